Context: an optimization exercise on an open-source flow, tuned for small area, a short achievable clock period and few clock cycles. The choices shown serve that exercise and are no tape-out recipe. RTL that was checked went through simulation tests only; none was proved equivalent to the original. The runs stand in the order in which they began. Some may have run side by side, so a run need not build on the results above it, and the first need not be the original design. Some runs may be left out. An edit can pass the tests and still lose a function that they never use. Function not checked in runs 5 to 8: the RTL went through the layout flow alone. Power figures rest on the tool's default switching activity, not on a simulated workload.

[design.v]
`timescale 1ns/1ps
package char_draw_pkg;
    localparam int GLYPH_COLS = 5;
    localparam int GLYPH_ROWS = 9;
    localparam int BOX_COLS = GLYPH_COLS + 1;
    localparam int BOX_ROWS = GLYPH_ROWS + 1;
    typedef logic [9:0]  pixel_x_t;       
    typedef logic [8:0]  pixel_y_t;       
    typedef logic [18:0] vga_addr_t;      
    typedef logic [7:0]  color_id_t;      
    typedef logic [7:0]  char_code_t;
    typedef logic [3:0]  glyph_size_t;    
    typedef logic [GLYPH_COLS-1:0] glyph_row_t;
    typedef logic [GLYPH_ROWS*GLYPH_COLS-1:0] glyph_bitmap_t;
    typedef enum logic [1:0] {
        MODE_PLACE    = 2'd0,    
        MODE_STYLE    = 2'd1,    
        MODE_FULL     = 2'd2,
        MODE_FULL_ALT = 2'd3
    } cmd_mode_e;
endpackage
`timescale 1ns/1ps
module draw_cmd_regs (
    input  logic                       clk,
    input  logic                       rst,
    input  char_draw_pkg::pixel_x_t    x,
    input  char_draw_pkg::pixel_y_t    y,
    input  char_draw_pkg::char_code_t  code,
    input  char_draw_pkg::glyph_size_t size,
    input  logic [1:0]                 mode,
    input  char_draw_pkg::color_id_t   idata_fg,
    input  char_draw_pkg::color_id_t   idata_bg,
    input  logic                       idata_vld,
    input  logic                       busy,
    output char_draw_pkg::pixel_x_t    origin_x,
    output char_draw_pkg::pixel_y_t    origin_y,
    output char_draw_pkg::char_code_t  char_code,
    output char_draw_pkg::glyph_size_t glyph_size,
    output char_draw_pkg::color_id_t   fg_color,
    output char_draw_pkg::color_id_t   bg_color,
    output logic                       start
);
    char_draw_pkg::cmd_mode_e cmd_mode;
    logic      accept;
    assign cmd_mode = char_draw_pkg::cmd_mode_e'(mode);
    assign accept   = idata_vld && !busy && !start;    
    always_ff @(posedge clk) begin
        if (rst) begin
            origin_x   <= '0;
            origin_y   <= '0;
            char_code  <= '0;
            glyph_size <= '0;
            fg_color   <= '0;
            bg_color   <= '0;
            start      <= 1'b0;
        end else begin
            start <= accept && (cmd_mode != char_draw_pkg::MODE_PLACE);
            if (accept) begin
                case (cmd_mode)
                    char_draw_pkg::MODE_PLACE: begin
                        char_code <= code;
                        origin_x  <= x;
                        origin_y  <= y;
                    end
                    char_draw_pkg::MODE_STYLE: begin
                        glyph_size <= size;
                        fg_color   <= idata_fg;
                        bg_color   <= idata_bg;
                    end
                    char_draw_pkg::MODE_FULL, char_draw_pkg::MODE_FULL_ALT: begin
                        char_code  <= code;
                        origin_x   <= x;
                        origin_y   <= y;
                        glyph_size <= size;
                        fg_color   <= idata_fg;
                        bg_color   <= idata_bg;
                    end
                endcase
            end
        end
    end
endmodule
`timescale 1ns/1ps
module glyph_rom (
    input  logic                         clk,
    input  char_draw_pkg::char_code_t    char_code,
    output char_draw_pkg::glyph_bitmap_t bitmap
);
    always_ff @(posedge clk) begin
        case (char_code)
            8'h30: bitmap <= {5'b01110, 5'b10001, 5'b10001, 5'b10001, 5'b10001,
                              5'b10001, 5'b10001, 5'b10001, 5'b01110};   
            8'h31: bitmap <= {5'b00100, 5'b01100, 5'b00100, 5'b00100, 5'b00100,
                              5'b00100, 5'b00100, 5'b00100, 5'b01110};   
            8'h32: bitmap <= {5'b01110, 5'b10001, 5'b10001, 5'b00001, 5'b00010,
                              5'b00100, 5'b01000, 5'b10000, 5'b11111};   
            8'h33: bitmap <= {5'b01110, 5'b10001, 5'b10001, 5'b00001, 5'b00110,
                              5'b00001, 5'b10001, 5'b10001, 5'b01110};   
            8'h34: bitmap <= {5'b00010, 5'b00110, 5'b00110, 5'b01010, 5'b01010,
                              5'b10010, 5'b11111, 5'b00010, 5'b00010};   
            8'h35: bitmap <= {5'b11111, 5'b10000, 5'b10000, 5'b11110, 5'b10001,
                              5'b00001, 5'b00001, 5'b10001, 5'b01110};   
            8'h36: bitmap <= {5'b00110, 5'b01000, 5'b10000, 5'b11110, 5'b10001,
                              5'b10001, 5'b10001, 5'b10001, 5'b01110};   
            8'h37: bitmap <= {5'b11111, 5'b10001, 5'b00001, 5'b00010, 5'b00010,
                              5'b00010, 5'b00100, 5'b00100, 5'b00100};   
            8'h38: bitmap <= {5'b01110, 5'b10001, 5'b10001, 5'b10001, 5'b01110,
                              5'b10001, 5'b10001, 5'b10001, 5'b01110};   
            8'h39: bitmap <= {5'b01110, 5'b10001, 5'b10001, 5'b10001, 5'b01111,
                              5'b00001, 5'b00001, 5'b00010, 5'b01100};   
            8'h3A: bitmap <= {5'b00000, 5'b00000, 5'b00100, 5'b00000, 5'b00000,
                              5'b00000, 5'b00000, 5'b00100, 5'b00000};   
            8'h41: bitmap <= {5'b00100, 5'b01010, 5'b10001, 5'b10001, 5'b11111,
                              5'b10001, 5'b10001, 5'b10001, 5'b10001};   
            8'h43: bitmap <= {5'b01110, 5'b10001, 5'b10000, 5'b10000, 5'b10000,
                              5'b10000, 5'b10000, 5'b10001, 5'b01110};   
            8'h44: bitmap <= {5'b11110, 5'b10001, 5'b10001, 5'b10001, 5'b10001,
                              5'b10001, 5'b10001, 5'b10001, 5'b11110};   
            8'h45: bitmap <= {5'b11111, 5'b10000, 5'b10000, 5'b10000, 5'b11111,
                              5'b10000, 5'b10000, 5'b10000, 5'b11111};   
            8'h47: bitmap <= {5'b01110, 5'b10001, 5'b10000, 5'b10000, 5'b10000,
                              5'b10111, 5'b10001, 5'b10011, 5'b01101};   
            8'h49: bitmap <= {5'b01110, 5'b00100, 5'b00100, 5'b00100, 5'b00100,
                              5'b00100, 5'b00100, 5'b00100, 5'b01110};   
            8'h4B: bitmap <= {5'b10001, 5'b10010, 5'b10100, 5'b11000, 5'b11000,
                              5'b10100, 5'b10010, 5'b10001, 5'b10001};   
            8'h4C: bitmap <= {5'b10000, 5'b10000, 5'b10000, 5'b10000, 5'b10000,
                              5'b10000, 5'b10000, 5'b10000, 5'b11111};   
            8'h4D: bitmap <= {5'b10001, 5'b11011, 5'b10101, 5'b10001, 5'b10001,
                              5'b10001, 5'b10001, 5'b10001, 5'b10001};   
            8'h4E: bitmap <= {5'b10001, 5'b11001, 5'b10101, 5'b10011, 5'b10001,
                              5'b10001, 5'b10001, 5'b10001, 5'b10001};   
            8'h4F: bitmap <= {5'b01110, 5'b10001, 5'b10001, 5'b10001, 5'b10001,
                              5'b10001, 5'b10001, 5'b10001, 5'b01110};   
            8'h50: bitmap <= {5'b11110, 5'b10001, 5'b10001, 5'b10001, 5'b11110,
                              5'b10000, 5'b10000, 5'b10000, 5'b10000};   
            8'h52: bitmap <= {5'b11110, 5'b10001, 5'b10001, 5'b10001, 5'b11110,
                              5'b10100, 5'b10010, 5'b10001, 5'b10001};   
            8'h53: bitmap <= {5'b01110, 5'b10001, 5'b10000, 5'b11000, 5'b01110,
                              5'b00011, 5'b00001, 5'b10001, 5'b01110};   
            8'h54: bitmap <= {5'b11111, 5'b00100, 5'b00100, 5'b00100, 5'b00100,
                              5'b00100, 5'b00100, 5'b00100, 5'b00100};   
            8'h56: bitmap <= {5'b10001, 5'b10001, 5'b10001, 5'b10001, 5'b10001,
                              5'b10001, 5'b10001, 5'b01010, 5'b00100};   
            8'h59: bitmap <= {5'b10001, 5'b10001, 5'b01010, 5'b01010, 5'b00100,
                              5'b00100, 5'b00100, 5'b00100, 5'b00100};   
            default: bitmap <= {40'd0, 5'b01111};                         
        endcase
    end
endmodule
`timescale 1ns/1ps
module glyph_hit (
    input  logic                         clk,
    input  char_draw_pkg::pixel_x_t      origin_x,
    input  char_draw_pkg::pixel_y_t      origin_y,
    input  char_draw_pkg::glyph_size_t   glyph_size,
    input  char_draw_pkg::glyph_bitmap_t bitmap,
    input  char_draw_pkg::pixel_x_t      scan_x,
    input  char_draw_pkg::pixel_y_t      scan_y,
    output logic                         fg_hit
);
    logic [4:0]              scale;
    char_draw_pkg::pixel_x_t                col_edge [char_draw_pkg::GLYPH_COLS+1];    
    char_draw_pkg::pixel_y_t                row_edge [char_draw_pkg::GLYPH_ROWS+1];
    logic [char_draw_pkg::GLYPH_COLS-1:0]   in_col;
    logic [char_draw_pkg::GLYPH_ROWS-1:0]   in_row;
    assign scale = {1'b0, glyph_size} + 5'd1;
    always_ff @(posedge clk) begin
        for (int k = 0; k <= char_draw_pkg::GLYPH_COLS; k++) begin
            col_edge[k] <= origin_x + char_draw_pkg::pixel_x_t'(k + 1) * char_draw_pkg::pixel_x_t'(scale);
        end
        for (int k = 0; k <= char_draw_pkg::GLYPH_ROWS; k++) begin
            row_edge[k] <= origin_y + char_draw_pkg::pixel_y_t'(k + 1) * char_draw_pkg::pixel_y_t'(scale);
        end
    end
    always_comb begin
        for (int j = 0; j < char_draw_pkg::GLYPH_COLS; j++) begin
            in_col[j] = (scan_x >= col_edge[j]) && (scan_x < col_edge[j+1]);
        end
        for (int i = 0; i < char_draw_pkg::GLYPH_ROWS; i++) begin
            in_row[i] = (scan_y >= row_edge[i]) && (scan_y < row_edge[i+1]);
        end
    end
    always_comb begin
        char_draw_pkg::glyph_row_t row_bits;
        fg_hit = 1'b0;
        for (int i = 0; i < char_draw_pkg::GLYPH_ROWS; i++) begin
            row_bits = bitmap[(char_draw_pkg::GLYPH_ROWS-1-i)*char_draw_pkg::GLYPH_COLS +: char_draw_pkg::GLYPH_COLS];
            for (int j = 0; j < char_draw_pkg::GLYPH_COLS; j++) begin
                fg_hit = fg_hit | (row_bits[char_draw_pkg::GLYPH_COLS-1-j] & in_col[j] & in_row[i]);
            end
        end
    end
endmodule
`timescale 1ns/1ps
module char_scanner #(
    parameter int SCREEN_W = 640,
    parameter int SCREEN_H = 480
) (
    input  logic                       clk,
    input  logic                       rst,
    input  logic                       start,
    input  char_draw_pkg::pixel_x_t    origin_x,
    input  char_draw_pkg::pixel_y_t    origin_y,
    input  char_draw_pkg::glyph_size_t glyph_size,
    output char_draw_pkg::pixel_x_t    scan_x,
    output char_draw_pkg::pixel_y_t    scan_y,
    output logic                       scan_wren,
    output logic                       busy,
    output logic                       done
);
    localparam int XW = $clog2(SCREEN_W);
    localparam int YW = $clog2(SCREEN_H);
    typedef logic [XW-1:0] corner_x_t;
    typedef logic [YW-1:0] corner_y_t;
    typedef enum logic [1:0] {
        IDLE,
        SETUP,     
        SCAN,
        FINISH
    } state_e;
    state_e    state;
    logic [4:0] scale;
    char_draw_pkg::pixel_x_t  box_w;
    char_draw_pkg::pixel_y_t  box_h;
    corner_x_t x1;
    corner_y_t y1;
    logic      row_end;
    logic      box_end;
    assign scale   = {1'b0, glyph_size} + 5'd1;
    assign box_w   = char_draw_pkg::pixel_x_t'(char_draw_pkg::BOX_COLS) * char_draw_pkg::pixel_x_t'(scale);
    assign box_h   = char_draw_pkg::pixel_y_t'(char_draw_pkg::BOX_ROWS) * char_draw_pkg::pixel_y_t'(scale);
    assign row_end = scan_x == char_draw_pkg::pixel_x_t'(x1);
    assign box_end = row_end && (scan_y == char_draw_pkg::pixel_y_t'(y1));
    always_ff @(posedge clk) begin
        if (rst) begin
            state <= IDLE;
        end else begin
            case (state)
                IDLE: begin
                    if (start) begin
                        state <= SETUP;
                    end
                end
                SETUP: state <= SCAN;
                SCAN: begin
                    if (box_end) begin
                        state <= FINISH;
                    end
                end
                FINISH: state <= IDLE;
            endcase
        end
    end
    always_ff @(posedge clk) begin
        if (state == IDLE && start) begin
            scan_x <= origin_x;
            scan_y <= origin_y;
            x1     <= corner_x_t'(origin_x + box_w - char_draw_pkg::pixel_x_t'(1));
            y1     <= corner_y_t'(origin_y + box_h - char_draw_pkg::pixel_y_t'(1));
        end else if (state == SCAN) begin
            if (row_end) begin
                scan_x <= origin_x;                 
                scan_y <= scan_y + char_draw_pkg::pixel_y_t'(1);
            end else begin
                scan_x <= scan_x + char_draw_pkg::pixel_x_t'(1);
            end
        end
    end
    assign scan_wren = state == SCAN;
    assign busy      = state != IDLE;
    assign done      = state == FINISH;
endmodule
`timescale 1ns/1ps
module pixel_writer #(
    parameter int SCREEN_W = 640
) (
    input  logic                     clk,
    input  logic                     rst,
    input  char_draw_pkg::pixel_x_t  scan_x,
    input  char_draw_pkg::pixel_y_t  scan_y,
    input  logic                     scan_wren,
    input  logic                     fg_hit,
    input  char_draw_pkg::color_id_t fg_color,
    input  char_draw_pkg::color_id_t bg_color,
    input  logic                     done,
    output char_draw_pkg::vga_addr_t oaddr,
    output char_draw_pkg::color_id_t odata,
    output logic                     owren,
    output logic                     odone
);
    char_draw_pkg::vga_addr_t addr;
    assign addr = char_draw_pkg::vga_addr_t'(scan_y) * char_draw_pkg::vga_addr_t'(SCREEN_W) + char_draw_pkg::vga_addr_t'(scan_x);
    always_ff @(posedge clk) begin
        if (rst) begin
            oaddr <= '0;
            odata <= '0;
            owren <= 1'b0;
            odone <= 1'b0;
        end else begin
            oaddr <= scan_wren ? addr : '0;                            
            odata <= scan_wren ? (fg_hit ? fg_color : bg_color) : '0;
            owren <= scan_wren;
            odone <= done;                                             
        end
    end
endmodule
`timescale 1ns/1ps
module char_draw_top #(
    parameter int SCREEN_W = 640,
    parameter int SCREEN_H = 480
) (
    input  logic                       clk,
    input  logic                       rst,
    input  char_draw_pkg::pixel_x_t    x,
    input  char_draw_pkg::pixel_y_t    y,
    input  char_draw_pkg::char_code_t  code,
    input  char_draw_pkg::glyph_size_t size,
    input  logic [1:0]                 mode,
    input  char_draw_pkg::color_id_t   idata_fg,
    input  char_draw_pkg::color_id_t   idata_bg,
    input  logic                       idata_vld,
    output logic                       odone,
    output char_draw_pkg::vga_addr_t   oaddr,
    output char_draw_pkg::color_id_t   odata,
    output logic                       owren
);
    char_draw_pkg::pixel_x_t      origin_x;
    char_draw_pkg::pixel_y_t      origin_y;
    char_draw_pkg::char_code_t    char_code;
    char_draw_pkg::glyph_size_t   glyph_size;
    char_draw_pkg::color_id_t     fg_color;
    char_draw_pkg::color_id_t     bg_color;
    logic          start;
    char_draw_pkg::glyph_bitmap_t bitmap;
    char_draw_pkg::pixel_x_t      scan_x;
    char_draw_pkg::pixel_y_t      scan_y;
    logic          scan_wren;
    logic          busy;
    logic          done;
    logic          fg_hit;
    draw_cmd_regs u_cmd_regs (
        .clk        (clk),
        .rst        (rst),
        .x          (x),
        .y          (y),
        .code       (code),
        .size       (size),
        .mode       (mode),
        .idata_fg   (idata_fg),
        .idata_bg   (idata_bg),
        .idata_vld  (idata_vld),
        .busy       (busy),
        .origin_x   (origin_x),
        .origin_y   (origin_y),
        .char_code  (char_code),
        .glyph_size (glyph_size),
        .fg_color   (fg_color),
        .bg_color   (bg_color),
        .start      (start)
    );
    glyph_rom u_glyph_rom (
        .clk       (clk),
        .char_code (char_code),
        .bitmap    (bitmap)
    );
    glyph_hit u_glyph_hit (
        .clk        (clk),
        .origin_x   (origin_x),
        .origin_y   (origin_y),
        .glyph_size (glyph_size),
        .bitmap     (bitmap),
        .scan_x     (scan_x),
        .scan_y     (scan_y),
        .fg_hit     (fg_hit)
    );
    char_scanner #(
        .SCREEN_W (SCREEN_W),
        .SCREEN_H (SCREEN_H)
    ) u_scanner (
        .clk        (clk),
        .rst        (rst),
        .start      (start),
        .origin_x   (origin_x),
        .origin_y   (origin_y),
        .glyph_size (glyph_size),
        .scan_x     (scan_x),
        .scan_y     (scan_y),
        .scan_wren  (scan_wren),
        .busy       (busy),
        .done       (done)
    );
    pixel_writer #(
        .SCREEN_W (SCREEN_W)
    ) u_writer (
        .clk       (clk),
        .rst       (rst),
        .scan_x    (scan_x),
        .scan_y    (scan_y),
        .scan_wren (scan_wren),
        .fg_hit    (fg_hit),
        .fg_color  (fg_color),
        .bg_color  (bg_color),
        .done      (done),
        .oaddr     (oaddr),
        .odata     (odata),
        .owren     (owren),
        .odone     (odone)
    );
endmodule
[run.sh]
#!/bin/bash
# synth_recipe.tcl (not shown) runs the flow's synth.tcl, then flattens the netlist and writes it again
# the make line also repeats each setting of config.mk as NAME=value (left out here)
make -C /OpenROAD-flow-scripts/flow DESIGN_CONFIG=/design/flow/config.mk WORK_HOME=/design/flow/orfs CLKGATE_MAP_FILE= SYNTH_SCRIPT=/design/flow/synth_recipe.tcl finish
[config.mk]
export PLATFORM = sky130hd
export DESIGN_NAME = char_draw_top
export DESIGN_NICKNAME = char_draw_top
export VERILOG_FILES = /design/flow/design.v
export SDC_FILE = /design/flow/constraint.sdc
export NUM_CORES = 4
export LEC_CHECK = 0
export CAP_MARGIN = 20
export CORE_MARGIN = 2
export CORE_UTILIZATION = 40
export SLEW_MARGIN = 20
export SYNTH_MEMORY_MAX_BITS = 16384
[constraint.sdc]
create_clock -name core_clock -period 5.0 [get_ports {clk}]
set_input_delay 1.0000 -clock core_clock [delete_from_list [all_inputs] [get_ports {clk}]]
set_output_delay 1.0000 -clock core_clock [all_outputs]
set_load 0.01 [all_outputs]
==> impl_metrics.yaml, run 1 <==
outcome:
  status: "finished clean"
finish:
  final_nets: 2507
  regArea_sq_um: 6188
  postLayoutCoreUtil_pct: 46.51
  multi_input_area_sq_um: 10990
  diodes: 0
  drive_gt1_share_pct: 4.934
  synthToLayoutAreaGrowth_pct: 15.07
  n_fill_cell: 4370
route:
  drt_iter0_drc: 1081
  vias: 14790
  drtPass1Iterations: 6
  drt_wl_total_microns: 51650
  viasPerCell: 5.304
  ant_nets: 0
  routedWlPerCell_microns: 18.52
  drc_errors: 0
timing:
  max_slew_margin_pct: 27.20
  min_period_over_period_pct: 84.36
  max_freq_ghz: 0.2371
  timing.hold.ws_ns: 0.4499
  hold_viol: 0
  maxSlewViolCount: 0
  finalSetupViolations: 0
  fin_skew_ns: 0.01936
  rsz0062_at_grt: "no"
  post-route-min-period_ns: 4.218
  fin_tns_setup_ns: 0
  tightest_slew_ns: 1.092
setup_path:
  rr_worst_depth: 14
  required_ns: 5.26
  path_common_cell: "ha_1"
  r2r_slack_ns: 0.78
  regToRegEndpoint: "u_scanner.x1[9]"
  crit_type: "flop to flop"
  slowest_stage: "dfxtp_1"
  worstPathMaxFanout: 10
  rr_startpoint: "u_cmd_regs.glyph_size[0]"
  critPathTopFamily: "adder cells"
  crit_arrival_ns: 4.48
  cp_num_buf_inv: 2
  worstPathCellList: "inv_1, ha_1, inv_1, ha_1, a21o_1, a21o_1, xor2_1, ha_1, a21oi_1, o21bai_1, a21oi_1, xnor2_1, nor4_1, xor2_1"
  end_kind: "flop"
  setup.worst_path.start_class: "flop"
  cp-startpoint: "u_cmd_regs.glyph_size[0]"
  critPathMaxStageDelay_ns: 0.45
yosys:
  ys.flop_type: "dfxtp_1"
  syn_avg_cell_area_sq_um: 8.831
  ys_ff_latch: 290
  async_flop_share_pct: 0
  ys_types: 65
  synth.cell_area_sq_um: 18260
  synthesis.nets: 2411
  yosysSeqAreaShare_pct: 33.87
  yosysWarnings: 7
  synth-edff-count: 38
  postSynthCellCount: 2068
placement:
  port_buffers: 80
  hpwl_microns: 39000
  gp_congestion: 0.9049
global_routing:
  antenna_found_initial: 0
  grt_pass1_wl_microns: 81270
  grt_usage_pct: 21.96
  grt_pass1_vias: 14670
  grt_max_degree: 65
  gr-total-overflow: 0
cts:
  cts_tree: "built"
  post_cts_resized: 0
  cts_num_sinks: 290
  clock_latency_ns: 0.52
  cts_setup_buffers: 0
  cts_root_buf: "clkbuf_16"
  clk_pin_slew_ns: 0.06
  cts_inserted_buffers: 36
  hold_buffers: 0
  cts_buffer_depth: 3
  ctsHtreeMaxLevel: 2
floorplanning:
  die_x_microns: 217.7
  start_util_pct: 40.42
  dieArea_sq_um: 47380
  num_io_pins: 81
  die_y_microns: 217.7
  rows: 78
  core_area_sq_um: 45190
power_and_ir_drop:
  p_per_area_nw_per_um2: 441.7
  peakVddDrop_mv: 0.2465
  p_leak_nw: 9.242
hold_path:
  worstHoldStart: "u_cmd_regs.fg_color[1]"
  hp-class: "flop to flop"
  hold_depth: 2
  min_to: "u_writer.odata[1]"
flow_run:
  drv_cap: 0
-- through the flow --
step | worst slack [ns] | power, W | std cells | instance area (sq um)
after floorplan | 1.127 | 0.005662 | 2068 | 18260
after CTS | 0.8260 | 0.009305 | 2789 | 21020
after global placement | 0.9186 | 0.006642 | 2726 | 19860
final | 0.7821 | 0.009282 | 2789 | 21020
after detailed placement | 0.8267 | 0.006743 | 2726 | 19860
after global routing | 0.5447 | 0.009918 | 2789 | 21020
-- area by class of cell --
type                       count  area share (%)
multi-input combinational   1493           52.30
sequential                   290           29.45
clock buffer                  57           5.198
timing repair buffer         119           5.180
inverter                     224           4.001
tap                          600           3.572
clock inverter                 6          0.2977
-- placed cells by master, fill, tap and decap left out, types with 44 or more instances in the layout --
master,instances
xnor2_1,117
ha_1,267
nand2_1,221
dfxtp_1,250
a21o_1,44
xor2_1,66
o21ai_0,71
clkdlybuf4s50_1,79
nor2_1,111
inv_1,224
a21oi_1,227
-- power by group --
group / internal (W) / switching [W] / total (W) / leakage, nW
sequential: 0.00288 / 0.000269 / 0.00314 / 2.41
combinational: 0.00143 / 0.00216 / 0.00359 / 6.28
clock: 0.00155 / 0.00100 / 0.00255 / 0.555
-- cells in the mapped netlist, types with 38 or more instances --
cell type,n,area (sq um)
xor2_1,66,578.1
xnor2_1,117,1025
inv_1,224,840.8
ha_1,267,3341
a21oi_1,227,1136
nand2_1,221,829.6
a21o_1,44,330.3
o21ai_0,71,355.3
edfxtp_1,38,1141
dfxtp_1,252,5045
clkbuf_1,53,198.9
nor2_1,111,416.7
o21bai_1,43,322.8
-- registers in the layout, indices dropped and copies added (netlist names), 10 cells and up --
name                  count
u_glyph_hit.col_edge     54
u_glyph_hit.row_edge     75
u_writer.oaddr           19
u_scanner.scan_x         10
u_cmd_regs.origin_x      10
u_scanner.x1             10
u_glyph_rom.bitmap       44
-- routing by layer --
metal | track usage, % | wire length (microns) | part of all wire (%)
met5 | 0 | 0 | 0
met4 | 5.845 | 1224 | 2.4
met3 | 3.612 | 3095 | 6.0
met2 | 36.60 | 23850 | 46
met1 | 29.39 | 23480 | 45
-- cell families (layout without fill, tap and decap cells) --
| kind of cell | Yosys count | after routing | share of synthesized area, % |
|---|---|---|---|
| adder cells (fa/ha/maj) | 291 | 291 | 20.92 |
| flip-flops | 290 | 290 | 33.87 |
| AND/OR/NAND/NOR | 504 | 504 | 12.61 |
| AO/OA/AOI/OAI | 498 | 498 | 16.92 |
| buffers and inverters | 285 | 406 | 5.940 |
| multiplexers | 17 | 17 | 0.9523 |
| XOR/XNOR | 183 | 183 | 8.776 |
-- worst max path at each step --
stage / to / slack [ns] / depth (start not counted)
6_report: u_scanner.x1[9] / 0.78 / 14
5_1_grt: u_scanner.x1[9] / 0.54 / 14
4_1_cts: u_scanner.x1[9] / 0.83 / 14
3_5_place_dp: u_scanner.x1[9] / 0.83 / 14
3_3_place_gp: u_scanner.x1[9] / 0.92 / 14
2_1_floorplan: u_scanner.x1[9] / 1.13 / 14
-- worst reg2reg max path, stage by stage, from the launching register on --
cell and delay, ns:
dfxtp_1 0.45, inv_1 0.30, ha_1 0.44, inv_1 0.38, ha_1 0.32, a21o_1 0.15, a21o_1 0.19, xor2_1 0.37
ha_1 0.36, a21oi_1 0.24, o21bai_1 0.09, a21oi_1 0.18, xnor2_1 0.13, nor4_1 0.25, xor2_1 0.11
Testbench counts, summed over its fixed seeds: cycles 175,420.
==> run 2, diff against run 1 <==
==> design.v (replaced) <==
`timescale 1ns/1ps
package char_draw_pkg;
    localparam int GLYPH_COLS = 5;
    localparam int GLYPH_ROWS = 9;
    localparam int BOX_COLS = GLYPH_COLS + 1;
    localparam int BOX_ROWS = GLYPH_ROWS + 1;
    typedef logic [9:0]  pixel_x_t;       
    typedef logic [8:0]  pixel_y_t;       
    typedef logic [18:0] vga_addr_t;      
    typedef logic [7:0]  color_id_t;      
    typedef logic [7:0]  char_code_t;
    typedef logic [3:0]  glyph_size_t;    
    typedef logic [GLYPH_COLS-1:0] glyph_row_t;
    typedef logic [GLYPH_ROWS*GLYPH_COLS-1:0] glyph_bitmap_t;
    typedef enum logic [1:0] {
        MODE_PLACE    = 2'd0,    
        MODE_STYLE    = 2'd1,    
        MODE_FULL     = 2'd2,
        MODE_FULL_ALT = 2'd3
    } cmd_mode_e;
endpackage
`timescale 1ns/1ps
`timescale 1ns/1ps
module glyph_rom (
    input  logic [7:0] char_code,
    input  logic [3:0] row,
    output logic [4:0] bits
);
    logic [44:0] bitmap;
    always_comb begin
        case (char_code)
            8'h30: bitmap = 45'b01110_10001_10001_10001_10001_10001_10001_10001_01110;   
            8'h31: bitmap = 45'b00100_01100_00100_00100_00100_00100_00100_00100_01110;   
            8'h32: bitmap = 45'b01110_10001_10001_00001_00010_00100_01000_10000_11111;   
            8'h33: bitmap = 45'b01110_10001_10001_00001_00110_00001_10001_10001_01110;   
            8'h34: bitmap = 45'b00010_00110_00110_01010_01010_10010_11111_00010_00010;   
            8'h35: bitmap = 45'b11111_10000_10000_11110_10001_00001_00001_10001_01110;   
            8'h36: bitmap = 45'b00110_01000_10000_11110_10001_10001_10001_10001_01110;   
            8'h37: bitmap = 45'b11111_10001_00001_00010_00010_00010_00100_00100_00100;   
            8'h38: bitmap = 45'b01110_10001_10001_10001_01110_10001_10001_10001_01110;   
            8'h39: bitmap = 45'b01110_10001_10001_10001_01111_00001_00001_00010_01100;   
            8'h3A: bitmap = 45'b00000_00000_00100_00000_00000_00000_00000_00100_00000;   
            8'h41: bitmap = 45'b00100_01010_10001_10001_11111_10001_10001_10001_10001;   
            8'h43: bitmap = 45'b01110_10001_10000_10000_10000_10000_10000_10001_01110;   
            8'h44: bitmap = 45'b11110_10001_10001_10001_10001_10001_10001_10001_11110;   
            8'h45: bitmap = 45'b11111_10000_10000_10000_11111_10000_10000_10000_11111;   
            8'h47: bitmap = 45'b01110_10001_10000_10000_10000_10111_10001_10011_01101;   
            8'h49: bitmap = 45'b01110_00100_00100_00100_00100_00100_00100_00100_01110;   
            8'h4B: bitmap = 45'b10001_10010_10100_11000_11000_10100_10010_10001_10001;   
            8'h4C: bitmap = 45'b10000_10000_10000_10000_10000_10000_10000_10000_11111;   
            8'h4D: bitmap = 45'b10001_11011_10101_10001_10001_10001_10001_10001_10001;   
            8'h4E: bitmap = 45'b10001_11001_10101_10011_10001_10001_10001_10001_10001;   
            8'h4F: bitmap = 45'b01110_10001_10001_10001_10001_10001_10001_10001_01110;   
            8'h50: bitmap = 45'b11110_10001_10001_10001_11110_10000_10000_10000_10000;   
            8'h52: bitmap = 45'b11110_10001_10001_10001_11110_10100_10010_10001_10001;   
            8'h53: bitmap = 45'b01110_10001_10000_11000_01110_00011_00001_10001_01110;   
            8'h54: bitmap = 45'b11111_00100_00100_00100_00100_00100_00100_00100_00100;   
            8'h56: bitmap = 45'b10001_10001_10001_10001_10001_10001_10001_01010_00100;   
            8'h59: bitmap = 45'b10001_10001_01010_01010_00100_00100_00100_00100_00100;   
            default: bitmap = 45'b00000_00000_00000_00000_00000_00000_00000_00000_01111;
        endcase
        case (row)
            4'd1: bits = bitmap[44:40];
            4'd2: bits = bitmap[39:35];
            4'd3: bits = bitmap[34:30];
            4'd4: bits = bitmap[29:25];
            4'd5: bits = bitmap[24:20];
            4'd6: bits = bitmap[19:15];
            4'd7: bits = bitmap[14:10];
            4'd8: bits = bitmap[9:5];
            4'd9: bits = bitmap[4:0];
            default: bits = 5'b00000;
        endcase
    end
endmodule
`timescale 1ns/1ps
`timescale 1ns/1ps
`timescale 1ns/1ps
`timescale 1ns/1ps
module char_draw_top #(
    parameter int SCREEN_W = 640,
    parameter int SCREEN_H = 480
) (
    input  logic                       clk,
    input  logic                       rst,
    input  char_draw_pkg::pixel_x_t    x,
    input  char_draw_pkg::pixel_y_t    y,
    input  char_draw_pkg::char_code_t  code,
    input  char_draw_pkg::glyph_size_t size,
    input  logic [1:0]                 mode,
    input  char_draw_pkg::color_id_t   idata_fg,
    input  char_draw_pkg::color_id_t   idata_bg,
    input  logic                       idata_vld,
    output logic                       odone,
    output char_draw_pkg::vga_addr_t   oaddr,
    output char_draw_pkg::color_id_t   odata,
    output logic                       owren
);
    char_draw_pkg::pixel_x_t      origin_x;
    char_draw_pkg::pixel_y_t      origin_y;
    char_draw_pkg::char_code_t    char_code;
    char_draw_pkg::glyph_size_t   glyph_size;
    char_draw_pkg::color_id_t     fg_color;
    char_draw_pkg::color_id_t     bg_color;
    logic        busy;        
    logic        init;        
    logic        scan_vld;    
    logic [11:0] nb_hi;       
    logic [3:0]  sx;          
    logic [2:0]  col;         
    logic [3:0]  sy;          
    logic [3:0]  crn;         
    logic [4:0]  grow;        
    logic [4:0]  gnext;       
    logic        s_rowstart;  
    logic        s_bit;       
    logic [4:0]  rom_bits;
    logic        accept;
    logic        row_end;
    logic        last_pix;
    assign accept   = idata_vld && !busy;
    assign row_end  = (col == 3'd5) && (sx == 4'd0);
    assign last_pix = row_end && (sy == 4'd0) && (crn == 4'd10);
    always_ff @(posedge clk) begin
        if (rst) begin
            origin_x  <= '0;
            origin_y  <= '0;
            char_code <= '0;
        end else if (accept && mode != 2'd1) begin
            origin_x  <= x;
            origin_y  <= y;
            char_code <= code;
        end
    end
    always_ff @(posedge clk) begin
        if (!busy) begin
            glyph_size <= size;
            fg_color   <= idata_fg;
            bg_color   <= idata_bg;
        end
    end
    always_ff @(posedge clk) begin
        if (rst) begin
            busy     <= 1'b0;
            init     <= 1'b0;
            scan_vld <= 1'b0;
            owren    <= 1'b0;
            odone    <= 1'b0;
        end else begin
            init  <= accept && mode != 2'd0;
            owren <= scan_vld;
            odone <= scan_vld && last_pix;
            if (accept && mode != 2'd0)
                busy <= 1'b1;
            else if (scan_vld && last_pix)
                busy <= 1'b0;
            if (init)
                scan_vld <= 1'b1;
            else if (last_pix)
                scan_vld <= 1'b0;
        end
    end
    glyph_rom u_glyph_rom (
        .char_code (char_code),
        .row       (crn),
        .bits      (rom_bits)
    );
    always_ff @(posedge clk) begin
        gnext <= rom_bits;
        if (init) begin
            sx         <= glyph_size;
            col        <= 3'd0;
            sy         <= glyph_size;
            crn        <= 4'd1;
            grow       <= 5'd0;
            s_rowstart <= 1'b1;
            s_bit      <= 1'b0;
        end else begin
            s_rowstart <= row_end;
            if (sx == 4'd0) begin
                sx <= glyph_size;
                if (row_end) begin
                    col   <= 3'd0;
                    s_bit <= 1'b0;
                    if (sy == 4'd0) begin
                        sy   <= glyph_size;
                        crn  <= crn + 4'd1;
                        grow <= gnext;
                    end else begin
                        sy <= sy - 4'd1;
                    end
                end else begin
                    col   <= col + 3'd1;
                    s_bit <= grow[3'd4 - col];
                end
            end else begin
                sx <= sx - 4'd1;
            end
        end
    end
    always_ff @(posedge clk) begin
        if (init)
            nb_hi <= 12'(origin_y) * 12'd5 + 12'(origin_x[9:7]);
        else if (scan_vld && s_rowstart)
            nb_hi <= nb_hi + 12'd5;
        if (s_rowstart)
            oaddr <= {nb_hi, origin_x[6:0]};
        else
            oaddr <= oaddr + 19'd1;
        odata <= s_bit ? fg_color : bg_color;
    end
endmodule
==> impl_metrics.yaml, run 2 <==
yosys:
  synthTopCellsByArea: "dfxtp_1 30%, edfxtp_1 13%, ha_1 6.9%"
  ys.flop_type: "dfxtp_1"
  synth-edff-count: 36
  synth_common_cells: "126 x dfxtp_1, 114 x nand2_1, 80 x a21oi_1, 58 x o21ai_0, 57 x nor2_1"
  ys_types: 85
  yosysWarnings: 2
  synth.cell_area_sq_um: 8541
  syn_avg_cell_area_sq_um: 9.047
  postSynthCellCount: 944
  async_flop_share_pct: 0
  yosysMostFrequentCell: "dfxtp_1"
  ys_ff_latch: 162
  yosys.area.top_type: "dfxtp_1"
  synthesis.nets: 1044
  synth_top_cell_area_share_pct: 29.53
  yosysSeqAreaShare_pct: 42.19
timing:
  min_period_over_period_pct: 80.50
  hold_viol: 0
  fin_tns_setup_ns: 0
  timing.hold.ws_ns: 0.4541
  postLayoutSetupSlackWorst_ns: 0.9751
  maxSlewViolCount: 0
  max_freq_ghz: 0.2485
  fin_skew_ns: 0.01029
  tightest_slew_ns: 0.9805
  rsz0062_at_grt: "no"
  max_slew_margin_pct: 34.39
  post-route-min-period_ns: 4.025
  finalSetupViolations: 0
route:
  viasPerCell: 5.563
  vias: 7159
  drt_iter0_drc: 782
  routedWlPerCell_microns: 17.25
  drc_errors: 0
  ant_nets: 0
  drt_wl_total_microns: 22210
  drtPass1Iterations: 5
finish:
  diodes: 0
  finalNonFillerCells: 1287
  layout_common_cells: "126 x dfxtp_1, 114 x nand2_1, 80 x a21oi_1, 80 x clkdlybuf4s50_1, 58 x o21ai_0"
  final_nets: 1099
  drive_gt1_share_pct: 8.794
  regArea_sq_um: 3603
  finalInstanceArea_sq_um: 10120
  multi_input_area_sq_um: 4551
  n_fill_cell: 2054
  layout_commonest_cell: "dfxtp_1"
  synthToLayoutAreaGrowth_pct: 18.50
power_and_ir_drop:
  power_frac_comb_pct: 19.0
  peakVddDrop_mv: 0.1866
  p_per_area_nw_per_um2: 354.8
  p_clk_share_pct: 36.9
  p_switching_w: 0.001067
  p_seq_share_pct: 44.2
  switching_share_pct: 29.71
  intPower_w: 0.002524
  p_leak_nw: 3.822
global_routing:
  grt_pass1_vias: 6784
  grt_pass1_wl_microns: 35800
  grt_util_met1_pct: 27.43
  grt_use_met3_pct: 2.848
  grt.met2_usage_pct: 31.55
  gr-total-overflow: 0
  antenna_found_initial: 0
  grt_usage_pct: 20.13
  grt_max_degree: 38
  grt_most_used_layer: "met2"
floorplanning:
  rows: 53
  start_util_pct: 40.63
  die_y_microns: 150.1
  num_io_pins: 81
  die_x_microns: 150.1
  core_area_sq_um: 21020
  dieArea_sq_um: 22540
cts:
  cts_inserted_buffers: 17
  clock_latency_ns: 0.42
  cts_setup_buffers: 0
  cts_root_buf: "clkbuf_16"
  post_cts_resized: 0
  cts_buffer_depth: 2
  ctsHtreeMaxLevel: 4
  clk_pin_slew_ns: 0.07
  cts_tree: "built"
  hold_buffers: 0
  cts_num_sinks: 162
setup_path:
  required_ns: 5.32
  setup.worst_path.start_class: "input pin"
  crit_arrival_ns: 4.35
  crit_type: "input pin to flop"
  critPathMaxStageDelay_ns: 0.55
  end_kind: "flop"
  r2r_slack_ns: 1.72
  slowest_stage: "a21oi_1"
  cp_num_buf_inv: 2
  worstPathMaxFanout: 13
  worstPathCellList: "clkdlybuf4s50_1, nand2b_1, nand3_1, a21oi_1, inv_1, ha_1, o21a_1, o31ai_2, a221oi_1, o32ai_1"
  critPathTopFamily: "compound AO/OA/AOI/OAI gates"
hold_path:
  hp-class: "flop to flop"
placement:
  port_buffers: 80
  place_inst: 1255
  place_ws_ns: 0.6771
  placed_cell_area_sq_um: 9509
  hpwl_microns: 16020
  gp_congestion: 0.9533
flow_run:
  drv_cap: 0
outcome:
  status: "finished clean"
## run 2: worst paths after layout
kind,endpoint,depth (start not counted),startpoint
setup / recovery,flop,10,mode[1]
hold / removal,oaddr[0],2,origin_x[0]
hold reg to reg,oaddr[0],2,origin_x[0]
setup reg to reg,flop,9,busy
## run 2: stage by stage
stage	util (%)	total power, W
detailed placement	45.24	0.002291
finish	48.15	0.003591
floorplan	-	0.002029
global route	48.15	0.003769
global placement	45.24	0.002288
CTS	48.15	0.003621
## run 2: cell families after synthesis
logic type	Yosys count	share of synthesized area (%)
fa+ha+maj	48	7.120
flops	162	42.19
mux	31	3.999
simple gates	285	16.17
buf+inv	89	4.556
xor+xnor	41	4.205
compound gates	288	21.76
## run 2: layout make-up
cell class	count	area share [%]
inverters	34	1.261
clock inverters	15	1.842
well taps	275	3.400
repair buffers	91	8.728
flip-flops and latches	162	35.60
clock buffers	17	4.203
multi-input cells	693	44.96
## run 2: power by group through the flow
stage	sequential, W	clock [W]	combinational [W]
final	0.00159	0.00132	0.000681
after global routing	0.00161	0.00141	0.000753
after CTS	0.00159	0.00135	0.000678
after detailed placement	0.00162	0	0.000675
after global placement	0.00162	0	0.000673
after floorplan	0.00161	0	0.000418
## run 2: layer usage
metal / share of wire (%) / routed length [microns] / up-vias
li1: - / - / 3531
met2: 45 / 9973 / 239
met5: 0 / 0 / -
met4: 3.4 / 744 / 0
met3: 5.2 / 1162 / 53
met1: 47 / 10330 / 3336
## run 2: worst register-to-register path, cell delays in order (launching register included)
cell	delay, ns
dfxtp_1	0.48
nand2b_4	0.34
o21ai_0	0.17
a21oi_1	0.57
inv_1	0.23
ha_1	0.44
o21a_1	0.24
o31ai_2	0.33
a221oi_1	0.10
o32ai_1	0.30
Testbench counts for the RTL of run 2, summed over its fixed seeds: cycles 175,036.
==> run 3, diff against run 2 <==
--- a/design.v
+++ b/design.v
@@ -28,48 +28,92 @@
 );
-    logic [44:0] bitmap;
-    always_comb begin
-        case (char_code)
-            8'h30: bitmap = 45'b01110_10001_10001_10001_10001_10001_10001_10001_01110;   
-            8'h31: bitmap = 45'b00100_01100_00100_00100_00100_00100_00100_00100_01110;   
-            8'h32: bitmap = 45'b01110_10001_10001_00001_00010_00100_01000_10000_11111;   
-            8'h33: bitmap = 45'b01110_10001_10001_00001_00110_00001_10001_10001_01110;   
-            8'h34: bitmap = 45'b00010_00110_00110_01010_01010_10010_11111_00010_00010;   
-            8'h35: bitmap = 45'b11111_10000_10000_11110_10001_00001_00001_10001_01110;   
-            8'h36: bitmap = 45'b00110_01000_10000_11110_10001_10001_10001_10001_01110;   
-            8'h37: bitmap = 45'b11111_10001_00001_00010_00010_00010_00100_00100_00100;   
-            8'h38: bitmap = 45'b01110_10001_10001_10001_01110_10001_10001_10001_01110;   
-            8'h39: bitmap = 45'b01110_10001_10001_10001_01111_00001_00001_00010_01100;   
-            8'h3A: bitmap = 45'b00000_00000_00100_00000_00000_00000_00000_00100_00000;   
-            8'h41: bitmap = 45'b00100_01010_10001_10001_11111_10001_10001_10001_10001;   
-            8'h43: bitmap = 45'b01110_10001_10000_10000_10000_10000_10000_10001_01110;   
-            8'h44: bitmap = 45'b11110_10001_10001_10001_10001_10001_10001_10001_11110;   
-            8'h45: bitmap = 45'b11111_10000_10000_10000_11111_10000_10000_10000_11111;   
-            8'h47: bitmap = 45'b01110_10001_10000_10000_10000_10111_10001_10011_01101;   
-            8'h49: bitmap = 45'b01110_00100_00100_00100_00100_00100_00100_00100_01110;   
-            8'h4B: bitmap = 45'b10001_10010_10100_11000_11000_10100_10010_10001_10001;   
-            8'h4C: bitmap = 45'b10000_10000_10000_10000_10000_10000_10000_10000_11111;   
-            8'h4D: bitmap = 45'b10001_11011_10101_10001_10001_10001_10001_10001_10001;   
-            8'h4E: bitmap = 45'b10001_11001_10101_10011_10001_10001_10001_10001_10001;   
-            8'h4F: bitmap = 45'b01110_10001_10001_10001_10001_10001_10001_10001_01110;   
-            8'h50: bitmap = 45'b11110_10001_10001_10001_11110_10000_10000_10000_10000;   
-            8'h52: bitmap = 45'b11110_10001_10001_10001_11110_10100_10010_10001_10001;   
-            8'h53: bitmap = 45'b01110_10001_10000_11000_01110_00011_00001_10001_01110;   
-            8'h54: bitmap = 45'b11111_00100_00100_00100_00100_00100_00100_00100_00100;   
-            8'h56: bitmap = 45'b10001_10001_10001_10001_10001_10001_10001_01010_00100;   
-            8'h59: bitmap = 45'b10001_10001_01010_01010_00100_00100_00100_00100_00100;   
-            default: bitmap = 45'b00000_00000_00000_00000_00000_00000_00000_00000_01111;
-        endcase
-        case (row)
-            4'd1: bits = bitmap[44:40];
-            4'd2: bits = bitmap[39:35];
-            4'd3: bits = bitmap[34:30];
-            4'd4: bits = bitmap[29:25];
-            4'd5: bits = bitmap[24:20];
-            4'd6: bits = bitmap[19:15];
-            4'd7: bits = bitmap[14:10];
-            4'd8: bits = bitmap[9:5];
-            4'd9: bits = bitmap[4:0];
-            default: bits = 5'b00000;
-        endcase
-    end
+    logic [27:0] hit;    
+    logic        other;  
+    logic [9:1]  rs;     
+    assign hit[0] = char_code == 8'h30;
+    assign hit[1] = char_code == 8'h31;
+    assign hit[2] = char_code == 8'h32;
+    assign hit[3] = char_code == 8'h33;
+    assign hit[4] = char_code == 8'h34;
+    assign hit[5] = char_code == 8'h35;
+    assign hit[6] = char_code == 8'h36;
+    assign hit[7] = char_code == 8'h37;
+    assign hit[8] = char_code == 8'h38;
+    assign hit[9] = char_code == 8'h39;
+    assign hit[10] = char_code == 8'h3A;
+    assign hit[11] = char_code == 8'h41;
+    assign hit[12] = char_code == 8'h43;
+    assign hit[13] = char_code == 8'h44;
+    assign hit[14] = char_code == 8'h45;
+    assign hit[15] = char_code == 8'h47;
+    assign hit[16] = char_code == 8'h49;
+    assign hit[17] = char_code == 8'h4B;
+    assign hit[18] = char_code == 8'h4C;
+    assign hit[19] = char_code == 8'h4D;
+    assign hit[20] = char_code == 8'h4E;
+    assign hit[21] = char_code == 8'h4F;
+    assign hit[22] = char_code == 8'h50;
+    assign hit[23] = char_code == 8'h52;
+    assign hit[24] = char_code == 8'h53;
+    assign hit[25] = char_code == 8'h54;
+    assign hit[26] = char_code == 8'h56;
+    assign hit[27] = char_code == 8'h59;
+    assign other = ~|hit;
+    assign rs[1] = row == 4'd1;
+    assign rs[2] = row == 4'd2;
+    assign rs[3] = row == 4'd3;
+    assign rs[4] = row == 4'd4;
+    assign rs[5] = row == 4'd5;
+    assign rs[6] = row == 4'd6;
+    assign rs[7] = row == 4'd7;
+    assign rs[8] = row == 4'd8;
+    assign rs[9] = row == 4'd9;
+    assign bits[0] =
+        (rs[1] & (hit[5] | hit[7] | hit[14] | hit[17] | hit[19] | hit[20] | hit[25] | hit[26] | hit[27])) |
+        (rs[2] & (hit[0] | hit[2] | hit[3] | hit[7] | hit[8] | hit[9] | hit[12] | hit[13] | hit[15] | hit[19] | hit[20] | hit[21] | hit[22] | hit[23] | hit[24] | hit[26] | hit[27])) |
+        (rs[3] & (hit[0] | hit[2] | hit[3] | hit[7] | hit[8] | hit[9] | hit[11] | hit[13] | hit[19] | hit[20] | hit[21] | hit[22] | hit[23] | hit[26])) |
+        (rs[4] & (hit[0] | hit[2] | hit[3] | hit[8] | hit[9] | hit[11] | hit[13] | hit[19] | hit[20] | hit[21] | hit[22] | hit[23] | hit[26])) |
+        (rs[5] & (hit[0] | hit[5] | hit[6] | hit[9] | hit[11] | hit[13] | hit[14] | hit[19] | hit[20] | hit[21] | hit[26])) |
+        (rs[6] & (hit[0] | hit[3] | hit[5] | hit[6] | hit[8] | hit[9] | hit[11] | hit[13] | hit[15] | hit[19] | hit[20] | hit[21] | hit[24] | hit[26])) |
+        (rs[7] & (hit[0] | hit[3] | hit[4] | hit[5] | hit[6] | hit[8] | hit[9] | hit[11] | hit[13] | hit[15] | hit[19] | hit[20] | hit[21] | hit[24] | hit[26])) |
+        (rs[8] & (hit[0] | hit[3] | hit[5] | hit[6] | hit[8] | hit[11] | hit[12] | hit[13] | hit[15] | hit[17] | hit[19] | hit[20] | hit[21] | hit[23] | hit[24])) |
+        (rs[9] & (hit[2] | hit[11] | hit[14] | hit[15] | hit[17] | hit[18] | hit[19] | hit[20] | hit[23] | other));
+    assign bits[1] =
+        (rs[1] & (hit[0] | hit[2] | hit[3] | hit[4] | hit[5] | hit[6] | hit[7] | hit[8] | hit[9] | hit[12] | hit[13] | hit[14] | hit[15] | hit[16] | hit[21] | hit[22] | hit[23] | hit[24] | hit[25])) |
+        (rs[2] & (hit[4] | hit[11] | hit[17] | hit[19])) |
+        (rs[3] & (hit[4] | hit[27])) |
+        (rs[4] & (hit[4] | hit[5] | hit[6] | hit[7] | hit[20] | hit[27])) |
+        (rs[5] & (hit[2] | hit[3] | hit[4] | hit[7] | hit[8] | hit[9] | hit[11] | hit[14] | hit[22] | hit[23] | hit[24])) |
+        (rs[6] & (hit[4] | hit[7] | hit[15] | hit[24])) |
+        (rs[7] & (hit[4] | hit[17] | hit[23])) |
+        (rs[8] & (hit[4] | hit[9] | hit[15] | hit[26])) |
+        (rs[9] & (hit[0] | hit[1] | hit[2] | hit[3] | hit[4] | hit[5] | hit[6] | hit[8] | hit[12] | hit[13] | hit[14] | hit[16] | hit[18] | hit[21] | hit[24] | other));
+    assign bits[2] =
+        (rs[1] & (hit[0] | hit[1] | hit[2] | hit[3] | hit[5] | hit[6] | hit[7] | hit[8] | hit[9] | hit[11] | hit[12] | hit[13] | hit[14] | hit[15] | hit[16] | hit[21] | hit[22] | hit[23] | hit[24] | hit[25])) |
+        (rs[2] & (hit[1] | hit[4] | hit[16] | hit[25])) |
+        (rs[3] & (hit[1] | hit[4] | hit[10] | hit[16] | hit[17] | hit[19] | hit[20] | hit[25])) |
+        (rs[4] & (hit[1] | hit[5] | hit[6] | hit[16] | hit[25])) |
+        (rs[5] & (hit[1] | hit[3] | hit[8] | hit[9] | hit[11] | hit[14] | hit[16] | hit[22] | hit[23] | hit[24] | hit[25] | hit[27])) |
+        (rs[6] & (hit[1] | hit[2] | hit[15] | hit[16] | hit[17] | hit[23] | hit[25] | hit[27])) |
+        (rs[7] & (hit[1] | hit[4] | hit[7] | hit[16] | hit[25] | hit[27])) |
+        (rs[8] & (hit[1] | hit[7] | hit[10] | hit[16] | hit[25] | hit[27])) |
+        (rs[9] & (hit[0] | hit[1] | hit[2] | hit[3] | hit[5] | hit[6] | hit[7] | hit[8] | hit[9] | hit[12] | hit[13] | hit[14] | hit[15] | hit[16] | hit[18] | hit[21] | hit[24] | hit[25] | hit[26] | hit[27] | other));
+    assign bits[3] =
+        (rs[1] & (hit[0] | hit[2] | hit[3] | hit[5] | hit[7] | hit[8] | hit[9] | hit[12] | hit[13] | hit[14] | hit[15] | hit[16] | hit[21] | hit[22] | hit[23] | hit[24] | hit[25])) |
+        (rs[2] & (hit[1] | hit[6] | hit[11] | hit[19] | hit[20])) |
+        (rs[3] & (hit[27])) |
+        (rs[4] & (hit[4] | hit[5] | hit[6] | hit[17] | hit[24] | hit[27])) |
+        (rs[5] & (hit[4] | hit[8] | hit[9] | hit[11] | hit[14] | hit[17] | hit[22] | hit[23] | hit[24])) |
+        (rs[7] & (hit[2] | hit[4])) |
+        (rs[8] & (hit[26])) |
+        (rs[9] & (hit[0] | hit[1] | hit[2] | hit[3] | hit[5] | hit[6] | hit[8] | hit[9] | hit[12] | hit[13] | hit[14] | hit[15] | hit[16] | hit[18] | hit[21] | hit[24] | other));
+    assign bits[4] =
+        (rs[1] & (hit[5] | hit[7] | hit[13] | hit[14] | hit[17] | hit[18] | hit[19] | hit[20] | hit[22] | hit[23] | hit[25] | hit[26] | hit[27])) |
+        (rs[2] & (hit[0] | hit[2] | hit[3] | hit[5] | hit[7] | hit[8] | hit[9] | hit[12] | hit[13] | hit[14] | hit[15] | hit[17] | hit[18] | hit[19] | hit[20] | hit[21] | hit[22] | hit[23] | hit[24] | hit[26] | hit[27])) |
+        (rs[3] & (hit[0] | hit[2] | hit[3] | hit[5] | hit[6] | hit[8] | hit[9] | hit[11] | hit[12] | hit[13] | hit[14] | hit[15] | hit[17] | hit[18] | hit[19] | hit[20] | hit[21] | hit[22] | hit[23] | hit[24] | hit[26])) |
+        (rs[4] & (hit[0] | hit[5] | hit[6] | hit[8] | hit[9] | hit[11] | hit[12] | hit[13] | hit[14] | hit[15] | hit[17] | hit[18] | hit[19] | hit[20] | hit[21] | hit[22] | hit[23] | hit[24] | hit[26])) |
+        (rs[5] & (hit[0] | hit[5] | hit[6] | hit[11] | hit[12] | hit[13] | hit[14] | hit[15] | hit[17] | hit[18] | hit[19] | hit[20] | hit[21] | hit[22] | hit[23] | hit[26])) |
+        (rs[6] & (hit[0] | hit[4] | hit[6] | hit[8] | hit[11] | hit[12] | hit[13] | hit[14] | hit[15] | hit[17] | hit[18] | hit[19] | hit[20] | hit[21] | hit[22] | hit[23] | hit[26])) |
+        (rs[7] & (hit[0] | hit[3] | hit[4] | hit[6] | hit[8] | hit[11] | hit[12] | hit[13] | hit[14] | hit[15] | hit[17] | hit[18] | hit[19] | hit[20] | hit[21] | hit[22] | hit[23] | hit[26])) |
+        (rs[8] & (hit[0] | hit[2] | hit[3] | hit[5] | hit[6] | hit[8] | hit[11] | hit[12] | hit[13] | hit[14] | hit[15] | hit[17] | hit[18] | hit[19] | hit[20] | hit[21] | hit[22] | hit[23] | hit[24])) |
+        (rs[9] & (hit[2] | hit[11] | hit[13] | hit[14] | hit[17] | hit[18] | hit[19] | hit[20] | hit[22] | hit[23]));
 endmodule
==> impl_metrics.yaml, run 3 <==
flow_run:
  drv_cap: 0
floorplanning:
  die_y_microns: 135.6
  core_area_sq_um: 17120
  start_util_pct: 40.45
  rows: 48
  die_x_microns: 135.6
  dieArea_sq_um: 18380
  num_io_pins: 81
route:
  routedWlPerCell_microns: 15.93
  drc_errors: 0
  drt_wl_total_microns: 17820
  vias: 6186
  drtPass1Iterations: 5
  viasPerCell: 5.528
  drt_iter0_drc: 512
  ant_nets: 0
setup_path:
  rr_worst_depth: 10
  worstPathMaxFanout: 3
  cp-startpoint: "origin_y[0]"
  crit_type: "flop to flop"
  end_kind: "flop"
  crit_arrival_ns: 3.13
  rr_startpoint: "origin_y[0]"
  setup.worst_path.start_class: "flop"
  required_ns: 5.18
power_and_ir_drop:
  intPower_w: 0.002078
  p_switching_w: 0.0009145
  p_seq_share_pct: 41.2
  p_clk_share_pct: 40.2
  switching_share_pct: 30.56
  p_per_area_nw_per_um2: 353.3
  p_total_w: 0.002993
  p_leak_nw: 3.207
  peakVddDrop_mv: 0.2266
  power_frac_comb_pct: 18.7
finish:
  multi_input_area_sq_um: 3943
  final_nets: 972
  layout_common_cells: "137 x nand2_1, 82 x dfxtp_1, 80 x clkdlybuf4s50_1"
  synthToLayoutAreaGrowth_pct: 22.36
  reg_top3: "oaddr x19, nb_hi x12, origin_x x10"
  layout_commonest_cell: "nand2_1"
  drive_gt1_share_pct: 7.942
  n_fill_cell: 1664
  diodes: 0
  regArea_sq_um: 2723
  finalInstanceArea_sq_um: 8471
  top_register: "oaddr"
  largest_register_ffs: 19
cts:
  hold_buffers: 0
  ctsHtreeMaxLevel: 4
  clk_pin_slew_ns: 0.06
  cts_buffer_depth: 2
  clock_latency_ns: 0.43
  cts_num_sinks: 118
  cts_tree: "built"
  post_cts_resized: 0
  cts_inserted_buffers: 17
  cts_setup_buffers: 0
  cts_root_buf: "clkbuf_16"
timing:
  hold_viol: 0
  fin_tns_setup_ns: 0
  fin_skew_ns: 0.01141
  max_freq_ghz: 0.3392
  max_slew_margin_pct: 34.04
  tightest_slew_ns: 0.9894
  min_period_over_period_pct: 58.96
  finalSetupViolations: 0
  post-route-min-period_ns: 2.948
  timing.hold.ws_ns: 0.4529
  maxSlewViolCount: 0
  rsz0062_at_grt: "no"
yosys:
  yosys.area.top_type: "dfxtp_1"
  ys_ff_latch: 118
  synth_common_cells: "137 x nand2_1, 82 x dfxtp_1, 73 x a21oi_1, 70 x nor2_1, 42 x o21ai_0"
  ys_types: 77
  synth_top_cell_area_share_pct: 23.71
  yosysSeqAreaShare_pct: 39.33
  yosysMostFrequentCell: "nand2_1"
  postSynthCellCount: 814
  synthTopCellsByArea: "dfxtp_1 24%, edfxtp_1 16%, nand2_1 7.4%"
  syn_avg_cell_area_sq_um: 8.505
  ys.flop_type: "dfxtp_1"
  async_flop_share_pct: 0
  yosysWarnings: 1
  synthesis.nets: 905
  synth.cell_area_sq_um: 6923
  synth-edff-count: 36
placement:
  placed_cell_area_sq_um: 7889
  port_buffers: 80
  hpwl_microns: 12800
  gp_congestion: 0.9947
global_routing:
  gr-total-overflow: 0
  grt_max_degree: 38
  grt_pass1_wl_microns: 28980
  grt_usage_pct: 19.87
  antenna_found_initial: 0
  grt_pass1_vias: 5712
hold_path:
  worstHoldStart: "origin_x[0]"
  hp-class: "flop to flop"
  hold_depth: 2
outcome:
  status: "finished clean"
[run 3: cell types whose count changed after synthesis, sizes merged, moves of 10 or more]
| cell | change |
|---|---|
| a22oi | -12 |
| nor2 | +10 |
| clkbuf | -11 |
| o21ai | -29 |
| o22ai | -13 |
| dfxtp | -44 |
| inv | -13 |
| nand2 | +23 |
[run 3: per-stage QoR]
| stage | instances | setup WS, ns | util [%] |
|---|---|---|---|
| floorplan | 814 | 2.200 | - |
| global placement | 1087 | 2.091 | 46.09 |
| detailed placement | 1087 | 2.065 | 46.09 |
| CTS | 1119 | 2.065 | 49.46 |
| global route | 1119 | 1.847 | 49.49 |
| finish | 1119 | 2.052 | 49.49 |
[run 3: worst paths after layout]
path         endpoint  slack, ns
min reg2reg  oaddr[0]       0.45
min          oaddr[0]       0.45
max reg2reg  nb_hi[8]       2.05
max          nb_hi[8]       2.05
[run 3: critical path, stage by stage (launching register included)]
cell and delay (ns):
dfxtp_1 0.33, ha_1 0.31, ha_1 0.33, ha_1 0.30
a21o_1 0.18, a21oi_1 0.17, nor2_1 0.09, o31a_1 0.28
o21a_1 0.19, or3_1 0.30, a31o_2 0.24
[run 3: power groups by stage]
| stage | Combinational (W) | Clock (W) | Sequential [W] |
|---|---|---|---|
| after global routing | 0.000625 | 0.00128 | 0.00125 |
| final | 0.000558 | 0.00120 | 0.00123 |
| after floorplan | 0.000323 | 0 | 0.00125 |
| after detailed placement | 0.000555 | 0 | 0.00125 |
| after global placement | 0.000554 | 0 | 0.00125 |
| after CTS | 0.000560 | 0.00123 | 0.00123 |
[run 3: final cells by class]
type,instances,share of cell area [%]
clock inverter,15,1.787
timing repair buffer,89,10.25
multi-input combinational,634,46.54
sequential,118,32.14
clock buffer,17,5.022
tap,225,3.323
inverter,21,0.9306
[run 3: kinds of logic after synthesis]
family                   synth area share, %
multiplexers                           3.416
XOR/XNOR                               4.808
AND/OR/NAND/NOR                        22.90
adder cells (fa/ha/maj)                7.302
flip-flops                             39.33
buffers and inverters                  3.886
AO/OA/AOI/OAI                          18.36
[run 3: metal layers]
| metal | share of wire (%) | routed length [microns] | GRT usage [%] |
|---|---|---|---|
| met5 | 0 | 0 | 0 |
| met4 | 3.1 | 554 | 8.449 |
| met3 | 6.8 | 1210 | 5.499 |
| met2 | 43 | 7752 | 29.60 |
| met1 | 47 | 8306 | 27.02 |
Testbench counts for the RTL of run 3, summed over its fixed seeds: cycles 175,036.
==> run 4, diff against run 3 <==
--- a/config.mk
+++ b/config.mk
@@ -10,2 +10,3 @@
 export CORE_UTILIZATION = 40
+export SETUP_SLACK_MARGIN = 3.0
 export SLEW_MARGIN = 20
==> impl_metrics.yaml, run 4 <==
finish:
  diodes: 0
  layout_common_cells: "131 x nand2_1, 66 x a21oi_1, 58 x buf_4"
  reg_top3: "oaddr x19, nb_hi x12, origin_x x10"
  finalInstanceArea_sq_um: 9931
  final_nets: 1038
  largest_register_ffs: 19
  layout_commonest_cell: "nand2_1"
  top_register: "oaddr"
  synthToLayoutAreaGrowth_pct: 43.45
  drive_gt1_share_pct: 30.10
yosys:
  yosysWarnings: 1
  synth_mux_area_share_pct: 3.416
  synthesis.nets: 905
  ys_ff_latch: 118
  synth.cell_area_sq_um: 6923
  async_flop_share_pct: 0
  synth-xor-area-share_pct: 4.808
  ys.flop_type: "dfxtp_1"
  synth-simple-area-share_pct: 22.90
  synth-edff-count: 36
  yosys.area.top_type: "dfxtp_1"
  syn_avg_cell_area_sq_um: 8.505
  yosysSeqAreaShare_pct: 39.33
  postSynthCellCount: 814
  yosysMostFrequentCell: "nand2_1"
  ys_types: 77
  synth_comb_area_leader: "simple AND/OR/NAND/NOR gates"
  synthTopCellsByArea: "dfxtp_1 24%, edfxtp_1 16%, nand2_1 7.4%"
  synth_adder_area_share_pct: 7.302
  synth_compound_area_share_pct: 18.36
  synth_top_cell_area_share_pct: 23.71
  synth_common_cells: "137 x nand2_1, 82 x dfxtp_1, 73 x a21oi_1, 70 x nor2_1, 42 x o21ai_0"
global_routing:
  grt_max_degree: 53
  grt_pass1_wl_microns: 31150
  grt_pass1_vias: 6142
  antenna_found_initial: 0
  grt_most_used_layer: "met2"
  grt_usage_pct: 21.66
  grt.met2_usage_pct: 32.58
  grt_use_met3_pct: 5.163
  grt_util_met1_pct: 28.72
  gr-total-overflow: 0
cts:
  cts_root_buf: "clkbuf_16"
  clk_pin_slew_ns: 0.06
  clock_latency_ns: 0.42
  cts_num_sinks: 118
  cts_inserted_buffers: 17
  cts_tree: "built"
  ctsHtreeMaxLevel: 4
  cts_buffer_depth: 2
timing:
  fin_skew_ns: 0.006356
  max_slew_margin_pct: 48.04
  hold_viol: 0
  fin_tns_setup_ns: 0
  min_period_over_period_pct: 54.46
  tightest_slew_ns: 0.7794
  post-route-min-period_ns: 2.723
  max_freq_ghz: 0.3672
  timing.hold.ws_ns: 0.4572
  maxSlewViolCount: 0
  rsz0062_at_grt: "yes"
  finalSetupViolations: 0
setup_path:
  critPathMaxStageDelay_ns: 0.36
  path_common_cell: "ha_4"
  critPathTopFamily: "compound AO/OA/AOI/OAI gates"
  end_kind: "flop"
  crit_arrival_ns: 2.89
  required_ns: 5.17
  setup.worst_path.start_class: "flop"
  slowest_stage: "dfxtp_4"
  worstPathMaxFanout: 3
  cp_num_buf_inv: 0
  crit_type: "flop to flop"
  worstPathCellList: "ha_4, ha_4, ha_4, a21o_1, a21oi_2, nor2_2, o31a_1, o21a_1, or3_1, a31o_2"
route:
  drtPass1Iterations: 6
  viasPerCell: 5.598
  vias: 6634
  drc_errors: 0
  routedWlPerCell_microns: 17.73
  drt_wl_total_microns: 21010
  ant_nets: 0
  drt_iter0_drc: 573
power_and_ir_drop:
  peakVddDrop_mv: 0.2570
  p_per_area_nw_per_um2: 325.9
  p_leak_nw: 3.785
floorplanning:
  die_y_microns: 135.6
  dieArea_sq_um: 18380
  core_area_sq_um: 17120
  rows: 48
  die_x_microns: 135.6
  start_util_pct: 40.45
  num_io_pins: 81
placement:
  placed_cell_area_sq_um: 7988
  gp_congestion: 0.9305
  hpwl_microns: 13060
  port_buffers: 80
outcome:
  status: "finished clean"
hold_path:
  hp-class: "flop to flop"
flow_run:
  drv_cap: 0
==> run 4: cell counts after synthesis <==
No cell type changed its count.
==> run 4: worst paths after layout <==
| path | startpoint | endpoint | slack [ns] | depth (start not counted) |
|---|---|---|---|---|
| max | origin_y[2] | nb_hi[8] | 2.28 | 10 |
| min | origin_x[2] | origin_x[2] | 0.46 | 2 |
| max reg2reg | origin_y[2] | nb_hi[8] | 2.28 | 10 |
| min reg2reg | origin_x[2] | origin_x[2] | 0.46 | 2 |
==> run 4: what timing repair did <==
action,4_1_cts,5_1_grt
cloned,2,3
hold buffers,0,0
resized for setup,178,105
pin swaps,21,29
setup buffers,31,29
setup endpoints to repair,79,64
==> run 4: layout make-up <==
type,count,area [sq um]
clock buffer,17,425.4
multi-input combinational,636,4663
inverter,21,87.58
fill,1522,7186
tap,225,281.5
sequential,118,2788
clock inverter,15,203.9
timing repair buffer,153,1481
==> run 4: worst reg2reg max path, delay by kind of cell (launching register included) <==
family                   cells  cell delay, ns
adder cells (fa/ha/maj)      3            0.73
flip-flops                   1            0.36
AND/OR/NAND/NOR              2            0.36
AO/OA/AOI/OAI                5            1.04
==> run 4: report_power, final <==
group	total [W]	internal, W	switching [W]
clock network	0.00129	0.000836	0.000451
logic	0.000735	0.000376	0.000359
registers	0.00121	0.00113	0.0000846
==> run 4: per-stage QoR <==
step / power, W / util [%] / cells / setup WS [ns]
2_1_floorplan: 0.001582 / - / 814 / 2.380
3_3_place_gp: 0.001819 / 46.67 / 1088 / 2.095
3_5_place_dp: 0.001822 / 46.67 / 1088 / 2.065
4_1_cts: 0.003205 / 54.46 / 1153 / 2.291
5_1_grt: 0.003398 / 58.02 / 1185 / 2.199
6_report: 0.003237 / 58.02 / 1185 / 2.277
==> run 4: layer usage <==
metal,part of all wire [%],up-vias
met4,5.1,0
met5,0,-
met1,44,3036
li1,-,3199
met3,6.6,98
met2,44,301
==> run 4: cells by family (layout without fill, tap and decap cells) <==
group / after synthesis / after routing
AOI/OAI and AO/OA: 201 / 201
xor gates and xnor gates: 38 / 38
adders and majority gates: 40 / 40
buffers and inverters: 62 / 206
DFF: 118 / 118
muxes: 21 / 21
and+or+nand+nor: 334 / 336
==> run 5, diff against run 4 <==
--- a/design.v
+++ b/design.v
@@ -149,3 +149,5 @@
     logic        busy;        
-    logic        init;        
+    logic        init1;       
+    logic        init2;       
+    logic [1:0]  nb_cy;       
     logic        scan_vld;    
@@ -188,3 +190,4 @@
             busy     <= 1'b0;
-            init     <= 1'b0;
+            init1    <= 1'b0;
+            init2    <= 1'b0;
             scan_vld <= 1'b0;
@@ -193,3 +196,4 @@
         end else begin
-            init  <= accept && mode != 2'd0;
+            init1 <= accept && mode != 2'd0;
+            init2 <= init1;
             owren <= scan_vld;
@@ -200,3 +204,3 @@
                 busy <= 1'b0;
-            if (init)
+            if (init2)
                 scan_vld <= 1'b1;
@@ -213,3 +217,3 @@
         gnext <= rom_bits;
-        if (init) begin
+        if (init2) begin
             sx         <= glyph_size;
@@ -245,4 +249,6 @@
     always_ff @(posedge clk) begin
-        if (init)
-            nb_hi <= 12'(origin_y) * 12'd5 + 12'(origin_x[9:7]);
+        if (init1)
+            {nb_cy, nb_hi[5:0]} <= {origin_y[3:0], 2'b00} + {2'b00, origin_y[5:0]} + {5'd0, origin_x[9:7]};
+        else if (init2)
+            nb_hi[11:6] <= {1'b0, origin_y[8:4]} + {3'd0, origin_y[8:6]} + {4'd0, nb_cy};
         else if (scan_vld && s_rowstart)
--- a/config.mk
+++ b/config.mk
@@ -10,3 +10,2 @@
 export CORE_UTILIZATION = 40
-export SETUP_SLACK_MARGIN = 3.0
 export SLEW_MARGIN = 20
==> impl_metrics.yaml, run 5 <==
yosys:
  yosysWarnings: 1
  ys_ff_latch: 121
  synth-edff-count: 38
  syn_avg_cell_area_sq_um: 8.423
  postSynthCellCount: 877
  yosys.area.top_type: "dfxtp_1"
  synth_top_cell_area_share_pct: 22.49
  synthesis.nets: 959
  ys.flop_type: "dfxtp_1"
  async_flop_share_pct: 0
  synthTopCellsByArea: "dfxtp_1 22%, edfxtp_1 15%, nand2_1 6.7%"
  yosysMostFrequentCell: "nand2_1"
  synth_common_cells: "132 x nand2_1, 83 x dfxtp_1, 72 x a21oi_1, 61 x o21ai_0, 59 x nor2_1"
  ys_types: 81
  yosysSeqAreaShare_pct: 37.94
  synth.cell_area_sq_um: 7387
global_routing:
  grt_usage_pct: 22.25
  grt_pass1_vias: 6238
  grt_pass1_wl_microns: 34850
  grt_max_degree: 51
  gr-total-overflow: 0
  antenna_found_initial: 1
setup_path:
  setup.worst_path.start_class: "flop"
  end_kind: "flop"
  regToRegEndpoint: "gnext[1]"
  r2r_slack_ns: 1.46
  required_ns: 5.28
  worstPathCellList: "buf_4, and4bb_1, nand2_1, a221o_1, nand4_1, a31oi_1, or4_1"
  crit_arrival_ns: 3.82
  worstPathMaxFanout: 31
  rr_startpoint: "char_code[4]"
  critPathMaxStageDelay_ns: 1.02
  rr_worst_depth: 7
  crit_type: "flop to flop"
  endpoint: "gnext[1]"
  cp-startpoint: "char_code[4]"
  slowest_stage: "dfxtp_1"
finish:
  drive_gt1_share_pct: 7.188
  postLayoutCoreUtil_pct: 49.53
  layout_commonest_cell: "nand2_1"
  final_nets: 1015
  largest_register_ffs: 19
  reg_top3: "oaddr x19, nb_hi x12, origin_x x10"
  layout_common_cells: "132 x nand2_1, 83 x dfxtp_1, 80 x clkdlybuf4s50_1"
  regArea_sq_um: 2803
  synthToLayoutAreaGrowth_pct: 20.85
  top_register: "oaddr"
  n_fill_cell: 1783
  multi_input_area_sq_um: 4218
timing:
  maxSlewViolCount: 0
  rsz0062_at_grt: "no"
  hold_viol: 0
  max_slew_margin_pct: 28.96
  finalSetupViolations: 0
  fin_skew_ns: 0.008118
  post-route-min-period_ns: 3.538
  fin_tns_setup_ns: 0
  min_period_over_period_pct: 70.75
  max_freq_ghz: 0.2827
  tightest_slew_ns: 1.064
  postLayoutSetupSlackWorst_ns: 1.462
cts:
  cts_root_buf: "clkbuf_16"
  cts_tree: "built"
  cts_inserted_buffers: 17
  hold_buffers: 0
  cts_buffer_depth: 2
  ctsHtreeMaxLevel: 4
  clock_latency_ns: 0.42
  clk_pin_slew_ns: 0.06
  post_cts_resized: 0
  cts_num_sinks: 121
  cts_setup_buffers: 0
power_and_ir_drop:
  p_per_area_nw_per_um2: 370.3
  peakVddDrop_mv: 0.2823
  p_leak_nw: 3.249
floorplanning:
  rows: 49
  die_x_microns: 139.9
  start_util_pct: 40.98
  num_io_pins: 81
  dieArea_sq_um: 19570
  core_area_sq_um: 18020
  die_y_microns: 139.9
outcome:
  status: "finished clean"
route:
  drtPass1Iterations: 6
  drt_iter0_drc: 743
  drt_wl_total_microns: 21950
  routedWlPerCell_microns: 18.67
  viasPerCell: 5.798
  drc_errors: 0
  vias: 6818
  ant_nets: 0
placement:
  port_buffers: 80
  gp_congestion: 1.028
  hpwl_microns: 15540
  place_ws_ns: 1.593
flow_run:
  drv_cap: 0
hold_path:
  hp-class: "flop to flop"
run 5: changes by cell type after synthesis, sizes merged, moves of 5 or more:
| cell | delta |
|---|---|
| nand3 | +5 |
| inv | +6 |
| nor2 | -10 |
| ha | -13 |
| and3b | +6 |
| o21ai | +18 |
| xnor2 | +6 |
| o211ai | +8 |
| clkbuf | +13 |
| o21a | -5 |
| a32oi | +5 |
| nand4 | +8 |
| nand2 | -5 |
run 5: how the worst min path moves through the flow:
stage,from,endpoint,slack (ns),cells after the start
final,sx[0],sx[0],0.45,1
after global routing,origin_x[3],origin_x[3],0.47,2
after CTS,sx[0],sx[0],0.45,1
after detailed placement,sx[0],sx[0],0.44,1
after global placement,origin_x[2],oaddr[2],0.44,2
after floorplan,sx[0],sx[0],0.42,1
run 5: power breakdown:
part	leakage [nW]	internal [W]	switching [W]	total [W]
logic	1.91	0.000373	0.000364	0.000737
registers	1.05	0.00117	0.000142	0.00132
clock network	0.287	0.000786	0.000466	0.00125
total	3.25	0.00233	0.000972	0.00331
run 5: kinds of logic (layout without fill, tap and decap cells):
logic type | after synthesis | count (layout) | share of synthesized area, %
AND/OR/NAND/NOR | 344 | 344 | 23.07
AO/OA/AOI/OAI | 227 | 227 | 19.34
flip-flops | 121 | 121 | 37.94
buffers and inverters | 86 | 155 | 5.115
XOR/XNOR | 46 | 46 | 5.454
adder cells (fa/ha/maj) | 31 | 31 | 5.725
multiplexers | 22 | 22 | 3.354
other | 0 | 1 | 0
run 5: cell type report:
cell class,count,area share (%)
tap,229,3.210
inverter,28,1.177
clock inverter,14,1.906
multi-input combinational,670,47.25
clock buffer,18,4.807
antenna,1,0.02803
timing repair buffer,95,10.23
sequential,121,31.39
run 5: worst max-delay path, delay by kind of cell, from the launching register on:
| kind | cells | cell delay, ns |
|---|---|---|
| AND/OR/NAND/NOR | 4 | 1.54 |
| AO/OA/AOI/OAI | 2 | 0.53 |
| buffers and inverters | 1 | 0.31 |
| flip-flops | 1 | 1.02 |
run 5: routing by layer:
layer  global-route usage, %  wire length (microns)
met2                   32.22                   9381
met5                       0                      0
met4                   8.842                    688
met1                   31.73                  10020
met3                   5.641                   1864
run 5: metrics by stage:
stage               total power (W)  cell area, sq um  hold WS (ns)  std cells
floorplan                  0.001756              7387        0.4224        877
global placement           0.002065              8320        0.4376       1143
detailed placement         0.002068              8320        0.4448       1143
CTS                        0.003327              8920        0.4539       1175
global route               0.003471              8925        0.4706       1175
finish                     0.003305              8927        0.4482       1176
==> run 6, diff against run 5 <==
==> flow/run.sh (new file) <==
#!/bin/bash
# The standard layout, with plain buffers on the ports in place of the delay-cell
# buffers buffer_ports picks by default. Each tool's output goes to the ORFS logs
# under orfs/logs/; make's own output goes to make_finish.log here.
set -euo pipefail
export BUFFER_PORTS_ARGS="-buffer_cell sky130_fd_sc_hd__buf_1"
bash standard.sh finish > make_finish.log 2>&1
==> standard.sh (new file) <==
#!/bin/bash
# synth_recipe.tcl (not shown) runs the flow's synth.tcl, then flattens the netlist and writes it again
# the make line also repeats each setting of config.mk as NAME=value (left out here)
make -C /OpenROAD-flow-scripts/flow DESIGN_CONFIG=/design/flow/config.mk WORK_HOME=/design/flow/orfs CLKGATE_MAP_FILE= SYNTH_SCRIPT=/design/flow/synth_recipe.tcl "${@:-finish}"
removed: run.sh
==> impl_metrics.yaml, run 6 <==
yosys:
  yosysWarnings: 1
  synthesis.nets: 959
  syn_avg_cell_area_sq_um: 8.423
  yosysSeqAreaShare_pct: 37.94
  postSynthCellCount: 877
  ys_ff_latch: 121
  yosysMostFrequentCell: "nand2_1"
  synth_common_cells: "132 x nand2_1, 83 x dfxtp_1, 72 x a21oi_1, 61 x o21ai_0, 59 x nor2_1"
  synthTopCellsByArea: "dfxtp_1 22%, edfxtp_1 15%, nand2_1 6.7%"
  synth_top_cell_area_share_pct: 22.49
  ys_types: 81
  synth-edff-count: 38
  synth.cell_area_sq_um: 7387
  ys.flop_type: "dfxtp_1"
  async_flop_share_pct: 0
  yosys.area.top_type: "dfxtp_1"
cts:
  ctsHtreeMaxLevel: 4
  cts_setup_buffers: 0
  cts_tree: "built"
  cts_inserted_buffers: 17
  clk_pin_slew_ns: 0.06
  cts_num_sinks: 121
  cts_root_buf: "clkbuf_16"
  cts_buffer_depth: 2
  post_cts_resized: 0
  hold_buffers: 0
  clock_latency_ns: 0.42
finish:
  regArea_sq_um: 2803
  reg_top3: "oaddr x19, nb_hi x12, origin_x x10"
  multi_input_area_sq_um: 4213
  diodes: 0
  layout_common_cells: "132 x nand2_1, 83 x dfxtp_1, 80 x buf_1"
  top_register: "oaddr"
  largest_register_ffs: 19
  synthToLayoutAreaGrowth_pct: 13.67
  layout_commonest_cell: "nand2_1"
  n_fill_cell: 1807
  final_nets: 1015
  drive_gt1_share_pct: 7.196
setup_path:
  r2r_slack_ns: 1.63
  setup.worst_path.start_class: "flop"
  required_ns: 5.28
  crit_type: "flop to flop"
  worstPathMaxFanout: 22
  rr_startpoint: "char_code[4]"
  end_kind: "flop"
  regToRegEndpoint: "gnext[0]"
  rr_worst_depth: 8
  crit_arrival_ns: 3.64
hold_path:
  min_to: "sx[0]"
  worstHoldStart: "sx[0]"
  hp-class: "flop to flop"
  hold_depth: 1
floorplanning:
  dieArea_sq_um: 19570
  rows: 49
  die_y_microns: 139.9
  num_io_pins: 81
  die_x_microns: 139.9
  start_util_pct: 40.98
  core_area_sq_um: 18020
outcome:
  status: "finished clean"
timing:
  finalSetupViolations: 0
  maxSlewViolCount: 0
  max_freq_ghz: 0.2971
  min_period_over_period_pct: 67.31
  tightest_slew_ns: 1.064
  fin_tns_setup_ns: 0
  post-route-min-period_ns: 3.366
  rsz0062_at_grt: "no"
  fin_skew_ns: 0.009485
  max_slew_margin_pct: 28.85
  hold_viol: 0
  postLayoutSetupSlackWorst_ns: 1.635
global_routing:
  grt_usage_pct: 22.14
  gr-total-overflow: 0
  grt_pass1_vias: 6441
  antenna_found_initial: 1
  grt_pass1_wl_microns: 34830
  grt_max_degree: 51
route:
  drtPass1Iterations: 6
  viasPerCell: 5.844
  drc_errors: 0
  ant_nets: 0
  routedWlPerCell_microns: 18.41
  drt_wl_total_microns: 21610
  vias: 6861
  drt_iter0_drc: 726
power_and_ir_drop:
  p_leak_nw: 3.027
  p_per_area_nw_per_um2: 372.1
  peakVddDrop_mv: 0.3789
flow_run:
  drv_cap: 0
placement:
  hpwl_microns: 15320
  gp_congestion: 1.060
  place_ws_ns: 1.775
  port_buffers: 80
## run 6: power breakdown
group	leakage [nW]	total (W)	switching, W	internal [W]
registers	1.05	0.00132	0.000142	0.00117
logic	1.69	0.000620	0.000361	0.000259
clock network	0.281	0.00119	0.000456	0.000732
## run 6: how the worst max path moves through the flow
stage | startpoint | to | slack, ns | cells after the start
after floorplan | crn[0] | gnext[0] | 2.60 | 9
after global placement | char_code[4] | gnext[0] | 1.85 | 8
after detailed placement | char_code[4] | gnext[0] | 1.78 | 8
after CTS | char_code[4] | gnext[0] | 1.74 | 8
after global routing | char_code[4] | gnext[0] | 1.40 | 8
final | char_code[4] | gnext[0] | 1.63 | 8
## run 6: through the flow
stage	area, sq um	hold WS (ns)	utilization (%)	instances	power (W)
4_1_cts	8397	0.4515	46.58	1174	0.003159
6_report	8397	0.4443	46.58	1174	0.003124
3_5_place_dp	7820	0.4431	43.38	1143	0.001952
2_1_floorplan	7387	0.4224	-	877	0.001756
5_1_grt	8397	0.4770	46.58	1174	0.003307
3_3_place_gp	7820	0.4369	43.38	1143	0.001946
## run 6: kinds of logic (layout without fill, tap and decap cells)
kind of cell	after synthesis	count (layout)	share of synthesized area, %
AOI/OAI and AO/OA	227	227	19.34
xor gates and xnor gates	46	46	5.454
adders and majority gates	31	31	5.725
buffers and inverters	86	154	5.115
DFF	121	121	37.94
muxes	22	22	3.354
and+or+nand+nor	344	344	23.07
## run 6: layout make-up
class / instances / share of cell area, %
clock buffer: 17 / 5.066
clock inverter: 14 / 1.803
inverter: 28 / 1.252
multi-input combinational: 670 / 50.17
sequential: 121 / 33.38
tap: 229 / 3.412
timing repair buffer: 95 / 4.917
## run 6: critical path, cell delays in order (launching register included)
cell,delay [ns]
dfxtp_1,0.83
buf_4,0.35
nor2b_1,0.11
o2111ai_1,0.36
nor2_1,0.08
o32a_1,0.34
a2111oi_1,0.50
o21ai_1,0.12
or4_1,0.54
## run 6: routing by layer
layer	GRT usage [%]	vias up	routed length [microns]
met5	0	-	0
met4	9.579	0	757
met1	31.08	3140	9910
li1	-	3283	-
met2	32.02	365	9111
met3	5.949	73	1833
==> run 7, diff against run 6 <==
--- a/config.mk
+++ b/config.mk
@@ -10,2 +10,3 @@
 export CORE_UTILIZATION = 40
+export SETUP_SLACK_MARGIN = 3.0
 export SLEW_MARGIN = 20
==> impl_metrics.yaml, run 7 <==
route:
  ant_nets: 0
  routedWlPerCell_microns: 20.21
  drtPass1Iterations: 6
  drt_wl_total_microns: 24510
  viasPerCell: 5.938
  drc_errors: 0
  vias: 7203
  drt_iter0_drc: 735
placement:
  place_ws_ns: 1.839
  placed_cell_area_sq_um: 7855
  port_buffers: 80
  hpwl_microns: 15560
  gp_congestion: 0.9695
setup_path:
  cp_num_buf_inv: 1
  end_kind: "flop"
  r2r_slack_ns: 2.51
  crit_type: "flop to flop"
  rr_startpoint: "char_code[1]"
  worstPathCellList: "buf_12, and2b_4, nand2_1, a32oi_2, nand4b_1, a2111oi_4, o21ai_1, or4_1"
  critPathTopFamily: "simple AND/OR/NAND/NOR gates"
  worstPathMaxFanout: 25
  required_ns: 5.30
  critPathMaxStageDelay_ns: 0.40
  regToRegEndpoint: "gnext[0]"
  rr_worst_depth: 8
  crit_arrival_ns: 2.80
  slowest_stage: "or4_1"
  setup.worst_path.start_class: "flop"
finish:
  layout_commonest_cell: "nand2_1"
  largest_register_ffs: 19
  layout_common_cells: "126 x nand2_1, 74 x buf_1, 70 x a21oi_1"
  top_register: "oaddr"
  final_nets: 1053
  diodes: 0
  finalInstanceArea_sq_um: 9320
  reg_top3: "oaddr x19, nb_hi x12, origin_x x10"
  drive_gt1_share_pct: 21.14
  synthToLayoutAreaGrowth_pct: 26.17
yosys:
  synthTopCellsByArea: "dfxtp_1 22%, edfxtp_1 15%, nand2_1 6.7%"
  yosysWarnings: 1
  ys.flop_type: "dfxtp_1"
  synth_top_cell_area_share_pct: 22.49
  synth-edff-count: 38
  yosys.area.top_type: "dfxtp_1"
  ys_types: 81
  yosysMostFrequentCell: "nand2_1"
  postSynthCellCount: 877
  synth_common_cells: "132 x nand2_1, 83 x dfxtp_1, 72 x a21oi_1, 61 x o21ai_0, 59 x nor2_1"
  synthesis.nets: 959
  ys_ff_latch: 121
  async_flop_share_pct: 0
  syn_avg_cell_area_sq_um: 8.423
  yosysSeqAreaShare_pct: 37.94
  synth.cell_area_sq_um: 7387
timing:
  timing.hold.ws_ns: 0.4532
  post-route-min-period_ns: 2.493
  hold_viol: 0
  postLayoutSetupSlackWorst_ns: 2.507
  tightest_slew_ns: 0.8373
  maxSlewViolCount: 0
  max_slew_margin_pct: 44.06
  finalSetupViolations: 0
  min_period_over_period_pct: 49.86
  fin_skew_ns: 0.01089
  max_freq_ghz: 0.4011
  rsz0062_at_grt: "yes"
  fin_tns_setup_ns: 0
floorplanning:
  start_util_pct: 40.98
  num_io_pins: 81
  rows: 49
  core_area_sq_um: 18020
  dieArea_sq_um: 19570
  die_y_microns: 139.9
  die_x_microns: 139.9
cts:
  cts_root_buf: "clkbuf_16"
  cts_num_sinks: 121
  clock_latency_ns: 0.42
  cts_tree: "built"
  cts_buffer_depth: 2
  ctsHtreeMaxLevel: 4
  clk_pin_slew_ns: 0.07
  cts_inserted_buffers: 17
  hold_buffers: 0
power_and_ir_drop:
  p_leak_nw: 3.320
  intPower_w: 0.002139
  p_seq_share_pct: 41.4
  power_frac_comb_pct: 22.7
  p_total_w: 0.003200
  p_clk_share_pct: 35.9
  peakVddDrop_mv: 0.2610
  p_per_area_nw_per_um2: 343.3
  p_switching_w: 0.001060
  switching_share_pct: 33.14
global_routing:
  grt_pass1_wl_microns: 37890
  gr-total-overflow: 0
  grt_pass1_vias: 6919
  antenna_found_initial: 0
  grt_usage_pct: 24.43
  grt_max_degree: 38
hold_path:
  min_to: "sx[0]"
  hp-class: "flop to flop"
  worstHoldStart: "sx[0]"
  hold_depth: 1
flow_run:
  drv_cap: 0
outcome:
  status: "finished clean"
[run 7: cell counts after synthesis]
No cell type changed its count.
[run 7: through the flow]
stage / utilization (%) / instances
2_1_floorplan: - / 877
3_3_place_gp: 43.58 / 1138
3_5_place_dp: 43.58 / 1138
4_1_cts: 50.02 / 1199
5_1_grt: 51.71 / 1213
6_report: 51.71 / 1213
[run 7: power groups by stage]
stage	Combinational (W)	Clock (W)	Sequential [W]
finish	0.000727	0.00115	0.00132
global route	0.000798	0.00121	0.00135
CTS	0.000688	0.00117	0.00132
detailed placement	0.000620	0	0.00134
global placement	0.000621	0	0.00134
floorplan	0.000439	0	0.00132
[run 7: layout make-up]
class | instances | area, sq um
Clock inverter | 15 | 120.1
Fill cell | 1690 | 8705
Tap cell | 229 | 286.5
Timing Repair Buffer | 131 | 870.8
Clock buffer | 17 | 425.4
Sequential cell | 121 | 2860
Inverter | 28 | 118.9
Multi-Input combinational cell | 672 | 4638
[run 7: repair_timing]
action / CTS / global route
pin swaps: 14 / 10
setup buffers: 25 / 13
gates cloned: 4 / 1
resized for setup: 81 / 53
setup endpoints to repair: 45 / 39
[run 7: worst max-delay path by stage]
stage,startpoint,endpoint,cells past startpoint
finish,char_code[1],gnext[0],8
floorplan,crn[1],gnext[0],9
CTS,char_code[1],gnext[0],8
detailed placement,char_code[2],gnext[0],6
global placement,char_code[2],gnext[0],6
global route,char_code[1],gnext[0],8
[run 7: cell families after synthesis]
family	synth area share, %
flops	37.94
fa+ha+maj	5.725
buf+inv	5.115
compound gates	19.34
mux	3.354
xor+xnor	5.454
simple gates	23.07
[run 7: worst register-to-register path, cell delays in order, from the launching register on]
cell and delay (ns):
dfxtp_2 0.36, buf_12 0.18, and2b_4 0.36, nand2_1 0.11
a32oi_2 0.29, nand4b_1 0.21, a2111oi_4 0.36, o21ai_1 0.11
or4_1 0.40
[run 7: metal layers]
layer | part of all wire (%) | GRT usage (%) | routed length, microns
met1 | 44 | 33.46 | 10760
met4 | 4.3 | 12.21 | 1056
met2 | 43 | 36.61 | 10630
met5 | 0 | 0 | 0
met3 | 8.4 | 5.162 | 2065
==> run 8, diff against run 7 <==
--- a/config.mk
+++ b/config.mk
@@ -10,2 +10,3 @@
 export CORE_UTILIZATION = 40
+export CTS_BUF_LIST = sky130_fd_sc_hd__clkbuf_4 sky130_fd_sc_hd__clkbuf_8
 export SETUP_SLACK_MARGIN = 3.0
==> impl_metrics.yaml, run 8 <==
setup_path:
  cp_num_buf_inv: 1
  worstPathMaxFanout: 25
  critPathMaxStageDelay_ns: 0.40
  slowest_stage: "or4_1"
  end_kind: "flop"
  critPathTopFamily: "simple AND/OR/NAND/NOR gates"
  worstPathCellList: "buf_12, and2b_4, nand2_1, a32oi_2, nand4b_1, a2111oi_4, o21ai_1, or4_1"
  crit_type: "flop to flop"
  required_ns: 5.34
  crit_arrival_ns: 2.82
  setup.worst_path.start_class: "flop"
route:
  vias: 7278
  ant_nets: 0
  routedWlPerCell_microns: 20.21
  viasPerCell: 5.946
  drt_iter0_drc: 708
  drt_wl_total_microns: 24740
  drc_errors: 0
  drtPass1Iterations: 7
floorplanning:
  start_util_pct: 40.98
  die_y_microns: 139.9
  die_x_microns: 139.9
  dieArea_sq_um: 19570
  num_io_pins: 81
  rows: 49
  core_area_sq_um: 18020
placement:
  placed_cell_area_sq_um: 7855
  port_buffers: 80
  hpwl_microns: 15560
  gp_congestion: 0.9695
power_and_ir_drop:
  intPower_w: 0.001868
  switching_share_pct: 35.13
  p_clk_share_pct: 28.1
  p_switching_w: 0.001012
  p_leak_nw: 3.343
  peakVddDrop_mv: 0.1825
  p_seq_share_pct: 46.1
  power_frac_comb_pct: 25.8
  p_per_area_nw_per_um2: 311.6
  p_total_w: 0.002880
yosys:
  synth_top_cell_area_share_pct: 22.49
  synthesis.nets: 959
  yosysMostFrequentCell: "nand2_1"
  ys_types: 81
  syn_avg_cell_area_sq_um: 8.423
  postSynthCellCount: 877
  ys_ff_latch: 121
  synth.cell_area_sq_um: 7387
  ys.flop_type: "dfxtp_1"
  yosysWarnings: 1
  synth_common_cells: "132 x nand2_1, 83 x dfxtp_1, 72 x a21oi_1, 61 x o21ai_0, 59 x nor2_1"
  async_flop_share_pct: 0
  synthTopCellsByArea: "dfxtp_1 22%, edfxtp_1 15%, nand2_1 6.7%"
  yosys.area.top_type: "dfxtp_1"
  synth-edff-count: 38
  yosysSeqAreaShare_pct: 37.94
finish:
  layout_common_cells: "124 x nand2_1, 70 x a21oi_1, 61 x buf_1"
  drive_gt1_share_pct: 24.32
  layout_commonest_cell: "nand2_1"
  top_register: "oaddr"
  synthToLayoutAreaGrowth_pct: 25.10
  largest_register_ffs: 19
  finalInstanceArea_sq_um: 9241
  postLayoutCoreUtil_pct: 51.27
  reg_top3: "oaddr x19, nb_hi x12, origin_x x10"
  diodes: 0
  final_nets: 1064
cts:
  ctsHtreeMaxLevel: 4
  cts_root_buf: "clkbuf_8"
  cts_inserted_buffers: 17
  clk_pin_slew_ns: 0.10
  clock_latency_ns: 0.45
  cts_buffer_depth: 2
  hold_buffers: 0
  cts_num_sinks: 121
  cts_tree: "built"
timing:
  finalSetupViolations: 0
  maxSlewViolCount: 0
  rsz0062_at_grt: "yes"
  post-route-min-period_ns: 2.482
  tightest_slew_ns: 0.7751
  max_freq_ghz: 0.4030
  min_period_over_period_pct: 49.63
  fin_skew_ns: 0.01902
  hold_viol: 0
  fin_tns_setup_ns: 0
  timing.hold.ws_ns: 0.4561
  max_slew_margin_pct: 46.99
global_routing:
  antenna_found_initial: 0
  grt_max_degree: 38
  grt_pass1_vias: 6942
  grt_pass1_wl_microns: 38030
  gr-total-overflow: 0
  grt_usage_pct: 24.53
outcome:
  status: "finished clean"
flow_run:
  drv_cap: 0
hold_path:
  hp-class: "flop to flop"
## run 8: cell counts after synthesis
No cell type changed its count.
## run 8: path summary, 6_finish.rpt
kind	endpoint	cells past startpoint	from	slack (ns)
setup / recovery	gnext[0]	8	char_code[1]	2.52
hold reg to reg	origin_x[2]	2	origin_x[2]	0.46
hold / removal	origin_x[2]	2	origin_x[2]	0.46
setup reg to reg	gnext[0]	8	char_code[1]	2.52
## run 8: cells by family (layout without fill, tap and decap cells)
group / count (synthesis) / in the layout / synth area share (%)
AO/OA/AOI/OAI: 227 / 227 / 19.34
XOR/XNOR: 46 / 46 / 5.454
adder cells (fa/ha/maj): 31 / 31 / 5.725
buffers and inverters: 86 / 202 / 5.115
flip-flops: 121 / 121 / 37.94
multiplexers: 22 / 22 / 3.354
AND/OR/NAND/NOR: 344 / 346 / 23.07
## run 8: power groups by stage
stage          Sequential, W  Clock (W)  Combinational [W]
2_1_floorplan        0.00132          0           0.000439
3_3_place_gp         0.00134          0           0.000621
3_5_place_dp         0.00134          0           0.000620
4_1_cts              0.00132   0.000830           0.000704
5_1_grt              0.00135   0.000868           0.000813
6_report             0.00133   0.000809           0.000742
## run 8: repair_timing
item                       in CTS  in global routing
gates cloned                    4                  1
setup endpoints to repair      56                 44
gates resized for setup       117                 46
setup buffers                  31                 18
pin swaps                      16                  9
## run 8: worst reg2reg max path, stage by stage, from the launching register on
cell       delay [ns]
dfxtp_2          0.37
buf_12           0.18
and2b_4          0.35
nand2_1          0.10
a32oi_2          0.29
nand4b_1         0.21
a2111oi_4        0.35
o21ai_1          0.12
or4_1            0.40
## run 8: stage by stage
stage                     worst slack [ns]  instances
after floorplan                      2.922        877
after global placement               1.864       1138
after detailed placement             1.839       1138
after CTS                            2.603       1205
after global routing                 2.478       1224
final                                2.518       1224
## run 8: cell type report
class,instances,area (sq um)
Tap cell,229,286.5
Sequential cell,121,2883
Clock inverter,15,120.1
Fill cell,1735,8783
Multi-Input combinational cell,672,4638
Inverter,28,118.9
Timing Repair Buffer,142,960.9
Clock buffer,17,234.0
## run 8: layer usage
metal	wire length [microns]	vias up	track usage, %	share of wire (%)
met3	2371	106	5.641	9.6
met1	10600	3354	33.63	43
met2	10570	433	35.97	43
met4	1199	0	13.11	4.8
li1	-	3385	-	-
met5	0	-	0	0
==> run 9, diff against run 8 <==
==> design.v (replaced) <==
`timescale 1ns/1ps
package char_draw_pkg;
    localparam int GLYPH_COLS = 5;
    localparam int GLYPH_ROWS = 9;
    localparam int BOX_COLS = GLYPH_COLS + 1;
    localparam int BOX_ROWS = GLYPH_ROWS + 1;
    typedef logic [9:0]  pixel_x_t;       
    typedef logic [8:0]  pixel_y_t;       
    typedef logic [18:0] vga_addr_t;      
    typedef logic [7:0]  color_id_t;      
    typedef logic [7:0]  char_code_t;
    typedef logic [3:0]  glyph_size_t;    
    typedef logic [GLYPH_COLS-1:0] glyph_row_t;
    typedef logic [GLYPH_ROWS*GLYPH_COLS-1:0] glyph_bitmap_t;
    typedef enum logic [1:0] {
        MODE_PLACE    = 2'd0,    
        MODE_STYLE    = 2'd1,    
        MODE_FULL     = 2'd2,
        MODE_FULL_ALT = 2'd3
    } cmd_mode_e;
endpackage
`timescale 1ns/1ps
`timescale 1ns/1ps
module glyph_enc (
    input  logic [7:0] char_code,
    output logic [4:0] gidx
);
    always_comb begin
        case (char_code)
            8'h30: gidx = 5'd0;
            8'h31: gidx = 5'd1;
            8'h32: gidx = 5'd2;
            8'h33: gidx = 5'd3;
            8'h34: gidx = 5'd4;
            8'h35: gidx = 5'd5;
            8'h36: gidx = 5'd6;
            8'h37: gidx = 5'd7;
            8'h38: gidx = 5'd8;
            8'h39: gidx = 5'd9;
            8'h3A: gidx = 5'd10;
            8'h41: gidx = 5'd11;
            8'h43: gidx = 5'd12;
            8'h44: gidx = 5'd13;
            8'h45: gidx = 5'd14;
            8'h47: gidx = 5'd15;
            8'h49: gidx = 5'd16;
            8'h4B: gidx = 5'd17;
            8'h4C: gidx = 5'd18;
            8'h4D: gidx = 5'd19;
            8'h4E: gidx = 5'd20;
            8'h4F: gidx = 5'd0;
            8'h50: gidx = 5'd21;
            8'h52: gidx = 5'd22;
            8'h53: gidx = 5'd23;
            8'h54: gidx = 5'd24;
            8'h56: gidx = 5'd25;
            8'h59: gidx = 5'd26;
            default: gidx = 5'd27;   
        endcase
    end
endmodule
module glyph_rom (
    input  logic [4:0] gidx,
    input  logic [3:0] row,
    output logic [4:0] bits
);
    logic [44:0] bitmap;
    always_comb begin
        case (gidx)
            5'd0: bitmap = 45'b01110_10001_10001_10001_10001_10001_10001_10001_01110;
            5'd1: bitmap = 45'b00100_01100_00100_00100_00100_00100_00100_00100_01110;
            5'd2: bitmap = 45'b01110_10001_10001_00001_00010_00100_01000_10000_11111;
            5'd3: bitmap = 45'b01110_10001_10001_00001_00110_00001_10001_10001_01110;
            5'd4: bitmap = 45'b00010_00110_00110_01010_01010_10010_11111_00010_00010;
            5'd5: bitmap = 45'b11111_10000_10000_11110_10001_00001_00001_10001_01110;
            5'd6: bitmap = 45'b00110_01000_10000_11110_10001_10001_10001_10001_01110;
            5'd7: bitmap = 45'b11111_10001_00001_00010_00010_00010_00100_00100_00100;
            5'd8: bitmap = 45'b01110_10001_10001_10001_01110_10001_10001_10001_01110;
            5'd9: bitmap = 45'b01110_10001_10001_10001_01111_00001_00001_00010_01100;
            5'd10: bitmap = 45'b00000_00000_00100_00000_00000_00000_00000_00100_00000;
            5'd11: bitmap = 45'b00100_01010_10001_10001_11111_10001_10001_10001_10001;
            5'd12: bitmap = 45'b01110_10001_10000_10000_10000_10000_10000_10001_01110;
            5'd13: bitmap = 45'b11110_10001_10001_10001_10001_10001_10001_10001_11110;
            5'd14: bitmap = 45'b11111_10000_10000_10000_11111_10000_10000_10000_11111;
            5'd15: bitmap = 45'b01110_10001_10000_10000_10000_10111_10001_10011_01101;
            5'd16: bitmap = 45'b01110_00100_00100_00100_00100_00100_00100_00100_01110;
            5'd17: bitmap = 45'b10001_10010_10100_11000_11000_10100_10010_10001_10001;
            5'd18: bitmap = 45'b10000_10000_10000_10000_10000_10000_10000_10000_11111;
            5'd19: bitmap = 45'b10001_11011_10101_10001_10001_10001_10001_10001_10001;
            5'd20: bitmap = 45'b10001_11001_10101_10011_10001_10001_10001_10001_10001;
            5'd21: bitmap = 45'b11110_10001_10001_10001_11110_10000_10000_10000_10000;
            5'd22: bitmap = 45'b11110_10001_10001_10001_11110_10100_10010_10001_10001;
            5'd23: bitmap = 45'b01110_10001_10000_11000_01110_00011_00001_10001_01110;
            5'd24: bitmap = 45'b11111_00100_00100_00100_00100_00100_00100_00100_00100;
            5'd25: bitmap = 45'b10001_10001_10001_10001_10001_10001_10001_01010_00100;
            5'd26: bitmap = 45'b10001_10001_01010_01010_00100_00100_00100_00100_00100;
            5'd27: bitmap = 45'b00000_00000_00000_00000_00000_00000_00000_00000_01111;
            default: bitmap = 45'd0;
        endcase
        case (row)
            4'd1: bits = bitmap[44:40];
            4'd2: bits = bitmap[39:35];
            4'd3: bits = bitmap[34:30];
            4'd4: bits = bitmap[29:25];
            4'd5: bits = bitmap[24:20];
            4'd6: bits = bitmap[19:15];
            4'd7: bits = bitmap[14:10];
            4'd8: bits = bitmap[9:5];
            4'd9: bits = bitmap[4:0];
            default: bits = 5'b00000;
        endcase
    end
endmodule
`timescale 1ns/1ps
`timescale 1ns/1ps
`timescale 1ns/1ps
`timescale 1ns/1ps
module char_draw_top #(
    parameter int SCREEN_W = 640,
    parameter int SCREEN_H = 480
) (
    input  logic                       clk,
    input  logic                       rst,
    input  char_draw_pkg::pixel_x_t    x,
    input  char_draw_pkg::pixel_y_t    y,
    input  char_draw_pkg::char_code_t  code,
    input  char_draw_pkg::glyph_size_t size,
    input  logic [1:0]                 mode,
    input  char_draw_pkg::color_id_t   idata_fg,
    input  char_draw_pkg::color_id_t   idata_bg,
    input  logic                       idata_vld,
    output logic                       odone,
    output char_draw_pkg::vga_addr_t   oaddr,
    output char_draw_pkg::color_id_t   odata,
    output logic                       owren
);
    char_draw_pkg::pixel_x_t      origin_x;
    char_draw_pkg::pixel_y_t      origin_y;
    char_draw_pkg::char_code_t    char_code;
    char_draw_pkg::glyph_size_t   glyph_size;
    char_draw_pkg::color_id_t     fg_color;
    char_draw_pkg::color_id_t     bg_color;
    logic        busy;        
    logic        init1;       
    logic        init2;       
    logic        init3;       
    logic [1:0]  nb_cy;       
    logic [4:0]  gidx;        
    logic [4:0]  gidx_d;
    logic        scan_vld;    
    logic [11:0] nb_hi;       
    logic [3:0]  sx;          
    logic [2:0]  col;         
    logic [3:0]  sy;          
    logic [3:0]  crn;         
    logic [4:0]  grow;        
    logic [4:0]  gnext;       
    logic        s_rowstart;  
    logic        s_bit;       
    logic [4:0]  rom_bits;
    logic        accept;
    logic        row_end;
    logic        last_pix;
    assign accept   = idata_vld && !busy;
    assign row_end  = (col == 3'd5) && (sx == 4'd0);
    assign last_pix = row_end && (sy == 4'd0) && (crn == 4'd10);
    always_ff @(posedge clk) begin
        if (rst) begin
            origin_x  <= '0;
            origin_y  <= '0;
            char_code <= '0;
        end else if (accept && mode != 2'd1) begin
            origin_x  <= x;
            origin_y  <= y;
            char_code <= code;
        end
    end
    always_ff @(posedge clk) begin
        if (!busy) begin
            glyph_size <= size;
            fg_color   <= idata_fg;
            bg_color   <= idata_bg;
        end
    end
    always_ff @(posedge clk) begin
        if (rst) begin
            busy     <= 1'b0;
            init1    <= 1'b0;
            init2    <= 1'b0;
            init3    <= 1'b0;
            scan_vld <= 1'b0;
            owren    <= 1'b0;
            odone    <= 1'b0;
        end else begin
            init1 <= accept && mode != 2'd0;
            init2 <= init1;
            init3 <= init2;
            owren <= scan_vld;
            odone <= scan_vld && last_pix;
            if (accept && mode != 2'd0)
                busy <= 1'b1;
            else if (scan_vld && last_pix)
                busy <= 1'b0;
            if (init3)
                scan_vld <= 1'b1;
            else if (last_pix)
                scan_vld <= 1'b0;
        end
    end
    glyph_enc u_glyph_enc (
        .char_code (char_code),
        .gidx      (gidx_d)
    );
    glyph_rom u_glyph_rom (
        .gidx (gidx),
        .row  (crn),
        .bits (rom_bits)
    );
    always_ff @(posedge clk) begin
        gidx <= gidx_d;
    end
    always_ff @(posedge clk) begin
        gnext <= rom_bits;
        if (init3) begin
            sx         <= glyph_size;
            col        <= 3'd0;
            sy         <= glyph_size;
            crn        <= 4'd1;
            grow       <= 5'd0;
            s_rowstart <= 1'b1;
            s_bit      <= 1'b0;
        end else begin
            s_rowstart <= row_end;
            if (sx == 4'd0) begin
                sx <= glyph_size;
                if (row_end) begin
                    col   <= 3'd0;
                    s_bit <= 1'b0;
                    if (sy == 4'd0) begin
                        sy   <= glyph_size;
                        crn  <= crn + 4'd1;
                        grow <= gnext;
                    end else begin
                        sy <= sy - 4'd1;
                    end
                end else begin
                    col   <= col + 3'd1;
                    s_bit <= grow[3'd4 - col];
                end
            end else begin
                sx <= sx - 4'd1;
            end
        end
    end
    always_ff @(posedge clk) begin
        if (init1)
            {nb_cy, nb_hi[3:0]} <= {2'b00, origin_y[1:0], 2'b00} + {2'b00, origin_y[3:0]} + {3'd0, origin_x[9:7]};
        else if (init2)
            {nb_cy, nb_hi[7:4]} <= {2'b00, origin_y[5:2]} + {2'b00, origin_y[7:4]} + {4'd0, nb_cy};
        else if (init3)
            nb_hi[11:8] <= {1'b0, origin_y[8:6]} + {3'd0, origin_y[8]} + {2'd0, nb_cy};
        else if (scan_vld && s_rowstart)
            nb_hi <= nb_hi + 12'd5;
        if (s_rowstart)
            oaddr <= {nb_hi, origin_x[6:0]};
        else
            oaddr <= oaddr + 19'd1;
        odata <= s_bit ? fg_color : bg_color;
    end
endmodule
==> impl_metrics.yaml, run 9 <==
finish:
  regArea_sq_um: 2980
  layout_common_cells: "123 x nand2_1, 61 x dfxtp_1, 61 x buf_1"
  final_nets: 1032
  finalNonFillerCells: 1181
  diodes: 0
  reg_top3: "oaddr x19, nb_hi x12, origin_x x10"
  largest_register_ffs: 19
  postLayoutCoreUtil_pct: 49.92
  drive_gt1_share_pct: 21.53
  layout_commonest_cell: "nand2_1"
  top_register: "oaddr"
  synthToLayoutAreaGrowth_pct: 21.38
  multi_input_area_sq_um: 4358
  n_fill_cell: 1712
setup_path:
  critPathMaxStageDelay_ns: 0.51
  worstPathMaxFanout: 7
  end_kind: "flop"
  crit_arrival_ns: 2.34
  rr_worst_depth: 9
  worstPathCellList: "buf_8, buf_8, ha_4, buf_6, nand4b_1, a211oi_2, a21oi_1, nand3_1, or4_1"
  regToRegEndpoint: "gnext[3]"
  critPathTopFamily: "simple AND/OR/NAND/NOR gates"
  path_common_cell: "buf_8"
  required_ns: 5.31
  rr_startpoint: "gidx[0]"
  setup.worst_path.start_class: "flop"
  crit_type: "flop to flop"
  cp_num_buf_inv: 3
  slowest_stage: "or4_1"
  r2r_slack_ns: 2.97
yosys:
  synth_top_cell_area_share_pct: 23.95
  yosysWarnings: 3
  ys_ff_latch: 127
  synth-edff-count: 38
  ys.flop_type: "dfxtp_1"
  synth.cell_area_sq_um: 7438
  async_flop_share_pct: 0
  yosysSeqAreaShare_pct: 39.29
  yosysMostFrequentCell: "nand2_1"
  synth_common_cells: "126 x nand2_1, 89 x dfxtp_1, 61 x a21oi_1, 52 x o21ai_0, 46 x inv_1"
  ys_types: 75
  postSynthCellCount: 852
  syn_avg_cell_area_sq_um: 8.730
  synthTopCellsByArea: "dfxtp_1 24%, edfxtp_1 15%, nand2_1 6.4%"
  yosys.area.top_type: "dfxtp_1"
  synthesis.nets: 945
timing:
  tightest_slew_ns: 0.5635
  max_slew_margin_pct: 62.35
  maxSlewViolCount: 0
  hold_viol: 0
  fin_skew_ns: 0.01222
  fin_tns_setup_ns: 0
  max_freq_ghz: 0.4927
  post-route-min-period_ns: 2.029
  rsz0062_at_grt: "yes"
  min_period_over_period_pct: 40.59
  finalSetupViolations: 0
floorplanning:
  start_util_pct: 41.13
  dieArea_sq_um: 19700
  core_area_sq_um: 18090
  rows: 49
  die_y_microns: 140.4
  die_x_microns: 140.4
  num_io_pins: 81
placement:
  place_inst: 1106
  port_buffers: 80
  gp_congestion: 0.9330
  hpwl_microns: 12200
cts:
  cts_buffer_depth: 2
  cts_num_sinks: 127
  cts_inserted_buffers: 17
  ctsHtreeMaxLevel: 4
  cts_tree: "built"
  clock_latency_ns: 0.44
  cts_root_buf: "clkbuf_8"
  hold_buffers: 0
  clk_pin_slew_ns: 0.07
global_routing:
  grt_usage_pct: 18.30
  gr-total-overflow: 0
  grt_pass1_vias: 5947
  grt_pass1_wl_microns: 29350
  antenna_found_initial: 0
  grt_max_degree: 56
hold_path:
  hp-class: "flop to flop"
  worstHoldStart: "oaddr[0]"
  hold_depth: 1
  min_to: "oaddr[0]"
power_and_ir_drop:
  peakVddDrop_mv: 0.3276
  switching_share_pct: 30.33
  p_leak_nw: 3.390
  p_seq_share_pct: 46.6
  power_frac_comb_pct: 22.7
  p_per_area_nw_per_um2: 340.3
  p_switching_w: 0.0009319
  intPower_w: 0.002141
  p_clk_share_pct: 30.7
route:
  drt_iter0_drc: 488
  viasPerCell: 5.593
  drtPass1Iterations: 5
  ant_nets: 0
  routedWlPerCell_microns: 15.90
  vias: 6605
  drt_wl_total_microns: 18780
  drc_errors: 0
outcome:
  status: "finished clean"
flow_run:
  drv_cap: 0
run 9: cell types whose count changed in the layout (fill, tap and decap cells not counted), sizes merged, moves of 7 or more:
cell    change
buf        -16
nand3       -9
ha          +9
nand3b      +8
clkbuf     +10
inv        +17
a21oi      -11
nor2       -19
o21ai      -11
xor2        -7
run 9: repair_timing:
action                                  in CTS  in global routing
pin swaps                                   15                 21
endpoints found under the setup margin      64                 38
cloned                                       0                  1
setup buffers                               27                 15
gates resized for setup                     72                 60
run 9: layer usage:
layer / vias to the layer above / global-route usage [%] / part of all wire, %
met5: - / 0 / 0
met4: 0 / 8.506 / 3.4
met3: 65 / 5.470 / 7.9
met2: 314 / 27.14 / 45
met1: 3035 / 24.51 / 44
li1: 3191 / - / -
run 9: final cells by class:
class	count	share of cell area, %
clock inverters	10	1.483
inverters	46	2.065
repair buffers	129	8.786
clock buffers	22	3.215
well taps	229	3.174
multi-input cells	618	48.27
flip-flops and latches	127	33.01
run 9: per-stage QoR:
step           instance area, sq um  hold slack [ns]  setup slack [ns]  total power (W)
5_1_grt                        9029           0.4856             2.880         0.003254
4_1_cts                        8688           0.4627             2.952         0.003058
3_3_place_gp                   7850           0.4461             2.525         0.002056
2_1_floorplan                  7523           0.4249             2.968         0.001870
3_5_place_dp                   7850           0.4482             2.435         0.002064
6_report                       9029           0.4531             2.971         0.003073
run 9: how the worst max path moves through the flow:
stage                      startpoint          end  slack (ns)  cells past startpoint
after floorplan               gidx[0]     gnext[3]        2.97                      9
after global placement           busy  origin_y[3]        2.52                      4
after detailed placement         busy  origin_x[5]        2.43                      4
after CTS                    nb_cy[1]     nb_hi[7]        2.95                      7
after global routing      origin_y[0]     nb_cy[0]        2.88                      9
final                         gidx[0]     gnext[3]        2.97                      9
run 9: cells by family (layout without fill, tap and decap cells):
logic type | after synthesis | after routing | share of synthesized area (%)
XOR/XNOR | 43 | 43 | 5.063
buffers and inverters | 107 | 207 | 5.971
AND/OR/NAND/NOR | 292 | 292 | 19.33
multiplexers | 29 | 29 | 4.289
adder cells (fa/ha/maj) | 42 | 42 | 7.738
AO/OA/AOI/OAI | 212 | 212 | 18.32
flip-flops | 127 | 127 | 39.29
run 9: power groups by stage:
stage	combinational (W)	sequential (W)	clock (W)
6_report	0.000698	0.00143	0.000943
3_3_place_gp	0.000625	0.00143	0
3_5_place_dp	0.000632	0.00143	0
5_1_grt	0.000783	0.00146	0.00101
4_1_cts	0.000674	0.00142	0.000968
2_1_floorplan	0.000449	0.00142	0
Testbench counts for the RTL of run 9, summed over its fixed seeds: cycles 175,420.
==> run 10, diff against run 9 <==
--- a/design.v
+++ b/design.v
@@ -154,5 +154,4 @@
     logic [3:0]  sy;          
-    logic [3:0]  crn;         
-    logic [4:0]  grow;        
-    logic [4:0]  gnext;       
+    logic [3:0]  rrow;        
+    logic [4:0]  gbits;       
     logic        s_rowstart;  
@@ -165,3 +164,3 @@
     assign row_end  = (col == 3'd5) && (sx == 4'd0);
-    assign last_pix = row_end && (sy == 4'd0) && (crn == 4'd10);
+    assign last_pix = row_end && (sy == 4'd0) && (rrow == 4'd10);
     always_ff @(posedge clk) begin
@@ -215,3 +214,3 @@
         .gidx (gidx),
-        .row  (crn),
+        .row  (rrow),
         .bits (rom_bits)
@@ -222,3 +221,2 @@
     always_ff @(posedge clk) begin
-        gnext <= rom_bits;
         if (init3) begin
@@ -227,4 +225,4 @@
             sy         <= glyph_size;
-            crn        <= 4'd1;
-            grow       <= 5'd0;
+            rrow       <= 4'd0;
+            gbits      <= 5'd0;
             s_rowstart <= 1'b1;
@@ -232,2 +230,3 @@
         end else begin
+            gbits      <= rom_bits;
             s_rowstart <= row_end;
@@ -239,5 +238,3 @@
                     if (sy == 4'd0) begin
-                        sy   <= glyph_size;
-                        crn  <= crn + 4'd1;
-                        grow <= gnext;
+                        sy <= glyph_size;
                     end else begin
@@ -247,3 +244,5 @@
                     col   <= col + 3'd1;
-                    s_bit <= grow[3'd4 - col];
+                    s_bit <= gbits[3'd4 - col];
+                    if (col == 3'd4 && sy == 4'd0)
+                        rrow <= rrow + 4'd1;
                 end
==> impl_metrics.yaml, run 10 <==
outcome:
  status: "finished clean"
flow_run:
  drv_cap: 0
finish:
  postLayoutCoreUtil_pct: 48.85
  synthToLayoutAreaGrowth_pct: 18.73
  reg_top3: "oaddr x19, nb_hi x12, origin_x x10"
  regArea_sq_um: 2883
  largest_register_ffs: 19
  n_fill_cell: 1721
  layout_commonest_cell: "nand2_1"
  multi_input_area_sq_um: 4427
  top_register: "oaddr"
  final_nets: 1043
  layout_common_cells: "127 x nand2_1, 71 x a21oi_1, 61 x buf_1"
  finalNonFillerCells: 1185
  diodes: 0
  drive_gt1_share_pct: 18.93
  finalInstanceArea_sq_um: 8835
timing:
  postLayoutSetupSlackWorst_ns: 2.960
  rsz0062_at_grt: "yes"
  tightest_slew_ns: 0.5039
  max_freq_ghz: 0.4901
  min_period_over_period_pct: 40.80
  finalSetupViolations: 0
  hold_viol: 0
  max_slew_margin_pct: 66.41
  fin_tns_setup_ns: 0
  maxSlewViolCount: 0
  post-route-min-period_ns: 2.040
  fin_skew_ns: 0.008418
setup_path:
  rr_worst_depth: 9
  critPathMaxStageDelay_ns: 0.54
  setup.worst_path.start_class: "flop"
  crit_arrival_ns: 2.22
  worstPathMaxFanout: 3
  end_kind: "flop"
  slowest_stage: "fa_1"
  required_ns: 5.18
  worstPathCellList: "inv_2, fa_1, inv_1, ha_1, a21o_1, a21oi_2, xnor2_1, nand2_1, o21ai_1"
  crit_type: "flop to flop"
yosys:
  synth.cell_area_sq_um: 7441
  yosysWarnings: 3
  yosysSeqAreaShare_pct: 37.94
  synth_top_cell_area_share_pct: 22.60
  synth-edff-count: 38
  yosys.area.top_type: "dfxtp_1"
  yosysMostFrequentCell: "nand2_1"
  ys.flop_type: "dfxtp_1"
  ys_types: 73
  async_flop_share_pct: 0
  postSynthCellCount: 866
  synth_common_cells: "128 x nand2_1, 84 x dfxtp_1, 72 x a21oi_1, 57 x o21ai_0, 48 x inv_1"
  synthesis.nets: 966
  ys_ff_latch: 122
  syn_avg_cell_area_sq_um: 8.592
  synthTopCellsByArea: "dfxtp_1 23%, edfxtp_1 15%, ha_1 6.9%"
global_routing:
  grt_usage_pct: 18.68
  grt_max_degree: 68
  grt_pass1_wl_microns: 29820
  grt_pass1_vias: 6070
  gr-total-overflow: 0
  antenna_found_initial: 0
placement:
  placed_cell_area_sq_um: 7868
  port_buffers: 80
  place_ws_ns: 2.508
  hpwl_microns: 12450
  place_inst: 1125
  gp_congestion: 0.9164
power_and_ir_drop:
  p_leak_nw: 3.310
  peakVddDrop_mv: 0.2187
  p_per_area_nw_per_um2: 337.2
route:
  maxUsedRoutingLayer: "met4"
  drc_errors: 0
  dr_wl_met3_microns: 1245
  ant_nets: 0
  vias: 6543
  drt_iter0_drc: 680
  routedWlPerCell_microns: 15.79
  drt_wl_total_microns: 18710
  wl_met2_microns: 8534
  viasPerCell: 5.522
  met1Wirelength_microns: 8493
  drtPass1Iterations: 6
floorplanning:
  dieArea_sq_um: 19710
  start_util_pct: 41.14
  core_area_sq_um: 18090
  num_io_pins: 81
  die_y_microns: 140.4
  rows: 49
  die_x_microns: 140.4
cts:
  clk_pin_slew_ns: 0.08
  cts_tree: "built"
  cts_num_sinks: 122
  cts_buffer_depth: 2
  ctsHtreeMaxLevel: 4
  cts_inserted_buffers: 17
  cts_root_buf: "clkbuf_8"
  hold_buffers: 0
  clock_latency_ns: 0.44
hold_path:
  hp-class: "flop to flop"
  hold_depth: 1
==> run 10: final cells by class <==
type | instances | share of cell area, %
clock buffers | 17 | 2.648
clock inverters | 15 | 1.983
inverters | 49 | 2.323
multi-input cells | 639 | 50.11
flip-flops and latches | 122 | 32.63
well taps | 229 | 3.243
repair buffers | 114 | 7.067
==> run 10: per-layer routing <==
layer  up-vias  GRT usage (%)
met5         -              0
met4         0          7.709
met3        43          5.060
met2       259          29.15
met1      3019          24.54
li1       3222              -
==> run 10: logic make-up after synthesis <==
kind of cell    count (synthesis)  synth area share [%]
flops                         122                 37.93
fa+ha+maj                      49                 8.912
xor+xnor                       39                 4.590
buf+inv                       105                 5.885
compound gates                230                 19.72
simple gates                  297                 19.35
mux                            24                 3.598
==> run 10: where the power goes <==
part | switching (W) | internal, W
Combinational | 0.000374 | 0.000333
Sequential | 0.000161 | 0.00120
Clock | 0.000414 | 0.000492
==> run 10: repair_timing <==
action / in CTS / in global routing
setup endpoints to repair: 59 / 61
hold endpoints to repair: 0 / 0
resized for setup: 69 / 56
setup buffers: 11 / 17
pin swaps: 4 / 10
==> run 10: final timing paths <==
| path | startpoint | endpoint | slack [ns] |
|---|---|---|---|
| worst max-delay path | origin_y[0] | nb_cy[0] | 2.96 |
| worst max register to register | origin_y[0] | nb_cy[0] | 2.96 |
| worst min-delay path | oaddr[0] | oaddr[0] | 0.43 |
| worst min register to register | oaddr[0] | oaddr[0] | 0.43 |
==> run 10: worst max-delay path: cells and delay by family (launching register included) <==
family	cells	cell delay (ns)
adders and majority gates	2	0.80
AOI/OAI and AO/OA	3	0.39
DFF	1	0.35
buffers and inverters	2	0.09
xor gates and xnor gates	1	0.08
and+or+nand+nor	1	0.07
==> run 10: metrics by stage <==
step	total power, W	hold slack [ns]
6_report	0.002979	0.4320
5_1_grt	0.003160	0.4473
4_1_cts	0.002952	0.4550
3_5_place_dp	0.001979	0.4403
3_3_place_gp	0.001977	0.4412
2_1_floorplan	0.001778	0.4249
Testbench counts for the RTL of run 10, summed over its fixed seeds: cycles 175,420.
==> run 11, diff against run 10 <==
--- a/config.mk
+++ b/config.mk
@@ -7,2 +7,3 @@
 export LEC_CHECK = 0
+export ABC_AREA = 1
 export CAP_MARGIN = 20
==> impl_metrics.yaml, run 11 <==
finish:
  layout_commonest_cell: "nand2_1"
  largest_register_ffs: 19
  diodes: 0
  layout_common_cells: "266 x nand2_1, 97 x nor2_1, 91 x nand3_1"
  drive_gt1_share_pct: 14.36
  reg_top3: "oaddr x19, nb_hi x12, origin_x x10"
  top_register: "oaddr"
  synthToLayoutAreaGrowth_pct: 17.57
  postLayoutCoreUtil_pct: 48.32
  final_nets: 1187
floorplanning:
  num_io_pins: 81
  rows: 48
  core_area_sq_um: 17420
  die_x_microns: 137.8
  start_util_pct: 41.10
  die_y_microns: 137.8
  dieArea_sq_um: 18980
yosys:
  synth.cell_area_sq_um: 7158
  ys.flop_type: "dfxtp_1"
  ys_ff_latch: 122
  syn_avg_cell_area_sq_um: 7.267
  synth_compound_area_share_pct: 12.62
  synthesis.nets: 1085
  yosysWarnings: 3
  yosysMostFrequentCell: "nand2_1"
  synth_top_cell_area_share_pct: 23.49
  postSynthCellCount: 985
  async_flop_share_pct: 0
  synth_common_cells: "266 x nand2_1, 100 x inv_1, 99 x nor2_1, 91 x nand3_1, 87 x o21ai_0"
  yosysSeqAreaShare_pct: 39.43
  synth-simple-area-share_pct: 28.96
  yosys.area.top_type: "dfxtp_1"
  synthTopCellsByArea: "dfxtp_1 23%, edfxtp_1 16%, nand2_1 14%"
  synth_comb_area_leader: "simple AND/OR/NAND/NOR gates"
  synth-edff-count: 38
  synth_mux_area_share_pct: 0
  ys_types: 43
  synth_adder_area_share_pct: 9.124
  synth-xor-area-share_pct: 1.835
route:
  drt_iter0_drc: 616
  routedWlPerCell_microns: 14.41
  vias: 6713
  drc_errors: 0
  ant_nets: 0
  drtPass1Iterations: 5
  drt_wl_total_microns: 19090
  viasPerCell: 5.066
timing:
  fin_skew_ns: 0.01696
  fin_tns_setup_ns: 0
  max_slew_margin_pct: 59.52
  finalSetupViolations: 0
  tightest_slew_ns: 0.6065
  rsz0062_at_grt: "yes"
  hold_viol: 0
  postLayoutSetupSlackWorst_ns: 2.964
  min_period_over_period_pct: 40.71
  timing.hold.ws_ns: 0.4213
  post-route-min-period_ns: 2.036
  max_freq_ghz: 0.4912
  maxSlewViolCount: 0
power_and_ir_drop:
  p_clk_share_pct: 26.7
  p_seq_share_pct: 42.8
  intPower_w: 0.002093
  power_frac_comb_pct: 30.6
  p_per_area_nw_per_um2: 387.3
  p_switching_w: 0.001167
  p_leak_nw: 3.796
  peakVddDrop_mv: 0.2392
  switching_share_pct: 35.79
hold_path:
  hp-class: "flop to flop"
  worstHoldStart: "char_code[7]"
cts:
  clock_latency_ns: 0.45
  ctsHtreeMaxLevel: 4
  cts_buffer_depth: 2
  cts_root_buf: "clkbuf_8"
  cts_num_sinks: 122
  cts_inserted_buffers: 17
  hold_buffers: 0
  clk_pin_slew_ns: 0.08
  cts_tree: "built"
placement:
  gp_congestion: 0.9393
  place_ws_ns: 1.860
  hpwl_microns: 13480
  port_buffers: 80
setup_path:
  end_kind: "flop"
  required_ns: 5.20
  critPathMaxStageDelay_ns: 0.54
  crit_arrival_ns: 2.24
  crit_type: "flop to flop"
  rr_startpoint: "nb_cy[1]"
  setup.worst_path.start_class: "flop"
  slowest_stage: "fa_1"
  worstPathCellList: "fa_1, ha_2, inv_2, fa_2, inv_2, a21oi_1, o21ai_1, o21ai_1"
  worstPathMaxFanout: 3
  cp-startpoint: "nb_cy[1]"
global_routing:
  grt_util_met1_pct: 26.91
  grt_pass1_wl_microns: 30550
  grt_most_used_layer: "met2"
  gr-total-overflow: 0
  grt_use_met3_pct: 5.224
  grt_usage_pct: 20.75
  antenna_found_initial: 0
  grt_max_degree: 33
  grt.met2_usage_pct: 33.39
  grt_pass1_vias: 6277
outcome:
  status: "finished clean"
flow_run:
  drv_cap: 0
==> run 11: cell types whose count changed in the layout (fill, tap and decap cells not counted), sizes merged, moves of 12 or more <==
| cell | change |
|---|---|
| nand2b | -22 |
| xnor2 | -14 |
| nor2b | -15 |
| nor2 | +65 |
| inv | +52 |
| o21ai | +37 |
| nand2 | +139 |
| mux2 | -12 |
| and3 | -12 |
| a21oi | -22 |
| nand3 | +71 |
==> run 11: kinds of logic (layout without fill, tap and decap cells) <==
family / Yosys count / after routing
and+or+nand+nor: 493 / 493
AOI/OAI and AO/OA: 168 / 168
buffers and inverters: 139 / 254
DFF: 122 / 122
adders and majority gates: 48 / 48
xor gates and xnor gates: 15 / 15
==> run 11: through the flow <==
stage	cell area (sq um)	instances	power (W)
global placement	7591	1261	0.002244
finish	8416	1325	0.003260
CTS	8245	1311	0.003198
floorplan	7158	985	0.001974
detailed placement	7591	1261	0.002248
global route	8416	1325	0.003485
==> run 11: final timing paths <==
check        slack (ns)       end  cells after the start
max                2.96  nb_hi[7]                      8
min                0.42   gidx[2]                      1
max reg2reg        2.96  nb_hi[7]                      8
min reg2reg        0.42   gidx[2]                      1
==> run 11: cell type report <==
cell class / count / area [sq um]
Multi-Input combinational cell: 724 / 3827
Clock inverter: 14 / 146.4
Timing Repair Buffer: 108 / 563.0
Sequential cell: 122 / 2875
Timing Repair inverter: 6 / 42.54
Clock buffer: 18 / 241.5
Tap cell: 225 / 281.5
Fill cell: 1787 / 9001
Inverter: 108 / 437.9
==> run 11: layer usage <==
metal  up-vias  wire (microns)
met4         0             489
met5         -               0
li1       3440               -
met1      3000            8524
met2       237            8797
met3        36            1278
==> run 11: power by group through the flow <==
stage	Sequential [W]	Combinational (W)	Clock, W
final	0.00139	0.000996	0.000869
after global routing	0.00142	0.00113	0.000930
after CTS	0.00140	0.000915	0.000885
after detailed placement	0.00140	0.000846	0
after global placement	0.00140	0.000843	0
after floorplan	0.00141	0.000564	0
==> run 11: repair_timing <==
action / 4_1_cts / 5_1_grt
setup endpoints to repair: 62 / 29
setup buffers: 13 / 13
resized for setup: 68 / 32
hold endpoints to repair: 0 / 0
pin swaps: 7 / 4
cloned: 5 / 1
==> run 11: worst max-delay path: cells and delay by family (launching register included) <==
family	cells	cell delay, ns
buf+inv	2	0.11
fa+ha+maj	3	1.05
flops	1	0.44
compound gates	3	0.20
==> run 12, diff against run 11 <==
==> flow/run.sh (replaced) <==
#!/bin/bash
# The standard layout with two changes: plain buffers on the ports in place of the
# delay-cell buffers buffer_ports picks by default, and power recovery after global
# routing (repair_timing -recover_power), which downsizes cells on paths that have
# slack to spare. Each tool's output goes to the ORFS logs under orfs/logs/; make's
# own output goes to make_finish.log here.
set -euo pipefail
export BUFFER_PORTS_ARGS="-buffer_cell sky130_fd_sc_hd__buf_1"
export RECOVER_POWER=100
bash standard.sh finish > make_finish.log 2>&1
==> impl_metrics.yaml, run 12 <==
outcome:
  status: "finished clean"
yosys:
  ys.flop_type: "dfxtp_1"
  ys_ff_latch: 122
  async_flop_share_pct: 0
  yosys.area.top_type: "dfxtp_1"
  synthTopCellsByArea: "dfxtp_1 23%, edfxtp_1 16%, nand2_1 14%"
  synth-edff-count: 38
  yosysMostFrequentCell: "nand2_1"
  synth_common_cells: "266 x nand2_1, 100 x inv_1, 99 x nor2_1, 91 x nand3_1, 87 x o21ai_0"
  synth.cell_area_sq_um: 7158
  yosysSeqAreaShare_pct: 39.43
  postSynthCellCount: 985
  ys_types: 43
  syn_avg_cell_area_sq_um: 7.267
  yosysWarnings: 3
  synth_top_cell_area_share_pct: 23.49
  synthesis.nets: 1085
timing:
  maxSlewViolCount: 0
  rsz0062_at_grt: "yes"
  post-route-min-period_ns: 2.741
  hold_viol: 0
  max_slew_margin_pct: 34.09
  fin_tns_setup_ns: 0
  fin_skew_ns: 0.01476
  max_freq_ghz: 0.3648
  min_period_over_period_pct: 54.83
  tightest_slew_ns: 0.9832
  finalSetupViolations: 0
finish:
  synthToLayoutAreaGrowth_pct: 16.15
  final_nets: 1187
  postLayoutCoreUtil_pct: 47.74
  reg_top3: "oaddr x19, nb_hi x12, origin_x x10"
  drive_gt1_share_pct: 11.00
  layout_commonest_cell: "nand2_1"
  largest_register_ffs: 19
  layout_common_cells: "266 x nand2_1, 98 x nor2_1, 91 x nand3_1"
  diodes: 0
  top_register: "oaddr"
setup_path:
  end_kind: "flop"
  rr_worst_depth: 4
  worstPathMaxFanout: 22
  worstPathCellList: "clkinvlp_2, o21ai_0, nand3_1, inv_1"
  crit_type: "flop to flop"
  required_ns: 5.14
  crit_arrival_ns: 2.88
  regToRegEndpoint: "nb_hi[10]"
  slowest_stage: "clkinvlp_2"
  setup.worst_path.start_class: "flop"
  r2r_slack_ns: 2.26
  critPathMaxStageDelay_ns: 0.87
  rr_startpoint: "s_rowstart"
cts:
  hold_buffers: 0
  cts_buffer_depth: 2
  clock_latency_ns: 0.45
  cts_root_buf: "clkbuf_8"
  cts_inserted_buffers: 17
  cts_tree: "built"
  cts_num_sinks: 122
  clk_pin_slew_ns: 0.08
  ctsHtreeMaxLevel: 4
hold_path:
  min_to: "gidx[2]"
  hold_depth: 1
  worstHoldStart: "char_code[7]"
  hp-class: "flop to flop"
route:
  ant_nets: 0
  vias: 6734
  routedWlPerCell_microns: 14.45
  drt_wl_total_microns: 19140
  drc_errors: 0
  viasPerCell: 5.082
  drt_iter0_drc: 612
  drtPass1Iterations: 5
placement:
  hpwl_microns: 13480
  gp_congestion: 0.9393
  port_buffers: 80
global_routing:
  grt_pass1_vias: 6277
  gr-total-overflow: 0
  grt_max_degree: 33
  grt_pass1_wl_microns: 30550
  grt_usage_pct: 20.75
  antenna_found_initial: 0
power_and_ir_drop:
  p_per_area_nw_per_um2: 387.2
  peakVddDrop_mv: 0.2417
  p_leak_nw: 3.753
  p_total_w: 0.003219
floorplanning:
  core_area_sq_um: 17420
  die_x_microns: 137.8
  start_util_pct: 41.10
  num_io_pins: 81
  rows: 48
  dieArea_sq_um: 18980
  die_y_microns: 137.8
flow_run:
  drv_cap: 0
==> run 12: worst max-delay path by stage <==
stage | start | end | slack (ns) | cells after the start
2_1_floorplan | nb_cy[1] | nb_hi[7] | 3.03 | 8
3_3_place_gp | idata_vld | origin_y[8] | 1.88 | 6
3_5_place_dp | idata_vld | origin_x[9] | 1.86 | 6
4_1_cts | origin_y[0] | nb_cy[0] | 2.96 | 9
5_1_grt | s_rowstart | nb_hi[8] | 2.00 | 4
6_report | s_rowstart | nb_hi[10] | 2.26 | 4
==> run 12: cell type report <==
class / instances / area, sq um
fill: 1811 / 9102
multi-input combinational: 724 / 3796
sequential: 122 / 2840
timing repair buffer: 108 / 541.8
inverter: 108 / 431.7
tap: 225 / 281.5
clock buffer: 18 / 241.5
clock inverter: 14 / 146.4
timing repair inverter: 6 / 35.03
==> run 12: cells by family (layout without fill, tap and decap cells) <==
logic type,count (synthesis),in the layout,synth area share (%)
buffers and inverters,139,254,8.023
AOI/OAI and AO/OA,168,168,12.62
and+or+nand+nor,493,493,28.96
DFF,122,122,39.43
xor gates and xnor gates,15,15,1.835
adders and majority gates,48,48,9.124
==> run 12: worst max-delay path, delay by kind of cell (launching register included) <==
kind,cells,cell delay (ns)
buffers and inverters,2,1.05
flip-flops,1,0.85
AND/OR/NAND/NOR,1,0.11
AO/OA/AOI/OAI,1,0.42
==> run 12: layer usage <==
layer  up-vias  track usage, %  routed length (microns)
li1       3436               -                        -
met1      3042           26.91                     8670
met2       222           33.39                     8838
met3        34           5.224                     1165
met4         0           7.766                      468
met5         -               0                        0
==> run 12: what timing repair did <==
item | 4_1_cts | 5_1_grt
setup endpoints to repair | 62 | 29
setup buffers | 13 | 13
gates resized for setup | 68 | 32
cloned | 5 | 1
pin swaps | 7 | 4
hold endpoints to repair | 0 | 0
==> run 12: per-stage QoR <==
stage / instances / hold WS [ns] / cell area [sq um] / worst slack (ns)
2_1_floorplan: 985 / 0.3887 / 7158 / 3.026
3_3_place_gp: 1261 / 0.4076 / 7591 / 1.877
3_5_place_dp: 1261 / 0.4041 / 7591 / 1.860
4_1_cts: 1311 / 0.4122 / 8245 / 2.961
5_1_grt: 1325 / 0.4596 / 8314 / 2.004
6_report: 1325 / 0.4237 / 8314 / 2.259
==> run 12: power by group <==
part | total, W | internal [W] | switching, W
logic | 0.000975 | 0.000384 | 0.000591
registers | 0.00137 | 0.00122 | 0.000152
clock network | 0.000869 | 0.000449 | 0.000420
==> run 13, diff against run 12 <==
==> flow/run.sh (replaced) <==
#!/bin/bash
# The standard layout, with plain buffers on the ports in place of the delay-cell
# buffers buffer_ports picks by default. Each tool's output goes to the ORFS logs
# under orfs/logs/; make's own output goes to make_finish.log here.
set -euo pipefail
export BUFFER_PORTS_ARGS="-buffer_cell sky130_fd_sc_hd__buf_1"
bash standard.sh finish > make_finish.log 2>&1
--- a/config.mk
+++ b/config.mk
@@ -12,3 +12,3 @@
 export CTS_BUF_LIST = sky130_fd_sc_hd__clkbuf_4 sky130_fd_sc_hd__clkbuf_8
-export SETUP_SLACK_MARGIN = 3.0
+export SETUP_SLACK_MARGIN = 2.85
 export SLEW_MARGIN = 20
==> impl_metrics.yaml, run 13 <==
outcome:
  status: "finished clean"
finish:
  drive_gt1_share_pct: 8.748
  largest_register_ffs: 19
  synthToLayoutAreaGrowth_pct: 14.70
  diodes: 0
  layout_common_cells: "265 x nand2_1, 99 x nor2_1, 92 x inv_1"
  layout_commonest_cell: "nand2_1"
  final_nets: 1173
  finalInstanceArea_sq_um: 8210
  top_register: "oaddr"
  finalNonFillerCells: 1311
  reg_top3: "oaddr x19, nb_hi x12, origin_x x10"
timing:
  hold_viol: 0
  rsz0062_at_grt: "no"
  maxSlewViolCount: 0
  post-route-min-period_ns: 2.076
  max_freq_ghz: 0.4816
  tightest_slew_ns: 0.6271
  min_period_over_period_pct: 41.53
  finalSetupViolations: 0
  max_slew_margin_pct: 58.14
  fin_tns_setup_ns: 0
  fin_skew_ns: 0.01456
global_routing:
  grt_pass1_vias: 6171
  grt_max_degree: 32
  antenna_found_initial: 0
  grt_usage_pct: 20.48
  gr-total-overflow: 0
  grt_pass1_wl_microns: 30150
yosys:
  yosys.area.top_type: "dfxtp_1"
  synth_comb_area_leader: "simple AND/OR/NAND/NOR gates"
  ys.flop_type: "dfxtp_1"
  ys_ff_latch: 122
  synth.cell_area_sq_um: 7158
  async_flop_share_pct: 0
  postSynthCellCount: 985
  synthesis.nets: 1085
  synth_top_cell_area_share_pct: 23.49
  synth_common_cells: "266 x nand2_1, 100 x inv_1, 99 x nor2_1, 91 x nand3_1, 87 x o21ai_0"
  synth_compound_area_share_pct: 12.62
  synth-edff-count: 38
  synth-xor-area-share_pct: 1.835
  syn_avg_cell_area_sq_um: 7.267
  yosysMostFrequentCell: "nand2_1"
  yosysSeqAreaShare_pct: 39.43
  synthTopCellsByArea: "dfxtp_1 23%, edfxtp_1 16%, nand2_1 14%"
  synth_adder_area_share_pct: 9.124
  synth_mux_area_share_pct: 0
  synth-simple-area-share_pct: 28.96
  ys_types: 43
  yosysWarnings: 3
setup_path:
  cp_num_buf_inv: 1
  slowest_stage: "dfxtp_1"
  worstPathMaxFanout: 5
  critPathTopFamily: "flip-flops"
  setup.worst_path.start_class: "flop"
  crit_arrival_ns: 1.08
  end_kind: "output port"
  worstPathCellList: "buf_1"
  required_ns: 4.00
  critPathMaxStageDelay_ns: 0.45
  crit_type: "flop to output port"
floorplanning:
  die_x_microns: 137.8
  num_io_pins: 81
  die_y_microns: 137.8
  start_util_pct: 41.10
  rows: 48
  dieArea_sq_um: 18980
  core_area_sq_um: 17420
cts:
  clock_latency_ns: 0.44
  clk_pin_slew_ns: 0.08
  cts_inserted_buffers: 17
  cts_num_sinks: 122
  cts_buffer_depth: 2
  ctsHtreeMaxLevel: 4
  cts_tree: "built"
  cts_root_buf: "clkbuf_8"
power_and_ir_drop:
  peakVddDrop_mv: 0.2363
  p_leak_nw: 3.645
  switching_share_pct: 36.56
  p_clk_share_pct: 27.6
  intPower_w: 0.001991
  power_frac_comb_pct: 28.3
  p_seq_share_pct: 44.1
  p_total_w: 0.003138
  p_per_area_nw_per_um2: 382.1
  p_switching_w: 0.001147
placement:
  placed_cell_area_sq_um: 7591
  hpwl_microns: 13480
  place_inst: 1261
  port_buffers: 80
  gp_congestion: 0.9393
route:
  drc_errors: 0
  routedWlPerCell_microns: 14.33
  drt_wl_total_microns: 18780
  drtPass1Iterations: 5
  viasPerCell: 5.067
  drt_iter0_drc: 571
  ant_nets: 0
  vias: 6643
flow_run:
  drv_cap: 0
hold_path:
  hp-class: "flop to flop"
==> run 13: worst paths after layout <==
check	slack, ns	endpoint	cells after the start	start
hold / removal	0.41	gidx[2]	1	char_code[7]
setup / recovery	2.92	oaddr[9]	1	oaddr[9]
setup reg to reg	2.92	nb_hi[7]	8	nb_cy[1]
hold reg to reg	0.41	gidx[2]	1	char_code[7]
==> run 13: layer usage <==
metal	vias up	track usage [%]	share of wire, %
met1	2974	26.85	45
met2	221	32.64	46
met3	38	5.004	6.0
li1	3410	-	-
met4	0	7.823	2.4
met5	-	0	0
==> run 13: area by class of cell <==
| class | count | area (sq um) |
|---|---|---|
| Fill cell | 1812 | 9206 |
| Timing Repair inverter | 5 | 37.54 |
| Timing Repair Buffer | 95 | 437.9 |
| Tap cell | 225 | 281.5 |
| Sequential cell | 122 | 2836 |
| Multi-Input combinational cell | 724 | 3791 |
| Clock buffer | 18 | 241.5 |
| Clock inverter | 14 | 146.4 |
| Inverter | 108 | 437.9 |
==> run 13: what timing repair did <==
action,CTS,global route
gates cloned,4,1
gates resized for setup,15,15
hold buffers,0,0
setup buffers,1,12
pin swaps,0,2
endpoints found under the setup margin,37,44
==> run 13: stage by stage <==
stage,util [%],hold WS [ns],worst slack (ns)
after floorplan,-,0.3887,3.026
after global placement,43.58,0.4076,1.877
after detailed placement,43.58,0.4041,1.860
after CTS,46.26,0.4121,2.853
after global routing,47.14,0.4563,2.838
final,47.14,0.4113,2.924
==> run 13: cell families after synthesis <==
kind of cell / count (synthesis)
AND/OR/NAND/NOR: 493
AO/OA/AOI/OAI: 168
buffers and inverters: 139
flip-flops: 122
adder cells (fa/ha/maj): 48
XOR/XNOR: 15
==> run 13: power groups by stage <==
stage / Clock, W / Sequential (W) / Combinational (W)
finish: 0.000865 / 0.00138 / 0.000889
global route: 0.000930 / 0.00141 / 0.00102
CTS: 0.000885 / 0.00138 / 0.000864
detailed placement: 0 / 0.00140 / 0.000846
global placement: 0 / 0.00140 / 0.000843
floorplan: 0 / 0.00141 / 0.000564
==> run 13: worst register-to-register path, stage by stage (launching register included) <==
cell	delay [ns]
edfxtp_1	0.44
fa_1	0.51
ha_1	0.15
inv_1	0.06
fa_1	0.37
inv_2	0.07
a21oi_1	0.05
o21ai_0	0.08
o21ai_0	0.10
==> run 14, diff against run 13 <==
--- a/config.mk
+++ b/config.mk
@@ -12,3 +12,3 @@
 export CTS_BUF_LIST = sky130_fd_sc_hd__clkbuf_4 sky130_fd_sc_hd__clkbuf_8
-export SETUP_SLACK_MARGIN = 2.85
+export SETUP_SLACK_MARGIN = 3.15
 export SLEW_MARGIN = 20
==> impl_metrics.yaml, run 14 <==
outcome:
  status: "finished clean"
timing:
  maxSlewViolCount: 0
  min_period_over_period_pct: 39.93
  hold_viol: 0
  postLayoutSetupSlackWorst_ns: 3.003
  fin_tns_setup_ns: 0
  tightest_slew_ns: 0.5127
  max_freq_ghz: 0.5008
  post-route-min-period_ns: 1.997
  fin_skew_ns: 0.008408
  max_slew_margin_pct: 65.70
  rsz0062_at_grt: "yes"
  finalSetupViolations: 0
placement:
  gp_congestion: 0.9604
  port_buffers: 80
  place_ws_ns: 2.205
  hpwl_microns: 13370
  place_inst: 1261
yosys:
  synthesis.nets: 1085
  synth_comb_area_leader: "simple AND/OR/NAND/NOR gates"
  ys_types: 43
  yosys.area.top_type: "dfxtp_1"
  synth_mux_area_share_pct: 0
  yosysSeqAreaShare_pct: 39.43
  async_flop_share_pct: 0
  synth.cell_area_sq_um: 7158
  ys.flop_type: "dfxtp_1"
  synth-xor-area-share_pct: 1.835
  synthTopCellsByArea: "dfxtp_1 23%, edfxtp_1 16%, nand2_1 14%"
  yosysMostFrequentCell: "nand2_1"
  synth-edff-count: 38
  postSynthCellCount: 985
  synth_adder_area_share_pct: 9.124
  yosysWarnings: 3
  syn_avg_cell_area_sq_um: 7.267
  ys_ff_latch: 122
  synth_common_cells: "266 x nand2_1, 100 x inv_1, 99 x nor2_1, 91 x nand3_1, 87 x o21ai_0"
  synth_compound_area_share_pct: 12.62
  synth_top_cell_area_share_pct: 23.49
  synth-simple-area-share_pct: 28.96
hold_path:
  hp-class: "flop to flop"
setup_path:
  worstPathCellList: "inv_4, fa_1, inv_2, ha_4, a21oi_2, o21ba_4, xnor2_2, nand2_1, o21ai_1"
  crit_arrival_ns: 2.19
  end_kind: "flop"
  required_ns: 5.19
  critPathMaxStageDelay_ns: 0.57
  setup.worst_path.start_class: "flop"
  worstPathMaxFanout: 3
  slowest_stage: "fa_1"
  crit_type: "flop to flop"
  r2r_slack_ns: 3.00
cts:
  cts_buffer_depth: 2
  clk_pin_slew_ns: 0.07
  clock_latency_ns: 0.43
  cts_tree: "built"
  cts_inserted_buffers: 17
  cts_root_buf: "clkbuf_8"
  ctsHtreeMaxLevel: 4
  cts_num_sinks: 122
route:
  drt_wl_total_microns: 19550
  ant_nets: 0
  drtPass1Iterations: 5
  routedWlPerCell_microns: 14.49
  vias: 6781
  drt_iter0_drc: 586
  viasPerCell: 5.027
  drc_errors: 0
floorplanning:
  dieArea_sq_um: 18980
  die_y_microns: 137.8
  core_area_sq_um: 17420
  rows: 48
  start_util_pct: 41.10
  num_io_pins: 81
  die_x_microns: 137.8
finish:
  reg_top3: "oaddr x19, nb_hi x12, origin_x x10"
  finalNonFillerCells: 1349
  n_fill_cell: 1682
  postLayoutCoreUtil_pct: 51.47
  synthToLayoutAreaGrowth_pct: 25.22
  layout_commonest_cell: "nand2_1"
  diodes: 0
  layout_common_cells: "262 x nand2_1, 92 x nor2_1, 84 x inv_1"
  top_register: "oaddr"
  drive_gt1_share_pct: 20.37
  final_nets: 1211
  largest_register_ffs: 19
global_routing:
  grt_max_degree: 33
  antenna_found_initial: 0
  gr-total-overflow: 0
  grt_usage_pct: 20.89
  grt_pass1_vias: 6257
  grt_pass1_wl_microns: 30800
power_and_ir_drop:
  p_per_area_nw_per_um2: 393.2
  peakVddDrop_mv: 0.2839
  p_leak_nw: 4.016
flow_run:
  drv_cap: 0
## run 14: cell counts after synthesis
No cell type changed its count.
## run 14: layout make-up
cell class | instances | area, sq um | share of cell area [%]
multi-input combinational | 724 | 3988 | 44.49
clock inverter | 15 | 175.2 | 1.954
timing repair inverter | 7 | 50.05 | 0.5583
clock buffer | 17 | 234.0 | 2.610
sequential | 122 | 2879 | 32.12
timing repair buffer | 131 | 900.9 | 10.05
tap | 225 | 281.5 | 3.141
inverter | 108 | 455.4 | 5.081
## run 14: path summary, 6_finish.rpt
| path | start | to | cells after the start |
|---|---|---|---|
| max | origin_y[2] | nb_cy[0] | 9 |
| min | char_code[7] | gidx[2] | 1 |
| max reg2reg | origin_y[2] | nb_cy[0] | 9 |
| min reg2reg | char_code[7] | gidx[2] | 1 |
## run 14: metrics by stage
step                total power, W  instance area (sq um)  hold WS [ns]
finish                    0.003525                   8964        0.4119
global route              0.003763                   8964        0.4281
floorplan                 0.001976                   7168        0.3887
detailed placement        0.002245                   7601        0.4060
global placement          0.002244                   7601        0.4019
CTS                       0.003464                   8603        0.4107
## run 14: cell families (layout without fill, tap and decap cells)
kind of cell	after synthesis	after routing
and+or+nand+nor	493	493
AOI/OAI and AO/OA	168	168
buffers and inverters	139	278
DFF	122	122
adders and majority gates	48	48
xor gates and xnor gates	15	15
## run 14: power breakdown
group / switching (W) / leakage (nW) / internal, W
Clock: 0.000410 / 0.203 / 0.000493
Combinational: 0.000665 / 2.74 / 0.000574
Sequential: 0.000141 / 1.07 / 0.00124
## run 14: what timing repair did
item,in CTS,in global routing
hold buffers,0,0
endpoints found under the setup margin,92,84
setup buffers,35,14
cloned,5,2
gates resized for setup,115,68
pin swaps,5,27
## run 14: critical path: cells and delay by family (launching register included)
family	cells	cell delay, ns
flip-flops	1	0.34
adder cells (fa/ha/maj)	2	0.83
AND/OR/NAND/NOR	1	0.06
AO/OA/AOI/OAI	3	0.31
XOR/XNOR	1	0.12
buffers and inverters	2	0.10
## run 14: layer usage
| metal | vias to the layer above | global-route usage (%) | routed length (microns) | part of all wire, % |
|---|---|---|---|---|
| met2 | 200 | 33.50 | 9161 | 47 |
| li1 | 3482 | - | - | - |
| met4 | 0 | 7.370 | 429 | 2.2 |
| met1 | 3069 | 27.75 | 8792 | 45 |
| met5 | - | 0 | 0 | 0 |
| met3 | 30 | 4.636 | 1170 | 6.0 |
==> run 15, diff against run 14 <==
--- a/design.v
+++ b/design.v
@@ -143,6 +143,9 @@
     logic        busy;        
-    logic        init1;       
-    logic        init2;       
-    logic        init3;       
+    localparam int IW = 4;   
+    localparam int IN = 3;   
+    logic [IN-1:0] init;      
     logic [1:0]  nb_cy;       
+    logic [11:0] base_a;      
+    logic [11:0] base_b;      
+    logic [11:0] base_c;      
     logic [4:0]  gidx;        
@@ -163,2 +166,15 @@
     assign accept   = idata_vld && !busy;
+    logic [IW+1:0] chunk_sum [IN];
+    logic [1:0]    cy_sel;
+    always_comb begin
+        cy_sel = 2'd0;
+        for (int k = 0; k < IN; k++) begin
+            chunk_sum[k] = (IW+2)'(base_a[IW*k +: IW]) + (IW+2)'(base_b[IW*k +: IW])
+                         + (IW+2)'(base_c[IW*k +: IW]) + (IW+2)'(k == 0 ? 2'd0 : nb_cy);
+            cy_sel = cy_sel | (init[k] ? chunk_sum[k][IW+1:IW] : 2'd0);
+        end
+    end
+    assign base_a   = {1'b0, origin_y, 2'b00};
+    assign base_b   = {3'b000, origin_y};
+    assign base_c   = {9'd0, origin_x[9:7]};
     assign row_end  = (col == 3'd5) && (sx == 4'd0);
@@ -186,5 +202,3 @@
             busy     <= 1'b0;
-            init1    <= 1'b0;
-            init2    <= 1'b0;
-            init3    <= 1'b0;
+            init     <= '0;
             scan_vld <= 1'b0;
@@ -193,5 +207,3 @@
         end else begin
-            init1 <= accept && mode != 2'd0;
-            init2 <= init1;
-            init3 <= init2;
+            init  <= {init[IN-2:0], accept && mode != 2'd0};
             owren <= scan_vld;
@@ -202,3 +214,3 @@
                 busy <= 1'b0;
-            if (init3)
+            if (init[IN-1])
                 scan_vld <= 1'b1;
@@ -221,3 +233,3 @@
     always_ff @(posedge clk) begin
-        if (init3) begin
+        if (init[IN-1]) begin
             sx         <= glyph_size;
@@ -254,9 +266,8 @@
     always_ff @(posedge clk) begin
-        if (init1)
-            {nb_cy, nb_hi[3:0]} <= {2'b00, origin_y[1:0], 2'b00} + {2'b00, origin_y[3:0]} + {3'd0, origin_x[9:7]};
-        else if (init2)
-            {nb_cy, nb_hi[7:4]} <= {2'b00, origin_y[5:2]} + {2'b00, origin_y[7:4]} + {4'd0, nb_cy};
-        else if (init3)
-            nb_hi[11:8] <= {1'b0, origin_y[8:6]} + {3'd0, origin_y[8]} + {2'd0, nb_cy};
-        else if (scan_vld && s_rowstart)
+        nb_cy <= cy_sel;
+        for (int k = 0; k < IN; k++) begin
+            if (init[k])
+                nb_hi[IW*k +: IW] <= chunk_sum[k][IW-1:0];
+        end
+        if (scan_vld && s_rowstart)
             nb_hi <= nb_hi + 12'd5;
--- a/config.mk
+++ b/config.mk
@@ -12,3 +12,3 @@
 export CTS_BUF_LIST = sky130_fd_sc_hd__clkbuf_4 sky130_fd_sc_hd__clkbuf_8
-export SETUP_SLACK_MARGIN = 3.15
+export SETUP_SLACK_MARGIN = 3.0
 export SLEW_MARGIN = 20
==> impl_metrics.yaml, run 15 <==
outcome:
  status: "finished clean"
global_routing:
  gr-total-overflow: 0
  antenna_found_initial: 1
  grt_pass1_wl_microns: 29740
  grt_usage_pct: 20.43
  grt_pass1_vias: 6126
  grt_max_degree: 34
yosys:
  synth.cell_area_sq_um: 7030
  synth_top_cell_area_share_pct: 24.49
  synthTopCellsByArea: "dfxtp_1 24%, edfxtp_1 15%, nand2_1 14%"
  yosysMostFrequentCell: "nand2_1"
  ys_types: 39
  ys_ff_latch: 122
  synth_common_cells: "266 x nand2_1, 120 x nor2_1, 108 x inv_1, 99 x o21ai_0, 86 x dfxtp_1"
  yosys.area.top_type: "dfxtp_1"
  syn_avg_cell_area_sq_um: 7.130
  yosysSeqAreaShare_pct: 39.86
  yosysWarnings: 4
  postSynthCellCount: 986
  synth-edff-count: 36
  ys.flop_type: "dfxtp_1"
  synthesis.nets: 1080
  async_flop_share_pct: 0
route:
  viasPerCell: 5.029
  drt_wl_total_microns: 18530
  drt_iter0_drc: 545
  routedWlPerCell_microns: 14.14
  ant_nets: 0
  drtPass1Iterations: 6
  vias: 6588
  drc_errors: 0
timing:
  fin_tns_setup_ns: 0
  finalSetupViolations: 0
  tightest_slew_ns: 0.6847
  hold_viol: 0
  min_period_over_period_pct: 39.06
  fin_skew_ns: 0.01077
  maxSlewViolCount: 0
  post-route-min-period_ns: 1.953
  max_freq_ghz: 0.5120
  max_slew_margin_pct: 54.30
  rsz0062_at_grt: "yes"
finish:
  reg_top3: "oaddr x19, nb_hi x12, origin_x x10"
  top_register: "oaddr"
  layout_common_cells: "262 x nand2_1, 117 x nor2_1, 101 x inv_1"
  n_fill_cell: 1801
  regArea_sq_um: 2868
  layout_commonest_cell: "nand2_1"
  synthToLayoutAreaGrowth_pct: 16.23
  drive_gt1_share_pct: 12.27
  multi_input_area_sq_um: 3725
  finalNonFillerCells: 1310
  final_nets: 1165
  largest_register_ffs: 19
  postLayoutCoreUtil_pct: 47.41
flow_run:
  drv_cap: 0
floorplanning:
  die_x_microns: 136.6
  die_y_microns: 136.6
  rows: 48
  num_io_pins: 81
  core_area_sq_um: 17240
  start_util_pct: 40.79
  dieArea_sq_um: 18650
setup_path:
  slowest_stage: "fa_1"
  crit_arrival_ns: 2.15
  rr_startpoint: "origin_y[3]"
  rr_worst_depth: 8
  crit_type: "flop to flop"
  regToRegEndpoint: "nb_hi[7]"
  setup.worst_path.start_class: "flop"
  critPathMaxStageDelay_ns: 0.53
  worstPathCellList: "fa_1, ha_1, inv_2, fa_2, inv_2, a21oi_1, o21ai_1, o21ai_1"
  worstPathMaxFanout: 3
  required_ns: 5.20
  r2r_slack_ns: 3.05
  end_kind: "flop"
cts:
  cts_tree: "built"
  clock_latency_ns: 0.44
  cts_inserted_buffers: 17
  hold_buffers: 0
  cts_num_sinks: 122
  clk_pin_slew_ns: 0.07
  cts_buffer_depth: 2
  cts_root_buf: "clkbuf_8"
  ctsHtreeMaxLevel: 4
hold_path:
  hold_depth: 1
  min_to: "gidx[2]"
  worstHoldStart: "char_code[7]"
  hp-class: "flop to flop"
power_and_ir_drop:
  p_leak_nw: 3.648
  intPower_w: 0.002104
  peakVddDrop_mv: 0.2310
  power_frac_comb_pct: 28.2
  switching_share_pct: 35.54
  p_per_area_nw_per_um2: 399.5
  p_switching_w: 0.001160
  p_clk_share_pct: 27.8
  p_seq_share_pct: 44.0
placement:
  hpwl_microns: 13420
  port_buffers: 80
  gp_congestion: 0.9634
  place_inst: 1264
## run 15: metal layers
metal / global-route usage (%) / share of wire [%]
met1: 27.22 / 45
met4: 8.218 / 3.0
met5: 0 / 0
met3: 4.630 / 5.7
met2: 32.06 / 46
## run 15: repair_timing
action,CTS,global route
pin swaps,0,1
resized for setup,39,56
cloned,2,1
endpoints found under the hold margin,0,0
setup buffers,9,1
setup endpoints to repair,48,48
## run 15: critical path, delay by kind of cell (launching register included)
family          cells  cell delay (ns)
fa+ha+maj           3             1.02
flops               1             0.33
compound gates      3             0.25
buf+inv             2             0.13
## run 15: how the worst max path moves through the flow
stage / slack [ns] / to / cells past startpoint / start
floorplan: 3.09 / nb_hi[7] / 8 / origin_y[3]
CTS: 3.00 / oaddr[2] / 1 / oaddr[2]
global route: 2.96 / gbits[0] / 10 / gidx[0]
global placement: 2.04 / origin_y[8] / 6 / idata_vld
detailed placement: 1.92 / char_code[6] / 6 / busy
finish: 3.05 / nb_hi[7] / 8 / origin_y[3]
## run 15: kinds of logic (layout without fill, tap and decap cells)
logic type,Yosys count,in the layout,share of synthesized area [%]
buf+inv,142,240,7.955
flops,122,122,39.86
other cells,0,1,0
fa+ha+maj,42,42,8.222
xor+xnor,17,17,2.118
compound gates,167,167,12.74
mux,1,1,0.1602
simple gates,495,495,28.94
## run 15: cell type report
type,instances,area share [%]
clock inverters,15,2.159
flip-flops and latches,122,35.09
repair buffers,92,5.160
diodes,1,0.03062
inverters,113,5.420
clock buffers,17,2.863
repair inverters,3,0.2450
well taps,225,3.445
multi-input cells,722,45.58
## run 15: power by group through the flow
stage,combinational (W),sequential (W),clock (W)
finish,0.000922,0.00144,0.000908
global route,0.00107,0.00146,0.000974
detailed placement,0.000862,0.00142,0
floorplan,0.000595,0.00142,0
global placement,0.000856,0.00142,0
CTS,0.000893,0.00141,0.000925
## run 15: through the flow
step	total power, W	cell area, sq um	setup slack, ns	hold slack [ns]
final	0.003265	8172	3.047	0.4196
after global routing	0.003505	8172	2.958	0.4349
after global placement	0.002275	7492	2.036	0.4097
after CTS	0.003230	8051	3.001	0.4190
after floorplan	0.002014	7030	3.094	0.3887
after detailed placement	0.002281	7492	1.923	0.4145
Testbench counts for the RTL of run 15, summed over its fixed seeds: cycles 175,420.
==> run 16, diff against run 15 <==
--- a/design.v
+++ b/design.v
@@ -61,53 +61,574 @@
 endmodule
-module glyph_rom (
-    input  logic [4:0] gidx,
-    input  logic [3:0] row,
-    output logic [4:0] bits
-);
-    logic [44:0] bitmap;
-    always_comb begin
-        case (gidx)
-            5'd0: bitmap = 45'b01110_10001_10001_10001_10001_10001_10001_10001_01110;
-            5'd1: bitmap = 45'b00100_01100_00100_00100_00100_00100_00100_00100_01110;
-            5'd2: bitmap = 45'b01110_10001_10001_00001_00010_00100_01000_10000_11111;
-            5'd3: bitmap = 45'b01110_10001_10001_00001_00110_00001_10001_10001_01110;
-            5'd4: bitmap = 45'b00010_00110_00110_01010_01010_10010_11111_00010_00010;
-            5'd5: bitmap = 45'b11111_10000_10000_11110_10001_00001_00001_10001_01110;
-            5'd6: bitmap = 45'b00110_01000_10000_11110_10001_10001_10001_10001_01110;
-            5'd7: bitmap = 45'b11111_10001_00001_00010_00010_00010_00100_00100_00100;
-            5'd8: bitmap = 45'b01110_10001_10001_10001_01110_10001_10001_10001_01110;
-            5'd9: bitmap = 45'b01110_10001_10001_10001_01111_00001_00001_00010_01100;
-            5'd10: bitmap = 45'b00000_00000_00100_00000_00000_00000_00000_00100_00000;
-            5'd11: bitmap = 45'b00100_01010_10001_10001_11111_10001_10001_10001_10001;
-            5'd12: bitmap = 45'b01110_10001_10000_10000_10000_10000_10000_10001_01110;
-            5'd13: bitmap = 45'b11110_10001_10001_10001_10001_10001_10001_10001_11110;
-            5'd14: bitmap = 45'b11111_10000_10000_10000_11111_10000_10000_10000_11111;
-            5'd15: bitmap = 45'b01110_10001_10000_10000_10000_10111_10001_10011_01101;
-            5'd16: bitmap = 45'b01110_00100_00100_00100_00100_00100_00100_00100_01110;
-            5'd17: bitmap = 45'b10001_10010_10100_11000_11000_10100_10010_10001_10001;
-            5'd18: bitmap = 45'b10000_10000_10000_10000_10000_10000_10000_10000_11111;
-            5'd19: bitmap = 45'b10001_11011_10101_10001_10001_10001_10001_10001_10001;
-            5'd20: bitmap = 45'b10001_11001_10101_10011_10001_10001_10001_10001_10001;
-            5'd21: bitmap = 45'b11110_10001_10001_10001_11110_10000_10000_10000_10000;
-            5'd22: bitmap = 45'b11110_10001_10001_10001_11110_10100_10010_10001_10001;
-            5'd23: bitmap = 45'b01110_10001_10000_11000_01110_00011_00001_10001_01110;
-            5'd24: bitmap = 45'b11111_00100_00100_00100_00100_00100_00100_00100_00100;
-            5'd25: bitmap = 45'b10001_10001_10001_10001_10001_10001_10001_01010_00100;
-            5'd26: bitmap = 45'b10001_10001_01010_01010_00100_00100_00100_00100_00100;
-            5'd27: bitmap = 45'b00000_00000_00000_00000_00000_00000_00000_00000_01111;
-            default: bitmap = 45'd0;
-        endcase
-        case (row)
-            4'd1: bits = bitmap[44:40];
-            4'd2: bits = bitmap[39:35];
-            4'd3: bits = bitmap[34:30];
-            4'd4: bits = bitmap[29:25];
-            4'd5: bits = bitmap[24:20];
-            4'd6: bits = bitmap[19:15];
-            4'd7: bits = bitmap[14:10];
-            4'd8: bits = bitmap[9:5];
-            4'd9: bits = bitmap[4:0];
-            default: bits = 5'b00000;
-        endcase
-    end
+module glyph_rom(gidx, row, bits);
+  input [4:0] gidx;
+  wire [4:0] gidx;
+  input [3:0] row;
+  wire [3:0] row;
+  output [4:0] bits;
+  wire [4:0] bits;
+  wire _000_;
+  wire _001_;
+  wire _002_;
+  wire _003_;
+  wire _004_;
+  wire _005_;
+  wire _006_;
+  wire _007_;
+  wire _008_;
+  wire _009_;
+  wire _010_;
+  wire _011_;
+  wire _012_;
+  wire _013_;
+  wire _014_;
+  wire _015_;
+  wire _016_;
+  wire _017_;
+  wire _018_;
+  wire _019_;
+  wire _020_;
+  wire _021_;
+  wire _022_;
+  wire _023_;
+  wire _024_;
+  wire _025_;
+  wire _026_;
+  wire _027_;
+  wire _028_;
+  wire _029_;
+  wire _030_;
+  wire _031_;
+  wire _032_;
+  wire _033_;
+  wire _034_;
+  wire _035_;
+  wire _036_;
+  wire _037_;
+  wire _038_;
+  wire _039_;
+  wire _040_;
+  wire _041_;
+  wire _042_;
+  wire _043_;
+  wire _044_;
+  wire _045_;
+  wire _046_;
+  wire _047_;
+  wire _048_;
+  wire _049_;
+  wire _050_;
+  wire _051_;
+  wire _052_;
+  wire _053_;
+  wire _054_;
+  wire _055_;
+  wire _056_;
+  wire _057_;
+  wire _058_;
+  wire _059_;
+  wire _060_;
+  wire _061_;
+  wire _062_;
+  wire _063_;
+  wire _064_;
+  wire _065_;
+  wire _066_;
+  wire _067_;
+  wire _068_;
+  wire _069_;
+  wire _070_;
+  wire _071_;
+  wire _072_;
+  wire _073_;
+  wire _074_;
+  wire _075_;
+  wire _076_;
+  wire _077_;
+  wire _078_;
+  wire _079_;
+  wire _080_;
+  wire _081_;
+  wire _082_;
+  wire _083_;
+  wire _084_;
+  wire _085_;
+  wire _086_;
+  wire _087_;
+  wire _088_;
+  wire _089_;
+  wire _090_;
+  wire _091_;
+  wire _092_;
+  wire _093_;
+  wire _094_;
+  wire _095_;
+  wire _096_;
+  wire _097_;
+  wire _098_;
+  wire _099_;
+  wire _100_;
+  wire _101_;
+  wire _102_;
+  wire _103_;
+  wire _104_;
+  wire _105_;
+  wire _106_;
+  wire _107_;
+  wire _108_;
+  wire _109_;
+  wire _110_;
+  wire _111_;
+  wire _112_;
+  wire _113_;
+  wire _114_;
+  wire _115_;
+  wire _116_;
+  wire _117_;
+  wire _118_;
+  wire _119_;
+  wire _120_;
+  wire _121_;
+  wire _122_;
+  wire _123_;
+  wire _124_;
+  wire _125_;
+  wire _126_;
+  wire _127_;
+  wire _128_;
+  wire _129_;
+  wire _130_;
+  wire _131_;
+  wire _132_;
+  wire _133_;
+  wire _134_;
+  wire _135_;
+  wire _136_;
+  wire _137_;
+  wire _138_;
+  wire _139_;
+  wire _140_;
+  wire _141_;
+  wire _142_;
+  wire _143_;
+  wire _144_;
+  wire _145_;
+  wire _146_;
+  wire _147_;
+  wire _148_;
+  wire _149_;
+  wire _150_;
+  wire _151_;
+  wire _152_;
+  wire _153_;
+  wire _154_;
+  wire _155_;
+  wire _156_;
+  wire _157_;
+  wire _158_;
+  wire _159_;
+  wire _160_;
+  wire _161_;
+  wire _162_;
+  wire _163_;
+  wire _164_;
+  wire _165_;
+  wire _166_;
+  wire _167_;
+  wire _168_;
+  wire _169_;
+  wire _170_;
+  wire _171_;
+  wire _172_;
+  wire _173_;
+  wire _174_;
+  wire _175_;
+  wire _176_;
+  wire _177_;
+  wire _178_;
+  wire _179_;
+  wire _180_;
+  wire _181_;
+  wire _182_;
+  wire _183_;
+  wire _184_;
+  wire _185_;
+  wire _186_;
+  wire _187_;
+  wire _188_;
+  wire _189_;
+  wire _190_;
+  wire _191_;
+  wire _192_;
+  wire _193_;
+  wire _194_;
+  wire _195_;
+  wire _196_;
+  wire _197_;
+  wire _198_;
+  wire _199_;
+  wire _200_;
+  wire _201_;
+  wire _202_;
+  wire _203_;
+  wire _204_;
+  wire _205_;
+  wire _206_;
+  wire _207_;
+  wire _208_;
+  wire _209_;
+  wire _210_;
+  wire _211_;
+  wire _212_;
+  wire _213_;
+  wire _214_;
+  wire _215_;
+  wire _216_;
+  wire _217_;
+  wire _218_;
+  wire _219_;
+  wire _220_;
+  wire _221_;
+  wire _222_;
+  wire _223_;
+  wire _224_;
+  wire _225_;
+  wire _226_;
+  wire _227_;
+  wire _228_;
+  wire _229_;
+  wire _230_;
+  wire _231_;
+  wire _232_;
+  wire _233_;
+  wire _234_;
+  wire _235_;
+  wire _236_;
+  wire _237_;
+  wire _238_;
+  wire _239_;
+  wire _240_;
+  wire _241_;
+  wire _242_;
+  wire _243_;
+  wire _244_;
+  wire _245_;
+  wire _246_;
+  wire _247_;
+  wire _248_;
+  wire _249_;
+  wire _250_;
+  wire _251_;
+  wire _252_;
+  wire _253_;
+  wire _254_;
+  wire _255_;
+  wire _256_;
+  wire _257_;
+  wire _258_;
+  wire _259_;
+  wire _260_;
+  wire _261_;
+  wire _262_;
+  wire _263_;
+  wire _264_;
+  wire _265_;
+  wire _266_;
+  wire _267_;
+  wire _268_;
+  wire _269_;
+  wire _270_;
+  wire _271_;
+  wire _272_;
+  wire _273_;
+  wire _274_;
+  wire _275_;
+  wire _276_;
+  wire _277_;
+  wire _278_;
+  wire [44:0] bitmap;
+  assign _049_ = 4'h1 >> { gidx[3], gidx[4] };
+  assign _060_ = 4'h2 >> row[1:0];
+  assign _071_ = 4'h4 >> { gidx[0], gidx[3] };
+  assign _082_ = 4'h1 >> { gidx[1], gidx[2] };
+  assign _093_ = 4'h8 >> { _082_, _071_ };
+  assign _103_ = 4'h8 >> { gidx[2], gidx[3] };
+  assign _114_ = 4'h4 >> { _103_, gidx[4] };
+  assign _125_ = 4'h2 >> { gidx[3], gidx[4] };
+  assign _135_ = 4'h1 >> { _125_, _114_ };
+  assign _146_ = 4'h2 >> { _071_, gidx[2] };
+  assign _157_ = 4'h8 >> { _146_, _135_ };
+  assign _168_ = 4'h4 >> { _103_, gidx[0] };
+  assign _179_ = 4'h1 >> { _168_, _093_ };
+  assign _189_ = 4'h4 >> { _179_, _157_ };
+  assign _200_ = 4'h2 >> { gidx[2], gidx[4] };
+  assign _209_ = 4'h1 >> { _200_, _103_ };
+  assign _210_ = 4'h8 >> { gidx[0], gidx[1] };
+  assign _211_ = 4'h8 >> { _210_, _209_ };
+  assign _212_ = 4'h8 >> { gidx[1], gidx[3] };
+  assign _213_ = 4'h4 >> { _071_, gidx[4] };
+  assign _214_ = 4'h1 >> { _213_, _212_ };
+  assign _215_ = 4'h1 >> { _214_, _211_ };
+  assign _216_ = 4'h2 >> { _215_, _189_ };
+  assign _217_ = 4'h1 >> { gidx[0], gidx[1] };
+  assign _218_ = 4'h4 >> { _217_, gidx[3] };
+  assign _219_ = 4'h2 >> { _218_, _209_ };
+  assign _220_ = 4'h8 >> { _219_, _216_ };
+  assign _221_ = 4'h1 >> { _220_, _093_ };
+  assign _222_ = 4'h2 >> { _221_, _060_ };
+  assign _223_ = 4'h1 >> { _222_, _049_ };
+  assign _224_ = 4'h2 >> row[3:2];
+  assign _225_ = 4'h2 >> { _217_, row[0] };
+  assign _226_ = 4'h4 >> row[1:0];
+  assign _227_ = 4'h2 >> { _226_, gidx[2] };
+  assign _228_ = 4'h4 >> { _227_, _210_ };
+  assign _229_ = 4'h4 >> { _228_, _225_ };
+  assign _230_ = 4'h2 >> { gidx[0], gidx[1] };
+  assign _231_ = 4'h8 >> row[1:0];
+  assign _232_ = 4'h4 >> { _231_, gidx[2] };
+  assign _233_ = 4'h8 >> { _232_, _230_ };
+  assign _234_ = 4'h2 >> { _233_, _049_ };
+  assign _235_ = 4'h4 >> { _234_, _229_ };
+  assign _236_ = 4'h2 >> { _235_, _224_ };
+  assign _237_ = 4'h4 >> { _236_, _223_ };
+  assign _238_ = 4'h1 >> { gidx[0], gidx[2] };
+  assign _239_ = 4'h8 >> { _238_, _212_ };
+  assign _240_ = 4'h8 >> { gidx[1], gidx[2] };
+  assign _241_ = 4'h1 >> { _240_, _082_ };
+  assign _242_ = 4'h2 >> { _241_, _071_ };
+  assign _243_ = 4'h1 >> { _242_, _239_ };
+  assign _244_ = 4'h1 >> row[1:0];
+  assign _245_ = 4'h8 >> { _244_, _224_ };
+  assign _246_ = 4'h8 >> { _245_, gidx[4] };
+  assign _247_ = 4'h4 >> { _246_, _243_ };
+  assign _248_ = 4'h8 >> { _224_, _060_ };
+  assign _249_ = 4'h4 >> { gidx[2], gidx[4] };
+  assign _250_ = 4'h8 >> { _249_, _218_ };
+  assign _251_ = 4'h2 >> { gidx[0], gidx[3] };
+  assign _252_ = 4'h8 >> { _251_, gidx[1] };
+  assign _253_ = 4'h8 >> { _252_, _249_ };
+  assign _254_ = 4'h1 >> { _253_, _250_ };
+  assign _255_ = 4'h2 >> { _254_, _248_ };
+  assign _256_ = 4'h1 >> { _255_, _247_ };
+  assign _257_ = 4'h4 >> { _256_, _237_ };
+  assign _258_ = 4'h1 >> row[3:2];
+  assign _259_ = 4'h8 >> { _258_, _226_ };
+  assign _260_ = 4'h8 >> { _209_, gidx[4] };
+  assign _261_ = 4'h8 >> { _260_, _218_ };
+  assign _262_ = 4'h1 >> { _261_, _239_ };
+  assign _263_ = 4'h8 >> { _200_, _071_ };
+  assign _264_ = 4'h2 >> { _263_, _262_ };
+  assign _265_ = 4'h2 >> { gidx[2], gidx[3] };
+  assign _266_ = 4'h8 >> { _265_, _210_ };
+  assign _267_ = 4'h2 >> { _266_, _264_ };
+  assign _268_ = 4'h2 >> { _267_, _216_ };
+  assign _269_ = 4'h4 >> { _219_, _189_ };
+  assign _270_ = 4'h1 >> { _269_, _268_ };
+  assign _271_ = 4'h2 >> { _270_, _259_ };
+  assign _272_ = 4'h8 >> { _240_, gidx[0] };
+  assign _273_ = 4'h4 >> row[3:2];
+  assign _274_ = 4'h8 >> { _273_, _060_ };
+  assign _275_ = 4'h4 >> { _274_, gidx[4] };
+  assign _276_ = 4'h4 >> { _275_, _272_ };
+  assign _277_ = 4'h8 >> { _258_, _060_ };
+  assign _278_ = 4'h1 >> { _277_, _276_ };
+  assign _000_ = 4'h4 >> { gidx[3], gidx[4] };
+  assign _001_ = 4'h4 >> { _000_, row[3] };
+  assign _002_ = 4'h1 >> { _001_, _238_ };
+  assign _003_ = 4'h1 >> { _002_, gidx[1] };
+  assign _004_ = 4'h2 >> { _217_, gidx[2] };
+  assign _005_ = 4'h1 >> { _004_, row[3] };
+  assign _006_ = 4'h1 >> { _005_, gidx[3] };
+  assign _007_ = 4'h1 >> { _082_, gidx[4] };
+  assign _008_ = 4'h4 >> { _007_, _265_ };
+  assign _009_ = 4'h1 >> { _008_, _006_ };
+  assign _010_ = 4'h4 >> { _009_, _003_ };
+  assign _011_ = 4'h1 >> { _010_, _278_ };
+  assign _012_ = 4'h4 >> { _011_, _157_ };
+  assign _013_ = 4'h1 >> { _272_, _238_ };
+  assign _014_ = 4'h1 >> { _013_, gidx[3] };
+  assign _015_ = 4'h1 >> { _014_, _266_ };
+  assign _016_ = 4'h2 >> { _015_, _274_ };
+  assign _017_ = 4'h4 >> { gidx[0], gidx[1] };
+  assign _018_ = 4'h8 >> { _017_, _265_ };
+  assign _019_ = 4'h8 >> { _273_, _244_ };
+  assign _020_ = 4'h8 >> { _019_, _018_ };
+  assign _021_ = 4'h8 >> { _258_, _231_ };
+  assign _022_ = 4'h4 >> { _245_, _241_ };
+  assign _023_ = 4'h1 >> { _022_, _021_ };
+  assign _024_ = 4'h2 >> { _023_, _239_ };
+  assign _025_ = 4'h1 >> { _024_, _020_ };
+  assign _026_ = 4'h4 >> { _025_, _016_ };
+  assign _027_ = 4'h1 >> { _251_, _213_ };
+  assign _028_ = 4'h1 >> { _027_, gidx[2] };
+  assign _029_ = 4'h8 >> { _240_, _071_ };
+  assign _030_ = 4'h1 >> { _029_, _250_ };
+  assign _031_ = 4'h4 >> { _030_, _028_ };
+  assign _032_ = 4'h8 >> { _031_, _275_ };
+  assign _033_ = 4'h8 >> { _032_, _026_ };
+  assign _034_ = 4'h2 >> { _026_, gidx[4] };
+  assign _035_ = 4'h1 >> { _034_, _033_ };
+  assign _036_ = 4'h4 >> { _035_, _012_ };
+  assign _037_ = 4'h4 >> { _036_, _271_ };
+  assign bits[3] = 4'h7 >> { _037_, _257_ };
+  assign _038_ = 4'h2 >> { _030_, _249_ };
+  assign _039_ = 4'h8 >> { gidx[0], gidx[2] };
+  assign _040_ = 4'h1 >> { _039_, _238_ };
+  assign _041_ = 4'h2 >> { gidx[1], gidx[4] };
+  assign _042_ = 4'h4 >> { _041_, _040_ };
+  assign _043_ = 4'h1 >> { _042_, _252_ };
+  assign _044_ = 4'h2 >> { _043_, _200_ };
+  assign _045_ = 4'h1 >> { _019_, _093_ };
+  assign _046_ = 4'h1 >> { _045_, gidx[4] };
+  assign _047_ = 4'h1 >> { _046_, _044_ };
+  assign _048_ = 4'h4 >> { _047_, _038_ };
+  assign _050_ = 4'h4 >> { _243_, gidx[4] };
+  assign _051_ = 4'h2 >> { _050_, _019_ };
+  assign _052_ = 4'h4 >> { row[1], gidx[1] };
+  assign _053_ = 4'h8 >> { _052_, _258_ };
+  assign _054_ = 4'h1 >> { _231_, _082_ };
+  assign _055_ = 4'h2 >> { _054_, _224_ };
+  assign _056_ = 4'h1 >> { _055_, _053_ };
+  assign _057_ = 4'h4 >> { _056_, _051_ };
+  assign _058_ = 4'h1 >> { _057_, _048_ };
+  assign _059_ = 4'h8 >> { _058_, _258_ };
+  assign _061_ = 4'h1 >> { _059_, _245_ };
+  assign _062_ = 4'h4 >> { _262_, _249_ };
+  assign _063_ = 4'h1 >> { _062_, _000_ };
+  assign _064_ = 4'h4 >> { _063_, _061_ };
+  assign _065_ = 4'h8 >> { _000_, _272_ };
+  assign _066_ = 4'h2 >> { _065_, _030_ };
+  assign _067_ = 4'h8 >> { _066_, _026_ };
+  assign _068_ = 4'h8 >> { _224_, row[1] };
+  assign _069_ = 4'h4 >> { _068_, row[0] };
+  assign _070_ = 4'h4 >> { _019_, _071_ };
+  assign _072_ = 4'h1 >> { _070_, _069_ };
+  assign _073_ = 4'h4 >> { _072_, _034_ };
+  assign _074_ = 4'h1 >> { _073_, _067_ };
+  assign _075_ = 4'h8 >> { _248_, _220_ };
+  assign _076_ = 4'h1 >> { _011_, _255_ };
+  assign _077_ = 4'h4 >> { _076_, _075_ };
+  assign _078_ = 4'h8 >> { _238_, _049_ };
+  assign _079_ = 4'h1 >> { _078_, _018_ };
+  assign _080_ = 4'h4 >> { _079_, _260_ };
+  assign _081_ = 4'h2 >> { _080_, _230_ };
+  assign _083_ = 4'h8 >> { gidx[3], gidx[4] };
+  assign _084_ = 4'h8 >> { _083_, _238_ };
+  assign _085_ = 4'h1 >> { _084_, _093_ };
+  assign _086_ = 4'h4 >> { _085_, _065_ };
+  assign _087_ = 4'h4 >> { _086_, _081_ };
+  assign _088_ = 4'h1 >> { _017_, _230_ };
+  assign _089_ = 4'h1 >> { _088_, _135_ };
+  assign _090_ = 4'h4 >> { _089_, _087_ };
+  assign _091_ = 4'h1 >> { _090_, _250_ };
+  assign _092_ = 4'h8 >> { _068_, row[0] };
+  assign _094_ = 4'h4 >> { _092_, _091_ };
+  assign _095_ = 4'h4 >> { _266_, gidx[4] };
+  assign _096_ = 4'h1 >> { _095_, _263_ };
+  assign _097_ = 4'h2 >> { _096_, _259_ };
+  assign _098_ = 4'h1 >> { _097_, _094_ };
+  assign _099_ = 4'h8 >> { _098_, _077_ };
+  assign _100_ = 4'h4 >> { _099_, _074_ };
+  assign bits[1] = 4'hb >> { _100_, _064_ };
+  assign _101_ = 4'h2 >> { _088_, _249_ };
+  assign _102_ = 4'h1 >> { _079_, gidx[1] };
+  assign _104_ = 4'h1 >> { _102_, _101_ };
+  assign _105_ = 4'h1 >> { _104_, _257_ };
+  assign _106_ = 4'h1 >> { gidx[2], gidx[4] };
+  assign _107_ = 4'h1 >> { _106_, _238_ };
+  assign _108_ = 4'h2 >> { _107_, _248_ };
+  assign _109_ = 4'h1 >> { _108_, _274_ };
+  assign _110_ = 4'h4 >> { _109_, _105_ };
+  assign _111_ = 4'h8 >> { _265_, gidx[4] };
+  assign _112_ = 4'h1 >> { _111_, _213_ };
+  assign _113_ = 4'h4 >> { _112_, bits[3] };
+  assign _115_ = 4'h1 >> { _113_, _110_ };
+  assign _116_ = 4'h2 >> { _077_, gidx[4] };
+  assign _117_ = 4'h4 >> { _021_, _264_ };
+  assign _118_ = 4'h1 >> { _117_, _011_ };
+  assign _119_ = 4'h2 >> { _118_, _048_ };
+  assign _120_ = 4'h4 >> { gidx[0], gidx[4] };
+  assign _121_ = 4'h8 >> { _120_, _277_ };
+  assign _122_ = 4'h2 >> { _087_, _069_ };
+  assign _123_ = 4'h1 >> { _122_, _121_ };
+  assign _124_ = 4'h4 >> { _123_, _058_ };
+  assign _126_ = 4'h4 >> { _124_, _119_ };
+  assign _127_ = 4'h4 >> { _126_, _116_ };
+  assign bits[2] = 4'hb >> { _127_, _115_ };
+  assign _128_ = 4'h8 >> { _120_, _082_ };
+  assign _129_ = 4'h2 >> { _083_, _019_ };
+  assign _130_ = 4'h4 >> { _129_, _128_ };
+  assign _131_ = 4'h4 >> { _130_, _038_ };
+  assign _132_ = 4'h1 >> { _048_, row[0] };
+  assign _133_ = 4'h8 >> { gidx[1], gidx[4] };
+  assign _134_ = 4'h4 >> { _133_, _071_ };
+  assign _136_ = 4'h2 >> { _134_, _068_ };
+  assign _137_ = 4'h8 >> { _136_, _179_ };
+  assign _138_ = 4'h4 >> { _137_, _132_ };
+  assign _139_ = 4'h1 >> { _138_, _131_ };
+  assign _140_ = 4'h8 >> { _249_, _071_ };
+  assign _141_ = 4'h1 >> { _140_, _238_ };
+  assign _142_ = 4'h2 >> { _141_, gidx[1] };
+  assign _143_ = 4'h2 >> { _142_, _043_ };
+  assign _144_ = 4'h4 >> { _143_, _139_ };
+  assign _145_ = 4'h4 >> { _104_, _268_ };
+  assign _147_ = 4'h2 >> { _145_, _248_ };
+  assign _148_ = 4'h8 >> { _066_, _245_ };
+  assign _149_ = 4'h1 >> { _148_, _021_ };
+  assign _150_ = 4'h2 >> { _013_, gidx[4] };
+  assign _151_ = 4'h2 >> { _150_, _216_ };
+  assign _152_ = 4'h4 >> { _151_, _149_ };
+  assign _153_ = 4'h1 >> { _212_, gidx[2] };
+  assign _154_ = 4'h8 >> { _153_, _107_ };
+  assign _155_ = 4'h1 >> { _140_, _084_ };
+  assign _156_ = 4'h4 >> { _155_, _253_ };
+  assign _158_ = 4'h4 >> { _156_, _154_ };
+  assign _159_ = 4'h4 >> { _158_, _261_ };
+  assign _160_ = 4'h2 >> { _159_, _277_ };
+  assign _161_ = 4'h1 >> { _160_, _152_ };
+  assign _162_ = 4'h8 >> { _014_, _230_ };
+  assign _163_ = 4'h8 >> { _040_, _125_ };
+  assign _164_ = 4'h8 >> { _249_, _212_ };
+  assign _165_ = 4'h1 >> { _164_, _266_ };
+  assign _166_ = 4'h4 >> { _165_, _163_ };
+  assign _167_ = 4'h4 >> { _166_, _162_ };
+  assign _169_ = 4'h2 >> { _167_, _274_ };
+  assign _170_ = 4'h4 >> { _086_, _071_ };
+  assign _171_ = 4'h2 >> { _170_, gidx[1] };
+  assign _172_ = 4'h4 >> { _000_, gidx[1] };
+  assign _173_ = 4'h2 >> { _172_, _080_ };
+  assign _174_ = 4'h4 >> { _173_, _171_ };
+  assign _175_ = 4'h2 >> { _174_, _259_ };
+  assign _176_ = 4'h1 >> { _175_, _169_ };
+  assign _177_ = 4'h8 >> { _176_, _161_ };
+  assign _178_ = 4'h4 >> { _177_, _147_ };
+  assign bits[0] = 4'hb >> { _178_, _144_ };
+  assign _180_ = 4'h4 >> { _058_, gidx[2] };
+  assign _181_ = 4'h8 >> { _162_, row[3] };
+  assign _182_ = 4'h1 >> { _181_, _089_ };
+  assign _183_ = 4'h8 >> { _182_, _161_ };
+  assign _184_ = 4'h4 >> { _060_, row[2] };
+  assign _185_ = 4'h4 >> { _184_, _183_ };
+  assign _186_ = 4'h4 >> { _083_, _082_ };
+  assign _187_ = 4'h1 >> { _052_, _232_ };
+  assign _188_ = 4'h4 >> { _187_, _031_ };
+  assign _190_ = 4'h8 >> { _052_, _213_ };
+  assign _191_ = 4'h4 >> { _106_, _088_ };
+  assign _192_ = 4'h2 >> { _191_, _224_ };
+  assign _193_ = 4'h4 >> { _192_, _190_ };
+  assign _194_ = 4'h4 >> { _193_, _188_ };
+  assign _195_ = 4'h4 >> { _026_, _023_ };
+  assign _196_ = 4'h8 >> { _195_, _048_ };
+  assign _197_ = 4'h1 >> { _196_, _194_ };
+  assign _198_ = 4'h1 >> { _197_, _186_ };
+  assign _199_ = 4'h8 >> { _274_, _268_ };
+  assign _201_ = 4'h8 >> { _106_, _212_ };
+  assign _202_ = 4'h2 >> { _266_, _259_ };
+  assign _203_ = 4'h4 >> { _202_, _201_ };
+  assign _204_ = 4'h4 >> { _203_, _157_ };
+  assign _205_ = 4'h1 >> { _204_, _131_ };
+  assign _206_ = 4'h4 >> { _205_, _199_ };
+  assign _207_ = 4'h4 >> { _206_, _198_ };
+  assign _208_ = 4'h4 >> { _207_, _185_ };
+  assign bits[4] = 4'h1 >> { _208_, _180_ };
+  assign bitmap[18] = 1'h0;
 endmodule
==> impl_metrics.yaml, run 16 <==
yosys:
  yosysMostFrequentCell: "nand2_1"
  postSynthCellCount: 870
  syn_avg_cell_area_sq_um: 7.667
  synthTopCellsByArea: "dfxtp_1 26%, edfxtp_1 16%, nand2_1 13%"
  synth-edff-count: 36
  synth.cell_area_sq_um: 6670
  ys_ff_latch: 122
  ys.flop_type: "dfxtp_1"
  async_flop_share_pct: 0
  yosysWarnings: 3
  yosysSeqAreaShare_pct: 42.02
  synthesis.nets: 963
  yosys.area.top_type: "dfxtp_1"
  synth_common_cells: "225 x nand2_1, 95 x inv_1, 86 x dfxtp_1, 80 x nor2_1, 59 x o21ai_0"
  synth_top_cell_area_share_pct: 25.81
  ys_types: 46
timing:
  fin_skew_ns: 0.01158
  post-route-min-period_ns: 2.024
  max_freq_ghz: 0.4941
  hold_viol: 0
  tightest_slew_ns: 0.4421
  finalSetupViolations: 0
  timing.hold.ws_ns: 0.4231
  min_period_over_period_pct: 40.47
  max_slew_margin_pct: 70.49
  rsz0062_at_grt: "yes"
  fin_tns_setup_ns: 0
  maxSlewViolCount: 0
finish:
  diodes: 0
  n_fill_cell: 1667
  regArea_sq_um: 2861
  synthToLayoutAreaGrowth_pct: 21.50
  reg_top3: "oaddr x19, nb_hi x12, origin_x x10"
  layout_commonest_cell: "nand2_1"
  largest_register_ffs: 19
  layout_common_cells: "218 x nand2_1, 87 x inv_1, 75 x nor2_1"
  top_register: "oaddr"
  multi_input_area_sq_um: 3545
  drive_gt1_share_pct: 17.58
  final_nets: 1064
  finalInstanceArea_sq_um: 8104
cts:
  cts_root_buf: "clkbuf_8"
  cts_tree: "built"
  clock_latency_ns: 0.44
  cts_num_sinks: 122
  cts_buffer_depth: 2
  cts_inserted_buffers: 17
  clk_pin_slew_ns: 0.07
  ctsHtreeMaxLevel: 4
hold_path:
  hold_depth: 1
  worstHoldStart: "char_code[7]"
  hp-class: "flop to flop"
  min_to: "gidx[2]"
power_and_ir_drop:
  peakVddDrop_mv: 0.2601
  p_per_area_nw_per_um2: 405.8
  p_switching_w: 0.001077
  switching_share_pct: 32.74
  p_clk_share_pct: 31.3
  p_leak_nw: 3.542
  p_seq_share_pct: 42.2
  power_frac_comb_pct: 26.5
  intPower_w: 0.002212
outcome:
  status: "finished clean"
floorplanning:
  core_area_sq_um: 16470
  die_y_microns: 133.1
  dieArea_sq_um: 17720
  num_io_pins: 81
  die_x_microns: 133.1
  start_util_pct: 40.51
  rows: 47
setup_path:
  worstPathCellList: "buf_6, buf_6"
  rr_startpoint: "oaddr[1]"
  rr_worst_depth: 13
  end_kind: "output port"
  critPathMaxStageDelay_ns: 0.36
  slowest_stage: "dfxtp_4"
  cp_num_buf_inv: 2
  r2r_slack_ns: 3.01
  path_common_cell: "buf_6"
  required_ns: 4.00
  worstPathMaxFanout: 3
  critPathTopFamily: "flip-flops"
  crit_type: "flop to output port"
  crit_arrival_ns: 1.02
  regToRegEndpoint: "oaddr[18]"
  setup.worst_path.start_class: "flop"
placement:
  hpwl_microns: 12330
  gp_congestion: 0.9962
  placed_cell_area_sq_um: 7158
  port_buffers: 80
route:
  vias: 6115
  drt_wl_total_microns: 17190
  ant_nets: 0
  drt_iter0_drc: 404
  drc_errors: 0
  viasPerCell: 5.079
  routedWlPerCell_microns: 14.28
  drtPass1Iterations: 6
global_routing:
  grt_pass1_vias: 5810
  grt_pass1_wl_microns: 27880
  grt_usage_pct: 19.66
  gr-total-overflow: 0
  grt_max_degree: 31
  antenna_found_initial: 0
flow_run:
  drv_cap: 0
## run 16: repair_timing
action / in CTS / in global routing
hold buffers: 0 / 0
pin swaps: 0 / 21
gates cloned: 1 / 1
endpoints found under the setup margin: 50 / 58
setup buffers: 3 / 15
resized for setup: 49 / 82
## run 16: cell families after synthesis
family,count (synthesis),synth area share (%)
simple gates,403,25.64
fa+ha+maj,41,8.479
compound gates,161,13.99
buf+inv,125,7.503
flops,122,42.02
xor+xnor,18,2.364
## run 16: how the worst max path moves through the flow
stage / startpoint / endpoint / cells past startpoint
floorplan: idata_vld / char_code[2] / 6
global placement: idata_vld / origin_y[8] / 7
detailed placement: idata_vld / char_code[4] / 7
CTS: oaddr[10] / oaddr[10] / 1
global route: oaddr[1] / oaddr[18] / 13
finish: oaddr[0] / oaddr[0] / 2
## run 16: final cells by class
type	instances	share of cell area, %
clock buffers	21	3.412
clock inverters	11	2.393
inverters	104	5.218
multi-input cells	623	43.74
flip-flops and latches	122	35.31
well taps	220	3.397
repair buffers	101	6.346
repair inverters	2	0.1853
## run 16: metal layers
| metal | vias to the layer above | track usage, % | part of all wire (%) |
|---|---|---|---|
| met3 | 35 | 4.262 | 6.3 |
| met2 | 233 | 31.00 | 47 |
| met1 | 2762 | 26.67 | 45 |
| li1 | 3085 | - | - |
| met4 | 0 | 7.270 | 2.0 |
| met5 | - | 0 | 0 |
## run 16: per-stage QoR
step	worst slack, ns	cells	total power, W	utilization [%]
after global placement	2.361	1152	0.002129	43.47
after global routing	2.864	1204	0.003514	49.22
after detailed placement	2.288	1152	0.002125	43.47
after floorplan	3.002	870	0.001896	-
after CTS	3.002	1188	0.003196	47.09
final	2.976	1204	0.003289	49.22
## run 16: power by group through the flow
stage	Combinational, W	Clock (W)	Sequential [W]
CTS	0.000772	0.00105	0.00137
floorplan	0.000508	0	0.00139
finish	0.000871	0.00103	0.00139
global route	0.000994	0.00110	0.00142
global placement	0.000745	0	0.00138
detailed placement	0.000743	0	0.00138
Testbench counts for the RTL of run 16, summed over its fixed seeds: cycles 175,420.
==> run 17, diff against run 16 <==
--- a/config.mk
+++ b/config.mk
@@ -11,3 +11,3 @@
 export CORE_UTILIZATION = 40
-export CTS_BUF_LIST = sky130_fd_sc_hd__clkbuf_4 sky130_fd_sc_hd__clkbuf_8
+export CTS_BUF_LIST = sky130_fd_sc_hd__clkbuf_4
 export SETUP_SLACK_MARGIN = 3.0
==> impl_metrics.yaml, run 17 <==
cts:
  cts_buffer_depth: 2
  cts_root_buf: "clkbuf_4"
  clock_latency_ns: 0.54
  clk_pin_slew_ns: 0.12
  cts_tree: "built"
  ctsHtreeMaxLevel: 4
  cts_inserted_buffers: 17
  cts_num_sinks: 122
finish:
  top_register: "oaddr"
  layout_common_cells: "218 x nand2_1, 87 x inv_1, 75 x nor2_1"
  synthToLayoutAreaGrowth_pct: 23.86
  drive_gt1_share_pct: 20.72
  n_fill_cell: 1654
  regArea_sq_um: 2868
  layout_commonest_cell: "nand2_1"
  final_nets: 1084
  finalNonFillerCells: 1224
  multi_input_area_sq_um: 3547
  reg_top3: "oaddr x19, nb_hi x12, origin_x x10"
  largest_register_ffs: 19
  diodes: 0
setup_path:
  r2r_slack_ns: 2.88
  required_ns: 5.44
  worstPathMaxFanout: 4
  crit_type: "flop to flop"
  regToRegEndpoint: "oaddr[18]"
  setup.worst_path.start_class: "flop"
  crit_arrival_ns: 2.56
  rr_worst_depth: 14
  rr_startpoint: "oaddr[1]"
  end_kind: "flop"
yosys:
  ys_types: 46
  synth_adder_area_share_pct: 8.479
  ys_ff_latch: 122
  yosysSeqAreaShare_pct: 42.02
  yosysMostFrequentCell: "nand2_1"
  syn_avg_cell_area_sq_um: 7.667
  synthTopCellsByArea: "dfxtp_1 26%, edfxtp_1 16%, nand2_1 13%"
  synth-xor-area-share_pct: 2.364
  synth_top_cell_area_share_pct: 25.81
  synth_mux_area_share_pct: 0
  synth_compound_area_share_pct: 13.99
  ys.flop_type: "dfxtp_1"
  synthesis.nets: 963
  synth-edff-count: 36
  synth_common_cells: "225 x nand2_1, 95 x inv_1, 86 x dfxtp_1, 80 x nor2_1, 59 x o21ai_0"
  async_flop_share_pct: 0
  synth_comb_area_leader: "simple AND/OR/NAND/NOR gates"
  synth-simple-area-share_pct: 25.64
  synth.cell_area_sq_um: 6670
  postSynthCellCount: 870
  yosys.area.top_type: "dfxtp_1"
  yosysWarnings: 3
floorplanning:
  dieArea_sq_um: 17720
  die_y_microns: 133.1
  rows: 47
  num_io_pins: 81
  start_util_pct: 40.51
  core_area_sq_um: 16470
  die_x_microns: 133.1
global_routing:
  grt_max_degree: 31
  grt_pass1_vias: 5939
  antenna_found_initial: 0
  gr-total-overflow: 0
  grt_usage_pct: 19.86
  grt_pass1_wl_microns: 28160
placement:
  place_ws_ns: 2.288
  place_inst: 1152
  hpwl_microns: 12330
  port_buffers: 80
  gp_congestion: 0.9962
route:
  vias: 6228
  drt_wl_total_microns: 17380
  drtPass1Iterations: 5
  drc_errors: 0
  routedWlPerCell_microns: 14.20
  drt_iter0_drc: 401
  viasPerCell: 5.088
  ant_nets: 0
power_and_ir_drop:
  peakVddDrop_mv: 0.2688
  p_leak_nw: 3.654
  p_per_area_nw_per_um2: 398.2
  p_total_w: 0.003290
hold_path:
  hp-class: "flop to flop"
  hold_depth: 1
  worstHoldStart: "char_code[7]"
  min_to: "gidx[2]"
timing:
  min_period_over_period_pct: 42.48
  rsz0062_at_grt: "yes"
  maxSlewViolCount: 0
  postLayoutSetupSlackWorst_ns: 2.876
  post-route-min-period_ns: 2.124
  tightest_slew_ns: 0.8476
  fin_skew_ns: 0.01679
  hold_viol: 0
  max_slew_margin_pct: 43.50
  max_freq_ghz: 0.4708
  fin_tns_setup_ns: 0
  finalSetupViolations: 0
outcome:
  status: "finished clean"
flow_run:
  drv_cap: 0
-- run 17: logic make-up (layout without fill, tap and decap cells) --
family	count (synthesis)	in the layout
buffers and inverters	125	259
AOI/OAI and AO/OA	161	161
xor gates and xnor gates	18	18
DFF	122	122
adders and majority gates	41	41
and+or+nand+nor	403	403
-- run 17: stage by stage --
stage               instance area (sq um)  hold slack [ns]  utilization [%]
CTS                                  7931           0.4330            48.17
global placement                     7158           0.4158            43.47
global route                         8262           0.4548            50.17
floorplan                            6671           0.3887                -
finish                               8262           0.4265            50.17
detailed placement                   7158           0.4208            43.47
-- run 17: timing repair --
item,CTS,global route
hold endpoints to repair,0,0
pin swaps,0,17
setup buffers,19,19
hold buffers,0,0
gates cloned,1,1
resized for setup,106,59
setup endpoints to repair,63,69
-- run 17: worst max-delay path by stage --
stage / from / endpoint / slack, ns / cells after the start
finish: oaddr[1] / oaddr[18] / 2.88 / 14
global placement: idata_vld / origin_y[8] / 2.36 / 7
CTS: oaddr[7] / oaddr[7] / 2.93 / 1
global route: oaddr[1] / oaddr[18] / 2.75 / 14
floorplan: idata_vld / char_code[2] / 3.00 / 6
detailed placement: idata_vld / char_code[4] / 2.29 / 7
-- run 17: layout make-up --
class	count	area share, %
timing repair buffer	121	9.556
tap	220	3.332
clock buffer	19	1.726
inverter	104	5.119
timing repair inverter	2	0.1817
sequential	122	34.71
clock inverter	13	2.438
multi-input combinational	623	42.94
-- run 17: metal layers --
| metal | track usage, % | wire length (microns) |
|---|---|---|
| met1 | 26.69 | 7800 |
| met2 | 31.49 | 8073 |
| met3 | 4.833 | 1090 |
| met4 | 6.738 | 415 |
| met5 | 0 | 0 |
-- run 17: power breakdown --
part	total (W)	internal (W)	leakage, nW	switching, W
Clock	0.000834	0.000454	0.170	0.000380
Combinational	0.00109	0.000512	2.41	0.000580
Sequential	0.00136	0.00123	1.07	0.000135
-- run 17: worst max-delay path, stage by stage (launching register included) --
cell and delay, ns:
dfxtp_2 0.36, buf_4 0.12, ha_4 0.12, nand2_2 0.07, nor2_4 0.14, nand2_2 0.10, nor3_4 0.21, nand2_1 0.11
nor2_2 0.16, nand2_2 0.10, nor3_2 0.20, nand2_1 0.08, xnor2_1 0.12, nand2_1 0.06, nand2_1 0.06
==> run 18, diff against run 17 <==
==> design.v: back to that of run 15 <==
==> flow/run.sh (replaced) <==
#!/bin/bash
# The standard layout with two changes: plain buffers on the ports in place of the
# delay-cell buffers buffer_ports picks by default, and no second timing repair after
# global routing (the repair after clock tree synthesis already meets the margin).
# Each tool's output goes to the ORFS logs under orfs/logs/; make's own output goes
# to make_finish.log here.
set -euo pipefail
export BUFFER_PORTS_ARGS="-buffer_cell sky130_fd_sc_hd__buf_1"
export SKIP_INCREMENTAL_REPAIR=1
bash standard.sh finish > make_finish.log 2>&1
--- a/config.mk
+++ b/config.mk
@@ -11,3 +11,3 @@
 export CORE_UTILIZATION = 40
-export CTS_BUF_LIST = sky130_fd_sc_hd__clkbuf_4
+export CTS_BUF_LIST = sky130_fd_sc_hd__clkbuf_4 sky130_fd_sc_hd__clkbuf_8
 export SETUP_SLACK_MARGIN = 3.0
==> impl_metrics.yaml, run 18 <==
cts:
  cts_setup_buffers: 9
  clk_pin_slew_ns: 0.07
  cts_root_buf: "clkbuf_8"
  ctsHtreeMaxLevel: 4
  cts_buffer_depth: 2
  cts_num_sinks: 122
  post_cts_resized: 39
  hold_buffers: 0
  cts_inserted_buffers: 17
  cts_tree: "built"
  clock_latency_ns: 0.44
floorplanning:
  start_util_pct: 40.79
  die_x_microns: 136.6
  num_io_pins: 81
  rows: 48
  dieArea_sq_um: 18650
  core_area_sq_um: 17240
  die_y_microns: 136.6
yosys:
  yosysSeqAreaShare_pct: 39.86
  yosys.area.top_type: "dfxtp_1"
  ys_types: 39
  synth_comb_area_leader: "simple AND/OR/NAND/NOR gates"
  synth-xor-area-share_pct: 2.118
  postSynthCellCount: 986
  synth.cell_area_sq_um: 7030
  synth-simple-area-share_pct: 28.94
  synth_common_cells: "266 x nand2_1, 120 x nor2_1, 108 x inv_1, 99 x o21ai_0, 86 x dfxtp_1"
  yosysWarnings: 4
  synth_top_cell_area_share_pct: 24.49
  synthesis.nets: 1080
  async_flop_share_pct: 0
  syn_avg_cell_area_sq_um: 7.130
  synth_mux_area_share_pct: 0.1602
  yosysMostFrequentCell: "nand2_1"
  synth_adder_area_share_pct: 8.222
  synth_compound_area_share_pct: 12.74
  synth-edff-count: 36
  ys_ff_latch: 122
  ys.flop_type: "dfxtp_1"
  synthTopCellsByArea: "dfxtp_1 24%, edfxtp_1 15%, nand2_1 14%"
route:
  drt_iter0_drc: 587
  drc_errors: 0
  ant_nets: 0
  drtPass1Iterations: 7
  drt_wl_total_microns: 18310
  viasPerCell: 5.007
  routedWlPerCell_microns: 14.00
  vias: 6549
timing:
  fin_skew_ns: 0.01447
  timing.hold.ws_ns: 0.4210
  fin_tns_setup_ns: 0
  post-route-min-period_ns: 2.118
  finalSetupViolations: 0
  hold_viol: 0
  min_period_over_period_pct: 42.36
  maxSlewViolCount: 0
  max_slew_margin_pct: 53.87
  max_freq_ghz: 0.4721
  tightest_slew_ns: 0.6912
setup_path:
  crit_arrival_ns: 2.47
  cp_num_buf_inv: 2
  worstPathMaxFanout: 33
  critPathMaxStageDelay_ns: 0.64
  slowest_stage: "dfxtp_2"
  path_common_cell: "nand2_1"
  end_kind: "flop"
  required_ns: 5.35
  setup.worst_path.start_class: "flop"
  crit_type: "flop to flop"
  worstPathCellList: "inv_2, nor2_1, nand2_1, nand2_1, inv_1, o21ai_0, nand3_1, nand2_1, nor2_1, a21oi_1"
  critPathTopFamily: "simple AND/OR/NAND/NOR gates"
power_and_ir_drop:
  intPower_w: 0.002062
  p_per_area_nw_per_um2: 398.7
  p_seq_share_pct: 43.9
  p_switching_w: 0.001150
  peakVddDrop_mv: 0.2216
  p_leak_nw: 3.602
  switching_share_pct: 35.80
  p_total_w: 0.003211
  p_clk_share_pct: 28.3
  power_frac_comb_pct: 27.7
placement:
  hpwl_microns: 13420
  port_buffers: 80
  gp_congestion: 0.9634
global_routing:
  gr-total-overflow: 0
  grt_usage_pct: 20.43
  grt_max_degree: 34
  antenna_found_initial: 1
  grt_pass1_wl_microns: 29740
  grt_pass1_vias: 6126
flow_run:
  drv_cap: 0
hold_path:
  hp-class: "flop to flop"
finish:
  largest_register_ffs: 19
  n_fill_cell: 1809
  layout_commonest_cell: "nand2_1"
  reg_top3: "oaddr x19, nb_hi x12, origin_x x10"
  final_nets: 1163
  drive_gt1_share_pct: 8.688
  top_register: "oaddr"
  synthToLayoutAreaGrowth_pct: 14.56
  layout_common_cells: "266 x nand2_1, 120 x nor2_1, 104 x inv_1"
outcome:
  status: "finished clean"
run 18: cell count changes after synthesis, moves of 12 or more:
cell,delta
nand3_1,+28
a211oi_1,-12
nand2_1,+41
nor2_1,+40
inv_1,+13
o21ai_0,+40
run 18: worst register-to-register path, stage by stage, from the launching register on:
cell and delay [ns]:
dfxtp_2 0.64, inv_2 0.37, nor2_1 0.22, nand2_1 0.12
nand2_1 0.11, inv_1 0.07, o21ai_0 0.09, nand3_1 0.09
nand2_1 0.08, nor2_1 0.06, a21oi_1 0.19
run 18: final timing paths:
kind | startpoint | slack, ns | to | depth (start not counted)
max | gidx[3] | 2.88 | gbits[0] | 10
min | char_code[7] | 0.42 | gidx[2] | 1
max reg2reg | gidx[3] | 2.88 | gbits[0] | 10
min reg2reg | char_code[7] | 0.42 | gidx[2] | 1
run 18: logic make-up (layout without fill, tap and decap cells):
group,count (synthesis),after routing
buffers and inverters,142,238
xor gates and xnor gates,17,17
adders and majority gates,42,42
and+or+nand+nor,495,495
other,0,1
DFF,122,122
muxes,1,1
AOI/OAI and AO/OA,167,167
run 18: final cells by class:
type	count	area [sq um]	share of cell area, %
Timing Repair Buffer	91	391.6	4.863
Tap cell	225	281.5	3.495
Antenna cell	1	2.502	0.03107
Sequential cell	122	2834	35.19
Clock inverter	15	176.4	2.190
Clock buffer	17	234.0	2.905
Timing Repair inverter	2	15.01	0.1864
Multi-Input combinational cell	722	3684	45.74
Inverter	113	435.4	5.406
run 18: metrics by stage:
step | worst slack (ns) | util (%) | area [sq um] | cells
floorplan | 3.094 | - | 7030 | 986
global placement | 2.036 | 43.47 | 7492 | 1264
detailed placement | 1.923 | 43.47 | 7492 | 1264
CTS | 3.001 | 46.71 | 8051 | 1307
global route | 2.800 | 46.73 | 8054 | 1308
finish | 2.882 | 46.73 | 8054 | 1308
run 18: power groups by stage:
stage               clock [W]  sequential, W  combinational, W
detailed placement          0        0.00142          0.000862
floorplan                   0        0.00142          0.000595
CTS                  0.000925        0.00141          0.000893
global placement            0        0.00142          0.000856
finish               0.000910        0.00141          0.000891
global route         0.000972        0.00144           0.00103
run 18: per-layer routing:
layer	part of all wire (%)	track usage, %	wire length [microns]
met4	3.1	8.218	566
met3	5.4	4.630	990
met1	46	27.22	8445
met5	0	0	0
met2	45	32.06	8307
Testbench counts for the RTL of run 18, summed over its fixed seeds: cycles 175,420.
==> run 19, diff against run 18 <==
==> design.v: back to that of run 16 <==
==> impl_metrics.yaml, run 19 <==
yosys:
  synth_common_cells: "225 x nand2_1, 95 x inv_1, 86 x dfxtp_1, 80 x nor2_1, 59 x o21ai_0"
  ys_types: 46
  async_flop_share_pct: 0
  postSynthCellCount: 870
  yosys.area.top_type: "dfxtp_1"
  yosysMostFrequentCell: "nand2_1"
  yosysSeqAreaShare_pct: 42.02
  synthesis.nets: 963
  yosysWarnings: 3
  ys_ff_latch: 122
  synthTopCellsByArea: "dfxtp_1 26%, edfxtp_1 16%, nand2_1 13%"
  synth-edff-count: 36
  synth.cell_area_sq_um: 6670
  synth_top_cell_area_share_pct: 25.81
  ys.flop_type: "dfxtp_1"
  syn_avg_cell_area_sq_um: 7.667
floorplanning:
  die_y_microns: 133.1
  dieArea_sq_um: 17720
  start_util_pct: 40.51
  die_x_microns: 133.1
  num_io_pins: 81
  rows: 47
  core_area_sq_um: 16470
cts:
  cts_num_sinks: 122
  cts_inserted_buffers: 17
  post_cts_resized: 49
  cts_buffer_depth: 2
  clock_latency_ns: 0.44
  cts_tree: "built"
  hold_buffers: 0
  cts_root_buf: "clkbuf_8"
  ctsHtreeMaxLevel: 4
  cts_setup_buffers: 3
  clk_pin_slew_ns: 0.07
timing:
  max_freq_ghz: 0.4852
  tightest_slew_ns: 0.8636
  hold_viol: 0
  post-route-min-period_ns: 2.061
  finalSetupViolations: 0
  min_period_over_period_pct: 41.22
  fin_skew_ns: 0.01077
  maxSlewViolCount: 0
  max_slew_margin_pct: 42.43
  fin_tns_setup_ns: 0
  timing.hold.ws_ns: 0.4223
setup_path:
  crit_type: "flop to flop"
  rr_startpoint: "gidx[4]"
  regToRegEndpoint: "gbits[1]"
  worstPathMaxFanout: 14
  r2r_slack_ns: 2.94
  required_ns: 5.39
  rr_worst_depth: 13
  crit_arrival_ns: 2.45
  end_kind: "flop"
  setup.worst_path.start_class: "flop"
hold_path:
  worstHoldStart: "char_code[7]"
  hp-class: "flop to flop"
  hold_depth: 1
  min_to: "gidx[2]"
power_and_ir_drop:
  p_per_area_nw_per_um2: 409.3
  peakVddDrop_mv: 0.2549
  p_leak_nw: 3.394
finish:
  layout_commonest_cell: "nand2_1"
  diodes: 0
  top_register: "oaddr"
  drive_gt1_share_pct: 11.36
  largest_register_ffs: 19
  synthToLayoutAreaGrowth_pct: 16.24
  n_fill_cell: 1704
  layout_common_cells: "225 x nand2_1, 91 x inv_1, 78 x nor2_1"
  final_nets: 1048
  postLayoutCoreUtil_pct: 47.09
  reg_top3: "oaddr x19, nb_hi x12, origin_x x10"
global_routing:
  gr-total-overflow: 0
  antenna_found_initial: 0
  grt_pass1_wl_microns: 27880
  grt_max_degree: 31
  grt_pass1_vias: 5810
  grt_usage_pct: 19.66
route:
  drc_errors: 0
  vias: 5938
  viasPerCell: 4.998
  drtPass1Iterations: 5
  drt_iter0_drc: 325
  ant_nets: 0
  routedWlPerCell_microns: 13.97
  drt_wl_total_microns: 16600
placement:
  port_buffers: 80
  hpwl_microns: 12330
  gp_congestion: 0.9962
flow_run:
  drv_cap: 0
outcome:
  status: "finished clean"
-- run 19: cells by family (layout without fill, tap and decap cells) --
kind of cell | count (synthesis) | in the layout | synth area share (%)
flops | 122 | 122 | 42.02
simple gates | 403 | 403 | 25.64
xor+xnor | 18 | 18 | 2.364
buf+inv | 125 | 223 | 7.503
compound gates | 161 | 161 | 13.99
fa+ha+maj | 41 | 41 | 8.479
-- run 19: metrics by stage --
| step | cell area, sq um | setup WS [ns] | std cells | power (W) |
|---|---|---|---|---|
| 2_1_floorplan | 6671 | 3.002 | 870 | 0.001896 |
| 3_3_place_gp | 7158 | 2.361 | 1152 | 0.002129 |
| 3_5_place_dp | 7158 | 2.288 | 1152 | 0.002125 |
| 4_1_cts | 7754 | 3.002 | 1188 | 0.003196 |
| 5_1_grt | 7754 | 2.761 | 1188 | 0.003388 |
| 6_report | 7754 | 2.939 | 1188 | 0.003174 |
-- run 19: how the worst max path moves through the flow --
stage | slack, ns | end | depth (start not counted) | start
2_1_floorplan | 3.00 | char_code[2] | 6 | idata_vld
3_3_place_gp | 2.36 | origin_y[8] | 7 | idata_vld
3_5_place_dp | 2.29 | char_code[4] | 7 | idata_vld
4_1_cts | 3.00 | oaddr[10] | 1 | oaddr[10]
5_1_grt | 2.76 | rrow[3] | 11 | sx[0]
6_report | 2.94 | gbits[1] | 13 | gidx[4]
-- run 19: layout make-up --
cell class,instances,area (sq um),share of cell area [%]
clock inverters,11,193.9,2.501
inverters,104,405.4,5.228
clock buffers,21,276.5,3.566
well taps,220,275.3,3.550
multi-input cells,623,3406,43.92
flip-flops and latches,122,2830,36.50
repair inverters,1,7.507,0.09682
repair buffers,86,359.1,4.631
-- run 19: per-layer routing --
| layer | GRT usage (%) | wire [microns] | vias to the layer above |
|---|---|---|---|
| li1 | - | - | 3049 |
| met1 | 26.67 | 7706 | 2661 |
| met3 | 4.262 | 925 | 39 |
| met2 | 31.00 | 7585 | 189 |
| met5 | 0 | 0 | - |
| met4 | 7.270 | 382 | 0 |
-- run 19: critical path, cell delays in order, from the launching register on --
cell     delay [ns]
dfxtp_2        0.42
inv_2          0.25
nand2_2        0.19
nor2_2         0.22
nor2_2         0.07
nor2_2         0.17
nor2_4         0.09
a21oi_2        0.20
nand2_1        0.07
nand2_1        0.06
nand3_1        0.06
nand3_1        0.10
nand2_1        0.05
inv_1          0.05
-- run 19: power by group --
part           total, W  internal [W]  switching (W)
clock           0.00103      0.000631       0.000400
sequential      0.00137       0.00122       0.000155
combinational  0.000771      0.000288       0.000483
Testbench counts for the RTL of run 19, summed over its fixed seeds: cycles 175,420.
==> run 20, diff against run 19 <==
--- a/design.v
+++ b/design.v
@@ -674,3 +674,9 @@
     logic        scan_vld;    
-    logic [11:0] nb_hi;       
+    logic        first_row;   
+    logic        row_cy;      
+    logic        lo_wrap;     
+    logic [2:0]  hi_step;     
+    logic [3:0]  hi_low;      
+    logic [8:0]  hi_inc;      
+    logic [11:0] hi_next;     
     logic [3:0]  sx;          
@@ -687,2 +693,16 @@
     assign accept   = idata_vld && !busy;
+    always_comb begin
+        if (!scan_vld)
+            hi_step = 3'd0;
+        else if (s_rowstart)
+            hi_step = first_row ? 3'd0 : row_cy ? 3'd4 : 3'd5;
+        else
+            hi_step = {2'b00, lo_wrap};
+    end
+    assign hi_low    = {1'b0, oaddr[9:7]} + {1'b0, hi_step};
+    assign hi_inc[0] = ~oaddr[10];
+    for (genvar i = 1; i < 9; i++) begin : g_inc
+        assign hi_inc[i] = oaddr[10+i] ^ (&oaddr[10+i-1:10]);
+    end
+    assign hi_next   = {hi_low[3] ? hi_inc : oaddr[18:10], hi_low[2:0]};
     logic [IW+1:0] chunk_sum [IN];
@@ -788,12 +808,22 @@
         nb_cy <= cy_sel;
+        oaddr[18:7] <= hi_next;
         for (int k = 0; k < IN; k++) begin
             if (init[k])
-                nb_hi[IW*k +: IW] <= chunk_sum[k][IW-1:0];
+                oaddr[7+IW*k +: IW] <= chunk_sum[k][IW-1:0];
         end
-        if (scan_vld && s_rowstart)
-            nb_hi <= nb_hi + 12'd5;
+        if (scan_vld && s_rowstart) begin
+            oaddr[6:0] <= origin_x[6:0];
+            lo_wrap    <= origin_x[6:0] == 7'h7f;
+        end else begin
+            oaddr[6:0] <= oaddr[6:0] + 7'd1;
+            lo_wrap    <= oaddr[6:0] == 7'h7e;
+        end
+        if (init[0])
+            first_row <= 1'b1;
+        else if (scan_vld && s_rowstart)
+            first_row <= 1'b0;
         if (s_rowstart)
-            oaddr <= {nb_hi, origin_x[6:0]};
-        else
-            oaddr <= oaddr + 19'd1;
+            row_cy <= 1'b0;
+        else if (scan_vld && lo_wrap)
+            row_cy <= 1'b1;
         odata <= s_bit ? fg_color : bg_color;
==> flow/run.sh (replaced) <==
#!/bin/bash
# The standard layout, with plain buffers on the ports in place of the delay-cell
# buffers buffer_ports picks by default. Each tool's output goes to the ORFS logs
# under orfs/logs/; make's own output goes to make_finish.log here.
set -euo pipefail
export BUFFER_PORTS_ARGS="-buffer_cell sky130_fd_sc_hd__buf_1"
bash standard.sh finish > make_finish.log 2>&1
==> impl_metrics.yaml, run 20 <==
finish:
  layout_commonest_cell: "nand2_1"
  final_nets: 984
  layout_common_cells: "159 x nand2_1, 88 x o21ai_0, 84 x inv_1"
  diodes: 0
  reg_top3: "oaddr x19, origin_x x10, origin_y x9"
  drive_gt1_share_pct: 15.92
  postLayoutCoreUtil_pct: 49.46
  largest_register_ffs: 19
  finalInstanceArea_sq_um: 7463
  top_register: "oaddr"
  synthToLayoutAreaGrowth_pct: 21.73
timing:
  fin_tns_setup_ns: 0
  tightest_slew_ns: 0.6352
  max_freq_ghz: 0.4815
  hold_viol: 0
  fin_skew_ns: 0.01020
  post-route-min-period_ns: 2.077
  finalSetupViolations: 0
  postLayoutSetupSlackWorst_ns: 2.923
  min_period_over_period_pct: 41.53
  maxSlewViolCount: 0
  rsz0062_at_grt: "yes"
  max_slew_margin_pct: 57.61
global_routing:
  grt_usage_pct: 19.27
  grt_max_degree: 28
  antenna_found_initial: 0
  grt_pass1_wl_microns: 24900
  gr-total-overflow: 0
  grt_pass1_vias: 5068
route:
  dr_wl_met3_microns: 889
  ant_nets: 0
  maxUsedRoutingLayer: "met4"
  drc_errors: 0
  routedWlPerCell_microns: 14.24
  viasPerCell: 5.037
  drt_iter0_drc: 317
  met1Wirelength_microns: 7035
  wl_met2_microns: 7104
  vias: 5470
  drt_wl_total_microns: 15470
  drtPass1Iterations: 5
cts:
  clock_latency_ns: 0.44
  cts_tree: "built"
  cts_root_buf: "clkbuf_8"
  clk_pin_slew_ns: 0.07
  cts_buffer_depth: 2
  cts_num_sinks: 113
  ctsHtreeMaxLevel: 4
  cts_inserted_buffers: 17
flow_run:
  drv_cap: 0
yosys:
  ys_types: 46
  synthTopCellsByArea: "dfxtp_1 26%, edfxtp_1 16%, nand2_1 9.8%"
  yosysWarnings: 3
  synth_common_cells: "160 x nand2_1, 92 x inv_1, 91 x o21ai_0, 80 x dfxtp_1, 75 x nor2_1"
  synthesis.nets: 877
  ys.flop_type: "dfxtp_1"
  async_flop_share_pct: 0
  yosysMostFrequentCell: "nand2_1"
  postSynthCellCount: 778
  synth.cell_area_sq_um: 6131
  yosysSeqAreaShare_pct: 42.29
  synth_top_cell_area_share_pct: 26.12
  yosys.area.top_type: "dfxtp_1"
  synth-edff-count: 33
  ys_ff_latch: 113
  syn_avg_cell_area_sq_um: 7.880
setup_path:
  critPathMaxStageDelay_ns: 0.47
  regToRegEndpoint: "oaddr[14]"
  critPathTopFamily: "flip-flops"
  crit_type: "flop to output port"
  rr_startpoint: "origin_y[5]"
  crit_arrival_ns: 1.08
  r2r_slack_ns: 3.07
  end_kind: "output port"
  slowest_stage: "edfxtp_1"
  worstPathMaxFanout: 4
  setup.worst_path.start_class: "flop"
  cp_num_buf_inv: 1
  endpoint: "oaddr[14]"
  worstPathCellList: "buf_1"
  required_ns: 4.00
  cp-startpoint: "oaddr[14]"
  path_depth: 1
  rr_worst_depth: 8
floorplanning:
  dieArea_sq_um: 16330
  die_x_microns: 127.8
  die_y_microns: 127.8
  num_io_pins: 81
  rows: 45
  core_area_sq_um: 15090
  start_util_pct: 40.63
power_and_ir_drop:
  switching_share_pct: 30.25
  power_frac_comb_pct: 22.0
  p_switching_w: 0.0008347
  p_total_w: 0.002759
  peakVddDrop_mv: 0.2212
  p_seq_share_pct: 42.7
  p_per_area_nw_per_um2: 369.7
  p_leak_nw: 3.250
  intPower_w: 0.001924
  p_clk_share_pct: 35.3
placement:
  port_buffers: 80
  place_ws_ns: 1.608
  gp_congestion: 0.9900
  hpwl_microns: 11080
  placed_cell_area_sq_um: 6581
hold_path:
  hp-class: "flop to flop"
outcome:
  status: "finished clean"
-- run 20: cell types whose count changed in the layout (fill, tap and decap cells not counted), moves of 5 or more --
| cell | delta |
|---|---|
| nand2_1 | -66 |
| a21oi_1 | -5 |
| buf_2 | -8 |
| a211oi_1 | -13 |
| buf_1 | -6 |
| o21ai_0 | +30 |
| inv_1 | -7 |
| clkbuf_2 | +12 |
| dfxtp_1 | -5 |
| nor2_1 | -6 |
| buf_4 | +12 |
-- run 20: cell families (layout without fill, tap and decap cells) --
| family | Yosys count | in the layout | share of synthesized area, % |
|---|---|---|---|
| buffers and inverters | 118 | 238 | 7.633 |
| adders and majority gates | 47 | 47 | 10.45 |
| xor gates and xnor gates | 14 | 14 | 2.000 |
| AOI/OAI and AO/OA | 165 | 165 | 15.20 |
| muxes | 1 | 1 | 0.1633 |
| DFF | 113 | 113 | 42.29 |
| and+or+nand+nor | 320 | 320 | 22.27 |
-- run 20: power groups by stage --
| stage | combinational (W) | sequential, W | clock, W |
|---|---|---|---|
| finish | 0.000607 | 0.00118 | 0.000973 |
| global route | 0.000694 | 0.00120 | 0.00103 |
| CTS | 0.000575 | 0.00118 | 0.000993 |
| detailed placement | 0.000543 | 0.00119 | 0 |
| global placement | 0.000549 | 0.00119 | 0 |
| floorplan | 0.000389 | 0.00119 | 0 |
-- run 20: cell type report --
type	count	area [sq um]
Inverter	102	411.6
Tap cell	188	235.2
Timing Repair inverter	3	22.52
Sequential cell	113	2626
Timing Repair Buffer	101	529.3
Clock inverter	12	188.9
Clock buffer	20	256.5
Fill cell	1488	7626
Multi-Input combinational cell	547	3193
-- run 20: metal layers --
| layer | vias to the layer above | track usage [%] |
|---|---|---|
| met5 | - | 0 |
| met4 | 0 | 9.373 |
| met3 | 38 | 4.925 |
| met2 | 185 | 29.32 |
| met1 | 2435 | 25.58 |
| li1 | 2812 | - |
-- run 20: what timing repair did --
item | CTS | global route
setup buffers | 12 | 9
gates cloned | 3 | 0
hold buffers | 0 | 0
pin swaps | 0 | 4
resized for setup | 34 | 56
endpoints found under the setup margin | 47 | 44
-- run 20: metrics by stage --
step | instances | hold WS [ns]
6_report | 1086 | 0.4094
5_1_grt | 1086 | 0.4265
4_1_cts | 1077 | 0.4078
3_5_place_dp | 1030 | 0.4075
3_3_place_gp | 1030 | 0.4171
2_1_floorplan | 778 | 0.3887
-- run 20: how the worst min path moves through the flow --
stage / startpoint / end / slack (ns) / depth (start not counted)
3_5_place_dp: char_code[7] / gidx[2] / 0.41 / 1
3_3_place_gp: char_code[7] / gidx[2] / 0.42 / 1
4_1_cts: char_code[7] / gidx[2] / 0.41 / 1
6_report: char_code[7] / gidx[2] / 0.41 / 1
5_1_grt: char_code[7] / gidx[2] / 0.43 / 1
2_1_floorplan: char_code[7] / gidx[2] / 0.39 / 1
Testbench counts for the RTL of run 20, summed over its fixed seeds: cycles 175,420.
==> run 21, diff against run 20 <==
--- a/design.v
+++ b/design.v
@@ -679,3 +679,3 @@
     logic [3:0]  hi_low;      
-    logic [8:0]  hi_inc;      
+    logic [8:0]  hi_tog;      
     logic [11:0] hi_next;     
@@ -702,7 +702,7 @@
     assign hi_low    = {1'b0, oaddr[9:7]} + {1'b0, hi_step};
-    assign hi_inc[0] = ~oaddr[10];
-    for (genvar i = 1; i < 9; i++) begin : g_inc
-        assign hi_inc[i] = oaddr[10+i] ^ (&oaddr[10+i-1:10]);
+    assign hi_tog[0] = 1'b1;
+    for (genvar i = 1; i < 9; i++) begin : g_tog
+        assign hi_tog[i] = &oaddr[10+i-1:10];
     end
-    assign hi_next   = {hi_low[3] ? hi_inc : oaddr[18:10], hi_low[2:0]};
+    assign hi_next   = {oaddr[18:10] ^ (hi_tog & {9{hi_low[3]}}), hi_low[2:0]};
     logic [IW+1:0] chunk_sum [IN];
==> impl_metrics.yaml, run 21 <==
finish:
  layout_commonest_cell: "nand2_1"
  top_register: "oaddr"
  regArea_sq_um: 2555
  n_fill_cell: 1486
  diodes: 0
  reg_top3: "oaddr x19, origin_x x10, origin_y x9"
  drive_gt1_share_pct: 19.87
  synthToLayoutAreaGrowth_pct: 23.31
  multi_input_area_sq_um: 3323
  layout_common_cells: "156 x nand2_1, 81 x inv_1, 74 x o21ai_0"
  final_nets: 990
  largest_register_ffs: 19
  finalInstanceArea_sq_um: 7545
power_and_ir_drop:
  switching_share_pct: 30.93
  intPower_w: 0.002111
  p_leak_nw: 3.423
  p_clk_share_pct: 35.3
  peakVddDrop_mv: 0.2717
  p_per_area_nw_per_um2: 405.0
  p_switching_w: 0.0009453
  power_frac_comb_pct: 24.0
  p_seq_share_pct: 40.7
yosys:
  synth_mux_area_share_pct: 0
  postSynthCellCount: 783
  syn_avg_cell_area_sq_um: 7.814
  synthTopCellsByArea: "dfxtp_1 29%, edfxtp_1 12%, nand2_1 10%"
  yosys.area.top_type: "dfxtp_1"
  ys.flop_type: "dfxtp_1"
  synth-simple-area-share_pct: 25.03
  synth-xor-area-share_pct: 1.861
  synth_common_cells: "165 x nand2_1, 89 x dfxtp_1, 89 x inv_1, 77 x nor2_1, 77 x o21ai_0"
  synth_adder_area_share_pct: 10.06
  synth_top_cell_area_share_pct: 29.12
  yosysWarnings: 3
  synth_compound_area_share_pct: 14.70
  synth.cell_area_sq_um: 6118
  synth-edff-count: 24
  synth_comb_area_leader: "simple AND/OR/NAND/NOR gates"
  ys_types: 53
  yosysMostFrequentCell: "nand2_1"
  ys_ff_latch: 113
  synthesis.nets: 880
  async_flop_share_pct: 0
  yosysSeqAreaShare_pct: 40.90
timing:
  timing.hold.ws_ns: 0.4147
  hold_viol: 0
  tightest_slew_ns: 0.7267
  fin_tns_setup_ns: 0
  post-route-min-period_ns: 1.955
  min_period_over_period_pct: 39.11
  fin_skew_ns: 0.008890
  max_freq_ghz: 0.5114
  rsz0062_at_grt: "yes"
  finalSetupViolations: 0
  maxSlewViolCount: 0
  max_slew_margin_pct: 51.50
route:
  wl_met2_microns: 7183
  ant_nets: 0
  viasPerCell: 5.023
  routedWlPerCell_microns: 14.03
  drt_iter0_drc: 312
  dr_wl_met3_microns: 894
  drc_errors: 0
  met1Wirelength_microns: 6899
  vias: 5495
  drt_wl_total_microns: 15350
  maxUsedRoutingLayer: "met4"
  drtPass1Iterations: 5
floorplanning:
  core_area_sq_um: 15090
  num_io_pins: 81
  start_util_pct: 40.55
  die_y_microns: 127.7
  die_x_microns: 127.7
  rows: 45
  dieArea_sq_um: 16300
placement:
  placed_cell_area_sq_um: 6571
  port_buffers: 80
  hpwl_microns: 11040
  gp_congestion: 0.9732
setup_path:
  worstPathMaxFanout: 7
  required_ns: 5.31
  setup.worst_path.start_class: "flop"
  end_kind: "flop"
  crit_type: "flop to flop"
  crit_arrival_ns: 2.26
global_routing:
  gr-total-overflow: 0
  grt_max_degree: 29
  grt_pass1_vias: 5093
  antenna_found_initial: 0
  grt_usage_pct: 19.23
  grt_pass1_wl_microns: 24870
cts:
  cts_tree: "built"
  clock_latency_ns: 0.43
  clk_pin_slew_ns: 0.06
  cts_inserted_buffers: 17
  cts_num_sinks: 113
  cts_root_buf: "clkbuf_8"
  ctsHtreeMaxLevel: 4
  cts_buffer_depth: 2
outcome:
  status: "finished clean"
flow_run:
  drv_cap: 0
hold_path:
  hp-class: "flop to flop"
-- run 21: cell types whose count changed after synthesis, moves of 4 or more --
cell | before | now
nand2_1 | 160 | 165
edfxtp_1 | 33 | 24
o21ai_1 | 3 | 8
dfxtp_1 | 80 | 89
o21ai_0 | 91 | 77
nor2_2 | 1 | 6
a21oi_1 | 38 | 34
-- run 21: what timing repair did --
action,in CTS,in global routing
resized for setup,47,64
hold buffers,0,0
setup buffers,11,13
pin swaps,3,12
cloned,2,1
endpoints found under the setup margin,51,39
-- run 21: power by group through the flow --
stage / sequential, W / combinational, W / clock (W)
after floorplan: 0.00124 / 0.000464 / 0
after global placement: 0.00125 / 0.000663 / 0
after detailed placement: 0.00125 / 0.000656 / 0
after CTS: 0.00124 / 0.000695 / 0.00110
after global routing: 0.00127 / 0.000840 / 0.00114
final: 0.00124 / 0.000734 / 0.00108
-- run 21: logic make-up after synthesis --
group | Yosys count
and+or+nand+nor | 342
AOI/OAI and AO/OA | 157
buffers and inverters | 113
DFF | 113
adders and majority gates | 45
xor gates and xnor gates | 13
-- run 21: layout make-up --
class | count | share of cell area, %
Sequential cell | 113 | 33.86
Clock buffer | 20 | 3.483
Clock inverter | 12 | 3.118
Multi-Input combinational cell | 557 | 44.05
Timing Repair inverter | 3 | 0.2653
Inverter | 97 | 5.158
Tap cell | 188 | 3.118
Timing Repair Buffer | 104 | 6.949
-- run 21: worst max-delay path, stage by stage, from the launching register on --
cell	delay, ns
dfxtp_4	0.38
buf_4	0.14
ha_1	0.18
nand2_1	0.10
o21ai_0	0.12
nand2_1	0.12
nand2_1	0.07
nand2_1	0.13
nand3_2	0.10
nand2_2	0.09
nand3_2	0.08
nor2_4	0.11
nand4_1	0.07
nand2_1	0.09
a21oi_2	0.05
-- run 21: path summary, 6_finish.rpt --
check               start        to  slack, ns  cells after the start
min reg2reg  char_code[7]   gidx[2]       0.41                      1
min          char_code[7]   gidx[2]       0.41                      1
max               gidx[2]  gbits[2]       3.04                     14
max reg2reg       gidx[2]  gbits[2]       3.04                     14
-- run 21: metrics by stage --
stage                     worst slack [ns]  cells  util [%]  power, W
after floorplan                      3.065    783         -  0.001705
after global placement               2.167   1035     43.55  0.001914
after detailed placement             2.113   1035     43.55  0.001907
after CTS                            2.862   1080     48.18  0.003035
after global routing                 2.946   1094     50.00  0.003243
final                                3.045   1094     50.00  0.003056
-- run 21: per-layer routing --
metal  vias up  global-route usage [%]
met4         0                   7.886
met3        34                   4.758
met1      2453                   25.40
met2       179                   30.23
li1       2829                       -
met5         -                       0
Testbench counts for the RTL of run 21, summed over its fixed seeds: cycles 175,420.
==> run 22, diff against run 21 <==
--- a/config.mk
+++ b/config.mk
@@ -12,3 +12,3 @@
 export CTS_BUF_LIST = sky130_fd_sc_hd__clkbuf_4 sky130_fd_sc_hd__clkbuf_8
-export SETUP_SLACK_MARGIN = 3.0
+export SETUP_SLACK_MARGIN = 2.9
 export SLEW_MARGIN = 20
==> impl_metrics.yaml, run 22 <==
floorplanning:
  die_x_microns: 127.7
  num_io_pins: 81
  core_area_sq_um: 15090
  die_y_microns: 127.7
  dieArea_sq_um: 16300
  start_util_pct: 40.55
  rows: 45
finish:
  synthToLayoutAreaGrowth_pct: 17.73
  finalNonFillerCells: 1079
  drive_gt1_share_pct: 12.79
  final_nets: 975
  top_register: "oaddr"
  layout_commonest_cell: "nand2_1"
  layout_common_cells: "160 x nand2_1, 84 x inv_1, 79 x dfxtp_1, 79 x buf_1, 76 x o21ai_0"
  diodes: 0
  reg_top3: "oaddr x19, origin_x x10, origin_y x9"
  largest_register_ffs: 19
timing:
  rsz0062_at_grt: "yes"
  fin_skew_ns: 0.01237
  min_period_over_period_pct: 40.95
  post-route-min-period_ns: 2.047
  finalSetupViolations: 0
  max_freq_ghz: 0.4884
  max_slew_margin_pct: 51.06
  maxSlewViolCount: 0
  fin_tns_setup_ns: 0
  tightest_slew_ns: 0.7333
  hold_viol: 0
placement:
  place_inst: 1036
  port_buffers: 80
  hpwl_microns: 11080
  gp_congestion: 1.031
yosys:
  ys.flop_type: "dfxtp_1"
  async_flop_share_pct: 0
  yosysSeqAreaShare_pct: 40.90
  synth-edff-count: 24
  ys_ff_latch: 113
  yosys.area.top_type: "dfxtp_1"
  postSynthCellCount: 783
  ys_types: 53
  yosysMostFrequentCell: "nand2_1"
  synth_common_cells: "165 x nand2_1, 89 x dfxtp_1, 89 x inv_1, 77 x nor2_1, 77 x o21ai_0"
  synthTopCellsByArea: "dfxtp_1 29%, edfxtp_1 12%, nand2_1 10%"
  yosysWarnings: 3
  synth_top_cell_area_share_pct: 29.12
  synthesis.nets: 880
  synth.cell_area_sq_um: 6118
  syn_avg_cell_area_sq_um: 7.814
power_and_ir_drop:
  peakVddDrop_mv: 0.2821
  p_leak_nw: 3.248
  p_per_area_nw_per_um2: 394.3
route:
  drc_errors: 0
  drtPass1Iterations: 6
  drt_iter0_drc: 393
  drt_wl_total_microns: 15130
  viasPerCell: 5.079
  vias: 5480
  ant_nets: 0
  routedWlPerCell_microns: 14.02
global_routing:
  gr-total-overflow: 0
  grt_util_met1_pct: 24.97
  grt_pass1_wl_microns: 24590
  grt_max_degree: 29
  grt_use_met3_pct: 5.008
  grt.met2_usage_pct: 28.81
  grt_pass1_vias: 5071
  grt_most_used_layer: "met2"
  antenna_found_initial: 0
  grt_usage_pct: 18.85
setup_path:
  crit_type: "flop to flop"
  worstPathCellList: "inv_4, ha_1, inv_1, nor2_2, inv_2, o21ai_1, o21ai_0, nand3_1, nand2_1, nand3_1, nor3_1, a21oi_2"
  end_kind: "flop"
  crit_arrival_ns: 2.35
  worstPathMaxFanout: 10
  critPathTopFamily: "simple AND/OR/NAND/NOR gates"
  critPathMaxStageDelay_ns: 0.43
  slowest_stage: "dfxtp_4"
  required_ns: 5.31
  path_common_cell: "nand3_1"
  cp_num_buf_inv: 3
  setup.worst_path.start_class: "flop"
cts:
  cts_tree: "built"
  cts_root_buf: "clkbuf_8"
  ctsHtreeMaxLevel: 4
  clock_latency_ns: 0.43
  cts_inserted_buffers: 17
  hold_buffers: 0
  cts_num_sinks: 113
  cts_buffer_depth: 2
  clk_pin_slew_ns: 0.07
hold_path:
  hp-class: "flop to flop"
flow_run:
  drv_cap: 0
outcome:
  status: "finished clean"
==> run 22: cell counts after synthesis <==
No cell type changed its count.
==> run 22: cell families (layout without fill, tap and decap cells) <==
family                   count (synthesis)  after routing  share of synthesized area [%]
AND/OR/NAND/NOR                        342            342                          25.03
AO/OA/AOI/OAI                          157            157                          14.70
flip-flops                             113            113                          40.90
buffers and inverters                  113            221                          7.444
adder cells (fa/ha/maj)                 45             45                          10.06
XOR/XNOR                                13             13                          1.861
==> run 22: worst paths after layout <==
| kind | slack (ns) | end | depth (start not counted) | start |
|---|---|---|---|---|
| worst max-delay path | 2.95 | gbits[2] | 12 | gidx[0] |
| worst min-delay path | 0.43 | gidx[2] | 1 | char_code[7] |
| worst max register to register | 2.95 | gbits[2] | 12 | gidx[0] |
| worst min register to register | 0.43 | gidx[2] | 1 | char_code[7] |
==> run 22: per-stage QoR <==
stage	setup slack, ns	hold WS, ns	area [sq um]	total power, W	utilization (%)
floorplan	2.983	0.3887	6118	0.001705	-
finish	2.953	0.4264	7203	0.002840	47.74
global placement	2.435	0.4057	6575	0.001922	43.57
detailed placement	2.385	0.4084	6575	0.001913	43.57
global route	2.821	0.4429	7203	0.003030	47.74
CTS	2.916	0.4249	7072	0.002842	46.87
==> run 22: cell type report <==
class	instances	area [sq um]
Sequential cell	113	2525
Inverter	97	382.9
Timing Repair inverter	2	15.01
Tap cell	188	235.2
Multi-Input combinational cell	557	3231
Fill cell	1513	7886
Clock inverter	6	105.1
Clock buffer	26	320.3
Timing Repair Buffer	90	389.1
==> run 22: report_power, final <==
part	switching, W	leakage (nW)	internal [W]	total (W)
clock network	0.000349	0.226	0.000564	0.000913
logic	0.000435	2.04	0.000259	0.000694
registers	0.000134	0.980	0.00110	0.00123
total	0.000918	3.25	0.00192	0.00284
==> run 22: timing repair <==
action	CTS	global route
cloned	1	1
gates resized for setup	18	26
setup endpoints to repair	34	33
pin swaps	1	2
setup buffers	4	5
==> run 22: metal layers <==
metal,up-vias,routed length [microns]
li1,2792,-
met1,2435,6866
met2,208,6828
met3,45,974
met4,0,461
met5,-,0
==> run 23, diff against run 22 <==
--- a/config.mk
+++ b/config.mk
@@ -10,5 +10,5 @@
 export CORE_MARGIN = 2
-export CORE_UTILIZATION = 40
+export CORE_UTILIZATION = 60
 export CTS_BUF_LIST = sky130_fd_sc_hd__clkbuf_4 sky130_fd_sc_hd__clkbuf_8
-export SETUP_SLACK_MARGIN = 2.9
+export SETUP_SLACK_MARGIN = 3.0
 export SLEW_MARGIN = 20
==> impl_metrics.yaml, run 23 <==
outcome:
  status: "finished clean"
route:
  ant_nets: 0
  vias: 5870
  drt_wl_total_microns: 16980
  drc_errors: 0
  routedWlPerCell_microns: 16.39
  viasPerCell: 5.666
  drt_iter0_drc: 535
  drtPass1Iterations: 8
finish:
  synthToLayoutAreaGrowth_pct: 21.74
  finalNonFillerCells: 1036
  regArea_sq_um: 2549
  top_register: "oaddr"
  diodes: 0
  drive_gt1_share_pct: 19.49
  postLayoutCoreUtil_pct: 75.85
  layout_commonest_cell: "nand2_1"
  largest_register_ffs: 19
  reg_top3: "oaddr x19, origin_x x10, origin_y x9"
  layout_common_cells: "157 x nand2_1, 78 x inv_1, 72 x o21ai_0"
  n_fill_cell: 734
  multi_input_area_sq_um: 3361
  final_nets: 987
setup_path:
  crit_type: "flop to output port"
  worstPathMaxFanout: 3
  critPathMaxStageDelay_ns: 0.39
  worstPathCellList: "clkbuf_2"
  critPathTopFamily: "flip-flops"
  crit_arrival_ns: 0.98
  cp_num_buf_inv: 1
  setup.worst_path.start_class: "flop"
  path_depth: 1
  slowest_stage: "dfxtp_1"
  end_kind: "output port"
  required_ns: 4.00
  rr_worst_depth: 10
global_routing:
  grt_max_degree: 29
  grt_most_used_layer: "met2"
  antenna_found_initial: 0
  grt_use_met3_pct: 9.046
  gr-total-overflow: 0
  grt_util_met1_pct: 36.33
  grt.met2_usage_pct: 51.67
  grt_usage_pct: 30.49
  grt_pass1_vias: 5701
  grt_pass1_wl_microns: 26810
cts:
  clk_pin_slew_ns: 0.07
  hold_buffers: 0
  clock_latency_ns: 0.43
  cts_root_buf: "clkbuf_8"
  cts_tree: "built"
  ctsHtreeMaxLevel: 4
  cts_buffer_depth: 2
  cts_inserted_buffers: 17
  cts_num_sinks: 113
placement:
  hpwl_microns: 11400
  port_buffers: 80
  gp_congestion: 1.009
  place_inst: 980
timing:
  finalSetupViolations: 0
  max_slew_margin_pct: 54.19
  maxSlewViolCount: 0
  post-route-min-period_ns: 1.978
  rsz0062_at_grt: "yes"
  min_period_over_period_pct: 39.55
  fin_tns_setup_ns: 0
  tightest_slew_ns: 0.6864
  fin_skew_ns: 0.009815
  max_freq_ghz: 0.5057
  timing.hold.ws_ns: 0.4208
  hold_viol: 0
floorplanning:
  dieArea_sq_um: 11020
  die_y_microns: 105.0
  die_x_microns: 105.0
  rows: 36
  core_area_sq_um: 9819
  num_io_pins: 81
  start_util_pct: 62.31
yosys:
  synthesis.nets: 880
  yosys.area.top_type: "dfxtp_1"
  ys.flop_type: "dfxtp_1"
  ys_types: 53
  yosysMostFrequentCell: "nand2_1"
  postSynthCellCount: 783
  synth_common_cells: "165 x nand2_1, 89 x dfxtp_1, 89 x inv_1, 77 x nor2_1, 77 x o21ai_0"
  synth.cell_area_sq_um: 6118
  synthTopCellsByArea: "dfxtp_1 29%, edfxtp_1 12%, nand2_1 10%"
  async_flop_share_pct: 0
  yosysSeqAreaShare_pct: 40.90
  syn_avg_cell_area_sq_um: 7.814
  synth-edff-count: 24
  synth_top_cell_area_share_pct: 29.12
  ys_ff_latch: 113
  yosysWarnings: 3
hold_path:
  hold_depth: 1
  hp-class: "flop to flop"
power_and_ir_drop:
  peakVddDrop_mv: 0.3157
  p_leak_nw: 3.371
  p_per_area_nw_per_um2: 405.8
flow_run:
  drv_cap: 0
==> run 23: changes by cell type in the layout (fill, tap and decap cells not counted), moves of 4 or more <==
cell	change
buf_1	-14
clkbuf_2	+12
buf_4	+11
dfxtp_1	-11
dfxtp_2	+7
inv_1	-6
clkbuf_4	-5
dfxtp_4	+4
ha_1	-4
inv_2	+4
nand3_1	-4
nor2_4	+4
o21ai_0	-4
==> run 23: path summary, 6_finish.rpt <==
check	slack, ns	end	start
worst min register to register	0.42	gidx[2]	char_code[7]
worst max register to register	3.05	gbits[2]	gidx[2]
worst max-delay path	3.02	oaddr[5]	oaddr[5]
worst min-delay path	0.42	gidx[2]	char_code[7]
==> run 23: metal layers <==
| layer | share of wire, % | wire length [microns] | vias up |
|---|---|---|---|
| li1 | - | - | 2831 |
| met1 | 39 | 6579 | 2707 |
| met2 | 50 | 8538 | 292 |
| met3 | 8.7 | 1477 | 40 |
| met4 | 2.3 | 385 | 0 |
| met5 | 0 | 0 | - |
==> run 23: repair_timing <==
action                     4_1_cts  5_1_grt
setup endpoints to repair       42       28
setup buffers                    9       12
gates cloned                     2        1
pin swaps                        4       11
gates resized for setup         38       75
==> run 23: cells by family after synthesis <==
| family | after synthesis | synth area share (%) |
|---|---|---|
| adders and majority gates | 45 | 10.06 |
| xor gates and xnor gates | 13 | 1.861 |
| AOI/OAI and AO/OA | 157 | 14.70 |
| buffers and inverters | 113 | 7.444 |
| DFF | 113 | 40.90 |
| and+or+nand+nor | 342 | 25.03 |
==> run 23: area by class of cell <==
type / instances / area share, %
multi-input cells: 557 / 45.12
flip-flops and latches: 113 / 34.22
repair buffers: 101 / 6.568
inverters: 97 / 5.258
clock buffers: 24 / 4.351
well taps: 133 / 2.234
clock inverters: 8 / 1.982
repair inverters: 3 / 0.2688
==> run 23: worst reg2reg max path, stage by stage (launching register included) <==
cell and delay (ns):
dfxtp_4 0.38, inv_4 0.08, ha_1 0.19, inv_2 0.15, nor2_1 0.08, nand3b_1 0.22
o21bai_2 0.24, nand2_1 0.07, nand3_1 0.11, nor3_2 0.23, a21oi_2 0.08
==> run 23: metrics by stage <==
step	power (W)	setup WS [ns]	cell area [sq um]
final	0.003023	3.023	7448
after detailed placement	0.001923	2.236	6502
after floorplan	0.001705	3.065	6122
after global placement	0.001892	2.334	6502
after CTS	0.002959	2.906	7161
after global routing	0.003180	2.948	7448
==> run 23: report_power, final <==
part | total [W] | internal, W | leakage, nW | switching [W]
Clock | 0.000994 | 0.000629 | 0.243 | 0.000365
Sequential | 0.00125 | 0.00111 | 0.982 | 0.000142
Combinational | 0.000781 | 0.000285 | 2.15 | 0.000496
Total | 0.00302 | 0.00202 | 3.37 | 0.00100
==> run 24, diff against run 23 <==
==> flow/run.sh (replaced) <==
#!/bin/bash
# The standard layout with two changes:
#  - plain buffers on the ports in place of the delay-cell buffers buffer_ports
#    picks by default;
#  - clock tree synthesis without dummy loads (cells that only load clock nets to
#    even out their delays); its other arguments are the standard ones.
# Each tool's output goes to the ORFS logs under orfs/logs/; make's own output goes
# to make_finish.log here.
set -euo pipefail
export BUFFER_PORTS_ARGS="-buffer_cell sky130_fd_sc_hd__buf_1"
export CTS_ARGS="-sink_clustering_enable -repair_clock_nets -buf_list {sky130_fd_sc_hd__clkbuf_4 sky130_fd_sc_hd__clkbuf_8} -dont_use_dummy_load"
bash standard.sh finish > make_finish.log 2>&1
==> impl_metrics.yaml, run 24 <==
outcome:
  status: "finished clean"
setup_path:
  r2r_slack_ns: 3.06
  required_ns: 4.00
  critPathTopFamily: "flip-flops"
  rr_startpoint: "gidx[2]"
  regToRegEndpoint: "gbits[2]"
  worstPathMaxFanout: 2
  cp_num_buf_inv: 1
  slowest_stage: "dfxtp_1"
  end_kind: "output port"
  setup.worst_path.start_class: "flop"
  crit_arrival_ns: 0.96
  worstPathCellList: "buf_1"
  cp-startpoint: "oaddr[9]"
  critPathMaxStageDelay_ns: 0.35
  crit_type: "flop to output port"
  rr_worst_depth: 12
finish:
  largest_register_ffs: 19
  layout_commonest_cell: "nand2_1"
  final_nets: 985
  top_register: "oaddr"
  n_fill_cell: 798
  layout_common_cells: "155 x nand2_1, 80 x inv_1, 71 x o21ai_0"
  reg_top3: "oaddr x19, origin_x x10, origin_y x9"
  diodes: 0
  finalNonFillerCells: 1019
  drive_gt1_share_pct: 17.16
  postLayoutCoreUtil_pct: 73.15
  synthToLayoutAreaGrowth_pct: 17.40
yosys:
  ys_types: 53
  synthTopCellsByArea: "dfxtp_1 29%, edfxtp_1 12%, nand2_1 10%"
  syn_avg_cell_area_sq_um: 7.814
  yosysWarnings: 3
  yosysMostFrequentCell: "nand2_1"
  ys_ff_latch: 113
  ys.flop_type: "dfxtp_1"
  synthesis.nets: 880
  synth_top_cell_area_share_pct: 29.12
  synth.cell_area_sq_um: 6118
  synth_common_cells: "165 x nand2_1, 89 x dfxtp_1, 89 x inv_1, 77 x nor2_1, 77 x o21ai_0"
  postSynthCellCount: 783
  yosysSeqAreaShare_pct: 40.90
  synth-edff-count: 24
  async_flop_share_pct: 0
  yosys.area.top_type: "dfxtp_1"
cts:
  cts_buffer_depth: 2
  cts_tree: "built"
  cts_num_sinks: 113
  hold_buffers: 0
  cts_inserted_buffers: 17
  ctsHtreeMaxLevel: 4
  clock_latency_ns: 0.42
  clk_pin_slew_ns: 0.06
  cts_root_buf: "clkbuf_8"
route:
  vias: 5728
  drc_errors: 0
  viasPerCell: 5.621
  drt_iter0_drc: 416
  ant_nets: 0
  drtPass1Iterations: 5
  drt_wl_total_microns: 15920
  routedWlPerCell_microns: 15.63
timing:
  post-route-min-period_ns: 1.963
  hold_viol: 0
  timing.hold.ws_ns: 0.4121
  fin_skew_ns: 0.01977
  maxSlewViolCount: 0
  finalSetupViolations: 0
  max_freq_ghz: 0.5094
  min_period_over_period_pct: 39.26
  max_slew_margin_pct: 51.56
  tightest_slew_ns: 0.7257
  fin_tns_setup_ns: 0
  rsz0062_at_grt: "yes"
global_routing:
  gr-total-overflow: 0
  grt_pass1_wl_microns: 25540
  grt_max_degree: 29
  grt_usage_pct: 28.91
  grt_pass1_vias: 5495
  antenna_found_initial: 0
power_and_ir_drop:
  p_per_area_nw_per_um2: 359.2
  p_clk_share_pct: 22.7
  intPower_w: 0.001679
  p_leak_nw: 3.234
  p_switching_w: 0.0009012
  peakVddDrop_mv: 0.3307
  p_seq_share_pct: 48.1
  switching_share_pct: 34.92
  power_frac_comb_pct: 29.1
floorplanning:
  die_y_microns: 105.0
  dieArea_sq_um: 11020
  start_util_pct: 62.31
  num_io_pins: 81
  core_area_sq_um: 9819
  rows: 36
  die_x_microns: 105.0
hold_path:
  hp-class: "flop to flop"
  min_to: "gidx[2]"
  worstHoldStart: "char_code[7]"
  hold_depth: 1
placement:
  place_inst: 980
  hpwl_microns: 11400
  port_buffers: 80
  gp_congestion: 1.009
flow_run:
  drv_cap: 0
run 24: metal layers:
layer | vias up | share of wire, % | track usage, %
met1 | 2627 | 40 | 35.76
li1 | 2812 | - | -
met5 | - | 0 | 0
met3 | 33 | 8.5 | 9.108
met4 | 0 | 2.1 | 10.19
met2 | 256 | 49 | 47.54
run 24: worst reg2reg max path, stage by stage, from the launching register on:
cell	delay, ns
dfxtp_4	0.38
inv_4	0.08
ha_1	0.19
inv_2	0.15
nor2_4	0.08
inv_2	0.08
o21ai_1	0.08
o21ai_1	0.13
nand3_1	0.09
nand2_1	0.11
nand3_1	0.13
nor3_2	0.24
a21oi_2	0.08
run 24: worst max path at each step:
stage	endpoint	cells past startpoint
floorplan	char_code[0]	6
global placement	char_code[6]	6
detailed placement	char_code[5]	6
CTS	gbits[2]	12
global route	gbits[2]	16
finish	oaddr[9]	1
run 24: cell families after synthesis:
| group | after synthesis | share of synthesized area [%] |
|---|---|---|
| flip-flops | 113 | 40.90 |
| adder cells (fa/ha/maj) | 45 | 10.06 |
| AO/OA/AOI/OAI | 157 | 14.70 |
| AND/OR/NAND/NOR | 342 | 25.03 |
| buffers and inverters | 113 | 7.444 |
| XOR/XNOR | 13 | 1.861 |
run 24: repair_timing:
item,in CTS,in global routing
gates cloned,2,0
gates resized for setup,38,67
endpoints found under the setup margin,40,22
pin swaps,6,11
setup buffers,12,8
endpoints found under the hold margin,0,0
run 24: power groups by stage:
stage | logic [W] | registers [W] | clock network [W]
floorplan | 0.000464 | 0.00124 | 0
global placement | 0.000649 | 0.00124 | 0
detailed placement | 0.000672 | 0.00125 | 0
CTS | 0.000706 | 0.00123 | 0.000598
global route | 0.000848 | 0.00126 | 0.000640
finish | 0.000752 | 0.00124 | 0.000587
run 24: layout make-up:
class                      instances  area, sq um  area share [%]
inverter                          97        391.6           5.452
multi-input combinational        557         3359           46.77
timing repair buffer             100        475.5           6.619
tap                              133        166.4           2.317
sequential                       113         2541           35.38
clock buffer                      17        234.0           3.257
timing repair inverter             2        15.01          0.2090
run 24: stage by stage:
step | worst slack, ns | area, sq um | total power (W)
after floorplan | 3.065 | 6122 | 0.001705
after global placement | 2.334 | 6502 | 0.001892
after detailed placement | 2.236 | 6502 | 0.001923
after CTS | 3.002 | 6947 | 0.002537
after global routing | 2.938 | 7183 | 0.002748
final | 3.037 | 7183 | 0.002581
==> run 25, diff against run 24 <==
--- a/config.mk
+++ b/config.mk
@@ -10,3 +10,3 @@
 export CORE_MARGIN = 2
-export CORE_UTILIZATION = 60
+export CORE_UTILIZATION = 40
 export CTS_BUF_LIST = sky130_fd_sc_hd__clkbuf_4 sky130_fd_sc_hd__clkbuf_8
==> impl_metrics.yaml, run 25 <==
flow_run:
  drv_cap: 0
cts:
  hold_buffers: 0
  cts_tree: "built"
  cts_root_buf: "clkbuf_8"
  cts_inserted_buffers: 17
  cts_buffer_depth: 2
  ctsHtreeMaxLevel: 4
  cts_num_sinks: 113
  clock_latency_ns: 0.43
  clk_pin_slew_ns: 0.06
placement:
  hpwl_microns: 11040
  gp_congestion: 0.9732
  place_ws_ns: 2.113
  place_inst: 1035
  port_buffers: 80
timing:
  hold_viol: 0
  postLayoutSetupSlackWorst_ns: 3.050
  finalSetupViolations: 0
  timing.hold.ws_ns: 0.4138
  min_period_over_period_pct: 39.00
  fin_skew_ns: 0.02032
  rsz0062_at_grt: "yes"
  fin_tns_setup_ns: 0
  post-route-min-period_ns: 1.950
  max_freq_ghz: 0.5128
  max_slew_margin_pct: 52.74
  maxSlewViolCount: 0
  tightest_slew_ns: 0.7081
finish:
  reg_top3: "oaddr x19, origin_x x10, origin_y x9"
  drive_gt1_share_pct: 19.66
  synthToLayoutAreaGrowth_pct: 20.00
  top_register: "oaddr"
  finalNonFillerCells: 1083
  layout_common_cells: "154 x nand2_1, 79 x inv_1, 74 x o21ai_0"
  layout_commonest_cell: "nand2_1"
  final_nets: 994
  largest_register_ffs: 19
  diodes: 0
route:
  drt_iter0_drc: 318
  drc_errors: 0
  drtPass1Iterations: 5
  routedWlPerCell_microns: 14.19
  vias: 5487
  ant_nets: 0
  drt_wl_total_microns: 15370
  viasPerCell: 5.066
power_and_ir_drop:
  p_leak_nw: 3.327
  switching_share_pct: 34.33
  p_switching_w: 0.0008861
  peakVddDrop_mv: 0.1927
  power_frac_comb_pct: 28.7
  p_per_area_nw_per_um2: 351.5
  p_seq_share_pct: 48.1
  intPower_w: 0.001695
  p_total_w: 0.002581
  p_clk_share_pct: 23.2
floorplanning:
  rows: 45
  core_area_sq_um: 15090
  die_y_microns: 127.7
  dieArea_sq_um: 16300
  die_x_microns: 127.7
  start_util_pct: 40.55
  num_io_pins: 81
yosys:
  syn_avg_cell_area_sq_um: 7.814
  synth-edff-count: 24
  yosysSeqAreaShare_pct: 40.90
  synthTopCellsByArea: "dfxtp_1 29%, edfxtp_1 12%, nand2_1 10%"
  ys_types: 53
  ys.flop_type: "dfxtp_1"
  synth_top_cell_area_share_pct: 29.12
  postSynthCellCount: 783
  ys_ff_latch: 113
  yosysMostFrequentCell: "nand2_1"
  synthesis.nets: 880
  synth.cell_area_sq_um: 6118
  synth_common_cells: "165 x nand2_1, 89 x dfxtp_1, 89 x inv_1, 77 x nor2_1, 77 x o21ai_0"
  async_flop_share_pct: 0
  yosys.area.top_type: "dfxtp_1"
  yosysWarnings: 3
setup_path:
  crit_arrival_ns: 2.26
  slowest_stage: "dfxtp_4"
  required_ns: 5.31
  worstPathMaxFanout: 8
  path_common_cell: "nand2_1"
  critPathTopFamily: "simple AND/OR/NAND/NOR gates"
  worstPathCellList: "buf_4, ha_1, nand2_1, o221ai_1, o21ai_0, nand2_1, nor2_2, nand3_1, nand2_1, inv_1"
  end_kind: "flop"
  crit_type: "flop to flop"
  setup.worst_path.start_class: "flop"
  critPathMaxStageDelay_ns: 0.36
  cp_num_buf_inv: 2
global_routing:
  grt_usage_pct: 19.04
  antenna_found_initial: 0
  gr-total-overflow: 0
  grt_pass1_vias: 5051
  grt_max_degree: 29
  grt_pass1_wl_microns: 24580
hold_path:
  hp-class: "flop to flop"
outcome:
  status: "finished clean"
## run 25: cell counts after synthesis
Identical to the previous run, type by type.
## run 25: worst paths after layout
kind,from,end,slack (ns),depth (start not counted)
worst max-delay path,gidx[0],gbits[0],3.05,10
worst min-delay path,char_code[7],gidx[2],0.41,1
worst max register to register,gidx[0],gbits[0],3.05,10
worst min register to register,char_code[7],gidx[2],0.41,1
## run 25: logic make-up (layout without fill, tap and decap cells)
logic type / Yosys count / after routing / share of synthesized area (%)
AOI/OAI and AO/OA: 157 / 157 / 14.70
xor gates and xnor gates: 13 / 13 / 1.861
adders and majority gates: 45 / 45 / 10.06
buffers and inverters: 113 / 225 / 7.444
DFF: 113 / 113 / 40.90
and+or+nand+nor: 342 / 342 / 25.03
## run 25: layout make-up
class	count	area [sq um]
Clock buffer	17	234.0
Timing Repair inverter	3	20.02
Fill cell	1521	7747
Tap cell	188	235.2
Sequential cell	113	2549
Inverter	97	391.6
Timing Repair Buffer	108	544.3
Multi-Input combinational cell	557	3368
## run 25: stage by stage
stage	cell area, sq um	utilization (%)
after floorplan	6122	-
after global placement	6571	43.55
after detailed placement	6571	43.55
after CTS	6985	46.29
after global routing	7342	48.66
final	7342	48.66
## run 25: what timing repair did
| action | 4_1_cts | 5_1_grt |
|---|---|---|
| gates cloned | 2 | 1 |
| resized for setup | 36 | 81 |
| pin swaps | 3 | 15 |
| setup buffers | 11 | 17 |
| endpoints found under the setup margin | 49 | 49 |
## run 25: per-layer routing
layer | global-route usage, % | routed length, microns | vias to the layer above
li1 | - | - | 2818
met1 | 25.33 | 6944 | 2444
met2 | 29.66 | 7127 | 191
met3 | 4.758 | 942 | 34
met4 | 7.886 | 358 | 0
met5 | 0 | 0 | -
## run 25: power by group through the flow
stage	combinational (W)	sequential, W	clock, W
detailed placement	0.000656	0.00125	0
finish	0.000741	0.00124	0.000598
CTS	0.000689	0.00124	0.000621
floorplan	0.000464	0.00124	0
global placement	0.000663	0.00125	0
global route	0.000844	0.00126	0.000655
==> run 26, diff against run 25 <==
--- a/config.mk
+++ b/config.mk
@@ -10,3 +10,3 @@
 export CORE_MARGIN = 2
-export CORE_UTILIZATION = 40
+export CORE_UTILIZATION = 60
 export CTS_BUF_LIST = sky130_fd_sc_hd__clkbuf_4 sky130_fd_sc_hd__clkbuf_8
@@ -15 +15,2 @@
 export SYNTH_MEMORY_MAX_BITS = 16384
+export TNS_END_PERCENT = 5
==> impl_metrics.yaml, run 26 <==
outcome:
  status: "finished clean"
floorplanning:
  die_x_microns: 105.0
  num_io_pins: 81
  rows: 36
  start_util_pct: 62.31
  dieArea_sq_um: 11020
  core_area_sq_um: 9819
  die_y_microns: 105.0
timing:
  maxSlewViolCount: 0
  hold_viol: 0
  rsz0062_at_grt: "yes"
  finalSetupViolations: 0
  timing.hold.ws_ns: 0.4121
  postLayoutSetupSlackWorst_ns: 2.983
  max_freq_ghz: 0.4958
  max_slew_margin_pct: 52.59
  min_period_over_period_pct: 40.34
  fin_skew_ns: 0.01990
  tightest_slew_ns: 0.7104
  fin_tns_setup_ns: 0
  post-route-min-period_ns: 2.017
cts:
  cts_inserted_buffers: 17
  ctsHtreeMaxLevel: 4
  clock_latency_ns: 0.42
  cts_tree: "built"
  hold_buffers: 0
  cts_root_buf: "clkbuf_8"
  clk_pin_slew_ns: 0.06
  cts_buffer_depth: 2
  cts_num_sinks: 113
setup_path:
  rr_startpoint: "gidx[1]"
  slowest_stage: "dfxtp_1"
  worstPathMaxFanout: 4
  crit_type: "flop to output port"
  r2r_slack_ns: 3.05
  crit_arrival_ns: 1.02
  regToRegEndpoint: "gbits[2]"
  critPathTopFamily: "flip-flops"
  worstPathCellList: "buf_1"
  critPathMaxStageDelay_ns: 0.42
  setup.worst_path.start_class: "flop"
  required_ns: 4.00
  rr_worst_depth: 11
  end_kind: "output port"
  cp_num_buf_inv: 1
global_routing:
  gr-total-overflow: 0
  grt_usage_pct: 28.65
  grt_max_degree: 29
  antenna_found_initial: 0
  grt_pass1_wl_microns: 25320
  grt_pass1_vias: 5470
hold_path:
  hp-class: "flop to flop"
  hold_depth: 1
  min_to: "gidx[2]"
  worstHoldStart: "char_code[7]"
yosys:
  ys_ff_latch: 113
  synth-edff-count: 24
  synthesis.nets: 880
  async_flop_share_pct: 0
  ys.flop_type: "dfxtp_1"
  yosys.area.top_type: "dfxtp_1"
  syn_avg_cell_area_sq_um: 7.814
  synth_common_cells: "165 x nand2_1, 89 x dfxtp_1, 89 x inv_1, 77 x nor2_1, 77 x o21ai_0"
  synth_top_cell_area_share_pct: 29.12
  synth.cell_area_sq_um: 6118
  yosysMostFrequentCell: "nand2_1"
  postSynthCellCount: 783
  synthTopCellsByArea: "dfxtp_1 29%, edfxtp_1 12%, nand2_1 10%"
  ys_types: 53
  yosysSeqAreaShare_pct: 40.90
  yosysWarnings: 3
finish:
  drive_gt1_share_pct: 13.38
  largest_register_ffs: 19
  layout_commonest_cell: "nand2_1"
  final_nets: 981
  synthToLayoutAreaGrowth_pct: 15.89
  layout_common_cells: "159 x nand2_1, 80 x inv_1, 80 x buf_1"
  top_register: "oaddr"
  diodes: 0
  reg_top3: "oaddr x19, origin_x x10, origin_y x9"
power_and_ir_drop:
  p_switching_w: 0.0008930
  peakVddDrop_mv: 0.3392
  p_total_w: 0.002558
  p_seq_share_pct: 48.3
  switching_share_pct: 34.91
  power_frac_comb_pct: 28.7
  intPower_w: 0.001665
  p_clk_share_pct: 23.0
  p_leak_nw: 3.179
  p_per_area_nw_per_um2: 360.8
placement:
  hpwl_microns: 11400
  gp_congestion: 1.009
  place_ws_ns: 2.236
  port_buffers: 80
flow_run:
  drv_cap: 0
route:
  drtPass1Iterations: 5
  drt_wl_total_microns: 15760
  ant_nets: 0
  drt_iter0_drc: 451
  vias: 5679
  viasPerCell: 5.595
  routedWlPerCell_microns: 15.52
  drc_errors: 0
-- run 26: changes by cell type in the layout (fill, tap and decap cells not counted), sizes merged --
| cell | before | now |
|---|---|---|
| clkinvlp | 7 | 6 |
| buf | 102 | 96 |
| clkbuf | 23 | 17 |
-- run 26: area by class of cell --
cell class              count  area (sq um)
clock buffers              17         234.0
fillers                   800          2729
inverters                  97         391.6
multi-input cells         557          3317
flip-flops and latches    113          2534
well taps                 133         166.4
repair buffers             96         432.9
repair inverters            2         15.01
-- run 26: per-stage QoR --
step           area [sq um]  instances  util [%]
2_1_floorplan          6122        783         -
6_report               7091       1015     72.21
3_5_place_dp           6502        980     66.22
4_1_cts                6863       1005     69.89
3_3_place_gp           6502        980     66.22
5_1_grt                7091       1015     72.21
-- run 26: cells by family (layout without fill, tap and decap cells) --
| kind of cell | count (synthesis) | count (layout) | share of synthesized area (%) |
|---|---|---|---|
| AOI/OAI and AO/OA | 157 | 157 | 14.70 |
| xor gates and xnor gates | 13 | 13 | 1.861 |
| adders and majority gates | 45 | 45 | 10.06 |
| buffers and inverters | 113 | 212 | 7.444 |
| DFF | 113 | 113 | 40.90 |
| and+or+nand+nor | 342 | 342 | 25.03 |
-- run 26: worst max-delay path by stage --
| stage | end | start | slack [ns] | cells after the start |
|---|---|---|---|---|
| final | oaddr[11] | oaddr[11] | 2.98 | 1 |
| after global routing | oaddr[17] | s_rowstart | 2.90 | 13 |
| after CTS | gbits[2] | gidx[2] | 2.89 | 12 |
| after detailed placement | char_code[5] | mode[1] | 2.24 | 6 |
| after global placement | char_code[6] | idata_vld | 2.33 | 6 |
| after floorplan | char_code[0] | idata_vld | 3.07 | 6 |
-- run 26: power by group through the flow --
| stage | combinational, W | sequential, W | clock [W] |
|---|---|---|---|
| 5_1_grt | 0.000827 | 0.00126 | 0.000640 |
| 4_1_cts | 0.000695 | 0.00123 | 0.000598 |
| 6_report | 0.000734 | 0.00123 | 0.000589 |
| 3_5_place_dp | 0.000672 | 0.00125 | 0 |
| 2_1_floorplan | 0.000464 | 0.00124 | 0 |
| 3_3_place_gp | 0.000649 | 0.00124 | 0 |
-- run 26: what timing repair did --
action / CTS / global route
gates resized for setup: 21 / 51
pin swaps: 2 / 6
endpoints found under the setup margin: 40 / 25
setup buffers: 6 / 10
cloned: 2 / 0
-- run 26: per-layer routing --
| metal | vias up | global-route usage (%) | routed length [microns] |
|---|---|---|---|
| li1 | 2809 | - | - |
| met1 | 2597 | 35.50 | 6412 |
| met2 | 247 | 46.85 | 7771 |
| met3 | 26 | 9.233 | 1320 |
| met4 | 0 | 10.19 | 252 |
| met5 | - | 0 | 0 |
==> run 27, diff against run 26 <==
--- a/config.mk
+++ b/config.mk
@@ -8,3 +8,3 @@
 export ABC_AREA = 1
-export CAP_MARGIN = 20
+export CAP_MARGIN = 0
 export CORE_MARGIN = 2
@@ -13,4 +13,3 @@
 export SETUP_SLACK_MARGIN = 3.0
-export SLEW_MARGIN = 20
+export SLEW_MARGIN = 0
 export SYNTH_MEMORY_MAX_BITS = 16384
-export TNS_END_PERCENT = 5
==> impl_metrics.yaml, run 27 <==
setup_path:
  critPathTopFamily: "flip-flops"
  crit_type: "flop to output port"
  crit_arrival_ns: 0.96
  required_ns: 4.00
  slowest_stage: "dfxtp_1"
  worstPathCellList: "buf_1"
  worstPathMaxFanout: 2
  end_kind: "output port"
  critPathMaxStageDelay_ns: 0.35
  setup.worst_path.start_class: "flop"
  cp_num_buf_inv: 1
floorplanning:
  dieArea_sq_um: 11020
  num_io_pins: 81
  die_x_microns: 105.0
  rows: 36
  die_y_microns: 105.0
  start_util_pct: 62.31
  core_area_sq_um: 9819
power_and_ir_drop:
  peakVddDrop_mv: 0.3307
  p_per_area_nw_per_um2: 359.2
  p_leak_nw: 3.234
  p_total_w: 0.002581
global_routing:
  grt_pass1_vias: 5495
  grt_max_degree: 29
  grt_usage_pct: 28.91
  gr-total-overflow: 0
  antenna_found_initial: 0
  grt_pass1_wl_microns: 25540
finish:
  reg_top3: "oaddr x19, origin_x x10, origin_y x9"
  postLayoutCoreUtil_pct: 73.15
  diodes: 0
  final_nets: 985
  layout_common_cells: "155 x nand2_1, 80 x inv_1, 71 x o21ai_0"
  layout_commonest_cell: "nand2_1"
  synthToLayoutAreaGrowth_pct: 17.40
  top_register: "oaddr"
  drive_gt1_share_pct: 17.16
  largest_register_ffs: 19
  finalInstanceArea_sq_um: 7183
placement:
  port_buffers: 80
  place_ws_ns: 2.236
  hpwl_microns: 11400
  placed_cell_area_sq_um: 6502
  gp_congestion: 1.009
yosys:
  yosysWarnings: 3
  synth-edff-count: 24
  ys.flop_type: "dfxtp_1"
  postSynthCellCount: 783
  synth.cell_area_sq_um: 6118
  yosysMostFrequentCell: "nand2_1"
  ys_ff_latch: 113
  synthTopCellsByArea: "dfxtp_1 29%, edfxtp_1 12%, nand2_1 10%"
  synth_common_cells: "165 x nand2_1, 89 x dfxtp_1, 89 x inv_1, 77 x nor2_1, 77 x o21ai_0"
  ys_types: 53
  synth_top_cell_area_share_pct: 29.12
  synthesis.nets: 880
  yosysSeqAreaShare_pct: 40.90
  async_flop_share_pct: 0
  syn_avg_cell_area_sq_um: 7.814
  yosys.area.top_type: "dfxtp_1"
route:
  drt_wl_total_microns: 15920
  maxUsedRoutingLayer: "met4"
  routedWlPerCell_microns: 15.63
  drc_errors: 0
  viasPerCell: 5.621
  ant_nets: 0
  dr_wl_met3_microns: 1350
  drtPass1Iterations: 5
  vias: 5728
  wl_met2_microns: 7824
  met1Wirelength_microns: 6416
  drt_iter0_drc: 416
cts:
  clock_latency_ns: 0.42
  cts_root_buf: "clkbuf_8"
  cts_tree: "built"
  cts_num_sinks: 113
  clk_pin_slew_ns: 0.06
  cts_buffer_depth: 2
  ctsHtreeMaxLevel: 4
  cts_inserted_buffers: 17
outcome:
  status: "finished clean"
timing:
  fin_tns_setup_ns: 0
  finalSetupViolations: 0
  hold_viol: 0
  tightest_slew_ns: 0.7257
  rsz0062_at_grt: "yes"
  maxSlewViolCount: 0
  min_period_over_period_pct: 39.26
  fin_skew_ns: 0.01977
  max_freq_ghz: 0.5094
  post-route-min-period_ns: 1.963
  max_slew_margin_pct: 51.56
  postLayoutSetupSlackWorst_ns: 3.037
hold_path:
  hp-class: "flop to flop"
flow_run:
  drv_cap: 0
## run 27: cell count changes in the layout (fill, tap and decap cells not counted), moves of 3 or more
| cell | previous run | this run |
|---|---|---|
| ha_2 | 3 | 6 |
| dfxtp_2 | 4 | 13 |
| nand2_1 | 159 | 155 |
| buf_1 | 80 | 70 |
| nand2_2 | 10 | 13 |
| dfxtp_1 | 78 | 70 |
| clkbuf_2 | 0 | 9 |
| buf_4 | 15 | 19 |
| nor2_1 | 74 | 70 |
## run 27: cell type report
| type | count | area (sq um) |
|---|---|---|
| multi-input combinational | 557 | 3359 |
| fill | 798 | 2636 |
| sequential | 113 | 2541 |
| timing repair buffer | 100 | 475.5 |
| inverter | 97 | 391.6 |
| clock buffer | 17 | 234.0 |
| tap | 133 | 166.4 |
| timing repair inverter | 2 | 15.01 |
## run 27: cells by family after synthesis
| family | Yosys count | share of synthesized area [%] |
|---|---|---|
| compound gates | 157 | 14.70 |
| xor+xnor | 13 | 1.861 |
| fa+ha+maj | 45 | 10.06 |
| buf+inv | 113 | 7.444 |
| flops | 113 | 40.90 |
| simple gates | 342 | 25.03 |
## run 27: where the power goes
part | total [W] | internal (W) | switching [W] | leakage [nW]
logic | 0.000752 | 0.000277 | 0.000475 | 2.13
clock network | 0.000587 | 0.000296 | 0.000290 | 0.122
registers | 0.00124 | 0.00111 | 0.000135 | 0.981
total | 0.00258 | 0.00168 | 0.000901 | 3.23
## run 27: worst paths after layout
check / cells past startpoint / endpoint / start / slack (ns)
setup reg to reg: 12 / gbits[2] / gidx[2] / 3.06
setup / recovery: 1 / oaddr[9] / oaddr[9] / 3.04
hold reg to reg: 1 / gidx[2] / char_code[7] / 0.41
hold / removal: 1 / gidx[2] / char_code[7] / 0.41
## run 27: through the flow
stage,hold slack (ns),instances
finish,0.4121,1019
global route,0.4338,1019
CTS,0.4159,1011
detailed placement,0.4171,980
global placement,0.4069,980
floorplan,0.3887,783
## run 27: what timing repair did
| action | in CTS | in global routing |
|---|---|---|
| pin swaps | 6 | 11 |
| endpoints found under the setup margin | 40 | 22 |
| setup buffers | 12 | 8 |
| hold buffers | 0 | 0 |
| gates cloned | 2 | 0 |
| gates resized for setup | 38 | 67 |
## run 27: per-layer routing
| layer | up-vias | global-route usage (%) |
|---|---|---|
| met5 | - | 0 |
| met1 | 2627 | 35.76 |
| met4 | 0 | 10.19 |
| li1 | 2812 | - |
| met2 | 256 | 47.54 |
| met3 | 33 | 9.108 |
==> run 28, diff against run 27 <==
--- a/config.mk
+++ b/config.mk
@@ -8,8 +8,8 @@
 export ABC_AREA = 1
-export CAP_MARGIN = 0
+export CAP_MARGIN = 20
 export CORE_MARGIN = 2
-export CORE_UTILIZATION = 60
+export CORE_UTILIZATION = 50
 export CTS_BUF_LIST = sky130_fd_sc_hd__clkbuf_4 sky130_fd_sc_hd__clkbuf_8
 export SETUP_SLACK_MARGIN = 3.0
-export SLEW_MARGIN = 0
+export SLEW_MARGIN = 20
 export SYNTH_MEMORY_MAX_BITS = 16384
==> impl_metrics.yaml, run 28 <==
hold_path:
  min_to: "gidx[2]"
  worstHoldStart: "char_code[7]"
  hp-class: "flop to flop"
  hold_depth: 1
yosys:
  yosysWarnings: 3
  ys_ff_latch: 113
  async_flop_share_pct: 0
  synth.cell_area_sq_um: 6118
  yosys.area.top_type: "dfxtp_1"
  ys_types: 53
  synth_common_cells: "165 x nand2_1, 89 x dfxtp_1, 89 x inv_1, 77 x nor2_1, 77 x o21ai_0"
  yosysSeqAreaShare_pct: 40.90
  yosysMostFrequentCell: "nand2_1"
  postSynthCellCount: 783
  ys.flop_type: "dfxtp_1"
  synth-edff-count: 24
  syn_avg_cell_area_sq_um: 7.814
  synthTopCellsByArea: "dfxtp_1 29%, edfxtp_1 12%, nand2_1 10%"
  synthesis.nets: 880
  synth_top_cell_area_share_pct: 29.12
timing:
  post-route-min-period_ns: 1.945
  tightest_slew_ns: 0.6963
  fin_tns_setup_ns: 0
  min_period_over_period_pct: 38.91
  timing.hold.ws_ns: 0.3893
  finalSetupViolations: 0
  fin_skew_ns: 0.01400
  rsz0062_at_grt: "yes"
  hold_viol: 0
  max_slew_margin_pct: 53.53
  maxSlewViolCount: 0
  max_freq_ghz: 0.5141
finish:
  layout_commonest_cell: "nand2_1"
  finalInstanceArea_sq_um: 7241
  layout_common_cells: "155 x nand2_1, 80 x inv_1, 75 x o21ai_0"
  top_register: "oaddr"
  synthToLayoutAreaGrowth_pct: 18.34
  multi_input_area_sq_um: 3359
  final_nets: 989
  largest_register_ffs: 19
  regArea_sq_um: 2539
  n_fill_cell: 1067
  drive_gt1_share_pct: 17.75
  diodes: 0
  reg_top3: "oaddr x19, origin_x x10, origin_y x9"
floorplanning:
  rows: 40
  die_x_microns: 114.6
  die_y_microns: 114.6
  start_util_pct: 51.15
  core_area_sq_um: 11960
  dieArea_sq_um: 13140
  num_io_pins: 81
cts:
  hold_buffers: 0
  cts_root_buf: "clkbuf_8"
  ctsHtreeMaxLevel: 4
  clk_pin_slew_ns: 0.05
  clock_latency_ns: 0.41
  cts_tree: "built"
  cts_inserted_buffers: 17
  cts_num_sinks: 113
  cts_buffer_depth: 2
setup_path:
  regToRegEndpoint: "gbits[1]"
  critPathMaxStageDelay_ns: 0.37
  required_ns: 4.00
  worstPathMaxFanout: 3
  rr_startpoint: "gidx[1]"
  end_kind: "output port"
  setup.worst_path.start_class: "flop"
  critPathTopFamily: "flip-flops"
  cp-startpoint: "oaddr[8]"
  r2r_slack_ns: 3.06
  slowest_stage: "dfxtp_1"
  worstPathCellList: "buf_2"
  rr_worst_depth: 13
  crit_type: "flop to output port"
  cp_num_buf_inv: 1
  crit_arrival_ns: 0.95
placement:
  port_buffers: 80
  hpwl_microns: 11710
  gp_congestion: 0.9779
  placed_cell_area_sq_um: 6520
global_routing:
  gr-total-overflow: 0
  grt_pass1_vias: 5543
  grt.met2_usage_pct: 40.63
  grt_usage_pct: 25.11
  antenna_found_initial: 0
  grt_most_used_layer: "met2"
  grt_util_met1_pct: 31.34
  grt_use_met3_pct: 6.353
  grt_max_degree: 29
  grt_pass1_wl_microns: 26030
outcome:
  status: "finished clean"
route:
  drtPass1Iterations: 5
  viasPerCell: 5.500
  ant_nets: 0
  drc_errors: 0
  routedWlPerCell_microns: 15.53
  drt_iter0_drc: 403
  vias: 5703
  drt_wl_total_microns: 16110
power_and_ir_drop:
  peakVddDrop_mv: 0.2045
  p_total_w: 0.002583
  p_per_area_nw_per_um2: 356.7
  p_leak_nw: 3.283
flow_run:
  drv_cap: 0
## run 28: cell counts after synthesis
No cell type changed its count.
## run 28: metal layers
layer,part of all wire [%],vias up
met5,0,-
met1,42,2596
met2,48,245
met4,3.4,0
met3,6.5,48
li1,-,2814
## run 28: what timing repair did
item | CTS | global route
pin swaps | 7 | 12
setup endpoints to repair | 41 | 25
gates cloned | 2 | 0
gates resized for setup | 41 | 64
setup buffers | 17 | 7
## run 28: power breakdown
| group | internal, W | switching, W | total [W] |
|---|---|---|---|
| clock network | 0.000297 | 0.000294 | 0.000591 |
| registers | 0.00111 | 0.000132 | 0.00124 |
| logic | 0.000288 | 0.000467 | 0.000754 |
## run 28: cell type report
| type | instances | area share, % |
|---|---|---|
| clock buffers | 17 | 3.231 |
| inverters | 97 | 5.391 |
| multi-input cells | 557 | 46.40 |
| flip-flops and latches | 113 | 35.06 |
| well taps | 147 | 2.540 |
| repair buffers | 104 | 7.171 |
| repair inverters | 2 | 0.2074 |
## run 28: worst reg2reg max path: stages (launching register included)
cell and delay, ns:
dfxtp_4 0.38, clkinvlp_4 0.18, buf_6 0.17, ha_1 0.18, inv_2 0.09, o22ai_4 0.09, nor2_2 0.14, o21bai_2 0.12
nand3_1 0.09, nand2_1 0.09, a21oi_2 0.13, nand3_1 0.07, nand2_1 0.07, inv_1 0.05
## run 28: cell families (layout without fill, tap and decap cells)
kind of cell	Yosys count	count (layout)	share of synthesized area, %
simple gates	342	342	25.03
xor+xnor	13	13	1.861
fa+ha+maj	45	45	10.06
compound gates	157	157	14.70
buf+inv	113	220	7.444
flops	113	113	40.90
## run 28: through the flow
step	instances	util [%]	setup WS (ns)
after global routing	1037	60.53	2.970
after detailed placement	994	54.51	2.186
after global placement	994	54.51	2.299
after floorplan	783	-	3.065
final	1037	60.53	3.055
after CTS	1030	58.58	2.989
## run 28: worst max-delay path by stage
stage	endpoint	slack (ns)	cells after the start
floorplan	char_code[0]	3.07	6
global route	gbits[1]	2.97	14
detailed placement	char_code[4]	2.19	6
global placement	char_code[6]	2.30	6
CTS	oaddr[8]	2.99	1
finish	oaddr[8]	3.05	1
==> run 29, diff against run 28 <==
--- a/config.mk
+++ b/config.mk
@@ -10,3 +10,3 @@
 export CORE_MARGIN = 2
-export CORE_UTILIZATION = 50
+export CORE_UTILIZATION = 65
 export CTS_BUF_LIST = sky130_fd_sc_hd__clkbuf_4 sky130_fd_sc_hd__clkbuf_8
==> impl_metrics.yaml, run 29 <==
outcome:
  status: "finished clean"
route:
  routedWlPerCell_microns: 18.33
  drt_wl_total_microns: 18470
  vias: 6158
  viasPerCell: 6.109
  drc_errors: 0
  ant_nets: 0
  drtPass1Iterations: 6
  drt_iter0_drc: 575
finish:
  final_nets: 996
  postLayoutCoreUtil_pct: 79.35
  diodes: 0
  largest_register_ffs: 19
  multi_input_area_sq_um: 3433
  drive_gt1_share_pct: 18.84
  layout_commonest_cell: "nand2_1"
  top_register: "oaddr"
  n_fill_cell: 578
  finalNonFillerCells: 1008
  layout_common_cells: "153 x nand2_1, 77 x inv_1, 74 x buf_1"
  regArea_sq_um: 2537
  finalInstanceArea_sq_um: 7297
  reg_top3: "oaddr x19, origin_x x10, origin_y x9"
  synthToLayoutAreaGrowth_pct: 19.26
placement:
  hpwl_microns: 11600
  placed_cell_area_sq_um: 6475
  gp_congestion: 1.005
  port_buffers: 80
  place_inst: 958
hold_path:
  hold_depth: 2
  min_to: "odata[1]"
  worstHoldStart: "fg_color[1]"
  hp-class: "flop to flop"
setup_path:
  crit_arrival_ns: 1.01
  setup.worst_path.start_class: "flop"
  critPathTopFamily: "flip-flops"
  rr_worst_depth: 10
  cp_num_buf_inv: 1
  rr_startpoint: "rrow[1]"
  r2r_slack_ns: 3.01
  slowest_stage: "dfxtp_1"
  worstPathCellList: "buf_1"
  regToRegEndpoint: "gbits[2]"
  end_kind: "output port"
  crit_type: "flop to output port"
  critPathMaxStageDelay_ns: 0.38
  worstPathMaxFanout: 2
  required_ns: 4.00
global_routing:
  grt_max_degree: 29
  grt_pass1_vias: 5680
  grt_pass1_wl_microns: 26740
  antenna_found_initial: 0
  grt_usage_pct: 33.94
  gr-total-overflow: 0
cts:
  cts_root_buf: "clkbuf_8"
  clock_latency_ns: 0.42
  clk_pin_slew_ns: 0.08
  cts_buffer_depth: 2
  ctsHtreeMaxLevel: 4
  cts_inserted_buffers: 17
  cts_tree: "built"
  hold_buffers: 0
  cts_num_sinks: 113
floorplanning:
  rows: 35
  start_util_pct: 66.53
  die_x_microns: 101.0
  die_y_microns: 101.0
  num_io_pins: 81
  dieArea_sq_um: 10210
  core_area_sq_um: 9196
yosys:
  synthesis.nets: 880
  synth.cell_area_sq_um: 6118
  ys.flop_type: "dfxtp_1"
  yosysSeqAreaShare_pct: 40.90
  synthTopCellsByArea: "dfxtp_1 29%, edfxtp_1 12%, nand2_1 10%"
  yosysWarnings: 3
  ys_types: 53
  synth-simple-area-share_pct: 25.03
  postSynthCellCount: 783
  synth-edff-count: 24
  synth-xor-area-share_pct: 1.861
  async_flop_share_pct: 0
  synth_adder_area_share_pct: 10.06
  yosysMostFrequentCell: "nand2_1"
  ys_ff_latch: 113
  synth_mux_area_share_pct: 0
  synth_compound_area_share_pct: 14.70
  synth_common_cells: "165 x nand2_1, 89 x dfxtp_1, 89 x inv_1, 77 x nor2_1, 77 x o21ai_0"
  syn_avg_cell_area_sq_um: 7.814
  yosys.area.top_type: "dfxtp_1"
  synth_top_cell_area_share_pct: 29.12
  synth_comb_area_leader: "simple AND/OR/NAND/NOR gates"
timing:
  fin_skew_ns: 0.02300
  post-route-min-period_ns: 2.011
  min_period_over_period_pct: 40.21
  finalSetupViolations: 0
  max_slew_margin_pct: 50.80
  tightest_slew_ns: 0.7372
  fin_tns_setup_ns: 0
  rsz0062_at_grt: "yes"
  maxSlewViolCount: 0
  max_freq_ghz: 0.4974
  hold_viol: 0
power_and_ir_drop:
  peakVddDrop_mv: 0.2285
  p_per_area_nw_per_um2: 366.7
  p_leak_nw: 3.318
flow_run:
  drv_cap: 0
## run 29: changes by cell type in the layout (fill, tap and decap cells not counted), moves of 4 or more
cell | before | now
dfxtp_2 | 14 | 10
buf_2 | 4 | 0
clkbuf_2 | 11 | 6
buf_4 | 21 | 29
buf_1 | 65 | 74
## run 29: worst register-to-register path: stages (launching register included)
cell	delay (ns)
dfxtp_1	0.38
inv_1	0.20
ha_2	0.32
nand2_4	0.10
nor2_8	0.16
nand2_4	0.07
o21ai_4	0.14
nand2_2	0.09
a31oi_1	0.25
nor3_2	0.08
a21oi_2	0.13
## run 29: stage by stage
stage | hold slack (ns) | setup slack [ns] | total power (W)
6_report | 0.4250 | 2.989 | 0.002676
2_1_floorplan | 0.3887 | 3.065 | 0.001705
3_5_place_dp | 0.4131 | 2.127 | 0.001936
5_1_grt | 0.4388 | 2.941 | 0.002807
4_1_cts | 0.4312 | 3.002 | 0.002565
3_3_place_gp | 0.4040 | 2.350 | 0.001887
## run 29: report_power, final
part           switching (W)  total, W  internal, W  leakage, nW
clock               0.000321  0.000619     0.000298        0.122
sequential          0.000147   0.00125      0.00110        0.981
combinational       0.000515  0.000809     0.000294         2.22
total               0.000983   0.00268      0.00169         3.32
## run 29: worst max path at each step
stage / start / endpoint / slack (ns) / cells past startpoint
global placement: idata_vld / char_code[6] / 2.35 / 6
finish: oaddr[9] / oaddr[9] / 2.99 / 1
global route: scan_vld / oaddr[18] / 2.94 / 14
CTS: sx[0] / rrow[3] / 3.00 / 11
detailed placement: idata_vld / char_code[1] / 2.13 / 6
floorplan: idata_vld / char_code[0] / 3.07 / 6
## run 29: cell type report
class                      count  share of cell area (%)
clock buffer                  17                   3.206
inverter                      97                   5.315
multi-input combinational    557                   47.05
sequential                   113                   34.77
tap                          111                   1.903
timing repair buffer         110                   7.476
timing repair inverter         3                  0.2743
## run 29: logic make-up (layout without fill, tap and decap cells)
family          count (synthesis)  in the layout
buf+inv                       113            227
flops                         113            113
compound gates                157            157
fa+ha+maj                      45             45
simple gates                  342            342
xor+xnor                       13             13
## run 29: timing repair
action,4_1_cts,5_1_grt
gates cloned,2,1
endpoints found under the hold margin,0,0
pin swaps,5,15
setup buffers,17,13
resized for setup,48,65
endpoints found under the setup margin,41,30
## run 29: per-layer routing
metal	global-route usage (%)	wire length, microns	up-vias	share of wire (%)
li1	-	-	2833	-
met1	40.56	7168	2864	39
met2	58.46	9060	383	49
met3	7.143	1450	78	7.8
met4	15.80	794	0	4.3
met5	0	0	-	0
==> run 30, diff against run 29 <==
--- a/design.v
+++ b/design.v
@@ -692,2 +692,3 @@
     logic        last_pix;
+    assign busy     = |init || scan_vld;
     assign accept   = idata_vld && !busy;
@@ -742,3 +743,2 @@
         if (rst) begin
-            busy     <= 1'b0;
             init     <= '0;
@@ -751,6 +751,2 @@
             odone <= scan_vld && last_pix;
-            if (accept && mode != 2'd0)
-                busy <= 1'b1;
-            else if (scan_vld && last_pix)
-                busy <= 1'b0;
             if (init[IN-1])
@@ -774,2 +770,9 @@
     always_ff @(posedge clk) begin
+        gbits <= rom_bits;
+        if (init[0])
+            rrow <= 4'd0;
+        else if (scan_vld && sx == 4'd0 && col == 3'd4 && sy == 4'd0)
+            rrow <= rrow + 4'd1;   
+    end
+    always_ff @(posedge clk) begin
         if (init[IN-1]) begin
@@ -778,4 +781,2 @@
             sy         <= glyph_size;
-            rrow       <= 4'd0;
-            gbits      <= 5'd0;
             s_rowstart <= 1'b1;
@@ -783,3 +784,2 @@
         end else begin
-            gbits      <= rom_bits;
             s_rowstart <= row_end;
@@ -798,4 +798,2 @@
                     s_bit <= gbits[3'd4 - col];
-                    if (col == 3'd4 && sy == 4'd0)
-                        rrow <= rrow + 4'd1;
                 end
--- a/config.mk
+++ b/config.mk
@@ -10,3 +10,3 @@
 export CORE_MARGIN = 2
-export CORE_UTILIZATION = 65
+export CORE_UTILIZATION = 60
 export CTS_BUF_LIST = sky130_fd_sc_hd__clkbuf_4 sky130_fd_sc_hd__clkbuf_8
==> impl_metrics.yaml, run 30 <==
outcome:
  status: "finished clean"
timing:
  maxSlewViolCount: 0
  postLayoutSetupSlackWorst_ns: 3.046
  tightest_slew_ns: 0.5918
  post-route-min-period_ns: 1.954
  max_slew_margin_pct: 60.50
  fin_tns_setup_ns: 0
  fin_skew_ns: 0.04739
  hold_viol: 0
  rsz0062_at_grt: "no"
  finalSetupViolations: 0
  max_freq_ghz: 0.5117
  min_period_over_period_pct: 39.08
yosys:
  yosysSeqAreaShare_pct: 40.76
  yosys.area.top_type: "dfxtp_1"
  synth_common_cells: "168 x nand2_1, 88 x dfxtp_1, 83 x inv_1, 80 x nor2_1, 76 x o21ai_0"
  synthTopCellsByArea: "dfxtp_1 29%, edfxtp_1 12%, nand2_1 10%"
  ys_types: 50
  yosysWarnings: 3
  postSynthCellCount: 784
  synthesis.nets: 881
  ys.flop_type: "dfxtp_1"
  synth.cell_area_sq_um: 6091
  yosysMostFrequentCell: "nand2_1"
  syn_avg_cell_area_sq_um: 7.769
  synth-edff-count: 24
  synth_top_cell_area_share_pct: 28.92
  async_flop_share_pct: 0
  ys_ff_latch: 112
setup_path:
  end_kind: "output port"
  critPathTopFamily: "flip-flops"
  crit_type: "flop to output port"
  crit_arrival_ns: 0.95
  required_ns: 4.00
  critPathMaxStageDelay_ns: 0.41
  cp_num_buf_inv: 1
  worstPathCellList: "buf_1"
  setup.worst_path.start_class: "flop"
  slowest_stage: "dfxtp_1"
  worstPathMaxFanout: 5
power_and_ir_drop:
  peakVddDrop_mv: 0.3088
  p_total_w: 0.002325
  p_per_area_nw_per_um2: 338.3
  p_leak_nw: 3.084
global_routing:
  antenna_found_initial: 0
  grt_pass1_wl_microns: 24860
  grt_max_degree: 41
  gr-total-overflow: 0
  grt_usage_pct: 27.77
  grt_pass1_vias: 5381
cts:
  ctsHtreeMaxLevel: 3
  clk_pin_slew_ns: 0.10
  cts_tree: "built"
  cts_buffer_depth: 2
  hold_buffers: 0
  cts_root_buf: "clkbuf_8"
  cts_inserted_buffers: 9
  cts_num_sinks: 112
  clock_latency_ns: 0.37
finish:
  layout_common_cells: "164 x nand2_1, 80 x buf_1, 78 x inv_1"
  synthToLayoutAreaGrowth_pct: 12.80
  reg_top3: "oaddr x19, origin_x x10, origin_y x9"
  top_register: "oaddr"
  drive_gt1_share_pct: 12.37
  layout_commonest_cell: "nand2_1"
  final_nets: 972
  largest_register_ffs: 19
  postLayoutCoreUtil_pct: 69.97
  n_fill_cell: 825
  diodes: 0
  finalNonFillerCells: 1006
route:
  drc_errors: 0
  vias: 5684
  ant_nets: 0
  drtPass1Iterations: 8
  drt_wl_total_microns: 15650
  routedWlPerCell_microns: 15.56
  viasPerCell: 5.650
  drt_iter0_drc: 371
floorplanning:
  die_y_microns: 104.8
  die_x_microns: 104.8
  start_util_pct: 62.03
  num_io_pins: 81
  core_area_sq_um: 9819
  dieArea_sq_um: 10970
  rows: 36
placement:
  port_buffers: 80
  gp_congestion: 1.010
  place_inst: 980
  place_ws_ns: 2.545
  hpwl_microns: 11540
hold_path:
  hp-class: "flop to flop"
flow_run:
  drv_cap: 0
## run 30: final timing paths
| kind | startpoint | to | slack, ns | depth (start not counted) |
|---|---|---|---|---|
| worst max-delay path | oaddr[15] | oaddr[15] | 3.05 | 1 |
| worst max register to register | gidx[0] | gbits[1] | 3.06 | 12 |
| worst min-delay path | bg_color[3] | odata[3] | 0.42 | 2 |
| worst min register to register | bg_color[3] | odata[3] | 0.42 | 2 |
## run 30: cell families (layout without fill, tap and decap cells)
logic type	after synthesis	in the layout	share of synthesized area (%)
adders and majority gates	45	45	10.11
DFF	112	112	40.76
xor gates and xnor gates	14	14	2.013
muxes	1	1	0.1643
and+or+nand+nor	337	337	24.26
AOI/OAI and AO/OA	159	159	14.48
buffers and inverters	116	205	8.217
## run 30: through the flow
step                      area, sq um  hold slack (ns)
after global placement           6442           0.4035
after floorplan                  6097           0.3887
after CTS                        6641           0.4178
after global routing             6870           0.4677
final                            6870           0.4167
after detailed placement         6442           0.4088
## run 30: layer usage
metal	routed length, microns	up-vias	share of wire [%]	GRT usage [%]
met3	1226	75	7.8	6.363
met5	0	-	0	0
met4	675	0	4.3	12.29
li1	-	2769	-	-
met1	6350	2574	41	33.73
met2	7401	266	47	46.99
## run 30: cell type report
class                      count  area (sq um)  share of cell area [%]
multi-input combinational    556          3241                   47.17
sequential                   112          2514                   36.59
timing repair buffer          98         442.9                   6.447
inverter                      98         382.9                   5.573
tap                          133         166.4                   2.422
clock buffer                   9         123.9                   1.803
## run 30: where the power goes
group / internal (W) / switching [W]
combinational: 0.000251 / 0.000429
clock: 0.000163 / 0.000263
sequential: 0.00109 / 0.000133
## run 30: worst min-delay path, cell delays in order, from the launching register on
cell and delay, ns:
edfxtp_1 0.32, nand2_1 0.05, nand2_1 0.04
## run 30: what timing repair did
| item | in CTS | in global routing |
|---|---|---|
| endpoints found under the setup margin | 40 | 47 |
| gates cloned | 0 | 0 |
| gates resized for setup | 25 | 35 |
| pin swaps | 1 | 5 |
| setup buffers | 2 | 15 |
Testbench counts for the RTL of run 30, summed over its fixed seeds: cycles 175,420.
==> run 31, diff against run 30 <==
--- a/flow/run.sh
+++ b/flow/run.sh
@@ -10,3 +10,3 @@
 export BUFFER_PORTS_ARGS="-buffer_cell sky130_fd_sc_hd__buf_1"
-export CTS_ARGS="-sink_clustering_enable -repair_clock_nets -buf_list {sky130_fd_sc_hd__clkbuf_4 sky130_fd_sc_hd__clkbuf_8} -dont_use_dummy_load"
+export CTS_ARGS="-sink_clustering_enable -repair_clock_nets -buf_list {sky130_fd_sc_hd__clkbuf_8 sky130_fd_sc_hd__clkbuf_16} -dont_use_dummy_load"
 bash standard.sh finish > make_finish.log 2>&1
--- a/config.mk
+++ b/config.mk
@@ -11,3 +11,3 @@
 export CORE_UTILIZATION = 60
-export CTS_BUF_LIST = sky130_fd_sc_hd__clkbuf_4 sky130_fd_sc_hd__clkbuf_8
+export CTS_BUF_LIST = sky130_fd_sc_hd__clkbuf_8 sky130_fd_sc_hd__clkbuf_16
 export SETUP_SLACK_MARGIN = 3.0
==> impl_metrics.yaml, run 31 <==
route:
  viasPerCell: 5.650
  routedWlPerCell_microns: 15.56
  met1Wirelength_microns: 6350
  drtPass1Iterations: 8
  dr_wl_met3_microns: 1226
  wl_met2_microns: 7401
  vias: 5684
  maxUsedRoutingLayer: "met4"
  drt_wl_total_microns: 15650
  ant_nets: 0
  drt_iter0_drc: 371
  drc_errors: 0
yosys:
  async_flop_share_pct: 0
  synth.cell_area_sq_um: 6091
  syn_avg_cell_area_sq_um: 7.769
  ys_types: 50
  synth_common_cells: "168 x nand2_1, 88 x dfxtp_1, 83 x inv_1, 80 x nor2_1, 76 x o21ai_0"
  yosysWarnings: 3
  synthTopCellsByArea: "dfxtp_1 29%, edfxtp_1 12%, nand2_1 10%"
  ys_ff_latch: 112
  postSynthCellCount: 784
  ys.flop_type: "dfxtp_1"
  yosysSeqAreaShare_pct: 40.76
  yosysMostFrequentCell: "nand2_1"
  synth_top_cell_area_share_pct: 28.92
  synth-edff-count: 24
  synthesis.nets: 881
  yosys.area.top_type: "dfxtp_1"
hold_path:
  hp-class: "flop to flop"
power_and_ir_drop:
  p_per_area_nw_per_um2: 338.3
  p_seq_share_pct: 52.5
  power_frac_comb_pct: 29.2
  p_clk_share_pct: 18.3
  intPower_w: 0.001500
  switching_share_pct: 35.46
  p_switching_w: 0.0008243
  p_leak_nw: 3.084
  peakVddDrop_mv: 0.3088
  p_total_w: 0.002325
setup_path:
  critPathTopFamily: "flip-flops"
  slowest_stage: "dfxtp_1"
  r2r_slack_ns: 3.06
  rr_worst_depth: 12
  required_ns: 4.00
  regToRegEndpoint: "gbits[1]"
  worstPathMaxFanout: 5
  rr_startpoint: "gidx[0]"
  endpoint: "oaddr[15]"
  worstPathCellList: "buf_1"
  cp_num_buf_inv: 1
  path_depth: 1
  crit_type: "flop to output port"
  crit_arrival_ns: 0.95
  cp-startpoint: "oaddr[15]"
  critPathMaxStageDelay_ns: 0.41
  end_kind: "output port"
  setup.worst_path.start_class: "flop"
finish:
  largest_register_ffs: 19
  layout_commonest_cell: "nand2_1"
  reg_top3: "oaddr x19, origin_x x10, origin_y x9"
  multi_input_area_sq_um: 3241
  synthToLayoutAreaGrowth_pct: 12.80
  n_fill_cell: 825
  final_nets: 972
  layout_common_cells: "164 x nand2_1, 80 x buf_1, 78 x inv_1"
  drive_gt1_share_pct: 12.37
  top_register: "oaddr"
  diodes: 0
  regArea_sq_um: 2514
flow_run:
  drv_cap: 0
outcome:
  status: "finished clean"
cts:
  cts_inserted_buffers: 9
  clk_pin_slew_ns: 0.10
  cts_root_buf: "clkbuf_8"
  cts_num_sinks: 112
  clock_latency_ns: 0.37
  ctsHtreeMaxLevel: 3
  cts_tree: "built"
  hold_buffers: 0
  cts_buffer_depth: 2
floorplanning:
  die_x_microns: 104.8
  num_io_pins: 81
  die_y_microns: 104.8
  start_util_pct: 62.03
  rows: 36
  core_area_sq_um: 9819
  dieArea_sq_um: 10970
timing:
  finalSetupViolations: 0
  min_period_over_period_pct: 39.08
  hold_viol: 0
  fin_tns_setup_ns: 0
  fin_skew_ns: 0.04739
  post-route-min-period_ns: 1.954
  rsz0062_at_grt: "no"
  max_freq_ghz: 0.5117
  max_slew_margin_pct: 60.50
  tightest_slew_ns: 0.5918
  maxSlewViolCount: 0
global_routing:
  grt_pass1_wl_microns: 24860
  grt_max_degree: 41
  grt_usage_pct: 27.77
  grt_pass1_vias: 5381
  antenna_found_initial: 0
  gr-total-overflow: 0
placement:
  port_buffers: 80
  hpwl_microns: 11540
  gp_congestion: 1.010
[run 31: cell counts after synthesis]
No cell type changed its count.
[run 31: worst reg2reg max path, cell delays in order, from the launching register on]
cell	delay, ns
dfxtp_4	0.36
buf_4	0.17
ha_1	0.19
inv_1	0.08
o22ai_1	0.36
nor2_1	0.12
o21bai_2	0.19
nand2_1	0.09
nand2_1	0.09
nand2_1	0.06
nand3_1	0.06
nor2_1	0.04
nand2_1	0.05
[run 31: power groups by stage]
stage	Clock, W	Sequential, W	Combinational [W]
6_report	0.000425	0.00122	0.000679
5_1_grt	0.000466	0.00124	0.000763
4_1_cts	0.000432	0.00122	0.000646
3_5_place_dp	0	0.00124	0.000633
3_3_place_gp	0	0.00123	0.000616
2_1_floorplan	0	0.00123	0.000437
[run 31: worst min path at each step]
stage,start,endpoint,slack (ns),depth (start not counted)
final,bg_color[3],odata[3],0.42,2
after global routing,bg_color[3],odata[3],0.47,2
after CTS,bg_color[3],odata[3],0.42,2
after detailed placement,char_code[7],gidx[2],0.41,1
after global placement,char_code[7],gidx[2],0.40,1
after floorplan,char_code[7],gidx[2],0.39,1
[run 31: cells by family (layout without fill, tap and decap cells)]
kind of cell	count (synthesis)	in the layout	synth area share (%)
compound gates	159	159	14.48
buf+inv	116	205	8.217
mux	1	1	0.1643
simple gates	337	337	24.26
xor+xnor	14	14	2.013
flops	112	112	40.76
fa+ha+maj	45	45	10.11
[run 31: through the flow]
| stage | util (%) | std cells | worst slack [ns] | hold slack [ns] | instance area [sq um] |
|---|---|---|---|---|---|
| floorplan | - | 784 | 2.891 | 0.3887 | 6097 |
| global placement | 65.61 | 980 | 2.482 | 0.4035 | 6442 |
| detailed placement | 65.61 | 980 | 2.545 | 0.4088 | 6442 |
| CTS | 67.64 | 991 | 3.018 | 0.4178 | 6641 |
| global route | 69.97 | 1006 | 2.950 | 0.4677 | 6870 |
| finish | 69.97 | 1006 | 3.046 | 0.4167 | 6870 |
[run 31: final cells by class]
cell class	count	area share [%]
flip-flops and latches	112	36.59
inverters	98	5.573
multi-input cells	556	47.17
repair buffers	98	6.447
well taps	133	2.422
clock buffers	9	1.803
[run 31: per-layer routing]
| metal | vias up | global-route usage [%] |
|---|---|---|
| met3 | 75 | 6.363 |
| li1 | 2769 | - |
| met1 | 2574 | 33.73 |
| met4 | 0 | 12.29 |
| met5 | - | 0 |
| met2 | 266 | 46.99 |
[run 31: timing repair]
item	CTS	global route
gates resized for setup	25	35
setup endpoints to repair	40	47
setup buffers	2	15
pin swaps	1	5
hold endpoints to repair	0	0
==> run 32, diff against run 31 <==
--- a/flow/run.sh
+++ b/flow/run.sh
@@ -10,3 +10,3 @@
 export BUFFER_PORTS_ARGS="-buffer_cell sky130_fd_sc_hd__buf_1"
-export CTS_ARGS="-sink_clustering_enable -repair_clock_nets -buf_list {sky130_fd_sc_hd__clkbuf_8 sky130_fd_sc_hd__clkbuf_16} -dont_use_dummy_load"
+export CTS_ARGS="-sink_clustering_enable -repair_clock_nets -buf_list {sky130_fd_sc_hd__clkbuf_16} -dont_use_dummy_load"
 bash standard.sh finish > make_finish.log 2>&1
--- a/config.mk
+++ b/config.mk
@@ -11,3 +11,3 @@
 export CORE_UTILIZATION = 60
-export CTS_BUF_LIST = sky130_fd_sc_hd__clkbuf_8 sky130_fd_sc_hd__clkbuf_16
+export CTS_BUF_LIST = sky130_fd_sc_hd__clkbuf_16
 export SETUP_SLACK_MARGIN = 3.0
==> impl_metrics.yaml, run 32 <==
placement:
  port_buffers: 80
  placed_cell_area_sq_um: 6442
  gp_congestion: 1.010
  place_inst: 980
  hpwl_microns: 11540
floorplanning:
  core_area_sq_um: 9819
  start_util_pct: 62.03
  die_x_microns: 104.8
  num_io_pins: 81
  dieArea_sq_um: 10970
  rows: 36
  die_y_microns: 104.8
timing:
  rsz0062_at_grt: "yes"
  hold_viol: 0
  fin_skew_ns: 0.02862
  tightest_slew_ns: 0.5966
  maxSlewViolCount: 0
  post-route-min-period_ns: 1.942
  finalSetupViolations: 0
  max_slew_margin_pct: 60.18
  fin_tns_setup_ns: 0
  max_freq_ghz: 0.5150
  min_period_over_period_pct: 38.84
power_and_ir_drop:
  peakVddDrop_mv: 0.3046
  p_leak_nw: 3.125
  p_per_area_nw_per_um2: 359.6
yosys:
  ys_ff_latch: 112
  yosysSeqAreaShare_pct: 40.76
  yosys.area.top_type: "dfxtp_1"
  ys.flop_type: "dfxtp_1"
  postSynthCellCount: 784
  ys_types: 50
  synth.cell_area_sq_um: 6091
  async_flop_share_pct: 0
  synth-edff-count: 24
  syn_avg_cell_area_sq_um: 7.769
  yosysMostFrequentCell: "nand2_1"
  synth_common_cells: "168 x nand2_1, 88 x dfxtp_1, 83 x inv_1, 80 x nor2_1, 76 x o21ai_0"
  synthTopCellsByArea: "dfxtp_1 29%, edfxtp_1 12%, nand2_1 10%"
  yosysWarnings: 3
  synthesis.nets: 881
  synth_top_cell_area_share_pct: 28.92
setup_path:
  setup.worst_path.start_class: "flop"
  crit_type: "flop to output port"
  end_kind: "output port"
  cp_num_buf_inv: 1
  worstPathMaxFanout: 5
  crit_arrival_ns: 0.94
  required_ns: 4.00
  worstPathCellList: "buf_1"
  slowest_stage: "dfxtp_1"
  critPathMaxStageDelay_ns: 0.41
  critPathTopFamily: "flip-flops"
finish:
  finalInstanceArea_sq_um: 6973
  drive_gt1_share_pct: 12.16
  top_register: "oaddr"
  reg_top3: "oaddr x19, origin_x x10, origin_y x9"
  finalNonFillerCells: 1005
  largest_register_ffs: 19
  synthToLayoutAreaGrowth_pct: 14.48
  layout_common_cells: "164 x nand2_1, 80 x buf_1, 79 x dfxtp_1"
  layout_commonest_cell: "nand2_1"
  final_nets: 971
  diodes: 0
route:
  drtPass1Iterations: 5
  drt_iter0_drc: 349
  vias: 5704
  routedWlPerCell_microns: 15.59
  viasPerCell: 5.676
  drc_errors: 0
  drt_wl_total_microns: 15670
  ant_nets: 0
cts:
  clock_latency_ns: 0.35
  cts_buffer_depth: 2
  ctsHtreeMaxLevel: 3
  cts_tree: "built"
  cts_inserted_buffers: 9
  cts_num_sinks: 112
  clk_pin_slew_ns: 0.08
  cts_root_buf: "clkbuf_16"
  hold_buffers: 0
global_routing:
  grt_pass1_vias: 5456
  antenna_found_initial: 0
  grt_max_degree: 41
  gr-total-overflow: 0
  grt.met2_usage_pct: 47.87
  grt_util_met1_pct: 33.61
  grt_use_met3_pct: 6.488
  grt_pass1_wl_microns: 25140
  grt_most_used_layer: "met2"
  grt_usage_pct: 28.36
hold_path:
  hp-class: "flop to flop"
outcome:
  status: "finished clean"
flow_run:
  drv_cap: 0
==> run 32: cell counts after synthesis <==
No cell type changed its count.
==> run 32: area by class of cell <==
type | count | area, sq um
Tap cell | 133 | 166.4
Sequential cell | 112 | 2509
Fill cell | 804 | 2846
Timing Repair Buffer | 97 | 444.2
Multi-Input combinational cell | 556 | 3246
Inverter | 98 | 382.9
Clock buffer | 9 | 225.2
==> run 32: metal layers <==
layer,vias to the layer above,share of wire [%],wire [microns]
met5,-,0,0
met4,0,4.6,721
met3,67,8.1,1262
met2,289,48,7487
met1,2575,40,6194
li1,2773,-,-
==> run 32: final timing paths <==
check,start,endpoint,slack (ns),cells past startpoint
worst max-delay path,oaddr[2],oaddr[2],3.06,1
worst min-delay path,bg_color[3],odata[3],0.42,2
worst max register to register,s_rowstart,oaddr[15],3.06,12
worst min register to register,bg_color[3],odata[3],0.42,2
==> run 32: stage by stage <==
stage          util [%]  hold WS, ns  total power, W  worst slack [ns]
3_5_place_dp      65.61       0.4088        0.001869             2.545
2_1_floorplan         -       0.3887        0.001668             2.891
4_1_cts           69.10       0.4216        0.002483             3.023
5_1_grt           71.01       0.4510        0.002649             2.917
3_3_place_gp      65.61       0.4035        0.001847             2.482
6_report          71.01       0.4210        0.002507             3.058
==> run 32: power breakdown <==
group / internal, W / switching [W] / total, W
Sequential: 0.00109 / 0.000134 / 0.00122
Combinational: 0.000253 / 0.000430 / 0.000683
Clock: 0.000318 / 0.000286 / 0.000605
==> run 32: cells by family after synthesis <==
| family | Yosys count | synth area share, % |
|---|---|---|
| compound gates | 159 | 14.48 |
| xor+xnor | 14 | 2.013 |
| fa+ha+maj | 45 | 10.11 |
| buf+inv | 116 | 8.217 |
| flops | 112 | 40.76 |
| mux | 1 | 0.1643 |
| simple gates | 337 | 24.26 |
==> run 32: repair_timing <==
action	CTS	global route
setup buffers	5	11
cloned	0	0
gates resized for setup	28	33
endpoints found under the setup margin	40	46
pin swaps	3	4
==> run 32: worst reg2reg max path: cells and delay by family (launching register included) <==
kind	cells	cell delay, ns
adders and majority gates	1	0.20
buffers and inverters	3	0.23
DFF	1	0.37
AOI/OAI and AO/OA	2	0.32
and+or+nand+nor	6	0.69

[separate check: timing with driven ports]
How much do the figures lean on ideal ports? The routed layouts below were timed once more, with nothing changed but the port constraints.
Step 1 assumes that a clkbuf_16 drives the clock port and a buf_2 every other input.
Step 2, shift: input delay + t, output delay - t, t = (earliest + latest rising clock arrival at the registers) / 2. This alone moves slack from input paths to output paths.
Slacks: ideal ports / drivers / drivers and shift; pairs: ideal ports / drivers.
run | shift t [ns] | slack for setup (ns) | latest minus earliest clock arrival (ns)
run 1 | 0.570 | 0.782 / 0.782 / 0.782 | 0.021 / 0.021
run 2 | 0.462 | 0.975 / 0.996 / 0.534 | 0.010 / 0.011
run 3 | 0.457 | 2.052 / 2.052 / 2.052 | 0.012 / 0.012
run 4 | 0.453 | 2.277 / 2.277 / 2.277 | 0.007 / 0.007
run 5 | 0.456 | 1.462 / 1.462 / 1.462 | 0.009 / 0.009
run 6 | 0.452 | 1.634 / 1.634 / 1.634 | 0.011 / 0.010
run 7 | 0.456 | 2.507 / 2.507 / 2.507 | 0.013 / 0.013
run 8 | 0.477 | 2.518 / 2.518 / 2.518 | 0.020 / 0.020
run 9 | 0.470 | 2.971 / 2.971 / 2.873 | 0.013 / 0.014
run 10 | 0.470 | 2.960 / 2.960 / 2.862 | 0.009 / 0.009
run 11 | 0.483 | 2.964 / 2.964 / 2.822 | 0.018 / 0.018
run 12 | 0.483 | 2.259 / 2.259 / 2.259 | 0.018 / 0.019
run 13 | 0.479 | 2.924 / 2.882 / 2.789 | 0.017 / 0.017
run 14 | 0.468 | 3.003 / 3.003 / 2.914 | 0.009 / 0.009
run 15 | 0.474 | 3.047 / 3.013 / 2.771 | 0.011 / 0.011
run 16 | 0.474 | 2.976 / 2.940 / 2.710 | 0.012 / 0.012
run 17 | 0.570 | 2.876 / 2.855 / 2.600 | 0.019 / 0.019
run 18 | 0.475 | 2.882 / 2.882 / 2.754 | 0.015 / 0.015
run 19 | 0.474 | 2.939 / 2.939 / 2.578 | 0.011 / 0.011
run 20 | 0.467 | 2.923 / 2.889 / 2.815 | 0.011 / 0.011
run 21 | 0.467 | 3.045 / 3.018 / 2.800 | 0.010 / 0.009
run 22 | 0.458 | 2.953 / 2.951 / 2.716 | 0.014 / 0.013
run 23 | 0.464 | 3.022 / 2.985 / 2.742 | 0.010 / 0.010
run 24 | 0.452 | 3.037 / 2.999 / 2.801 | 0.025 / 0.025
run 25 | 0.457 | 3.050 / 3.017 / 2.799 | 0.020 / 0.020
run 26 | 0.447 | 2.983 / 2.947 / 2.799 | 0.025 / 0.025
run 27 | 0.452 | 3.037 / 2.999 / 2.801 | 0.025 / 0.025
run 28 | 0.443 | 3.055 / 3.020 / 2.822 | 0.022 / 0.022
run 29 | 0.451 | 2.989 / 2.956 / 2.675 | 0.034 / 0.034
run 30 | 0.385 | 3.046 / 3.011 / 2.929 | 0.048 / 0.048
run 31 | 0.385 | 3.046 / 3.011 / 2.929 | 0.048 / 0.048
run 32 | 0.378 | 3.058 / 3.019 / 2.912 | 0.030 / 0.030
After both steps every run listed still meets setup and hold. The setup slack of run 2, which loses most, moves by +0.021 ns with the drivers and by -0.441 ns with both steps.
